This is an optimization exercise on Yosys and OpenROAD, whose aim is small area, a short achievable clock period and few clock cycles per item, not a production implementation.
RTL that was checked went through simulation tests only; none was proved equivalent to the original.
Order is by start time. A run may have started before the one above it ended, and the first run may already hold edits.
Some runs may be left out. An edit can pass the tests and still lose a function that they never use.
For runs 10 to 14, 17, 20, 21, 23 and 24, only the layout was checked, not whether the RTL still works.
Power and IR drop assume default switching activity.

[flow/run.sh]
#!/bin/bash
# synth_recipe.tcl (not shown) runs the flow's synth.tcl, then flattens the netlist and writes it again
# the make line also repeats each setting of config.mk as NAME=value (left out here)
make -C /OpenROAD-flow-scripts/flow DESIGN_CONFIG=/design/flow/config.mk WORK_HOME=/design/flow/orfs CLKGATE_MAP_FILE= SYNTH_SCRIPT=/design/flow/synth_recipe.tcl finish
[flow/config.mk]
export PLATFORM = sky130hd
export DESIGN_NAME = bit_chunk_lane_splitter_unit
export DESIGN_NICKNAME = bit_chunk_lane_splitter_unit
export VERILOG_FILES = /design/flow/design.v
export SDC_FILE = /design/flow/constraint.sdc
export NUM_CORES = 4
export LEC_CHECK = 0
export CAP_MARGIN = 20
export CORE_MARGIN = 2
export CORE_UTILIZATION = 40
export SLEW_MARGIN = 20
[flow/constraint.sdc]
create_clock -name core_clock -period 6.5 [get_ports {clock}]
set_input_delay 1.3000 -clock core_clock [delete_from_list [all_inputs] [get_ports {clock}]]
set_output_delay 1.3000 -clock core_clock [all_outputs]
set_load 0.01 [all_outputs]
[flow/design.v]
package bcls_pkg;
   localparam int unsigned MAX_LANES      = 16;
   localparam int unsigned MAX_CHUNK_BITS = 32;
   localparam int unsigned BYTE_W         = 8;
   localparam int unsigned LANE_W         = $clog2(MAX_LANES);
   localparam int unsigned CW_W           = 6;
   localparam int unsigned LC_W           = 5;
   localparam int unsigned EN_W           = 16;
   localparam int unsigned BLOCK_W        = MAX_CHUNK_BITS + BYTE_W;
   localparam int unsigned LEVEL_W        = $clog2(BLOCK_W);
   localparam int unsigned IDX_W          = LANE_W + 1;
   localparam int unsigned CNT_W          = 3;
   localparam int unsigned ACC_W          = MAX_CHUNK_BITS + BYTE_W - 1;
   localparam int unsigned TOTAL_W        = $clog2(ACC_W + 1);
   localparam int unsigned CSR_IDX_W  = 2;
   localparam int unsigned CSR_DATA_W = EN_W;
   localparam logic [CSR_IDX_W-1:0] REG_CHUNK_WIDTH = 2'd0;
   localparam logic [CSR_IDX_W-1:0] REG_LANE_COUNT  = 2'd1;
   localparam logic [CSR_IDX_W-1:0] REG_LANE_ENABLE = 2'd2;
   localparam logic [CW_W-1:0]      CHUNK_WIDTH_RST = 6'd8;
   localparam logic [LC_W-1:0]      LANE_COUNT_RST  = 5'd1;
   localparam logic [EN_W-1:0]      LANE_ENABLE_RST = 16'd1;
   typedef logic [2:0] op_type;
   localparam op_type OP_NONE  = 3'd0;
   localparam op_type OP_LOAD  = 3'd1;
   localparam op_type OP_TAKE  = 3'd2;
   localparam op_type OP_EMIT  = 3'd3;
   localparam op_type OP_STORE = 3'd4;
   localparam op_type OP_FSCAN = 3'd5;
   localparam op_type OP_DFIN  = 3'd6;
   localparam op_type OP_FFIN  = 3'd7;
   localparam int unsigned STS_W           = 6;
   localparam int unsigned STS_CHUNK_AVAIL = 5;
   localparam int unsigned STS_LANE_ON     = 4;
   localparam int unsigned STS_TOTAL_GE8   = 3;
   localparam int unsigned STS_SCAN_STEP   = 2;
   localparam int unsigned STS_SCAN_LAST   = 1;
   localparam int unsigned STS_FIN_OK      = 0;
endpackage
import bcls_pkg::*;
module bcls_ctrl
(
   input  logic    clock,
   input  logic    reset,
   input  logic    req_valid,
   input  logic    req_action,
   output logic    req_ready,
   input  logic [STS_W-1:0] sts,
   output logic [2:0] cmd_op
);
   localparam logic [2:0] ST_IDLE  = 3'd0;
   localparam logic [2:0] ST_CHUNK = 3'd1;
   localparam logic [2:0] ST_EMIT  = 3'd2;
   localparam logic [2:0] ST_FSCAN = 3'd3;
   localparam logic [2:0] ST_DFIN  = 3'd4;
   localparam logic [2:0] ST_FFIN  = 3'd5;
   logic [2:0] state_ff;
   logic [2:0] state_in;
   assign req_ready = (state_ff == ST_IDLE);
   always_comb begin
      state_in = state_ff;
      cmd_op   = OP_NONE;
      unique case (state_ff)
         ST_IDLE: begin
            if (req_valid) begin
               if (req_action) begin
                  state_in = ST_FSCAN;
               end else begin
                  cmd_op   = OP_LOAD;
                  state_in = ST_CHUNK;
               end
            end
         end
         ST_CHUNK: begin
            if (sts[STS_CHUNK_AVAIL]) begin
               cmd_op = OP_TAKE;
               if (sts[STS_LANE_ON]) begin
                  state_in = ST_EMIT;
               end
            end else begin
               state_in = ST_DFIN;
            end
         end
         ST_EMIT: begin
            if (sts[STS_TOTAL_GE8]) begin
               cmd_op = OP_EMIT;
            end else begin
               cmd_op   = OP_STORE;
               state_in = ST_CHUNK;
            end
         end
         ST_FSCAN: begin
            cmd_op = OP_FSCAN;
            if (sts[STS_SCAN_STEP] && sts[STS_SCAN_LAST]) begin
               state_in = ST_FFIN;
            end
         end
         ST_DFIN: begin
            cmd_op = OP_DFIN;
            if (sts[STS_FIN_OK]) begin
               state_in = ST_IDLE;
            end
         end
         ST_FFIN: begin
            cmd_op = OP_FFIN;
            if (sts[STS_FIN_OK]) begin
               state_in = ST_IDLE;
            end
         end
         default: begin
            state_in = ST_IDLE;
         end
      endcase
   end
   always_ff @(posedge clock) begin
      if (reset) begin
         state_ff <= ST_IDLE;
      end else begin
         state_ff <= state_in;
      end
   end
endmodule
import bcls_pkg::*;
module bcls_dp
(
   input  logic                  clock,
   input  logic                  reset,
   input  logic                  csr_we,
   input  logic [CSR_IDX_W-1:0]  csr_index,
   input  logic [CSR_DATA_W-1:0] csr_data,
   input  logic [BYTE_W-1:0]     req_data_byte,
   input  logic [2:0]            cmd_op,
   output logic [STS_W-1:0]      sts,
   input  logic                  rsp_ready,
   output logic                  rsp_valid,
   output logic [LANE_W-1:0]     rsp_lane,
   output logic [BYTE_W-1:0]     rsp_out_byte,
   output logic                  rsp_last
);
   localparam logic [MAX_CHUNK_BITS-1:0] CHUNK_ONES = {MAX_CHUNK_BITS{1'b1}};
   logic [CW_W-1:0] cw_ff, cw_in;
   logic [LC_W-1:0] lc_ff, lc_in;
   logic [EN_W-1:0] en_ff, en_in;
   logic [BLOCK_W-1:0] bits_ff, bits_in;
   logic [LEVEL_W-1:0] level_ff, level_in;
   logic [IDX_W-1:0]   idx_ff, idx_in;
   logic [MAX_LANES-1:0][BYTE_W-1:0] pend_bits_ff, pend_bits_in;
   logic [MAX_LANES-1:0][CNT_W-1:0]  pend_cnt_ff, pend_cnt_in;
   logic [ACC_W-1:0]   acc_ff, acc_in;
   logic [TOTAL_W-1:0] total_ff, total_in;
   logic [LANE_W-1:0]  cur_lane_ff, cur_lane_in;
   logic [LANE_W-1:0] scan_ff, scan_in;
   logic              hold_valid_ff, hold_valid_in;
   logic [LANE_W-1:0] hold_lane_ff, hold_lane_in;
   logic [BYTE_W-1:0] hold_byte_ff, hold_byte_in;
   logic              out_valid_ff, out_valid_in;
   logic [LANE_W-1:0] out_lane_ff, out_lane_in;
   logic [BYTE_W-1:0] out_byte_ff, out_byte_in;
   logic              out_last_ff, out_last_in;
   logic [CW_W-1:0]           w_eff;
   logic [LC_W-1:0]           lanes_eff;
   logic [LANE_W-1:0]         rd_addr;
   logic [BYTE_W-1:0]         rd_bits;
   logic [CNT_W-1:0]          rd_cnt;
   logic [MAX_CHUNK_BITS-1:0] chunk;
   logic [ACC_W-1:0]          acc_take;
   logic [TOTAL_W-1:0]        total_take;
   logic                      can_push;
   logic                      push_ok;
   logic                      scan_want;
   logic                      new_valid;
   logic [LANE_W-1:0]         new_lane;
   logic [BYTE_W-1:0]         new_byte;
   always_comb begin
      if (cw_ff == '0) begin
         w_eff = CW_W'(1);
      end else if (cw_ff > CW_W'(MAX_CHUNK_BITS)) begin
         w_eff = CW_W'(MAX_CHUNK_BITS);
      end else begin
         w_eff = cw_ff;
      end
      if (lc_ff == '0) begin
         lanes_eff = LC_W'(1);
      end else if (lc_ff > LC_W'(MAX_LANES)) begin
         lanes_eff = LC_W'(MAX_LANES);
      end else begin
         lanes_eff = lc_ff;
      end
   end
   assign rd_addr = (cmd_op == OP_FSCAN) ? scan_ff : idx_ff[LANE_W-1:0];
   assign rd_bits = pend_bits_ff[rd_addr];
   assign rd_cnt  = pend_cnt_ff[rd_addr];
   assign chunk      = bits_ff[MAX_CHUNK_BITS-1:0]
                       & (CHUNK_ONES >> (CW_W'(MAX_CHUNK_BITS) - w_eff));
   assign acc_take   = ACC_W'(rd_bits) | (ACC_W'(chunk) << rd_cnt);
   assign total_take = TOTAL_W'(rd_cnt) + TOTAL_W'(w_eff);
   assign can_push  = !out_valid_ff || rsp_ready;
   assign push_ok   = !hold_valid_ff || can_push;
   assign scan_want = en_ff[scan_ff] && (rd_cnt != '0);
   always_comb begin
      new_valid = 1'b0;
      new_lane  = cur_lane_ff;
      new_byte  = acc_ff[BYTE_W-1:0];
      if (cmd_op == OP_EMIT) begin
         new_valid = push_ok;
      end else if (cmd_op == OP_FSCAN) begin
         new_valid = scan_want && push_ok;
         new_lane  = scan_ff;
         new_byte  = rd_bits;
      end
   end
   always_comb begin
      sts[STS_CHUNK_AVAIL] = (idx_ff < IDX_W'(lanes_eff)) && (level_ff >= LEVEL_W'(w_eff));
      sts[STS_LANE_ON]     = en_ff[idx_ff[LANE_W-1:0]];
      sts[STS_TOTAL_GE8]   = (total_ff >= TOTAL_W'(BYTE_W));
      sts[STS_SCAN_STEP]   = !scan_want || push_ok;
      sts[STS_SCAN_LAST]   = (scan_ff == LANE_W'(MAX_LANES - 1));
      sts[STS_FIN_OK]      = !hold_valid_ff || can_push;
   end
   always_comb begin
      cw_in         = cw_ff;
      lc_in         = lc_ff;
      en_in         = en_ff;
      bits_in       = bits_ff;
      level_in      = level_ff;
      idx_in        = idx_ff;
      pend_bits_in  = pend_bits_ff;
      pend_cnt_in   = pend_cnt_ff;
      acc_in        = acc_ff;
      total_in      = total_ff;
      cur_lane_in   = cur_lane_ff;
      scan_in       = scan_ff;
      hold_valid_in = hold_valid_ff;
      hold_lane_in  = hold_lane_ff;
      hold_byte_in  = hold_byte_ff;
      out_valid_in  = out_valid_ff;
      out_lane_in   = out_lane_ff;
      out_byte_in   = out_byte_ff;
      out_last_in   = out_last_ff;
      if (csr_we) begin
         unique case (csr_index)
            REG_CHUNK_WIDTH: cw_in = csr_data[CW_W-1:0];
            REG_LANE_COUNT:  lc_in = csr_data[LC_W-1:0];
            REG_LANE_ENABLE: en_in = csr_data[EN_W-1:0];
            default: ;
         endcase
      end
      case (cmd_op)
         OP_LOAD: begin
            bits_in  = bits_ff | (BLOCK_W'(req_data_byte) << level_ff);
            level_in = level_ff + LEVEL_W'(BYTE_W);
         end
         OP_TAKE: begin
            bits_in     = bits_ff >> w_eff;
            level_in    = level_ff - LEVEL_W'(w_eff);
            idx_in      = idx_ff + IDX_W'(1);
            acc_in      = acc_take;
            total_in    = total_take;
            cur_lane_in = idx_ff[LANE_W-1:0];
         end
         OP_EMIT: begin
            if (push_ok) begin
               acc_in   = acc_ff >> BYTE_W;
               total_in = total_ff - TOTAL_W'(BYTE_W);
            end
         end
         OP_STORE: begin
            pend_bits_in[cur_lane_ff] = acc_ff[BYTE_W-1:0];
            pend_cnt_in[cur_lane_ff]  = total_ff[CNT_W-1:0];
         end
         OP_FSCAN: begin
            if (sts[STS_SCAN_STEP]) begin
               scan_in = sts[STS_SCAN_LAST] ? '0 : scan_ff + LANE_W'(1);
            end
         end
         OP_DFIN: begin
            if (idx_ff >= IDX_W'(lanes_eff)) begin
               bits_in  = '0;
               level_in = '0;
               idx_in   = '0;
            end
         end
         OP_FFIN: begin
            bits_in      = '0;
            level_in     = '0;
            idx_in       = '0;
            scan_in      = '0;
            pend_bits_in = '0;
            pend_cnt_in  = '0;
         end
         default: ;
      endcase
      if (out_valid_ff && rsp_ready) begin
         out_valid_in = 1'b0;
      end
      if (new_valid) begin
         if (hold_valid_ff) begin
            out_valid_in = 1'b1;
            out_lane_in  = hold_lane_ff;
            out_byte_in  = hold_byte_ff;
            out_last_in  = 1'b0;
         end
         hold_valid_in = 1'b1;
         hold_lane_in  = new_lane;
         hold_byte_in  = new_byte;
      end
      if (((cmd_op == OP_DFIN) || (cmd_op == OP_FFIN)) && hold_valid_ff && can_push) begin
         out_valid_in  = 1'b1;
         out_lane_in   = hold_lane_ff;
         out_byte_in   = hold_byte_ff;
         out_last_in   = 1'b1;
         hold_valid_in = 1'b0;
      end
   end
   always_ff @(posedge clock) begin
      if (reset) begin
         cw_ff         <= CHUNK_WIDTH_RST;
         lc_ff         <= LANE_COUNT_RST;
         en_ff         <= LANE_ENABLE_RST;
         bits_ff       <= '0;
         level_ff      <= '0;
         idx_ff        <= '0;
         pend_bits_ff  <= '0;
         pend_cnt_ff   <= '0;
         scan_ff       <= '0;
         hold_valid_ff <= 1'b0;
         out_valid_ff  <= 1'b0;
      end else begin
         cw_ff         <= cw_in;
         lc_ff         <= lc_in;
         en_ff         <= en_in;
         bits_ff       <= bits_in;
         level_ff      <= level_in;
         idx_ff        <= idx_in;
         pend_bits_ff  <= pend_bits_in;
         pend_cnt_ff   <= pend_cnt_in;
         scan_ff       <= scan_in;
         hold_valid_ff <= hold_valid_in;
         out_valid_ff  <= out_valid_in;
      end
   end
   always_ff @(posedge clock) begin
      acc_ff       <= acc_in;
      total_ff     <= total_in;
      cur_lane_ff  <= cur_lane_in;
      hold_lane_ff <= hold_lane_in;
      hold_byte_ff <= hold_byte_in;
      out_lane_ff  <= out_lane_in;
      out_byte_ff  <= out_byte_in;
      out_last_ff  <= out_last_in;
   end
   assign rsp_valid    = out_valid_ff;
   assign rsp_lane     = out_lane_ff;
   assign rsp_out_byte = out_byte_ff;
   assign rsp_last     = out_last_ff;
endmodule
import bcls_pkg::*;
module bit_chunk_lane_splitter_unit
(
   input  logic                  clock,
   input  logic                  reset,
   input  logic                  req_valid,
   output logic                  req_ready,
   input  logic                  req_action,
   input  logic [7:0]            req_data_byte,
   output logic                  rsp_valid,
   input  logic                  rsp_ready,
   output logic [3:0]            rsp_lane,
   output logic [7:0]            rsp_out_byte,
   output logic                  rsp_last,
   input  logic                  csr_we,
   input  logic [CSR_IDX_W-1:0]  csr_index,
   input  logic [CSR_DATA_W-1:0] csr_data
);
   logic [2:0]       cmd_op;
   logic [STS_W-1:0] sts;
   bcls_ctrl u_ctrl (
      .clock      (clock),
      .reset      (reset),
      .req_valid  (req_valid),
      .req_action (req_action),
      .req_ready  (req_ready),
      .sts        (sts),
      .cmd_op     (cmd_op)
   );
   bcls_dp u_dp (
      .clock         (clock),
      .reset         (reset),
      .csr_we        (csr_we),
      .csr_index     (csr_index),
      .csr_data      (csr_data),
      .req_data_byte (req_data_byte),
      .cmd_op        (cmd_op),
      .sts           (sts),
      .rsp_ready     (rsp_ready),
      .rsp_valid     (rsp_valid),
      .rsp_lane      (rsp_lane),
      .rsp_out_byte  (rsp_out_byte),
      .rsp_last      (rsp_last)
   );
endmodule
==> run notes, run 1 <==
ys async rst share=0%; clock share of power=33.0%; share of the clock period used by the worst path=74.4%; Compound-Gate Fraction of Synth Area=23.5%; Avg Vias per Cell=6.28; syn nets=2511; Comb pwr share=31.7%; initial drt markers=2489; Setup-failing EPs final=0; final worst-path setup slack=1670 ps; setup bufs post-CTS=0; Power Density=343 nW/um^2; Die H=228 um; final hold vios=0; Post-DP HPWL=50.6 mm; Internal=4760 uW; TritonCTS Sinks=337; Max-Cap Viols=0; maximum vdd drop=0.213 mV; switching power=2900 uW; post-synth cell types=91; Crit path largest cell delay=890 ps; wire per inst=23.2 um; initial core utilization=40.7%; adder-cell area share of the yosys netlist=1.89%; synth warn=2; vias in the first global route=18400; CTS-repair resized insts=0; H-tree level count=2; IO Pins=47; vias=19400; routability cong.=0.967; Row Count=81; fin util=45.4%; layout cell share with drive strength beyond 1=7.84%; clock skew=15.4 ps; Max Buffers Root-to-Sink=3; RSZ-0062 raised after global routing=false; Max FO, Critical Path=51; hold_buf cts=0; most frequent cells in the layout=nor2_1, nand2_1, dfxtp_1; post-placement setup slack=1660 ps; worst skew pair latency=570 ps; Worst Setup End Kind=flip-flop; Worst slew margin=27.1%; Critical Path RT=6690 ps; Max Freq=207 MHz; # fillers=4853; Die ar.=51800 um^2; largest family of logic cells by synthesized area=compound AO/OA/AOI/OAI gates; Leakage=0.00812 uW; initial antenna violation count=0; Synth area leader=dfxtp_1; Area contributors post-synth=dfxtp_1, edfxtp_1, nor2_1; worst hold path type=flip-flop to flip-flop; drt first pass iters=9; total core area=49200 um^2; fin nets=2454; Mapped Cells=2450; switch share=37.9%; Num CTS Buffers=41; Syn Area/Cell=8.16 um^2; CTS tree=built; Area growth syn-to-layout=11.8%; CP Class=flip-flop to flip-flop; xor and xnor fraction of the mapped netlist area=0.570%; Clock Tree Root=clkbuf_16; most common cell after layout, fill and taps aside=nor2_1; Seq/Total Area, Yosys=37.4%; crit path DAT=5020 ps; gr ovfl total=0; startpoint types=flip-flop; Synth Register Bits=337; clock transition at the registers of the reported paths=60 ps; Post-synth EDFFs=73; Die Wd=228 um; Yosys top cell area share=26.4%; critical path's slowest cell=nor2_1; max-slew violation total from the final report=0; total routed wirelength=71.7 mm; Remaining DRCs=0; minimum clock period=4830 ps; Sequential Power Share=35.4%; WHS=420 ps; gr usage total=27.6%; outcome=no timing/DRC/antenna violations; mux contribution to synthesized area=10.2%; global-route wire length before repair=111 mm; worst path cell trace=and4b_1 > a21o_2 > buf_4 > a2111oi_4 > a211oi_1 > a22oi_2 > buf_4 > a31oi_2 > a21oi_1 > nor2_1; Crit path top cell by count=buf_4; final setup TNS=0 ps; Final Non-Filler Cells=3090; Post-Syn Area=20000 um^2; largest net degree at the start of global routing=173; Antenna Nets Post-Route=0; worst slew pin tran=1090 ps; placed insts=3014; I/O Buffers=46; Top FF cell, synth=dfxtp_1; post-synthesis simple-gate area fraction=21.3%
## power by group through the flow
stage,combinational [uW],clock [uW],sequential [uW]
3_3_place_gp,2350,0,2740
6_report,2420,2520,2710
4_1_cts,2380,2560,2700
2_1_floorplan,1700,0,2610
3_5_place_dp,2370,0,2750
5_1_grt,2600,2640,2730
## critical path: cells and delay by family (launching register included)
kind                   cells  cell delay (ps)
and+or+nand+nor            2             1500
DFF                        1              720
AOI/OAI and AO/OA          6             1440
buffers and inverters      2              780
## kinds of logic after synthesis
family	count (synthesis)
xor+xnor	13
compound gates	664
simple gates	990
flops	337
buf+inv	236
mux	181
fa+ha+maj	29
## routing by layer
metal / vias up / global-route usage [%] / routed length [um]
li1: 8840 / - / -
met1: 9297 / 36.1 / 29200
met2: 1044 / 45.3 / 33400
met3: 214 / 4.09 / 5880
met4: 0 / 12.1 / 3210
met5: - / 0 / 0
## layout make-up
class | instances | area, um^2 | share of cell area (%)
clock buffers | 53 | 1130 | 5.07
well taps | 664 | 831 | 3.72
inverters | 49 | 184 | 0.823
repair buffers | 87 | 795 | 3.56
multi-input cells | 1877 | 11600 | 51.8
flip-flops and latches | 337 | 7480 | 33.5
clock inverters | 22 | 345 | 1.55
diodes | 1 | 2.50 | 0.0112
## synth_stat cells (17+ instances only)
cell,instances
nor2_1,402
nand2_1,323
dfxtp_1,264
a22oi_1,177
mux2i_1,141
a21oi_1,136
clkbuf_1,132
nand3_1,77
edfxtp_1,73
nor3_1,55
o21ai_0,55
inv_1,42
a211oi_1,34
o22ai_1,33
and3_1,29
ha_1,27
a31oi_1,24
a221oi_1,23
mux2_2,21
a311oi_1,20
buf_2,20
nor2b_1,20
a21o_1,19
and2_1,17
buf_1,17
## registers in the layout, indices dropped and copies added, names as in the netlist, 3 cells and up
signal             flops
u_dp.pend_bits_ff    128
u_dp.pend_cnt_ff      48
u_dp.bits_ff          40
u_dp.acc_ff           39
u_dp.en_ff            16
u_dp.hold_byte_ff      8
u_dp.out_byte_ff       8
u_dp.cw_ff             6
u_dp.level_ff          6
u_dp.total_ff          6
u_dp.idx_ff            5
u_dp.lc_ff             5
u_dp.cur_lane_ff       4
u_dp.hold_lane_ff      4
u_dp.out_lane_ff       4
u_dp.scan_ff           4
u_ctrl.state_ff        3
## worst paths after layout
kind,endpoint,slack [ps],depth (start not counted),from
worst max-delay path,u_dp.hold_byte_ff[1],1670,10,u_ctrl.state_ff[1]
worst min-delay path,u_dp.out_lane_ff[3],420,0,u_dp.hold_lane_ff[3]
worst max register to register,u_dp.hold_byte_ff[1],1670,10,u_ctrl.state_ff[1]
worst min register to register,u_dp.out_lane_ff[3],420,0,u_dp.hold_lane_ff[3]
## per-stage QoR
step,cell area [um^2],power [uW]
4_1_cts,22300,7640
2_1_floorplan,20000,4310
3_3_place_gp,20800,5080
6_report,22300,7660
3_5_place_dp,20900,5110
5_1_grt,22300,7980
Testbench counts, summed over its fixed seeds: cycles 24,628, items 4,211.
==> run 2, diff against run 1 <==
==> flow/design.v (replaced) <==
package bcls_pkg;
   localparam int MAX_LANES      = 16;
   localparam int MAX_CHUNK_BITS = 32;
   localparam int CSR_IDX_W      = 2;
   localparam int CSR_DATA_W     = 16;
   localparam int BUF_W          = MAX_CHUNK_BITS + 7;    
   localparam int ACC_W          = MAX_CHUNK_BITS + 7;    
   localparam logic [CSR_IDX_W-1:0] REG_CHUNK_WIDTH = 2'd0;
   localparam logic [CSR_IDX_W-1:0] REG_LANE_COUNT  = 2'd1;
   localparam logic [CSR_IDX_W-1:0] REG_LANE_ENABLE = 2'd2;
endpackage
import bcls_pkg::*;
module bit_chunk_lane_splitter_unit
(
   input  logic                  clock,
   input  logic                  reset,
   input  logic                  req_valid,
   output logic                  req_ready,
   input  logic                  req_action,
   input  logic [7:0]            req_data_byte,
   output logic                  rsp_valid,
   input  logic                  rsp_ready,
   output logic [3:0]            rsp_lane,
   output logic [7:0]            rsp_out_byte,
   output logic                  rsp_last,
   input  logic                  csr_we,
   input  logic [CSR_IDX_W-1:0]  csr_index,
   input  logic [CSR_DATA_W-1:0] csr_data
);
   logic [5:0]  cw_q;                  
   logic [4:0]  lc_q;                  
   logic [15:0] en_q;
   logic [BUF_W-1:0] buf_q;
   logic [5:0]       pl_q;
   logic [3:0]       idx_q;
   logic [5:0]       sk_q;              
   logic             fol_q;             
   logic             fsh_q;             
   logic [15:0][6:0] pd_q;
   logic [15:0][2:0] pc_q;
   logic [31:0] e_data_q;
   logic [2:0]  e_n_q;                 
   logic [3:0]  e_lane_q;
   logic        e_last_q;              
   logic        e_pend_q;              
   logic [15:0] nz, fsel_oh, frest;
   logic [3:0]  fsel;
   logic [3:0]  rd_addr;
   logic [2:0]  rd_pc;
   logic [6:0]  rd_pd, rd_raw;
   always_comb begin
      for (int i = 0; i < 16; i++) nz[i] = |pc_q[i];
      fsel_oh = nz & (~nz + 16'd1);
      frest   = nz & ~fsel_oh;
      fsel    = '0;
      for (int i = 15; i >= 0; i--) if (nz[i]) fsel = 4'(i);
   end
   assign rd_addr = fsh_q ? fsel : idx_q;
   assign rd_pc   = pc_q[rd_addr];
   assign rd_raw  = pd_q[rd_addr];
   always_comb begin
      for (int k = 0; k < 7; k++) rd_pd[k] = rd_raw[k] & (3'(k) < rd_pc);
   end
   logic             idx_lt_l, idx_end, few;
   logic [7:0]       in_byte;
   logic [BUF_W-1:0] in_buf, full;
   logic [5:0]       in_pl;
   logic [3:0]       in_n;
   logic [31:0]      chunk;
   logic [ACC_W-1:0] acc;
   logic [5:0]       tgt;
   logic [2:0]       nres;
   logic [6:0]       leftover;
   logic             lane_on, yields;
   logic [3:0]       rem_sh;
   logic [7:0]       rem;
   logic [5:0]       remn;
   assign idx_lt_l = {1'b0, idx_q} < lc_q;
   assign idx_end  = ({1'b0, idx_q} + 5'd1) >= lc_q;
   assign few    = fol_q && (pl_q <= 6'd8);
   assign in_byte = fol_q ? (few ? buf_q[7:0] : 8'd0) : req_data_byte;
   assign in_buf  = few ? '0 : buf_q;
   assign in_pl   = few ? 6'd0 : pl_q;
   assign in_n    = few ? pl_q[3:0] : 4'd8;
   assign full  = in_buf | (BUF_W'(in_byte) << in_pl);
   always_comb begin
      for (int k = 0; k < 32; k++) chunk[k] = full[k] & (6'(k) < cw_q);
   end
   assign acc     = ACC_W'(rd_pd) | (ACC_W'(chunk) << rd_pc);
   assign tgt     = 6'(rd_pc) + cw_q;
   assign nres    = tgt[5:3];
   always_comb begin
      case (nres)
         3'd0:    leftover = acc[6:0];
         3'd1:    leftover = acc[14:8];
         3'd2:    leftover = acc[22:16];
         3'd3:    leftover = acc[30:24];
         default: leftover = acc[38:32];
      endcase
   end
   assign lane_on = en_q[idx_q];
   assign yields  = lane_on && (nres != 3'd0);
   assign rem_sh  = 4'(cw_q - in_pl);
   assign rem     = in_byte >> rem_sh;
   assign remn    = in_pl + 6'(in_n) - cw_q;
   logic acc_chunk, acc_corner;
   logic fol_chunk, fol_skip, fol_exit;
   logic take, e_free, yield_next;
   logic do_acc, do_data, do_flush, chunk_step, chunk_final;
   logic res_now, res_last_now, resolve_last;
   logic load_chunk, load_flush;
   assign acc_chunk  = idx_lt_l && (pl_q < cw_q) && ((pl_q + 6'd8) >= cw_q);
   assign acc_corner = idx_lt_l && (pl_q >= cw_q);
   assign fol_chunk  = fol_q && (sk_q == 6'd0) && idx_lt_l && (pl_q >= cw_q);
   assign fol_skip   = fol_q && (sk_q != 6'd0);
   assign fol_exit   = fol_q && (sk_q == 6'd0) && !(idx_lt_l && (pl_q >= cw_q));
   assign take       = rsp_valid && rsp_ready;
   assign e_free     = (e_n_q == 3'd0) || ((e_n_q == 3'd1) && take);
   assign yield_next = acc_chunk && yields;
   assign req_ready  = fol_q ? 1'b0 : (fsh_q ? !req_valid : !(yield_next && !e_free));
   assign do_acc     = req_valid && req_ready && !fol_q && !fsh_q;
   assign do_data    = do_acc && !req_action;
   assign do_flush   = do_acc && req_action;
   assign chunk_step = (do_data && acc_chunk) || (fol_chunk && (!yields || e_free));
   assign chunk_final = idx_end || (!(fol_q && !few) && (remn < cw_q));
   assign res_now      = fol_exit || (fol_chunk && (yields || chunk_final));
   assign res_last_now = !(fol_chunk && yields);
   assign resolve_last = fol_exit || (fol_chunk && !yields && chunk_final);
   assign load_chunk = chunk_step && yields;
   assign load_flush = fsh_q && e_free && (nz != 16'd0);
   assign rsp_valid    = (e_n_q > 3'd1) || ((e_n_q == 3'd1) && (!e_pend_q || res_now));
   assign rsp_last     = (e_n_q == 3'd1) && (e_pend_q ? res_last_now : e_last_q);
   assign rsp_lane     = e_lane_q;
   assign rsp_out_byte = e_data_q[7:0];
   logic [5:0] wr_w;
   logic [4:0] wr_l;
   always_comb begin
      if (csr_data[5:0] == 6'd0)     wr_w = 6'd1;
      else if (csr_data[5:0] > 6'd32) wr_w = 6'd32;
      else                            wr_w = csr_data[5:0];
      if (csr_data[4:0] == 5'd0)     wr_l = 5'd1;
      else if (csr_data[4:0] > 5'd16) wr_l = 5'd16;
      else                            wr_l = csr_data[4:0];
   end
   always_ff @(posedge clock) begin
      if (reset) begin
         cw_q <= 6'd8;
         lc_q <= 5'd1;
         en_q <= 16'd1;
      end else if (csr_we) begin
         case (csr_index)
            REG_CHUNK_WIDTH: cw_q <= wr_w;
            REG_LANE_COUNT:  lc_q <= wr_l;
            REG_LANE_ENABLE: en_q <= csr_data;
            default: ;
         endcase
      end
   end
   always_ff @(posedge clock) begin
      if (reset) begin
         buf_q <= '0;
         pl_q  <= '0;
         idx_q <= '0;
         sk_q  <= '0;
         fol_q <= 1'b0;
         fsh_q <= 1'b0;
      end else begin
         if (do_flush) begin
            buf_q <= '0;
            pl_q  <= '0;
            idx_q <= '0;
            fsh_q <= (nz & en_q) != 16'd0;
         end else if (do_data && !idx_lt_l) begin
            buf_q <= '0;
            pl_q  <= '0;
            idx_q <= '0;
         end else if (do_data && !acc_chunk) begin
            buf_q <= full;
            pl_q  <= pl_q + 6'd8;
            fol_q <= acc_corner;
         end else if (fol_skip) begin
            if (sk_q >= 6'd8) begin
               buf_q <= buf_q >> 8;
               pl_q  <= pl_q - 6'd8;
               sk_q  <= sk_q - 6'd8;
            end else begin
               buf_q <= buf_q >> 1;
               pl_q  <= pl_q - 6'd1;
               sk_q  <= sk_q - 6'd1;
            end
         end else if (fol_exit) begin
            fol_q <= 1'b0;
            if (!idx_lt_l) begin
               buf_q <= '0;
               pl_q  <= '0;
               idx_q <= '0;
            end
         end else if (chunk_step) begin
            if (idx_end) begin
               buf_q <= '0;
               pl_q  <= '0;
               idx_q <= '0;
               fol_q <= 1'b0;
            end else begin
               idx_q <= idx_q + 4'd1;
               if (fol_q && !few) begin
                  sk_q <= cw_q;
               end else begin
                  buf_q <= BUF_W'(rem);
                  pl_q  <= remn;
                  fol_q <= remn >= cw_q;
               end
            end
         end
         if (load_flush && (frest == 16'd0)) fsh_q <= 1'b0;
         if (fsh_q && (nz == 16'd0)) fsh_q <= 1'b0;
      end
   end
   always_ff @(posedge clock) begin
      if (reset) begin
         pc_q <= '0;
      end else begin
         for (int i = 0; i < 16; i++) begin
            if (do_flush && !en_q[i]) pc_q[i] <= 3'd0;
            if (load_flush && fsel_oh[i]) pc_q[i] <= 3'd0;
            if (chunk_step && lane_on && (idx_q == 4'(i))) pc_q[i] <= tgt[2:0];
         end
      end
   end
   always_ff @(posedge clock) begin
      for (int i = 0; i < 16; i++) begin
         if (chunk_step && lane_on && (idx_q == 4'(i))) pd_q[i] <= leftover;
      end
   end
   always_ff @(posedge clock) begin
      if (reset) begin
         e_n_q    <= 3'd0;
         e_pend_q <= 1'b0;
      end else if (load_chunk) begin
         e_n_q    <= nres;
         e_pend_q <= !chunk_final;
      end else if (load_flush) begin
         e_n_q    <= 3'd1;
         e_pend_q <= 1'b0;
      end else begin
         if (take) e_n_q <= e_n_q - 3'd1;
         if (e_pend_q && resolve_last) e_pend_q <= 1'b0;
      end
   end
   always_ff @(posedge clock) begin
      if (load_chunk) begin
         e_data_q <= acc[31:0];
         e_lane_q <= idx_q;
         e_last_q <= 1'b1;
      end else if (load_flush) begin
         e_data_q <= {25'd0, rd_pd};
         e_lane_q <= fsel;
         e_last_q <= frest == 16'd0;
      end else begin
         if (take) e_data_q <= e_data_q >> 8;
         if (e_pend_q && resolve_last) e_last_q <= 1'b1;
      end
   end
endmodule
==> run 2 against run 1 <==
Still clean. Synthesized cell count is 17% lower. Clock power is 23% lower. Fmax is 24% lower. Design area is 4.3% lower. Area after synthesis is 8.5% lower. Routed wire length is 9.9% lower. Total power is 20% lower. Cell count is 12% lower. First-iteration DRC count is 20% lower. Clock skew is 16 ps higher. Die area is 8.3% lower. Count of clock-buffer cells in the layout is 9 lower.
==> run notes, run 2 <==
Worst Setup End Kind=output port; maximum vdd drop=0.172 mV; total routed wirelength=64.6 mm; syn nets=2132; I/O Buffers=46; post-placement setup slack=78.1 ps; area occupied by multi-input gates=10500 um^2; Die H=218 um; Max Buffers Root-to-Sink=3; global-route wire length before repair=98.6 mm; gr ovfl total=0; Largest Register=pd_q; vias in the first global route=16600; total core area=45300 um^2; CP top delay family=compound AO/OA/AOI/OAI gates; Area contributors post-synth=edfxtp_1, dfxtp_1, mux2i_1; post-synth cell types=88; H-tree level count=2; fin util=47.2%; Remaining DRCs=0; drt first pass iters=6; ant diodes=0; max reg flops=112; ys async rst share=0%; Power Density=286 nW/um^2; share of the clock period used by the worst path=98.4%; fin nets=2198; CTS tree=built; hold_buf cts=0; Die Wd=218 um; Max FO, Critical Path=7; routability cong.=1.02; initial drt markers=2003; Row Count=78; CP bufs+invs=7; Synth area leader=edfxtp_1; Syn Area/Cell=8.96 um^2; Seq. cell area=7190 um^2; worst slew pin tran=1100 ps; Leakage=0.00776 uW; Critical Path RT=5200 ps; Num CTS Buffers=35; layout cell share with drive strength beyond 1=14.6%; most common cell after layout, fill and taps aside=nand2_1; Max Freq=156 MHz; # fillers=4341; IO Pins=47; crit path DAT=5100 ps; Clock Tree Root=clkbuf_16; WHS=490 ps; minimum clock period=6400 ps; Post-synth EDFFs=148; final setup TNS=0 ps; Seq/Total Area, Yosys=39.3%; TritonCTS Sinks=285; Crit path largest cell delay=410 ps; Max-Cap Viols=0; critical path's slowest cell=or3_4; synth warn=1; wire per inst=23.6 um; Mapped Cells=2042; worst path cell trace=or3_4 > buf_6 > nor4_4 > buf_4 > o211ai_1 > buf_4 > a221o_1 > a31o_2 > a22oi_2 > inv_2 > ha_1 > nand3_2 > buf_4 > and4_1 > o211ai_1 > nand2_1 > buf_4 > o2111ai_1 > a311oi_2 > o21ai_1 > o21a_1 > clkbuf_2; max-slew violation total from the final report=0; worst hold path type=flip-flop to flip-flop; flop-to-flop setup slack=530 ps; Post-DP HPWL=47.1 mm; Post-Syn Area=18300 um^2; CP Class=flip-flop to output port; initial antenna violation count=1; Setup-failing EPs final=0; Synth Register Bits=285; startpoint types=flip-flop; gr usage total=26.8%; Area growth syn-to-layout=16.9%; most frequent cells in the layout=nand2_1, nor2_1, mux2i_1; worst skew pair latency=560 ps; clock skew=31.8 ps; Worst slew margin=25.9%; largest net degree at the start of global routing=51; count leader, synth=nand2_1; Antenna Nets Post-Route=0; Crit path top cell by count=buf_4; RSZ-0062 raised after global routing=true; Regs by FF count=pd_q (112), pc_q (48), buf_q (39); Die ar.=47400 um^2; final hold vios=0; vias=17100; Top FF cell, synth=edfxtp_1; Yosys top cell area share=24.3%; outcome=no timing/DRC/antenna violations; initial core utilization=40.4%; most frequent cells after synthesis=nand2_1, nor2_1, mux2i_1; final worst-path setup slack=104 ps; Avg Vias per Cell=6.25; clock transition at the registers of the reported paths=60 ps
[run 2: changes by cell type in the layout (fill, tap and decap cells not counted), moves of 17 or more]
| cell | delta |
|---|---|
| nor2_1 | -203 |
| a22oi_1 | -147 |
| dfxtp_1 | -129 |
| nand2_1 | -109 |
| buf_4 | +99 |
| edfxtp_1 | +75 |
| a22o_1 | +66 |
| ha_1 | +26 |
| nand3_1 | -24 |
| a21oi_1 | -19 |
| inv_1 | +17 |
| or3_1 | +17 |
[run 2: timing repair]
action | in CTS | in global routing
pin swaps | 14 | 26
setup buffers | 9 | 15
gates cloned | 0 | 0
setup endpoints to repair | 3 | 3
gates resized for setup | 31 | 34
[run 2: final cells by class]
class / instances / area share [%]
Inverter: 65 / 1.14
Clock buffer: 44 / 4.50
Multi-Input combinational cell: 1531 / 49.1
Sequential cell: 285 / 33.7
Timing Repair Buffer: 190 / 7.29
Clock inverter: 19 / 0.802
Tap cell: 600 / 3.51
[run 2: worst register-to-register path, cell delays in order, from the launching register on]
cell and delay, ps:
dfxtp_1 350, or3_4 440, o211ai_1 280, a311o_1 250, nand3_1 100, buf_6 170, mux2i_1 160, a211o_1 300
a2111oi_4 440, ha_2 300, fa_2 230, a21oi_2 70, or3_4 340, o211ai_1 120, nand2_1 130, buf_4 160
o2111ai_1 90, a311oi_2 80, buf_4 160, o41a_1 430, or2_2 320, buf_4 230, nor3_1 220, nor4_1 80
buf_4 180, a22o_1 230
[run 2: logic make-up (layout without fill, tap and decap cells)]
| logic type | count (synthesis) | after routing | share of synthesized area [%] |
|---|---|---|---|
| and+or+nand+nor | 707 | 707 | 18.1 |
| AOI/OAI and AO/OA | 567 | 567 | 22.2 |
| DFF | 285 | 285 | 39.3 |
| buffers and inverters | 226 | 318 | 4.99 |
| muxes | 176 | 176 | 10.1 |
| adders and majority gates | 60 | 60 | 4.24 |
| xor gates and xnor gates | 21 | 21 | 1.01 |
[run 2: where the power goes]
part | switching (uW) | total (uW) | leakage, uW | internal (uW)
Sequential | 85.8 | 2210 | 0.00249 | 2120
Clock | 797 | 1940 | 0.000554 | 1140
Combinational | 1260 | 1970 | 0.00471 | 707
[run 2: per-layer routing]
layer	routed length, um	up-vias	global-route usage, %	part of all wire (%)
met4	2730	2	11.2	4.2
li1	-	7805	-	-
met3	4790	164	3.99	7.4
met1	27000	8308	35.3	42
met5	8	-	0	0.012
met2	30000	812	44.0	46
[run 2: final timing paths]
check	start	to	cells after the start
setup / recovery	pc_q[20]	rsp_valid	22
hold / removal	pc_q[1]	pc_q[1]	2
hold reg to reg	pc_q[1]	pc_q[1]	2
setup reg to reg	pc_q[44]	pc_q[35]	25
[run 2: per-stage QoR]
| stage | instances | instance area [um^2] | total power (uW) |
|---|---|---|---|
| global placement | 2645 | 19800 | 4140 |
| finish | 2734 | 21400 | 6110 |
| floorplan | 2042 | 18300 | 3440 |
| detailed placement | 2645 | 19800 | 4160 |
| global route | 2734 | 21400 | 6380 |
| CTS | 2717 | 21100 | 6100 |
Testbench counts for the RTL of run 2, summed over its fixed seeds: cycles 5,731, items 4,211.
==> run 3, diff against run 2 <==
--- a/flow/design.v
+++ b/flow/design.v
@@ -44,19 +44,17 @@
    logic        e_last_q;              
    logic        e_pend_q;              
-   logic [15:0] nz, fsel_oh, frest;
-   logic [3:0]  fsel;
-   logic [3:0]  rd_addr;
+   logic [15:0] nz, idx_oh, fcand;
+   logic [3:0]  fnext;
    logic [2:0]  rd_pc;
    logic [6:0]  rd_pd, rd_raw;
    always_comb begin
       for (int i = 0; i < 16; i++) nz[i] = |pc_q[i];
-      fsel_oh = nz & (~nz + 16'd1);
-      frest   = nz & ~fsel_oh;
-      fsel    = '0;
-      for (int i = 15; i >= 0; i--) if (nz[i]) fsel = 4'(i);
-   end
-   assign rd_addr = fsh_q ? fsel : idx_q;
-   assign rd_pc   = pc_q[rd_addr];
-   assign rd_raw  = pd_q[rd_addr];
+      for (int i = 0; i < 16; i++) idx_oh[i] = idx_q == 4'(i);
+      fcand = fsh_q ? (nz & ~idx_oh) : (nz & en_q);
+      fnext = '0;
+      for (int i = 15; i >= 0; i--) if (fcand[i]) fnext = 4'(i);
+   end
+   assign rd_pc  = pc_q[idx_q];
+   assign rd_raw = pd_q[idx_q];
    always_comb begin
       for (int k = 0; k < 7; k++) rd_pd[k] = rd_raw[k] & (3'(k) < rd_pc);
@@ -118,5 +116,7 @@
    assign e_free     = (e_n_q == 3'd0) || ((e_n_q == 3'd1) && take);
    assign yield_next = acc_chunk && yields;
-   assign req_ready  = fol_q ? 1'b0 : (fsh_q ? !req_valid : !(yield_next && !e_free));
+   assign req_ready  = fol_q ? 1'b0 :
+                       (fsh_q ? !req_valid :
+                        !(yield_next && (e_n_q[2:1] != 2'd0 || (e_n_q[0] && !rsp_ready))));
    assign do_acc     = req_valid && req_ready && !fol_q && !fsh_q;
    assign do_data    = do_acc && !req_action;
@@ -128,5 +128,5 @@
    assign resolve_last = fol_exit || (fol_chunk && !yields && chunk_final);
    assign load_chunk = chunk_step && yields;
-   assign load_flush = fsh_q && e_free && (nz != 16'd0);
+   assign load_flush = fsh_q && e_free;
    assign rsp_valid    = (e_n_q > 3'd1) || ((e_n_q == 3'd1) && (!e_pend_q || res_now));
    assign rsp_last     = (e_n_q == 3'd1) && (e_pend_q ? res_last_now : e_last_q);
@@ -169,6 +169,9 @@
             buf_q <= '0;
             pl_q  <= '0;
-            idx_q <= '0;
-            fsh_q <= (nz & en_q) != 16'd0;
+            idx_q <= fnext;
+            fsh_q <= fcand != 16'd0;
+         end else if (load_flush) begin
+            idx_q <= fnext;
+            fsh_q <= fcand != 16'd0;
          end else if (do_data && !idx_lt_l) begin
             buf_q <= '0;
@@ -180,13 +183,7 @@
             fol_q <= acc_corner;
          end else if (fol_skip) begin
-            if (sk_q >= 6'd8) begin
-               buf_q <= buf_q >> 8;
-               pl_q  <= pl_q - 6'd8;
-               sk_q  <= sk_q - 6'd8;
-            end else begin
-               buf_q <= buf_q >> 1;
-               pl_q  <= pl_q - 6'd1;
-               sk_q  <= sk_q - 6'd1;
-            end
+            buf_q <= buf_q >> 1;
+            pl_q  <= pl_q - 6'd1;
+            sk_q  <= sk_q - 6'd1;
          end else if (fol_exit) begin
             fol_q <= 1'b0;
@@ -213,6 +210,4 @@
             end
          end
-         if (load_flush && (frest == 16'd0)) fsh_q <= 1'b0;
-         if (fsh_q && (nz == 16'd0)) fsh_q <= 1'b0;
       end
    end
@@ -223,5 +218,5 @@
          for (int i = 0; i < 16; i++) begin
             if (do_flush && !en_q[i]) pc_q[i] <= 3'd0;
-            if (load_flush && fsel_oh[i]) pc_q[i] <= 3'd0;
+            if (load_flush && idx_oh[i]) pc_q[i] <= 3'd0;
             if (chunk_step && lane_on && (idx_q == 4'(i))) pc_q[i] <= tgt[2:0];
          end
@@ -255,6 +250,6 @@
       end else if (load_flush) begin
          e_data_q <= {25'd0, rd_pd};
-         e_lane_q <= fsel;
-         e_last_q <= frest == 16'd0;
+         e_lane_q <= idx_q;
+         e_last_q <= fcand == 16'd0;
       end else begin
          if (take) e_data_q <= e_data_q >> 8;
==> run 3 against run 2 <==
Utilization down 1.7 points. Highest routed layer is now met4. Count of clock-buffer cells in the layout up 1. Worst hold slack worse by 14 ps. Critical endpoint unchanged.
==> run notes, run 3 <==
most frequent cells in the layout=nand2_1, nor2_1, edfxtp_1; hold_buf cts=0; ys async rst share=0%; Avg Vias per Cell=6.51; Seq/Total Area, Yosys=39.8%; Row Count=77; maximum vdd drop=0.229 mV; Num CTS Buffers=31; worst hold path type=flip-flop to flip-flop; max-slew violation total from the final report=0; vias=16600; final worst-path setup slack=311 ps; HP Start=buf_q[38]; Yosys top cell area share=24.6%; Top FF cell, synth=edfxtp_1; max reg flops=112; initial drt markers=1803; CTS tree=built; clock skew=24.7 ps; most common cell after layout, fill and taps aside=nand2_1; post-synth cell types=90; routability cong.=0.984; Setup crit start=pl_q[0]; Remaining DRCs=0; worst skew pair latency=610 ps; I/O Buffers=46; fin nets=2023; final hold vios=0; share of the clock period used by the worst path=95.2%; Max Freq=162 MHz; layout cell share with drive strength beyond 1=11.9%; global-route wire length before repair=97.0 mm; initial core utilization=40.6%; Clock Tree Root=clkbuf_16; initial antenna violation count=0; count leader, synth=nand2_1; WHS=476 ps; FF-to-FF Start=pl_q[0]; Synth Register Bits=285; post-route cell area=20200 um^2; Synth area leader=edfxtp_1; IO Pins=47; Critical Path RT=5200 ps; H-tree level count=1; crit path DAT=4890 ps; Area contributors post-synth=edfxtp_1, dfxtp_1, mux4_2; vias in the first global route=16000; total core area=44400 um^2; syn nets=2026; Worst Setup End Kind=output port; Area growth syn-to-layout=11.9%; gr usage total=26.5%; worst slew pin tran=1090 ps; Die Wd=216 um; CP Class=flip-flop to output port; Worst slew margin=26.8%; Mapped Cells=1939; largest net degree at the start of global routing=61; synth warn=1; outcome=no timing/DRC/antenna violations; ant diodes=0; Die ar.=46800 um^2; Regs by FF count=pd_q (112), pc_q (48), buf_q (39); gr ovfl total=0; Power Density=351 nW/um^2; hold path cells=2; startpoint types=flip-flop; wire per inst=24.7 um; Reg2Reg Depth=22; Antenna Nets Post-Route=0; Max-Cap Viols=0; clock transition at the registers of the reported paths=60 ps; Max Buffers Root-to-Sink=3; total routed wirelength=63.2 mm; post-placement setup slack=612 ps; Post-DP HPWL=44.3 mm; TritonCTS Sinks=285; most frequent cells after synthesis=nand2_1, nor2_1, edfxtp_1; Post-synth EDFFs=148; Post-Syn Area=18000 um^2; minimum clock period=6190 ps; Max FO, Critical Path=6; placed instance area=19100 um^2; Leakage=0.00710 uW; drt first pass iters=8; Die H=216 um; Largest Register=pd_q; Setup-failing EPs final=0; Syn Area/Cell=9.31 um^2
## run 3: changes by cell type in the layout (fill, tap and decap cells not counted), moves of 24 or more
cell | previous run | this run
o21ai_0 | 61 | 108
buf_4 | 138 | 68
nor2_1 | 198 | 172
a21oi_1 | 115 | 139
mux4_2 | 5 | 53
mux2i_1 | 149 | 40
a211oi_1 | 26 | 50
a31oi_1 | 11 | 48
## run 3: critical path, stage by stage (launching register included)
cell,delay (ps)
dfxtp_1,320
inv_2,120
ha_2,240
nand2b_4,80
a211oi_4,360
nand2_1,100
ha_1,300
nor3_1,60
fa_2,360
a21o_1,190
a21oi_2,160
xnor2_1,170
ha_1,290
a21o_1,160
a21oi_1,160
o211ai_1,110
buf_4,180
nand2_1,130
o22a_2,220
clkdlybuf4s50_1,550
## run 3: metal layers
layer / track usage (%) / vias to the layer above / part of all wire [%]
li1: - / 7479 / -
met1: 36.1 / 8035 / 42
met2: 42.5 / 900 / 46
met3: 3.65 / 198 / 7.8
met4: 10.9 / 0 / 4.8
met5: 0 / - / 0
## run 3: report_power, final
part	switching, uW	total, uW	internal, uW
registers	167	2360	2190
clock network	774	1780	1010
logic	1900	2940	1040
## run 3: cells by family after synthesis
logic type               after synthesis  synth area share [%]
AND/OR/NAND/NOR                      623                  16.2
multiplexers                         102                  9.47
AO/OA/AOI/OAI                        653                  24.9
flip-flops                           285                  39.8
buffers and inverters                199                  4.58
adder cells (fa/ha/maj)               55                  3.98
XOR/XNOR                              22                  1.07
## run 3: area by class of cell
cell class	instances	area, um^2
clock buffer	45	870
clock inverter	13	133
fill	4266	24200
inverter	48	180
multi-input combinational	1455	10100
sequential	285	7190
tap	592	741
timing repair buffer	115	973
## run 3: timing repair
action	in CTS	in global routing
endpoints found under the setup margin	1	1
hold endpoints to repair	0	0
setup buffers	1	2
pin swaps	2	3
gates resized for setup	0	7
## run 3: path summary, 6_finish.rpt
path,endpoint,slack (ps)
max,rsp_valid,310
min reg2reg,buf_q[38],480
max reg2reg,pl_q[2],1220
min,buf_q[38],480
## run 3: per-stage QoR
step	total power, uW	std cells	util, %	setup TNS (ps)
3_5_place_dp	5240	2490	43.1	0
6_report	7080	2553	45.5	0
3_3_place_gp	5210	2490	43.1	0
2_1_floorplan	4330	1939	-	0
4_1_cts	7020	2549	45.4	0
5_1_grt	7450	2553	45.5	-3.21
Testbench counts for the RTL of run 3, summed over its fixed seeds: cycles 5,731, items 4,211.
==> run 4, diff against run 3 <==
--- a/flow/config.mk
+++ b/flow/config.mk
@@ -6,4 +6,5 @@
 export NUM_CORES = 4
 export LEC_CHECK = 0
+export ABC_AREA = 1
 export CAP_MARGIN = 20
 export CORE_MARGIN = 2
==> run 4 against run 3 <==
Critical path type unchanged. Largest power group unchanged. Clock power is 12% higher. Non-clock buffer count is 31 lower. Utilization is 0.48 points lower. Global-route usage is 1.2 points lower. Sequential cell count stayed put.
==> run notes, run 4 <==
initial core utilization=40.5%; share of the clock period used by the worst path=95.0%; Power Density=526 nW/um^2; Crit path top cell by count=nand2_1; gr ovfl total=0; startpoint types=flip-flop; outcome=no timing/DRC/antenna violations; Mapped Cells=2579; total core area=45400 um^2; syn nets=2666; I/O Buffers=46; Leakage=0.00849 uW; H-tree level count=2; Post-Syn Area=18400 um^2; worst skew pair latency=560 ps; maximum vdd drop=0.285 mV; RSZ-0062 raised after global routing=false; drt first pass iters=6; global-route wire length before repair=93.8 mm; Syn Area/Cell=7.12 um^2; gr usage total=25.3%; Max Buffers Root-to-Sink=3; Largest Register=pd_q; max reg flops=112; most frequent cells after synthesis=nand2_1, nand3_1, nor2_1; TritonCTS Sinks=285; clock transition at the registers of the reported paths=60 ps; Die H=218 um; max-slew violation total from the final report=0; Max-Cap Viols=0; critical path's slowest cell=clkdlybuf4s50_1; most frequent cells in the layout=nand2_1, nand3_1, nor2_1; Crit path largest cell delay=560 ps; Yosys top cell area share=24.2%; Synth area leader=edfxtp_1; fin nets=2648; most common cell after layout, fill and taps aside=nand2_1; Num CTS Buffers=35; post-synth cell types=60; final hold vios=0; final setup TNS=0 ps; Antenna Nets Post-Route=0; total design power=10700 uW; Synth Register Bits=285; Post-synth EDFFs=148; minimum clock period=6180 ps; Remaining DRCs=0; Setup-failing EPs final=0; synth warn=1; Die Wd=218 um; Seq/Total Area, Yosys=39.1%; Area contributors post-synth=edfxtp_1, dfxtp_1, nand2_1; Max FO, Critical Path=51; WHS=480 ps; crit path DAT=4880 ps; vias=18000; count leader, synth=nand2_1; Area growth syn-to-layout=11.1%; clock skew=36.6 ps; Worst slew margin=29.7%; Die ar.=47700 um^2; Row Count=78; fin util=45.0%; Clock Tree Root=clkbuf_16; Max Freq=162 MHz; initial drt markers=1940; Avg Vias per Cell=5.65; routability cong.=0.949; total routed wirelength=60.6 mm; CP Class=flip-flop to output port; wire per inst=19.0 um; layout cell share with drive strength beyond 1=5.95%; ys async rst share=0%; vias in the first global route=16600; Critical Path RT=5200 ps; Regs by FF count=pd_q (112), pc_q (48), buf_q (39); worst hold path type=flip-flop to flip-flop; Post-DP HPWL=44.0 mm; worst slew pin tran=1050 ps; CTS tree=built; hold_buf cts=0; Top FF cell, synth=edfxtp_1; largest net degree at the start of global routing=65; initial antenna violation count=1; worst path cell trace=buf_4 > o21ai_0 > o22ai_1 > nand2_1 > nand4_1 > buf_6 > clkinv_1 > fa_1 > o22ai_4 > xor2_2 > nand3_2 > nand2_1 > inv_2 > a21oi_4 > o21a_1 > clkdlybuf4s50_1; Worst Setup End Kind=output port; IO Pins=47
==> run 4: changes by cell type after synthesis, moves of 39 or more <==
cell | before | now
a211oi_1 | 50 | 3
a22o_1 | 56 | 15
a31oi_1 | 48 | 4
inv_1 | 39 | 215
mux2i_1 | 40 | 1
mux4_2 | 53 | 0
nand2_1 | 191 | 599
nand3_1 | 44 | 334
nor2_1 | 174 | 304
nor3_1 | 66 | 18
o21ai_0 | 108 | 215
==> run 4: metrics by stage <==
step | std cells | worst slack, ps | area [um^2]
floorplan | 2579 | 1240 | 18400
global placement | 3123 | 628 | 19200
detailed placement | 3123 | 504 | 19200
CTS | 3186 | 38.9 | 20400
global route | 3188 | 15.6 | 20400
finish | 3188 | 324 | 20400
==> run 4: worst max-delay path: cells and delay by family (launching register included) <==
| kind | cells | cell delay, ps |
|---|---|---|
| AOI/OAI and AO/OA | 5 | 880 |
| xor gates and xnor gates | 1 | 260 |
| adders and majority gates | 1 | 480 |
| and+or+nand+nor | 4 | 550 |
| DFF | 1 | 530 |
| buffers and inverters | 5 | 1580 |
==> run 4: layout make-up <==
type                       count  area (um^2)
timing repair buffer          84          762
tap                          600          751
inverter                     238          898
antenna                        1         2.50
multi-input combinational   1917         9640
fill                        4652        25000
sequential                   285         7190
clock inverter                11          136
clock buffer                  52         1040
==> run 4: worst paths after layout <==
kind                  start         to  slack (ps)  cells after the start
setup reg to reg   idx_q[0]  buf_q[34]         840                     23
hold / removal    buf_q[34]  buf_q[34]         480                      2
hold reg to reg   buf_q[34]  buf_q[34]         480                      2
setup / recovery   idx_q[0]  req_ready         320                     16
==> run 4: kinds of logic after synthesis <==
family	count (synthesis)	share of synthesized area, %
AO/OA/AOI/OAI	497	15.3
buffers and inverters	377	8.51
adder cells (fa/ha/maj)	55	3.91
flip-flops	285	39.1
multiplexers	1	0.0545
AND/OR/NAND/NOR	1344	32.2
XOR/XNOR	20	0.994
==> run 4: timing repair <==
item / CTS / global route
endpoints found under the setup margin: 0 / 3
setup buffers: 0 / 0
resized for setup: 0 / 9
==> run 4: per-layer routing <==
metal	track usage, %	part of all wire (%)	up-vias
met1	37.0	47	8492
li1	-	-	8692
met2	36.7	42	739
met3	5.32	8.7	100
met4	8.34	2.9	0
met5	0	0	-
==> run 4: where the power goes <==
group,total (uW),internal [uW],switching [uW]
clock network,2000,1200,803
registers,2740,2550,186
logic,6000,1630,4360
total,10700,5380,5350
==> run 5, diff against run 4 <==
--- a/flow/design.v
+++ b/flow/design.v
@@ -37,6 +37,5 @@
    logic             fol_q;             
    logic             fsh_q;             
-   logic [15:0][6:0] pd_q;
-   logic [15:0][2:0] pc_q;
+   logic [15:0][7:0] pm_q;
    logic [31:0] e_data_q;
    logic [2:0]  e_n_q;                 
@@ -47,7 +46,10 @@
    logic [3:0]  fnext;
    logic [2:0]  rd_pc;
-   logic [6:0]  rd_pd, rd_raw;
-   always_comb begin
-      for (int i = 0; i < 16; i++) nz[i] = |pc_q[i];
+   logic [6:0]  rd_pd;
+   logic [7:0]  rd_m;
+   for (genvar i = 0; i < 16; i++) begin : g_nz
+      assign nz[i] = pm_q[i][7:1] != 7'd0;
+   end
+   always_comb begin
       for (int i = 0; i < 16; i++) idx_oh[i] = idx_q == 4'(i);
       fcand = fsh_q ? (nz & ~idx_oh) : (nz & en_q);
@@ -55,14 +57,13 @@
       for (int i = 15; i >= 0; i--) if (fcand[i]) fnext = 4'(i);
    end
-   assign rd_pc  = pc_q[idx_q];
-   assign rd_raw = pd_q[idx_q];
-   always_comb begin
-      for (int k = 0; k < 7; k++) rd_pd[k] = rd_raw[k] & (3'(k) < rd_pc);
+   assign rd_m = pm_q[idx_q];
+   always_comb begin
+      rd_pc = '0;
+      for (int k = 1; k < 8; k++) if (rd_m[k]) rd_pc = 3'(k);
+      for (int k = 0; k < 7; k++) rd_pd[k] = rd_m[k] && ((rd_m >> (k + 1)) != 8'd0);
    end
    logic             idx_lt_l, idx_end, few;
    logic [7:0]       in_byte;
-   logic [BUF_W-1:0] in_buf, full;
-   logic [5:0]       in_pl;
-   logic [3:0]       in_n;
+   logic [BUF_W-1:0] full;
    logic [31:0]      chunk;
    logic [ACC_W-1:0] acc;
@@ -77,9 +78,6 @@
    assign idx_end  = ({1'b0, idx_q} + 5'd1) >= lc_q;
    assign few    = fol_q && (pl_q <= 6'd8);
-   assign in_byte = fol_q ? (few ? buf_q[7:0] : 8'd0) : req_data_byte;
-   assign in_buf  = few ? '0 : buf_q;
-   assign in_pl   = few ? 6'd0 : pl_q;
-   assign in_n    = few ? pl_q[3:0] : 4'd8;
-   assign full  = in_buf | (BUF_W'(in_byte) << in_pl);
+   assign in_byte = fol_q ? 8'd0 : req_data_byte;
+   assign full    = buf_q | (BUF_W'(in_byte) << pl_q);
    always_comb begin
       for (int k = 0; k < 32; k++) chunk[k] = full[k] & (6'(k) < cw_q);
@@ -99,7 +97,7 @@
    assign lane_on = en_q[idx_q];
    assign yields  = lane_on && (nres != 3'd0);
-   assign rem_sh  = 4'(cw_q - in_pl);
-   assign rem     = in_byte >> rem_sh;
-   assign remn    = in_pl + 6'(in_n) - cw_q;
+   assign rem_sh  = fol_q ? cw_q[3:0] : 4'(cw_q - pl_q);
+   assign rem     = (fol_q ? buf_q[7:0] : req_data_byte) >> rem_sh;
+   assign remn    = fol_q ? (pl_q - cw_q) : (pl_q + 6'd8 - cw_q);
    logic acc_chunk, acc_corner;
    logic fol_chunk, fol_skip, fol_exit;
@@ -122,5 +120,5 @@
    assign do_data    = do_acc && !req_action;
    assign do_flush   = do_acc && req_action;
-   assign chunk_step = (do_data && acc_chunk) || (fol_chunk && (!yields || e_free));
+   assign chunk_step = !reset && ((do_data && acc_chunk) || (fol_chunk && (!yields || e_free)));
    assign chunk_final = idx_end || (!(fol_q && !few) && (remn < cw_q));
    assign res_now      = fol_exit || (fol_chunk && (yields || chunk_final));
@@ -212,18 +210,16 @@
       end
    end
-   always_ff @(posedge clock) begin
-      if (reset) begin
-         pc_q <= '0;
-      end else begin
-         for (int i = 0; i < 16; i++) begin
-            if (do_flush && !en_q[i]) pc_q[i] <= 3'd0;
-            if (load_flush && idx_oh[i]) pc_q[i] <= 3'd0;
-            if (chunk_step && lane_on && (idx_q == 4'(i))) pc_q[i] <= tgt[2:0];
-         end
-      end
-   end
-   always_ff @(posedge clock) begin
+   logic [7:0]  pm_wd;
+   logic [15:0] pm_we;
+   assign pm_wd = chunk_step ? ({1'b0, leftover} | (8'd1 << tgt[2:0])) : 8'd1;
+   always_comb begin
       for (int i = 0; i < 16; i++) begin
-         if (chunk_step && lane_on && (idx_q == 4'(i))) pd_q[i] <= leftover;
+         pm_we[i] = reset || (do_flush && !en_q[i]) || (load_flush && idx_oh[i])
+                    || (chunk_step && lane_on && idx_oh[i]);
+      end
+   end
+   always_ff @(posedge clock) begin
+      for (int i = 0; i < 16; i++) begin
+         if (pm_we[i]) pm_q[i] <= pm_wd;
       end
    end
--- a/flow/config.mk
+++ b/flow/config.mk
@@ -6,5 +6,4 @@
 export NUM_CORES = 4
 export LEC_CHECK = 0
-export ABC_AREA = 1
 export CAP_MARGIN = 20
 export CORE_MARGIN = 2
==> run 5 against run 4 <==
Highest routed layer unchanged. Sequential power down 9.1%. Still clean. Via count is 15% lower. Global-route usage is 0.078 points higher.
==> run notes, run 5 <==
outcome=no timing/DRC/antenna violations; CP top delay family=compound AO/OA/AOI/OAI gates; IO Pins=47; ys async rst share=0%; Die ar.=43600 um^2; vias in the first global route=14400; Largest Register=pm_q; gr usage total=25.3%; Worst slew margin=28.6%; Synth Register Bits=253; critical path's slowest cell=clkdlybuf4s50_1; Final Non-Filler Cells=2368; vias=15300; crit path DAT=4950 ps; initial drt markers=1551; switch share=44.7%; post-route cell area=19100 um^2; most common cell after layout, fill and taps aside=a21oi_1; routing usage on met3=3.35%; worst path cell trace=buf_12 > mux4_2 > a22o_1 > a221oi_1 > and4_1 > clkinv_1 > ha_1 > a21oi_2 > nor2_1 > mux2i_1 > o21ai_2 > nor3_1 > a211oi_2 > clkdlybuf4s50_1; Comb pwr share=53.6%; Worst Setup End Kind=output port; wire per inst=24.1 um; syn nets=1856; clock skew=21.5 ps; WHS=478 ps; I/O Buffers=46; share of the clock period used by the worst path=96.2%; H-tree level count=1; most frequent cells in the layout=a21oi_1, edfxtp_1, nand2_1; Sequential Power Share=27.9%; total design power=8910 uW; placed instance area=18000 um^2; Die H=209 um; ant diodes=0; Internal=4930 uW; Max Buffers Root-to-Sink=3; routing usage on met2=41.0%; total routed wirelength=57.0 mm; Post-synth EDFFs=164; Power Density=466 nW/um^2; hold_buf cts=0; minimum clock period=6250 ps; Regs by FF count=pm_q (128), buf_q (39), e_data_q (32); Num CTS Buffers=29; Setup-failing EPs final=0; initial antenna violation count=0; Synth area leader=edfxtp_1; Syn Area/Cell=9.44 um^2; switching power=3980 uW; grt peak-use layer=met2; worst slew pin tran=1060 ps; Top FF cell, synth=edfxtp_1; Post-DP HPWL=41.4 mm; final setup TNS=0 ps; most frequent cells after synthesis=a21oi_1, edfxtp_1, nand2_1; Remaining DRCs=0; clock transition at the registers of the reported paths=60 ps; RSZ-0062 raised after global routing=false; Max Freq=160 MHz; max reg flops=128; Crit path largest cell delay=590 ps; final hold vios=0; layout cell share with drive strength beyond 1=12.6%; post-synth cell types=85; max-slew violation total from the final report=0; CP Class=flip-flop to output port; placed insts=2309; startpoint types=flip-flop; count leader, synth=a21oi_1; Post-Syn Area=16800 um^2; Seq/Total Area, Yosys=39.9%; initial core utilization=40.3%; Clock Tree Root=clkbuf_16; Avg Vias per Cell=6.44; Max-Cap Viols=0; global-route wire length before repair=86.7 mm; synth warn=1; drt first pass iters=5; maximum vdd drop=0.388 mV; largest net degree at the start of global routing=53; Row Count=75; clock share of power=18.5%; total core area=41700 um^2; Antenna Nets Post-Route=0; worst hold path type=flip-flop to flip-flop; CP bufs+invs=3; Area growth syn-to-layout=13.8%; fin nets=1884; Die Wd=209 um; worst skew pair latency=590 ps; routability cong.=0.954; TritonCTS Sinks=253; Mapped Cells=1779; CTS tree=built; gr ovfl total=0; Critical Path RT=5200 ps; Yosys top cell area share=29.3%; Max FO, Critical Path=14; Area contributors post-synth=edfxtp_1, dfxtp_1, mux4_2; met1 global-route usage=34.5%; Leakage=0.00671 uW
## run 5: area by class of cell
cell class	count	area, um^2
inverter	51	191
multi-input combinational	1341	9420
sequential	253	6710
clock inverter	7	82.6
timing repair buffer	131	1150
tap	539	674
fill	4035	22600
clock buffer	46	881
## run 5: worst paths after layout
kind / startpoint / end / slack, ps / cells after the start
hold / removal: buf_q[38] / buf_q[38] / 480 / 2
hold reg to reg: buf_q[38] / buf_q[38] / 480 / 2
setup / recovery: idx_q[0] / req_ready / 250 / 14
setup reg to reg: idx_q[0] / pm_q[62] / 610 / 19
## run 5: logic make-up (layout without fill, tap and decap cells)
| group | after synthesis | in the layout | synth area share (%) |
|---|---|---|---|
| AND/OR/NAND/NOR | 532 | 532 | 15.3 |
| flip-flops | 253 | 253 | 39.9 |
| multiplexers | 132 | 132 | 11.5 |
| adder cells (fa/ha/maj) | 45 | 45 | 3.49 |
| AO/OA/AOI/OAI | 610 | 610 | 24.0 |
| XOR/XNOR | 22 | 22 | 1.15 |
| buffers and inverters | 185 | 235 | 4.58 |
## run 5: power groups by stage
stage	combinational [uW]	sequential, uW	clock (uW)
after CTS	4610	2470	1680
after global placement	4550	2500	0
final	4780	2490	1650
after detailed placement	4580	2500	0
after floorplan	3240	2390	0
after global routing	5090	2520	1740
## run 5: stage by stage
| stage | setup WS, ps | utilization [%] |
|---|---|---|
| 6_report | 246 | 45.9 |
| 5_1_grt | 25.6 | 45.9 |
| 4_1_cts | 1.63 | 45.6 |
| 3_5_place_dp | 260 | 43.2 |
| 3_3_place_gp | 392 | 43.2 |
| 2_1_floorplan | 118 | - |
## run 5: worst register-to-register path: cells and delay by family (launching register included)
family          cells  cell delay [ps]
compound gates     10             3060
mux                 2              860
simple gates        3              600
flops               1              390
buf+inv             3              380
fa+ha+maj           1              200
## run 5: repair_timing
item,4_1_cts,5_1_grt
setup buffers,0,5
gates resized for setup,9,11
setup endpoints to repair,3,3
endpoints found under the hold margin,0,0
gates cloned,0,1
## run 5: layer usage
metal	vias up	part of all wire, %
met5	-	0
met1	7412	42
met4	0	3.9
met3	150	7.5
met2	739	46
li1	6959	-
Testbench counts for the RTL of run 5, summed over its fixed seeds: cycles 5,731, items 4,211.
==> run 6, diff against run 5 <==
--- a/flow/config.mk
+++ b/flow/config.mk
@@ -9,3 +9,4 @@
 export CORE_MARGIN = 2
 export CORE_UTILIZATION = 40
+export SETUP_SLACK_MARGIN = 1.5
 export SLEW_MARGIN = 20
==> run 6 against run 5 <==
Area after synthesis did not move. Non-clock buffer count rose by 97. Cell count rose by 4.3%. Total power rose by 21%. Count of clock-buffer cells in the layout fell by 11. Fmax rose by 6.7%. Register-to-register slack improved by 230 ps. Sequential share of layout area fell by 5.1 points. Clock power rose by 7%. Design area rose by 17%. First-iteration DRC count rose by 50%. Critical path type unchanged. Largest cell class unchanged. Largest power group unchanged. Highest routed layer unchanged.
==> run notes, run 6 <==
fin util=53.7%; Setup crit start=idx_q[0]; initial drt markers=2328; final setup TNS=0 ps; final hold vios=0; worst hold path type=flip-flop to flip-flop; final worst-path setup slack=639 ps; total core area=41700 um^2; Max-Cap Viols=0; Post-Syn Area=16800 um^2; Sequential Power Share=23.4%; switching power=4890 uW; I/O Buffers=46; IO Pins=47; Antenna Nets Post-Route=0; gr usage total=27.4%; vias in the first global route=15000; share of the clock period used by the worst path=90.2%; hold path cells=2; critical path's slowest cell=mux4_2; Syn Area/Cell=9.44 um^2; Post-DP HPWL=42.5 mm; clock transition at the registers of the reported paths=60 ps; fin nets=1988; max reg flops=128; synth warn=1; Seq/Total Area, Yosys=39.9%; Largest Register=pm_q; outcome=no timing/DRC/antenna violations; clock skew=28.8 ps; Num CTS Buffers=29; Max Freq=171 MHz; Remaining DRCs=0; initial core utilization=40.3%; Crit path largest cell delay=500 ps; Power Density=482 nW/um^2; drt first pass iters=6; Area contributors post-synth=edfxtp_1, dfxtp_1, mux4_2; Compound-Gate Fraction of Synth Area=24.0%; most frequent cells in the layout=edfxtp_1, nand2_1, a21oi_1; CP bufs+invs=5; total routed wirelength=65.7 mm; Max Buffers Root-to-Sink=3; global-route wire length before repair=93.0 mm; CTS tree=built; RSZ-0062 raised after global routing=true; Synth Register Bits=253; layout cell share with drive strength beyond 1=28.0%; count leader, synth=a21oi_1; most common cell after layout, fill and taps aside=edfxtp_1; clock share of power=16.4%; minimum clock period=5860 ps; Regs by FF count=pm_q (128), buf_q (39), e_data_q (32); hold_buf cts=0; Critical Path Stages=17; worst path cell trace=buf_8 > buf_4 > mux4_2 > a22o_4 > a221oi_4 > and2_4 > nand2_8 > ha_4 > a21o_1 > a21oi_4 > buf_4 > nor2_2 > mux2i_2 > o21a_2 > buf_6 > a311oi_4 > buf_2; largest net degree at the start of global routing=53; max-slew violation total from the final report=0; HP Start=lc_q[4]; largest family of logic cells by synthesized area=compound AO/OA/AOI/OAI gates; Worst slew margin=16.3%; post-synth cell types=85; maximum vdd drop=0.276 mV; mux contribution to synthesized area=11.5%; Synth area leader=edfxtp_1; # fillers=3621; syn nets=1856; adder-cell area share of the yosys netlist=3.49%; Avg Vias per Cell=6.68; Leakage=0.00783 uW; Critical Path RT=5200 ps; Post-synth EDFFs=164; worst slew pin tran=1250 ps; Area growth syn-to-layout=33.2%; Worst Setup End Kind=output port; initial antenna violation count=0; worst skew pair latency=600 ps; ant diodes=0; CP top delay family=compound AO/OA/AOI/OAI gates; CP Class=flip-flop to output port; TritonCTS Sinks=253; FF-to-FF Start=idx_q[0]; Die H=209 um; Yosys top cell area share=29.3%; H-tree level count=1; Comb pwr share=60.1%; Clock Tree Root=clkbuf_16; Max FO, Critical Path=11; Reg2Reg Depth=26; xor and xnor fraction of the mapped netlist area=1.15%; Top FF cell, synth=edfxtp_1; Crit path top cell by count=buf_4; routability cong.=0.958; wire per inst=26.6 um; post-synthesis simple-gate area fraction=15.3%; post-placement setup slack=362 ps; Internal=5890 uW; crit path DAT=4560 ps; vias=16500; Setup-failing EPs final=0; ys async rst share=0%; switch share=45.4%; startpoint types=flip-flop; gr ovfl total=0; Die ar.=43600 um^2; most frequent cells after synthesis=a21oi_1, edfxtp_1, nand2_1; Row Count=75; Mapped Cells=1779; Die Wd=209 um
run 6: final timing paths:
path / to / slack, ps
setup reg to reg: pm_q[26] / 840
hold reg to reg: lc_q[4] / 490
hold / removal: lc_q[4] / 490
setup / recovery: rsp_last / 640
run 6: timing repair:
item	in CTS	in global routing
cloned	9	20
pin swaps	51	86
setup buffers	49	53
gates resized for setup	101	270
endpoints found under the setup margin	388	388
run 6: worst min-delay path, delay by kind of cell (launching register included):
kind | cells | cell delay [ps]
flops | 1 | 320
simple gates | 1 | 70
compound gates | 1 | 60
run 6: area by class of cell:
class                           instances  area [um^2]  area share (%)
Timing Repair Buffer                  228         2670            12.0
Inverter                               51          206           0.923
Tap cell                              539          674            3.01
Clock buffer                           35          778            3.48
Multi-Input combinational cell       1348        11100            49.5
Clock inverter                         17          243            1.09
Sequential cell                       253         6710            30.0
run 6: layer usage:
layer	global-route usage (%)	wire length, um	up-vias	share of wire [%]
met5	0	0	-	0
met4	10.5	2920	0	4.4
met3	3.37	6030	197	9.2
met2	43.6	30000	1039	46
met1	38.1	26800	8085	41
li1	-	-	7188	-
run 6: metrics by stage:
| step | hold slack (ps) | cells | cell area [um^2] | power [uW] |
|---|---|---|---|---|
| finish | 487 | 2471 | 22400 | 10800 |
| global route | 515 | 2471 | 22400 | 11200 |
| CTS | 488 | 2398 | 20400 | 9660 |
| detailed placement | 474 | 2288 | 18200 | 7150 |
| global placement | 477 | 2288 | 18200 | 7150 |
| floorplan | 437 | 1779 | 17300 | 5910 |
run 6: logic make-up (layout without fill, tap and decap cells):
logic type | Yosys count | after routing
compound gates | 610 | 611
simple gates | 532 | 538
flops | 253 | 253
buf+inv | 185 | 331
mux | 132 | 132
fa+ha+maj | 45 | 45
xor+xnor | 22 | 22
run 6: power groups by stage:
stage / logic, uW / clock network [uW] / registers [uW]
CTS: 5380 / 1790 / 2490
global route: 6800 / 1850 / 2560
global placement: 4610 / 0 / 2540
detailed placement: 4620 / 0 / 2540
finish: 6490 / 1770 / 2530
floorplan: 3520 / 0 / 2390
==> run 7, diff against run 6 <==
--- a/flow/design.v
+++ b/flow/design.v
@@ -43,9 +43,11 @@
    logic        e_last_q;              
    logic        e_pend_q;              
+   logic [6:0]  cur_pd_q;
+   logic [2:0]  cur_pc_q;
    logic [15:0] nz, idx_oh, fcand;
-   logic [3:0]  fnext;
-   logic [2:0]  rd_pc;
-   logic [6:0]  rd_pd;
+   logic [3:0]  fnext, ra;
    logic [7:0]  rd_m;
+   logic [2:0]  rd_pc, z_pc;
+   logic [6:0]  rd_pd, z_pd;
    for (genvar i = 0; i < 16; i++) begin : g_nz
       assign nz[i] = pm_q[i][7:1] != 7'd0;
@@ -57,9 +59,16 @@
       for (int i = 15; i >= 0; i--) if (fcand[i]) fnext = 4'(i);
    end
-   assign rd_m = pm_q[idx_q];
+   assign rd_m = pm_q[ra];
    always_comb begin
       rd_pc = '0;
-      for (int k = 1; k < 8; k++) if (rd_m[k]) rd_pc = 3'(k);
-      for (int k = 0; k < 7; k++) rd_pd[k] = rd_m[k] && ((rd_m >> (k + 1)) != 8'd0);
+      z_pc  = '0;
+      for (int k = 1; k < 8; k++) begin
+         if (rd_m[k]) rd_pc = 3'(k);
+         if (pm_q[0][k]) z_pc = 3'(k);
+      end
+      for (int k = 0; k < 7; k++) begin
+         rd_pd[k] = rd_m[k] && ((rd_m >> (k + 1)) != 8'd0);
+         z_pd[k]  = pm_q[0][k] && ((pm_q[0] >> (k + 1)) != 8'd0);
+      end
    end
    logic             idx_lt_l, idx_end, few;
@@ -83,6 +92,6 @@
       for (int k = 0; k < 32; k++) chunk[k] = full[k] & (6'(k) < cw_q);
    end
-   assign acc     = ACC_W'(rd_pd) | (ACC_W'(chunk) << rd_pc);
-   assign tgt     = 6'(rd_pc) + cw_q;
+   assign acc     = ACC_W'(cur_pd_q) | (ACC_W'(chunk) << cur_pc_q);
+   assign tgt     = 6'(cur_pc_q) + cw_q;
    assign nres    = tgt[5:3];
    always_comb begin
@@ -104,5 +113,5 @@
    logic take, e_free, yield_next;
    logic do_acc, do_data, do_flush, chunk_step, chunk_final;
-   logic res_now, res_last_now, resolve_last;
+   logic res_nonlast, resolve_last;
    logic load_chunk, load_flush;
    assign acc_chunk  = idx_lt_l && (pl_q < cw_q) && ((pl_q + 6'd8) >= cw_q);
@@ -114,7 +123,5 @@
    assign e_free     = (e_n_q == 3'd0) || ((e_n_q == 3'd1) && take);
    assign yield_next = acc_chunk && yields;
-   assign req_ready  = fol_q ? 1'b0 :
-                       (fsh_q ? !req_valid :
-                        !(yield_next && (e_n_q[2:1] != 2'd0 || (e_n_q[0] && !rsp_ready))));
+   assign req_ready  = fol_q ? 1'b0 : (fsh_q ? !req_valid : !(yield_next && !e_free));
    assign do_acc     = req_valid && req_ready && !fol_q && !fsh_q;
    assign do_data    = do_acc && !req_action;
@@ -122,11 +129,29 @@
    assign chunk_step = !reset && ((do_data && acc_chunk) || (fol_chunk && (!yields || e_free)));
    assign chunk_final = idx_end || (!(fol_q && !few) && (remn < cw_q));
-   assign res_now      = fol_exit || (fol_chunk && (yields || chunk_final));
-   assign res_last_now = !(fol_chunk && yields);
-   assign resolve_last = fol_exit || (fol_chunk && !yields && chunk_final);
+   assign res_nonlast  = e_pend_q && fol_chunk && yields;
+   assign resolve_last = e_pend_q && (fol_exit || (fol_chunk && !yields && chunk_final));
    assign load_chunk = chunk_step && yields;
    assign load_flush = fsh_q && e_free;
-   assign rsp_valid    = (e_n_q > 3'd1) || ((e_n_q == 3'd1) && (!e_pend_q || res_now));
-   assign rsp_last     = (e_n_q == 3'd1) && (e_pend_q ? res_last_now : e_last_q);
+   assign ra         = (fsh_q || do_flush) ? fnext : idx_q + 4'd1;
+   always_ff @(posedge clock) begin
+      if (reset) begin
+         cur_pd_q <= '0;
+         cur_pc_q <= '0;
+      end else if (do_flush || load_flush) begin
+         cur_pd_q <= (fcand != 16'd0) ? rd_pd : 7'd0;
+         cur_pc_q <= (fcand != 16'd0) ? rd_pc : 3'd0;
+      end else if (chunk_step && !idx_end) begin
+         cur_pd_q <= rd_pd;
+         cur_pc_q <= rd_pc;
+      end else if (chunk_step && (idx_q == 4'd0) && lane_on) begin
+         cur_pd_q <= leftover;
+         cur_pc_q <= tgt[2:0];
+      end else if (chunk_step || ((do_data || fol_exit) && !idx_lt_l)) begin
+         cur_pd_q <= z_pd;
+         cur_pc_q <= z_pc;
+      end
+   end
+   assign rsp_valid    = (e_n_q > 3'd1) || ((e_n_q == 3'd1) && !e_pend_q);
+   assign rsp_last     = (e_n_q == 3'd1) && e_last_q;
    assign rsp_lane     = e_lane_q;
    assign rsp_out_byte = e_data_q[7:0];
@@ -236,5 +261,5 @@
       end else begin
          if (take) e_n_q <= e_n_q - 3'd1;
-         if (e_pend_q && resolve_last) e_pend_q <= 1'b0;
+         if (res_nonlast || resolve_last) e_pend_q <= 1'b0;
       end
    end
@@ -245,10 +270,10 @@
          e_last_q <= 1'b1;
       end else if (load_flush) begin
-         e_data_q <= {25'd0, rd_pd};
+         e_data_q <= {25'd0, cur_pd_q};
          e_lane_q <= idx_q;
          e_last_q <= fcand == 16'd0;
       end else begin
          if (take) e_data_q <= e_data_q >> 8;
-         if (e_pend_q && resolve_last) e_last_q <= 1'b1;
+         if (res_nonlast) e_last_q <= 1'b0;
       end
    end
--- a/flow/config.mk
+++ b/flow/config.mk
@@ -9,4 +9,3 @@
 export CORE_MARGIN = 2
 export CORE_UTILIZATION = 40
-export SETUP_SLACK_MARGIN = 1.5
 export SLEW_MARGIN = 20
==> run 7 against run 6 <==
First-iteration DRC count shrank 30%. Fmax decreased by 3.6%. Highest routed layer unchanged. Still clean on timing, DRC and antenna. Global-route usage shrank 0.79 points. Critical path type is now flip-flop to flip-flop.
==> run notes, run 7 <==
CP top delay family=compound AO/OA/AOI/OAI gates; CTS-repair resized insts=0; Sequential Power Share=31.3%; most common cell after layout, fill and taps aside=nand2_1; worst skew pair latency=620 ps; Max-Cap Viols=0; Worst Setup End Kind=flip-flop; routability cong.=0.945; maximum vdd drop=0.250 mV; Reg2Reg Depth=15; Seq/Total Area, Yosys=39.6%; total design power=8080 uW; wire per inst=23.8 um; I/O Buffers=46; Clock Tree Root=clkbuf_16; Crit path top cell by count=and4b_1; hold_buf cts=0; Post-synth EDFFs=164; worst slew pin tran=1140 ps; final setup TNS=0 ps; vias in the first global route=15000; total routed wirelength=60.2 mm; post-placement setup slack=608 ps; Num CTS Buffers=31; Max Freq=164 MHz; layout cell share with drive strength beyond 1=10.5%; fin util=45.4%; max reg flops=128; outcome=no timing/DRC/antenna violations; post-synth cell types=94; Antenna Nets Post-Route=0; share of the clock period used by the worst path=93.5%; final hold vios=0; RSZ-0062 raised after global routing=false; Synth Register Bits=263; TritonCTS Sinks=263; Area growth syn-to-layout=12.2%; startpoint types=flip-flop; CTS tree=built; Syn Area/Cell=9.09 um^2; Avg Vias per Cell=6.23; Largest Register=pm_q; worst hold path type=flip-flop to flip-flop; most frequent cells after synthesis=nand2_1, nor2_1, edfxtp_1; final worst-path setup slack=420 ps; WHS=476 ps; Post-Syn Area=17400 um^2; # fillers=4152; gr ovfl total=0; initial drt markers=1634; Power Density=413 nW/um^2; largest net degree at the start of global routing=47; worst path cell trace=clkinv_1 > ha_1 > inv_1 > o21a_1 > o21ai_0 > and4b_1 > a21oi_4 > o22ai_4 > buf_4 > mux2_4 > a222oi_1 > and4b_1 > nand4_2 > or4b_1 > o2bb2ai_1; Yosys top cell area share=28.2%; Die ar.=45300 um^2; Remaining DRCs=0; max-slew violation total from the final report=0; initial antenna violation count=1; Comb pwr share=45.6%; CP bufs+invs=3; Setup-failing EPs final=0; switching power=3380 uW; Top FF cell, synth=edfxtp_1; vias=15700; Max FO, Critical Path=22; Leakage=0.00680 uW; drt first pass iters=5; setup bufs post-CTS=0; ys async rst share=0%; critical path's slowest cell=dfxtp_1; Worst slew margin=23.0%; Mapped Cells=1919; ant diodes=0; total core area=43100 um^2; switch share=41.8%; Critical Path Stages=15; most frequent cells in the layout=nand2_1, nor2_1, edfxtp_1; Area contributors post-synth=edfxtp_1, dfxtp_1, mux2i_1; clock share of power=23.1%; clock transition at the registers of the reported paths=70 ps; hold path cells=2; crit path DAT=6540 ps; Row Count=76; Regs by FF count=pm_q (128), buf_q (39), e_data_q (32); Die Wd=213 um; initial core utilization=40.5%; H-tree level count=1; Critical Path RT=6960 ps; IO Pins=47; minimum clock period=6080 ps; CP Class=flip-flop to flip-flop; synth warn=1; global-route wire length before repair=91.8 mm; syn nets=1996; clock skew=34.5 ps; Post-DP HPWL=43.9 mm; Max Buffers Root-to-Sink=3; Die H=213 um; gr usage total=26.6%; count leader, synth=nand2_1; Synth area leader=edfxtp_1; fin nets=1990; Crit path largest cell delay=720 ps; Internal=4700 uW
[run 7: worst paths after layout]
path                            startpoint           to  slack [ps]
worst min-delay path               sk_q[1]      sk_q[1]         480
worst max register to register     pl_q[3]  cur_pd_q[0]         420
worst max-delay path               pl_q[3]  cur_pd_q[0]         420
worst min register to register     sk_q[1]      sk_q[1]         480
[run 7: power groups by stage]
| stage | registers [uW] | logic, uW | clock network, uW |
|---|---|---|---|
| floorplan | 2420 | 2620 | 0 |
| global placement | 2550 | 3590 | 0 |
| detailed placement | 2550 | 3630 | 0 |
| CTS | 2530 | 3640 | 1900 |
| global route | 2570 | 3980 | 1960 |
| finish | 2530 | 3690 | 1860 |
[run 7: final cells by class]
class	instances	area, um^2	area share, %
timing repair buffer	99	853	4.36
sequential	263	6910	35.3
inverter	67	251	1.29
clock inverter	23	294	1.50
tap	585	732	3.74
clock buffer	35	791	4.04
multi-input combinational	1451	9740	49.8
[run 7: through the flow]
stage | cell area [um^2] | instances
finish | 19600 | 2523
detailed placement | 18500 | 2465
global placement | 18500 | 2465
global route | 19600 | 2523
CTS | 19600 | 2523
floorplan | 17400 | 1919
[run 7: worst register-to-register path, delay by kind of cell, from the launching register on]
family	cells	cell delay [ps]
compound gates	6	1830
fa+ha+maj	1	530
buf+inv	3	1050
flops	1	720
mux	1	330
simple gates	4	1460
[run 7: cell families (layout without fill, tap and decap cells)]
logic type,Yosys count,count (layout),share of synthesized area (%)
AND/OR/NAND/NOR,656,656,18.6
multiplexers,152,152,10.3
AO/OA/AOI/OAI,578,578,22.4
buffers and inverters,205,224,4.78
adder cells (fa/ha/maj),45,45,3.36
flip-flops,263,263,39.6
XOR/XNOR,20,20,1.00
[run 7: per-layer routing]
layer  routed length, um  track usage [%]
met2               27600             42.6
met5                   0                0
met1               25600             36.5
met3                4830             4.62
met4                2140             8.37
Testbench counts for the RTL of run 7, summed over its fixed seeds: cycles 5,996, items 4,211.
==> run 8, diff against run 7 <==
--- a/flow/config.mk
+++ b/flow/config.mk
@@ -8,4 +8,4 @@
 export CAP_MARGIN = 20
 export CORE_MARGIN = 2
-export CORE_UTILIZATION = 40
+export CORE_UTILIZATION = 65
 export SLEW_MARGIN = 20
==> run 8 against run 7 <==
Still clean on timing, DRC and antenna. Synthesized cell count is the same. Via count grew 2.9%. Fmax grew 0.78%. Count of clock-buffer cells in the layout shrank 6. Setup slack gained 47 ps. Utilization grew 28 points. Sequential share of layout area grew 0.84 points. Sequential cell count is the same. Total power shrank 2.4%. Clock skew grew 7.4 ps. Cell count shrank 10%.
==> run notes, run 8 <==
WHS=464 ps; Syn Area/Cell=9.09 um^2; count leader, synth=nand2_1; IO Pins=47; drt first pass iters=9; share of the clock period used by the worst path=92.8%; Row Count=59; Seq/Total Area, Yosys=39.6%; outcome=no timing/DRC/antenna violations; layout cell share with drive strength beyond 1=10.1%; max-slew violation total from the final report=0; area occupied by multi-input gates=9740 um^2; Regs by FF count=pm_q (128), buf_q (39), e_data_q (32); clock transition at the registers of the reported paths=70 ps; Yosys top cell area share=28.2%; synth warn=1; final hold vios=0; Antenna Nets Post-Route=0; Max FO, Critical Path=29; total routed wirelength=56.1 mm; routability cong.=0.989; Leakage=0.00673 uW; Max Buffers Root-to-Sink=3; Critical Path RT=6950 ps; startpoint types=flip-flop; post-synth cell types=94; Die Wd=168 um; crit path DAT=6480 ps; total core area=26200 um^2; Post-DP HPWL=40.3 mm; Mapped Cells=1919; worst slew pin tran=1090 ps; CP Class=flip-flop to flip-flop; final worst-path setup slack=467 ps; Top FF cell, synth=edfxtp_1; Max Freq=166 MHz; Largest Register=pm_q; Post-synth EDFFs=164; HP Start=e_last_q; Setup-failing EPs final=0; fin nets=1980; Power Density=413 nW/um^2; setup bufs post-CTS=0; gr ovfl total=0; I/O Buffers=46; RSZ-0062 raised after global routing=false; post-placement setup slack=598 ps; final setup TNS=0 ps; Hold EP=e_last_q; Clock Tree Root=clkbuf_16; Area growth syn-to-layout=9.55%; worst hold path type=flip-flop to flip-flop; global-route wire length before repair=86.7 mm; Avg Vias per Cell=7.17; hold path cells=2; gr usage total=39.2%; most frequent cells in the layout=nand2_1, nor2_1, edfxtp_1; Synth area leader=edfxtp_1; Final Non-Filler Cells=2259; largest net degree at the start of global routing=75; H-tree level count=1; ant diodes=0; Die ar.=28200 um^2; syn nets=1996; hold_buf cts=0; Num CTS Buffers=28; Reg2Reg Depth=15; reg2reg end=cur_pd_q[0]; CTS tree=built; ys async rst share=0%; Worst slew margin=27.3%; FF-to-FF Start=pl_q[3]; flop-to-flop setup slack=470 ps; Die H=168 um; Max-Cap Viols=0; maximum vdd drop=0.519 mV; vias=16200; wire per inst=24.8 um; Area contributors post-synth=edfxtp_1, dfxtp_1, mux2i_1; # fillers=1893; initial antenna violation count=0; Worst Setup End Kind=flip-flop; most frequent cells after synthesis=nand2_1, nor2_1, edfxtp_1; TritonCTS Sinks=263; minimum clock period=6030 ps; CTS-repair resized insts=0; Seq. cell area=6910 um^2; worst skew pair latency=590 ps; placed insts=2208; Remaining DRCs=0; most common cell after layout, fill and taps aside=nand2_1; initial drt markers=1832; Synth Register Bits=263; initial core utilization=66.6%; vias in the first global route=15300; Post-Syn Area=17400 um^2; clock skew=41.8 ps; max reg flops=128
run 8: cell type report:
cell class,count,area share [%]
clock buffers,29,3.69
clock inverters,22,1.54
inverters,67,1.32
multi-input cells,1451,50.9
flip-flops and latches,263,36.1
well taps,335,2.19
repair buffers,92,4.19
run 8: kinds of logic (layout without fill, tap and decap cells):
logic type | after synthesis | after routing | synth area share [%]
fa+ha+maj | 45 | 45 | 3.36
flops | 263 | 263 | 39.6
xor+xnor | 20 | 20 | 1.00
mux | 152 | 152 | 10.3
buf+inv | 205 | 210 | 4.78
simple gates | 656 | 656 | 18.6
compound gates | 578 | 578 | 22.4
run 8: how the worst max path moves through the flow:
stage | slack, ps | start | endpoint | cells past startpoint
2_1_floorplan | 1640 | cw_q[2] | cur_pd_q[0] | 18
3_3_place_gp | 900 | pl_q[3] | cur_pd_q[0] | 15
3_5_place_dp | 600 | pl_q[3] | cur_pd_q[0] | 15
4_1_cts | 610 | pl_q[3] | cur_pd_q[0] | 15
5_1_grt | 80 | pl_q[3] | cur_pd_q[0] | 15
6_report | 470 | pl_q[3] | cur_pd_q[0] | 15
run 8: layer usage:
metal,up-vias,share of wire [%],track usage [%]
met1,7692,37,48.5
met3,240,8.2,5.27
met5,-,0,0
met4,0,6.8,22.8
li1,7253,-,-
met2,1003,48,66.1
run 8: per-stage QoR:
step                power [uW]  cell area (um^2)  util, %
CTS                       7800             19100     72.9
detailed placement        6060             18100     69.1
global route              8260             19100     72.9
global placement          5980             18100     69.1
floorplan                 5040             17400        -
finish                    7890             19100     72.9
run 8: critical path: stages, from the launching register on:
cell and delay, ps:
dfxtp_1 680, clkinv_1 480, ha_1 510, inv_1 150
o21a_1 210, o21ai_0 360, and4b_1 370, a21oi_4 120
o22ai_4 820, buf_4 400, mux2_4 330, a22o_1 210
nor4b_4 370, nand4_2 210, or4b_1 550, o2bb2ai_1 140
run 8: report_power, final:
part / total, uW / internal, uW / switching [uW]
combinational: 3620 / 1330 / 2300
sequential: 2520 / 2240 / 283
clock: 1740 / 1000 / 734
total: 7890 / 4570 / 3310
==> run 9, diff against run 8 <==
--- a/flow/config.mk
+++ b/flow/config.mk
@@ -8,4 +8,5 @@
 export CAP_MARGIN = 20
 export CORE_MARGIN = 2
-export CORE_UTILIZATION = 65
+export CORE_UTILIZATION = 40
+export SETUP_SLACK_MARGIN = 1.2
 export SLEW_MARGIN = 20
==> run 9 against run 8 <==
Combinational power up 6.9%. Largest cell class unchanged. Area after synthesis unchanged. Via count down 2.3%. Sequential power about the same. Design area up 3.5%. Fmax up 17%. Highest routed layer unchanged. Global-route usage down 12 points. Still clean on timing, DRC and antenna. First-iteration DRC count down 1.4%. Register-to-register slack better by 880 ps. Worst hold slack better by 12 ps. Setup slack better by 880 ps.
==> run notes, run 9 <==
Reg2Reg Depth=13; Die ar.=45300 um^2; adder-cell area share of the yosys netlist=3.36%; share of the clock period used by the worst path=79.2%; drt first pass iters=5; Final Non-Filler Cells=2538; Worst slew margin=24.3%; most common cell after layout, fill and taps aside=nand2_1; gr usage total=26.8%; vias=15800; Avg Vias per Cell=6.23; Power Density=418 nW/um^2; Max-Cap Viols=0; Num CTS Buffers=31; Post-synth EDFFs=164; post-route cell area=19800 um^2; wire per inst=24.0 um; placed insts=2465; Row Count=76; crit path DAT=5610 ps; max reg flops=128; Syn Area/Cell=9.09 um^2; IO Pins=47; critical path's slowest cell=or4_4; Critical Path Stages=13; ys async rst share=0%; clock skew=34.3 ps; minimum clock period=5150 ps; Setup-failing EPs final=0; placed instance area=18500 um^2; post-synthesis simple-gate area fraction=18.6%; WHS=476 ps; Worst Setup End Kind=flip-flop; Max FO, Critical Path=10; Clock Tree Root=clkbuf_16; Mapped Cells=1919; syn nets=1996; Setup crit start=cw_q[0]; Compound-Gate Fraction of Synth Area=22.4%; most frequent cells in the layout=nand2_1, nor2_1, edfxtp_1; total core area=43100 um^2; max-slew violation total from the final report=0; H-tree level count=1; initial antenna violation count=1; count leader, synth=nand2_1; Antenna Nets Post-Route=0; initial drt markers=1806; RSZ-0062 raised after global routing=false; maximum vdd drop=0.248 mV; ant diodes=0; Area growth syn-to-layout=13.3%; worst slew pin tran=1130 ps; total routed wirelength=61.0 mm; largest family of logic cells by synthesized area=compound AO/OA/AOI/OAI gates; Synth Register Bits=263; I/O Buffers=46; Seq/Total Area, Yosys=39.6%; worst skew pair latency=620 ps; Critical Path RT=6960 ps; routability cong.=0.945; Crit path largest cell delay=560 ps; vias in the first global route=15100; TritonCTS Sinks=263; Largest Register=pm_q; global-route wire length before repair=92.3 mm; CP top delay family=simple AND/OR/NAND/NOR gates; hold_buf cts=0; most frequent cells after synthesis=nand2_1, nor2_1, edfxtp_1; Synth area leader=edfxtp_1; clock transition at the registers of the reported paths=60 ps; FF-to-FF Start=cw_q[0]; Post-DP HPWL=43.9 mm; Top FF cell, synth=edfxtp_1; CTS tree=built; CP Class=flip-flop to flip-flop; worst hold path type=flip-flop to flip-flop; mux contribution to synthesized area=10.3%; fin nets=2005; layout cell share with drive strength beyond 1=11.8%; flop-to-flop setup slack=1350 ps; Max Freq=194 MHz; xor and xnor fraction of the mapped netlist area=1.00%; gr ovfl total=0; reg2reg end=cur_pd_q[0]; Remaining DRCs=0; final hold vios=0; initial core utilization=40.5%; CP bufs+invs=0; Regs by FF count=pm_q (128), buf_q (39), e_data_q (32); final setup TNS=0 ps; startpoint types=flip-flop; worst path cell trace=ha_1 > fa_1 > or4_4 > a31o_4 > and3_4 > a21oi_4 > mux2_2 > and3_1 > a222oi_1 > nor4b_4 > nand4_2 > or4b_1 > o2bb2ai_1; synth warn=1; post-synth cell types=94; Max Buffers Root-to-Sink=3; Die Wd=213 um; Die H=213 um; Area contributors post-synth=edfxtp_1, dfxtp_1, mux2i_1; largest net degree at the start of global routing=47; Post-Syn Area=17400 um^2; outcome=no timing/DRC/antenna violations; crit path to=cur_pd_q[0]; Yosys top cell area share=28.2%; Leakage=0.00687 uW
## run 9: metal layers
metal  vias up  track usage, %  part of all wire, %
met4         0            9.26                  3.9
met3       122            4.65                  7.8
met1      7668            36.6                   42
li1       7322               -                    -
met2       709            42.6                   46
met5         -               0                    0
## run 9: how the worst min path moves through the flow
stage,start,end,slack [ps],cells past startpoint
after global routing,sk_q[1],sk_q[1],510,2
after floorplan,e_last_q,e_last_q,430,2
after global placement,e_last_q,e_last_q,450,2
after detailed placement,sk_q[1],sk_q[1],470,2
after CTS,sk_q[1],sk_q[1],480,2
final,sk_q[1],sk_q[1],480,2
## run 9: through the flow
stage	power (uW)	setup slack, ps	util, %
CTS	8120	1200	45.6
finish	8260	1350	45.9
global placement	6140	723	42.9
detailed placement	6180	608	42.9
floorplan	5040	1640	-
global route	8690	1200	45.9
## run 9: worst reg2reg max path, cell delays in order, from the launching register on
cell and delay, ps:
dfxtp_2 420, ha_1 280, fa_1 500, or4_4 560, a31o_4 280, and3_4 200
a21oi_4 290, mux2_2 480, and3_1 250, a222oi_1 450, nor4b_4 380, nand4_2 220
or4b_1 540, o2bb2ai_1 140
## run 9: cell families (layout without fill, tap and decap cells)
family	Yosys count	in the layout
muxes	152	152
and+or+nand+nor	656	656
xor gates and xnor gates	20	20
DFF	263	263
AOI/OAI and AO/OA	578	580
buffers and inverters	205	237
adders and majority gates	45	45
## run 9: power by group
group          switching (uW)  internal [uW]  total, uW
Clock                     745           1120       1860
Combinational            2440           1430       3870
Sequential                288           2240       2530
## run 9: final cells by class
class                   count  area [um^2]
clock buffers              35          791
clock inverters            23          294
fillers                  4140        23300
inverters                  67          256
multi-input cells        1453         9840
flip-flops and latches    263         6910
well taps                 585          732
repair buffers            112          951
## run 9: timing repair
action,in CTS,in global routing
cloned,1,1
pin swaps,1,4
resized for setup,7,12
setup endpoints to repair,11,1
setup buffers,2,11
==> run 10, diff against run 9 <==
--- a/flow/design.v
+++ b/flow/design.v
@@ -84,4 +84,5 @@
    logic [7:0]       rem;
    logic [5:0]       remn;
+   logic             sw, rem_ge;
    assign idx_lt_l = {1'b0, idx_q} < lc_q;
    assign idx_end  = ({1'b0, idx_q} + 5'd1) >= lc_q;
@@ -108,5 +109,7 @@
    assign rem_sh  = fol_q ? cw_q[3:0] : 4'(cw_q - pl_q);
    assign rem     = (fol_q ? buf_q[7:0] : req_data_byte) >> rem_sh;
-   assign remn    = fol_q ? (pl_q - cw_q) : (pl_q + 6'd8 - cw_q);
+   assign remn    = {3'd0, pl_q[2:0] - cw_q[2:0]};
+   assign sw      = cw_q[5:3] == 3'd0;
+   assign rem_ge  = sw && (remn[2:0] >= cw_q[2:0]);
    logic acc_chunk, acc_corner;
    logic fol_chunk, fol_skip, fol_exit;
@@ -128,5 +131,10 @@
    assign do_flush   = do_acc && req_action;
    assign chunk_step = !reset && ((do_data && acc_chunk) || (fol_chunk && (!yields || e_free)));
-   assign chunk_final = idx_end || (!(fol_q && !few) && (remn < cw_q));
+   assign chunk_final = idx_end || (!(fol_q && !few) && !rem_ge);
+   logic more1, more2, next_yields, few_path;
+   assign few_path    = !(fol_q && !few);
+   assign more1       = !idx_end && rem_ge;
+   assign more2       = more1 && ({1'b0, remn[2:0]} >= {cw_q[2:0], 1'b0}) && (({1'b0, idx_q} + 5'd2) < lc_q);
+   assign next_yields = en_q[idx_q + 4'd1] && ((6'(rd_pc) + cw_q) >= 6'd8);
    assign res_nonlast  = e_pend_q && fol_chunk && yields;
    assign resolve_last = e_pend_q && (fol_exit || (fol_chunk && !yields && chunk_final));
@@ -229,5 +237,5 @@
                   buf_q <= BUF_W'(rem);
                   pl_q  <= remn;
-                  fol_q <= remn >= cw_q;
+                  fol_q <= rem_ge;
                end
             end
@@ -255,5 +263,5 @@
       end else if (load_chunk) begin
          e_n_q    <= nres;
-         e_pend_q <= !chunk_final;
+         e_pend_q <= few_path ? more2 : !idx_end;
       end else if (load_flush) begin
          e_n_q    <= 3'd1;
@@ -268,5 +276,5 @@
          e_data_q <= acc[31:0];
          e_lane_q <= idx_q;
-         e_last_q <= 1'b1;
+         e_last_q <= !(few_path && more1 && !more2 && next_yields);
       end else if (load_flush) begin
          e_data_q <= {25'd0, cur_pd_q};
--- a/flow/config.mk
+++ b/flow/config.mk
@@ -9,4 +9,4 @@
 export CORE_MARGIN = 2
 export CORE_UTILIZATION = 40
-export SETUP_SLACK_MARGIN = 1.2
+export SETUP_SLACK_MARGIN = 2.0
 export SLEW_MARGIN = 20
==> run 10 against run 9 <==
Synthesized cell count up 6.0%. Fmax down 7.1%. Die area increased by 2.8%. Design area up 8.1%. Register-to-register slack got worse by 400 ps. Total power up 24%. Cell count increased by 7.2%. Critical path depth increased by 11. First-iteration DRC count decreased by 3.4%. Utilization grew 2.5 points. Clock power down 7%. Highest routed layer unchanged.
==> run notes, run 10 <==
max reg flops=128; Die Wd=216 um; vias=17300; worst skew pair latency=610 ps; RSZ-0062 raised after global routing=true; IO Pins=47; total core area=44200 um^2; initial drt markers=1744; TritonCTS Sinks=263; CP Class=flip-flop to flip-flop; met1 global-route usage=37.2%; total routed wirelength=68.0 mm; Worst Setup End Kind=flip-flop; Seq/Total Area, Yosys=38.5%; post-route cell area=21400 um^2; Critical Path Stages=24; count leader, synth=nand2_1; final setup TNS=0 ps; share of the clock period used by the worst path=85.3%; routing usage on met2=47.3%; initial antenna violation count=0; gr ovfl total=0; Synth area leader=edfxtp_1; ant diodes=0; critical path's slowest cell=nor4_4; Post-Syn Area=17900 um^2; Area growth syn-to-layout=19.2%; routability cong.=0.977; minimum clock period=5550 ps; drt first pass iters=6; wire per inst=25.0 um; # fillers=4158; Leakage=0.00748 uW; CP bufs+invs=2; layout cell share with drive strength beyond 1=17.8%; Row Count=77; Crit path largest cell delay=450 ps; Remaining DRCs=0; Avg Vias per Cell=6.37; maximum vdd drop=0.268 mV; worst slew pin tran=1050 ps; Synth Register Bits=263; CP top delay family=simple AND/OR/NAND/NOR gates; Top FF cell, synth=edfxtp_1; worst path cell trace=ha_4 > inv_2 > fa_2 > nand3b_1 > a31oi_2 > or2_4 > nor4_4 > a21oi_4 > buf_12 > and3_4 > or2_4 > mux4_2 > nor2b_1 > or4_4 > or2_4 > a31o_4 > ha_1 > a21oi_1 > nor2b_1 > nor3_1 > a21oi_1 > o2111ai_1 > o21ai_1 > o31ai_1; Reg2Reg Depth=24; hold_buf cts=0; global-route wire length before repair=103 mm; Regs by FF count=pm_q (128), buf_q (39), e_data_q (32); Power Density=478 nW/um^2; Clock Tree Root=clkbuf_16; outcome=no timing/DRC/antenna violations; Largest Register=pm_q; Post-DP HPWL=49.0 mm; Max FO, Critical Path=7; total design power=10200 uW; Die ar.=46600 um^2; Setup-failing EPs final=0; ys async rst share=0%; Max Freq=180 MHz; most common cell after layout, fill and taps aside=nand2_1; Crit path top cell by count=or2_4; gr usage total=28.6%; syn nets=2119; Worst slew margin=29.8%; grt peak-use layer=met2; most frequent cells in the layout=nand2_1, nor2_1, a21oi_1; vias in the first global route=16800; most frequent cells after synthesis=nand2_1, nor2_1, a21oi_1; Area contributors post-synth=edfxtp_1, dfxtp_1, mux2i_1; max-slew violation total from the final report=0; Syn Area/Cell=8.82 um^2; Yosys top cell area share=27.6%; Critical Path RT=6850 ps; clock transition at the registers of the reported paths=60 ps; fin nets=2190; startpoint types=flip-flop; final hold vios=0; synth warn=1; Max Buffers Root-to-Sink=3; Die H=216 um; largest net degree at the start of global routing=52; H-tree level count=1; Post-synth EDFFs=165; clock skew=39.7 ps; Max-Cap Viols=0; initial core utilization=40.6%; Num CTS Buffers=30; Antenna Nets Post-Route=0; placed instance area=19300 um^2; worst hold path type=flip-flop to flip-flop; CTS tree=built; hold path cells=2; Mapped Cells=2034; routing usage on met3=3.71%; crit path DAT=5900 ps; I/O Buffers=46; post-synth cell types=95
run 10: changes by cell type after synthesis, moves of 14 or more:
cell,previous run,this run
o21ai_0,97,126
a21oi_1,150,173
nor2_1,172,195
nand3_1,59,78
nand2_1,187,201
o221ai_1,8,25
a221o_1,20,5
mux2i_1,88,103
mux2_2,43,13
run 10: metal layers:
metal	vias to the layer above	wire length, um
met5	-	0
met4	0	3400
met3	194	4460
met2	811	32200
met1	8419	28000
li1	7913	-
run 10: kinds of logic (layout without fill, tap and decap cells):
logic type | Yosys count | count (layout) | synth area share (%)
buffers and inverters | 203 | 296 | 4.54
AOI/OAI and AO/OA | 642 | 642 | 23.4
adders and majority gates | 53 | 53 | 3.86
muxes | 139 | 139 | 9.32
DFF | 263 | 263 | 38.5
and+or+nand+nor | 716 | 718 | 19.5
xor gates and xnor gates | 18 | 18 | 0.879
run 10: repair_timing:
item | in CTS | in global routing
resized for setup | 92 | 66
pin swaps | 29 | 36
endpoints found under the setup margin | 197 | 229
setup buffers | 33 | 21
gates cloned | 2 | 0
run 10: stage by stage:
stage	util (%)	setup WS (ps)	hold WS [ps]	cells
2_1_floorplan	-	1390	429	2034
3_3_place_gp	43.7	112	457	2608
3_5_place_dp	43.7	256	475	2608
4_1_cts	47.4	1080	484	2699
5_1_grt	48.4	803	516	2721
6_report	48.4	954	482	2721
run 10: final cells by class:
class / instances / area (um^2) / share of cell area (%)
inverters: 53 / 213 / 0.994
multi-input cells: 1570 / 10900 / 51.0
well taps: 592 / 741 / 3.46
clock buffers: 36 / 783 / 3.66
flip-flops and latches: 263 / 6940 / 32.5
clock inverters: 20 / 220 / 1.03
repair buffers: 187 / 1580 / 7.41
run 10: final timing paths:
path | startpoint | endpoint | slack, ps
max | cw_q[0] | e_last_q | 950
min reg2reg | buf_q[37] | buf_q[36] | 480
min | buf_q[37] | buf_q[36] | 480
max reg2reg | cw_q[0] | e_last_q | 950
run 10: tightest hold or removal path: stages, from the launching register on:
cell and delay, ps:
dfxtp_1 320, nand2_1 60, a211oi_1 60
run 10: report_power, final:
part / switching (uW) / total (uW) / internal (uW) / leakage (uW)
Clock: 741 / 1730 / 986 / 0.000478
Combinational: 3660 / 5930 / 2270 / 0.00455
Sequential: 307 / 2570 / 2260 / 0.00246
Total: 4710 / 10200 / 5520 / 0.00748
==> run 11, diff against run 10 <==
--- a/flow/design.v
+++ b/flow/design.v
@@ -48,6 +48,6 @@
    logic [3:0]  fnext, ra;
    logic [7:0]  rd_m;
-   logic [2:0]  rd_pc, z_pc;
-   logic [6:0]  rd_pd, z_pd;
+   logic [2:0]  rd_pc;
+   logic [6:0]  rd_pd;
    for (genvar i = 0; i < 16; i++) begin : g_nz
       assign nz[i] = pm_q[i][7:1] != 7'd0;
@@ -62,12 +62,9 @@
    always_comb begin
       rd_pc = '0;
-      z_pc  = '0;
       for (int k = 1; k < 8; k++) begin
          if (rd_m[k]) rd_pc = 3'(k);
-         if (pm_q[0][k]) z_pc = 3'(k);
       end
       for (int k = 0; k < 7; k++) begin
          rd_pd[k] = rd_m[k] && ((rd_m >> (k + 1)) != 8'd0);
-         z_pd[k]  = pm_q[0][k] && ((pm_q[0] >> (k + 1)) != 8'd0);
       end
    end
@@ -88,5 +85,5 @@
    assign idx_end  = ({1'b0, idx_q} + 5'd1) >= lc_q;
    assign few    = fol_q && (pl_q <= 6'd8);
-   assign in_byte = fol_q ? 8'd0 : req_data_byte;
+   assign in_byte = (fol_q || fsh_q) ? 8'd0 : req_data_byte;
    assign full    = buf_q | (BUF_W'(in_byte) << pl_q);
    always_comb begin
@@ -141,5 +138,5 @@
    assign load_chunk = chunk_step && yields;
    assign load_flush = fsh_q && e_free;
-   assign ra         = (fsh_q || do_flush) ? fnext : idx_q + 4'd1;
+   assign ra         = (fsh_q || do_flush) ? fnext : ((idx_end || !idx_lt_l) ? 4'd0 : idx_q + 4'd1);
    always_ff @(posedge clock) begin
       if (reset) begin
@@ -149,13 +146,10 @@
          cur_pd_q <= (fcand != 16'd0) ? rd_pd : 7'd0;
          cur_pc_q <= (fcand != 16'd0) ? rd_pc : 3'd0;
-      end else if (chunk_step && !idx_end) begin
-         cur_pd_q <= rd_pd;
-         cur_pc_q <= rd_pc;
-      end else if (chunk_step && (idx_q == 4'd0) && lane_on) begin
+      end else if (chunk_step && idx_end && (idx_q == 4'd0) && lane_on) begin
          cur_pd_q <= leftover;
          cur_pc_q <= tgt[2:0];
       end else if (chunk_step || ((do_data || fol_exit) && !idx_lt_l)) begin
-         cur_pd_q <= z_pd;
-         cur_pc_q <= z_pc;
+         cur_pd_q <= rd_pd;
+         cur_pc_q <= rd_pc;
       end
    end
@@ -278,9 +272,9 @@
          e_last_q <= !(few_path && more1 && !more2 && next_yields);
       end else if (load_flush) begin
-         e_data_q <= {25'd0, cur_pd_q};
+         e_data_q <= acc[31:0];
          e_lane_q <= idx_q;
          e_last_q <= fcand == 16'd0;
       end else begin
-         if (take) e_data_q <= e_data_q >> 8;
+         if (take) e_data_q[23:0] <= e_data_q[31:8];
          if (res_nonlast) e_last_q <= 1'b0;
       end
--- a/flow/config.mk
+++ b/flow/config.mk
@@ -9,4 +9,4 @@
 export CORE_MARGIN = 2
 export CORE_UTILIZATION = 40
-export SETUP_SLACK_MARGIN = 2.0
+export SETUP_SLACK_MARGIN = 1.2
 export SLEW_MARGIN = 20
==> run 11 against run 10 <==
Largest power group unchanged. First-iteration DRC count increased by 6.0%. Still clean. Routed wire length is 14% lower. Critical path type is now flip-flop to output port. Register-to-register slack gained 490 ps. Count of clock-buffer cells in the layout shrank 2.
==> run notes, run 11 <==
post-synthesis simple-gate area fraction=19.0%; flop-to-flop setup slack=1440 ps; most frequent cells in the layout=nor2_1, nand2_1, edfxtp_1; adder-cell area share of the yosys netlist=3.96%; synth warn=1; Remaining DRCs=0; initial antenna violation count=0; Max Freq=191 MHz; TritonCTS Sinks=263; Area growth syn-to-layout=16.1%; initial core utilization=40.5%; Power Density=420 nW/um^2; Critical Path RT=5200 ps; Die H=210 um; mux contribution to synthesized area=9.49%; most common cell after layout, fill and taps aside=nor2_1; total core area=41900 um^2; FF-to-FF Start=cw_q[0]; Largest Register=pm_q; Avg Vias per Cell=6.27; crit path DAT=3920 ps; wire per inst=23.7 um; IO Pins=47; largest net degree at the start of global routing=72; Setup-failing EPs final=0; count leader, synth=nor2_1; worst slew pin tran=1020 ps; total routed wirelength=58.8 mm; Num CTS Buffers=30; final hold vios=0; H-tree level count=1; CP Class=flip-flop to output port; largest family of logic cells by synthesized area=compound AO/OA/AOI/OAI gates; Leakage=0.00698 uW; Mapped Cells=1867; most frequent cells after synthesis=nor2_1, nand2_1, edfxtp_1; Compound-Gate Fraction of Synth Area=21.5%; reg2reg end=e_last_q; Worst slew margin=31.4%; share of the clock period used by the worst path=80.4%; ys async rst share=0%; vias in the first global route=14700; global-route wire length before repair=88.8 mm; layout cell share with drive strength beyond 1=14.5%; hold_buf cts=0; startpoint types=flip-flop; Post-Syn Area=17000 um^2; Seq/Total Area, Yosys=40.7%; Post-DP HPWL=43.6 mm; Reg2Reg Depth=21; Area contributors post-synth=edfxtp_1, dfxtp_1, mux2i_1; Row Count=75; Clock Tree Root=clkbuf_16; Max Buffers Root-to-Sink=3; routability cong.=0.985; Antenna Nets Post-Route=0; CTS tree=built; Setup crit start=cw_q[0]; post-route cell area=19700 um^2; ant diodes=0; worst skew pair latency=610 ps; drt first pass iters=7; RSZ-0062 raised after global routing=false; final setup TNS=0 ps; initial drt markers=1849; clock transition at the registers of the reported paths=60 ps; xor and xnor fraction of the mapped netlist area=0.979%; max reg flops=128; post-synth cell types=92; Synth Register Bits=263; Post-synth EDFFs=165; Max FO, Critical Path=6; Worst Setup End Kind=output port; vias=15600; minimum clock period=5220 ps; crit path to=req_ready; gr usage total=25.9%; Max-Cap Viols=0; maximum vdd drop=0.295 mV; clock skew=31.7 ps; I/O Buffers=46; Regs by FF count=pm_q (128), buf_q (39), e_data_q (32); max-slew violation total from the final report=0; Die Wd=210 um; outcome=no timing/DRC/antenna violations; Syn Area/Cell=9.11 um^2; placed instance area=18100 um^2; syn nets=1951; gr ovfl total=0; Die ar.=44200 um^2; Synth area leader=edfxtp_1; fin nets=2001; Top FF cell, synth=edfxtp_1; Yosys top cell area share=29.1%; worst hold path type=flip-flop to flip-flop
-- run 11: report_power, final --
| part | internal, uW | switching, uW |
|---|---|---|
| Combinational | 1530 | 2500 |
| Sequential | 2190 | 259 |
| Clock | 1050 | 763 |
-- run 11: worst min-delay path by stage --
stage | startpoint | end | slack (ps) | cells after the start
floorplan | buf_q[10] | buf_q[10] | 450 | 2
global placement | buf_q[10] | buf_q[10] | 470 | 2
detailed placement | buf_q[10] | buf_q[10] | 470 | 2
CTS | buf_q[10] | buf_q[10] | 480 | 2
global route | cur_pd_q[4] | cur_pd_q[4] | 520 | 2
finish | buf_q[10] | buf_q[10] | 490 | 2
-- run 11: cell type report --
| cell class | instances | area [um^2] |
|---|---|---|
| tap | 539 | 674 |
| multi-input combinational | 1434 | 9660 |
| timing repair buffer | 140 | 1220 |
| inverter | 48 | 193 |
| sequential | 263 | 6930 |
| clock inverter | 22 | 262 |
| clock buffer | 34 | 797 |
| fill | 3943 | 22200 |
-- run 11: kinds of logic after synthesis --
kind of cell / after synthesis
and+or+nand+nor: 680
AOI/OAI and AO/OA: 544
DFF: 263
buffers and inverters: 171
muxes: 138
adders and majority gates: 52
xor gates and xnor gates: 19
-- run 11: timing repair --
action / 4_1_cts / 5_1_grt
cloned: 0 / 1
resized for setup: 16 / 67
setup buffers: 3 / 18
setup endpoints to repair: 1 / 1
pin swaps: 5 / 10
hold endpoints to repair: 0 / 0
-- run 11: per-layer routing --
metal | vias to the layer above | GRT usage, % | share of wire [%] | wire, um
li1 | 7154 | - | - | -
met1 | 7503 | 36.4 | 43 | 25600
met2 | 767 | 41.0 | 45 | 26500
met3 | 131 | 3.37 | 7.9 | 4640
met4 | 0 | 9.39 | 3.6 | 2140
met5 | - | 0 | 0 | 0
-- run 11: worst max-delay path: stages (launching register included) --
cell and delay (ps):
dfxtp_4 380, ha_1 240, fa_1 460, nor4_1 370, a211oi_2 120, buf_4 170
and4b_2 270, buf_4 140, a211oi_1 510, clkdlybuf4s50_1 660
-- run 11: metrics by stage --
stage	power [uW]	std cells	utilization (%)	setup WS, ps	hold slack (ps)
CTS	8050	2461	46.0	1210	479
detailed placement	6180	2402	43.3	335	471
floorplan	5030	1867	-	1210	449
global placement	6140	2402	43.3	522	465
finish	8290	2480	47.1	1280	493
global route	8740	2480	47.1	1070	516
==> run 12, diff against run 11 <==
--- a/flow/config.mk
+++ b/flow/config.mk
@@ -9,4 +9,4 @@
 export CORE_MARGIN = 2
 export CORE_UTILIZATION = 40
-export SETUP_SLACK_MARGIN = 1.2
+export SETUP_SLACK_MARGIN = 1.8
 export SLEW_MARGIN = 20
==> run 12 against run 11 <==
Total power up 4.2%. Clock power up 6%. Worst hold slack worse by 7.5 ps. Critical endpoint is now e_last_q. Cell count up 0.48%. Largest cell class unchanged. Setup slack better by 230 ps. Clock skew down 14 ps. Combinational power up 5.7%.
==> run notes, run 12 <==
ant diodes=0; Post-DP HPWL=44.3 mm; initial drt markers=1643; Post-Syn Area=17000 um^2; Seq/Total Area, Yosys=40.7%; Avg Vias per Cell=6.35; H-tree level count=1; Synth area leader=edfxtp_1; total design power=8640 uW; Max Freq=200 MHz; gr ovfl total=0; RSZ-0062 raised after global routing=true; fin nets=2016; Synth Register Bits=263; Row Count=75; Die Wd=210 um; CTS tree=built; total routed wirelength=61.3 mm; final worst-path setup slack=1510 ps; TritonCTS Sinks=263; IO Pins=47; worst skew pair latency=610 ps; initial antenna violation count=0; global-route wire length before repair=92.7 mm; Post-synth EDFFs=165; flop-to-flop setup slack=1510 ps; post-synth cell types=92; vias in the first global route=14900; Regs by FF count=pm_q (128), buf_q (39), e_data_q (32); Area contributors post-synth=edfxtp_1, dfxtp_1, mux2i_1; final hold vios=0; I/O Buffers=46; routability cong.=0.971; layout cell share with drive strength beyond 1=17.7%; worst slew pin tran=1110 ps; most frequent cells after synthesis=nor2_1, nand2_1, edfxtp_1; minimum clock period=4990 ps; Num CTS Buffers=31; Remaining DRCs=0; post-placement setup slack=427 ps; initial core utilization=40.5%; largest net degree at the start of global routing=46; ys async rst share=0%; share of the clock period used by the worst path=76.8%; CP Class=flip-flop to flip-flop; maximum vdd drop=0.237 mV; syn nets=1951; hold_buf cts=0; Antenna Nets Post-Route=0; Top FF cell, synth=edfxtp_1; Max FO, Critical Path=13; vias=15800; outcome=no timing/DRC/antenna violations; Die H=210 um; startpoint types=flip-flop; clock skew=17.5 ps; Worst slew margin=25.9%; most common cell after layout, fill and taps aside=nor2_1; Area growth syn-to-layout=19.2%; count leader, synth=nor2_1; crit path DAT=5350 ps; Max Buffers Root-to-Sink=3; worst hold path type=flip-flop to flip-flop; clock transition at the registers of the reported paths=70 ps; gr usage total=27.2%; Clock Tree Root=clkbuf_16; Power Density=426 nW/um^2; final setup TNS=0 ps; fin util=48.3%; Max-Cap Viols=0; wire per inst=24.6 um; max-slew violation total from the final report=0; Die ar.=44200 um^2; Mapped Cells=1867; drt first pass iters=5; total core area=41900 um^2; most frequent cells in the layout=nor2_1, nand2_1, edfxtp_1; Setup-failing EPs final=0; max reg flops=128; Leakage=0.00720 uW; Largest Register=pm_q; Worst Setup End Kind=flip-flop; Yosys top cell area share=29.1%; synth warn=1; Syn Area/Cell=9.11 um^2; Critical Path RT=6860 ps
## run 12: cell counts after synthesis
Identical to the previous run, type by type.
## run 12: logic make-up after synthesis
family / share of synthesized area (%)
flops: 40.7
mux: 9.49
buf+inv: 4.36
simple gates: 19.0
fa+ha+maj: 3.96
xor+xnor: 0.979
compound gates: 21.5
## run 12: worst paths after layout
| path | from | to | cells past startpoint |
|---|---|---|---|
| worst min-delay path | buf_q[14] | buf_q[14] | 2 |
| worst max register to register | pm_q[94] | e_last_q | 20 |
| worst min register to register | buf_q[14] | buf_q[14] | 2 |
| worst max-delay path | pm_q[94] | e_last_q | 20 |
## run 12: power breakdown
part	switching [uW]	internal (uW)	total, uW
logic	2620	1640	4260
registers	267	2190	2460
clock network	752	1170	1920
total	3630	5000	8640
## run 12: cell type report
type / count / area (um^2)
timing repair buffer: 154 / 1360
clock buffer: 39 / 856
inverter: 48 / 204
multi-input combinational: 1434 / 9980
fill: 3920 / 21700
sequential: 263 / 6950
clock inverter: 15 / 248
tap: 539 / 674
## run 12: repair_timing
action | CTS | global route
gates resized for setup | 67 | 91
gates cloned | 1 | 1
pin swaps | 17 | 29
endpoints found under the setup margin | 177 | 192
setup buffers | 22 | 22
## run 12: layer usage
| metal | part of all wire [%] | wire [um] | GRT usage (%) |
|---|---|---|---|
| met5 | 0 | 0 | 0 |
| met4 | 3.8 | 2360 | 9.64 |
| met3 | 7.2 | 4420 | 2.77 |
| met2 | 45 | 27700 | 43.0 |
| met1 | 44 | 26800 | 38.7 |
## run 12: worst max-delay path: stages (launching register included)
cell	delay, ps
edfxtp_1	440
or4_4	580
nor4_4	400
o2bb2ai_1	170
nor4_2	380
nand2b_4	230
buf_4	110
mux2i_2	60
buf_6	160
nor3_2	150
buf_4	180
a22oi_1	90
and3_4	200
or4_4	550
nor2_4	130
inv_1	50
ha_1	270
nor2b_4	140
o31ai_2	60
nor4bb_1	290
o21ai_1	100
## run 12: metrics by stage
| step | cell area, um^2 | hold slack, ps | instances |
|---|---|---|---|
| 2_1_floorplan | 17100 | 449 | 1867 |
| 3_3_place_gp | 18100 | 468 | 2392 |
| 3_5_place_dp | 18100 | 475 | 2392 |
| 4_1_cts | 19600 | 483 | 2469 |
| 5_1_grt | 20300 | 512 | 2492 |
| 6_report | 20300 | 486 | 2492 |
==> run 13, diff against run 12 <==
--- a/flow/config.mk
+++ b/flow/config.mk
@@ -9,4 +9,4 @@
 export CORE_MARGIN = 2
 export CORE_UTILIZATION = 40
-export SETUP_SLACK_MARGIN = 1.8
+export SETUP_SLACK_MARGIN = 2.4
 export SLEW_MARGIN = 20
==> run 13 against run 12 <==
Largest cell class unchanged. Sequential power about the same. Sequential cell count unchanged. Largest power group unchanged. Cell count up 2.8%. Count of clock-buffer cells in the layout is 15 higher. Worst hold slack about the same. Routed wire length is 2.6% higher. Global-route usage up 0.64 points. Still clean on timing, DRC and antenna. Utilization rose by 2.3 points. Total power increased by 8.2%. Die area stayed put. First-iteration DRC count rose by 8.0%. Non-clock buffer count is 66 higher.
==> run notes, run 13 <==
outcome=no timing/DRC/antenna violations; TritonCTS Sinks=263; crit path DAT=5330 ps; count leader, synth=nor2_1; routability cong.=0.984; total routed wirelength=62.9 mm; Sequential Power Share=26.5%; Worst slew margin=31.7%; Area contributors post-synth=edfxtp_1, dfxtp_1, mux2i_1; Row Count=75; Syn Area/Cell=9.11 um^2; Post-DP HPWL=44.4 mm; Antenna Nets Post-Route=0; Compound-Gate Fraction of Synth Area=21.5%; worst hold path type=flip-flop to flip-flop; Clock Tree Root=clkbuf_16; Mapped Cells=1867; RSZ-0062 raised after global routing=true; total core area=41900 um^2; IO Pins=47; initial antenna violation count=0; share of the clock period used by the worst path=77.7%; Largest Register=pm_q; clock skew=23.5 ps; Final Non-Filler Cells=2562; max reg flops=128; final setup TNS=0 ps; worst slew pin tran=1020 ps; largest family of logic cells by synthesized area=compound AO/OA/AOI/OAI gates; vias=16300; initial drt markers=1774; Max Freq=198 MHz; Post-Syn Area=17000 um^2; Seq/Total Area, Yosys=40.7%; most common cell after layout, fill and taps aside=nor2_1; CTS tree=built; ys async rst share=0%; Die H=210 um; Power Density=440 nW/um^2; Yosys top cell area share=29.1%; most frequent cells in the layout=nor2_1, nand2_1, edfxtp_1; Die Wd=210 um; CP Class=flip-flop to flip-flop; ant diodes=0; post-synth cell types=92; switch share=42.1%; fin util=50.6%; routing usage on met3=4.37%; Max-Cap Viols=0; clock share of power=19.9%; routing usage on met2=43.5%; H-tree level count=2; placed insts=2394; gr usage total=27.8%; clock transition at the registers of the reported paths=60 ps; most frequent cells after synthesis=nor2_1, nand2_1, edfxtp_1; I/O Buffers=46; xor and xnor fraction of the mapped netlist area=0.979%; Worst Setup End Kind=flip-flop; final hold vios=0; Max FO, Critical Path=24; initial core utilization=40.5%; Synth Register Bits=263; fin nets=2084; worst skew pair latency=550 ps; wire per inst=24.5 um; post-synthesis simple-gate area fraction=19.0%; Post-synth EDFFs=165; switching power=3930 uW; Internal=5410 uW; Area growth syn-to-layout=24.9%; Num CTS Buffers=34; met1 global-route usage=38.8%; Critical Path RT=6780 ps; hold_buf cts=0; mux contribution to synthesized area=9.49%; grt peak-use layer=met2; Synth area leader=edfxtp_1; maximum vdd drop=0.241 mV; syn nets=1951; startpoint types=flip-flop; Die ar.=44200 um^2; layout cell share with drive strength beyond 1=23.9%; drt first pass iters=6; Comb pwr share=53.6%; gr ovfl total=0; Setup-failing EPs final=0; minimum clock period=5050 ps; Top FF cell, synth=edfxtp_1; vias in the first global route=15400; Regs by FF count=pm_q (128), buf_q (39), e_data_q (32); adder-cell area share of the yosys netlist=3.96%; synth warn=1; global-route wire length before repair=94.2 mm; Leakage=0.00761 uW; Max Buffers Root-to-Sink=3; max-slew violation total from the final report=0; Remaining DRCs=0; largest net degree at the start of global routing=72; Avg Vias per Cell=6.36
==> run 13: cell counts after synthesis <==
No cell type changed its count.
==> run 13: per-stage QoR <==
stage          area (um^2)  power (uW)  setup WS [ps]  hold WS, ps
6_report             21200        9350           1450          485
5_1_grt              21200        9770           1210          518
4_1_cts              20700        8860           1590          487
3_5_place_dp         18100        6180            456          480
3_3_place_gp         18100        6150            548          467
2_1_floorplan        17100        5040           1640          449
==> run 13: what timing repair did <==
item / CTS / global route
resized for setup: 207 / 114
endpoints found under the hold margin: 0 / 0
cloned: 1 / 1
pin swaps: 56 / 46
setup endpoints to repair: 372 / 207
setup buffers: 93 / 14
==> run 13: worst paths after layout <==
path,depth (start not counted),slack [ps],from,end
worst max register to register,19,1450,pl_q[2],e_last_q
worst min register to register,2,490,buf_q[11],buf_q[11]
worst min-delay path,2,490,buf_q[11],buf_q[11]
worst max-delay path,19,1450,pl_q[2],e_last_q
==> run 13: power groups by stage <==
stage	Combinational, uW	Sequential (uW)	Clock, uW
final	5010	2480	1860
after global routing	5320	2500	1950
after CTS	4510	2460	1890
after detailed placement	3690	2490	0
after global placement	3660	2490	0
after floorplan	2690	2350	0
==> run 13: routing by layer <==
layer	vias up	part of all wire, %
met2	898	45
met5	-	0
met3	171	8.6
li1	7320	-
met4	0	3.9
met1	7916	43
==> run 13: cell families (layout without fill, tap and decap cells) <==
family,after synthesis,after routing
xor gates and xnor gates,19,19
muxes,138,138
AOI/OAI and AO/OA,544,544
adders and majority gates,52,52
and+or+nand+nor,680,680
buffers and inverters,171,327
DFF,263,263
==> run 13: area by class of cell <==
class | count | area (um^2)
Clock buffer | 54 | 1020
Sequential cell | 263 | 6950
Timing Repair Buffer | 220 | 1870
Clock inverter | 5 | 61.3
Multi-Input combinational cell | 1433 | 10500
Tap cell | 539 | 674
Fill cell | 3788 | 20700
Inverter | 48 | 201
==> run 13: worst max-delay path, stage by stage, from the launching register on <==
cell,delay (ps)
dfxtp_1,300
buf_4,300
ha_2,400
a21oi_2,190
o21ai_2,80
a2111oi_4,430
nand4b_1,240
nand2_4,170
mux2_4,400
mux4_2,500
mux2_4,300
o211ai_4,220
nand3_2,110
a21o_1,200
ha_1,290
a21oi_2,60
nor2b_2,90
o31ai_1,70
nor4bb_1,290
o21ai_1,90
==> run 14, diff against run 13 <==
--- a/flow/design.v
+++ b/flow/design.v
@@ -85,5 +85,5 @@
    assign idx_end  = ({1'b0, idx_q} + 5'd1) >= lc_q;
    assign few    = fol_q && (pl_q <= 6'd8);
-   assign in_byte = (fol_q || fsh_q) ? 8'd0 : req_data_byte;
+   assign in_byte = fol_q ? 8'd0 : req_data_byte;
    assign full    = buf_q | (BUF_W'(in_byte) << pl_q);
    always_comb begin
@@ -138,12 +138,12 @@
    assign load_chunk = chunk_step && yields;
    assign load_flush = fsh_q && e_free;
-   assign ra         = (fsh_q || do_flush) ? fnext : ((idx_end || !idx_lt_l) ? 4'd0 : idx_q + 4'd1);
+   assign ra         = fsh_q ? idx_q : (idx_end ? 4'd0 : idx_q + 4'd1);
    always_ff @(posedge clock) begin
       if (reset) begin
          cur_pd_q <= '0;
          cur_pc_q <= '0;
-      end else if (do_flush || load_flush) begin
-         cur_pd_q <= (fcand != 16'd0) ? rd_pd : 7'd0;
-         cur_pc_q <= (fcand != 16'd0) ? rd_pc : 3'd0;
+      end else if (do_flush) begin
+         cur_pd_q <= '0;
+         cur_pc_q <= '0;
       end else if (chunk_step && idx_end && (idx_q == 4'd0) && lane_on) begin
          cur_pd_q <= leftover;
@@ -272,5 +272,5 @@
          e_last_q <= !(few_path && more1 && !more2 && next_yields);
       end else if (load_flush) begin
-         e_data_q <= acc[31:0];
+         e_data_q[7:0] <= {1'b0, rd_pd};
          e_lane_q <= idx_q;
          e_last_q <= fcand == 16'd0;
--- a/flow/config.mk
+++ b/flow/config.mk
@@ -9,4 +9,4 @@
 export CORE_MARGIN = 2
 export CORE_UTILIZATION = 40
-export SETUP_SLACK_MARGIN = 2.4
+export SETUP_SLACK_MARGIN = 1.8
 export SLEW_MARGIN = 20
==> run 14 against run 13 <==
Worst hold slack better by 3.6 ps. Setup slack better by 410 ps. Largest power group unchanged. Still clean. Utilization shrank 3.9 points. Highest routed layer unchanged. Clock skew up 18 ps. Synthesized cell count increased by 15%. Total power fell by 2.7%. Sequential share of layout area about the same. Sequential power is 5% lower. Register-to-register slack better by 430 ps. Non-clock buffer count down 61. Critical path depth down 7. Combinational power decreased by 2%.
==> run notes, run 14 <==
outcome=no timing/DRC/antenna violations; layout cell share with drive strength beyond 1=13.8%; final hold vios=0; Power Density=430 nW/um^2; total routed wirelength=69.6 mm; ys async rst share=0%; Post-Syn Area=18300 um^2; placed insts=2690; count leader, synth=nand2_1; most frequent cells in the layout=nand2_1, nor2_1, a21oi_1; TritonCTS Sinks=263; fin util=46.7%; Area growth syn-to-layout=15.8%; global-route wire length before repair=104 mm; Seq. cell area=6930 um^2; Critical Path RT=6840 ps; RSZ-0062 raised after global routing=true; Max-Cap Viols=0; Sequential Power Share=26.0%; IO Pins=47; Seq/Total Area, Yosys=37.9%; Syn Area/Cell=8.55 um^2; vias=18100; Area contributors post-synth=edfxtp_1, dfxtp_1, nand2_1; I/O Buffers=46; final setup TNS=0 ps; worst hold path type=flip-flop to flip-flop; gr usage total=28.4%; Synth Register Bits=263; vias in the first global route=17000; syn nets=2222; Setup crit start=req_data_byte[4]; fin nets=2251; # fillers=4426; drt first pass iters=8; routability cong.=0.971; final worst-path setup slack=1860 ps; max-slew violation total from the final report=0; initial antenna violation count=0; Comb pwr share=54.2%; HP Start=lc_q[1]; Worst slew margin=29.5%; Die ar.=47400 um^2; FF-to-FF Start=idx_q[1]; Die H=218 um; initial drt markers=2169; minimum clock period=4640 ps; most frequent cells after synthesis=nand2_1, nor2_1, a21oi_1; Yosys top cell area share=27.1%; share of the clock period used by the worst path=71.4%; Top FF cell, synth=edfxtp_1; worst skew pair latency=620 ps; switch share=44.8%; Post-DP HPWL=49.6 mm; CP Class=input port to flip-flop; Mapped Cells=2138; Avg Vias per Cell=6.48; crit path DAT=4980 ps; Final Non-Filler Cells=2791; Leakage=0.00739 uW; Row Count=78; Post-synth EDFFs=165; gr ovfl total=0; H-tree level count=1; Largest Register=pm_q; total core area=45300 um^2; post-synth cell types=98; Remaining DRCs=0; startpoint types=input port; Setup-failing EPs final=0; Synth area leader=edfxtp_1; wire per inst=24.9 um; hold_buf cts=0; Max FO, Critical Path=16; clock skew=41.4 ps; Internal=5020 uW; area occupied by multi-input gates=10800 um^2; Regs by FF count=pm_q (128), buf_q (39), e_data_q (32); switching power=4070 uW; clock share of power=19.8%; synth warn=1; Clock Tree Root=clkbuf_16; Worst Setup End Kind=flip-flop; post-placement setup slack=798 ps; Antenna Nets Post-Route=0; Die Wd=218 um; most common cell after layout, fill and taps aside=nand2_1; worst slew pin tran=1050 ps; CTS tree=built; clock transition at the registers of the reported paths=60 ps; Max Buffers Root-to-Sink=3; Num CTS Buffers=30; max reg flops=128; largest net degree at the start of global routing=58; Max Freq=215 MHz; ant diodes=0; initial core utilization=40.4%; maximum vdd drop=0.260 mV
==> run 14: cell types whose count changed after synthesis, sizes merged, moves of 18 or more <==
cell    change
a21oi      +22
buf        +22
clkbuf     +20
mux2i      -48
nand2      +92
nand3      +33
nor2       -33
nor3       +19
o211ai     +18
o21ai      +31
o221ai     +28
==> run 14: power groups by stage <==
stage	registers (uW)	clock network, uW	logic (uW)
2_1_floorplan	2290	0	3000
3_3_place_gp	2380	0	4230
3_5_place_dp	2380	0	4240
4_1_cts	2350	1830	4420
5_1_grt	2390	1890	5270
6_report	2360	1800	4930
==> run 14: area by class of cell <==
type	count	share of cell area [%]
multi-input cells	1656	51.1
clock inverters	17	1.14
flip-flops and latches	263	32.7
well taps	600	3.55
inverters	57	1.01
repair buffers	159	6.67
clock buffers	39	3.77
==> run 14: through the flow <==
stage          area [um^2]  hold WS (ps)  total power, uW
3_5_place_dp         19300           478             6620
2_1_floorplan        18300           455             5290
6_report             21200           489             9090
3_3_place_gp         19300           469             6610
4_1_cts              20700           487             8610
5_1_grt              21200           509             9550
==> run 14: cells by family after synthesis <==
group / after synthesis / share of synthesized area (%)
adders and majority gates: 52 / 3.68
xor gates and xnor gates: 16 / 0.767
DFF: 263 / 37.9
and+or+nand+nor: 817 / 21.2
muxes: 88 / 5.72
buffers and inverters: 222 / 5.24
AOI/OAI and AO/OA: 680 / 25.5
==> run 14: metal layers <==
| layer | vias up | global-route usage, % | wire [um] | part of all wire, % |
|---|---|---|---|---|
| li1 | 8177 | - | - | - |
| met1 | 8725 | 37.5 | 28600 | 41 |
| met2 | 958 | 47.1 | 32400 | 47 |
| met3 | 232 | 3.54 | 4980 | 7.2 |
| met4 | 0 | 11.9 | 3600 | 5.2 |
| met5 | - | 0 | 0 | 0 |
==> run 14: worst paths after layout <==
check / cells past startpoint / slack [ps] / end
min: 2 / 490 / lc_q[1]
max reg2reg: 22 / 1880 / e_last_q
min reg2reg: 2 / 490 / lc_q[1]
max: 12 / 1860 / pm_q[43]
==> run 14: critical path, stage by stage <==
cell and delay (ps):
clkdlybuf4s50_1 550, mux4_2 570, mux2_2 340, a221o_1 420, a2bb2oi_2 270, mux2i_1 180, a222oi_1 320, nand4b_1 140
nor3_1 440, a21o_1 140, a21oi_1 60, buf_4 240
==> run 14: repair_timing <==
item / 4_1_cts / 5_1_grt
endpoints found under the hold margin: 0 / 0
cloned: 2 / 3
setup endpoints to repair: 210 / 208
pin swaps: 9 / 16
gates resized for setup: 48 / 47
setup buffers: 9 / 31
==> run 15, diff against run 14 <==
--- a/flow/design.v
+++ b/flow/design.v
@@ -38,4 +38,6 @@
    logic             fsh_q;             
    logic [15:0][7:0] pm_q;
+   logic        in_v_q, in_act_q;
+   logic [7:0]  in_byte_q;
    logic [31:0] e_data_q;
    logic [2:0]  e_n_q;                 
@@ -85,5 +87,5 @@
    assign idx_end  = ({1'b0, idx_q} + 5'd1) >= lc_q;
    assign few    = fol_q && (pl_q <= 6'd8);
-   assign in_byte = fol_q ? 8'd0 : req_data_byte;
+   assign in_byte = fol_q ? 8'd0 : in_byte_q;
    assign full    = buf_q | (BUF_W'(in_byte) << pl_q);
    always_comb begin
@@ -105,5 +107,5 @@
    assign yields  = lane_on && (nres != 3'd0);
    assign rem_sh  = fol_q ? cw_q[3:0] : 4'(cw_q - pl_q);
-   assign rem     = (fol_q ? buf_q[7:0] : req_data_byte) >> rem_sh;
+   assign rem     = (fol_q ? buf_q[7:0] : in_byte_q) >> rem_sh;
    assign remn    = {3'd0, pl_q[2:0] - cw_q[2:0]};
    assign sw      = cw_q[5:3] == 3'd0;
@@ -123,8 +125,24 @@
    assign e_free     = (e_n_q == 3'd0) || ((e_n_q == 3'd1) && take);
    assign yield_next = acc_chunk && yields;
-   assign req_ready  = fol_q ? 1'b0 : (fsh_q ? !req_valid : !(yield_next && !e_free));
-   assign do_acc     = req_valid && req_ready && !fol_q && !fsh_q;
-   assign do_data    = do_acc && !req_action;
-   assign do_flush   = do_acc && req_action;
+   assign do_acc     = in_v_q && !fol_q && !fsh_q && (in_act_q || !(yield_next && !e_free));
+   assign do_data    = do_acc && !in_act_q;
+   assign do_flush   = do_acc && in_act_q;
+   assign req_ready  = fol_q ? (fol_exit || (chunk_step && chunk_final))
+                             : (!in_v_q || (do_acc && !(do_data && (acc_corner || (acc_chunk && more1)))));
+   always_ff @(posedge clock) begin
+      if (reset) begin
+         in_v_q <= 1'b0;
+      end else if (req_valid && req_ready) begin
+         in_v_q <= 1'b1;
+      end else if (do_acc) begin
+         in_v_q <= 1'b0;
+      end
+   end
+   always_ff @(posedge clock) begin
+      if (req_valid && req_ready) begin
+         in_act_q  <= req_action;
+         in_byte_q <= req_data_byte;
+      end
+   end
    assign chunk_step = !reset && ((do_data && acc_chunk) || (fol_chunk && (!yields || e_free)));
    assign chunk_final = idx_end || (!(fol_q && !few) && !rem_ge);
==> run 15 against run 14 <==
Still clean. Cell count down 3.4%. First-iteration DRC count down 5.7%. Worst hold slack worse by 25 ps. Design area up 0.43%. Sequential power down 6%. Via count down 4.6%. Register-to-register slack worse by 20 ps. Global-route usage down 0.48 points. Sequential cell count up 10. Area after synthesis down 0.66%. Utilization up 0.40 points. Non-clock buffer count down 11. Critical path type is now flip-flop to flip-flop.
==> run notes, run 15 <==
outcome=no timing/DRC/antenna violations; Mapped Cells=2034; Clock Tree Root=clkbuf_16; Post-synth EDFFs=174; Leakage=0.00759 uW; ys async rst share=0%; syn nets=2118; Power Density=311 nW/um^2; IO Pins=47; Worst Setup End Kind=flip-flop; most frequent cells after synthesis=nand2_1, nor2_1, edfxtp_1; Synth area leader=edfxtp_1; Die H=217 um; CP bufs+invs=1; Num CTS Buffers=34; CP Class=flip-flop to flip-flop; TritonCTS Sinks=273; maximum vdd drop=0.295 mV; max-slew violation total from the final report=0; gr usage total=27.9%; RSZ-0062 raised after global routing=false; CP top delay family=compound AO/OA/AOI/OAI gates; Row Count=78; Critical Path RT=6720 ps; initial core utilization=40.3%; Post-DP HPWL=47.2 mm; WHS=464 ps; I/O Buffers=46; area occupied by multi-input gates=10600 um^2; Regs by FF count=pm_q (128), buf_q (39), e_data_q (32); clock transition at the registers of the reported paths=60 ps; count leader, synth=nand2_1; Largest Register=pm_q; critical path's slowest cell=a21oi_2; Max Freq=216 MHz; Setup-failing EPs final=0; fin nets=2156; Max-Cap Viols=0; Synth Register Bits=273; Antenna Nets Post-Route=0; Seq/Total Area, Yosys=39.7%; final setup TNS=0 ps; Crit path largest cell delay=740 ps; largest net degree at the start of global routing=53; wire per inst=24.9 um; Area growth syn-to-layout=17.1%; vias=17300; synth warn=1; share of the clock period used by the worst path=71.3%; worst hold path type=flip-flop to flip-flop; Yosys top cell area share=28.8%; worst slew pin tran=1280 ps; CTS tree=built; most common cell after layout, fill and taps aside=nand2_1; Worst slew margin=13.8%; # fillers=4330; drt first pass iters=8; post-synth cell types=97; Top FF cell, synth=edfxtp_1; total routed wirelength=67.0 mm; Die Wd=217 um; Post-Syn Area=18200 um^2; worst path cell trace=buf_4 > or4bb_1 > o311a_1 > nor2_1 > a21boi_0 > o32a_1 > a21oi_1 > a22o_1 > nor4_1 > a22o_1 > a21oi_2; worst skew pair latency=580 ps; Area contributors post-synth=edfxtp_1, dfxtp_1, mux2i_1; Syn Area/Cell=8.92 um^2; crit path DAT=4850 ps; most frequent cells in the layout=nand2_1, nor2_1, edfxtp_1; Avg Vias per Cell=6.40; routability cong.=0.960; max reg flops=128; final hold vios=0; initial drt markers=2046; layout cell share with drive strength beyond 1=15.0%; startpoint types=flip-flop; ant diodes=0; global-route wire length before repair=101 mm; H-tree level count=2; Max FO, Critical Path=18; minimum clock period=4640 ps; total core area=45100 um^2; initial antenna violation count=0; Remaining DRCs=0; Die ar.=47100 um^2; Max Buffers Root-to-Sink=3; flop-to-flop setup slack=1860 ps; Seq. cell area=7240 um^2; vias in the first global route=16600; gr ovfl total=0; Crit path top cell by count=a22o_1; clock skew=35.9 ps
## run 15: cell count changes after synthesis, moves of 13 or more
| cell | before | now |
|---|---|---|
| a21oi_1 | 179 | 146 |
| buf_2 | 38 | 22 |
| mux2i_1 | 55 | 99 |
| nand2_1 | 274 | 256 |
| nand2b_1 | 27 | 14 |
| nand3_1 | 72 | 56 |
| nor2_1 | 193 | 178 |
| o211ai_1 | 33 | 13 |
## run 15: area by class of cell
type	instances	area share (%)
clock inverters	17	1.22
multi-input cells	1559	49.7
flip-flops and latches	273	34.1
well taps	600	3.53
clock buffers	43	4.30
repair buffers	148	6.19
inverters	56	1.04
## run 15: routing by layer
layer,global-route usage (%),up-vias,part of all wire [%]
met5,0,-,0
met4,12.4,0,4.3
met3,5.07,184,8.2
met2,44.9,883,46
met1,36.7,8387,41
li1,-,7800,-
## run 15: where the power goes
group	total (uW)	leakage, uW	internal [uW]	switching (uW)
registers	2210	0.00253	2070	139
logic	2370	0.00448	913	1460
clock network	2020	0.000576	1210	811
total	6600	0.00759	4190	2410
## run 15: worst paths after layout
| check | start | endpoint | cells past startpoint |
|---|---|---|---|
| setup / recovery | pl_q[1] | pm_q[86] | 11 |
| hold / removal | idx_q[2] | e_lane_q[2] | 0 |
| setup reg to reg | pl_q[1] | pm_q[86] | 11 |
| hold reg to reg | idx_q[2] | e_lane_q[2] | 0 |
## run 15: timing repair
| action | CTS | global route |
|---|---|---|
| gates resized for setup | 52 | 60 |
| setup endpoints to repair | 140 | 191 |
| setup buffers | 14 | 22 |
| hold buffers | 0 | 0 |
| pin swaps | 10 | 18 |
| gates cloned | 4 | 1 |
## run 15: cell families after synthesis
kind of cell,share of synthesized area [%]
AND/OR/NAND/NOR,18.8
AO/OA/AOI/OAI,23.3
flip-flops,39.7
buffers and inverters,4.80
multiplexers,8.64
adder cells (fa/ha/maj),3.71
XOR/XNOR,1.01
## run 15: through the flow
step	instance area, um^2	total power (uW)	setup WS (ps)	cells	utilization, %
after global placement	19200	4310	864	2594	42.6
after CTS	20800	6490	1720	2672	46.1
after floorplan	18200	3680	1850	2034	-
after detailed placement	19200	4330	623	2594	42.7
after global routing	21300	6890	1780	2696	47.1
final	21300	6600	1860	2696	47.1
Testbench counts for the RTL of run 15, summed over its fixed seeds: cycles 5,766, items 4,211.
==> run 16, diff against run 15 <==
--- a/flow/config.mk
+++ b/flow/config.mk
@@ -9,4 +9,4 @@
 export CORE_MARGIN = 2
 export CORE_UTILIZATION = 40
-export SETUP_SLACK_MARGIN = 1.8
+export SETUP_SLACK_MARGIN = 2.4
 export SLEW_MARGIN = 20
==> run 16 against run 15 <==
Routed wire length up 0.64%. Utilization up 0.85 points. Largest power group unchanged. Sequential power about the same. Worst hold slack better by 1.7 ps. Still clean. Non-clock buffer count up 36. Clock skew down 9.0 ps. Via count up 0.97%. Highest routed layer is now met5.
==> run notes, run 16 <==
CP bufs+invs=3; adder-cell area share of the yosys netlist=3.71%; Row Count=78; Crit path top cell by count=ha_4; xor and xnor fraction of the mapped netlist area=1.01%; clock transition at the registers of the reported paths=60 ps; share of the clock period used by the worst path=70.7%; mux contribution to synthesized area=8.64%; synth warn=1; Area growth syn-to-layout=19.2%; Syn Area/Cell=8.92 um^2; CP Class=flip-flop to output port; Remaining DRCs=0; Synth Register Bits=273; Max-Cap Viols=0; Crit path largest cell delay=460 ps; worst hold path type=flip-flop to flip-flop; Seq/Total Area, Yosys=39.7%; post-synthesis simple-gate area fraction=18.8%; Max FO, Critical Path=4; Die ar.=47100 um^2; outcome=no timing/DRC/antenna violations; Area contributors post-synth=edfxtp_1, dfxtp_1, mux2i_1; Worst slew margin=35.8%; total routed wirelength=67.5 mm; area occupied by multi-input gates=10800 um^2; Die H=217 um; hold_buf cts=0; most frequent cells in the layout=nand2_1, edfxtp_1, nor2_1; final hold vios=0; # fillers=4325; CTS tree=built; drt first pass iters=7; Avg Vias per Cell=6.38; wire per inst=24.7 um; fin nets=2189; initial antenna violation count=1; Max Freq=218 MHz; minimum clock period=4600 ps; I/O Buffers=46; placed instance area=19300 um^2; Die Wd=217 um; Clock Tree Root=clkbuf_16; Worst Setup End Kind=output port; initial core utilization=40.3%; largest net degree at the start of global routing=53; Seq. cell area=7250 um^2; Largest Register=pm_q; TritonCTS Sinks=273; gr usage total=27.6%; max reg flops=128; post-route cell area=21600 um^2; syn nets=2118; Antenna Nets Post-Route=0; Internal=4010 uW; RSZ-0062 raised after global routing=true; maximum vdd drop=0.269 mV; Regs by FF count=pm_q (128), buf_q (39), e_data_q (32); Critical Path RT=5200 ps; Top FF cell, synth=edfxtp_1; H-tree level count=1; count leader, synth=nand2_1; ant diodes=0; routability cong.=0.944; Comb pwr share=39.8%; largest family of logic cells by synthesized area=compound AO/OA/AOI/OAI gates; gr ovfl total=0; crit path DAT=3300 ps; worst path cell trace=clkinvlp_4 > ha_4 > inv_2 > fa_2 > ha_4 > a21boi_2 > o21ai_2 > a211o_1 > nand2_1 > a21boi_1 > o21bai_1 > a31oi_2 > buf_2; global-route wire length before repair=101 mm; Mapped Cells=2034; clock share of power=26.2%; worst slew pin tran=960 ps; switching power=2440 uW; Post-Syn Area=18200 um^2; startpoint types=flip-flop; most common cell after layout, fill and taps aside=nand2_1; layout cell share with drive strength beyond 1=17.7%; Sequential Power Share=34.0%; ys async rst share=0%; Yosys top cell area share=28.8%; Post-DP HPWL=47.4 mm; clock skew=26.9 ps; Leakage=0.00768 uW; vias in the first global route=16500; CP top delay family=compound AO/OA/AOI/OAI gates; Synth area leader=edfxtp_1; Post-synth EDFFs=174; vias=17400; initial drt markers=2082; max-slew violation total from the final report=0; final setup TNS=0 ps; IO Pins=47; Num CTS Buffers=31; switch share=37.8%; Power Density=298 nW/um^2; total core area=45100 um^2; most frequent cells after synthesis=nand2_1, nor2_1, edfxtp_1; Max Buffers Root-to-Sink=3; post-synth cell types=97; worst skew pair latency=620 ps; Compound-Gate Fraction of Synth Area=23.3%; Setup-failing EPs final=0; critical path's slowest cell=fa_2
## run 16: cell count changes in the layout (fill, tap and decap cells not counted), sizes merged
cell / change
clkinvlp: +7
buf: +37
inv: -4
clkbuf: -6
o21a: -1
bufinv: -4
or3: +1
clkinv: +7
o21ai: -1
bufbuf: -2
## run 16: final cells by class
class / count / area share, %
flip-flops and latches: 273 / 33.5
inverters: 56 / 1.04
clock inverters: 22 / 0.763
repair inverters: 1 / 0.0347
repair buffers: 184 / 7.48
well taps: 600 / 3.47
multi-input cells: 1558 / 50.0
clock buffers: 36 / 3.67
## run 16: final timing paths
check	start	endpoint	slack, ps	cells after the start
min reg2reg	buf_q[0]	buf_q[0]	470	2
min	buf_q[0]	buf_q[0]	470	2
max	pl_q[0]	req_ready	1900	13
max reg2reg	idx_q[0]	e_last_q	2190	21
## run 16: timing repair
action | CTS | global route
gates cloned | 1 | 3
gates resized for setup | 104 | 62
pin swaps | 29 | 25
endpoints found under the setup margin | 265 | 187
setup buffers | 45 | 22
## run 16: per-stage QoR
step	setup slack, ps	utilization [%]	std cells	hold slack (ps)	total power [uW]
after floorplan	2410	-	2034	436	3740
after global placement	1200	42.9	2600	445	4360
after detailed placement	1040	42.9	2600	455	4390
after CTS	1930	46.8	2704	465	6320
after global routing	1840	48.0	2730	491	6730
final	1900	48.0	2730	466	6450
## run 16: cell families after synthesis
group	Yosys count
AOI/OAI and AO/OA	617
xor gates and xnor gates	21
adders and majority gates	52
buffers and inverters	205
DFF	273
muxes	135
and+or+nand+nor	731
## run 16: worst min-delay path, cell delays in order (launching register included)
cell     delay (ps)
dfxtp_1         310
nand2_1          50
o21ai_0          60
## run 16: power groups by stage
| stage | registers, uW | logic [uW] | clock network, uW |
|---|---|---|---|
| finish | 2190 | 2570 | 1690 |
| global route | 2210 | 2740 | 1780 |
| CTS | 2190 | 2400 | 1720 |
| detailed placement | 2240 | 2150 | 0 |
| global placement | 2240 | 2120 | 0 |
| floorplan | 2180 | 1560 | 0 |
## run 16: metal layers
| layer | GRT usage, % | vias up | wire length (um) |
|---|---|---|---|
| li1 | - | 7864 | - |
| met3 | 3.79 | 170 | 4680 |
| met4 | 10.4 | 2 | 2590 |
| met5 | 0 | - | 8 |
| met1 | 36.3 | 8590 | 27900 |
| met2 | 46.1 | 795 | 32300 |
==> run 17, diff against run 16 <==
--- a/flow/design.v
+++ b/flow/design.v
@@ -84,6 +84,8 @@
    logic [5:0]       remn;
    logic             sw, rem_ge;
-   assign idx_lt_l = {1'b0, idx_q} < lc_q;
-   assign idx_end  = ({1'b0, idx_q} + 5'd1) >= lc_q;
+   logic f_lt_q, f_ge8_q, f_rg_q, f_ilt_q, f_iend_q, f_i2_q;
+   logic [3:0] ra_q;
+   assign idx_lt_l = f_ilt_q;
+   assign idx_end  = f_iend_q;
    assign few    = fol_q && (pl_q <= 6'd8);
    assign in_byte = fol_q ? 8'd0 : in_byte_q;
@@ -110,5 +112,5 @@
    assign remn    = {3'd0, pl_q[2:0] - cw_q[2:0]};
    assign sw      = cw_q[5:3] == 3'd0;
-   assign rem_ge  = sw && (remn[2:0] >= cw_q[2:0]);
+   assign rem_ge  = f_rg_q;
    logic acc_chunk, acc_corner;
    logic fol_chunk, fol_skip, fol_exit;
@@ -117,9 +119,9 @@
    logic res_nonlast, resolve_last;
    logic load_chunk, load_flush;
-   assign acc_chunk  = idx_lt_l && (pl_q < cw_q) && ((pl_q + 6'd8) >= cw_q);
-   assign acc_corner = idx_lt_l && (pl_q >= cw_q);
-   assign fol_chunk  = fol_q && (sk_q == 6'd0) && idx_lt_l && (pl_q >= cw_q);
+   assign acc_chunk  = idx_lt_l && f_lt_q && f_ge8_q;
+   assign acc_corner = idx_lt_l && !f_lt_q;
+   assign fol_chunk  = fol_q && (sk_q == 6'd0) && idx_lt_l && !f_lt_q;
    assign fol_skip   = fol_q && (sk_q != 6'd0);
-   assign fol_exit   = fol_q && (sk_q == 6'd0) && !(idx_lt_l && (pl_q >= cw_q));
+   assign fol_exit   = fol_q && (sk_q == 6'd0) && !(idx_lt_l && !f_lt_q);
    assign take       = rsp_valid && rsp_ready;
    assign e_free     = (e_n_q == 3'd0) || ((e_n_q == 3'd1) && take);
@@ -150,5 +152,5 @@
    assign few_path    = !(fol_q && !few);
    assign more1       = !idx_end && rem_ge;
-   assign more2       = more1 && ({1'b0, remn[2:0]} >= {cw_q[2:0], 1'b0}) && (({1'b0, idx_q} + 5'd2) < lc_q);
+   assign more2       = more1 && ({1'b0, remn[2:0]} >= {cw_q[2:0], 1'b0}) && f_i2_q;
    assign next_yields = en_q[idx_q + 4'd1] && ((6'(rd_pc) + cw_q) >= 6'd8);
    assign res_nonlast  = e_pend_q && fol_chunk && yields;
@@ -156,5 +158,5 @@
    assign load_chunk = chunk_step && yields;
    assign load_flush = fsh_q && e_free;
-   assign ra         = fsh_q ? idx_q : (idx_end ? 4'd0 : idx_q + 4'd1);
+   assign ra         = ra_q;
    always_ff @(posedge clock) begin
       if (reset) begin
@@ -186,14 +188,20 @@
       else                            wr_l = csr_data[4:0];
    end
-   always_ff @(posedge clock) begin
+   logic [5:0]  cw_n;
+   logic [4:0]  lc_n;
+   logic [15:0] en_n;
+   always_comb begin
+      cw_n = cw_q;
+      lc_n = lc_q;
+      en_n = en_q;
       if (reset) begin
-         cw_q <= 6'd8;
-         lc_q <= 5'd1;
-         en_q <= 16'd1;
+         cw_n = 6'd8;
+         lc_n = 5'd1;
+         en_n = 16'd1;
       end else if (csr_we) begin
          case (csr_index)
-            REG_CHUNK_WIDTH: cw_q <= wr_w;
-            REG_LANE_COUNT:  lc_q <= wr_l;
-            REG_LANE_ENABLE: en_q <= csr_data;
+            REG_CHUNK_WIDTH: cw_n = wr_w;
+            REG_LANE_COUNT:  lc_n = wr_l;
+            REG_LANE_ENABLE: en_n = csr_data;
             default: ;
          endcase
@@ -201,58 +209,111 @@
    end
    always_ff @(posedge clock) begin
+      cw_q <= cw_n;
+      lc_q <= lc_n;
+      en_q <= en_n;
+   end
+   logic [BUF_W-1:0] buf_n;
+   logic [5:0]       pl_n, sk_n;
+   logic [3:0]       idx_n;
+   logic             fol_n, fsh_n;
+   always_comb begin
+      buf_n = buf_q;
+      pl_n  = pl_q;
+      idx_n = idx_q;
+      sk_n  = sk_q;
+      fol_n = fol_q;
+      fsh_n = fsh_q;
       if (reset) begin
-         buf_q <= '0;
-         pl_q  <= '0;
-         idx_q <= '0;
-         sk_q  <= '0;
-         fol_q <= 1'b0;
-         fsh_q <= 1'b0;
-      end else begin
-         if (do_flush) begin
-            buf_q <= '0;
-            pl_q  <= '0;
-            idx_q <= fnext;
-            fsh_q <= fcand != 16'd0;
-         end else if (load_flush) begin
-            idx_q <= fnext;
-            fsh_q <= fcand != 16'd0;
-         end else if (do_data && !idx_lt_l) begin
-            buf_q <= '0;
-            pl_q  <= '0;
-            idx_q <= '0;
-         end else if (do_data && !acc_chunk) begin
-            buf_q <= full;
-            pl_q  <= pl_q + 6'd8;
-            fol_q <= acc_corner;
-         end else if (fol_skip) begin
-            buf_q <= buf_q >> 1;
-            pl_q  <= pl_q - 6'd1;
-            sk_q  <= sk_q - 6'd1;
-         end else if (fol_exit) begin
-            fol_q <= 1'b0;
-            if (!idx_lt_l) begin
-               buf_q <= '0;
-               pl_q  <= '0;
-               idx_q <= '0;
-            end
-         end else if (chunk_step) begin
-            if (idx_end) begin
-               buf_q <= '0;
-               pl_q  <= '0;
-               idx_q <= '0;
-               fol_q <= 1'b0;
+         buf_n = '0;
+         pl_n  = '0;
+         idx_n = '0;
+         sk_n  = '0;
+         fol_n = 1'b0;
+         fsh_n = 1'b0;
+      end else if (do_flush) begin
+         buf_n = '0;
+         pl_n  = '0;
+         idx_n = fnext;
+         fsh_n = fcand != 16'd0;
+      end else if (load_flush) begin
+         idx_n = fnext;
+         fsh_n = fcand != 16'd0;
+      end else if (do_data && !idx_lt_l) begin
+         buf_n = '0;
+         pl_n  = '0;
+         idx_n = '0;
+      end else if (do_data && !acc_chunk) begin
+         buf_n = full;
+         pl_n  = pl_q + 6'd8;
+         fol_n = acc_corner;
+      end else if (fol_skip) begin
+         buf_n = buf_q >> 1;
+         pl_n  = pl_q - 6'd1;
+         sk_n  = sk_q - 6'd1;
+      end else if (fol_exit) begin
+         fol_n = 1'b0;
+         if (!idx_lt_l) begin
+            buf_n = '0;
+            pl_n  = '0;
+            idx_n = '0;
+         end
+      end else if (chunk_step) begin
+         if (idx_end) begin
+            buf_n = '0;
+            pl_n  = '0;
+            idx_n = '0;
+            fol_n = 1'b0;
+         end else begin
+            idx_n = idx_q + 4'd1;
+            if (fol_q && !few) begin
+               sk_n = cw_q;
             end else begin
-               idx_q <= idx_q + 4'd1;
-               if (fol_q && !few) begin
-                  sk_q <= cw_q;
-               end else begin
-                  buf_q <= BUF_W'(rem);
-                  pl_q  <= remn;
-                  fol_q <= rem_ge;
-               end
+               buf_n = BUF_W'(rem);
+               pl_n  = remn;
+               fol_n = rem_ge;
             end
          end
       end
    end
+   always_ff @(posedge clock) begin
+      buf_q <= buf_n;
+      pl_q  <= pl_n;
+      idx_q <= idx_n;
+      sk_q  <= sk_n;
+      fol_q <= fol_n;
+      fsh_q <= fsh_n;
+   end
+   always_ff @(posedge clock) begin
+      f_lt_q   <= pl_n < cw_n;
+      f_ge8_q  <= (pl_n + 6'd8) >= cw_n;
+      f_rg_q   <= (cw_n[5:3] == 3'd0) && (3'(pl_n[2:0] - cw_n[2:0]) >= cw_n[2:0]);
+      f_ilt_q  <= ix_ilt;
+      f_iend_q <= ix_iend;
+      f_i2_q   <= ix_i2;
+      ra_q     <= fsh_n ? idx_n : ix_ra;
+   end
+   logic [4:0] ia, ib;
+   logic       ix_ilt, ix_iend, ix_i2;
+   logic [3:0] ix_ra;
+   assign ia = {1'b0, idx_q};
+   assign ib = {1'b0, idx_q} + 5'd1;
+   always_comb begin
+      ix_ilt  = ia < lc_n;
+      ix_iend = (ia + 5'd1) >= lc_n;
+      ix_i2   = (ia + 5'd2) < lc_n;
+      ix_ra   = ((ia + 5'd1) >= lc_n) ? 4'd0 : ib[3:0];
+      if (reset || do_flush || load_flush || (do_data && !idx_lt_l)
+          || (fol_exit && !idx_lt_l) || (chunk_step && idx_end)) begin
+         ix_ilt  = 1'b1;
+         ix_iend = lc_n == 5'd1;
+         ix_i2   = lc_n > 5'd2;
+         ix_ra   = (lc_n == 5'd1) ? 4'd0 : 4'd1;
+      end else if (chunk_step) begin
+         ix_ilt  = ib < lc_n;
+         ix_iend = (ib + 5'd1) >= lc_n;
+         ix_i2   = (ib + 5'd2) < lc_n;
+         ix_ra   = ((ib + 5'd1) >= lc_n) ? 4'd0 : 4'(ib + 5'd1);
+      end
+   end
    logic [7:0]  pm_wd;
    logic [15:0] pm_we;
==> run 17 against run 16 <==
Synthesized cell count is 5.4% higher. Critical path type unchanged. Register-to-register slack improved by 190 ps. Highest routed layer is now met4. Worst hold slack worse by 3.1 ps. Utilization down 1.2 points. Critical endpoint unchanged. Die area up 6.2%.
==> run notes, run 17 <==
share of the clock period used by the worst path=65.2%; fin util=46.8%; I/O Buffers=46; Syn Area/Cell=9.01 um^2; initial antenna violation count=1; clock skew=16.0 ps; initial core utilization=40.5%; ys async rst share=0%; minimum clock period=4240 ps; mux contribution to synthesized area=8.08%; most common cell after layout, fill and taps aside=nand2_1; vias=18300; max-slew violation total from the final report=0; Setup-failing EPs final=0; Regs by FF count=pm_q (128), buf_q (39), e_data_q (32); startpoint types=flip-flop; worst skew pair latency=560 ps; Die Wd=224 um; Post-synth EDFFs=174; Mapped Cells=2143; max reg flops=128; drt first pass iters=6; IO Pins=47; Max Buffers Root-to-Sink=3; Remaining DRCs=0; worst slew pin tran=1040 ps; post-synthesis simple-gate area fraction=18.9%; Post-Syn Area=19300 um^2; CTS tree=built; TritonCTS Sinks=283; CP Class=flip-flop to output port; total design power=7780 uW; adder-cell area share of the yosys netlist=4.47%; syn nets=2241; final hold vios=0; synth warn=1; Clock Tree Root=clkbuf_16; Max-Cap Viols=0; H-tree level count=2; Yosys top cell area share=27.1%; Synth Register Bits=283; worst hold path type=flip-flop to flip-flop; largest family of logic cells by synthesized area=compound AO/OA/AOI/OAI gates; total core area=47600 um^2; Die ar.=50000 um^2; gr usage total=28.2%; Post-DP HPWL=51.0 mm; Num CTS Buffers=34; Area growth syn-to-layout=15.5%; fin nets=2260; Synth area leader=edfxtp_1; outcome=no timing/DRC/antenna violations; Row Count=80; crit path DAT=2940 ps; global-route wire length before repair=109 mm; wire per inst=25.7 um; Compound-Gate Fraction of Synth Area=24.9%; Max FO, Critical Path=2; xor and xnor fraction of the mapped netlist area=0.771%; hold_buf cts=0; routability cong.=0.986; Die H=224 um; initial drt markers=2193; layout cell share with drive strength beyond 1=15.4%; RSZ-0062 raised after global routing=true; most frequent cells in the layout=nand2_1, a21oi_1, edfxtp_1; final setup TNS=0 ps; Worst Setup End Kind=output port; total routed wirelength=72.1 mm; Max Freq=236 MHz; Critical Path RT=5200 ps; most frequent cells after synthesis=nand2_1, a21oi_1, edfxtp_1; Top FF cell, synth=edfxtp_1; maximum vdd drop=0.273 mV; Avg Vias per Cell=6.51; Largest Register=pm_q; Area contributors post-synth=edfxtp_1, dfxtp_1, a21oi_1; Antenna Nets Post-Route=0; clock transition at the registers of the reported paths=70 ps; count leader, synth=nand2_1; post-synth cell types=105; Power Density=349 nW/um^2; Seq/Total Area, Yosys=38.4%; vias in the first global route=17500; largest net degree at the start of global routing=52; Worst slew margin=30.1%; gr ovfl total=0; Leakage=0.00777 uW
==> run 17: stage by stage <==
stage               hold slack (ps)  instance area [um^2]  instances  worst slack (ps)
global route                    473                 22300       2802              2150
global placement                444                 20300       2697              1420
floorplan                       432                 19300       2143              2240
CTS                             461                 21900       2775              2220
finish                          463                 22300       2804              2260
detailed placement              448                 20300       2697              1290
==> run 17: cells by family (layout without fill, tap and decap cells) <==
| group | Yosys count | count (layout) |
|---|---|---|
| AO/OA/AOI/OAI | 711 | 711 |
| XOR/XNOR | 17 | 17 |
| adder cells (fa/ha/maj) | 66 | 66 |
| buffers and inverters | 208 | 251 |
| flip-flops | 283 | 283 |
| multiplexers | 98 | 98 |
| other | 0 | 2 |
| AND/OR/NAND/NOR | 760 | 761 |
==> run 17: final cells by class <==
type | instances | area [um^2]
Inverter | 53 | 214
Clock inverter | 22 | 284
Multi-Input combinational cell | 1653 | 11500
Timing Repair inverter | 1 | 7.51
Sequential cell | 283 | 7430
Fill cell | 4557 | 25400
Tap cell | 615 | 769
Timing Repair Buffer | 136 | 1230
Antenna cell | 2 | 5.00
Clock buffer | 39 | 880
==> run 17: final timing paths <==
kind | end | slack [ps] | cells past startpoint | startpoint
max | req_ready | 2260 | 11 | cw_q[0]
min | buf_q[13] | 460 | 2 | buf_q[13]
max reg2reg | f_rg_q | 2380 | 18 | cw_q[0]
min reg2reg | buf_q[13] | 460 | 2 | buf_q[13]
==> run 17: worst max-delay path: stages, from the launching register on <==
cell and delay (ps):
dfxtp_2 340, ha_4 160, fa_2 410, a21oi_4 210
mux2i_4 300, o2bb2ai_4 190, buf_6 160, o31ai_4 60
a21oi_2 130, nor3b_2 70, a31oi_4 210, buf_6 140
==> run 17: per-layer routing <==
metal	part of all wire, %	global-route usage (%)	up-vias	routed length (um)
li1	-	-	8244	-
met1	41	36.6	8931	29500
met2	47	46.9	909	34100
met3	7.4	4.05	181	5330
met4	4.4	12.5	0	3210
met5	0	0	-	0
==> run 17: repair_timing <==
| item | 4_1_cts | 5_1_grt |
|---|---|---|
| pin swaps | 16 | 7 |
| gates cloned | 2 | 1 |
| setup buffers | 15 | 26 |
| endpoints found under the setup margin | 274 | 129 |
| gates resized for setup | 65 | 39 |
==> run 17: power by group <==
part | switching, uW | leakage [uW] | internal (uW) | total (uW)
clock network | 812 | 0.000570 | 1190 | 2000
logic | 2050 | 0.00459 | 1230 | 3280
registers | 254 | 0.00261 | 2250 | 2500
total | 3110 | 0.00777 | 4670 | 7780
==> run 18, diff against run 17 <==
==> flow/design.v: back to that of run 15 <==
--- a/flow/config.mk
+++ b/flow/config.mk
@@ -11,2 +11,3 @@
 export SETUP_SLACK_MARGIN = 2.4
 export SLEW_MARGIN = 20
+export TNS_END_PERCENT = 0
==> run 18 against run 17 <==
Routed wire length is 6.7% lower. Sequential share of layout area is 0.66 points higher. Still clean on timing, DRC and antenna. Global-route usage is 0.30 points lower. First-iteration DRC count is 8.0% lower. Area after synthesis is 5.9% lower. Combinational power is 23% lower. Utilization is 0.44 points higher. Fmax is 7.2% lower. Clock power is 9% lower. Cell count is 3.6% lower. Die area is 5.8% lower. Design area is 4.5% lower. Critical path type unchanged.
==> run notes, run 18 <==
Setup-failing EPs final=0; Syn Area/Cell=8.92 um^2; post-route cell area=21300 um^2; worst skew pair latency=610 ps; I/O Buffers=46; gr ovfl total=0; Top FF cell, synth=edfxtp_1; Post-Syn Area=18200 um^2; max-slew violation total from the final report=0; Clock Tree Root=clkbuf_16; Remaining DRCs=0; ys async rst share=0%; Largest Register=pm_q; Max-Cap Viols=0; Yosys top cell area share=28.8%; Worst slew margin=22.4%; Seq/Total Area, Yosys=39.7%; initial core utilization=40.3%; final hold vios=0; layout cell share with drive strength beyond 1=15.4%; Die Wd=217 um; Internal=4140 uW; crit path DAT=3260 ps; total core area=45100 um^2; critical path's slowest cell=dfxtp_4; hold_buf cts=0; Comb pwr share=38.4%; Synth Register Bits=273; Antenna Nets Post-Route=0; share of the clock period used by the worst path=70.2%; count leader, synth=nand2_1; Sequential Power Share=33.6%; placed insts=2598; vias=17100; most frequent cells in the layout=nand2_1, nor2_1, edfxtp_1; minimum clock period=4560 ps; switching power=2390 uW; Crit path largest cell delay=370 ps; max reg flops=128; clock skew=22.5 ps; placed instance area=19300 um^2; drt first pass iters=9; worst hold path type=flip-flop to flip-flop; global-route wire length before repair=102 mm; Crit path top cell by count=nor2_1; Max FO, Critical Path=13; Regs by FF count=pm_q (128), buf_q (39), e_data_q (32); IO Pins=47; final setup TNS=0 ps; Max Buffers Root-to-Sink=3; Synth area leader=edfxtp_1; Avg Vias per Cell=6.34; Critical Path RT=5200 ps; clock transition at the registers of the reported paths=60 ps; ant diodes=0; switch share=36.6%; Post-DP HPWL=47.9 mm; Leakage=0.00758 uW; Max Freq=219 MHz; synth warn=1; Row Count=78; maximum vdd drop=0.232 mV; initial antenna violation count=0; Die ar.=47100 um^2; total design power=6530 uW; Num CTS Buffers=31; clock share of power=28.0%; fin nets=2164; wire per inst=24.9 um; most frequent cells after synthesis=nand2_1, nor2_1, edfxtp_1; H-tree level count=1; most common cell after layout, fill and taps aside=nand2_1; Worst Setup End Kind=output port; syn nets=2118; Die H=217 um; outcome=no timing/DRC/antenna violations; CP top delay family=compound AO/OA/AOI/OAI gates; Post-synth EDFFs=174; vias in the first global route=16500; RSZ-0062 raised after global routing=true; CTS tree=built; CP Class=flip-flop to output port; total routed wirelength=67.3 mm; CP bufs+invs=2; Area contributors post-synth=edfxtp_1, dfxtp_1, mux2i_1; largest net degree at the start of global routing=53; gr usage total=27.9%; TritonCTS Sinks=273; Area growth syn-to-layout=17.3%; Power Density=307 nW/um^2; startpoint types=flip-flop; routability cong.=0.951; worst path cell trace=buf_12 > ha_1 > xor2_1 > ha_2 > nor2_1 > nor2_1 > nand4_1 > o21a_2 > nor3_4 > a21oi_1 > a31oi_2 > buf_2; initial drt markers=2018; worst slew pin tran=1160 ps; Final Non-Filler Cells=2704; Mapped Cells=2034; post-synth cell types=97
[run 18: cell count changes in the layout (fill, tap and decap cells not counted), moves of 12 or more]
cell / change
or3_1: -17
a311oi_1: +12
a311o_1: -14
mux4_2: -30
a221oi_1: +13
mux2i_1: +54
ha_1: -20
nor3_1: +20
a21oi_1: -69
mux2_2: +13
buf_4: +22
[run 18: worst min-delay path, stage by stage, from the launching register on]
cell	delay [ps]
dfxtp_1	310
nand2_1	60
o21ai_0	60
[run 18: per-stage QoR]
stage / hold WS (ps) / utilization [%] / worst slack [ps]
floorplan: 436 / - / 2390
global placement: 450 / 42.9 / 1290
detailed placement: 457 / 42.9 / 1120
CTS: 466 / 46.5 / 2000
global route: 514 / 47.2 / 1820
finish: 471 / 47.2 / 1940
[run 18: worst paths after layout]
| path | from | to | slack [ps] | depth (start not counted) |
|---|---|---|---|---|
| worst max-delay path | pl_q[3] | req_ready | 1940 | 12 |
| worst min-delay path | buf_q[0] | buf_q[0] | 470 | 2 |
| worst max register to register | pl_q[1] | pm_q[10] | 1990 | 12 |
| worst min register to register | buf_q[0] | buf_q[0] | 470 | 2 |
[run 18: cells by family after synthesis]
logic type / Yosys count / synth area share, %
AO/OA/AOI/OAI: 617 / 23.3
multiplexers: 135 / 8.64
adder cells (fa/ha/maj): 52 / 3.71
AND/OR/NAND/NOR: 731 / 18.8
XOR/XNOR: 21 / 1.01
buffers and inverters: 205 / 4.80
flip-flops: 273 / 39.7
[run 18: power by group through the flow]
stage	Clock [uW]	Sequential [uW]	Combinational (uW)
after floorplan	0	2180	1560
after global placement	0	2230	2150
after detailed placement	0	2230	2170
after CTS	1860	2190	2320
after global routing	1920	2220	2690
final	1830	2200	2510
[run 18: area by class of cell]
cell class                 count  area [um^2]
clock buffer                  39          806
clock inverter                18          234
fill                        4233        23800
inverter                      56          223
multi-input combinational   1556        10600
sequential                   273         7240
tap                          600          751
timing repair buffer         162         1460
[run 18: repair_timing]
action,4_1_cts,5_1_grt
setup buffers,36,10
endpoints found under the hold margin,0,0
setup endpoints to repair,298,232
pin swaps,21,19
resized for setup,72,38
cloned,0,3
[run 18: metal layers]
| layer | GRT usage (%) | wire length (um) |
|---|---|---|
| met3 | 4.35 | 4820 |
| met2 | 46.0 | 31600 |
| met5 | 0 | 0 |
| met4 | 11.4 | 3010 |
| met1 | 36.7 | 27900 |
Testbench counts for the RTL of run 18, summed over its fixed seeds: cycles 5,766, items 4,211.
==> run 19, diff against run 18 <==
--- a/flow/config.mk
+++ b/flow/config.mk
@@ -6,4 +6,5 @@
 export NUM_CORES = 4
 export LEC_CHECK = 0
+export ABC_AREA = 1
 export CAP_MARGIN = 20
 export CORE_MARGIN = 2
@@ -11,3 +12,2 @@
 export SETUP_SLACK_MARGIN = 2.4
 export SLEW_MARGIN = 20
-export TNS_END_PERCENT = 0
==> run 19 against run 18 <==
Utilization up 0.87 points. Fmax up 0.31%. Combinational power up 120%. Sequential power up 12%. Area after synthesis down 2.1%. Sequential cell count unchanged. Highest routed layer unchanged. First-iteration DRC count down 9.5%. Die area down 2.1%. Still clean on timing, DRC and antenna. Clock skew down 10 ps. Synthesized cell count up 21%. Sequential share of layout area up 0.24 points.
==> run notes, run 19 <==
I/O Buffers=46; CP top delay family=simple AND/OR/NAND/NOR gates; vias in the first global route=16800; Setup crit start=idx_q[1]; Seq. cell area=7250 um^2; Remaining DRCs=0; hold_buf cts=0; routability cong.=0.923; Die Wd=215 um; Die H=215 um; Setup-failing EPs final=0; Regs by FF count=pm_q (128), buf_q (39), e_data_q (32); TritonCTS Sinks=273; worst slew pin tran=1160 ps; Post-DP HPWL=43.7 mm; Post-synth EDFFs=174; count leader, synth=nand2_1; max reg flops=128; Max FO, Critical Path=15; flop-to-flop setup slack=1950 ps; Power Density=460 nW/um^2; initial core utilization=40.4%; Largest Register=pm_q; synth warn=1; wire per inst=19.7 um; total routed wirelength=62.0 mm; Worst Setup End Kind=flip-flop; Leakage=0.00887 uW; CP Class=flip-flop to flip-flop; final hold vios=0; syn nets=2544; total core area=44000 um^2; drt first pass iters=6; hold path cells=2; Row Count=77; RSZ-0062 raised after global routing=true; FF-to-FF Start=idx_q[1]; ys async rst share=0%; Synth area leader=edfxtp_1; Area growth syn-to-layout=19.2%; Clock Tree Root=clkbuf_16; initial drt markers=1827; Reg2Reg Depth=31; Max Buffers Root-to-Sink=3; global-route wire length before repair=95.5 mm; # fillers=4328; startpoint types=flip-flop; ant diodes=0; share of the clock period used by the worst path=70.0%; post-synth cell types=60; Antenna Nets Post-Route=0; Post-Syn Area=17800 um^2; Seq/Total Area, Yosys=40.6%; clock transition at the registers of the reported paths=60 ps; total design power=9740 uW; Mapped Cells=2459; layout cell share with drive strength beyond 1=11.7%; Max-Cap Viols=0; area occupied by multi-input gates=9430 um^2; Max Freq=220 MHz; Syn Area/Cell=7.23 um^2; reg2reg end=e_last_q; minimum clock period=4550 ps; Synth Register Bits=273; Hold EP=buf_q[38]; Die ar.=46100 um^2; worst hold path type=flip-flop to flip-flop; HP Start=buf_q[38]; Worst slew margin=22.6%; gr usage total=26.1%; Top FF cell, synth=edfxtp_1; IO Pins=47; most frequent cells in the layout=nand2_1, nand3_1, inv_1; CP bufs+invs=6; max-slew violation total from the final report=0; outcome=no timing/DRC/antenna violations; initial antenna violation count=0; CTS tree=built; critical path's slowest cell=dfxtp_4; maximum vdd drop=0.282 mV; crit path DAT=4890 ps; H-tree level count=1; final setup TNS=0 ps; fin nets=2616; clock skew=12.1 ps; Critical Path RT=6850 ps; Avg Vias per Cell=5.68; vias=17900; most frequent cells after synthesis=nand2_1, nand3_1, inv_1; worst skew pair latency=610 ps; Yosys top cell area share=29.4%; Crit path largest cell delay=430 ps; gr ovfl total=0; Num CTS Buffers=31; Area contributors post-synth=edfxtp_1, nand2_1, dfxtp_1; most common cell after layout, fill and taps aside=nand2_1; largest net degree at the start of global routing=47
[run 19: cell count changes in the layout (fill, tap and decap cells not counted), sizes merged, moves of 20 or more]
cell / change
mux2: -21
a21oi: -20
inv: +246
a211oi: -40
and3: -21
o21ai: +67
a31oi: -24
nand2: +346
o211ai: +25
nand3: +330
nor3: -64
nor2b: -20
mux2i: -100
[run 19: final cells by class]
class,count,share of cell area [%]
well taps,592,3.50
repair buffers,152,7.19
inverters,311,5.78
clock buffers,44,4.09
multi-input cells,1762,44.5
clock inverters,14,0.668
flip-flops and latches,273,34.3
[run 19: logic make-up (layout without fill, tap and decap cells)]
logic type	count (synthesis)	after routing	share of synthesized area (%)
flops	273	273	40.6
xor+xnor	12	12	0.634
buf+inv	427	521	9.58
compound gates	452	454	15.1
simple gates	1242	1243	30.2
fa+ha+maj	53	53	3.90
[run 19: where the power goes]
group          total, uW  leakage (uW)  internal (uW)  switching (uW)
combinational       5510       0.00585           1880            3630
clock               1770      0.000488           1010             758
sequential          2470       0.00253           2260             210
[run 19: how the worst max path moves through the flow]
stage | cells after the start | slack (ps) | end
floorplan | 33 | 2390 | e_last_q
global placement | 15 | 1050 | req_ready
detailed placement | 15 | 980 | req_ready
CTS | 33 | 1970 | e_last_q
global route | 33 | 1660 | e_last_q
finish | 31 | 1950 | e_last_q
[run 19: through the flow]
stage	setup WS (ps)	hold WS, ps	util [%]	area [um^2]	cells
2_1_floorplan	2390	426	-	17900	2459
3_3_place_gp	1050	443	42.7	18800	3006
3_5_place_dp	984	454	42.7	18800	3006
4_1_cts	1970	464	47.7	21000	3138
5_1_grt	1660	485	48.1	21200	3148
6_report	1950	460	48.1	21200	3148
[run 19: worst reg2reg max path: cells and delay by family, from the launching register on]
kind | cells | cell delay (ps)
DFF | 1 | 430
adders and majority gates | 4 | 870
buffers and inverters | 6 | 590
AOI/OAI and AO/OA | 6 | 920
and+or+nand+nor | 15 | 1480
[run 19: what timing repair did]
action                                  CTS  global route
cloned                                    6             1
endpoints found under the setup margin  358           163
pin swaps                                41            18
hold endpoints to repair                  0             0
setup buffers                            68             8
gates resized for setup                 129            24
[run 19: layer usage]
metal | GRT usage (%) | part of all wire, % | vias up
li1 | - | - | 8518
met1 | 38.3 | 45 | 8407
met2 | 39.1 | 42 | 823
met3 | 4.91 | 9.4 | 129
met4 | 7.57 | 2.7 | 0
met5 | 0 | 0 | -
==> run 20, diff against run 19 <==
==> flow/design.v: back to that of run 17 <==
--- a/flow/config.mk
+++ b/flow/config.mk
@@ -6,8 +6,7 @@
 export NUM_CORES = 4
 export LEC_CHECK = 0
-export ABC_AREA = 1
 export CAP_MARGIN = 20
 export CORE_MARGIN = 2
 export CORE_UTILIZATION = 40
-export SETUP_SLACK_MARGIN = 2.4
+export SETUP_SLACK_MARGIN = 3.0
 export SLEW_MARGIN = 20
==> run 20 against run 19 <==
Cell count down 8.7%. Total power down 16%. Highest routed layer unchanged. Clock power up about 10%. Sequential power about the same. Area after synthesis up 8.6%. Synthesized cell count down 13%.
==> run notes, run 20 <==
max-slew violation total from the final report=0; H-tree level count=2; Internal=4840 uW; switch share=40.7%; share of the clock period used by the worst path=65.6%; worst skew pair latency=570 ps; placed insts=2694; Worst slew margin=38.9%; Setup crit start=cw_q[1]; clock share of power=24.0%; clock skew=13.5 ps; most frequent cells after synthesis=nand2_1, a21oi_1, edfxtp_1; most common cell after layout, fill and taps aside=nand2_1; Remaining DRCs=0; RSZ-0062 raised after global routing=true; I/O Buffers=46; max reg flops=128; Comb pwr share=45.4%; Die H=224 um; Post-DP HPWL=51.0 mm; worst path cell trace=buf_12 > fa_2 > a21oi_4 > buf_4 > buf_6 > buf_6 > buf_6 > buf_6 > buf_6 > buf_6 > buf_6 > buf_6 > mux2i_4 > a31oi_4 > buf_6 > nor3_1 > a32oi_1 > o2111ai_1 > a2111o_1 > o31ai_4 > a21oi_1 > buf_4; post-synth cell types=105; Regs by FF count=pm_q (128), buf_q (39), e_data_q (32); Critical Path Stages=22; fin nets=2330; Yosys top cell area share=27.1%; initial antenna violation count=1; wire per inst=26.1 um; Area growth syn-to-layout=22.5%; Clock Tree Root=clkbuf_16; TritonCTS Sinks=283; Mapped Cells=2143; Reg2Reg Depth=22; Synth Register Bits=283; largest family of logic cells by synthesized area=compound AO/OA/AOI/OAI gates; switching power=3310 uW; mux contribution to synthesized area=8.08%; Sequential Power Share=30.6%; vias in the first global route=18200; startpoint types=flip-flop; Post-Syn Area=19300 um^2; reg2reg end=pm_q[94]; Antenna Nets Post-Route=0; Max Freq=234 MHz; final setup TNS=0 ps; Final Non-Filler Cells=2873; most frequent cells in the layout=nand2_1, a21oi_1, edfxtp_1; count leader, synth=nand2_1; Max-Cap Viols=0; Die ar.=50000 um^2; CP top delay family=compound AO/OA/AOI/OAI gates; final hold vios=0; maximum vdd drop=0.262 mV; Top FF cell, synth=edfxtp_1; syn nets=2241; worst slew pin tran=914 ps; CTS tree=built; Row Count=80; critical path's slowest cell=a2111o_1; layout cell share with drive strength beyond 1=22.5%; post-synthesis simple-gate area fraction=18.9%; Worst Setup End Kind=flip-flop; Crit path top cell by count=buf_6; outcome=no timing/DRC/antenna violations; CP Class=flip-flop to flip-flop; synth warn=1; flop-to-flop setup slack=2240 ps; Largest Register=pm_q; crit path to=pm_q[94]; Compound-Gate Fraction of Synth Area=24.9%; Critical Path RT=6790 ps; crit path DAT=4560 ps; final worst-path setup slack=2240 ps; Post-synth EDFFs=174; FF-to-FF Start=cw_q[1]; Area contributors post-synth=edfxtp_1, dfxtp_1, a21oi_1; Seq/Total Area, Yosys=38.4%; Die Wd=224 um; largest net degree at the start of global routing=52; Leakage=0.00831 uW; ys async rst share=0%; IO Pins=47; Power Density=345 nW/um^2; Synth area leader=edfxtp_1; WHS=462 ps; routability cong.=0.995; Syn Area/Cell=9.01 um^2; initial drt markers=2134; adder-cell area share of the yosys netlist=4.47%; initial core utilization=40.5%; CP bufs+invs=12; post-placement setup slack=1340 ps; Max Buffers Root-to-Sink=3; minimum clock period=4260 ps; Crit path largest cell delay=450 ps; Num CTS Buffers=34; gr ovfl total=0; Setup-failing EPs final=0; worst hold path type=flip-flop to flip-flop; xor and xnor fraction of the mapped netlist area=0.771%; drt first pass iters=6; global-route wire length before repair=112 mm; Avg Vias per Cell=6.59; Max FO, Critical Path=16; gr usage total=29.1%; total core area=47600 um^2; vias=18900; total routed wirelength=74.9 mm; clock transition at the registers of the reported paths=60 ps
## run 20: how the worst min path moves through the flow
stage	start	endpoint	slack, ps	cells past startpoint
floorplan	buf_q[13]	buf_q[13]	430	2
global placement	buf_q[13]	buf_q[13]	440	2
detailed placement	buf_q[13]	buf_q[13]	450	2
CTS	buf_q[13]	buf_q[13]	460	2
global route	sk_q[1]	sk_q[1]	510	2
finish	buf_q[13]	buf_q[13]	460	2
## run 20: per-stage QoR
step | utilization [%] | cell area, um^2 | power, uW
2_1_floorplan | - | 19400 | 4580
3_3_place_gp | 42.6 | 20300 | 5480
3_5_place_dp | 42.7 | 20300 | 5510
4_1_cts | 47.7 | 22800 | 7840
5_1_grt | 49.6 | 23600 | 8480
6_report | 49.6 | 23600 | 8150
## run 20: worst reg2reg max path: cells and delay by family (launching register included)
kind | cells | cell delay (ps)
DFF | 1 | 380
AOI/OAI and AO/OA | 7 | 1610
buffers and inverters | 12 | 1490
muxes | 1 | 200
and+or+nand+nor | 1 | 30
adders and majority gates | 1 | 250
## run 20: kinds of logic (layout without fill, tap and decap cells)
family,after synthesis,after routing
xor gates and xnor gates,17,17
other,0,1
DFF,283,283
AOI/OAI and AO/OA,711,712
and+or+nand+nor,760,761
adders and majority gates,66,66
muxes,98,98
buffers and inverters,208,320
## run 20: power by group through the flow
stage / registers [uW] / logic, uW / clock network (uW)
3_3_place_gp: 2560 / 2910 / 0
2_1_floorplan: 2380 / 2200 / 0
5_1_grt: 2520 / 3920 / 2040
4_1_cts: 2480 / 3380 / 1980
6_report: 2490 / 3700 / 1950
3_5_place_dp: 2570 / 2940 / 0
## run 20: final cells by class
cell class              instances  area, um^2
diodes                          1        2.50
multi-input cells            1654       12200
inverters                      53         213
flip-flops and latches        283        7440
clock buffers                  48         955
well taps                     615         769
clock inverters                13         178
fillers                      4471       24000
repair buffers                205        1910
repair inverters                1        7.51
## run 20: repair_timing
item | CTS | global route
pin swaps | 32 | 47
hold buffers | 0 | 0
setup endpoints to repair | 393 | 272
setup buffers | 59 | 52
resized for setup | 174 | 119
cloned | 4 | 2
## run 20: metal layers
metal | vias to the layer above | track usage, % | share of wire, %
met1 | 9192 | 37.5 | 40
met5 | - | 0 | 0
met3 | 268 | 4.54 | 8.5
met2 | 1067 | 48.2 | 47
li1 | 8396 | - | -
met4 | 0 | 13.5 | 5.3
==> run 21, diff against run 20 <==
--- a/flow/design.v
+++ b/flow/design.v
@@ -126,9 +126,9 @@
    assign take       = rsp_valid && rsp_ready;
    assign e_free     = (e_n_q == 3'd0) || ((e_n_q == 3'd1) && take);
-   assign yield_next = acc_chunk && yields;
+   assign yield_next = acc_chunk && (sw || lane_on);
    assign do_acc     = in_v_q && !fol_q && !fsh_q && (in_act_q || !(yield_next && !e_free));
    assign do_data    = do_acc && !in_act_q;
    assign do_flush   = do_acc && in_act_q;
-   assign req_ready  = fol_q ? (fol_exit || (chunk_step && chunk_final))
+   assign req_ready  = fol_q ? (fol_exit || (fol_chunk && chunk_final && e_free))
                              : (!in_v_q || (do_acc && !(do_data && (acc_corner || (acc_chunk && more1)))));
    always_ff @(posedge clock) begin
--- a/flow/config.mk
+++ b/flow/config.mk
@@ -9,4 +9,4 @@
 export CORE_MARGIN = 2
 export CORE_UTILIZATION = 40
-export SETUP_SLACK_MARGIN = 3.0
+export SETUP_SLACK_MARGIN = 2.4
 export SLEW_MARGIN = 20
==> run 21 against run 20 <==
Worst hold slack hardly changed. Highest routed layer unchanged. Via count fell by 9.7%. Design area fell by 9.5%. First-iteration DRC count down 20%. Synthesized cell count down 5.6%. Clock power barely moved. Still clean.
==> run notes, run 21 <==
initial drt markers=1713; clock skew=25.8 ps; xor and xnor fraction of the mapped netlist area=0.891%; Final Non-Filler Cells=2665; final worst-path setup slack=2470 ps; startpoint types=flip-flop; outcome=no timing/DRC/antenna violations; mux contribution to synthesized area=8.67%; critical path's slowest cell=fa_1; TritonCTS Sinks=283; ys async rst share=0%; minimum clock period=4030 ps; Die ar.=48400 um^2; share of the clock period used by the worst path=62.1%; total routed wirelength=65.1 mm; Clock Tree Root=clkbuf_16; vias in the first global route=16500; Post-DP HPWL=47.4 mm; Hold EP=buf_q[0]; hold_buf cts=0; post-synthesis simple-gate area fraction=17.8%; # fillers=4435; Avg Vias per Cell=6.41; layout cell share with drive strength beyond 1=15.2%; ant diodes=0; CP bufs+invs=2; drt first pass iters=12; Synth area leader=edfxtp_1; routability cong.=0.984; Antenna Nets Post-Route=0; Mapped Cells=2024; count leader, synth=nand2_1; Yosys top cell area share=28.0%; Max Freq=248 MHz; Seq. cell area=7440 um^2; CTS tree=built; Area growth syn-to-layout=14.6%; Power Density=370 nW/um^2; largest net degree at the start of global routing=62; Row Count=79; Reg2Reg Depth=17; global-route wire length before repair=99.9 mm; most frequent cells after synthesis=nand2_1, a21oi_1, edfxtp_1; Critical Path RT=6950 ps; gr ovfl total=0; final hold vios=0; Top FF cell, synth=edfxtp_1; hold path cells=2; Max Buffers Root-to-Sink=3; Syn Area/Cell=9.23 um^2; Max-Cap Viols=0; I/O Buffers=46; initial core utilization=40.3%; fin nets=2130; clock transition at the registers of the reported paths=60 ps; Num CTS Buffers=35; Post-synth EDFFs=174; HP Start=buf_q[0]; Seq/Total Area, Yosys=39.7%; syn nets=2122; post-placement setup slack=1280 ps; Die H=220 um; maximum vdd drop=0.235 mV; synth warn=1; placed insts=2568; Die Wd=220 um; total core area=46400 um^2; reg2reg end=f_rg_q; vias=17100; post-synth cell types=98; area occupied by multi-input gates=10800 um^2; H-tree level count=2; CP top delay family=compound AO/OA/AOI/OAI gates; most common cell after layout, fill and taps aside=nand2_1; worst path cell trace=buf_12 > ha_4 > and3_2 > o211a_1 > o21ai_4 > o311ai_4 > and2_4 > nand3_1 > nor2_1 > o311ai_1 > o31ai_2 > buf_4 > fa_1 > xor2_1 > ha_1 > o21ai_1 > a2111oi_1; gr usage total=26.8%; largest family of logic cells by synthesized area=compound AO/OA/AOI/OAI gates; CP Class=flip-flop to flip-flop; most frequent cells in the layout=nand2_1, a21oi_1, edfxtp_1; flop-to-flop setup slack=2470 ps; Worst slew margin=28.4%; Post-Syn Area=18700 um^2; Synth Register Bits=283; max-slew violation total from the final report=0; worst slew pin tran=1070 ps; Crit path largest cell delay=450 ps; Max FO, Critical Path=24; wire per inst=24.4 um; worst skew pair latency=560 ps; initial antenna violation count=0; RSZ-0062 raised after global routing=true; Worst Setup End Kind=flip-flop; max reg flops=128; Setup-failing EPs final=0; adder-cell area share of the yosys netlist=4.62%; Remaining DRCs=0; FF-to-FF Start=cw_q[2]; Regs by FF count=pm_q (128), buf_q (39), e_data_q (32); Compound-Gate Fraction of Synth Area=23.9%; crit path DAT=4490 ps; Largest Register=pm_q; worst hold path type=flip-flop to flip-flop; final setup TNS=0 ps; Leakage=0.00728 uW; IO Pins=47; Area contributors post-synth=edfxtp_1, dfxtp_1, mux4_2
-- run 21: kinds of logic (layout without fill, tap and decap cells) --
logic type	count (synthesis)	after routing
adders and majority gates	66	66
and+or+nand+nor	690	690
buffers and inverters	205	239
DFF	283	283
AOI/OAI and AO/OA	663	663
xor gates and xnor gates	19	19
muxes	98	98
-- run 21: metrics by stage --
step                      instance area, um^2  total power [uW]  utilization (%)  hold WS, ps
after floorplan                         18700              4690                -          428
after detailed placement                19600              5690             42.3          450
after CTS                               21100              7790             45.6          458
after global routing                    21400              8320             46.2          482
after global placement                  19600              5660             42.3          438
final                                   21400              7910             46.2          462
-- run 21: worst max path at each step --
stage	from	to	slack (ps)	depth (start not counted)
finish	cw_q[2]	f_rg_q	2470	17
CTS	pl_q[0]	req_ready	2280	11
floorplan	rsp_ready	f_rg_q	2190	17
detailed placement	rsp_ready	f_rg_q	1280	15
global placement	rsp_ready	f_rg_q	1310	15
global route	cw_q[2]	f_rg_q	2290	18
-- run 21: report_power, final --
group | total [uW] | internal [uW] | switching (uW) | leakage [uW]
clock network | 1980 | 1160 | 824 | 0.000569
registers | 2520 | 2260 | 266 | 0.00261
logic | 3410 | 1230 | 2180 | 0.00410
-- run 21: timing repair --
item	in CTS	in global routing
pin swaps	16	7
setup buffers	21	13
resized for setup	55	51
setup endpoints to repair	262	106
-- run 21: worst reg2reg max path, stage by stage (launching register included) --
cell       delay [ps]
dfxtp_1           360
buf_12            200
ha_4              250
and3_2            240
o211a_1           300
o21ai_4           250
o311ai_4          130
and2_4            190
nand3_1           110
nor2_1             70
o311ai_1          300
o31ai_2           120
buf_4             160
fa_1              450
xor2_1            190
ha_1              270
o21ai_1            60
a2111oi_1         310
-- run 21: area by class of cell --
class                   instances  share of cell area, %
multi-input cells            1536                   50.3
flip-flops and latches        283                   34.7
repair buffers                123                   5.03
clock inverters                24                   1.08
well taps                     607                   3.55
clock buffers                  39                   4.31
inverters                      53                  0.953
-- run 21: per-layer routing --
| layer | wire, um | global-route usage [%] | vias to the layer above |
|---|---|---|---|
| met2 | 30600 | 44.1 | 831 |
| met4 | 2410 | 10.1 | 0 |
| met1 | 27500 | 35.6 | 8289 |
| met3 | 4610 | 3.88 | 165 |
| li1 | - | - | 7802 |
| met5 | 0 | 0 | - |
==> run 22, diff against run 21 <==
--- a/flow/design.v
+++ b/flow/design.v
@@ -31,4 +31,7 @@
    logic [4:0]  lc_q;                  
    logic [15:0] en_q;
+   logic [5:0]  cw_n;                  
+   logic [4:0]  lc_n;
+   logic [15:0] en_n;
    logic [BUF_W-1:0] buf_q;
    logic [5:0]       pl_q;
@@ -46,4 +49,5 @@
    logic        e_pend_q;              
    logic [6:0]  cur_pd_q;
+   logic        ypc_q;              
    logic [2:0]  cur_pc_q;
    logic [15:0] nz, idx_oh, fcand;
@@ -107,5 +111,5 @@
    end
    assign lane_on = en_q[idx_q];
-   assign yields  = lane_on && (nres != 3'd0);
+   assign yields  = lane_on && ypc_q;
    assign rem_sh  = fol_q ? cw_q[3:0] : 4'(cw_q - pl_q);
    assign rem     = (fol_q ? buf_q[7:0] : in_byte_q) >> rem_sh;
@@ -118,5 +122,5 @@
    logic do_acc, do_data, do_flush, chunk_step, chunk_final;
    logic res_nonlast, resolve_last;
-   logic load_chunk, load_flush;
+   logic load_flush;
    assign acc_chunk  = idx_lt_l && f_lt_q && f_ge8_q;
    assign acc_corner = idx_lt_l && !f_lt_q;
@@ -156,22 +160,27 @@
    assign res_nonlast  = e_pend_q && fol_chunk && yields;
    assign resolve_last = e_pend_q && (fol_exit || (fol_chunk && !yields && chunk_final));
-   assign load_chunk = chunk_step && yields;
    assign load_flush = fsh_q && e_free;
    assign ra         = ra_q;
-   always_ff @(posedge clock) begin
-      if (reset) begin
-         cur_pd_q <= '0;
-         cur_pc_q <= '0;
-      end else if (do_flush) begin
-         cur_pd_q <= '0;
-         cur_pc_q <= '0;
+   logic [6:0] cur_pd_n;
+   logic [2:0] cur_pc_n;
+   always_comb begin
+      cur_pd_n = cur_pd_q;
+      cur_pc_n = cur_pc_q;
+      if (reset || do_flush) begin
+         cur_pd_n = '0;
+         cur_pc_n = '0;
       end else if (chunk_step && idx_end && (idx_q == 4'd0) && lane_on) begin
-         cur_pd_q <= leftover;
-         cur_pc_q <= tgt[2:0];
+         cur_pd_n = leftover;
+         cur_pc_n = tgt[2:0];
       end else if (chunk_step || ((do_data || fol_exit) && !idx_lt_l)) begin
-         cur_pd_q <= rd_pd;
-         cur_pc_q <= rd_pc;
+         cur_pd_n = rd_pd;
+         cur_pc_n = rd_pc;
       end
    end
+   always_ff @(posedge clock) begin
+      cur_pd_q <= cur_pd_n;
+      cur_pc_q <= cur_pc_n;
+      ypc_q    <= (6'(cur_pc_n) + cw_n) >= 6'd8;
+   end
    assign rsp_valid    = (e_n_q > 3'd1) || ((e_n_q == 3'd1) && !e_pend_q);
    assign rsp_last     = (e_n_q == 3'd1) && e_last_q;
@@ -188,7 +197,4 @@
       else                            wr_l = csr_data[4:0];
    end
-   logic [5:0]  cw_n;
-   logic [4:0]  lc_n;
-   logic [15:0] en_n;
    always_comb begin
       cw_n = cw_q;
@@ -330,11 +336,13 @@
       end
    end
+   logic load_e;
+   assign load_e = chunk_step && e_free;
    always_ff @(posedge clock) begin
       if (reset) begin
          e_n_q    <= 3'd0;
          e_pend_q <= 1'b0;
-      end else if (load_chunk) begin
-         e_n_q    <= nres;
-         e_pend_q <= few_path ? more2 : !idx_end;
+      end else if (load_e) begin
+         e_n_q    <= yields ? nres : 3'd0;
+         e_pend_q <= yields && (few_path ? more2 : !idx_end);
       end else if (load_flush) begin
          e_n_q    <= 3'd1;
@@ -346,5 +354,5 @@
    end
    always_ff @(posedge clock) begin
-      if (load_chunk) begin
+      if (load_e) begin
          e_data_q <= acc[31:0];
          e_lane_q <= idx_q;
==> run 22 against run 21 <==
Still clean on timing, DRC and antenna. Worst hold slack better by 3.1 ps. Non-clock buffer count up 6. Critical path depth down 9. Sequential cell count up 1.
==> run notes, run 22 <==
outcome=no timing/DRC/antenna violations; synth warn=1; Area contributors post-synth=edfxtp_1, dfxtp_1, mux4_2; Avg Vias per Cell=6.49; Die H=221 um; CP Class=flip-flop to output port; Clock Tree Root=clkbuf_16; initial core utilization=40.5%; Worst slew margin=28.7%; Max Freq=238 MHz; largest net degree at the start of global routing=66; Num CTS Buffers=35; ys async rst share=0%; Synth area leader=edfxtp_1; Syn Area/Cell=9.29 um^2; Regs by FF count=pm_q (128), buf_q (39), e_data_q (32); max reg flops=128; Worst Setup End Kind=output port; share of the clock period used by the worst path=64.7%; worst hold path type=flip-flop to flip-flop; total core area=46600 um^2; fin nets=2155; RSZ-0062 raised after global routing=true; H-tree level count=2; Crit path top cell by count=mux4_2; count leader, synth=a21oi_1; routability cong.=0.980; Leakage=0.00774 uW; post-placement setup slack=1090 ps; Max-Cap Viols=0; Post-DP HPWL=47.8 mm; Setup-failing EPs final=0; initial antenna violation count=0; final setup TNS=0 ps; crit path DAT=2900 ps; Mapped Cells=2029; Die ar.=48900 um^2; minimum clock period=4200 ps; Max FO, Critical Path=6; drt first pass iters=6; Remaining DRCs=0; final hold vios=0; wire per inst=25.2 um; Yosys top cell area share=27.7%; most frequent cells after synthesis=a21oi_1, nand2_1, nor2_1; global-route wire length before repair=103 mm; Critical Path RT=5200 ps; total routed wirelength=67.7 mm; Antenna Nets Post-Route=0; TritonCTS Sinks=284; worst path cell trace=mux4_2 > mux4_2 > o21ai_2 > o31ai_1 > o21ai_1 > nor2_1 > a21oi_2 > buf_2; syn nets=2132; gr usage total=26.8%; most frequent cells in the layout=a21oi_1, nand2_1, nor2_1; Post-Syn Area=18800 um^2; CP bufs+invs=1; flop-to-flop setup slack=2420 ps; vias=17400; initial drt markers=1969; WHS=465 ps; gr ovfl total=0; Top FF cell, synth=edfxtp_1; CTS tree=built; Synth Register Bits=284; max-slew violation total from the final report=0; final worst-path setup slack=2300 ps; Power Density=349 nW/um^2; # fillers=4384; Area growth syn-to-layout=15.3%; Max Buffers Root-to-Sink=3; worst slew pin tran=1060 ps; fin util=46.7%; Post-synth EDFFs=174; Row Count=79; vias in the first global route=16700; critical path's slowest cell=mux4_2; startpoint types=flip-flop; clock transition at the registers of the reported paths=60 ps; layout cell share with drive strength beyond 1=15.7%; Seq/Total Area, Yosys=39.4%; clock skew=27.9 ps; maximum vdd drop=0.255 mV; Largest Register=pm_q; post-synth cell types=95; Crit path largest cell delay=570 ps; worst skew pair latency=570 ps; IO Pins=47; Die Wd=221 um; CP top delay family=multiplexers; I/O Buffers=46
## run 22: final timing paths
check,startpoint,end,depth (start not counted)
max,idx_q[1],req_ready,8
min,buf_q[35],buf_q[35],2
max reg2reg,idx_q[1],f_rg_q,13
min reg2reg,buf_q[35],buf_q[35],2
## run 22: layout make-up
cell class,count,area (um^2),share of cell area [%]
Clock inverter,24,269,1.24
Tap cell,607,759,3.49
Inverter,44,180,0.829
Antenna cell,1,2.50,0.0115
Multi-Input combinational cell,1557,11000,50.7
Timing Repair inverter,1,5.00,0.0230
Clock buffer,38,887,4.08
Sequential cell,284,7460,34.3
Timing Repair Buffer,129,1160,5.32
## run 22: power breakdown
part / leakage, uW / total, uW / internal [uW] / switching, uW
Sequential: 0.00262 / 2490 / 2250 / 245
Clock: 0.000550 / 2000 / 1160 / 844
Combinational: 0.00458 / 3090 / 1110 / 1970
## run 22: repair_timing
| action | in CTS | in global routing |
|---|---|---|
| hold buffers | 0 | 0 |
| gates resized for setup | 55 | 38 |
| pin swaps | 7 | 6 |
| gates cloned | 1 | 0 |
| endpoints found under the setup margin | 237 | 106 |
| setup buffers | 21 | 17 |
## run 22: kinds of logic (layout without fill, tap and decap cells)
family                     count (synthesis)  in the layout  share of synthesized area, %
AOI/OAI and AO/OA                        653            653                          22.5
xor gates and xnor gates                  22             22                          1.02
adders and majority gates                 71             71                          4.95
buffers and inverters                    188            236                          4.23
DFF                                      284            284                          39.4
muxes                                    110            110                          9.75
other                                      0              1                             0
and+or+nand+nor                          701            701                          18.2
## run 22: metrics by stage
| stage | power [uW] | instance area [um^2] | instances |
|---|---|---|---|
| 2_1_floorplan | 4390 | 18900 | 2029 |
| 3_3_place_gp | 5320 | 19800 | 2583 |
| 3_5_place_dp | 5340 | 19800 | 2583 |
| 4_1_cts | 7450 | 21400 | 2667 |
| 5_1_grt | 7930 | 21700 | 2684 |
| 6_report | 7580 | 21700 | 2685 |
## run 22: layer usage
metal	routed length [um]	part of all wire, %	track usage (%)	vias up
met2	31700	47	43.6	907
met1	28100	42	35.8	8525
met4	2760	4.1	10.8	0
met3	5110	7.5	3.88	201
li1	-	-	-	7794
met5	0	0	0	-
## run 22: worst min-delay path: cells and delay by family, from the launching register on
family | cells | cell delay (ps)
compound gates | 1 | 60
buf+inv | 1 | 50
flops | 1 | 310
Testbench counts for the RTL of run 22, summed over its fixed seeds: cycles 5,766, items 4,211.
==> run 23, diff against run 22 <==
==> flow/design.v: back to that of run 21 <==
--- a/flow/config.mk
+++ b/flow/config.mk
@@ -8,5 +8,5 @@
 export CAP_MARGIN = 20
 export CORE_MARGIN = 2
-export CORE_UTILIZATION = 40
+export CORE_UTILIZATION = 55
 export SETUP_SLACK_MARGIN = 2.4
 export SLEW_MARGIN = 20
==> run 23 against run 22 <==
Utilization is 17 points higher. Routed wire length is 3.7% lower. Count of clock-buffer cells in the layout is 5 higher. Design area is 2.5% lower. Sequential power is 3% higher. Cell count is 6.6% lower. Non-clock buffer count is 2 lower. Register-to-register slack better by 40 ps. Synthesized cell count is 0.25% lower. Largest cell class unchanged. Largest power group unchanged.
==> run notes, run 23 <==
routability cong.=0.985; Internal=4630 uW; Setup-failing EPs final=0; CTS tree=built; minimum clock period=4040 ps; Crit path largest cell delay=680 ps; crit path DAT=4420 ps; Mapped Cells=2024; share of the clock period used by the worst path=62.1%; Die H=188 um; flop-to-flop setup slack=2460 ps; Max Freq=248 MHz; gr ovfl total=0; Regs by FF count=pm_q (128), buf_q (39), e_data_q (32); routing usage on met2=58.6%; most frequent cells after synthesis=nand2_1, a21oi_1, edfxtp_1; Remaining DRCs=0; initial antenna violation count=1; global-route wire length before repair=99.5 mm; Area contributors post-synth=edfxtp_1, dfxtp_1, mux4_2; Post-DP HPWL=45.9 mm; worst hold path type=flip-flop to flip-flop; Max FO, Critical Path=16; IO Pins=47; CP bufs+invs=1; H-tree level count=2; Post-synth EDFFs=174; Max-Cap Viols=0; Largest Register=pm_q; Worst Setup End Kind=flip-flop; startpoint types=flip-flop; final setup TNS=0 ps; Final Non-Filler Cells=2509; count leader, synth=nand2_1; CP top delay family=compound AO/OA/AOI/OAI gates; placed insts=2406; clock transition at the registers of the reported paths=60 ps; clock skew=25.6 ps; fin nets=2133; Area growth syn-to-layout=13.4%; Worst slew margin=25.0%; post-synth cell types=98; vias in the first global route=16600; CP Class=flip-flop to flip-flop; Row Count=67; routing usage on met3=5.29%; RSZ-0062 raised after global routing=true; hold_buf cts=0; Max Buffers Root-to-Sink=3; Synth area leader=edfxtp_1; post-route cell area=21200 um^2; most frequent cells in the layout=nand2_1, a21oi_1, edfxtp_1; I/O Buffers=46; ys async rst share=0%; worst skew pair latency=580 ps; met1 global-route usage=47.8%; most common cell after layout, fill and taps aside=nand2_1; Die Wd=188 um; Num CTS Buffers=34; placed instance area=19400 um^2; Comb pwr share=43.6%; fin util=63.3%; Die ar.=35400 um^2; grt peak-use layer=met2; Syn Area/Cell=9.23 um^2; syn nets=2122; max-slew violation total from the final report=0; Clock Tree Root=clkbuf_16; final hold vios=0; maximum vdd drop=0.275 mV; gr usage total=36.4%; WHS=455 ps; Power Density=375 nW/um^2; layout cell share with drive strength beyond 1=15.1%; Antenna Nets Post-Route=0; critical path's slowest cell=nor2b_1; Leakage=0.00730 uW; clock share of power=24.1%; switching power=3310 uW; max reg flops=128; TritonCTS Sinks=283; largest net degree at the start of global routing=62; Post-Syn Area=18700 um^2; total core area=33400 um^2; Seq/Total Area, Yosys=39.7%; Sequential Power Share=32.3%; outcome=no timing/DRC/antenna violations; synth warn=1; worst slew pin tran=1120 ps; Top FF cell, synth=edfxtp_1; vias=17500; Yosys top cell area share=28.0%; Critical Path RT=6890 ps; initial drt markers=2170; total routed wirelength=65.2 mm; drt first pass iters=9; switch share=41.7%; wire per inst=26.0 um; ant diodes=0; worst path cell trace=nor2b_1 > o2111ai_1 > o31ai_1 > a221o_1 > o221ai_1 > o22ai_1 > nand2_1 > a31o_1 > a21oi_1 > buf_4; Avg Vias per Cell=6.98; Synth Register Bits=283; initial core utilization=55.8%
run 23: cell types whose count changed after synthesis, sizes merged, moves of 8 or more:
cell    change
o221ai     +20
a211oi     +11
a21o       -11
nor2       -15
nand2      +18
mux2       -10
a21oi      -22
and2       -12
o21ai      -10
or2         -8
a31oi       +9
clkbuf     +15
inv         +9
run 23: logic make-up (layout without fill, tap and decap cells):
family          after synthesis  after routing  synth area share, %
compound gates              663            663                 23.9
simple gates                690            690                 17.8
buf+inv                     205            242                 4.47
mux                          98             98                 8.67
flops                       283            283                 39.7
xor+xnor                     19             19                0.891
fa+ha+maj                    66             66                 4.62
run 23: final timing paths:
check,from,endpoint,cells past startpoint
worst max-delay path,pl_q[4],pm_q[36],10
worst min-delay path,buf_q[0],buf_q[0],2
worst max register to register,pl_q[4],pm_q[36],10
worst min register to register,buf_q[0],buf_q[0],2
run 23: timing repair:
| action | CTS | global route |
|---|---|---|
| resized for setup | 60 | 46 |
| pin swaps | 12 | 17 |
| endpoints found under the setup margin | 294 | 94 |
| setup buffers | 24 | 16 |
run 23: worst min-delay path, stage by stage, from the launching register on:
cell     delay [ps]
dfxtp_1         310
nand2_1          50
o21ai_1          50
run 23: power groups by stage:
stage          registers [uW]  clock network (uW)  logic (uW)
6_report                 2560                1920        3470
5_1_grt                  2590                2000        3700
4_1_cts                  2570                1930        3210
3_5_place_dp             2600                   0        3080
3_3_place_gp             2590                   0        3050
2_1_floorplan            2390                   0        2300
run 23: cell type report:
type	count	area [um^2]
fillers	2811	12300
multi-input cells	1536	10800
flip-flops and latches	283	7440
repair buffers	127	1110
clock buffers	43	926
well taps	448	561
inverters	53	204
clock inverters	19	191
run 23: routing by layer:
metal	wire (um)	vias up
met1	25500	8459
li1	-	7804
met3	5790	223
met2	30100	1032
met4	3850	0
met5	0	-
run 23: per-stage QoR:
stage               power [uW]  worst slack (ps)
CTS                       7710              2370
global route              8290              2280
finish                    7940              2460
global placement          5650              1060
floorplan                 4690              2190
detailed placement        5680               964
==> run 24, diff against run 23 <==
--- a/flow/config.mk
+++ b/flow/config.mk
@@ -8,5 +8,5 @@
 export CAP_MARGIN = 20
 export CORE_MARGIN = 2
-export CORE_UTILIZATION = 55
-export SETUP_SLACK_MARGIN = 2.4
+export CORE_UTILIZATION = 40
+export SETUP_SLACK_MARGIN = 2.0
 export SLEW_MARGIN = 20
==> run 24 against run 23 <==
Cell count is 5.5% higher. Largest cell class unchanged. Largest power group unchanged. Global-route usage is 10 points lower. Critical path type is now input port to flip-flop. Non-clock buffer count is 23 lower. Area after synthesis stayed put. Total power is 1.4% lower. Clock power is 4% higher.
==> run notes, run 24 <==
final setup TNS=0 ps; Leakage=0.00718 uW; total routed wirelength=64.8 mm; Post-Syn Area=18700 um^2; Largest Register=pm_q; routability cong.=0.992; minimum clock period=4460 ps; critical path's slowest cell=o311ai_0; startpoint types=input port; gr usage total=26.4%; Top FF cell, synth=edfxtp_1; WHS=454 ps; Yosys top cell area share=28.0%; post-route cell area=21100 um^2; Setup-failing EPs final=0; hold_buf cts=0; total core area=46400 um^2; worst slew pin tran=1040 ps; RSZ-0062 raised after global routing=true; placed instance area=19700 um^2; global-route wire length before repair=98.3 mm; max reg flops=128; clock transition at the registers of the reported paths=60 ps; wire per inst=24.5 um; initial core utilization=40.3%; gr ovfl total=0; most frequent cells after synthesis=nand2_1, a21oi_1, edfxtp_1; count leader, synth=nand2_1; Post-synth EDFFs=174; CP Class=input port to flip-flop; Max Freq=224 MHz; synth warn=1; final hold vios=0; H-tree level count=2; Row Count=79; IO Pins=47; vias=17100; Max Buffers Root-to-Sink=3; Die ar.=48400 um^2; Avg Vias per Cell=6.48; share of the clock period used by the worst path=68.7%; CTS tree=built; maximum vdd drop=0.223 mV; total design power=7830 uW; layout cell share with drive strength beyond 1=12.1%; Max FO, Critical Path=6; ys async rst share=0%; Worst slew margin=30.4%; Mapped Cells=2024; Regs by FF count=pm_q (128), buf_q (39), e_data_q (32); most common cell after layout, fill and taps aside=nand2_1; initial drt markers=2073; Area contributors post-synth=edfxtp_1, dfxtp_1, mux4_2; CP bufs+invs=2; largest net degree at the start of global routing=62; vias in the first global route=16200; most frequent cells in the layout=nand2_1, a21oi_1, edfxtp_1; fin nets=2112; Die H=220 um; clock skew=16.5 ps; Worst Setup End Kind=flip-flop; Post-DP HPWL=47.2 mm; Area growth syn-to-layout=12.8%; Remaining DRCs=0; max-slew violation total from the final report=0; worst path cell trace=dlygate4sd2_1 > nand3b_1 > a21o_1 > a211oi_2 > o211a_1 > buf_4 > nand3_1 > o311ai_0 > o31ai_2 > fa_1 > ha_1 > a21boi_0 > o21ai_0 > a2111oi_2; worst skew pair latency=570 ps; Clock Tree Root=clkbuf_16; Die Wd=220 um; Power Density=372 nW/um^2; Seq/Total Area, Yosys=39.7%; Antenna Nets Post-Route=0; worst hold path type=flip-flop to flip-flop; Synth area leader=edfxtp_1; CP top delay family=compound AO/OA/AOI/OAI gates; Max-Cap Viols=0; outcome=no timing/DRC/antenna violations; syn nets=2122; crit path DAT=4930 ps; I/O Buffers=46; drt first pass iters=8; TritonCTS Sinks=283; post-synth cell types=98; Synth Register Bits=283; initial antenna violation count=2; Critical Path RT=6970 ps; Syn Area/Cell=9.23 um^2; Num CTS Buffers=36; Crit path largest cell delay=590 ps
run 24: cell counts after synthesis:
Identical to the previous run, type by type.
run 24: layout make-up:
class	instances	area, um^2
Inverter	53	204
Multi-Input combinational cell	1536	10600
Sequential cell	283	7430
Antenna cell	1	2.50
Timing Repair Buffer	104	930
Tap cell	607	759
Clock buffer	42	945
Fill cell	4396	25300
Clock inverter	22	233
run 24: stage by stage:
stage / utilization (%) / cells / setup WS, ps
after detailed placement: 42.4 / 2573 / 887
after floorplan: - / 2024 / 2030
after global routing: 45.4 / 2647 / 1840
final: 45.4 / 2648 / 2040
after global placement: 42.4 / 2573 / 999
after CTS: 45.1 / 2640 / 1850
run 24: what timing repair did:
| item | 4_1_cts | 5_1_grt |
|---|---|---|
| setup buffers | 3 | 7 |
| pin swaps | 6 | 5 |
| setup endpoints to repair | 36 | 52 |
| gates resized for setup | 22 | 21 |
run 24: worst paths after layout:
path | cells after the start | to | slack [ps] | from
setup / recovery | 14 | f_rg_q | 2040 | rsp_ready
hold / removal | 2 | buf_q[0] | 450 | buf_q[0]
hold reg to reg | 2 | buf_q[0] | 450 | buf_q[0]
setup reg to reg | 17 | f_rg_q | 2040 | cw_q[2]
run 24: power by group:
part	internal [uW]	switching, uW
combinational	1190	2120
clock	1140	852
sequential	2260	281
total	4580	3250
run 24: cell families (layout without fill, tap and decap cells):
kind of cell	Yosys count	in the layout	synth area share, %
flip-flops	283	283	39.7
buffers and inverters	205	221	4.47
multiplexers	98	98	8.67
AND/OR/NAND/NOR	690	690	17.8
AO/OA/AOI/OAI	663	663	23.9
XOR/XNOR	19	19	0.891
adder cells (fa/ha/maj)	66	66	4.62
other	0	1	0
run 24: tightest hold or removal path: stages, from the launching register on:
cell and delay (ps):
dfxtp_1 310, nand2_1 50, o21ai_1 50
run 24: per-layer routing:
metal	up-vias	wire length, um	track usage (%)
met4	0	2300	9.66
li1	7750	-	-
met2	908	30000	42.5
met1	8329	27400	35.8
met5	-	0	0
met3	161	5120	4.24
==> run 25, diff against run 24 <==
==> flow/design.v: back to that of run 22 <==
--- a/flow/config.mk
+++ b/flow/config.mk
@@ -6,7 +6,8 @@
 export NUM_CORES = 4
 export LEC_CHECK = 0
+export ABC_AREA = 1
 export CAP_MARGIN = 20
 export CORE_MARGIN = 2
 export CORE_UTILIZATION = 40
-export SETUP_SLACK_MARGIN = 2.0
+export SETUP_SLACK_MARGIN = 2.4
 export SLEW_MARGIN = 20
==> run 25 against run 24 <==
Sequential power up 6%. Fmax up 12%. Utilization up 0.29 points. Synthesized cell count up 26%. Setup slack better by 470 ps. Non-clock buffer count down 1. Critical path type is now flip-flop to flip-flop. Highest routed layer unchanged.
==> run notes, run 25 <==
count leader, synth=nand2_1; ant diodes=0; minimum clock period=3990 ps; Critical Path RT=6780 ps; Max-Cap Viols=0; largest net degree at the start of global routing=77; Crit path largest cell delay=580 ps; flop-to-flop setup slack=2510 ps; Max FO, Critical Path=40; clock transition at the registers of the reported paths=60 ps; critical path's slowest cell=dfxtp_1; Area growth syn-to-layout=13.1%; layout cell share with drive strength beyond 1=7.47%; CP top delay family=compound AO/OA/AOI/OAI gates; H-tree level count=2; Critical Path Stages=20; ys async rst share=0%; crit path to=e_last_q; Clock Tree Root=clkbuf_16; Setup crit start=ra_q[1]; crit path DAT=4280 ps; RSZ-0062 raised after global routing=true; Top FF cell, synth=edfxtp_1; Synth Register Bits=284; Max Buffers Root-to-Sink=3; reg2reg end=e_last_q; final worst-path setup slack=2510 ps; Die H=220 um; initial drt markers=2146; total routed wirelength=64.0 mm; area occupied by multi-input gates=9750 um^2; maximum vdd drop=0.266 mV; Synth area leader=edfxtp_1; total core area=46400 um^2; Post-synth EDFFs=174; Die Wd=220 um; worst skew pair latency=560 ps; Remaining DRCs=0; Regs by FF count=pm_q (128), buf_q (39), e_data_q (32); Yosys top cell area share=27.9%; Max Freq=250 MHz; initial antenna violation count=0; synth warn=1; Leakage=0.00874 uW; routability cong.=0.955; most frequent cells after synthesis=nand2_1, nand3_1, o21ai_0; I/O Buffers=46; Crit path top cell by count=o21ai_0; vias=18400; Row Count=79; Worst Setup End Kind=flip-flop; most frequent cells in the layout=nand2_1, nand3_1, o21ai_0; Avg Vias per Cell=5.78; post-synth cell types=59; Post-Syn Area=18700 um^2; Seq/Total Area, Yosys=39.6%; fin util=45.7%; final setup TNS=0 ps; worst path cell trace=buf_8 > a21oi_1 > o21ai_0 > o211ai_1 > nand3_1 > nand2_1 > a31oi_1 > o21ai_0 > a21oi_1 > inv_1 > ha_1 > fa_1 > inv_1 > o21ai_0 > nand3_1 > nand2_1 > o21ai_0 > o21ai_0 > nor4_1 > o21ai_0; Mapped Cells=2555; CTS tree=built; fin nets=2659; startpoint types=flip-flop; Worst slew margin=22.6%; Reg2Reg Depth=20; gr ovfl total=0; share of the clock period used by the worst path=61.4%; Num CTS Buffers=36; wire per inst=20.1 um; CP Class=flip-flop to flip-flop; Antenna Nets Post-Route=0; FF-to-FF Start=ra_q[1]; drt first pass iters=6; most common cell after layout, fill and taps aside=nand2_1; IO Pins=47; Final Non-Filler Cells=3189; max-slew violation total from the final report=0; Area contributors post-synth=edfxtp_1, dfxtp_1, nand2_1; TritonCTS Sinks=284; max reg flops=128; gr usage total=26.1%; CP bufs+invs=3; placed insts=3096; global-route wire length before repair=97.8 mm; clock skew=23.1 ps; syn nets=2658; vias in the first global route=16800; Power Density=466 nW/um^2; Seq. cell area=7450 um^2; initial core utilization=40.4%; Die ar.=48600 um^2; final hold vios=0; post-placement setup slack=1220 ps; hold_buf cts=0; Setup-failing EPs final=0; WHS=452 ps; Syn Area/Cell=7.33 um^2; Post-DP HPWL=46.8 mm; worst hold path type=flip-flop to flip-flop; Largest Register=pm_q; outcome=no timing/DRC/antenna violations; # fillers=4655; worst slew pin tran=1160 ps
==> run 25: kinds of logic (layout without fill, tap and decap cells) <==
logic type | Yosys count | count (layout) | share of synthesized area, %
buf+inv | 418 | 445 | 9.14
xor+xnor | 18 | 18 | 0.841
compound gates | 609 | 609 | 18.5
fa+ha+maj | 71 | 71 | 4.98
flops | 284 | 284 | 39.6
simple gates | 1155 | 1155 | 26.9
==> run 25: tightest hold or removal path: cells and delay by family, from the launching register on <==
family	cells	cell delay (ps)
buffers and inverters	1	50
DFF	1	310
AOI/OAI and AO/OA	1	50
==> run 25: metal layers <==
metal / GRT usage, % / vias to the layer above / part of all wire, %
met5: 0 / - / 0
met4: 7.65 / 0 / 2.3
met3: 4.22 / 110 / 8.5
met2: 39.2 / 816 / 43
met1: 38.4 / 8716 / 46
li1: - / 8804 / -
==> run 25: where the power goes <==
group	total, uW	switching (uW)	internal (uW)	leakage (uW)
Clock	2130	817	1310	0.000608
Combinational	5040	3510	1540	0.00552
Sequential	2700	307	2390	0.00262
==> run 25: layout make-up <==
class | instances | share of cell area [%]
Multi-Input combinational cell | 1853 | 46.0
Sequential cell | 284 | 35.1
Inverter | 277 | 5.05
Clock buffer | 43 | 4.42
Timing Repair Buffer | 103 | 4.31
Tap cell | 607 | 3.58
Clock inverter | 21 | 1.45
Timing Repair inverter | 1 | 0.0354
==> run 25: timing repair <==
item	in CTS	in global routing
pin swaps	3	4
setup buffers	7	19
endpoints found under the setup margin	54	74
gates resized for setup	21	51
cloned	0	1
==> run 25: metrics by stage <==
stage	instance area, um^2	total power [uW]
final	21200	9870
after global routing	21200	10600
after detailed placement	19500	7470
after CTS	20900	9670
after global placement	19500	7420
after floorplan	18700	6070
==> run 25: how the worst min path moves through the flow <==
| stage | start | endpoint | slack [ps] | cells after the start |
|---|---|---|---|---|
| 3_5_place_dp | buf_q[33] | buf_q[33] | 440 | 2 |
| 5_1_grt | buf_q[33] | buf_q[33] | 480 | 2 |
| 2_1_floorplan | buf_q[33] | buf_q[33] | 420 | 2 |
| 6_report | buf_q[37] | buf_q[37] | 450 | 2 |
| 4_1_cts | buf_q[33] | buf_q[33] | 450 | 2 |
| 3_3_place_gp | buf_q[33] | buf_q[33] | 440 | 2 |
Testbench counts for the RTL of run 25, summed over its fixed seeds: cycles 5,766, items 4,211.
==> run 26, diff against run 25 <==
--- a/flow/config.mk
+++ b/flow/config.mk
@@ -10,4 +10,4 @@
 export CORE_MARGIN = 2
 export CORE_UTILIZATION = 40
-export SETUP_SLACK_MARGIN = 2.4
+export SETUP_SLACK_MARGIN = 2.7
 export SLEW_MARGIN = 20
==> run 26 against run 25 <==
Worst hold slack worse by 8.1 ps. Fmax up 3.4%. Still clean. Critical endpoint unchanged. Total power up 0.31%. Critical path depth unchanged. Die area unchanged. Sequential share of layout area down 0.55 points. Cell count up 0.56%.
==> run notes, run 26 <==
outcome=no timing/DRC/antenna violations; Post-Syn Area=18700 um^2; clock skew=10.1 ps; HP Start=buf_q[37]; Die Wd=220 um; syn nets=2658; Seq/Total Area, Yosys=39.6%; TritonCTS Sinks=284; CP Class=flip-flop to flip-flop; Synth area leader=edfxtp_1; Synth Register Bits=284; most common cell after layout, fill and taps aside=nand2_1; Critical Path RT=6790 ps; Setup-failing EPs final=0; Worst slew margin=27.0%; final hold vios=0; Top FF cell, synth=edfxtp_1; Clock Tree Root=clkbuf_16; WHS=444 ps; Syn Area/Cell=7.33 um^2; Leakage=0.00885 uW; routability cong.=0.958; Max-Cap Viols=0; critical path's slowest cell=dfxtp_2; Yosys top cell area share=27.9%; wire per inst=19.7 um; synth warn=1; RSZ-0062 raised after global routing=true; FF-to-FF Start=ra_q[1]; Hold EP=buf_q[37]; Max Buffers Root-to-Sink=3; Crit path top cell by count=o21ai_0; share of the clock period used by the worst path=59.4%; initial drt markers=2054; Largest Register=pm_q; Num CTS Buffers=35; minimum clock period=3860 ps; vias=18400; Max FO, Critical Path=40; max reg flops=128; worst path cell trace=buf_12 > a21oi_1 > o21ai_0 > o211ai_1 > nand3_1 > nand2_1 > a31oi_1 > o21ai_0 > a21oi_2 > inv_1 > ha_1 > fa_1 > inv_1 > o21ai_0 > nand3_1 > nand2_1 > o21ai_0 > o21ai_1 > nor4_2 > o21ai_0; gr usage total=25.8%; Avg Vias per Cell=5.75; fin util=46.6%; Regs by FF count=pm_q (128), buf_q (39), e_data_q (32); I/O Buffers=46; fin nets=2678; vias in the first global route=17000; maximum vdd drop=0.226 mV; worst hold path type=flip-flop to flip-flop; IO Pins=47; CP top delay family=compound AO/OA/AOI/OAI gates; Power Density=458 nW/um^2; worst skew pair latency=560 ps; startpoint types=flip-flop; placed insts=3096; area occupied by multi-input gates=9880 um^2; Max Freq=259 MHz; Die ar.=48600 um^2; hold path cells=2; Antenna Nets Post-Route=0; Area growth syn-to-layout=15.3%; Crit path largest cell delay=470 ps; count leader, synth=nand2_1; initial core utilization=40.4%; drt first pass iters=8; clock transition at the registers of the reported paths=60 ps; layout cell share with drive strength beyond 1=9.35%; Post-synth EDFFs=174; Post-DP HPWL=45.6 mm; initial antenna violation count=0; Row Count=79; max-slew violation total from the final report=0; CTS tree=built; final setup TNS=0 ps; largest net degree at the start of global routing=77; ant diodes=0; CP bufs+invs=3; Final Non-Filler Cells=3207; reg2reg end=e_last_q; Worst Setup End Kind=flip-flop; most frequent cells in the layout=nand2_1, nand3_1, o21ai_0; total core area=46400 um^2; crit path DAT=4150 ps; post-synth cell types=59; global-route wire length before repair=96.8 mm; Mapped Cells=2555; flop-to-flop setup slack=2640 ps; total routed wirelength=63.3 mm; ys async rst share=0%; Area contributors post-synth=edfxtp_1, dfxtp_1, nand2_1; Reg2Reg Depth=20; # fillers=4635; Remaining DRCs=0; Die H=220 um; most frequent cells after synthesis=nand2_1, nand3_1, o21ai_0; H-tree level count=2; gr ovfl total=0; Seq. cell area=7470 um^2; worst slew pin tran=1090 ps
## run 26: timing repair
action,CTS,global route
gates cloned,1,2
pin swaps,7,15
endpoints found under the setup margin,202,124
hold buffers,0,0
resized for setup,59,81
setup buffers,18,28
## run 26: final cells by class
cell class                      count  share of cell area, %
Multi-Input combinational cell   1853                   45.7
Sequential cell                   284                   34.6
Timing Repair Buffer              123                   5.61
Inverter                          277                   5.07
Clock buffer                       47                   4.36
Tap cell                          607                   3.52
Clock inverter                     15                   1.09
Timing Repair inverter              1                 0.0348
## run 26: worst min-delay path: stages (launching register included)
cell and delay, ps:
dfxtp_1 310, inv_1 50, a21oi_1 50
## run 26: cells by family after synthesis
group | share of synthesized area (%)
adder cells (fa/ha/maj) | 4.98
flip-flops | 39.6
AO/OA/AOI/OAI | 18.5
XOR/XNOR | 0.841
AND/OR/NAND/NOR | 26.9
buffers and inverters | 9.14
## run 26: worst max-delay path by stage
stage / startpoint / to / slack [ps] / cells past startpoint
after detailed placement: rsp_ready / ypc_q / 1210 / 18
after CTS: rsp_ready / req_ready / 2660 / 8
final: ra_q[1] / e_last_q / 2640 / 20
after global routing: ra_q[0] / e_last_q / 2470 / 21
after global placement: rsp_ready / ypc_q / 1240 / 18
after floorplan: rsp_ready / f_rg_q / 2720 / 17
## run 26: through the flow
stage	cell area [um^2]	setup WS (ps)	total power [uW]
after floorplan	18700	2720	6070
after global placement	19500	1240	7390
after detailed placement	19500	1210	7410
after CTS	21000	2660	9600
after global routing	21600	2470	10600
final	21600	2640	9900
## run 26: report_power, final
group	leakage (uW)	total, uW	internal [uW]	switching (uW)
Sequential	0.00262	2710	2400	310
Combinational	0.00567	5150	1640	3510
Clock	0.000565	2040	1230	817
## run 26: per-layer routing
layer / up-vias / global-route usage (%) / wire (um)
met2: 795 / 38.6 / 27400
li1: 8839 / - / -
met3: 111 / 5.06 / 5320
met1: 8702 / 37.4 / 28900
met4: 0 / 7.99 / 1730
met5: - / 0 / 0
==> run 27, diff against run 26 <==
--- a/flow/design.v
+++ b/flow/design.v
@@ -157,5 +157,9 @@
    assign more1       = !idx_end && rem_ge;
    assign more2       = more1 && ({1'b0, remn[2:0]} >= {cw_q[2:0], 1'b0}) && f_i2_q;
-   assign next_yields = en_q[idx_q + 4'd1] && ((6'(rd_pc) + cw_q) >= 6'd8);
+   logic [7:0] fill_mask;
+   always_comb begin
+      for (int k = 0; k < 8; k++) fill_mask[k] = 4'(k) >= (4'd8 - 4'(cw_q[2:0]));
+   end
+   assign next_yields = en_q[idx_q + 4'd1] && (!sw || ((rd_m & fill_mask) != 8'd0));
    assign res_nonlast  = e_pend_q && fol_chunk && yields;
    assign resolve_last = e_pend_q && (fol_exit || (fol_chunk && !yields && chunk_final));
--- a/flow/config.mk
+++ b/flow/config.mk
@@ -10,4 +10,4 @@
 export CORE_MARGIN = 2
 export CORE_UTILIZATION = 40
-export SETUP_SLACK_MARGIN = 2.7
+export SETUP_SLACK_MARGIN = 2.4
 export SLEW_MARGIN = 20
==> run 27 against run 26 <==
Setup slack got worse by 140 ps. Highest routed layer unchanged. Register-to-register slack got worse by 40 ps. Largest power group unchanged. Utilization fell by 1.2 points. Clock power fell by 9%. Sequential share of layout area rose by 0.66 points. Critical path depth fell by 11. Area after synthesis rose by 0.19%. Worst hold slack improved by 6.4 ps.
==> run notes, run 27 <==
outcome=no timing/DRC/antenna violations; startpoint types=flip-flop; synth warn=1; global-route wire length before repair=97.6 mm; minimum clock period=4000 ps; Num CTS Buffers=35; Die ar.=48700 um^2; drt first pass iters=6; WHS=451 ps; clock skew=27.1 ps; Area growth syn-to-layout=12.4%; # fillers=4753; fin nets=2686; Top FF cell, synth=edfxtp_1; Area contributors post-synth=edfxtp_1, dfxtp_1, nand2_1; hold path cells=2; CTS tree=built; worst hold path type=flip-flop to flip-flop; wire per inst=19.7 um; worst slew pin tran=1120 ps; Largest Register=pm_q; Reg2Reg Depth=12; Mapped Cells=2585; Antenna Nets Post-Route=0; final hold vios=0; share of the clock period used by the worst path=61.5%; crit path DAT=2700 ps; vias in the first global route=17100; post-placement setup slack=1190 ps; Syn Area/Cell=7.26 um^2; total core area=46500 um^2; Remaining DRCs=0; Max-Cap Viols=0; TritonCTS Sinks=284; Avg Vias per Cell=5.73; layout cell share with drive strength beyond 1=7.16%; most common cell after layout, fill and taps aside=nand2_1; Regs by FF count=pm_q (128), buf_q (39), e_data_q (32); worst skew pair latency=560 ps; vias=18400; ys async rst share=0%; Synth area leader=edfxtp_1; max reg flops=128; placed insts=3130; FF-to-FF Start=cw_q[2]; Post-DP HPWL=47.1 mm; area occupied by multi-input gates=9800 um^2; Die Wd=221 um; Max FO, Critical Path=29; Clock Tree Root=clkbuf_16; clock transition at the registers of the reported paths=60 ps; Max Freq=250 MHz; Power Density=455 nW/um^2; routability cong.=0.955; CP Class=flip-flop to output port; Synth Register Bits=284; Seq. cell area=7440 um^2; IO Pins=47; max-slew violation total from the final report=0; syn nets=2685; Leakage=0.00880 uW; flop-to-flop setup slack=2600 ps; Final Non-Filler Cells=3219; total routed wirelength=63.4 mm; hold_buf cts=0; reg2reg end=pm_q[9]; Max Buffers Root-to-Sink=3; count leader, synth=nand2_1; largest net degree at the start of global routing=106; Critical Path RT=5200 ps; Setup-failing EPs final=0; post-synth cell types=61; HP Start=buf_q[38]; I/O Buffers=46; Post-Syn Area=18800 um^2; Hold EP=buf_q[38]; Post-synth EDFFs=174; final setup TNS=0 ps; most frequent cells in the layout=nand2_1, nand3_1, inv_1; Yosys top cell area share=27.8%; maximum vdd drop=0.222 mV; most frequent cells after synthesis=nand2_1, nand3_1, inv_1; gr usage total=26.0%; initial antenna violation count=0; Worst Setup End Kind=output port; Worst slew margin=25.0%; final worst-path setup slack=2500 ps; Die H=221 um; initial drt markers=2201; Seq/Total Area, Yosys=39.6%; initial core utilization=40.4%; Row Count=79; gr ovfl total=0; H-tree level count=2; RSZ-0062 raised after global routing=true
run 27: changes by cell type after synthesis, moves of 15 or more:
cell / before / now
o21ai_0: 267 / 246
a21oi_1: 173 / 152
inv_1: 260 / 275
nand2_1: 524 / 583
nand3_1: 349 / 334
run 27: how the worst max path moves through the flow:
stage                          from         to  slack [ps]
after floorplan           rsp_ready     f_rg_q        2580
after global placement    rsp_ready      ypc_q        1340
after detailed placement  rsp_ready      ypc_q        1190
after CTS                   sk_q[0]  req_ready        2260
after global routing       idx_q[0]    f_ge8_q        2370
final                       pl_q[3]  req_ready        2500
run 27: power breakdown:
part	switching [uW]	internal, uW	leakage, uW	total [uW]
Combinational	3570	1550	0.00569	5110
Clock	819	1040	0.000502	1860
Sequential	247	2390	0.00262	2630
Total	4630	4980	0.00880	9610
run 27: timing repair:
action | CTS | global route
pin swaps | 2 | 9
setup buffers | 2 | 23
resized for setup | 25 | 42
endpoints found under the setup margin | 13 | 59
run 27: per-layer routing:
metal / up-vias / part of all wire (%) / wire [um] / global-route usage [%]
li1: 8848 / - / - / -
met1: 8684 / 46 / 29000 / 37.8
met2: 784 / 43 / 27500 / 39.5
met3: 117 / 8.2 / 5180 / 4.36
met4: 0 / 2.7 / 1700 / 7.44
met5: - / 0 / 0 / 0
run 27: per-stage QoR:
step           cell area (um^2)  power [uW]  utilization (%)
2_1_floorplan             18800        6030                -
3_3_place_gp              19600        7440             42.2
3_5_place_dp              19600        7470             42.2
4_1_cts                   20700        9390             44.7
5_1_grt                   21100       10300             45.4
6_report                  21100        9610             45.4
run 27: logic make-up (layout without fill, tap and decap cells):
logic type,count (synthesis),count (layout),synth area share (%)
muxes,2,2,0.107
and+or+nand+nor,1209,1209,27.8
buffers and inverters,424,450,9.10
adders and majority gates,68,68,4.73
other,0,1,0
DFF,284,284,39.6
AOI/OAI and AO/OA,581,581,17.9
xor gates and xnor gates,17,17,0.793
run 27: cell type report:
type	count	area share, %
timing repair buffer	99	4.24
clock buffer	44	4.31
clock inverter	18	0.759
antenna	1	0.0119
tap	607	3.60
inverter	289	5.39
multi-input combinational	1877	46.4
sequential	284	35.2
run 27: critical path, stage by stage, from the launching register on:
cell	delay, ps
dfxtp_1	300
buf_4	220
inv_2	410
nor2_1	120
nor2_2	150
nor2_1	80
nor2_1	160
nand3_1	150
a32oi_4	330
buf_2	190
Testbench counts for the RTL of run 27, summed over its fixed seeds: cycles 5,766, items 4,211.
==> run 28, diff against run 27 <==
--- a/flow/config.mk
+++ b/flow/config.mk
@@ -10,4 +10,5 @@
 export CORE_MARGIN = 2
 export CORE_UTILIZATION = 40
+export CTS_BUF_LIST = sky130_fd_sc_hd__clkbuf_4 sky130_fd_sc_hd__clkbuf_8
 export SETUP_SLACK_MARGIN = 2.4
 export SLEW_MARGIN = 20
==> run 28 against run 27 <==
Sequential power barely moved. Critical endpoint unchanged. Global-route usage barely moved. Area after synthesis unchanged. Synthesized cell count stayed put. Total power grew 0.28%. Still clean. Critical path depth down 1.
==> run notes, run 28 <==
WHS=451 ps; CTS tree=built; Seq/Total Area, Yosys=39.6%; largest net degree at the start of global routing=106; maximum vdd drop=0.210 mV; switch share=48.1%; Yosys top cell area share=27.8%; worst skew pair latency=670 ps; Comb pwr share=53.2%; max-slew violation total from the final report=0; worst hold path type=flip-flop to flip-flop; outcome=no timing/DRC/antenna violations; Synth Register Bits=284; worst slew pin tran=1110 ps; reg2reg end=ypc_q; I/O Buffers=46; H-tree level count=2; Clock Tree Root=clkbuf_8; Final Non-Filler Cells=3256; Post-DP HPWL=47.1 mm; clock transition at the registers of the reported paths=50 ps; Setup crit start=rsp_ready; Num CTS Buffers=52; most frequent cells in the layout=nand2_1, nand3_1, inv_1; Max FO, Critical Path=4; Synth area leader=edfxtp_1; Worst slew margin=25.9%; Post-Syn Area=18800 um^2; crit path DAT=2720 ps; Critical Path RT=5200 ps; Max Buffers Root-to-Sink=3; count leader, synth=nand2_1; Post-synth EDFFs=174; Seq. cell area=7450 um^2; total routed wirelength=63.5 mm; Regs by FF count=pm_q (128), buf_q (39), e_data_q (32); Largest Register=pm_q; Power Density=454 nW/um^2; max reg flops=128; Antenna Nets Post-Route=0; CP Class=input port to output port; layout cell share with drive strength beyond 1=8.57%; Reg2Reg Depth=12; gr ovfl total=0; final setup TNS=0 ps; Area growth syn-to-layout=13.0%; initial antenna violation count=0; initial drt markers=2241; syn nets=2685; TritonCTS Sinks=284; flop-to-flop setup slack=2600 ps; wire per inst=19.5 um; startpoint types=input port; ys async rst share=0%; area occupied by multi-input gates=9770 um^2; routability cong.=0.955; synth warn=1; Mapped Cells=2585; share of the clock period used by the worst path=61.8%; most frequent cells after synthesis=nand2_1, nand3_1, inv_1; Setup-failing EPs final=0; vias in the first global route=17400; Internal=5000 uW; vias=18500; IO Pins=47; ant diodes=0; drt first pass iters=6; Worst Setup End Kind=output port; switching power=4640 uW; Die ar.=48700 um^2; Top FF cell, synth=edfxtp_1; FF-to-FF Start=ra_q[2]; Row Count=79; placed insts=3130; Sequential Power Share=27.4%; initial core utilization=40.4%; clock share of power=19.4%; clock skew=55.5 ps; final hold vios=0; Avg Vias per Cell=5.69; fin nets=2707; Max-Cap Viols=0; RSZ-0062 raised after global routing=true; post-synth cell types=61; Max Freq=249 MHz; global-route wire length before repair=98.2 mm; Remaining DRCs=0; gr usage total=26.0%; Syn Area/Cell=7.26 um^2; most common cell after layout, fill and taps aside=nand2_1; minimum clock period=4020 ps; Die Wd=221 um; # fillers=4735; crit path to=req_ready; Die H=221 um; Leakage=0.00893 uW; Area contributors post-synth=edfxtp_1, dfxtp_1, nand2_1; total core area=46500 um^2
[run 28: cell count changes in the layout (fill, tap and decap cells not counted), sizes merged]
cell         delta
inv             +2
dlygate4sd2     +1
clkinvlp        -2
clkinv          +9
clkbuf         +21
diode           -1
buf             +4
bufinv          +3
[run 28: worst min path at each step]
stage,startpoint,endpoint,cells after the start
after floorplan,buf_q[38],buf_q[38],2
after global placement,buf_q[38],buf_q[38],2
after detailed placement,buf_q[38],buf_q[38],2
after CTS,buf_q[38],buf_q[38],2
after global routing,buf_q[38],buf_q[38],2
final,buf_q[38],buf_q[38],2
[run 28: metrics by stage]
step	utilization, %	cell area [um^2]	power (uW)	setup WS (ps)
after detailed placement	42.2	19600	7470	1190
after global placement	42.2	19600	7440	1340
after global routing	45.7	21200	10400	2400
after floorplan	-	18800	6030	2580
final	45.7	21200	9640	2480
after CTS	44.9	20900	9430	2280
[run 28: cell type report]
| type | count | share of cell area, % |
|---|---|---|
| clock inverters | 30 | 1.35 |
| well taps | 607 | 3.58 |
| flip-flops and latches | 284 | 35.1 |
| clock buffers | 66 | 4.02 |
| inverters | 289 | 5.43 |
| repair buffers | 103 | 4.43 |
| multi-input cells | 1877 | 46.1 |
[run 28: routing by layer]
| metal | up-vias | share of wire [%] | wire (um) | GRT usage (%) |
|---|---|---|---|---|
| met5 | - | 0 | 0 | 0 |
| met4 | 0 | 2.3 | 1490 | 7.07 |
| met1 | 8711 | 46 | 29100 | 38.2 |
| met2 | 802 | 44 | 27700 | 39.8 |
| li1 | 8885 | - | - | - |
| met3 | 118 | 8.2 | 5210 | 3.57 |
[run 28: cell families after synthesis]
group                    count (synthesis)  synth area share, %
flip-flops                             284                 39.6
multiplexers                             2                0.107
buffers and inverters                  424                 9.10
adder cells (fa/ha/maj)                 68                 4.73
AND/OR/NAND/NOR                       1209                 27.8
XOR/XNOR                                17                0.793
AO/OA/AOI/OAI                          581                 17.9
[run 28: critical path, stage by stage]
cell           delay [ps]
dlygate4sd2_1         300
nand4_1               140
nand2_2               150
nor3_1                 70
nand2_2               130
o211ai_1              140
a32oi_4               290
buf_2                 190
[run 28: power groups by stage]
stage	logic (uW)	registers [uW]	clock network (uW)
3_5_place_dp	4810	2650	0
4_1_cts	4900	2630	1900
6_report	5130	2640	1860
2_1_floorplan	3480	2550	0
5_1_grt	5700	2680	1990
3_3_place_gp	4790	2650	0
[run 28: repair_timing]
item	4_1_cts	5_1_grt
gates cloned	0	1
gates resized for setup	27	41
hold buffers	0	0
setup endpoints to repair	4	53
hold endpoints to repair	0	0
setup buffers	7	21
pin swaps	4	6
==> run 29, diff against run 28 <==
--- a/flow/config.mk
+++ b/flow/config.mk
@@ -10,5 +10,4 @@
 export CORE_MARGIN = 2
 export CORE_UTILIZATION = 40
-export CTS_BUF_LIST = sky130_fd_sc_hd__clkbuf_4 sky130_fd_sc_hd__clkbuf_8
-export SETUP_SLACK_MARGIN = 2.4
+export SETUP_SLACK_MARGIN = 2.7
 export SLEW_MARGIN = 20
==> run 29 against run 28 <==
Routed wire length grew 0.68%. Sequential power about the same. First-iteration DRC count fell by 11%. Largest cell class unchanged. Highest routed layer unchanged. Critical path depth rose by 5. Cell count decreased by 0.12%. Sequential share of layout area shrank 0.77 points. Fmax is 5.9% higher. Count of clock-buffer cells in the layout fell by 20. Sequential cell count unchanged.
==> run notes, run 29 <==
Largest Register=pm_q; post-synth cell types=61; Setup-failing EPs final=0; CTS tree=built; routability cong.=0.974; # fillers=4774; final hold vios=0; clock transition at the registers of the reported paths=60 ps; Top FF cell, synth=edfxtp_1; Critical Path RT=6980 ps; Syn Area/Cell=7.26 um^2; Die Wd=221 um; syn nets=2685; crit path DAT=4280 ps; Seq/Total Area, Yosys=39.6%; Max FO, Critical Path=42; Die H=221 um; total routed wirelength=64.0 mm; gr usage total=25.9%; area occupied by multi-input gates=9940 um^2; wire per inst=19.7 um; Area contributors post-synth=edfxtp_1, dfxtp_1, nand2_1; Max Buffers Root-to-Sink=3; Reg2Reg Depth=20; RSZ-0062 raised after global routing=true; reg2reg end=f_rg_q; worst slew pin tran=1150 ps; worst hold path type=flip-flop to flip-flop; Worst slew margin=23.5%; Num CTS Buffers=36; flop-to-flop setup slack=2790 ps; Leakage=0.00910 uW; final worst-path setup slack=2710 ps; Seq. cell area=7460 um^2; vias=18600; ys async rst share=0%; vias in the first global route=17100; layout cell share with drive strength beyond 1=9.72%; placed insts=3129; synth warn=1; ant diodes=0; total design power=9900 uW; most common cell after layout, fill and taps aside=nand2_1; initial core utilization=40.4%; I/O Buffers=46; gr ovfl total=0; count leader, synth=nand2_1; Row Count=79; maximum vdd drop=0.278 mV; most frequent cells in the layout=nand2_1, nand3_1, inv_1; FF-to-FF Start=cw_q[4]; WHS=459 ps; CP Class=input port to flip-flop; Avg Vias per Cell=5.72; Regs by FF count=pm_q (128), buf_q (39), e_data_q (32); max-slew violation total from the final report=0; Area growth syn-to-layout=15.7%; Clock Tree Root=clkbuf_16; Synth area leader=edfxtp_1; outcome=no timing/DRC/antenna violations; Post-synth EDFFs=174; initial antenna violation count=0; Max-Cap Viols=0; IO Pins=47; startpoint types=input port; most frequent cells after synthesis=nand2_1, nand3_1, inv_1; Yosys top cell area share=27.8%; Antenna Nets Post-Route=0; hold_buf cts=0; Mapped Cells=2585; Setup crit start=reset; largest net degree at the start of global routing=106; initial drt markers=2000; share of the clock period used by the worst path=58.4%; max reg flops=128; TritonCTS Sinks=284; crit path to=f_rg_q; global-route wire length before repair=97.5 mm; Post-DP HPWL=46.6 mm; Die ar.=48700 um^2; final setup TNS=0 ps; Post-Syn Area=18800 um^2; minimum clock period=3790 ps; Final Non-Filler Cells=3252; clock skew=18.3 ps; drt first pass iters=6; total core area=46500 um^2; Max Freq=264 MHz; post-placement setup slack=1300 ps; fin nets=2718; Worst Setup End Kind=flip-flop; H-tree level count=2; Power Density=456 nW/um^2; worst skew pair latency=570 ps; Remaining DRCs=0; Synth Register Bits=284
[run 29: report_power, final]
| part | switching, uW | internal (uW) | total, uW |
|---|---|---|---|
| registers | 248 | 2390 | 2640 |
| clock network | 846 | 1170 | 2010 |
| logic | 3590 | 1660 | 5240 |
[run 29: worst max-delay path, stage by stage]
cell	delay, ps
clkdlybuf4s50_1	390
buf_4	220
nor2_2	150
clkbuf_8	330
clkinvlp_4	230
a21oi_1	250
nand2_1	150
ha_1	210
inv_1	80
fa_2	440
ha_1	290
o211ai_1	80
a21oi_1	150
[run 29: layout make-up]
type	instances	area share, %
sequential	284	34.3
clock inverter	19	1.07
timing repair buffer	128	5.67
clock buffer	46	4.37
tap	607	3.50
inverter	289	5.29
timing repair inverter	1	0.0403
multi-input combinational	1878	45.7
[run 29: stage by stage]
stage / instance area [um^2] / utilization (%)
after floorplan: 18800 / -
after global placement: 19600 / 42.2
after detailed placement: 19600 / 42.2
after CTS: 21000 / 45.2
after global routing: 21700 / 46.8
final: 21700 / 46.8
[run 29: cells by family after synthesis]
kind of cell | synth area share [%]
buffers and inverters | 9.10
and+or+nand+nor | 27.8
adders and majority gates | 4.73
DFF | 39.6
AOI/OAI and AO/OA | 17.9
xor gates and xnor gates | 0.793
muxes | 0.107
[run 29: worst min-delay path by stage]
stage | startpoint | end | slack, ps | depth (start not counted)
global route | buf_q[1] | buf_q[1] | 500 | 2
detailed placement | buf_q[38] | buf_q[38] | 460 | 2
global placement | buf_q[38] | buf_q[38] | 440 | 2
finish | buf_q[38] | buf_q[38] | 460 | 2
CTS | buf_q[38] | buf_q[38] | 460 | 2
floorplan | buf_q[38] | buf_q[38] | 420 | 2
[run 29: what timing repair did]
| item | 4_1_cts | 5_1_grt |
|---|---|---|
| cloned | 0 | 4 |
| pin swaps | 5 | 22 |
| resized for setup | 49 | 83 |
| setup endpoints to repair | 285 | 159 |
| setup buffers | 11 | 41 |
[run 29: metal layers]
metal | GRT usage (%) | part of all wire [%] | up-vias
li1 | - | - | 8921
met1 | 37.9 | 45 | 8737
met2 | 39.3 | 44 | 823
met3 | 4.08 | 8.3 | 130
met4 | 7.93 | 2.7 | 0
met5 | 0 | 0 | -
==> run 30, diff against run 29 <==
--- a/flow/config.mk
+++ b/flow/config.mk
@@ -10,4 +10,4 @@
 export CORE_MARGIN = 2
 export CORE_UTILIZATION = 40
-export SETUP_SLACK_MARGIN = 2.7
+export SETUP_SLACK_MARGIN = 3.0
 export SLEW_MARGIN = 20
==> run 30 against run 29 <==
Clock skew up 8.5 ps. Routed wire length up 2.7%. Sequential power about the same. Via count up 0.95%. Fmax up 1.7%. Area after synthesis unchanged. Worst hold slack worse by 5.8 ps. Cell count up 0.77%. Count of clock-buffer cells in the layout down 1. Register-to-register slack better by 120 ps. Largest power group unchanged. Highest routed layer unchanged.
==> run notes, run 30 <==
H-tree level count=2; reg2reg end=f_ge8_q; most frequent cells in the layout=nand2_1, nand3_1, inv_1; Antenna Nets Post-Route=0; Top FF cell, synth=edfxtp_1; placed insts=3128; vias=18800; drt first pass iters=6; Final Non-Filler Cells=3277; Synth Register Bits=284; Worst Setup End Kind=output port; worst path cell trace=buf_6 > nand4_1 > nand2_4 > nor3_4 > nand2_4 > o211ai_1 > a32oi_4 > buf_6; Die H=221 um; IO Pins=47; CP Class=input port to output port; gr usage total=26.5%; maximum vdd drop=0.212 mV; Area contributors post-synth=edfxtp_1, dfxtp_1, nand2_1; critical path's slowest cell=a32oi_4; max reg flops=128; CTS tree=built; Hold EP=buf_q[38]; Setup-failing EPs final=0; Post-Syn Area=18800 um^2; clock skew=26.8 ps; crit path DAT=2430 ps; HP Start=buf_q[38]; clock transition at the registers of the reported paths=60 ps; total design power=10000 uW; syn nets=2685; initial core utilization=40.4%; most frequent cells after synthesis=nand2_1, nand3_1, inv_1; Row Count=79; Max Freq=268 MHz; post-route cell area=22200 um^2; worst hold path type=flip-flop to flip-flop; I/O Buffers=46; fin nets=2748; ys async rst share=0%; Critical Path RT=5200 ps; Area growth syn-to-layout=18.3%; ant diodes=0; Max FO, Critical Path=4; Die Wd=221 um; RSZ-0062 raised after global routing=true; Post-DP HPWL=47.0 mm; layout cell share with drive strength beyond 1=12.5%; placed instance area=19600 um^2; Reg2Reg Depth=27; final setup TNS=0 ps; Clock Tree Root=clkbuf_16; Num CTS Buffers=34; Seq. cell area=7470 um^2; Synth area leader=edfxtp_1; routability cong.=0.968; CP top delay family=compound AO/OA/AOI/OAI gates; outcome=no timing/DRC/antenna violations; Leakage=0.00923 uW; post-synth cell types=61; area occupied by multi-input gates=10200 um^2; hold path cells=2; max-slew violation total from the final report=0; FF-to-FF Start=idx_q[0]; final hold vios=0; total routed wirelength=65.7 mm; wire per inst=20.0 um; worst skew pair latency=570 ps; Max Buffers Root-to-Sink=3; total core area=46500 um^2; Power Density=452 nW/um^2; initial drt markers=2209; synth warn=1; Regs by FF count=pm_q (128), buf_q (39), e_data_q (32); hold_buf cts=0; startpoint types=input port; vias in the first global route=17100; Crit path largest cell delay=310 ps; share of the clock period used by the worst path=57.4%; gr ovfl total=0; Mapped Cells=2585; Yosys top cell area share=27.8%; count leader, synth=nand2_1; WHS=453 ps; flop-to-flop setup slack=2910 ps; TritonCTS Sinks=284; Remaining DRCs=0; Max-Cap Viols=0; CP bufs+invs=2; minimum clock period=3730 ps; Syn Area/Cell=7.26 um^2; Post-synth EDFFs=174; initial antenna violation count=0; worst slew pin tran=1070 ps; most common cell after layout, fill and taps aside=nand2_1; Seq/Total Area, Yosys=39.6%; Worst slew margin=28.4%; Avg Vias per Cell=5.73; Largest Register=pm_q; # fillers=4666; largest net degree at the start of global routing=78; global-route wire length before repair=99.2 mm; Die ar.=48700 um^2
## run 30: cell counts after synthesis
No cell type changed its count.
## run 30: what timing repair did
item                       in CTS  in global routing
setup endpoints to repair     351                187
gates resized for setup       114                104
gates cloned                    3                  5
pin swaps                      20                 24
setup buffers                  38                 44
## run 30: worst max-delay path by stage
stage	cells past startpoint	slack, ps	startpoint	end
after global placement	18	1410	rsp_ready	ypc_q
after global routing	18	2690	ra_q[0]	ypc_q
after detailed placement	19	1260	rsp_ready	ypc_q
after floorplan	20	2710	rsp_ready	f_rg_q
final	8	2770	rsp_ready	req_ready
after CTS	11	2740	pl_q[0]	req_ready
## run 30: cell families after synthesis
family	after synthesis	share of synthesized area, %
xor gates and xnor gates	17	0.793
buffers and inverters	424	9.10
AOI/OAI and AO/OA	581	17.9
muxes	2	0.107
DFF	284	39.6
adders and majority gates	68	4.73
and+or+nand+nor	1209	27.8
## run 30: area by class of cell
type | instances | share of cell area [%]
Timing Repair inverter | 3 | 0.101
Sequential cell | 284 | 33.7
Clock inverter | 13 | 0.502
Clock buffer | 45 | 4.25
Multi-Input combinational cell | 1878 | 45.9
Inverter | 289 | 5.30
Timing Repair Buffer | 158 | 6.87
Tap cell | 607 | 3.42
## run 30: worst register-to-register path: cells and delay by family (launching register included)
kind,cells,cell delay (ps)
and+or+nand+nor,18,1620
AOI/OAI and AO/OA,5,680
buffers and inverters,3,440
DFF,1,380
adders and majority gates,1,370
## run 30: per-layer routing
layer / vias to the layer above / global-route usage [%] / share of wire, %
met5: - / 0 / 0
met1: 8891 / 38.4 / 45
met2: 827 / 41.2 / 44
met4: 0 / 6.60 / 2.3
met3: 102 / 4.04 / 8.2
li1: 8968 / - / -
## run 30: through the flow
stage	setup WS, ps	util, %
final	2770	47.8
after global routing	2690	47.8
after CTS	2740	45.9
after detailed placement	1260	42.1
after global placement	1410	42.1
after floorplan	2710	-
## run 30: report_power, final
part | switching [uW] | leakage [uW] | internal [uW]
Clock | 814 | 0.000507 | 1030
Combinational | 3730 | 0.00610 | 1800
Sequential | 254 | 0.00262 | 2400
==> run 31, diff against run 30 <==
--- a/flow/config.mk
+++ b/flow/config.mk
@@ -10,4 +10,6 @@
 export CORE_MARGIN = 2
 export CORE_UTILIZATION = 40
+export CTS_CLUSTER_DIAMETER = 150
+export CTS_CLUSTER_SIZE = 26
 export SETUP_SLACK_MARGIN = 3.0
 export SLEW_MARGIN = 20
==> run 31 against run 30 <==
Count of clock-buffer cells in the layout shrank 22. Clock power decreased by 44%. Register-to-register slack improved by 60 ps. Sequential share of layout area is 0.84 points higher. First-iteration DRC count down 1.4%. Setup slack better by 23 ps. Total power is 7.8% lower. Critical path depth unchanged. Utilization shrank 1.2 points. Highest routed layer unchanged.
==> run notes, run 31 <==
Largest Register=pm_q; Post-DP HPWL=47.0 mm; ant diodes=0; Row Count=79; H-tree level count=1; Max Buffers Root-to-Sink=3; Mapped Cells=2585; Die ar.=48700 um^2; max-slew violation total from the final report=0; layout cell share with drive strength beyond 1=12.2%; initial drt markers=2178; Max FO, Critical Path=4; minimum clock period=3710 ps; final hold vios=0; final setup TNS=0 ps; Leakage=0.00899 uW; initial core utilization=40.4%; share of the clock period used by the worst path=57.1%; maximum vdd drop=0.172 mV; max reg flops=128; crit path DAT=2410 ps; CP Class=input port to output port; placed instance area=19600 um^2; Antenna Nets Post-Route=0; post-synth cell types=61; Die H=221 um; total core area=46500 um^2; total routed wirelength=65.3 mm; most frequent cells in the layout=nand2_1, nand3_1, inv_1; hold_buf cts=0; Worst slew margin=30.3%; Setup-failing EPs final=0; Max Freq=270 MHz; vias in the first global route=17000; Post-Syn Area=18800 um^2; syn nets=2685; Area contributors post-synth=edfxtp_1, dfxtp_1, nand2_1; vias=18700; Regs by FF count=pm_q (128), buf_q (39), e_data_q (32); wire per inst=20.1 um; Remaining DRCs=0; initial antenna violation count=0; startpoint types=input port; worst slew pin tran=1040 ps; Die Wd=221 um; Syn Area/Cell=7.26 um^2; Post-synth EDFFs=174; IO Pins=47; Synth Register Bits=284; clock transition at the registers of the reported paths=100 ps; final worst-path setup slack=2790 ps; synth warn=1; most common cell after layout, fill and taps aside=nand2_1; ys async rst share=0%; worst skew pair latency=530 ps; Power Density=427 nW/um^2; gr ovfl total=0; outcome=no timing/DRC/antenna violations; Top FF cell, synth=edfxtp_1; drt first pass iters=6; Seq/Total Area, Yosys=39.6%; post-route cell area=21700 um^2; Avg Vias per Cell=5.73; most frequent cells after synthesis=nand2_1, nand3_1, inv_1; CTS tree=built; Clock Tree Root=clkbuf_16; Max-Cap Viols=0; post-placement setup slack=1260 ps; worst hold path type=flip-flop to flip-flop; Yosys top cell area share=27.8%; Num CTS Buffers=14; Critical Path RT=5200 ps; I/O Buffers=46; RSZ-0062 raised after global routing=true; Worst Setup End Kind=output port; Synth area leader=edfxtp_1; Area growth syn-to-layout=15.4%; routability cong.=0.968; clock skew=21.5 ps; # fillers=4763; fin nets=2739; largest net degree at the start of global routing=78; TritonCTS Sinks=284; count leader, synth=nand2_1; gr usage total=25.9%; global-route wire length before repair=97.5 mm
## run 31: changes by cell type in the layout (fill, tap and decap cells not counted), sizes merged
| cell | delta |
|---|---|
| buf | +10 |
| clkbuf | -23 |
| clkdlybuf4s50 | -2 |
| clkinv | -7 |
| clkinvlp | -1 |
| dlygate4sd2 | -1 |
| dlymetal6s2s | +3 |
| inv | -4 |
| nand2 | +1 |
| nand3 | +1 |
## run 31: cell type report
cell class / instances / area [um^2] / area share (%)
Sequential cell: 284 / 7470 / 34.5
Clock buffer: 23 / 394 / 1.82
Multi-Input combinational cell: 1880 / 10200 / 47.3
Tap cell: 607 / 759 / 3.51
Timing Repair Buffer: 167 / 1570 / 7.26
Timing Repair inverter: 3 / 22.5 / 0.104
Inverter: 289 / 1180 / 5.46
Clock inverter: 1 / 16.3 / 0.0751
## run 31: metal layers
layer	GRT usage, %	wire [um]	part of all wire [%]
met5	0	0	0
met4	6.13	1370	2.1
met3	4.15	5810	8.9
met2	40.4	28800	44
met1	37.6	29300	45
## run 31: stage by stage
| step | utilization (%) | instances | power (uW) | hold slack [ps] |
|---|---|---|---|---|
| after CTS | 44.5 | 3190 | 8780 | 466 |
| after global routing | 46.6 | 3254 | 9910 | 497 |
| after detailed placement | 42.1 | 3128 | 7450 | 451 |
| after floorplan | - | 2585 | 6040 | 425 |
| after global placement | 42.1 | 3128 | 7410 | 439 |
| final | 46.6 | 3254 | 9250 | 461 |
## run 31: cells by family (layout without fill, tap and decap cells)
family	after synthesis	count (layout)	synth area share, %
buf+inv	424	483	9.10
flops	284	284	39.6
mux	2	2	0.107
xor+xnor	17	17	0.793
compound gates	581	581	17.9
fa+ha+maj	68	68	4.73
simple gates	1209	1212	27.8
## run 31: critical path: stages
cell	delay, ps
buf_4	110
nand4_1	120
nand2_4	130
nor3_4	50
nand2_4	100
o211ai_1	140
a32oi_4	290
buf_6	150
## run 31: report_power, final
group	switching [uW]	internal (uW)
Clock	610	428
Combinational	3750	1820
Sequential	255	2390
Total	4610	4630
## run 31: final timing paths
path | from | endpoint | slack (ps) | cells after the start
min | buf_q[38] | buf_q[38] | 460 | 2
max | rsp_ready | req_ready | 2790 | 8
min reg2reg | buf_q[38] | buf_q[38] | 460 | 2
max reg2reg | idx_q[0] | ypc_q | 2970 | 24
## run 31: repair_timing
item | CTS | global route
cloned | 3 | 6
setup buffers | 35 | 56
resized for setup | 115 | 113
setup endpoints to repair | 352 | 191
pin swaps | 22 | 30
==> run 32, diff against run 31 <==
--- a/flow/config.mk
+++ b/flow/config.mk
@@ -11,5 +11,5 @@
 export CORE_UTILIZATION = 40
 export CTS_CLUSTER_DIAMETER = 150
-export CTS_CLUSTER_SIZE = 26
-export SETUP_SLACK_MARGIN = 3.0
+export CTS_CLUSTER_SIZE = 20
+export SETUP_SLACK_MARGIN = 3.3
 export SLEW_MARGIN = 20
==> run 32 against run 31 <==
Non-clock buffer count grew 41. Still clean. Count of clock-buffer cells in the layout grew 5. Critical path type is now flip-flop to output port. Clock skew grew 14 ps. Sequential power is essentially flat. Highest routed layer unchanged. Register-to-register slack lost 80 ps. Design area grew 4.4%. Area after synthesis is the same. Total power grew 6.1%. Synthesized cell count is the same. Via count grew 2.1%. Routed wire length grew 3.7%. Die area is the same.
==> run notes, run 32 <==
Die Wd=221 um; minimum clock period=3730 ps; most frequent cells after synthesis=nand2_1, nand3_1, inv_1; Sequential Power Share=27.1%; vias=19000; Seq/Total Area, Yosys=39.6%; final setup TNS=0 ps; syn nets=2685; Max FO, Critical Path=21; outcome=no timing/DRC/antenna violations; clock skew=35.9 ps; Regs by FF count=pm_q (128), buf_q (39), e_data_q (32); CTS tree=built; fin util=48.7%; RSZ-0062 raised after global routing=true; I/O Buffers=46; Critical Path RT=5200 ps; count leader, synth=nand2_1; Synth Register Bits=284; worst hold path type=flip-flop to flip-flop; initial core utilization=40.4%; Num CTS Buffers=18; Max Buffers Root-to-Sink=3; startpoint types=flip-flop; IO Pins=47; Internal=4940 uW; Remaining DRCs=0; Syn Area/Cell=7.26 um^2; total routed wirelength=67.7 mm; share of the clock period used by the worst path=57.4%; Post-DP HPWL=47.2 mm; most frequent cells in the layout=nand2_1, nand3_1, inv_1; fin nets=2783; Avg Vias per Cell=5.77; maximum vdd drop=0.229 mV; switching power=4870 uW; Max Freq=268 MHz; initial drt markers=2228; Synth area leader=edfxtp_1; Top FF cell, synth=edfxtp_1; Power Density=434 nW/um^2; layout cell share with drive strength beyond 1=17.0%; gr ovfl total=0; Largest Register=pm_q; vias in the first global route=17400; CP Class=flip-flop to output port; Worst Setup End Kind=output port; worst slew pin tran=1150 ps; Final Non-Filler Cells=3300; Post-Syn Area=18800 um^2; hold_buf cts=0; drt first pass iters=6; Setup-failing EPs final=0; crit path DAT=2430 ps; post-synth cell types=61; Die ar.=48700 um^2; worst skew pair latency=550 ps; global-route wire length before repair=100 mm; Yosys top cell area share=27.8%; max-slew violation total from the final report=0; wire per inst=20.5 um; placed instance area=19600 um^2; ys async rst share=0%; ant diodes=0; Area growth syn-to-layout=20.5%; initial antenna violation count=0; final hold vios=0; largest net degree at the start of global routing=78; Clock Tree Root=clkbuf_16; routability cong.=0.936; Worst slew margin=23.1%; post-route cell area=22600 um^2; Max-Cap Viols=0; clock share of power=12.2%; Leakage=0.00933 uW; switch share=49.6%; H-tree level count=1; clock transition at the registers of the reported paths=90 ps; Die H=221 um; Row Count=79; Area contributors post-synth=edfxtp_1, dfxtp_1, nand2_1; Mapped Cells=2585; placed insts=3127; gr usage total=26.8%; max reg flops=128; Post-synth EDFFs=174; most common cell after layout, fill and taps aside=nand2_1; Comb pwr share=60.7%; TritonCTS Sinks=284; total core area=46500 um^2; Antenna Nets Post-Route=0; synth warn=1
[run 32: cell counts after synthesis]
No cell type changed its count.
[run 32: worst max-delay path, cell delays in order (launching register included)]
cell,delay (ps)
dfxtp_1,330
buf_4,230
nor2_1,420
nand2_1,120
inv_1,160
o211ai_1,160
a32oi_4,290
buf_2,180
[run 32: cells by family after synthesis]
| group | synth area share (%) |
|---|---|
| compound gates | 17.9 |
| buf+inv | 9.10 |
| flops | 39.6 |
| simple gates | 27.8 |
| mux | 0.107 |
| xor+xnor | 0.793 |
| fa+ha+maj | 4.73 |
[run 32: worst paths after layout]
path,startpoint,end,slack [ps],depth (start not counted)
setup / recovery,fol_q,req_ready,2770,7
hold / removal,buf_q[38],buf_q[38],450,2
setup reg to reg,sk_q[1],ypc_q,2890,23
hold reg to reg,buf_q[38],buf_q[38],450,2
[run 32: final cells by class]
| class | instances | area, um^2 |
|---|---|---|
| Timing Repair inverter | 3 | 18.8 |
| Clock inverter | 2 | 32.5 |
| Tap cell | 607 | 759 |
| Timing Repair Buffer | 208 | 1990 |
| Multi-Input combinational cell | 1879 | 10600 |
| Sequential cell | 284 | 7470 |
| Fill cell | 4598 | 23800 |
| Inverter | 289 | 1210 |
| Clock buffer | 28 | 488 |
[run 32: timing repair]
| action | CTS | global route |
|---|---|---|
| resized for setup | 199 | 188 |
| setup endpoints to repair | 392 | 258 |
| gates cloned | 5 | 4 |
| setup buffers | 67 | 67 |
| pin swaps | 41 | 80 |
[run 32: power groups by stage]
stage | clock network [uW] | logic [uW] | registers (uW)
2_1_floorplan | 0 | 3500 | 2550
4_1_cts | 1210 | 5230 | 2660
5_1_grt | 1270 | 6500 | 2700
6_report | 1190 | 5950 | 2660
3_5_place_dp | 0 | 4780 | 2700
3_3_place_gp | 0 | 4750 | 2700
[run 32: per-stage QoR]
| stage | setup WS, ps | hold slack, ps | power (uW) |
|---|---|---|---|
| finish | 2770 | 451 | 9810 |
| global route | 2670 | 472 | 10500 |
| CTS | 2770 | 455 | 9100 |
| detailed placement | 1280 | 443 | 7470 |
| global placement | 1370 | 440 | 7450 |
| floorplan | 2710 | 425 | 6040 |
[run 32: layer usage]
layer | wire length [um] | GRT usage (%) | vias up
met4 | 1880 | 7.84 | 0
met2 | 30100 | 41.0 | 863
li1 | - | - | 9019
met3 | 6000 | 4.66 | 124
met5 | 0 | 0 | -
met1 | 29700 | 38.6 | 9035
==> run 33, diff against run 32 <==
--- a/flow/config.mk
+++ b/flow/config.mk
@@ -9,7 +9,7 @@
 export CAP_MARGIN = 20
 export CORE_MARGIN = 2
-export CORE_UTILIZATION = 40
+export CORE_UTILIZATION = 55
 export CTS_CLUSTER_DIAMETER = 150
-export CTS_CLUSTER_SIZE = 20
-export SETUP_SLACK_MARGIN = 3.3
+export CTS_CLUSTER_SIZE = 22
+export SETUP_SLACK_MARGIN = 3.0
 export SLEW_MARGIN = 20
==> run 33 against run 32 <==
Still clean on timing, DRC and antenna. Sequential share of layout area up 1.6 points. Combinational power down 5.0%. Via count increased by 0.38%. Design area shrank 4.5%. Largest cell class unchanged.
==> run notes, run 33 <==
minimum clock period=3790 ps; crit path DAT=2490 ps; vias in the first global route=17100; Setup crit start=rsp_ready; routability cong.=0.995; initial core utilization=56.0%; flop-to-flop setup slack=2890 ps; gr ovfl total=0; I/O Buffers=46; initial antenna violation count=2; Avg Vias per Cell=6.16; Max Buffers Root-to-Sink=3; placed insts=2968; most frequent cells in the layout=nand2_1, nand3_1, inv_1; Reg2Reg Depth=30; Syn Area/Cell=7.26 um^2; H-tree level count=1; Synth area leader=edfxtp_1; fin nets=2743; Post-Syn Area=18800 um^2; TritonCTS Sinks=284; initial drt markers=2532; synth warn=1; Seq/Total Area, Yosys=39.6%; reg2reg end=f_ge8_q; Final Non-Filler Cells=3101; gr usage total=34.9%; clock skew=36.9 ps; total core area=33500 um^2; IO Pins=47; Max Freq=264 MHz; Top FF cell, synth=edfxtp_1; clock transition at the registers of the reported paths=100 ps; vias=19100; Crit path largest cell delay=270 ps; most common cell after layout, fill and taps aside=nand2_1; CP Class=input port to output port; post-route cell area=21600 um^2; worst skew pair latency=550 ps; fin util=64.4%; Row Count=67; Critical Path RT=5200 ps; drt first pass iters=9; Synth Register Bits=284; Crit path top cell by count=buf_2; layout cell share with drive strength beyond 1=12.1%; startpoint types=input port; ys async rst share=0%; most frequent cells after synthesis=nand2_1, nand3_1, inv_1; Clock Tree Root=clkbuf_16; worst slew pin tran=1160 ps; syn nets=2685; Largest Register=pm_q; largest net degree at the start of global routing=64; final setup TNS=0 ps; outcome=no timing/DRC/antenna violations; worst hold path type=flip-flop to flip-flop; HP Start=buf_q[38]; max reg flops=128; Regs by FF count=pm_q (128), buf_q (39), e_data_q (32); ant diodes=0; FF-to-FF Start=idx_q[1]; Die Wd=189 um; maximum vdd drop=0.293 mV; Leakage=0.00906 uW; critical path's slowest cell=a32oi_4; crit path to=req_ready; Power Density=438 nW/um^2; Num CTS Buffers=16; Area contributors post-synth=edfxtp_1, dfxtp_1, nand2_1; post-synth cell types=61; RSZ-0062 raised after global routing=true; Remaining DRCs=0; max-slew violation total from the final report=0; Worst slew margin=22.6%; Die ar.=35600 um^2; global-route wire length before repair=97.4 mm; Worst Setup End Kind=output port; Setup-failing EPs final=0; placed instance area=19400 um^2; total routed wirelength=65.2 mm; Yosys top cell area share=27.8%; Post-DP HPWL=45.5 mm; Die H=189 um; final hold vios=0; worst path cell trace=buf_2 > nand4_1 > nand2_2 > nor3_4 > nand2_4 > o211ai_1 > a32oi_4 > buf_2; CTS tree=built; share of the clock period used by the worst path=58.3%; wire per inst=21.0 um; Post-synth EDFFs=174; Max FO, Critical Path=5; Area growth syn-to-layout=15.0%; count leader, synth=nand2_1; Mapped Cells=2585; Max-Cap Viols=0; Antenna Nets Post-Route=0
run 33: changes by cell type in the layout (fill, tap and decap cells not counted), sizes merged:
cell / before / now
buf: 161 / 121
clkbuf: 36 / 32
clkdlybuf4s15: 1 / 0
clkdlybuf4s50: 33 / 40
clkinv: 3 / 2
dlygate4sd2: 3 / 0
dlymetal6s2s: 1 / 4
inv: 273 / 271
nand2: 594 / 595
run 33: logic make-up after synthesis:
family          count (synthesis)  synth area share, %
mux                             2                0.107
simple gates                 1209                 27.8
compound gates                581                 17.9
buf+inv                       424                 9.10
flops                         284                 39.6
fa+ha+maj                      68                 4.73
xor+xnor                       17                0.793
run 33: where the power goes:
group          internal [uW]  switching, uW  total (uW)  leakage, uW
registers               2390            292        2680      0.00262
logic                   1850           3790        5650      0.00621
clock network            505            626        1130     0.000228
total                   4750           4710        9460      0.00906
run 33: worst max-delay path: cells and delay by family:
family	cells	cell delay (ps)
and+or+nand+nor	4	480
AOI/OAI and AO/OA	2	400
buffers and inverters	2	320
run 33: final cells by class:
| type | count | area, um^2 |
|---|---|---|
| Sequential cell | 284 | 7470 |
| Timing Repair inverter | 2 | 13.8 |
| Tap cell | 448 | 561 |
| Multi-Input combinational cell | 1880 | 10200 |
| Inverter | 289 | 1190 |
| Fill cell | 2978 | 11900 |
| Clock buffer | 28 | 477 |
| Timing Repair Buffer | 170 | 1670 |
run 33: layer usage:
| metal | global-route usage (%) | up-vias | wire length (um) |
|---|---|---|---|
| met5 | 0 | - | 23 |
| met4 | 8.32 | 4 | 1860 |
| met3 | 5.83 | 163 | 7220 |
| met2 | 53.5 | 1081 | 28500 |
| met1 | 51.5 | 8916 | 27600 |
| li1 | - | 8949 | - |
run 33: what timing repair did:
item | CTS | global route
hold buffers | 0 | 0
setup buffers | 49 | 46
endpoints found under the setup margin | 338 | 211
pin swaps | 27 | 28
resized for setup | 128 | 102
gates cloned | 5 | 5
run 33: per-stage QoR:
stage / hold slack (ps) / setup slack (ps) / total power [uW]
floorplan: 425 / 2710 / 6040
global route: 490 / 2650 / 10100
finish: 462 / 2710 / 9460
global placement: 445 / 1490 / 7350
detailed placement: 456 / 1330 / 7410
CTS: 468 / 2740 / 8930
run 33: how the worst min path moves through the flow:
stage | end | slack, ps | cells after the start
after floorplan | buf_q[38] | 420 | 2
after global placement | buf_q[38] | 450 | 2
after detailed placement | buf_q[38] | 460 | 2
after CTS | buf_q[38] | 470 | 2
after global routing | in_v_q | 490 | 2
final | buf_q[38] | 460 | 2
==> run 34, diff against run 33 <==
--- a/flow/config.mk
+++ b/flow/config.mk
@@ -9,7 +9,7 @@
 export CAP_MARGIN = 20
 export CORE_MARGIN = 2
-export CORE_UTILIZATION = 55
+export CORE_UTILIZATION = 40
 export CTS_CLUSTER_DIAMETER = 150
-export CTS_CLUSTER_SIZE = 22
+export CTS_CLUSTER_SIZE = 20
 export SETUP_SLACK_MARGIN = 3.0
 export SLEW_MARGIN = 20
==> run 34 against run 33 <==
Still clean on timing, DRC and antenna. Combinational power shrank 0.9%. Sequential share of layout area decreased by 0.36 points. Setup slack improved by 46 ps. Die area grew 37%. Design area is 1.1% higher. First-iteration DRC count down 8.7%. Area after synthesis stayed put. Worst hold slack lost 2.8 ps. Sequential cell count did not move. Largest cell class unchanged. Largest power group unchanged.
==> run notes, run 34 <==
Top FF cell, synth=edfxtp_1; switch share=49.7%; RSZ-0062 raised after global routing=true; worst hold path type=flip-flop to flip-flop; synth warn=1; adder-cell area share of the yosys netlist=4.73%; most common cell after layout, fill and taps aside=nand2_1; Clock Tree Root=clkbuf_16; maximum vdd drop=0.194 mV; placed insts=3128; worst slew pin tran=1070 ps; post-synthesis simple-gate area fraction=27.8%; Post-synth EDFFs=174; routability cong.=0.968; max-slew violation total from the final report=0; xor and xnor fraction of the mapped netlist area=0.793%; initial antenna violation count=0; outcome=no timing/DRC/antenna violations; Seq. cell area=7470 um^2; vias=18900; total core area=46500 um^2; count leader, synth=nand2_1; IO Pins=47; vias in the first global route=17200; ant diodes=0; clock skew=31.7 ps; Syn Area/Cell=7.26 um^2; Avg Vias per Cell=5.78; mux contribution to synthesized area=0.107%; Yosys top cell area share=27.8%; Power Density=433 nW/um^2; WHS=459 ps; Worst slew margin=28.9%; Synth area leader=edfxtp_1; most frequent cells in the layout=nand2_1, nand3_1, inv_1; initial core utilization=40.4%; Area contributors post-synth=edfxtp_1, dfxtp_1, nand2_1; I/O Buffers=46; global-route wire length before repair=98.8 mm; Sequential Power Share=28.0%; Comb pwr share=59.2%; Area growth syn-to-layout=16.3%; final hold vios=0; largest family of logic cells by synthesized area=simple AND/OR/NAND/NOR gates; post-route cell area=21800 um^2; Max FO, Critical Path=8; Seq/Total Area, Yosys=39.6%; layout cell share with drive strength beyond 1=12.4%; fin util=47.0%; Largest Register=pm_q; TritonCTS Sinks=284; Die Wd=221 um; Internal=4750 uW; CP Class=flip-flop to output port; crit path DAT=2440 ps; Regs by FF count=pm_q (128), buf_q (39), e_data_q (32); share of the clock period used by the worst path=57.6%; gr ovfl total=0; Leakage=0.00908 uW; wire per inst=20.3 um; Die ar.=48700 um^2; total routed wirelength=66.3 mm; drt first pass iters=6; Mapped Cells=2585; CTS tree=built; Post-Syn Area=18800 um^2; Setup-failing EPs final=0; area occupied by multi-input gates=10200 um^2; Antenna Nets Post-Route=0; placed instance area=19600 um^2; Row Count=79; H-tree level count=1; Post-DP HPWL=47.0 mm; Max Freq=267 MHz; # fillers=4704; Worst Setup End Kind=output port; minimum clock period=3740 ps; Final Non-Filler Cells=3261; Remaining DRCs=0; largest net degree at the start of global routing=78; clock share of power=12.8%; post-synth cell types=61; initial drt markers=2311; Num CTS Buffers=18; final setup TNS=0 ps; syn nets=2685; Synth Register Bits=284; startpoint types=flip-flop; fin nets=2742; Die H=221 um; ys async rst share=0%; gr usage total=26.4%; Max-Cap Viols=0; clock transition at the registers of the reported paths=100 ps; max reg flops=128; worst skew pair latency=570 ps; most frequent cells after synthesis=nand2_1, nand3_1, inv_1; Compound-Gate Fraction of Synth Area=17.9%; Critical Path RT=5200 ps; switching power=4700 uW; Max Buffers Root-to-Sink=3
-- run 34: cell counts after synthesis --
Identical to the previous run, type by type.
-- run 34: area by class of cell --
class                           count  area share (%)
Timing Repair Buffer              165            7.37
Sequential cell                   284            34.2
Multi-Input combinational cell   1880            46.8
Inverter                          289            5.44
Tap cell                          607            3.48
Timing Repair inverter              4           0.149
Clock buffer                       30            2.27
Clock inverter                      2           0.212
-- run 34: cells by family (layout without fill, tap and decap cells) --
kind of cell,count (synthesis),count (layout)
AO/OA/AOI/OAI,581,581
AND/OR/NAND/NOR,1209,1212
adder cells (fa/ha/maj),68,68
XOR/XNOR,17,17
flip-flops,284,284
buffers and inverters,424,490
multiplexers,2,2
-- run 34: worst paths after layout --
check	start	to	slack, ps	cells past startpoint
min reg2reg	buf_q[38]	buf_q[38]	460	2
max reg2reg	idx_q[0]	f_rg_q	2950	23
min	buf_q[38]	buf_q[38]	460	2
max	idx_q[0]	req_ready	2760	13
-- run 34: metal layers --
layer	vias up	wire length, um	GRT usage (%)
li1	8942	-	-
met1	8900	29400	38.1
met2	891	28900	40.6
met3	122	6160	4.23
met4	0	1840	7.58
met5	-	0	0
-- run 34: critical path, stage by stage, from the launching register on --
cell      delay [ps]
dfxtp_4          380
buf_12           160
inv_16            70
nand2_1           50
nand3_1           90
nand2_1           70
nand2_1           70
nand2_2           60
nor2_4           150
nand2_2           80
nand2_4           80
o211ai_1         140
a32oi_4          310
buf_6            150
-- run 34: repair_timing --
| action | in CTS | in global routing |
|---|---|---|
| endpoints found under the setup margin | 351 | 155 |
| resized for setup | 136 | 98 |
| gates cloned | 5 | 7 |
| pin swaps | 26 | 41 |
| endpoints found under the hold margin | 0 | 0 |
| setup buffers | 48 | 40 |
| hold buffers | 0 | 0 |
-- run 34: power groups by stage --
| stage | clock, uW | combinational (uW) | sequential, uW |
|---|---|---|---|
| finish | 1210 | 5600 | 2640 |
| global route | 1290 | 6150 | 2680 |
| CTS | 1230 | 5140 | 2630 |
| detailed placement | 0 | 4760 | 2690 |
| global placement | 0 | 4730 | 2680 |
| floorplan | 0 | 3490 | 2550 |
-- run 34: stage by stage --
step / power, uW / worst slack, ps
after CTS: 9010 / 2780
after floorplan: 6040 / 2710
after global placement: 7410 / 1410
final: 9450 / 2760
after global routing: 10100 / 2660
after detailed placement: 7450 / 1260
==> run 35, diff against run 34 <==
--- a/flow/config.mk
+++ b/flow/config.mk
@@ -11,5 +11,5 @@
 export CORE_UTILIZATION = 40
 export CTS_CLUSTER_DIAMETER = 150
-export CTS_CLUSTER_SIZE = 20
+export CTS_CLUSTER_SIZE = 23
 export SETUP_SLACK_MARGIN = 3.0
 export SLEW_MARGIN = 20
==> run 35 against run 34 <==
Register-to-register slack gained 50 ps. Setup slack lost 0.74 ps. Critical path type unchanged. Clock power shrank 7%. Sequential power is essentially flat. Area after synthesis is the same. First-iteration DRC count shrank 7.8%. Still clean. Total power shrank 1.7%.
==> run notes, run 35 <==
Regs by FF count=pm_q (128), buf_q (39), e_data_q (32); Worst slew margin=26.7%; worst slew pin tran=1100 ps; CTS tree=built; Remaining DRCs=0; share of the clock period used by the worst path=57.6%; Setup-failing EPs final=0; H-tree level count=1; Seq/Total Area, Yosys=39.6%; Post-DP HPWL=47.0 mm; vias in the first global route=17000; wire per inst=20.0 um; Clock Tree Root=clkbuf_16; maximum vdd drop=0.245 mV; Antenna Nets Post-Route=0; Largest Register=pm_q; most frequent cells in the layout=nand2_1, nand3_1, inv_1; vias=18600; most common cell after layout, fill and taps aside=nand2_1; Crit path top cell by count=nand2_2; Power Density=432 nW/um^2; initial drt markers=2131; max-slew violation total from the final report=0; gr ovfl total=0; Area growth syn-to-layout=14.6%; Critical Path RT=5200 ps; worst hold path type=flip-flop to flip-flop; Mapped Cells=2585; max reg flops=128; final setup TNS=0 ps; Leakage=0.00888 uW; crit path DAT=2440 ps; post-synth cell types=61; Avg Vias per Cell=5.75; synth warn=1; Syn Area/Cell=7.26 um^2; Post-Syn Area=18800 um^2; syn nets=2685; ys async rst share=0%; Max Freq=267 MHz; total routed wirelength=64.8 mm; clock transition at the registers of the reported paths=100 ps; Crit path largest cell delay=390 ps; ant diodes=0; final hold vios=0; layout cell share with drive strength beyond 1=11.5%; outcome=no timing/DRC/antenna violations; Max FO, Critical Path=5; flop-to-flop setup slack=3000 ps; CP Class=flip-flop to output port; Post-synth EDFFs=174; Die ar.=48700 um^2; clock skew=36.5 ps; Num CTS Buffers=16; Row Count=79; Max Buffers Root-to-Sink=3; worst path cell trace=buf_12 > inv_16 > nand2_2 > nand3_1 > nand2_1 > nand2_1 > nand2_2 > nor2_4 > nand2_2 > nand2_4 > o211ai_1 > a32oi_4 > buf_6; Final Non-Filler Cells=3236; Top FF cell, synth=edfxtp_1; Max-Cap Viols=0; Die H=221 um; Worst Setup End Kind=output port; CP top delay family=simple AND/OR/NAND/NOR gates; CP bufs+invs=3; drt first pass iters=6; initial antenna violation count=0; TritonCTS Sinks=284; Synth area leader=edfxtp_1; total core area=46500 um^2; fin nets=2719; Die Wd=221 um; startpoint types=flip-flop; minimum clock period=3740 ps; gr usage total=26.1%; critical path's slowest cell=dfxtp_4; initial core utilization=40.4%; RSZ-0062 raised after global routing=true; count leader, synth=nand2_1; placed insts=3128; global-route wire length before repair=97.8 mm; WHS=461 ps; Area contributors post-synth=edfxtp_1, dfxtp_1, nand2_1; largest net degree at the start of global routing=78; Synth Register Bits=284; Yosys top cell area share=27.8%; routability cong.=0.968; worst skew pair latency=560 ps; most frequent cells after synthesis=nand2_1, nand3_1, inv_1; IO Pins=47; I/O Buffers=46
[run 35: per-layer routing]
metal	track usage (%)	vias up	share of wire (%)
met5	0	-	0
met4	6.56	0	2.5
met3	3.51	106	8.6
met2	40.8	815	44
met1	37.9	8799	45
li1	-	8883	-
[run 35: layout make-up]
| class | count | area (um^2) |
|---|---|---|
| Inverter | 289 | 1180 |
| Timing Repair inverter | 3 | 22.5 |
| Sequential cell | 284 | 7470 |
| Fill cell | 4743 | 24900 |
| Clock buffer | 26 | 438 |
| Tap cell | 607 | 759 |
| Clock inverter | 2 | 32.5 |
| Multi-Input combinational cell | 1878 | 10200 |
| Timing Repair Buffer | 147 | 1410 |
[run 35: kinds of logic after synthesis]
group | synth area share [%]
flip-flops | 39.6
XOR/XNOR | 0.793
buffers and inverters | 9.10
AND/OR/NAND/NOR | 27.8
multiplexers | 0.107
adder cells (fa/ha/maj) | 4.73
AO/OA/AOI/OAI | 17.9
[run 35: where the power goes]
part           switching, uW  total, uW  internal (uW)
clock                    641       1120            479
combinational           3750       5530           1780
sequential               257       2650           2390
total                   4650       9300           4650
[run 35: path summary, 6_finish.rpt]
path	startpoint	endpoint	depth (start not counted)
worst max-delay path	idx_q[0]	req_ready	13
worst min-delay path	buf_q[38]	buf_q[38]	2
worst max register to register	sk_q[1]	f_rg_q	20
worst min register to register	buf_q[38]	buf_q[38]	2
[run 35: worst register-to-register path: cells and delay by family, from the launching register on]
kind | cells | cell delay, ps
fa+ha+maj | 4 | 1050
compound gates | 3 | 500
simple gates | 7 | 730
buf+inv | 6 | 840
flops | 1 | 330
[run 35: what timing repair did]
action | CTS | global route
setup buffers | 35 | 36
setup endpoints to repair | 351 | 178
hold buffers | 0 | 0
resized for setup | 114 | 111
cloned | 4 | 3
pin swaps | 16 | 28
[run 35: per-stage QoR]
stage	instance area (um^2)	util, %	total power, uW	setup WS, ps
finish	21500	46.3	9300	2760
global route	21500	46.3	9960	2690
CTS	20700	44.6	8840	2730
detailed placement	19600	42.1	7450	1260
global placement	19600	42.1	7410	1410
floorplan	18800	-	6040	2710
==> run 36, diff against run 35 <==
--- a/flow/config.mk
+++ b/flow/config.mk
@@ -12,4 +12,5 @@
 export CTS_CLUSTER_DIAMETER = 150
 export CTS_CLUSTER_SIZE = 23
-export SETUP_SLACK_MARGIN = 3.0
+export SETUP_SLACK_MARGIN = 3.3
 export SLEW_MARGIN = 20
+export TNS_END_PERCENT = 0
==> run 36 against run 35 <==
Sequential power hardly changed. Design area down 0.90%. Synthesized cell count unchanged. Total power down 1.5%. Die area stayed put. Critical path depth down 2. Fmax rose by 0.40%. Clock skew fell by 7.0 ps. Area after synthesis is the same. Sequential cell count is the same. Largest power group unchanged. Largest cell class unchanged.
==> run notes, run 36 <==
Crit path top cell by count=nor2_4; TritonCTS Sinks=284; Worst slew margin=24.1%; largest net degree at the start of global routing=106; layout cell share with drive strength beyond 1=10.2%; switch share=49.6%; Synth Register Bits=284; Compound-Gate Fraction of Synth Area=17.9%; Critical Path RT=5200 ps; Die H=221 um; Mapped Cells=2585; fin util=45.9%; ys async rst share=0%; routability cong.=0.974; global-route wire length before repair=97.1 mm; count leader, synth=nand2_1; Internal=4610 uW; placed instance area=19600 um^2; mux contribution to synthesized area=0.107%; Power Density=429 nW/um^2; Seq/Total Area, Yosys=39.6%; Yosys top cell area share=27.8%; met1 global-route usage=38.2%; Worst Setup End Kind=output port; Synth area leader=edfxtp_1; Largest Register=pm_q; CTS tree=built; final hold vios=0; worst hold path type=flip-flop to flip-flop; Max-Cap Viols=0; outcome=no timing/DRC/antenna violations; Max FO, Critical Path=4; minimum clock period=3730 ps; Sequential Power Share=28.7%; xor and xnor fraction of the mapped netlist area=0.793%; initial core utilization=40.4%; H-tree level count=1; clock transition at the registers of the reported paths=110 ps; adder-cell area share of the yosys netlist=4.73%; crit path DAT=2430 ps; Post-DP HPWL=46.6 mm; gr ovfl total=0; Crit path largest cell delay=340 ps; worst path cell trace=inv_2 > ha_2 > nand2_1 > inv_1 > nand2_2 > nor2_4 > nand2_4 > nor2_4 > clkinvlp_4 > a32oi_4 > buf_6; routing usage on met3=3.04%; ant diodes=0; maximum vdd drop=0.230 mV; vias in the first global route=16900; Comb pwr share=58.9%; total core area=46500 um^2; syn nets=2685; Syn Area/Cell=7.26 um^2; Die ar.=48700 um^2; initial drt markers=2087; grt peak-use layer=met2; Regs by FF count=pm_q (128), buf_q (39), e_data_q (32); clock skew=29.5 ps; fin nets=2724; Num CTS Buffers=16; switching power=4540 uW; Row Count=79; share of the clock period used by the worst path=57.4%; hold_buf cts=0; most frequent cells after synthesis=nand2_1, nand3_1, inv_1; wire per inst=19.8 um; WHS=463 ps; most frequent cells in the layout=nand2_1, nand3_1, inv_1; Avg Vias per Cell=5.77; initial antenna violation count=0; Max Freq=268 MHz; Top FF cell, synth=edfxtp_1; critical path's slowest cell=a32oi_4; IO Pins=47; clock share of power=12.4%; RSZ-0062 raised after global routing=true; Remaining DRCs=0; Area contributors post-synth=edfxtp_1, dfxtp_1, nand2_1; Max Buffers Root-to-Sink=3; most common cell after layout, fill and taps aside=nand2_1; Setup-failing EPs final=0; Post-synth EDFFs=174; Die Wd=221 um; vias=18700; gr usage total=25.7%; CP top delay family=simple AND/OR/NAND/NOR gates; I/O Buffers=46; Area growth syn-to-layout=13.6%; worst slew pin tran=1140 ps; post-synthesis simple-gate area fraction=27.8%; CP bufs+invs=4; post-synth cell types=61; routing usage on met2=40.0%; post-route cell area=21300 um^2; Leakage=0.00886 uW; drt first pass iters=6; startpoint types=flip-flop; worst skew pair latency=540 ps; synth warn=1; largest family of logic cells by synthesized area=simple AND/OR/NAND/NOR gates; Clock Tree Root=clkbuf_16; Antenna Nets Post-Route=0; final setup TNS=0 ps; Post-Syn Area=18800 um^2; max-slew violation total from the final report=0; max reg flops=128; CP Class=flip-flop to output port; total routed wirelength=64.0 mm
-- run 36: cell types whose count changed in the layout (fill, tap and decap cells not counted), sizes merged --
cell           before  now
buf                99  107
dlygate4sd2         4    0
clkdlybuf4s50      39   42
inv               275  273
bufbuf              1    0
clkbuf             29   30
clkinvlp           16   15
dlymetal6s2s        1    2
nand2             594  593
-- run 36: power by group through the flow --
stage / registers, uW / clock network (uW) / logic [uW]
floorplan: 2550 / 0 / 3480
global placement: 2680 / 0 / 4700
detailed placement: 2690 / 0 / 4740
CTS: 2630 / 1160 / 4980
global route: 2670 / 1210 / 5930
finish: 2620 / 1140 / 5390
-- run 36: logic make-up after synthesis --
logic type,Yosys count
buffers and inverters,424
DFF,284
muxes,2
adders and majority gates,68
xor gates and xnor gates,17
and+or+nand+nor,1209
AOI/OAI and AO/OA,581
-- run 36: final timing paths --
path                   from   endpoint  slack (ps)  depth (start not counted)
setup / recovery    sk_q[0]  req_ready        2770                         11
hold / removal    buf_q[38]  buf_q[38]         460                          2
setup reg to reg    pl_q[2]   e_last_q        2870                         14
hold reg to reg   buf_q[38]  buf_q[38]         460                          2
-- run 36: tightest hold or removal path, stage by stage (launching register included) --
cell	delay, ps
dfxtp_1	310
inv_1	60
a21oi_1	60
-- run 36: metrics by stage --
step,cells,total power (uW),setup WS (ps)
global placement,3129,7380,1400
global route,3240,9810,2690
detailed placement,3129,7430,1300
CTS,3182,8770,2720
floorplan,2585,6030,2700
finish,3240,9160,2770
-- run 36: final cells by class --
class	instances	area, um^2
Tap cell	607	759
Sequential cell	284	7460
Multi-Input combinational cell	1877	9990
Inverter	289	1170
Timing Repair inverter	1	8.76
Clock buffer	26	459
Clock inverter	1	16.3
Fill cell	4793	25100
Timing Repair Buffer	155	1460
-- run 36: what timing repair did --
item                                    CTS  global route
setup buffers                            26            54
resized for setup                        75            95
pin swaps                                14            27
endpoints found under the setup margin  411           345
cloned                                    0             3
-- run 36: layer usage --
metal	up-vias	share of wire (%)	wire length (um)
met4	0	2.1	1350
met1	8864	45	28800
met3	92	8.3	5330
li1	8903	-	-
met5	-	0	0
met2	822	45	28500
==> run 37, diff against run 36 <==
--- a/flow/config.mk
+++ b/flow/config.mk
@@ -12,5 +12,5 @@
 export CTS_CLUSTER_DIAMETER = 150
 export CTS_CLUSTER_SIZE = 23
-export SETUP_SLACK_MARGIN = 3.3
+export SETUP_SLACK_MARGIN = 3.0
 export SLEW_MARGIN = 20
 export TNS_END_PERCENT = 0
==> run 37 against run 36 <==
Still clean. Synthesized cell count did not move. Count of clock-buffer cells in the layout did not move. Register-to-register slack barely moved. Fmax did not move. Global-route usage did not move. Sequential power barely moved. Critical path depth did not move. First-iteration DRC count did not move. Total power did not move. Worst hold slack did not move. Clock skew did not move. Die area did not move. Highest routed layer unchanged.
==> run notes, run 37 <==
outcome=no timing/DRC/antenna violations; max-slew violation total from the final report=0; worst slew pin tran=1140 ps; flop-to-flop setup slack=2870 ps; Hold EP=buf_q[38]; post-route cell area=21300 um^2; count leader, synth=nand2_1; I/O Buffers=46; placed insts=3129; gr ovfl total=0; share of the clock period used by the worst path=57.4%; Crit path top cell by count=nor2_4; Num CTS Buffers=16; ys async rst share=0%; worst path cell trace=inv_2 > ha_2 > nand2_1 > inv_1 > nand2_2 > nor2_4 > nand2_4 > nor2_4 > clkinvlp_4 > a32oi_4 > buf_6; Worst slew margin=24.1%; WL met3=5.33 mm; hold path cells=2; routability cong.=0.974; global-route wire length before repair=97.1 mm; final setup TNS=0 ps; syn nets=2685; Critical Path RT=5200 ps; Final Non-Filler Cells=3240; Setup-failing EPs final=0; FF-to-FF Start=pl_q[2]; Worst Setup End Kind=output port; Top FF cell, synth=edfxtp_1; clock transition at the registers of the reported paths=110 ps; max layer used=met4; crit path DAT=2430 ps; CTS tree=built; worst hold path type=flip-flop to flip-flop; most common cell after layout, fill and taps aside=nand2_1; Antenna Nets Post-Route=0; placed instance area=19600 um^2; most frequent cells after synthesis=nand2_1, nand3_1, inv_1; clock skew=29.5 ps; Die ar.=48700 um^2; total design power=9160 uW; Yosys top cell area share=27.8%; Crit path largest cell delay=340 ps; max reg flops=128; largest net degree at the start of global routing=106; final hold vios=0; Largest Register=pm_q; Reg2Reg Depth=14; Die H=221 um; Seq/Total Area, Yosys=39.6%; vias=18700; initial core utilization=40.4%; Max FO, Critical Path=4; HP Start=buf_q[38]; post-synth cell types=61; minimum clock period=3730 ps; reg2reg end=e_last_q; Row Count=79; CP Class=flip-flop to output port; Post-DP HPWL=46.6 mm; RSZ-0062 raised after global routing=true; most frequent cells in the layout=nand2_1, nand3_1, inv_1; Syn Area/Cell=7.26 um^2; Max Freq=268 MHz; wire per inst=19.8 um; Clock Tree Root=clkbuf_16; Synth area leader=edfxtp_1; Post-synth EDFFs=174; Max Buffers Root-to-Sink=3; Power Density=429 nW/um^2; TritonCTS Sinks=284; critical path's slowest cell=a32oi_4; total routed wirelength=64.0 mm; H-tree level count=1; initial antenna violation count=0; Post-Syn Area=18800 um^2; Synth Register Bits=284; ant diodes=0; Die Wd=221 um; Area growth syn-to-layout=13.6%; hold_buf cts=0; Avg Vias per Cell=5.77; drt first pass iters=6; initial drt markers=2087; vias in the first global route=16900; Remaining DRCs=0; maximum vdd drop=0.230 mV; Max-Cap Viols=0; Area contributors post-synth=edfxtp_1, dfxtp_1, nand2_1; IO Pins=47; Mapped Cells=2585; layout cell share with drive strength beyond 1=10.2%; worst skew pair latency=540 ps; met1 WL=28.8 mm; wire length on met2=28.5 mm; fin nets=2724; Regs by FF count=pm_q (128), buf_q (39), e_data_q (32); synth warn=1; Leakage=0.00886 uW; gr usage total=25.7%; total core area=46500 um^2; fin util=45.9%; startpoint types=flip-flop
-- run 37: cell counts after synthesis --
Identical to the previous run, type by type.
-- run 37: how the worst max path moves through the flow --
stage | slack (ps) | endpoint | cells after the start | from
finish | 2770 | req_ready | 11 | sk_q[0]
global route | 2690 | f_ge8_q | 20 | f_ilt_q
CTS | 2720 | req_ready | 12 | pl_q[1]
detailed placement | 1300 | ypc_q | 18 | rsp_ready
global placement | 1400 | ypc_q | 18 | rsp_ready
floorplan | 2700 | f_rg_q | 20 | rsp_ready
-- run 37: final cells by class --
class | count | area (um^2)
Clock buffer | 26 | 459
Clock inverter | 1 | 16.3
Fill cell | 4793 | 25100
Inverter | 289 | 1170
Multi-Input combinational cell | 1877 | 9990
Sequential cell | 284 | 7460
Tap cell | 607 | 759
Timing Repair Buffer | 155 | 1460
Timing Repair inverter | 1 | 8.76
-- run 37: through the flow --
stage	setup slack, ps	hold slack (ps)
3_5_place_dp	1300	457
5_1_grt	2690	501
6_report	2770	463
4_1_cts	2720	471
2_1_floorplan	2700	425
3_3_place_gp	1400	441
-- run 37: worst max-delay path, delay by kind of cell (launching register included) --
kind,cells,cell delay (ps)
compound gates,1,340
fa+ha+maj,1,180
buf+inv,4,500
flops,1,330
simple gates,5,530
-- run 37: what timing repair did --
item,4_1_cts,5_1_grt
endpoints found under the setup margin,365,239
pin swaps,14,27
resized for setup,75,95
setup buffers,26,54
hold endpoints to repair,0,0
gates cloned,0,3
-- run 37: metal layers --
metal / global-route usage, % / vias up
met5: 0 / -
met2: 40.0 / 822
met3: 3.04 / 92
met4: 5.69 / 0
met1: 38.2 / 8864
li1: - / 8903
-- run 37: kinds of logic (layout without fill, tap and decap cells) --
group,Yosys count,count (layout),synth area share [%]
AOI/OAI and AO/OA,581,581,17.9
and+or+nand+nor,1209,1209,27.8
xor gates and xnor gates,17,17,0.793
buffers and inverters,424,472,9.10
adders and majority gates,68,68,4.73
DFF,284,284,39.6
muxes,2,2,0.107
-- run 37: power breakdown --
| part | total, uW | switching [uW] | internal (uW) |
|---|---|---|---|
| clock | 1140 | 642 | 498 |
| combinational | 5390 | 3660 | 1730 |
| sequential | 2620 | 237 | 2390 |

==> what the ideal ports hide <==
How much do the figures lean on ideal ports? The routed layouts below were timed once more, with nothing changed but the port constraints. Step 1 assumes that a clkbuf_16 drives the clock port and a buf_2 every other input. Step 2 also shifts input and output timing later by t, the mid clock arrival at the registers, as if the neighbouring blocks saw the same clock. Slacks: no drivers / after step 1 / after step 2; pairs: no drivers / after step 1.
| run | t (ns) | slack for setup (ns) | hold WS [ns] | worst setup path at the end |
|---|---|---|---|---|
| run 1 | 0.621 | 1.666 / 1.666 / 1.666 | 0.420 / 0.420 / 0.420 | register to register |
| run 2 | 0.597 | 0.104 / 0.050 / 0.526 | 0.490 / 0.490 / 0.490 | register to register |
| run 3 | 0.651 | 0.311 / 0.259 / 0.910 | 0.476 / 0.476 / 0.476 | register to output |
| run 4 | 0.605 | 0.324 / 0.265 / 0.843 | 0.480 / 0.480 / 0.480 | register to register |
| run 5 | 0.628 | 0.246 / 0.193 / 0.605 | 0.478 / 0.478 / 0.478 | register to register |
| run 6 | 0.635 | 0.639 / 0.588 / 0.691 | 0.487 / 0.487 / 0.487 | input to register |
| run 7 | 0.660 | 0.420 / 0.420 / 0.420 | 0.476 / 0.476 / 0.476 | register to register |
| run 8 | 0.627 | 0.467 / 0.467 / 0.467 | 0.464 / 0.464 / 0.464 | register to register |
| run 9 | 0.653 | 1.349 / 1.349 / 0.878 | 0.476 / 0.476 / 0.476 | input to register |
| run 10 | 0.650 | 0.954 / 0.954 / 0.435 | 0.482 / 0.482 / 0.482 | input to register |
| run 11 | 0.653 | 1.277 / 1.223 / 0.749 | 0.493 / 0.493 / 0.493 | input to register |
| run 12 | 0.660 | 1.509 / 1.509 / 1.078 | 0.486 / 0.486 / 0.486 | input to register |
| run 13 | 0.591 | 1.448 / 1.448 / 0.929 | 0.485 / 0.485 / 0.485 | input to register |
| run 14 | 0.648 | 1.860 / 1.868 / 1.238 | 0.489 / 0.489 / 0.489 | input to register |
| run 15 | 0.623 | 1.863 / 1.838 / 1.848 | 0.464 / 0.464 / 0.464 | input to register |
| run 16 | 0.667 | 1.903 / 1.842 / 1.948 | 0.466 / 0.466 / 0.466 | input to output |
| run 17 | 0.616 | 2.263 / 2.202 / 1.778 | 0.463 / 0.463 / 0.463 | input to register |
| run 18 | 0.655 | 1.937 / 1.883 / 1.931 | 0.471 / 0.471 / 0.471 | input to register |
| run 19 | 0.662 | 1.951 / 1.951 / 1.818 | 0.460 / 0.460 / 0.460 | input to register |
| run 20 | 0.625 | 2.236 / 2.214 / 1.881 | 0.462 / 0.462 / 0.462 | input to register |
| run 21 | 0.604 | 2.466 / 2.433 / 1.893 | 0.462 / 0.462 / 0.462 | input to register |
| run 22 | 0.616 | 2.297 / 2.240 / 1.885 | 0.465 / 0.465 / 0.465 | input to register |
| run 23 | 0.617 | 2.464 / 2.464 / 1.873 | 0.455 / 0.455 / 0.455 | input to register |
| run 24 | 0.619 | 2.036 / 2.036 / 1.451 | 0.454 / 0.454 / 0.454 | input to register |
| run 25 | 0.613 | 2.507 / 2.507 / 1.961 | 0.452 / 0.452 / 0.452 | input to register |
| run 26 | 0.613 | 2.639 / 2.639 / 2.161 | 0.444 / 0.444 / 0.444 | input to register |
| run 27 | 0.601 | 2.502 / 2.450 / 2.016 | 0.451 / 0.451 / 0.451 | input to register |
| run 28 | 0.697 | 2.484 / 2.453 / 1.989 | 0.451 / 0.451 / 0.451 | input to register |
| run 29 | 0.618 | 2.706 / 2.694 / 2.123 | 0.459 / 0.459 / 0.459 | input to register |
| run 30 | 0.616 | 2.769 / 2.717 / 2.305 | 0.453 / 0.453 / 0.453 | input to register |
| run 31 | 0.577 | 2.791 / 2.736 / 2.379 | 0.461 / 0.461 / 0.461 | input to register |
| run 32 | 0.587 | 2.767 / 2.709 / 2.310 | 0.451 / 0.451 / 0.451 | input to register |
| run 33 | 0.583 | 2.711 / 2.690 / 2.303 | 0.462 / 0.462 / 0.462 | input to register |
| run 34 | 0.606 | 2.757 / 2.701 / 2.377 | 0.459 / 0.459 / 0.459 | input to register |
| run 35 | 0.596 | 2.757 / 2.701 / 2.386 | 0.461 / 0.461 / 0.461 | input to register |
| run 36 | 0.583 | 2.772 / 2.715 / 2.276 | 0.463 / 0.463 / 0.463 | input to register |
| run 37 | 0.583 | 2.772 / 2.715 / 2.276 | 0.463 / 0.463 / 0.463 | input to register |
After both steps every run listed still meets setup and hold. For run 14, which loses most, drivers alone change the setup slack by +0.008 ns; drivers and shift together by -0.622 ns.
